What follows belongs to an exercise in optimizing a design on an open flow for small area, a short achievable clock period and few clock cycles; a production flow would make more cautious choices. Where RTL was checked, it was by simulation tests only, not by an equivalence proof against the original. Order is by start time. A run may have started before the one above it ended, and the first run may already hold edits. Not every run is shown, and edits may drop behaviour that the tests do not exercise. For runs 2 to 12, 15 to 22, 26 to 34 and 47 to 49, only the layout was checked, not whether the RTL still works. Power and IR drop assume default switching activity.

$ cat run.sh
#!/bin/bash
# synth_recipe.tcl (not shown) runs the flow's synth.tcl, then flattens the netlist and writes it again
# the make line also repeats each setting of config.mk as NAME=value (left out here)
make -C /OpenROAD-flow-scripts/flow DESIGN_CONFIG=/design/flow/config.mk WORK_HOME=/design/flow/orfs CLKGATE_MAP_FILE= SYNTH_SCRIPT=/design/flow/synth_recipe.tcl finish
$ cat config.mk
export PLATFORM = sky130hd
export DESIGN_NAME = lidar_scan_packet_deframer
export DESIGN_NICKNAME = lidar_scan_packet_deframer
export VERILOG_FILES = /design/flow/design.v
export SDC_FILE = /design/flow/constraint.sdc
export NUM_CORES = 4
export LEC_CHECK = 0
export CAP_MARGIN = 20
export CORE_MARGIN = 2
export CORE_UTILIZATION = 40
export SLEW_MARGIN = 20
$ cat constraint.sdc
create_clock -name core_clock -period 4.5 [get_ports {clk}]
set_input_delay 0.9000 -clock core_clock [delete_from_list [all_inputs] [get_ports {clk}]]
set_output_delay 0.9000 -clock core_clock [all_outputs]
set_load 0.01 [all_outputs]
$ cat design.v
package lspd_pkg;
  localparam int MAX_SAMPLES = 40;
  localparam int CNT_W       = 7;
  localparam int SAMPLE_AW   = (MAX_SAMPLES > 1) ? $clog2(MAX_SAMPLES) : 1;
  localparam int NUM_W       = 6;
  localparam logic [7:0]       HDR0_BYTE      = 8'hAA;
  localparam logic [7:0]       HDR1_BYTE      = 8'h55;
  localparam logic [7:0]       TYPE_MAX       = 8'h01;
  localparam logic [7:0]       ZERO_PKT_COUNT = 8'h01;
  localparam logic [15:0]      XOR_SEED       = 16'h55AA;
  localparam logic [CNT_W-1:0] LIMIT_RESET    = CNT_W'(40);
  localparam logic [CNT_W-1:0] MAX_LIMIT      = CNT_W'(MAX_SAMPLES);
  localparam logic [7:0]       TALLY_SAT      = 8'd254;
  localparam logic [7:0]       TALLY_NEVER    = 8'd255;
  typedef enum logic [2:0] {
    ST_SAMPLE     = 3'd0,
    ST_BAD_HEADER = 3'd1,
    ST_BAD_TYPE   = 3'd2,
    ST_ZERO_COUNT = 3'd3,
    ST_BAD_COUNT  = 3'd4,
    ST_ANGLE_BIT  = 3'd5,
    ST_CHECKSUM   = 3'd6
  } status_t;
  typedef struct packed {
    logic    hold;
    logic    xor_word;
    logic    set_count;
    logic    set_first;
    logic    set_final;
    logic    store;
    logic    restart;
    logic    err_load;
    status_t err_code;
    logic    good;
    logic    drain_read;
    logic    drain_load;
  } ctrl_cmd_t;
  typedef struct packed {
    logic is_hdr0;
    logic is_hdr1;
    logic type_ok;
    logic angle_lsb;
    logic kind_bad;
    logic range_bad;
    logic last_sample;
    logic xor_ok;
    logic drain_last;
    logic out_busy;
  } dp_status_t;
endpackage
import lspd_pkg::*;
module lspd_regs
(
  input  logic             clk,
  input  logic             rst,
  input  logic             psel,
  input  logic             penable,
  input  logic             pwrite,
  input  logic [2:0]       paddr,
  input  logic [31:0]      pwdata,
  output logic [31:0]      prdata,
  output logic             pready,
  output logic [lspd_pkg::CNT_W-1:0] sample_limit
);
  localparam logic REG_SAMPLE_LIMIT = 1'b0;
  logic wr_en;
  assign pready = 1'b1;
  assign wr_en  = psel && penable && pwrite && pready && (paddr[2] == REG_SAMPLE_LIMIT);
  always_ff @(posedge clk) begin
    if (rst) begin
      sample_limit <= LIMIT_RESET;
    end else if (wr_en) begin
      sample_limit <= pwdata[CNT_W-1:0];
    end
  end
  always_comb begin
    prdata = '0;
    if (paddr[2] == REG_SAMPLE_LIMIT) begin
      prdata = {{(32-CNT_W){1'b0}}, sample_limit};
    end
  end
endmodule
import lspd_pkg::*;
module lidar_scan_packet_deframer
(
  input  logic        clk,
  input  logic        rst,
  input  logic        s_tvalid,
  output logic        s_tready,
  input  logic [7:0]  s_tdata,
  output logic        m_tvalid,
  input  logic        m_tready,
  output logic [63:0] m_tdata,
  output logic [2:0]  m_tuser,
  output logic        m_tlast,
  input  logic        psel,
  input  logic        penable,
  input  logic        pwrite,
  input  logic [2:0]  paddr,
  input  logic [31:0] pwdata,
  output logic [31:0] prdata,
  output logic        pready
);
  localparam int DEPTH = 40;
  logic [CNT_W-1:0] sample_limit;
  lspd_regs u_regs (
    .clk          (clk),
    .rst          (rst),
    .psel         (psel),
    .penable      (penable),
    .pwrite       (pwrite),
    .paddr        (paddr),
    .pwdata       (pwdata),
    .prdata       (prdata),
    .pready       (pready),
    .sample_limit (sample_limit)
  );
  function automatic logic [5:0] inc40(input logic [5:0] p);
    inc40 = (p == 6'd39) ? 6'd0 : p + 6'd1;
  endfunction
  logic       rdy;
  logic       h_v, k_v;
  logic [7:0] h_b, k_b;
  logic       accept;
  logic       go;
  logic       stall;
  assign s_tready = rdy;
  assign accept   = s_tvalid && rdy;
  assign go       = h_v && !stall;
  always_ff @(posedge clk) begin
    if (rst) begin
      h_v <= 1'b0;
      k_v <= 1'b0;
      rdy <= 1'b1;
    end else begin
      if (!h_v || go) begin
        if (k_v) begin
          h_v <= 1'b1;
          k_v <= accept;
          rdy <= !accept;
        end else begin
          h_v <= accept;
          rdy <= 1'b1;
        end
      end else if (accept) begin
        k_v <= 1'b1;
        rdy <= 1'b0;
      end
    end
  end
  always_ff @(posedge clk) begin
    if (!h_v || go) h_b <= k_v ? k_b : s_tdata;
    if (accept && (k_v || (h_v && !go))) k_b <= s_tdata;
  end
  localparam logic [3:0] S_HDR0 = 4'd0, S_HDR1 = 4'd1, S_TYPE = 4'd2,
                         S_COUNT = 4'd3, S_SA_LO = 4'd4, S_SA_HI = 4'd5,
                         S_EA_LO = 4'd6, S_EA_HI = 4'd7, S_CK_LO = 4'd8,
                         S_CK_HI = 4'd9, S_SMP_LO = 4'd10, S_SMP_HI = 4'd11;
  logic [3:0]  st, st_nx;
  logic [7:0]  held;
  logic [15:0] xsum;
  logic [5:0]  p_c;        
  logic        p_t;
  logic [14:0] p_sa, p_ea;
  logic [5:0]  rem;        
  logic [15:0] word;
  logic [15:0] xor_upd;
  logic        err;
  logic [2:0]  code;
  logic        last;
  logic        good;
  logic [6:0]  eff_limit;
  logic [15:0] mem [0:DEPTH-1];
  logic [5:0]  wp, cp, rd;
  logic [5:0]  used;       
  logic [5:0]  ncomm;      
  logic        full;
  logic        busy;
  assign word      = {h_b, held};
  assign xor_upd   = xsum ^ word;
  assign eff_limit = (sample_limit > 7'd40) ? 7'd40 : sample_limit;
  assign last      = (rem == 6'd1);
  assign full      = (used == 6'd40);
  assign stall     = full || ((st == S_SMP_HI) && last && busy);
  always_comb begin
    st_nx = st;
    err   = 1'b0;
    code  = 3'd0;
    good  = 1'b0;
    case (st)
      S_HDR0:  if (h_b == 8'hAA) st_nx = S_HDR1; else begin err = 1'b1; code = 3'd1; end
      S_HDR1:  if (h_b == 8'h55) st_nx = S_TYPE; else begin err = 1'b1; code = 3'd1; end
      S_TYPE:  if (h_b <= 8'h01) st_nx = S_COUNT; else begin err = 1'b1; code = 3'd2; end
      S_COUNT: begin
        if (held[0] && (h_b != 8'h01)) begin err = 1'b1; code = 3'd3; end
        else if ((h_b == 8'd0) || (h_b > {1'b0, eff_limit})) begin err = 1'b1; code = 3'd4; end
        else st_nx = S_SA_LO;
      end
      S_SA_LO: if (h_b[0]) st_nx = S_SA_HI; else begin err = 1'b1; code = 3'd5; end
      S_SA_HI: st_nx = S_EA_LO;
      S_EA_LO: if (h_b[0]) st_nx = S_EA_HI; else begin err = 1'b1; code = 3'd5; end
      S_EA_HI: st_nx = S_CK_LO;
      S_CK_LO: st_nx = S_CK_HI;
      S_CK_HI: st_nx = S_SMP_LO;
      S_SMP_LO: st_nx = S_SMP_HI;
      S_SMP_HI: begin
        if (!last) st_nx = S_SMP_LO;
        else if (xor_upd == 16'd0) begin good = 1'b1; st_nx = S_HDR0; end
        else begin err = 1'b1; code = 3'd6; end
      end
      default: st_nx = S_HDR0;
    endcase
    if (err) st_nx = S_HDR0;
  end
  logic wr_smp;
  assign wr_smp = go && (st == S_SMP_HI) && !err;
  always_ff @(posedge clk) begin
    if (rst) begin
      st <= S_HDR0;
    end else if (go) begin
      st <= st_nx;
    end
  end
  always_ff @(posedge clk) begin
    if (go) begin
      held <= h_b;
      case (st)
        S_HDR0: xsum <= XOR_SEED;
        S_COUNT, S_SA_HI, S_EA_HI, S_CK_HI, S_SMP_HI: xsum <= xor_upd;
        default: ;
      endcase
      if (st == S_COUNT) begin
        p_c <= h_b[5:0];
        p_t <= held[0];
        rem <= h_b[5:0];
      end
      if (st == S_SMP_HI) rem <= rem - 6'd1;
      if (st == S_SA_HI) p_sa <= word[15:1];
      if (st == S_EA_HI) p_ea <= word[15:1];
    end
  end
  logic        pkt_pend;   
  logic        pkt_act;    
  logic [5:0]  pstart;
  logic [14:0] d_sa, d_ea;
  logic        d_t;
  logic [5:0]  d_c;
  logic [5:0]  r_i;
  logic        out_err;
  logic [2:0]  out_code;
  logic [15:0] out_dist;
  logic [5:0]  out_i;
  logic        out_last;
  logic [7:0]  ftally;
  logic        can_rd, ld, rd_smp, rd_last;
  logic [5:0]  idx;
  logic [15:0] rd_word;
  assign busy    = pkt_pend || pkt_act || (m_tvalid && !out_err);
  assign can_rd  = (ncomm != 6'd0);
  assign ld      = can_rd && (!m_tvalid || m_tready);
  assign rd_smp  = pkt_act || (pkt_pend && (rd == pstart));
  assign idx     = pkt_act ? r_i : 6'd0;
  assign rd_last = (idx == d_c - 6'd1);
  assign rd_word = mem[rd];
  always_ff @(posedge clk) begin
    if (rst) begin
      wp    <= '0;
      cp    <= '0;
      rd    <= '0;
      used  <= '0;
      ncomm <= '0;
    end else begin
      if (ld) rd <= inc40(rd);
      if (go && err) begin
        cp    <= inc40(cp);
        wp    <= inc40(cp);
        used  <= ncomm + 6'd1 - {5'd0, ld};
        ncomm <= ncomm + 6'd1 - {5'd0, ld};
      end else if (wr_smp) begin
        wp   <= inc40(wp);
        used <= used + 6'd1 - {5'd0, ld};
        if (good) begin
          cp    <= inc40(wp);
          ncomm <= ncomm + p_c - {5'd0, ld};
        end else begin
          ncomm <= ncomm - {5'd0, ld};
        end
      end else begin
        used  <= used - {5'd0, ld};
        ncomm <= ncomm - {5'd0, ld};
      end
    end
  end
  always_ff @(posedge clk) begin
    if (go && err) mem[cp] <= {13'd0, code};
    else if (wr_smp) mem[wp] <= word;
  end
  always_ff @(posedge clk) begin
    if (rst) begin
      pkt_pend <= 1'b0;
      pkt_act  <= 1'b0;
      m_tvalid <= 1'b0;
      ftally   <= 8'd255;
    end else begin
      if (ld) begin
        m_tvalid <= 1'b1;
        if (rd_smp) begin
          pkt_pend <= 1'b0;
          pkt_act  <= !rd_last;
          ftally   <= 8'd0;
        end else begin
          if (ftally < 8'd254) ftally <= ftally + 8'd1;
        end
      end else if (m_tready) begin
        m_tvalid <= 1'b0;
      end
      if (go && good) pkt_pend <= 1'b1;
    end
  end
  always_ff @(posedge clk) begin
    if (go && good) begin
      pstart <= cp;
      d_sa   <= p_sa;
      d_ea   <= p_ea;
      d_t    <= p_t;
      d_c    <= p_c;
    end
    if (ld) begin
      r_i      <= idx + 6'd1;
      out_err  <= !rd_smp;
      out_code <= rd_smp ? 3'd0 : rd_word[2:0];
      out_dist <= rd_smp ? rd_word : 16'd0;
      out_i    <= rd_smp ? idx : 6'd0;
      out_last <= !rd_smp || rd_last;
    end
  end
  assign m_tdata = {3'b000,
                    ftally & {8{out_err}},
                    d_t & !out_err,
                    d_ea & {15{!out_err}},
                    d_sa & {15{!out_err}},
                    out_i,
                    out_dist};
  assign m_tuser = out_code;
  assign m_tlast = out_last;
endmodule
==> impl_metrics.py, run 1 <==
metrics = {
    "run_status": {
        "status": "timing/DRC/antenna clean",
    },
    "sta": {
        "clock.fmax_mhz": 252.2,
        "worst_slew_pin_slew_ns": 0.9660,
        "fin_crit_ns": 3.965,
        "slew_headroom_pct": 35.53,
        "finalSetupTns_ns": 0,
        "period_share_pct": 88.12,
        "hold_viol_final": 0,
        "fin_skew_ns": 0.02419,
        "grt_setup_unrepaired": "no",
        "setup_violations": 0,
        "drv_slew": 0,
    },
    "worst_setup_path": {
        "reg2reg_depth": 13,
        "cp_cell_sequence": "o31ai_1, nand2b_1, a21oi_1, nand2_1, ha_1, nor2b_1, o211ai_1, a211o_1, a31o_2, a21oi_2, a21oi_1, nor2_1, buf_12",
        "max_stage_delay_ns": 0.48,
        "critPathRequiredTime_ns": 4.84,
        "reg2reg_from": "u_regs.sample_limit[0]",
        "cp_max_fo": 13,
        "crit_slowest_cell": "a21oi_2",
        "crit_path_end_kind": "flop",
        "cp_common_cell": "a21oi_1",
        "startpoint_type": "flop",
        "crit_type": "reg -> reg",
        "rrSetupSlack_ns": 0.53,
        "rr_endpoint": "mem[23][10]",
        "worstPathArrival_ns": 4.30,
    },
    "synthesis": {
        "synth_top_area_share_pct": 67.96,
        "synth_edf_count": 799,
        "yosysSeqAreaShare_pct": 71.42,
        "yosys.area.top_type": "edfxtp_1",
        "ys_ff_latch": 860,
        "synthTopCellsByArea": "edfxtp_1, mux4_2, dfxtp_1",
        "synth-async-reset-ratio_pct": 0,
        "syn_area_per_cell_um2": 18.15,
        "synthFlopType": "edfxtp_1",
        "yosysWarnings": 2,
        "synthDistinctLibCells": 75,
        "synth_area_um2": 35310,
        "syn-instance-count": 1945,
    },
    "detailed_routing": {
        "viasPerCell": 5.435,
        "drt-total-wl_um": 79770,
        "wl_per_cell_um": 23.75,
        "drc": 0,
        "vias": 18260,
        "drtIter0Drc": 1638,
        "drtAntennaViolNets": 0,
        "drt-pass1-iter-count": 6,
    },
    "die": {
        "core-area_um2": 87160,
        "die_width_um": 301.1,
        "dieArea_um2": 90660,
        "std_cell_rows": 108,
        "ios": 153,
        "die_y_um": 301.1,
        "initial_utilization_pct": 40.51,
    },
    "clock_tree": {
        "cts_tree": "built",
        "htreeDepth": 3,
        "numCtsBuffers": 87,
        "cts.sinks": 860,
        "post-cts-setup-buffers": 0,
        "ctsHoldBuffers": 0,
        "cts-root-buf": "clkbuf_16",
        "cts_resized": 0,
        "clock_latency_ns": 0.64,
        "clk_pin_slew_worst_paths_ns": 0.06,
        "clockBufferDepth": 3,
    },
    "grt": {
        "antenna_found_initial": 0,
        "grt_max_degree": 45,
        "grt_first_pass_wirelength_um": 119300,
        "grt_usage_pct": 17.74,
        "grt_overflow": 0,
        "grt_pass1_vias": 18630,
    },
    "layout": {
        "num-nets-final": 2230,
        "final_cell_mix": "edfxtp_1, mux4_2, nor2_1",
        "final_common_cell": "edfxtp_1",
        "area_growth_pct": 15.73,
        "fin_area_um2": 40860,
        "drive_above_1_share_pct": 21.11,
        "n_fill_cell": 7314,
    },
    "min_path": {
        "hp-start": "p_sa[14]",
        "whs_path_depth": 0,
        "whs_endpoint": "d_sa[14]",
        "hold_path_class": "reg -> reg",
    },
    "power_and_ir_drop": {
        "comb_power_share_pct": 19.9,
        "p_leak_nw": 14.23,
        "p_clk_share_pct": 34.6,
        "peakVddDrop_mv": 0.3238,
        "p_sw_mw": 5.418,
        "p_int_mw": 15.08,
        "seq_power_share_pct": 45.6,
        "powerDensity_nw_per_um2": 501.8,
        "switching_share_pct": 26.43,
    },
    "placement": {
        "place_area_um2": 38060,
        "dp_hpwl_um": 48470,
        "place.port_buffers": 96,
        "place_congestion": 0.8103,
    },
    "flow_run": {
        "maxCapViolations": 0,
    },
}
[Yosys cell counts (all sizes together), types with 3 or more instances]
cell type	n
edfxtp	799
mux4	192
nor2	112
nand2	76
buf	68
dfxtp	61
nor2b	57
clkbuf	55
xnor2	51
inv	49
ha	48
a21oi	44
a211oi	33
mux2i	31
and2	26
nand3	20
mux2	19
nor3	19
xor2	19
a31oi	17
o21ai	17
nand4	16
a21o	11
nand2b	10
o211ai	10
and3	9
nor4	6
a211o	5
and4	4
nand3b	4
nand4b	4
nor3b	4
nor4b	4
or3	4
a311oi	3
a41oi	3
and4b	3
o21bai	3
or2	3
[metal layers]
metal / GRT usage [%] / routed length (um) / up-vias
met2: 27.96 / 37430 / 575
li1: - / - / 8015
met5: 0 / 0 / -
met4: 4.418 / 1774 / 0
met1: 26.08 / 36090 / 9548
met3: 2.565 / 4481 / 119
[area by class of cell]
type                    instances  area [um2]  share of cell area, %
clock buffers                 116        2370                  5.800
repair buffers                192        1802                  4.409
multi-input cells             941        9407                  23.02
inverters                      49       183.9                 0.4501
flip-flops and latches        860       25230                  61.74
clock inverters                45       425.4                  1.041
well taps                    1155        1445                  3.537
diodes                          1       2.502               0.006124
[worst max-delay path, delay by kind of cell, from the launching register on]
kind / cells / cell delay [ns]
buffers and inverters: 1 / 0.23
AND/OR/NAND/NOR: 4 / 0.74
AO/OA/AOI/OAI: 7 / 2.03
adder cells (fa/ha/maj): 1 / 0.30
flip-flops: 1 / 0.34
[cells by family after synthesis]
kind of cell             count (synthesis)  share of synthesized area [%]
flip-flops                             860                          71.42
AND/OR/NAND/NOR                        386                          5.677
XOR/XNOR                                70                          1.736
buffers and inverters                  172                          2.318
adder cells (fa/ha/maj)                 49                          1.758
multiplexers                           242                          13.73
other                                    2                        0.02127
AO/OA/AOI/OAI                          164                          3.342
[state kept, by name, indices dropped and copies added, names as in the netlist, 7 cells and up, named ones only]
register,count
ftally,8
u_regs.sample_limit,7
held,8
p_sa,15
d_ea,15
k_b,8
d_sa,15
p_ea,15
out_dist,16
xsum,16
mem,640
h_b,8
[power groups by stage]
stage,clock (mW),sequential [mW],combinational [mW]
2_1_floorplan,0,9.36,2.89
3_3_place_gp,0,9.51,4.05
3_5_place_dp,0,9.52,4.12
4_1_cts,7.22,9.35,4.13
5_1_grt,7.52,9.39,4.46
6_report,7.09,9.34,4.07
[per-stage QoR]
stage,power [mW],util (%),setup slack (ns),hold WS [ns],std cells
4_1_cts,20.70,46.88,0.5606,0.4195,3358
6_report,20.50,46.88,0.5345,0.4155,3359
5_1_grt,21.36,46.88,0.1832,0.4187,3358
3_3_place_gp,13.56,43.67,0.5690,0.4041,3197
2_1_floorplan,12.25,-,0.8616,0.4003,1973
3_5_place_dp,13.64,43.67,0.5682,0.4066,3197
[worst max-delay path by stage]
stage / from / endpoint / slack (ns)
2_1_floorplan: h_b[0] / d_c[0] / 0.86
3_3_place_gp: u_regs.sample_limit[0] / mem[23][5] / 0.57
3_5_place_dp: u_regs.sample_limit[0] / mem[21][9] / 0.57
4_1_cts: u_regs.sample_limit[0] / mem[23][9] / 0.56
5_1_grt: u_regs.sample_limit[0] / mem[23][9] / 0.18
6_report: u_regs.sample_limit[0] / mem[23][10] / 0.53
Testbench counts, summed over its fixed seeds: cycles 18,747.
==> run 2: changes to the inputs <==
--- a/design.v
+++ b/design.v
@@ -60,7 +60,8 @@
   input  logic [31:0]      pwdata,
   output logic [31:0]      prdata,
   output logic             pready,
-  output logic [lspd_pkg::CNT_W-1:0] sample_limit
+  output logic [lspd_pkg::CNT_W-1:0] sample_limit,
+  output logic [5:0]       count_max      
 );
   localparam logic REG_SAMPLE_LIMIT = 1'b0;
   logic wr_en;
@@ -69,8 +70,10 @@
   always_ff @(posedge clk) begin
     if (rst) begin
       sample_limit <= LIMIT_RESET;
+      count_max    <= 6'd40;
     end else if (wr_en) begin
       sample_limit <= pwdata[CNT_W-1:0];
+      count_max    <= (pwdata[CNT_W-1:0] > MAX_LIMIT) ? 6'd40 : pwdata[5:0];
     end
   end
   always_comb begin
@@ -103,6 +106,7 @@
 );
   localparam int DEPTH = 40;
   logic [CNT_W-1:0] sample_limit;
+  logic [5:0]       count_max;
   lspd_regs u_regs (
     .clk          (clk),
     .rst          (rst),
@@ -113,7 +117,8 @@
     .pwdata       (pwdata),
     .prdata       (prdata),
     .pready       (pready),
-    .sample_limit (sample_limit)
+    .sample_limit (sample_limit),
+    .count_max    (count_max)
   );
   function automatic logic [5:0] inc40(input logic [5:0] p);
     inc40 = (p == 6'd39) ? 6'd0 : p + 6'd1;
@@ -169,19 +174,17 @@
   logic [2:0]  code;
   logic        last;
   logic        good;
-  logic [6:0]  eff_limit;
   logic [15:0] mem [0:DEPTH-1];
   logic [5:0]  wp, cp, rd;
   logic [5:0]  used;       
   logic [5:0]  ncomm;      
   logic        full;
-  logic        busy;
+  logic        cm_pend;
   assign word      = {h_b, held};
   assign xor_upd   = xsum ^ word;
-  assign eff_limit = (sample_limit > 7'd40) ? 7'd40 : sample_limit;
   assign last      = (rem == 6'd1);
   assign full      = (used == 6'd40);
-  assign stall     = full || ((st == S_SMP_HI) && last && busy);
+  assign stall     = full || ((st == S_COUNT) && cm_pend);
   always_comb begin
     st_nx = st;
     err   = 1'b0;
@@ -193,7 +196,7 @@
       S_TYPE:  if (h_b <= 8'h01) st_nx = S_COUNT; else begin err = 1'b1; code = 3'd2; end
       S_COUNT: begin
         if (held[0] && (h_b != 8'h01)) begin err = 1'b1; code = 3'd3; end
-        else if ((h_b == 8'd0) || (h_b > {1'b0, eff_limit})) begin err = 1'b1; code = 3'd4; end
+        else if ((h_b == 8'd0) || (h_b > {2'b0, count_max})) begin err = 1'b1; code = 3'd4; end
         else st_nx = S_SA_LO;
       end
       S_SA_LO: if (h_b[0]) st_nx = S_SA_HI; else begin err = 1'b1; code = 3'd5; end
@@ -239,98 +242,104 @@
       if (st == S_EA_HI) p_ea <= word[15:1];
     end
   end
-  logic        pkt_pend;   
+  logic [5:0]  pp_start;   
   logic        pkt_act;    
-  logic [5:0]  pstart;
   logic [14:0] d_sa, d_ea;
   logic        d_t;
-  logic [5:0]  d_c;
   logic [5:0]  r_i;
+  logic [5:0]  r_left;     
   logic        out_err;
   logic [2:0]  out_code;
   logic [15:0] out_dist;
   logic [5:0]  out_i;
   logic        out_last;
   logic [7:0]  ftally;
-  logic        can_rd, ld, rd_smp, rd_last;
-  logic [5:0]  idx;
+  logic        w_en;
+  logic [5:0]  w_addr;
+  logic [15:0] w_data;
+  logic [5:0]  w_cnt;      
+  logic        can_rd, ld, rd_first, rd_smp, rd_last;
   logic [15:0] rd_word;
-  assign busy    = pkt_pend || pkt_act || (m_tvalid && !out_err);
-  assign can_rd  = (ncomm != 6'd0);
-  assign ld      = can_rd && (!m_tvalid || m_tready);
-  assign rd_smp  = pkt_act || (pkt_pend && (rd == pstart));
-  assign idx     = pkt_act ? r_i : 6'd0;
-  assign rd_last = (idx == d_c - 6'd1);
-  assign rd_word = mem[rd];
+  assign can_rd   = (ncomm != 6'd0);
+  assign ld       = can_rd && (!m_tvalid || m_tready);
+  assign rd_first = !pkt_act && cm_pend && (rd == pp_start);
+  assign rd_smp   = pkt_act || rd_first;
+  assign rd_last  = pkt_act ? (r_left == 6'd1) : (p_c == 6'd1);
+  assign rd_word  = mem[rd];
+  logic ckerr;
+  assign ckerr = (st == S_SMP_HI) && err;
   always_ff @(posedge clk) begin
     if (rst) begin
       wp    <= '0;
       cp    <= '0;
-      rd    <= '0;
       used  <= '0;
-      ncomm <= '0;
+      w_en  <= 1'b0;
+      w_cnt <= '0;
     end else begin
-      if (ld) rd <= inc40(rd);
+      w_en   <= go && (err || (st == S_SMP_HI));
+      w_cnt  <= !go ? 6'd0 : err ? 6'd1 : good ? p_c : 6'd0;
       if (go && err) begin
-        cp    <= inc40(cp);
-        wp    <= inc40(cp);
-        used  <= ncomm + 6'd1 - {5'd0, ld};
-        ncomm <= ncomm + 6'd1 - {5'd0, ld};
+        cp   <= inc40(cp);
+        wp   <= inc40(cp);
+        used <= (ckerr ? used + 6'd2 - p_c : used + 6'd1) - {5'd0, ld};
       end else if (wr_smp) begin
         wp   <= inc40(wp);
         used <= used + 6'd1 - {5'd0, ld};
-        if (good) begin
-          cp    <= inc40(wp);
-          ncomm <= ncomm + p_c - {5'd0, ld};
-        end else begin
-          ncomm <= ncomm - {5'd0, ld};
-        end
+        if (good) cp <= inc40(wp);
       end else begin
-        used  <= used - {5'd0, ld};
-        ncomm <= ncomm - {5'd0, ld};
+        used <= used - {5'd0, ld};
       end
     end
   end
   always_ff @(posedge clk) begin
-    if (go && err) mem[cp] <= {13'd0, code};
-    else if (wr_smp) mem[wp] <= word;
+    if (go) begin
+      w_addr <= err ? cp : wp;
+      w_data <= err ? {13'd0, code} : word;
+    end
+    if (go && good) pp_start <= cp;
+  end
+  always_ff @(posedge clk) begin
+    if (w_en) mem[w_addr] <= w_data;
   end
   always_ff @(posedge clk) begin
     if (rst) begin
-      pkt_pend <= 1'b0;
+      rd       <= '0;
+      ncomm    <= '0;
+      cm_pend  <= 1'b0;
       pkt_act  <= 1'b0;
       m_tvalid <= 1'b0;
       ftally   <= 8'd255;
     end else begin
+      if (ld) rd <= inc40(rd);
+      ncomm <= ncomm + w_cnt - {5'd0, ld};
       if (ld) begin
         m_tvalid <= 1'b1;
         if (rd_smp) begin
-          pkt_pend <= 1'b0;
-          pkt_act  <= !rd_last;
-          ftally   <= 8'd0;
+          pkt_act <= !rd_last;
+          ftally  <= 8'd0;
         end else begin
           if (ftally < 8'd254) ftally <= ftally + 8'd1;
         end
       end else if (m_tready) begin
         m_tvalid <= 1'b0;
       end
-      if (go && good) pkt_pend <= 1'b1;
+      if (go && good) cm_pend <= 1'b1;
+      else if (ld && rd_first) cm_pend <= 1'b0;
     end
   end
   always_ff @(posedge clk) begin
-    if (go && good) begin
-      pstart <= cp;
-      d_sa   <= p_sa;
-      d_ea   <= p_ea;
-      d_t    <= p_t;
-      d_c    <= p_c;
+    if (ld && rd_first) begin
+      d_sa <= p_sa;
+      d_ea <= p_ea;
+      d_t  <= p_t;
     end
     if (ld) begin
-      r_i      <= idx + 6'd1;
+      r_i      <= pkt_act ? r_i + 6'd1 : 6'd1;
+      r_left   <= (pkt_act ? r_left : p_c) - 6'd1;
       out_err  <= !rd_smp;
       out_code <= rd_smp ? 3'd0 : rd_word[2:0];
       out_dist <= rd_smp ? rd_word : 16'd0;
-      out_i    <= rd_smp ? idx : 6'd0;
+      out_i    <= pkt_act ? r_i : 6'd0;
       out_last <= !rd_smp || rd_last;
     end
   end
==> run 2 against run 1 <==
Effect of this change:
- still clean
- sequential cell count rose by 35
- sequential power rose by 4.1%
- global-route usage fell by 0.75 points
- critical path depth fell by 1
- core utilization rose by 0.093 points
- critical path type unchanged
- largest power group unchanged
==> impl_metrics.py, run 2 <==
metrics = {
    "layout": {
        "largest_reg_flops": 640,
        "final_common_cell": "edfxtp_1",
        "final_cell_mix": "edfxtp_1, mux4_2, nor2_1",
        "top_register": "mem",
        "num-nets-final": 2232,
        "drive_above_1_share_pct": 20.15,
        "area_growth_pct": 16.15,
        "diodes": 0,
        "utilization_pct": 46.97,
    },
    "detailed_routing": {
        "wl_per_cell_um": 22.91,
        "viasPerCell": 5.308,
        "drt-pass1-iter-count": 5,
        "drtIter0Drc": 1396,
        "drtAntennaViolNets": 0,
        "drc": 0,
        "drt-total-wl_um": 77490,
        "vias": 17960,
    },
    "grt": {
        "grt_overflow": 0,
        "grt_pass1_vias": 18530,
        "grt_first_pass_wirelength_um": 116300,
        "antenna_found_initial": 2,
        "grt_max_degree": 100,
        "grt_usage_pct": 16.99,
    },
    "worst_setup_path": {
        "startpoint_type": "flop",
        "cp_max_fo": 12,
        "critPathRequiredTime_ns": 5.08,
        "worstPathArrival_ns": 4.13,
        "crit_path_end_kind": "flop",
        "cp_cell_sequence": "ha_1, nor2b_1, o211ai_1, a21o_1, a41o_1, a21oi_2, o22ai_1, ha_1, ha_1, and2_1, a21o_1, a21oi_1",
        "cp_common_cell": "ha_1",
        "max_stage_delay_ns": 0.63,
        "crit_type": "reg -> reg",
        "crit_slowest_cell": "edfxtp_1",
    },
    "synthesis": {
        "synth_edf_count": 821,
        "syn_area_per_cell_um2": 18.24,
        "synthFlopType": "edfxtp_1",
        "synth_top_area_share_pct": 68.77,
        "synth-async-reset-ratio_pct": 0,
        "netlist_top_cells_count": "edfxtp_1, mux4_2, nor2_1, nand2_1, dfxtp_1",
        "synthDistinctLibCells": 72,
        "yosysSeqAreaShare_pct": 72.90,
        "synth_area_um2": 35850,
        "yosys.area.top_type": "edfxtp_1",
        "yosysMostFrequentCell": "edfxtp_1",
        "synthTopCellsByArea": "edfxtp_1, mux4_2, dfxtp_1",
        "yosysWarnings": 2,
        "syn-instance-count": 1966,
        "ys_ff_latch": 895,
    },
    "power_and_ir_drop": {
        "p_leak_nw": 13.35,
        "powerDensity_nw_per_um2": 526.1,
        "fin_total_pwr_mw": 21.91,
        "peakVddDrop_mv": 0.2699,
    },
    "clock_tree": {
        "htreeDepth": 3,
        "clock_latency_ns": 0.65,
        "ctsHoldBuffers": 0,
        "cts.sinks": 895,
        "cts-root-buf": "clkbuf_16",
        "clk_pin_slew_worst_paths_ns": 0.06,
        "post-cts-setup-buffers": 0,
        "numCtsBuffers": 93,
        "clockBufferDepth": 3,
        "cts_resized": 0,
        "cts_tree": "built",
    },
    "sta": {
        "holdWs_ns": 0.4143,
        "slew_headroom_pct": 33.58,
        "hold_viol_final": 0,
        "grt_setup_unrepaired": "no",
        "worst_slew_pin_slew_ns": 0.9953,
        "period_share_pct": 78.87,
        "fin_crit_ns": 3.549,
        "fin_skew_ns": 0.03371,
        "clock.fmax_mhz": 281.7,
        "drv_slew": 0,
        "setup_violations": 0,
        "finalSetupTns_ns": 0,
    },
    "die": {
        "die_y_um": 303.4,
        "die_width_um": 303.4,
        "ios": 153,
        "core-area_um2": 88650,
        "initial_utilization_pct": 40.44,
        "std_cell_rows": 109,
        "dieArea_um2": 92040,
    },
    "placement": {
        "place_congestion": 0.8057,
        "dp_hpwl_um": 47530,
        "place.port_buffers": 96,
    },
    "min_path": {
        "hold_path_class": "reg -> reg",
    },
    "flow_run": {
        "maxCapViolations": 0,
    },
    "run_status": {
        "status": "timing/DRC/antenna clean",
    },
}
-- run 2: final timing paths --
| kind | start | to | slack [ns] | depth (start not counted) |
|---|---|---|---|---|
| hold reg to reg | p_sa[5] | d_sa[5] | 0.41 | 0 |
| setup reg to reg | h_b[1] | used[4] | 0.95 | 12 |
| hold / removal | p_sa[5] | d_sa[5] | 0.41 | 0 |
| setup / recovery | h_b[1] | used[4] | 0.95 | 12 |
-- run 2: per-layer routing --
| layer | share of wire (%) | track usage (%) | vias to the layer above |
|---|---|---|---|
| li1 | - | - | 7993 |
| met1 | 43 | 23.15 | 9345 |
| met2 | 49 | 27.92 | 511 |
| met3 | 5.3 | 2.741 | 107 |
| met4 | 2.9 | 5.824 | 2 |
| met5 | 0.021 | 0 | - |
-- run 2: metrics by stage --
| step | worst slack [ns] | cells | cell area [um2] |
|---|---|---|---|
| 6_report | 0.9506 | 3383 | 41640 |
| 5_1_grt | 0.6567 | 3383 | 41640 |
| 4_1_cts | 0.9595 | 3382 | 41620 |
| 3_5_place_dp | 0.8063 | 3210 | 38440 |
| 3_3_place_gp | 0.8450 | 3210 | 38430 |
| 2_1_floorplan | 0.3243 | 1993 | 35950 |
-- run 2: final cells by class --
type / count / area (um2)
clock buffer: 118 / 2472
clock inverter: 54 / 715.7
fill: 7444 / 47010
inverter: 55 / 206.4
multi-input combinational: 922 / 9030
sequential: 895 / 26150
tap: 1165 / 1458
timing repair buffer: 174 / 1612
-- run 2: cell families after synthesis --
group | synth area share (%)
mux | 13.28
flops | 72.90
buf+inv | 2.300
compound gates | 2.673
xor+xnor | 1.539
fa+ha+maj | 1.473
simple gates | 5.818
other cells | 0.02095
-- run 2: critical path: cells and delay by family, from the launching register on --
family | cells | cell delay (ns)
simple gates | 2 | 0.30
compound gates | 7 | 1.70
fa+ha+maj | 3 | 0.85
flops | 1 | 0.63
-- run 2: power breakdown --
group	total [mW]	switching [mW]	internal, mW
logic	4.21	2.06	2.15
clock network	7.97	3.20	4.78
registers	9.72	0.354	9.37
==> run 3: changes to the inputs <==
--- a/config.mk
+++ b/config.mk
@@ -5,6 +5,7 @@
 export SDC_FILE = /design/flow/constraint.sdc
 export NUM_CORES = 4
 export LEC_CHECK = 0
+export ABC_AREA = 1
 export CAP_MARGIN = 20
 export CORE_MARGIN = 2
 export CORE_UTILIZATION = 40
==> run 3 against run 2 <==
Effect of this change:
- still clean on timing, DRC and antenna
- routed wire length is 18% higher
- sequential cell count stayed put
- first-iteration DRC count is 48% higher
- cell count is 31% higher
- die area is 2.1% higher
- sequential power hardly changed
- largest power group unchanged
==> impl_metrics.py, run 3 <==
metrics = {
    "run_status": {
        "status": "timing/DRC/antenna clean",
    },
    "synthesis": {
        "syn-instance-count": 3061,
        "synth_edf_count": 821,
        "synthTopCellsByArea": "edfxtp_1, o21ai_0, nor2_1",
        "synth_area_um2": 36630,
        "yosysSeqAreaShare_pct": 71.36,
        "syn_area_per_cell_um2": 11.97,
        "synth-async-reset-ratio_pct": 0,
        "ys_ff_latch": 895,
        "synth_top_area_share_pct": 67.31,
        "synthFlopType": "edfxtp_1",
        "yosysWarnings": 2,
        "yosysMostFrequentCell": "edfxtp_1",
        "netlist_top_cells_count": "edfxtp_1, nor2_1, o21ai_0, nand2_1, inv_1",
        "yosys.area.top_type": "edfxtp_1",
        "synthDistinctLibCells": 56,
    },
    "layout": {
        "multi_input_area_um2": 8976,
        "largest_reg_flops": 640,
        "num-nets-final": 3265,
        "n_fill_cell": 8016,
        "top_register": "mem",
        "final_cell_mix": "edfxtp_1, nor2_1, o21ai_0",
        "fin_area_um2": 41990,
        "area_growth_pct": 14.64,
        "drive_above_1_share_pct": 8.962,
        "seqCellArea_um2": 26140,
        "final_common_cell": "edfxtp_1",
    },
    "die": {
        "initial_utilization_pct": 40.50,
        "std_cell_rows": 110,
        "ios": 153,
        "die_width_um": 306.6,
        "die_y_um": 306.6,
        "core-area_um2": 90420,
        "dieArea_um2": 94000,
    },
    "grt": {
        "grt_overflow": 0,
        "grt_max_degree": 193,
        "grt_usage_pct": 19.27,
        "grt_pass1_vias": 22410,
        "grt_first_pass_wirelength_um": 137400,
        "antenna_found_initial": 1,
    },
    "worst_setup_path": {
        "reg2reg_from": "h_b[1]",
        "rr_endpoint": "used[2]",
        "critPathRequiredTime_ns": 5.05,
        "crit_buf_inv": 0,
        "cp_top_family": "simple AND/OR/NAND/NOR gates",
        "crit_path_end_kind": "flop",
        "critPathLaunch": "h_b[1]",
        "crit_type": "reg -> reg",
        "reg2reg_depth": 19,
        "worstPathArrival_ns": 4.00,
        "startpoint_type": "flop",
        "rrSetupSlack_ns": 1.05,
        "cp_cell_sequence": "ha_1, nand2_1, nand2_1, nand2_1, nand2_1, nand2_1, nand2_1, nand2_1, nand2_1, nand2_1, nand3_4, nand2_4, o21ai_0, a21oi_1, a21oi_1, ha_1, ha_1, or2_1, a21oi_1",
        "crit_slowest_cell": "edfxtp_1",
        "cp_common_cell": "nand2_1",
        "cp_max_fo": 18,
        "max_stage_delay_ns": 0.77,
    },
    "power_and_ir_drop": {
        "powerDensity_nw_per_um2": 518.6,
        "peakVddDrop_mv": 0.3637,
        "p_clk_mw": 7.20,
        "seq_power_share_pct": 44.6,
        "p_int_mw": 15.10,
        "power_leader": "registers",
        "p_comb_mw": 4.86,
        "p_seq_mw": 9.72,
        "comb_power_share_pct": 22.3,
        "switching_share_pct": 30.63,
        "p_sw_mw": 6.669,
        "p_leak_nw": 14.69,
        "p_clk_share_pct": 33.1,
    },
    "sta": {
        "period_share_pct": 76.71,
        "hold_viol_final": 0,
        "finalSetupTns_ns": 0,
        "drv_slew": 0,
        "fin_skew_ns": 0.02074,
        "fin_crit_ns": 3.452,
        "worst_slew_pin_slew_ns": 1.028,
        "clock.fmax_mhz": 289.7,
        "slew_headroom_pct": 31.49,
        "grt_setup_unrepaired": "no",
        "setup_violations": 0,
    },
    "detailed_routing": {
        "viasPerCell": 5.324,
        "drt-pass1-iter-count": 5,
        "drtAntennaViolNets": 0,
        "wl_per_cell_um": 20.69,
        "vias": 23550,
        "drt-total-wl_um": 91520,
        "drtIter0Drc": 2063,
        "drc": 0,
    },
    "min_path": {
        "whs_endpoint": "d_sa[6]",
        "hp-start": "p_sa[6]",
        "hold_path_class": "reg -> reg",
        "whs_path_depth": 0,
    },
    "clock_tree": {
        "cts.sinks": 895,
        "cts_tree": "built",
        "clock_latency_ns": 0.63,
        "cts_resized": 0,
        "ctsHoldBuffers": 0,
        "clk_pin_slew_worst_paths_ns": 0.06,
        "numCtsBuffers": 86,
        "cts-root-buf": "clkbuf_16",
        "htreeDepth": 3,
        "clockBufferDepth": 3,
        "post-cts-setup-buffers": 0,
    },
    "placement": {
        "place.port_buffers": 96,
        "place_congestion": 0.8332,
        "dp_hpwl_um": 54060,
        "place_area_um2": 39160,
    },
    "flow_run": {
        "maxCapViolations": 0,
    },
}
run 3: cell count changes in the layout (fill, tap and decap cells not counted), sizes merged, moves of 33 or more:
cell,change
o21ai,+437
nor2,+430
mux4,-192
o22ai,+177
inv,+160
nand2,+157
nor2b,-61
a21oi,+36
xnor2,-34
nand3,+33
run 3: kinds of logic after synthesis:
| group | Yosys count | synth area share (%) |
|---|---|---|
| adder cells (fa/ha/maj) | 41 | 1.442 |
| other | 2 | 0.02051 |
| XOR/XNOR | 29 | 0.6935 |
| AND/OR/NAND/NOR | 926 | 10.29 |
| multiplexers | 2 | 0.05466 |
| flip-flops | 895 | 71.36 |
| buffers and inverters | 407 | 4.581 |
| AO/OA/AOI/OAI | 759 | 11.56 |
run 3: stage by stage:
step	hold WS [ns]	util (%)	worst slack (ns)	power [mW]	instances
6_report	0.4130	46.43	1.048	21.77	4424
5_1_grt	0.4149	46.43	0.8145	22.78	4423
4_1_cts	0.4139	46.43	1.026	21.91	4423
3_5_place_dp	0.4045	43.30	0.9504	14.75	4262
3_3_place_gp	0.4015	43.30	0.9641	14.71	4262
2_1_floorplan	0.4003	-	0.9118	12.92	3088
run 3: layout make-up:
class	count	share of cell area (%)
Multi-Input combinational cell	1786	21.38
Sequential cell	895	62.27
Timing Repair Buffer	188	4.142
Inverter	217	1.964
Tap cell	1176	3.505
Antenna cell	1	0.005960
Clock inverter	58	1.189
Clock buffer	103	5.546
run 3: per-layer routing:
layer	wire length, um	vias to the layer above	GRT usage (%)
li1	-	11150	-
met1	38230	11570	25.04
met2	44960	693	32.86
met3	5272	139	2.771
met4	3050	2	7.171
met5	13	-	0
run 3: how the worst max path moves through the flow:
| stage | end | slack, ns | cells past startpoint |
|---|---|---|---|
| after floorplan | ncomm[4] | 0.91 | 13 |
| after global placement | ftally[4] | 0.96 | 13 |
| after detailed placement | ftally[4] | 0.95 | 13 |
| after CTS | used[2] | 1.03 | 19 |
| after global routing | used[2] | 0.81 | 19 |
| final | used[2] | 1.05 | 19 |
run 3: worst register-to-register path, delay by kind of cell (launching register included):
kind                     cells  cell delay, ns
AO/OA/AOI/OAI                4            0.46
adder cells (fa/ha/maj)      3            0.79
AND/OR/NAND/NOR             12            1.34
flip-flops                   1            0.77
==> run 4: changes to the inputs <==
--- a/config.mk
+++ b/config.mk
@@ -5,8 +5,9 @@
 export SDC_FILE = /design/flow/constraint.sdc
 export NUM_CORES = 4
 export LEC_CHECK = 0
-export ABC_AREA = 1
+export ABC_CLOCK_PERIOD_IN_PS = 2500
 export CAP_MARGIN = 20
 export CORE_MARGIN = 2
 export CORE_UTILIZATION = 40
+export SETUP_SLACK_MARGIN = 1.5
 export SLEW_MARGIN = 20
==> run 4 against run 3 <==
Effect of this change:
- setup slack gained 0.51 ns
- largest cell class unchanged
- combinational power shrank 7.0%
- global-route usage shrank 2.0 points
- die area shrank 2.1%
- cell count shrank 23%
- largest power group unchanged
- synthesized cell count shrank 36%
- sequential cell count is the same
- non-clock buffer count grew 13
- routed wire length shrank 14%
- register-to-register slack gained 0.51 ns
==> impl_metrics.py, run 4 <==
metrics = {
    "layout": {
        "final_common_cell": "edfxtp_1",
        "num-nets-final": 2260,
        "drive_above_1_share_pct": 22.23,
        "area_growth_pct": 17.07,
        "n_fill_cell": 7429,
        "largest_reg_flops": 640,
        "diodes": 0,
        "final_cell_mix": "edfxtp_1, mux4_2, nor2_1",
        "top_register": "mem",
    },
    "synthesis": {
        "yosysWarnings": 2,
        "synthFlopType": "edfxtp_1",
        "synth_area_um2": 35850,
        "syn-instance-count": 1966,
        "yosysSeqAreaShare_pct": 72.90,
        "synthDistinctLibCells": 72,
        "synth-async-reset-ratio_pct": 0,
        "synth_edf_count": 821,
        "ys_ff_latch": 895,
        "synth_top_area_share_pct": 68.77,
        "netlist_top_cells_count": "edfxtp_1, mux4_2, nor2_1, nand2_1, dfxtp_1",
        "synthTopCellsByArea": "edfxtp_1, mux4_2, dfxtp_1",
        "yosys.area.top_type": "edfxtp_1",
        "syn_area_per_cell_um2": 18.24,
        "yosysMostFrequentCell": "edfxtp_1",
    },
    "sta": {
        "grt_setup_unrepaired": "yes",
        "finalSetupTns_ns": 0,
        "setup_violations": 0,
        "period_share_pct": 65.45,
        "slew_headroom_pct": 32.47,
        "worst_slew_pin_slew_ns": 1.012,
        "holdWs_ns": 0.4148,
        "clock.fmax_mhz": 339.5,
        "hold_viol_final": 0,
        "fin_skew_ns": 0.04095,
        "fin_crit_ns": 2.945,
        "drv_slew": 0,
    },
    "clock_tree": {
        "ctsHoldBuffers": 0,
        "htreeDepth": 3,
        "clk_pin_slew_worst_paths_ns": 0.06,
        "clockBufferDepth": 3,
        "cts-root-buf": "clkbuf_16",
        "cts.sinks": 895,
        "clock_latency_ns": 0.66,
        "numCtsBuffers": 94,
        "cts_tree": "built",
    },
    "detailed_routing": {
        "drt-total-wl_um": 79010,
        "drt-pass1-iter-count": 5,
        "viasPerCell": 5.314,
        "drc": 0,
        "drtIter0Drc": 1670,
        "vias": 18140,
        "drtAntennaViolNets": 0,
        "wl_per_cell_um": 23.14,
    },
    "min_path": {
        "hp-start": "p_ea[0]",
        "whs_endpoint": "d_ea[0]",
        "hold_path_class": "reg -> reg",
        "whs_path_depth": 0,
    },
    "power_and_ir_drop": {
        "p_leak_nw": 13.51,
        "peakVddDrop_mv": 0.3529,
        "powerDensity_nw_per_um2": 518.1,
    },
    "grt": {
        "grt_overflow": 0,
        "grt_max_degree": 66,
        "grt_usage_pct": 17.29,
        "grt_pass1_vias": 18580,
        "antenna_found_initial": 1,
        "grt_first_pass_wirelength_um": 117700,
    },
    "worst_setup_path": {
        "cp_max_fo": 39,
        "critPathRequiredTime_ns": 3.60,
        "crit_path_end_kind": "primary output",
        "critical_path.endpoint": "m_tdata[40]",
        "crit_type": "reg -> out",
        "worstPathArrival_ns": 2.05,
        "rrSetupSlack_ns": 1.56,
        "rr_endpoint": "out_dist[15]",
        "critPathLaunch": "out_err",
        "startpoint_type": "flop",
        "reg2reg_depth": 6,
    },
    "die": {
        "ios": 153,
        "die_width_um": 303.4,
        "core-area_um2": 88650,
        "die_y_um": 303.4,
        "dieArea_um2": 92040,
        "std_cell_rows": 109,
        "initial_utilization_pct": 40.44,
    },
    "placement": {
        "place_congestion": 0.7973,
        "dp_hpwl_um": 47520,
        "place.port_buffers": 96,
    },
    "run_status": {
        "status": "timing/DRC/antenna clean",
    },
    "flow_run": {
        "maxCapViolations": 0,
    },
}
run 4: cell count changes after synthesis, moves of 144 or more:
cell / change
mux4_2: +192
inv_1: -144
o21ai_0: -415
o22ai_1: -177
nor2_1: -423
nand2_1: -151
run 4: per-layer routing:
layer | GRT usage, % | part of all wire, % | wire length, um | vias to the layer above
li1 | - | - | - | 8062
met1 | 23.71 | 43 | 34170 | 9470
met2 | 28.90 | 50 | 39360 | 497
met3 | 2.627 | 4.7 | 3737 | 112
met4 | 4.797 | 2.2 | 1744 | 0
met5 | 0 | 0 | 0 | -
run 4: worst max-delay path, cell delays in order, from the launching register on:
cell and delay, ns:
edfxtp_1 0.41, buf_12 0.20, nor2b_1 0.18, clkdlybuf4s50_1 0.57
run 4: cell type report:
class / count / area, um2 / share of cell area (%)
clock inverters: 60 / 569.3 / 1.356
repair buffers: 201 / 1918 / 4.570
well taps: 1165 / 1458 / 3.473
inverters: 55 / 210.2 / 0.5008
flip-flops and latches: 895 / 26150 / 62.31
multi-input cells: 922 / 9189 / 21.89
clock buffers: 116 / 2476 / 5.900
run 4: repair_timing:
action                     4_1_cts  5_1_grt
pin swaps                        3        3
setup endpoints to repair      114       54
resized for setup               23       20
setup buffers                   20       10
cloned                           1        0
run 4: logic make-up (layout without fill, tap and decap cells):
| kind of cell | count (synthesis) | after routing | share of synthesized area (%) |
|---|---|---|---|
| XOR/XNOR | 63 | 63 | 1.539 |
| AO/OA/AOI/OAI | 136 | 136 | 2.673 |
| other | 2 | 29 | 0.02095 |
| buffers and inverters | 176 | 432 | 2.300 |
| adder cells (fa/ha/maj) | 41 | 41 | 1.473 |
| AND/OR/NAND/NOR | 419 | 419 | 5.818 |
| multiplexers | 234 | 234 | 13.28 |
| flip-flops | 895 | 895 | 72.90 |
run 4: through the flow:
stage          power [mW]  cells  setup slack (ns)  area [um2]  utilization, %
2_1_floorplan       12.77   1993             1.530       35970               -
3_3_place_gp        14.11   3207            0.9840       38420           43.34
3_5_place_dp        14.19   3207            0.9347       38420           43.34
4_1_cts             21.98   3404             1.447       41790           47.14
5_1_grt             22.66   3414             1.362       41970           47.35
6_report            21.74   3414             1.555       41970           47.35
run 4: power by group:
part           total, mW  internal [mW]  switching (mW)
clock               7.58           4.35            3.23
sequential          9.64           9.37           0.273
combinational       4.52           2.28            2.24
==> run 5: changes to the inputs <==
--- a/design.v
+++ b/design.v
@@ -153,8 +153,18 @@
       end
     end
   end
-  always_ff @(posedge clk) begin
-    if (!h_v || go) h_b <= k_v ? k_b : s_tdata;
+  logic [7:0] n_b;
+  logic       h_aa, h_55, h_le1, h_eq1, h_cok;
+  assign n_b = k_v ? k_b : s_tdata;
+  always_ff @(posedge clk) begin
+    if (!h_v || go) begin
+      h_b   <= n_b;
+      h_aa  <= (n_b == 8'hAA);
+      h_55  <= (n_b == 8'h55);
+      h_le1 <= (n_b[7:1] == 7'd0);
+      h_eq1 <= (n_b == 8'h01);
+      h_cok <= (n_b != 8'd0) && (n_b[7:6] == 2'b00) && (n_b[5:0] <= count_max);
+    end
     if (accept && (k_v || (h_v && !go))) k_b <= s_tdata;
   end
   localparam logic [3:0] S_HDR0 = 4'd0, S_HDR1 = 4'd1, S_TYPE = 4'd2,
@@ -174,9 +184,11 @@
   logic [2:0]  code;
   logic        last;
   logic        good;
+  logic        lo_ok;      
   logic [15:0] mem [0:DEPTH-1];
   logic [5:0]  wp, cp, rd;
   logic [5:0]  used;       
+  logic [5:0]  ubase;      
   logic [5:0]  ncomm;      
   logic        full;
   logic        cm_pend;
@@ -191,12 +203,12 @@
     code  = 3'd0;
     good  = 1'b0;
     case (st)
-      S_HDR0:  if (h_b == 8'hAA) st_nx = S_HDR1; else begin err = 1'b1; code = 3'd1; end
-      S_HDR1:  if (h_b == 8'h55) st_nx = S_TYPE; else begin err = 1'b1; code = 3'd1; end
-      S_TYPE:  if (h_b <= 8'h01) st_nx = S_COUNT; else begin err = 1'b1; code = 3'd2; end
+      S_HDR0:  if (h_aa) st_nx = S_HDR1; else begin err = 1'b1; code = 3'd1; end
+      S_HDR1:  if (h_55) st_nx = S_TYPE; else begin err = 1'b1; code = 3'd1; end
+      S_TYPE:  if (h_le1) st_nx = S_COUNT; else begin err = 1'b1; code = 3'd2; end
       S_COUNT: begin
-        if (held[0] && (h_b != 8'h01)) begin err = 1'b1; code = 3'd3; end
-        else if ((h_b == 8'd0) || (h_b > {2'b0, count_max})) begin err = 1'b1; code = 3'd4; end
+        if (held[0] && !h_eq1) begin err = 1'b1; code = 3'd3; end
+        else if (!h_cok) begin err = 1'b1; code = 3'd4; end
         else st_nx = S_SA_LO;
       end
       S_SA_LO: if (h_b[0]) st_nx = S_SA_HI; else begin err = 1'b1; code = 3'd5; end
@@ -208,7 +220,7 @@
       S_SMP_LO: st_nx = S_SMP_HI;
       S_SMP_HI: begin
         if (!last) st_nx = S_SMP_LO;
-        else if (xor_upd == 16'd0) begin good = 1'b1; st_nx = S_HDR0; end
+        else if (lo_ok && (h_b == xsum[15:8])) begin good = 1'b1; st_nx = S_HDR0; end
         else begin err = 1'b1; code = 3'd6; end
       end
       default: st_nx = S_HDR0;
@@ -238,6 +250,7 @@
         rem <= h_b[5:0];
       end
       if (st == S_SMP_HI) rem <= rem - 6'd1;
+      lo_ok <= (h_b == xsum[7:0]);
       if (st == S_SA_HI) p_sa <= word[15:1];
       if (st == S_EA_HI) p_ea <= word[15:1];
     end
@@ -260,34 +273,48 @@
   logic [5:0]  w_cnt;      
   logic        can_rd, ld, rd_first, rd_smp, rd_last;
   logic [15:0] rd_word;
-  assign can_rd   = (ncomm != 6'd0);
+  logic        nz;         
+  logic [5:0]  nsum;
+  assign nsum     = ncomm + w_cnt;
+  assign can_rd   = nz;
   assign ld       = can_rd && (!m_tvalid || m_tready);
   assign rd_first = !pkt_act && cm_pend && (rd == pp_start);
   assign rd_smp   = pkt_act || rd_first;
   assign rd_last  = pkt_act ? (r_left == 6'd1) : (p_c == 6'd1);
   assign rd_word  = mem[rd];
-  logic ckerr;
-  assign ckerr = (st == S_SMP_HI) && err;
+  logic [5:0] u_up, u_dn, ub_up, ub_dn;
+  assign u_up  = ld ? used : used + 6'd1;
+  assign u_dn  = ld ? used - 6'd1 : used;
+  assign ub_up = ld ? ubase : ubase + 6'd1;
+  assign ub_dn = ld ? ubase - 6'd1 : ubase;
   always_ff @(posedge clk) begin
     if (rst) begin
       wp    <= '0;
       cp    <= '0;
       used  <= '0;
+      ubase <= '0;
       w_en  <= 1'b0;
       w_cnt <= '0;
     end else begin
       w_en   <= go && (err || (st == S_SMP_HI));
       w_cnt  <= !go ? 6'd0 : err ? 6'd1 : good ? p_c : 6'd0;
       if (go && err) begin
-        cp   <= inc40(cp);
-        wp   <= inc40(cp);
-        used <= (ckerr ? used + 6'd2 - p_c : used + 6'd1) - {5'd0, ld};
+        cp    <= inc40(cp);
+        wp    <= inc40(cp);
+        used  <= ub_up;
+        ubase <= ub_up;
       end else if (wr_smp) begin
-        wp   <= inc40(wp);
-        used <= used + 6'd1 - {5'd0, ld};
-        if (good) cp <= inc40(wp);
+        wp    <= inc40(wp);
+        used  <= u_up;
+        if (good) begin
+          cp    <= inc40(wp);
+          ubase <= u_up;
+        end else begin
+          ubase <= ub_dn;
+        end
       end else begin
-        used <= used - {5'd0, ld};
+        used  <= u_dn;
+        ubase <= ub_dn;
       end
     end
   end
@@ -305,13 +332,15 @@
     if (rst) begin
       rd       <= '0;
       ncomm    <= '0;
+      nz       <= 1'b0;
       cm_pend  <= 1'b0;
       pkt_act  <= 1'b0;
       m_tvalid <= 1'b0;
       ftally   <= 8'd255;
     end else begin
       if (ld) rd <= inc40(rd);
-      ncomm <= ncomm + w_cnt - {5'd0, ld};
+      ncomm <= nsum - {5'd0, ld};
+      nz    <= ld ? (nsum > 6'd1) : (nsum != 6'd0);
       if (ld) begin
         m_tvalid <= 1'b1;
         if (rd_smp) begin
--- a/config.mk
+++ b/config.mk
@@ -5,9 +5,9 @@
 export SDC_FILE = /design/flow/constraint.sdc
 export NUM_CORES = 4
 export LEC_CHECK = 0
-export ABC_CLOCK_PERIOD_IN_PS = 2500
+export ABC_CLOCK_PERIOD_IN_PS = 2200
 export CAP_MARGIN = 20
 export CORE_MARGIN = 2
 export CORE_UTILIZATION = 40
-export SETUP_SLACK_MARGIN = 1.5
+export SETUP_SLACK_MARGIN = 2.0
 export SLEW_MARGIN = 20
==> run 5 against run 4 <==
Effect of this change:
- register-to-register slack improved by 0.29 ns
- combinational power rose by 5.3%
- sequential cell count is 13 higher
- cell count increased by 7.1%
- critical path depth is 5 higher
- final area is 6.1% higher
- hold slack gained 0.0014 ns
- core utilization increased by 1.4 points
- non-clock buffer count grew 86
- clock skew grew 0.021 ns
- largest cell class unchanged
- largest power group unchanged
==> impl_metrics.py, run 5 <==
metrics = {
    "clock_tree": {
        "clockBufferDepth": 3,
        "htreeDepth": 3,
        "clock_latency_ns": 0.66,
        "cts_tree": "built",
        "numCtsBuffers": 94,
        "clk_pin_slew_worst_paths_ns": 0.06,
        "cts.sinks": 908,
        "cts-root-buf": "clkbuf_16",
    },
    "layout": {
        "drive_above_1_share_pct": 28.31,
        "top_register": "mem",
        "num-nets-final": 2473,
        "final_cell_mix": "edfxtp_1, mux4_2, buf_4",
        "area_growth_pct": 21.22,
        "largest_reg_flops": 640,
        "final_common_cell": "edfxtp_1",
        "stdcell_count": 3656,
        "fin_area_um2": 44520,
        "utilization_pct": 48.71,
    },
    "sta": {
        "drv_slew": 0,
        "fin_crit_ns": 2.649,
        "finalSetupTns_ns": 0,
        "grt_setup_unrepaired": "yes",
        "holdWs_ns": 0.4162,
        "worst_slew_pin_slew_ns": 1.022,
        "slew_headroom_pct": 31.80,
        "layout_setup_ws_ns": 1.851,
        "fin_skew_ns": 0.06149,
        "clock.fmax_mhz": 377.5,
        "hold_viol_final": 0,
        "period_share_pct": 58.87,
        "setup_violations": 0,
    },
    "worst_setup_path": {
        "worstPathArrival_ns": 3.01,
        "startpoint_type": "flop",
        "crit_path_end_kind": "flop",
        "critPathRequiredTime_ns": 4.86,
        "crit_type": "reg -> reg",
        "cp_max_fo": 5,
    },
    "synthesis": {
        "ys_ff_latch": 908,
        "synth_area_um2": 36720,
        "netlist_top_cells_count": "edfxtp_1, mux4_2, nor2_1, nand2_1, dfxtp_1",
        "yosysSeqAreaShare_pct": 72.04,
        "yosys.area.top_type": "edfxtp_1",
        "synthTopCellsByArea": "edfxtp_1, mux4_2, dfxtp_1",
        "synth-async-reset-ratio_pct": 0,
        "synthFlopType": "edfxtp_1",
        "synthDistinctLibCells": 75,
        "syn-instance-count": 2126,
        "synth_top_area_share_pct": 67.63,
        "yosysMostFrequentCell": "edfxtp_1",
        "yosysWarnings": 2,
        "syn_area_per_cell_um2": 17.27,
        "synth_edf_count": 827,
    },
    "grt": {
        "grt_usage_pct": 18.52,
        "grt_max_degree": 52,
        "grt_pass1_vias": 20520,
        "antenna_found_initial": 1,
        "grt_first_pass_wirelength_um": 130200,
        "grt_overflow": 0,
    },
    "placement": {
        "place_area_um2": 39370,
        "pre_cts_ws_ns": 1.083,
        "place_congestion": 0.8413,
        "placed_cells": 3381,
        "dp_hpwl_um": 49520,
        "place.port_buffers": 96,
    },
    "detailed_routing": {
        "wl_per_cell_um": 24.04,
        "drc": 0,
        "drtIter0Drc": 2038,
        "drt-pass1-iter-count": 6,
        "drt-total-wl_um": 87910,
        "vias": 20040,
        "viasPerCell": 5.481,
        "drtAntennaViolNets": 0,
    },
    "power_and_ir_drop": {
        "fin_total_pwr_mw": 22.00,
        "seq_power_share_pct": 44.0,
        "comb_power_share_pct": 21.6,
        "p_leak_nw": 14.39,
        "p_clk_share_pct": 34.4,
        "switching_share_pct": 26.11,
        "p_sw_mw": 5.743,
        "peakVddDrop_mv": 0.3300,
        "p_int_mw": 16.25,
        "powerDensity_nw_per_um2": 494.2,
    },
    "die": {
        "std_cell_rows": 111,
        "core-area_um2": 91390,
        "ios": 153,
        "initial_utilization_pct": 40.18,
        "dieArea_um2": 94250,
        "die_width_um": 307.0,
        "die_y_um": 307.0,
    },
    "run_status": {
        "status": "timing/DRC/antenna clean",
    },
    "flow_run": {
        "maxCapViolations": 0,
    },
    "min_path": {
        "hold_path_class": "reg -> reg",
    },
}
run 5: changes by cell type after synthesis, sizes merged, moves of 9 or more:
cell	before	now
xnor2	39	53
o21ai	19	44
a211oi	30	75
nand2	87	105
ha	39	26
inv	54	35
and3	7	20
mux4	192	166
mux2i	30	56
a21oi	32	58
nor2b	61	70
clkbuf	56	68
run 5: power by group through the flow:
stage | clock, mW | combinational, mW | sequential (mW)
finish | 7.56 | 4.76 | 9.68
global route | 8.03 | 5.05 | 9.71
CTS | 7.71 | 4.48 | 9.69
detailed placement | 0 | 3.48 | 9.92
global placement | 0 | 3.42 | 9.91
floorplan | 0 | 2.52 | 9.82
run 5: layout make-up:
cell class / count / area (um2)
fillers: 7505 / 46870
inverters: 36 / 156.4
flip-flops and latches: 908 / 26490
clock inverters: 52 / 539.3
diodes: 1 / 2.502
well taps: 1186 / 1484
repair inverters: 1 / 8.758
multi-input cells: 1068 / 10440
repair buffers: 287 / 2918
clock buffers: 117 / 2480
run 5: what timing repair did:
item	4_1_cts	5_1_grt
gates resized for setup	335	76
setup endpoints to repair	249	102
setup buffers	53	38
gates cloned	12	2
pin swaps	34	42
hold buffers	0	0
run 5: cell families after synthesis:
logic type                 Yosys count  share of synthesized area [%]
other                                2                        0.02045
muxes                              233                          12.04
xor gates and xnor gates            80                          1.908
DFF                                908                          72.04
buffers and inverters              177                          2.273
adders and majority gates           27                         0.9404
AOI/OAI and AO/OA                  240                          4.419
and+or+nand+nor                    459                          6.354
run 5: metal layers:
layer / global-route usage (%) / vias up / share of wire [%]
li1: - / 8829 / -
met5: 0 / - / 0
met4: 4.878 / 0 / 2.1
met3: 2.460 / 124 / 5.4
met1: 25.21 / 10450 / 43
met2: 31.48 / 640 / 50
run 5: worst paths after layout:
| kind | from | end | slack [ns] | cells past startpoint |
|---|---|---|---|---|
| max | flop | out_dist[6] | 1.85 | 8 |
| min | p_sa[8] | d_sa[8] | 0.42 | 0 |
| max reg2reg | flop | out_dist[6] | 1.85 | 8 |
| min reg2reg | p_sa[8] | d_sa[8] | 0.42 | 0 |
run 5: critical path: stages, from the launching register on:
cell and delay [ns]:
dfxtp_4 0.36, buf_12 0.15, bufbuf_16 0.28, mux4_2 0.48, nor2b_1 0.15, a211oi_2 0.29, a21oi_1 0.13, a211oi_2 0.46
a211oi_2 0.07
==> run 6: changes to the inputs <==
--- a/config.mk
+++ b/config.mk
@@ -9,5 +9,7 @@
 export CAP_MARGIN = 20
 export CORE_MARGIN = 2
 export CORE_UTILIZATION = 40
+export CTS_BUF_LIST = sky130_fd_sc_hd__clkbuf_8
+export CTS_CLUSTER_SIZE = 24
 export SETUP_SLACK_MARGIN = 2.0
 export SLEW_MARGIN = 20
==> run 6 against run 5 <==
Effect of this change:
- still clean on timing, DRC and antenna
- sequential power hardly changed
- cell count is 3.2% higher
- critical path depth is 3 lower
- hold slack worse by 0.011 ns
- clock skew is 0.025 ns lower
- highest routed layer unchanged
==> impl_metrics.py, run 6 <==
metrics = {
    "run_status": {
        "status": "timing/DRC/antenna clean",
    },
    "worst_setup_path": {
        "worstPathArrival_ns": 3.27,
        "crit_type": "reg -> reg",
        "crit_path_end_kind": "flop",
        "startpoint_type": "flop",
        "crit_slowest_cell": "dfxtp_1",
        "cp_top_family": "flip-flops",
        "crit_buf_inv": 1,
        "critPathRequiredTime_ns": 5.04,
        "cp_max_fo": 20,
        "max_stage_delay_ns": 1.08,
        "cp_cell_sequence": "buf_4, mux4_2, mux2_4, o21ai_4, nor2_1",
    },
    "layout": {
        "area_growth_pct": 21.79,
        "final_cell_mix": "edfxtp_1, mux4_2, clkbuf_8",
        "final_common_cell": "edfxtp_1",
        "drive_above_1_share_pct": 30.11,
        "num-nets-final": 2549,
        "n_fill_cell": 7501,
        "top_register": "mem",
        "largest_reg_flops": 640,
    },
    "detailed_routing": {
        "drc": 0,
        "drt-pass1-iter-count": 6,
        "wl_per_cell_um": 23.79,
        "drt-total-wl_um": 89720,
        "vias": 20510,
        "drtAntennaViolNets": 0,
        "viasPerCell": 5.437,
        "drtIter0Drc": 1985,
    },
    "synthesis": {
        "synth_top_area_share_pct": 67.63,
        "yosysMostFrequentCell": "edfxtp_1",
        "synth-async-reset-ratio_pct": 0,
        "ys_ff_latch": 908,
        "yosysWarnings": 2,
        "synthFlopType": "edfxtp_1",
        "synth_area_um2": 36720,
        "netlist_top_cells_count": "edfxtp_1, mux4_2, nor2_1, nand2_1, dfxtp_1",
        "yosys.area.top_type": "edfxtp_1",
        "syn_area_per_cell_um2": 17.27,
        "synthDistinctLibCells": 75,
        "synthTopCellsByArea": "edfxtp_1, mux4_2, dfxtp_1",
        "synth_edf_count": 827,
        "syn-instance-count": 2126,
        "yosysSeqAreaShare_pct": 72.04,
    },
    "sta": {
        "setup_violations": 0,
        "drv_slew": 0,
        "fin_crit_ns": 2.727,
        "period_share_pct": 60.59,
        "grt_setup_unrepaired": "yes",
        "layout_setup_ws_ns": 1.773,
        "hold_viol_final": 0,
        "finalSetupTns_ns": 0,
        "fin_skew_ns": 0.03660,
        "holdWs_ns": 0.4052,
        "clock.fmax_mhz": 366.8,
        "worst_slew_pin_slew_ns": 1.153,
        "slew_headroom_pct": 23.05,
    },
    "placement": {
        "place_congestion": 0.8413,
        "dp_hpwl_um": 49520,
        "pre_cts_ws_ns": 1.083,
        "place.port_buffers": 96,
    },
    "power_and_ir_drop": {
        "p_leak_nw": 14.79,
        "powerDensity_nw_per_um2": 480.1,
        "peakVddDrop_mv": 0.3254,
    },
    "grt": {
        "grt_first_pass_wirelength_um": 131700,
        "grt_max_degree": 52,
        "grt_usage_pct": 18.91,
        "antenna_found_initial": 2,
        "grt_pass1_vias": 20940,
        "grt_overflow": 0,
    },
    "die": {
        "ios": 153,
        "initial_utilization_pct": 40.18,
        "dieArea_um2": 94250,
        "die_y_um": 307.0,
        "std_cell_rows": 111,
        "die_width_um": 307.0,
        "core-area_um2": 91390,
    },
    "clock_tree": {
        "clock_latency_ns": 0.81,
        "clk_pin_slew_worst_paths_ns": 0.07,
        "clockBufferDepth": 3,
        "numCtsBuffers": 150,
        "cts.sinks": 908,
        "cts_tree": "built",
        "cts-root-buf": "clkbuf_8",
        "htreeDepth": 4,
    },
    "flow_run": {
        "maxCapViolations": 0,
    },
    "min_path": {
        "hold_path_class": "reg -> reg",
    },
}
-- run 6: cell counts after synthesis --
No cell type changed its count.
-- run 6: stage by stage --
stage,total power [mW],cells,utilization (%),instance area (um2)
floorplan,12.34,2153,-,36970
global placement,13.32,3380,43.08,39370
detailed placement,13.40,3381,43.09,39370
CTS,21.30,3724,47.91,43780
global route,22.34,3772,48.94,44720
finish,21.47,3772,48.94,44720
-- run 6: logic make-up (layout without fill, tap and decap cells) --
| family | Yosys count | after routing | share of synthesized area, % |
|---|---|---|---|
| fa+ha+maj | 27 | 27 | 0.9404 |
| compound gates | 240 | 240 | 4.419 |
| other cells | 2 | 31 | 0.02045 |
| buf+inv | 177 | 608 | 2.273 |
| flops | 908 | 908 | 72.04 |
| xor+xnor | 80 | 80 | 1.908 |
| mux | 233 | 233 | 12.04 |
| simple gates | 459 | 459 | 6.354 |
-- run 6: repair_timing --
| action | in CTS | in global routing |
|---|---|---|
| gates cloned | 11 | 6 |
| pin swaps | 39 | 40 |
| gates resized for setup | 354 | 97 |
| endpoints found under the setup margin | 263 | 104 |
| setup buffers | 68 | 40 |
| hold buffers | 0 | 0 |
-- run 6: worst paths after layout --
kind | startpoint | end | slack (ns) | depth (start not counted)
setup / recovery | flop | out_dist[2] | 1.77 | 5
hold / removal | p_sa[7] | d_sa[7] | 0.41 | 0
setup reg to reg | flop | out_dist[2] | 1.77 | 5
hold reg to reg | p_sa[7] | d_sa[7] | 0.41 | 0
-- run 6: layer usage --
layer	global-route usage, %	part of all wire [%]	up-vias
met3	3.549	6.0	140
met5	0	0	-
met2	31.52	50	710
met4	5.956	2.1	0
li1	-	-	9003
met1	25.18	42	10660
-- run 6: area by class of cell --
class | count | area, um2 | area share [%]
Multi-Input combinational cell | 1068 | 10530 | 23.53
Timing Repair Buffer | 308 | 3288 | 7.352
Inverter | 36 | 148.9 | 0.3329
Tap cell | 1186 | 1484 | 3.318
Clock inverter | 108 | 635.6 | 1.421
Antenna cell | 2 | 5.005 | 0.01119
Sequential cell | 908 | 26490 | 59.23
Clock buffer | 156 | 2147 | 4.801
-- run 6: power breakdown --
group          leakage (nW)  internal, mW  total (mW)  switching, mW
combinational          5.01          2.63        4.98           2.35
sequential             8.16          9.46        9.68          0.220
clock                  1.62          3.52        6.82           3.30
==> run 7: changes to the inputs <==
--- a/design.v
+++ b/design.v
@@ -257,11 +257,9 @@
   end
   logic [5:0]  pp_start;   
   logic        pkt_act;    
+  logic [5:0]  r_left;     
   logic [14:0] d_sa, d_ea;
   logic        d_t;
-  logic [5:0]  r_i;
-  logic [5:0]  r_left;     
-  logic        out_err;
   logic [2:0]  out_code;
   logic [15:0] out_dist;
   logic [5:0]  out_i;
@@ -271,13 +269,17 @@
   logic [5:0]  w_addr;
   logic [15:0] w_data;
   logic [5:0]  w_cnt;      
-  logic        can_rd, ld, rd_first, rd_smp, rd_last;
+  logic        r_v;
+  logic [15:0] r_word;
+  logic        r_smp, r_first, r_last;
+  logic [5:0]  r_i;
+  logic        o_ld, ld, rd_first, rd_smp, rd_last;
   logic [15:0] rd_word;
   logic        nz;         
   logic [5:0]  nsum;
   assign nsum     = ncomm + w_cnt;
-  assign can_rd   = nz;
-  assign ld       = can_rd && (!m_tvalid || m_tready);
+  assign o_ld     = r_v && (!m_tvalid || m_tready);
+  assign ld       = nz && (!r_v || !m_tvalid || m_tready);
   assign rd_first = !pkt_act && cm_pend && (rd == pp_start);
   assign rd_smp   = pkt_act || rd_first;
   assign rd_last  = pkt_act ? (r_left == 6'd1) : (p_c == 6'd1);
@@ -335,50 +337,55 @@
       nz       <= 1'b0;
       cm_pend  <= 1'b0;
       pkt_act  <= 1'b0;
+      r_v      <= 1'b0;
       m_tvalid <= 1'b0;
       ftally   <= 8'd255;
     end else begin
-      if (ld) rd <= inc40(rd);
       ncomm <= nsum - {5'd0, ld};
       nz    <= ld ? (nsum > 6'd1) : (nsum != 6'd0);
       if (ld) begin
+        rd <= inc40(rd);
+        if (rd_smp) pkt_act <= !rd_last;
+      end
+      if (ld) r_v <= 1'b1;
+      else if (o_ld) r_v <= 1'b0;
+      if (o_ld) begin
         m_tvalid <= 1'b1;
-        if (rd_smp) begin
-          pkt_act <= !rd_last;
-          ftally  <= 8'd0;
-        end else begin
-          if (ftally < 8'd254) ftally <= ftally + 8'd1;
-        end
+        if (r_smp) ftally <= 8'd0;
+        else if (ftally < 8'd254) ftally <= ftally + 8'd1;
       end else if (m_tready) begin
         m_tvalid <= 1'b0;
       end
       if (go && good) cm_pend <= 1'b1;
-      else if (ld && rd_first) cm_pend <= 1'b0;
+      else if (o_ld && r_first) cm_pend <= 1'b0;
     end
   end
   always_ff @(posedge clk) begin
-    if (ld && rd_first) begin
-      d_sa <= p_sa;
-      d_ea <= p_ea;
-      d_t  <= p_t;
-    end
     if (ld) begin
-      r_i      <= pkt_act ? r_i + 6'd1 : 6'd1;
-      r_left   <= (pkt_act ? r_left : p_c) - 6'd1;
-      out_err  <= !rd_smp;
-      out_code <= rd_smp ? 3'd0 : rd_word[2:0];
-      out_dist <= rd_smp ? rd_word : 16'd0;
-      out_i    <= pkt_act ? r_i : 6'd0;
-      out_last <= !rd_smp || rd_last;
+      r_word  <= rd_word;
+      r_smp   <= rd_smp;
+      r_first <= rd_first;
+      r_last  <= !rd_smp || rd_last;
+      r_i     <= pkt_act ? r_i + 6'd1 : 6'd0;
+      if (rd_smp) r_left <= (pkt_act ? r_left : p_c) - 6'd1;
+    end
+    if (o_ld) begin
+      if (r_first) begin
+        d_sa <= p_sa;
+        d_ea <= p_ea;
+        d_t  <= p_t;
+      end else if (!r_smp) begin
+        d_sa <= '0;
+        d_ea <= '0;
+        d_t  <= 1'b0;
+      end
+      out_code <= r_smp ? 3'd0 : r_word[2:0];
+      out_dist <= r_smp ? r_word : 16'd0;
+      out_i    <= r_smp ? r_i : 6'd0;
+      out_last <= r_last;
     end
   end
-  assign m_tdata = {3'b000,
-                    ftally & {8{out_err}},
-                    d_t & !out_err,
-                    d_ea & {15{!out_err}},
-                    d_sa & {15{!out_err}},
-                    out_i,
-                    out_dist};
+  assign m_tdata = {3'b000, ftally, d_t, d_ea, d_sa, out_i, out_dist};
   assign m_tuser = out_code;
   assign m_tlast = out_last;
 endmodule
==> config.mk (replaced) <==
export PLATFORM = sky130hd
export DESIGN_NAME = lidar_scan_packet_deframer
export DESIGN_NICKNAME = lidar_scan_packet_deframer
export VERILOG_FILES = /design/flow/design.v
export SDC_FILE = /design/flow/constraint.sdc
export NUM_CORES = 4
export LEC_CHECK = 0
export ABC_CLOCK_PERIOD_IN_PS = 2000
export CAP_MARGIN = 20
export CORE_MARGIN = 2
export CORE_UTILIZATION = 40
export SETUP_SLACK_MARGIN = 2.3
export SLEW_MARGIN = 20
==> run 7 against run 6 <==
Effect of this change:
- core utilization is 0.19 points higher
- fmax is 2.1% higher
- final area rose by 0.70%
- hold slack improved by 0.040 ns
- sequential share of layout area increased by 0.61 points
- setup slack improved by 0.056 ns
- synthesized cell count shrank 3.0%
- register-to-register slack gained 0.06 ns
- critical path depth rose by 3
- largest cell class unchanged
- highest routed layer unchanged
==> impl_metrics.py, run 7 <==
metrics = {
    "run_status": {
        "status": "timing/DRC/antenna clean",
    },
    "worst_setup_path": {
        "max_stage_delay_ns": 0.55,
        "reg2reg_from": "rd[0]",
        "cp_max_fo": 7,
        "crit_slowest_cell": "mux4_2",
        "crit_type": "reg -> reg",
        "reg2reg_depth": 8,
        "rr_endpoint": "r_word[11]",
        "crit_path_end_kind": "flop",
        "critPathRequiredTime_ns": 4.86,
        "worstPathArrival_ns": 3.03,
        "cp_cell_sequence": "buf_12, buf_12, buf_16, mux4_2, mux4_2, nor2b_4, a211oi_4, a21oi_2",
        "rrSetupSlack_ns": 1.83,
        "startpoint_type": "flop",
    },
    "sta": {
        "setup_violations": 0,
        "grt_setup_unrepaired": "yes",
        "clock.fmax_mhz": 374.5,
        "holdWs_ns": 0.4452,
        "worst_slew_pin_slew_ns": 1.070,
        "fin_skew_ns": 0.05963,
        "slew_headroom_pct": 28.59,
        "hold_viol_final": 0,
        "finalSetupTns_ns": 0,
        "fin_crit_ns": 2.670,
        "period_share_pct": 59.34,
        "drv_slew": 0,
    },
    "clock_tree": {
        "ctsHoldBuffers": 0,
        "cts-root-buf": "clkbuf_16",
        "numCtsBuffers": 94,
        "htreeDepth": 3,
        "cts_tree": "built",
        "clock_latency_ns": 0.67,
        "cts.sinks": 921,
        "clk_pin_slew_worst_paths_ns": 0.06,
        "clockBufferDepth": 3,
    },
    "power_and_ir_drop": {
        "p_sw_mw": 5.789,
        "p_clk_share_pct": 34.4,
        "fin_total_pwr_mw": 22.43,
        "p_int_mw": 16.64,
        "seq_power_share_pct": 44.6,
        "peakVddDrop_mv": 0.2971,
        "powerDensity_nw_per_um2": 498.1,
        "comb_power_share_pct": 21.1,
        "switching_share_pct": 25.81,
        "p_leak_nw": 14.64,
    },
    "placement": {
        "place.port_buffers": 96,
        "dp_hpwl_um": 50010,
        "placed_cells": 3320,
        "place_congestion": 0.8096,
    },
    "synthesis": {
        "synth-async-reset-ratio_pct": 0,
        "syn-instance-count": 2062,
        "ys_ff_latch": 921,
        "synth_edf_count": 845,
        "synthDistinctLibCells": 75,
        "syn_area_per_cell_um2": 17.92,
        "yosysMostFrequentCell": "edfxtp_1",
        "yosys.area.top_type": "edfxtp_1",
        "yosysWarnings": 2,
        "netlist_top_cells_count": "edfxtp_1, mux4_2, nor2_1, nand2_1",
        "synthFlopType": "edfxtp_1",
        "synth_top_area_share_pct": 68.67,
        "synth_area_um2": 36950,
        "synthTopCellsByArea": "edfxtp_1, mux4_2, dfxtp_1",
        "yosysSeqAreaShare_pct": 72.79,
    },
    "layout": {
        "final_common_cell": "edfxtp_1",
        "seq_cells": 921,
        "clock_buffers": 120,
        "nonClockBufferCount": 289,
        "sh_seq_area_pct": 59.84,
        "top_register": "mem",
        "stdcell_count": 3602,
        "utilization_pct": 49.13,
        "final_cell_mix": "edfxtp_1, mux4_2, buf_4",
        "multi_input_area_um2": 10450,
        "seqCellArea_um2": 26950,
        "area_growth_pct": 21.88,
        "drive_above_1_share_pct": 32.28,
        "diodes": 0,
        "num-nets-final": 2419,
        "largest_reg_flops": 640,
        "buffer_area_share_pct": 6.596,
        "multi_input_cells": 1003,
        "multi_input_area_share_pct": 23.21,
        "nNonClkInverters": 33,
        "dominant_cells": "registers",
        "clock_area_share_pct": 6.779,
        "n_fill_cell": 7458,
    },
    "grt": {
        "grt_pass1_vias": 20160,
        "grt_first_pass_wirelength_um": 131100,
        "antenna_found_initial": 1,
        "grt_overflow": 0,
        "grt_max_degree": 52,
        "grt_usage_pct": 18.65,
    },
    "die": {
        "die_y_um": 307.9,
        "initial_utilization_pct": 40.31,
        "die_width_um": 307.9,
        "core-area_um2": 91660,
        "std_cell_rows": 111,
        "tap_cells": 1186,
        "dieArea_um2": 94830,
        "ios": 153,
    },
    "detailed_routing": {
        "wl_per_cell_um": 24.46,
        "viasPerCell": 5.446,
        "drtIter0Drc": 1803,
        "drt-pass1-iter-count": 5,
        "drt-total-wl_um": 88110,
        "wl_met2_um": 44090,
        "drtAntennaViolNets": 0,
        "drc": 0,
        "top_layer": "met4",
        "vias": 19620,
        "dr_wl_met3_um": 4269,
        "wl_met1_um": 37730,
    },
    "flow_run": {
        "maxCapViolations": 0,
    },
    "min_path": {
        "hp-start": "r_last",
        "hold_path_class": "reg -> reg",
        "whs_path_depth": 0,
        "whs_endpoint": "out_last",
    },
}
## run 7: cell count changes after synthesis, sizes merged, moves of 14 or more
cell,change
mux2i,-26
mux4,+26
a211oi,-50
nor2b,-34
edfxtp,+18
and3,-14
and2,+51
o21ai,-15
## run 7: timing repair
item / in CTS / in global routing
resized for setup: 399 / 95
setup buffers: 84 / 11
pin swaps: 55 / 35
setup endpoints to repair: 387 / 269
cloned: 14 / 2
## run 7: per-stage QoR
step	setup slack, ns	instance area [um2]
2_1_floorplan	1.939	37700
3_3_place_gp	1.158	39860
3_5_place_dp	1.115	39890
4_1_cts	1.838	44670
5_1_grt	1.784	45040
6_report	1.830	45040
## run 7: how the worst max path moves through the flow
stage                    start    endpoint  slack, ns  cells past startpoint
floorplan           s_tdata[1]       h_cok       1.94                      9
global placement         rd[0]   r_word[0]       1.16                      5
detailed placement       rd[0]   r_word[0]       1.12                      5
CTS                      rd[0]   r_word[6]       1.84                      7
global route            rem[1]     used[0]       1.78                     11
finish                   rd[0]  r_word[11]       1.83                      8
## run 7: worst max-delay path: cells and delay by family, from the launching register on
family / cells / cell delay [ns]
buffers and inverters: 3 / 0.45
AOI/OAI and AO/OA: 2 / 0.35
muxes: 2 / 1.06
DFF: 1 / 0.38
and+or+nand+nor: 1 / 0.17
## run 7: cell families (layout without fill, tap and decap cells)
group,after synthesis,count (layout),synth area share (%)
compound gates,167,168,2.973
buf+inv,169,492,2.130
mux,234,234,12.88
flops,921,921,72.79
simple gates,452,455,6.142
xor+xnor,90,90,2.133
other cells,2,29,0.02032
fa+ha+maj,27,27,0.9345
## run 7: power groups by stage
stage	Clock (mW)	Sequential [mW]	Combinational (mW)
after CTS	7.84	10.0	4.54
after global routing	8.18	10.0	5.05
after detailed placement	0	10.3	3.70
final	7.71	10.0	4.73
after global placement	0	10.3	3.62
after floorplan	0	10.1	2.93
## run 7: routing by layer
| layer | GRT usage [%] | up-vias |
|---|---|---|
| met2 | 31.30 | 571 |
| met5 | 0 | - |
| met4 | 5.286 | 0 |
| met3 | 2.295 | 129 |
| met1 | 25.67 | 10340 |
| li1 | - | 8576 |
==> run 8: changes to the inputs <==
--- a/config.mk
+++ b/config.mk
@@ -5,9 +5,9 @@
 export SDC_FILE = /design/flow/constraint.sdc
 export NUM_CORES = 4
 export LEC_CHECK = 0
-export ABC_CLOCK_PERIOD_IN_PS = 2000
+export ABC_CLOCK_PERIOD_IN_PS = 2200
 export CAP_MARGIN = 20
 export CORE_MARGIN = 2
 export CORE_UTILIZATION = 40
-export SETUP_SLACK_MARGIN = 2.3
+export SETUP_SLACK_MARGIN = 2.0
 export SLEW_MARGIN = 20
==> run 8 against run 7 <==
Effect of this change:
- via count rose by 0.43%
- sequential power barely moved
- synthesized cell count did not move
- largest power group unchanged
- die area did not move
- critical path depth did not move
- core utilization fell by 0.27 points
==> impl_metrics.py, run 8 <==
metrics = {
    "worst_setup_path": {
        "worstPathArrival_ns": 3.06,
        "critical_path.endpoint": "r_word[13]",
        "startpoint_type": "flop",
        "reg2reg_from": "rd[0]",
        "critPathRequiredTime_ns": 4.86,
        "cp_max_fo": 6,
        "critPathLaunch": "rd[0]",
        "crit_path_end_kind": "flop",
        "reg2reg_depth": 8,
        "crit_type": "reg -> reg",
        "rr_endpoint": "r_word[13]",
        "rrSetupSlack_ns": 1.80,
    },
    "synthesis": {
        "synth_top_area_share_pct": 68.67,
        "synth_area_um2": 36950,
        "yosys.area.top_type": "edfxtp_1",
        "synthTopCellsByArea": "edfxtp_1, mux4_2, dfxtp_1",
        "ys_ff_latch": 921,
        "synth_edf_count": 845,
        "synthDistinctLibCells": 75,
        "yosysSeqAreaShare_pct": 72.79,
        "synth-async-reset-ratio_pct": 0,
        "yosysWarnings": 2,
        "syn-instance-count": 2062,
        "netlist_top_cells_count": "edfxtp_1, mux4_2, nor2_1, nand2_1",
        "syn_area_per_cell_um2": 17.92,
        "yosysMostFrequentCell": "edfxtp_1",
        "synthFlopType": "edfxtp_1",
    },
    "layout": {
        "largest_reg_flops": 640,
        "num-nets-final": 2397,
        "stdcell_count": 3588,
        "n_fill_cell": 7487,
        "top_register": "mem",
        "area_growth_pct": 21.21,
        "utilization_pct": 48.86,
        "seqCellArea_um2": 26920,
        "final_common_cell": "edfxtp_1",
        "multi_input_area_um2": 10190,
        "drive_above_1_share_pct": 27.63,
        "fin_area_um2": 44790,
        "final_cell_mix": "edfxtp_1, mux4_2, nor2_1",
    },
    "sta": {
        "finalSetupTns_ns": 0,
        "hold_viol_final": 0,
        "drv_slew": 0,
        "worst_slew_pin_slew_ns": 1.128,
        "period_share_pct": 59.96,
        "fin_skew_ns": 0.04260,
        "holdWs_ns": 0.4231,
        "layout_setup_ws_ns": 1.802,
        "fin_crit_ns": 2.698,
        "setup_violations": 0,
        "slew_headroom_pct": 24.83,
        "grt_setup_unrepaired": "yes",
        "clock.fmax_mhz": 370.6,
    },
    "grt": {
        "grt_usage_pct": 18.42,
        "grt_first_pass_wirelength_um": 129300,
        "grt_overflow": 0,
        "antenna_found_initial": 2,
        "grt_pass1_vias": 19910,
        "grt_max_degree": 52,
    },
    "die": {
        "std_cell_rows": 111,
        "dieArea_um2": 94830,
        "ios": 153,
        "die_width_um": 307.9,
        "initial_utilization_pct": 40.31,
        "core-area_um2": 91660,
        "die_y_um": 307.9,
    },
    "min_path": {
        "hold_path_class": "reg -> reg",
        "whs_path_depth": 0,
    },
    "detailed_routing": {
        "vias": 19700,
        "drt-pass1-iter-count": 7,
        "viasPerCell": 5.491,
        "drtAntennaViolNets": 0,
        "wl_per_cell_um": 24.43,
        "drt-total-wl_um": 87650,
        "drc": 0,
        "drtIter0Drc": 1999,
    },
    "power_and_ir_drop": {
        "p_leak_nw": 14.44,
        "powerDensity_nw_per_um2": 505.5,
        "p_int_mw": 16.85,
        "p_clk_share_pct": 34.5,
        "p_sw_mw": 5.793,
        "seq_power_share_pct": 44.2,
        "switching_share_pct": 25.58,
        "peakVddDrop_mv": 0.3030,
        "fin_total_pwr_mw": 22.64,
        "comb_power_share_pct": 21.3,
    },
    "clock_tree": {
        "ctsHoldBuffers": 0,
        "cts-root-buf": "clkbuf_16",
        "cts.sinks": 921,
        "cts_tree": "built",
        "clock_latency_ns": 0.66,
        "clk_pin_slew_worst_paths_ns": 0.06,
        "numCtsBuffers": 95,
        "clockBufferDepth": 3,
        "htreeDepth": 3,
    },
    "placement": {
        "place_area_um2": 39690,
        "pre_cts_ws_ns": 1.083,
        "place.port_buffers": 96,
        "placed_cells": 3327,
        "place_congestion": 0.8197,
        "dp_hpwl_um": 50580,
    },
    "flow_run": {
        "maxCapViolations": 0,
    },
    "run_status": {
        "status": "timing/DRC/antenna clean",
    },
}
[run 8: cell counts after synthesis]
Identical to the previous run, type by type.
[run 8: area by class of cell]
class,instances,area share (%)
sequential,921,60.10
multi-input combinational,1002,22.75
timing repair buffer,267,6.607
clock buffer,120,5.634
tap,1186,3.313
clock inverter,57,1.305
inverter,33,0.2793
antenna,2,0.01117
[run 8: worst min path at each step]
stage / endpoint / slack, ns / start
after global placement: out_last / 0.41 / r_last
after detailed placement: out_last / 0.42 / r_last
after CTS: out_last / 0.43 / r_last
after global routing: out_last / 0.45 / r_last
after floorplan: out_last / 0.40 / r_last
final: out_last / 0.42 / r_last
[run 8: logic make-up after synthesis]
logic type	share of synthesized area (%)
flip-flops	72.79
AND/OR/NAND/NOR	6.142
multiplexers	12.88
buffers and inverters	2.130
AO/OA/AOI/OAI	2.973
XOR/XNOR	2.133
adder cells (fa/ha/maj)	0.9345
other	0.02032
[run 8: timing repair]
action | CTS | global route
setup buffers | 49 | 15
gates cloned | 15 | 2
pin swaps | 37 | 25
endpoints found under the setup margin | 142 | 124
gates resized for setup | 176 | 88
[run 8: power groups by stage]
stage | combinational (mW) | sequential, mW | clock (mW)
2_1_floorplan | 2.61 | 10.1 | 0
3_3_place_gp | 3.59 | 10.3 | 0
3_5_place_dp | 3.64 | 10.3 | 0
4_1_cts | 4.74 | 10.0 | 7.94
5_1_grt | 5.14 | 10.1 | 8.28
6_report | 4.81 | 10.0 | 7.82
[run 8: worst max-delay path, stage by stage (launching register included)]
cell,delay [ns]
dfxtp_4,0.38
buf_12,0.15
buf_12,0.15
buf_12,0.14
mux4_2,0.53
mux4_2,0.52
nor2b_4,0.17
a211oi_4,0.32
a21oi_2,0.06
[run 8: layer usage]
metal / routed length [um] / track usage (%)
met1: 36790 / 25.63
met2: 43690 / 30.59
met5: 20 / 0
met4: 2101 / 5.286
met3: 5043 / 2.240
==> run 9: changes to the inputs <==
==> design.v (replaced) <==
package lspd_pkg;
  localparam int MAX_SAMPLES = 40;
  localparam int CNT_W       = 7;
  localparam int SAMPLE_AW   = (MAX_SAMPLES > 1) ? $clog2(MAX_SAMPLES) : 1;
  localparam int NUM_W       = 6;
  localparam logic [7:0]       HDR0_BYTE      = 8'hAA;
  localparam logic [7:0]       HDR1_BYTE      = 8'h55;
  localparam logic [7:0]       TYPE_MAX       = 8'h01;
  localparam logic [7:0]       ZERO_PKT_COUNT = 8'h01;
  localparam logic [15:0]      XOR_SEED       = 16'h55AA;
  localparam logic [CNT_W-1:0] LIMIT_RESET    = CNT_W'(40);
  localparam logic [CNT_W-1:0] MAX_LIMIT      = CNT_W'(MAX_SAMPLES);
  localparam logic [7:0]       TALLY_SAT      = 8'd254;
  localparam logic [7:0]       TALLY_NEVER    = 8'd255;
  typedef enum logic [2:0] {
    ST_SAMPLE     = 3'd0,
    ST_BAD_HEADER = 3'd1,
    ST_BAD_TYPE   = 3'd2,
    ST_ZERO_COUNT = 3'd3,
    ST_BAD_COUNT  = 3'd4,
    ST_ANGLE_BIT  = 3'd5,
    ST_CHECKSUM   = 3'd6
  } status_t;
  typedef struct packed {
    logic    hold;
    logic    xor_word;
    logic    set_count;
    logic    set_first;
    logic    set_final;
    logic    store;
    logic    restart;
    logic    err_load;
    status_t err_code;
    logic    good;
    logic    drain_read;
    logic    drain_load;
  } ctrl_cmd_t;
  typedef struct packed {
    logic is_hdr0;
    logic is_hdr1;
    logic type_ok;
    logic angle_lsb;
    logic kind_bad;
    logic range_bad;
    logic last_sample;
    logic xor_ok;
    logic drain_last;
    logic out_busy;
  } dp_status_t;
endpackage
import lspd_pkg::*;
module lspd_regs
(
  input  logic             clk,
  input  logic             rst,
  input  logic             psel,
  input  logic             penable,
  input  logic             pwrite,
  input  logic [2:0]       paddr,
  input  logic [31:0]      pwdata,
  output logic [31:0]      prdata,
  output logic             pready,
  output logic [lspd_pkg::CNT_W-1:0] sample_limit
);
  localparam logic REG_SAMPLE_LIMIT = 1'b0;
  logic wr_en;
  assign pready = 1'b1;
  assign wr_en  = psel && penable && pwrite && pready && (paddr[2] == REG_SAMPLE_LIMIT);
  always_ff @(posedge clk) begin
    if (rst) begin
      sample_limit <= LIMIT_RESET;
    end else if (wr_en) begin
      sample_limit <= pwdata[CNT_W-1:0];
    end
  end
  always_comb begin
    prdata = '0;
    if (paddr[2] == REG_SAMPLE_LIMIT) begin
      prdata = {{(32-CNT_W){1'b0}}, sample_limit};
    end
  end
endmodule
import lspd_pkg::*;
module lidar_scan_packet_deframer
(
  input  logic        clk,
  input  logic        rst,
  input  logic        s_tvalid,
  output logic        s_tready,
  input  logic [7:0]  s_tdata,
  output logic        m_tvalid,
  input  logic        m_tready,
  output logic [63:0] m_tdata,
  output logic [2:0]  m_tuser,
  output logic        m_tlast,
  input  logic        psel,
  input  logic        penable,
  input  logic        pwrite,
  input  logic [2:0]  paddr,
  input  logic [31:0] pwdata,
  output logic [31:0] prdata,
  output logic        pready
);
  localparam int DEPTH = 40;
  logic [CNT_W-1:0] sample_limit;
  lspd_regs u_regs (
    .clk          (clk),
    .rst          (rst),
    .psel         (psel),
    .penable      (penable),
    .pwrite       (pwrite),
    .paddr        (paddr),
    .pwdata       (pwdata),
    .prdata       (prdata),
    .pready       (pready),
    .sample_limit (sample_limit)
  );
  function automatic logic [5:0] inc40(input logic [5:0] p);
    inc40 = (p == 6'd39) ? 6'd0 : p + 6'd1;
  endfunction
  localparam logic [3:0] S_HDR0 = 4'd0, S_HDR1 = 4'd1, S_TYPE = 4'd2,
                         S_COUNT = 4'd3, S_SA_LO = 4'd4, S_SA_HI = 4'd5,
                         S_EA_LO = 4'd6, S_EA_HI = 4'd7, S_CK_LO = 4'd8,
                         S_CK_HI = 4'd9, S_SMP_LO = 4'd10, S_SMP_HI = 4'd11,
                         S_CKERR = 4'd12;
  logic       rdy;
  logic       h_v;
  logic [7:0] h_b;
  logic       h_aa, h_55, h_le1, h_eq1, h_cok, h_hiok;
  logic       accept;
  logic       go;
  logic       stall;
  logic [5:0] cmax;
  logic [3:0]  st, st_nx;
  logic [15:0] xsum;
  assign s_tready = rdy;
  assign accept   = s_tvalid && rdy;
  assign go       = h_v && !stall;
  assign cmax     = (sample_limit > 7'd40) ? 6'd40 : sample_limit[5:0];
  always_ff @(posedge clk) begin
    if (rst) begin
      h_v <= 1'b0;
    end else if (!h_v || go) begin
      h_v <= accept;
    end
  end
  always_ff @(posedge clk) begin
    if (!h_v || go) begin
      h_b    <= s_tdata;
      h_aa   <= (s_tdata == 8'hAA);
      h_55   <= (s_tdata == 8'h55);
      h_le1  <= (s_tdata[7:1] == 7'd0);
      h_eq1  <= (s_tdata == 8'h01);
      h_cok  <= (s_tdata != 8'd0) && (s_tdata[7:6] == 2'b00) && (s_tdata[5:0] <= cmax);
      h_hiok <= (s_tdata == xsum[15:8]);
    end
  end
  logic [7:0]  held;
  logic [5:0]  p_c;        
  logic        p_t;
  logic [14:0] p_sa, p_ea;
  logic [5:0]  rem;        
  logic        lo_ok;      
  logic [15:0] word;
  logic        err;
  logic [2:0]  code;
  logic        last;
  logic        good;
  logic        ckerr;
  logic [15:0] mem [0:DEPTH-1];
  logic [5:0]  wp, cp, rd;
  logic [5:0]  used;       
  logic [5:0]  ncomm;      
  logic        nz;         
  logic        cm_pend;    
  logic [5:0]  pp_start;   
  logic        ld;         
  assign word  = {h_b, held};
  assign last  = (rem == 6'd1);
  assign stall = (used == 6'd40) || ((st == S_COUNT) && cm_pend) || (st == S_CKERR);
  always_comb begin
    st_nx = st;
    err   = 1'b0;
    code  = 3'd0;
    good  = 1'b0;
    ckerr = 1'b0;
    case (st)
      S_HDR0:  if (h_aa) st_nx = S_HDR1; else begin err = 1'b1; code = 3'd1; end
      S_HDR1:  if (h_55) st_nx = S_TYPE; else begin err = 1'b1; code = 3'd1; end
      S_TYPE:  if (h_le1) st_nx = S_COUNT; else begin err = 1'b1; code = 3'd2; end
      S_COUNT: begin
        if (held[0] && !h_eq1) begin err = 1'b1; code = 3'd3; end
        else if (!h_cok) begin err = 1'b1; code = 3'd4; end
        else st_nx = S_SA_LO;
      end
      S_SA_LO: if (h_b[0]) st_nx = S_SA_HI; else begin err = 1'b1; code = 3'd5; end
      S_SA_HI: st_nx = S_EA_LO;
      S_EA_LO: if (h_b[0]) st_nx = S_EA_HI; else begin err = 1'b1; code = 3'd5; end
      S_EA_HI: st_nx = S_CK_LO;
      S_CK_LO: st_nx = S_CK_HI;
      S_CK_HI: st_nx = S_SMP_LO;
      S_SMP_LO: st_nx = S_SMP_HI;
      S_SMP_HI: begin
        if (!last) st_nx = S_SMP_LO;
        else if (lo_ok && h_hiok) begin good = 1'b1; st_nx = S_HDR0; end
        else begin ckerr = 1'b1; st_nx = S_CKERR; end
      end
      default: st_nx = S_HDR0;
    endcase
    if (err) st_nx = S_HDR0;
  end
  logic        wr;
  logic        cm1;        
  logic [15:0] wdata;
  assign cm1   = (go && err) || (st == S_CKERR);
  assign wr    = cm1 || (go && (st == S_SMP_HI));
  assign wdata = (st == S_SMP_HI) ? word : {13'd0, (st == S_CKERR) ? 3'd6 : code};
  always_ff @(posedge clk) begin
    if (rst) begin
      st  <= S_HDR0;
      rdy <= 1'b1;
    end else begin
      if (st == S_CKERR) st <= S_HDR0;
      else if (go) st <= st_nx;
      rdy <= !(((h_v && !go) || accept) &&
               (((go ? st_nx : st) == S_COUNT && (cm_pend || (go && good))) ||
                (go && ckerr) || (used >= 6'd38)));
    end
  end
  always_ff @(posedge clk) begin
    if (go) begin
      held <= h_b;
      case (st)
        S_HDR0: xsum <= XOR_SEED;
        S_COUNT, S_SA_HI, S_EA_HI, S_CK_HI, S_SMP_HI: xsum <= xsum ^ word;
        default: ;
      endcase
      if (st == S_COUNT) begin
        p_c <= h_b[5:0];
        p_t <= held[0];
        rem <= h_b[5:0];
      end
      if (st == S_SMP_HI) rem <= rem - 6'd1;
      if (st == S_SA_HI) p_sa <= word[15:1];
      if (st == S_EA_HI) p_ea <= word[15:1];
      if (st == S_SMP_LO) lo_ok <= (h_b == xsum[7:0]);
    end
  end
  logic [5:0] u_up, u_dn, n_up, n_dn, n_pc;
  assign u_up = ld ? used : used + 6'd1;
  assign u_dn = ld ? used - 6'd1 : used;
  assign n_up = ld ? ncomm : ncomm + 6'd1;
  assign n_dn = ld ? ncomm - 6'd1 : ncomm;
  assign n_pc = n_dn + p_c;
  always_ff @(posedge clk) begin
    if (rst) begin
      wp    <= '0;
      cp    <= '0;
      used  <= '0;
      ncomm <= '0;
      nz    <= 1'b0;
    end else begin
      if (cm1) begin
        wp    <= inc40(wp);
        cp    <= inc40(wp);
        used  <= u_up;
        ncomm <= n_up;
        nz    <= 1'b1;
      end else if (go && ckerr) begin
        wp    <= cp;
        used  <= n_dn;
        ncomm <= n_dn;
        nz    <= ld ? (ncomm > 6'd1) : (ncomm != 6'd0);
      end else if (go && (st == S_SMP_HI)) begin
        wp    <= inc40(wp);
        used  <= u_up;
        if (good) begin
          cp    <= inc40(wp);
          ncomm <= n_pc;
          nz    <= 1'b1;
        end else begin
          ncomm <= n_dn;
          nz    <= ld ? (ncomm > 6'd1) : (ncomm != 6'd0);
        end
      end else begin
        used  <= u_dn;
        ncomm <= n_dn;
        nz    <= ld ? (ncomm > 6'd1) : (ncomm != 6'd0);
      end
    end
  end
  always_ff @(posedge clk) begin
    if (wr) mem[wp] <= wdata;
    if (go && good) pp_start <= cp;
  end
  logic        pkt_act;    
  logic [5:0]  r_left;     
  logic [14:0] d_sa, d_ea;
  logic        d_t;
  logic [2:0]  out_code;
  logic [15:0] out_dist;
  logic [5:0]  out_i;
  logic        out_last;
  logic [7:0]  ftally;
  logic        r_v;
  logic [15:0] r_word;
  logic        r_smp, r_first, r_last;
  logic        o_ld, rd_first, rd_smp, rd_last;
  logic [15:0] rd_word;
  assign o_ld     = r_v && (!m_tvalid || m_tready);
  assign ld       = nz && (!r_v || !m_tvalid || m_tready);
  assign rd_first = !pkt_act && cm_pend && (rd == pp_start);
  assign rd_smp   = pkt_act || rd_first;
  assign rd_last  = pkt_act ? (r_left == 6'd1) : (p_c == 6'd1);
  assign rd_word  = mem[rd];
  always_ff @(posedge clk) begin
    if (rst) begin
      rd       <= '0;
      cm_pend  <= 1'b0;
      pkt_act  <= 1'b0;
      r_v      <= 1'b0;
      m_tvalid <= 1'b0;
      ftally   <= 8'd255;
    end else begin
      if (ld) begin
        rd <= inc40(rd);
        if (rd_smp) pkt_act <= !rd_last;
      end
      if (ld) r_v <= 1'b1;
      else if (o_ld) r_v <= 1'b0;
      if (o_ld) begin
        m_tvalid <= 1'b1;
        if (r_smp) ftally <= 8'd0;
        else if (ftally < 8'd254) ftally <= ftally + 8'd1;
      end else if (m_tready) begin
        m_tvalid <= 1'b0;
      end
      if (go && good) cm_pend <= 1'b1;
      else if (o_ld && r_first) cm_pend <= 1'b0;
    end
  end
  always_ff @(posedge clk) begin
    if (ld) begin
      r_word  <= rd_word;
      r_smp   <= rd_smp;
      r_first <= rd_first;
      r_last  <= !rd_smp || rd_last;
      if (rd_smp) r_left <= (pkt_act ? r_left : p_c) - 6'd1;
    end
    if (o_ld) begin
      if (r_first) begin
        d_sa <= p_sa;
        d_ea <= p_ea;
        d_t  <= p_t;
      end else if (!r_smp) begin
        d_sa <= '0;
        d_ea <= '0;
        d_t  <= 1'b0;
      end
      out_code <= r_smp ? 3'd0 : r_word[2:0];
      out_dist <= r_smp ? r_word : 16'd0;
      out_i    <= (r_smp && !r_first) ? out_i + 6'd1 : 6'd0;
      out_last <= r_last;
    end
  end
  assign m_tdata = {3'b000, ftally, d_t, d_ea, d_sa, out_i, out_dist};
  assign m_tuser = out_code;
  assign m_tlast = out_last;
endmodule
--- a/config.mk
+++ b/config.mk
@@ -5,9 +5,9 @@
 export SDC_FILE = /design/flow/constraint.sdc
 export NUM_CORES = 4
 export LEC_CHECK = 0
-export ABC_CLOCK_PERIOD_IN_PS = 2200
+export ABC_CLOCK_PERIOD_IN_PS = 2000
 export CAP_MARGIN = 20
 export CORE_MARGIN = 2
 export CORE_UTILIZATION = 40
-export SETUP_SLACK_MARGIN = 2.0
+export SETUP_SLACK_MARGIN = 2.3
 export SLEW_MARGIN = 20
==> run 9 against run 8 <==
Effect of this change:
- still clean
- largest cell class unchanged
- first-iteration DRC count shrank 5.5%
- clock skew fell by 0.0048 ns
- clock power fell by 6.3%
- sequential share of layout area shrank 3.4 points
- register-to-register slack worse by 0.14 ns
- setup slack got worse by 0.14 ns
- sequential cell count fell by 55
- critical path depth stayed put
- fmax shrank 5.1%
- highest routed layer is now met4
- combinational power down 35%
==> impl_metrics.py, run 9 <==
metrics = {
    "run_status": {
        "status": "timing/DRC/antenna clean",
    },
    "synthesis": {
        "ys_ff_latch": 866,
        "synth_edf_count": 810,
        "netlist_top_cells_count": "edfxtp_1, mux4_2, nor2_1, nand2_1, and2_1",
        "yosysWarnings": 2,
        "synth-async-reset-ratio_pct": 0,
        "synth-compound-area-share_pct": 3.321,
        "synth-simple-area-share_pct": 6.078,
        "synth_top_area_share_pct": 69.06,
        "synthDistinctLibCells": 78,
        "synth_area_um2": 35220,
        "syn_area_per_cell_um2": 18.16,
        "synth_mux_area_share_pct": 13.24,
        "yosysMostFrequentCell": "edfxtp_1",
        "yosys.area.top_type": "edfxtp_1",
        "yosysSeqAreaShare_pct": 72.24,
        "synthTopCellsByArea": "edfxtp_1, mux4_2, dfxtp_1",
        "synth_comb_area_leader": "multiplexers",
        "synthXorXnorAreaFrac_pct": 1.989,
        "synth-adder-area-share_pct": 0.9804,
        "synthFlopType": "edfxtp_1",
        "syn-instance-count": 1940,
    },
    "worst_setup_path": {
        "cp_max_fo": 7,
        "crit_path_end_kind": "flop",
        "reg2reg_from": "rd[0]",
        "rrSetupSlack_ns": 1.66,
        "critPathRequiredTime_ns": 4.84,
        "crit_type": "reg -> reg",
        "worstPathArrival_ns": 3.18,
        "rr_endpoint": "r_word[6]",
        "startpoint_type": "flop",
        "reg2reg_depth": 8,
    },
    "layout": {
        "largest_reg_flops": 640,
        "area_growth_pct": 27.72,
        "stdcell_count": 3512,
        "final_common_cell": "edfxtp_1",
        "drive_above_1_share_pct": 34.58,
        "diodes": 0,
        "num-nets-final": 2369,
        "top_register": "mem",
        "final_cell_mix": "edfxtp_1, mux4_2, buf_4",
    },
    "power_and_ir_drop": {
        "p_comb_mw": 3.15,
        "p_leak_nw": 13.78,
        "p_clk_mw": 7.33,
        "peakVddDrop_mv": 0.3300,
        "seq_power_share_pct": 46.5,
        "p_clk_share_pct": 37.4,
        "powerDensity_nw_per_um2": 435.6,
        "p_int_mw": 14.89,
        "p_sw_mw": 4.704,
        "p_seq_mw": 9.12,
        "fin_total_pwr_mw": 19.60,
        "comb_power_share_pct": 16.1,
        "switching_share_pct": 24.00,
        "power_leader": "registers",
    },
    "sta": {
        "fin_crit_ns": 2.843,
        "slew_headroom_pct": 42.03,
        "hold_viol_final": 0,
        "finalSetupTns_ns": 0,
        "layout_setup_ws_ns": 1.657,
        "period_share_pct": 63.17,
        "clock.fmax_mhz": 351.8,
        "setup_violations": 0,
        "worst_slew_pin_slew_ns": 0.8695,
        "fin_skew_ns": 0.03780,
        "grt_setup_unrepaired": "yes",
        "drv_slew": 0,
    },
    "detailed_routing": {
        "drtAntennaViolNets": 0,
        "drtIter0Drc": 1889,
        "wl_per_cell_um": 25.18,
        "viasPerCell": 5.521,
        "drt-total-wl_um": 88450,
        "drt-pass1-iter-count": 7,
        "vias": 19390,
        "drc": 0,
    },
    "clock_tree": {
        "cts.sinks": 866,
        "ctsHoldBuffers": 0,
        "clockBufferDepth": 3,
        "clock_latency_ns": 0.67,
        "numCtsBuffers": 87,
        "cts-root-buf": "clkbuf_16",
        "clk_pin_slew_worst_paths_ns": 0.06,
        "cts_tree": "built",
        "htreeDepth": 3,
    },
    "die": {
        "std_cell_rows": 108,
        "core-area_um2": 87020,
        "die_width_um": 300.7,
        "die_y_um": 300.7,
        "ios": 153,
        "initial_utilization_pct": 40.47,
        "dieArea_um2": 90440,
    },
    "min_path": {
        "hold_path_class": "reg -> reg",
        "whs_path_depth": 0,
        "hp-start": "r_last",
        "whs_endpoint": "out_last",
    },
    "placement": {
        "place_congestion": 0.8637,
        "placed_cells": 3154,
        "place.port_buffers": 96,
        "pre_cts_ws_ns": 0.6129,
        "dp_hpwl_um": 47780,
    },
    "grt": {
        "grt_usage_pct": 19.19,
        "grt_pass1_vias": 19220,
        "grt_overflow": 0,
        "grt_first_pass_wirelength_um": 127600,
        "antenna_found_initial": 0,
        "grt_max_degree": 41,
    },
    "flow_run": {
        "maxCapViolations": 0,
    },
}
run 9: changes by cell type after synthesis, sizes merged, moves of 9 or more:
| cell | before | now |
|---|---|---|
| nand2 | 94 | 74 |
| clkbuf | 64 | 53 |
| mux2 | 12 | 0 |
| edfxtp | 845 | 810 |
| xor2 | 34 | 25 |
| and2 | 76 | 63 |
| dfxtp | 76 | 56 |
run 9: kinds of logic (layout without fill, tap and decap cells):
kind of cell	Yosys count	count (layout)
other cells	2	29
mux	226	226
buf+inv	152	542
compound gates	174	174
simple gates	413	413
fa+ha+maj	27	27
xor+xnor	80	80
flops	866	866
run 9: critical path, cell delays in order, from the launching register on:
cell and delay (ns):
dfxtp_4 0.41, buf_12 0.14, buf_12 0.14, buf_6 0.11, buf_16 0.13, mux4_2 0.52
mux4_2 0.61, a211oi_4 0.37, a21oi_2 0.08
run 9: repair_timing:
action / 4_1_cts / 5_1_grt
cloned: 32 / 10
pin swaps: 76 / 49
setup buffers: 122 / 40
endpoints found under the setup margin: 1268 / 855
resized for setup: 487 / 112
run 9: per-layer routing:
layer,part of all wire (%),global-route usage (%),vias up
met5,0,0,-
met4,3.4,6.397,0
met3,5.9,2.612,161
met2,51,32.90,756
met1,40,25.26,10120
li1,-,-,8354
run 9: worst max path at each step:
stage,startpoint,endpoint,slack (ns),depth (start not counted)
floorplan,h_b[0],mem[27][0],1.57,7
global placement,m_tready,ncomm[5],0.65,15
detailed placement,m_tready,ncomm[5],0.61,15
CTS,rd[0],r_word[3],1.69,7
global route,h_le1,mem[10][13],1.66,11
finish,rd[0],r_word[6],1.66,8
run 9: layout make-up:
| class | count | area, um2 |
|---|---|---|
| tap | 1155 | 1445 |
| sequential | 866 | 25510 |
| clock buffer | 105 | 2266 |
| multi-input combinational | 949 | 10440 |
| timing repair buffer | 362 | 4611 |
| inverter | 26 | 103.9 |
| fill | 6747 | 42040 |
| clock inverter | 49 | 606.8 |
run 9: stage by stage:
step           utilization [%]  area, um2  hold WS (ns)
6_report                 51.69      44990        0.4366
5_1_grt                  51.69      44990        0.4471
4_1_cts                  50.55      43990        0.4362
3_5_place_dp             43.69      38020        0.4123
3_3_place_gp             43.69      38020        0.4139
2_1_floorplan                -      35880        0.4003
==> run 10: changes to the inputs <==
--- a/design.v
+++ b/design.v
@@ -312,10 +312,15 @@
   assign rd_first = !pkt_act && cm_pend && (rd == pp_start);
   assign rd_smp   = pkt_act || rd_first;
   assign rd_last  = pkt_act ? (r_left == 6'd1) : (p_c == 6'd1);
-  assign rd_word  = mem[rd];
+  logic [DEPTH-1:0] rd_oh;
+  always_comb begin
+    rd_word = '0;
+    for (int k = 0; k < DEPTH; k++) rd_word = rd_word | (mem[k] & {16{rd_oh[k]}});
+  end
   always_ff @(posedge clk) begin
     if (rst) begin
       rd       <= '0;
+      rd_oh    <= DEPTH'(1);
       cm_pend  <= 1'b0;
       pkt_act  <= 1'b0;
       r_v      <= 1'b0;
@@ -323,7 +328,8 @@
       ftally   <= 8'd255;
     end else begin
       if (ld) begin
-        rd <= inc40(rd);
+        rd    <= inc40(rd);
+        rd_oh <= {rd_oh[DEPTH-2:0], rd_oh[DEPTH-1]};
         if (rd_smp) pkt_act <= !rd_last;
       end
       if (ld) r_v <= 1'b1;
==> run 10 against run 9 <==
Effect of this change:
- critical path type unchanged
- critical path depth grew 2
- cell count grew 9.1%
- highest routed layer is now met5
- clock power grew 6.3%
- largest power group unchanged
==> impl_metrics.py, run 10 <==
metrics = {
    "synthesis": {
        "synth_area_um2": 34890,
        "yosys.area.top_type": "edfxtp_1",
        "synthTopCellsByArea": "edfxtp_1, dfxtp_1, a22oi_1",
        "synth-compound-area-share_pct": 10.31,
        "syn_area_per_cell_um2": 15.23,
        "synth-async-reset-ratio_pct": 0,
        "syn-instance-count": 2291,
        "yosysWarnings": 2,
        "synth-adder-area-share_pct": 0.9896,
        "synth_comb_area_leader": "compound AO/OA/AOI/OAI gates",
        "yosysSeqAreaShare_pct": 75.21,
        "yosysMostFrequentCell": "edfxtp_1",
        "synth-simple-area-share_pct": 8.355,
        "synthXorXnorAreaFrac_pct": 2.058,
        "synth_top_area_share_pct": 69.70,
        "synthFlopType": "edfxtp_1",
        "ys_ff_latch": 906,
        "synthDistinctLibCells": 81,
        "synth_edf_count": 810,
        "netlist_top_cells_count": "edfxtp_1, a22oi_1, nand2_1, nor2_1, clkbuf_1",
        "synth_mux_area_share_pct": 0.5809,
    },
    "flow_run": {
        "maxCapViolations": 0,
    },
    "detailed_routing": {
        "drc": 0,
        "drt-total-wl_um": 114700,
        "vias": 22910,
        "drt-pass1-iter-count": 6,
        "drtAntennaViolNets": 0,
        "viasPerCell": 5.978,
        "wl_per_cell_um": 29.94,
        "drtIter0Drc": 3277,
    },
    "sta": {
        "holdWs_ns": 0.4495,
        "finalSetupTns_ns": 0,
        "grt_setup_unrepaired": "yes",
        "hold_viol_final": 0,
        "period_share_pct": 61.79,
        "fin_skew_ns": 0.05464,
        "slew_headroom_pct": 29.98,
        "worst_slew_pin_slew_ns": 1.049,
        "setup_violations": 0,
        "clock.fmax_mhz": 359.6,
        "fin_crit_ns": 2.781,
        "drv_slew": 0,
    },
    "min_path": {
        "hp-start": "r_last",
        "hold_path_class": "reg -> reg",
    },
    "power_and_ir_drop": {
        "comb_power_share_pct": 12.4,
        "powerDensity_nw_per_um2": 452.9,
        "switching_share_pct": 24.71,
        "seq_power_share_pct": 48.5,
        "p_leak_nw": 14.07,
        "p_sw_mw": 4.921,
        "p_int_mw": 15.00,
        "peakVddDrop_mv": 0.3197,
        "p_clk_share_pct": 39.1,
    },
    "grt": {
        "grt_max_degree": 60,
        "grt_pass1_vias": 21890,
        "grt_overflow": 0,
        "grt_usage_pct": 24.53,
        "antenna_found_initial": 3,
        "grt_first_pass_wirelength_um": 158100,
    },
    "die": {
        "initial_utilization_pct": 40.29,
        "dieArea_um2": 89620,
        "ios": 153,
        "die_y_um": 299.4,
        "die_width_um": 299.4,
        "core-area_um2": 86620,
        "std_cell_rows": 108,
    },
    "placement": {
        "place_congestion": 0.8670,
        "place_area_um2": 37840,
        "dp_hpwl_um": 63590,
        "place.port_buffers": 96,
    },
    "layout": {
        "final_cell_mix": "edfxtp_1, a22oi_1, nand2_1",
        "seqCellArea_um2": 26330,
        "num-nets-final": 2676,
        "n_fill_cell": 6979,
        "area_growth_pct": 26.01,
        "utilization_pct": 50.77,
        "drive_above_1_share_pct": 24.44,
        "fin_area_um2": 43970,
        "final_common_cell": "edfxtp_1",
        "top_register": "mem",
        "largestRegisters": "mem x640, rd_oh x40",
        "largest_reg_flops": 640,
        "multi_input_area_um2": 8937,
    },
    "clock_tree": {
        "cts-root-buf": "clkbuf_16",
        "clockBufferDepth": 3,
        "numCtsBuffers": 92,
        "clk_pin_slew_worst_paths_ns": 0.06,
        "htreeDepth": 3,
        "clock_latency_ns": 0.66,
        "cts_tree": "built",
        "cts.sinks": 906,
    },
    "worst_setup_path": {
        "worstPathArrival_ns": 3.10,
        "crit_type": "reg -> reg",
        "rrSetupSlack_ns": 1.72,
        "critical_path.endpoint": "mem[21][7]",
        "cp_max_fo": 7,
        "startpoint_type": "flop",
        "reg2reg_from": "h_le1",
        "rr_endpoint": "mem[21][7]",
        "critPathLaunch": "h_le1",
        "critPathRequiredTime_ns": 4.82,
        "reg2reg_depth": 10,
        "crit_path_end_kind": "flop",
    },
    "run_status": {
        "status": "timing/DRC/antenna clean",
    },
}
## run 10: cells by family (layout without fill, tap and decap cells)
| family | Yosys count | count (layout) |
|---|---|---|
| and+or+nand+nor | 570 | 571 |
| AOI/OAI and AO/OA | 490 | 490 |
| adders and majority gates | 27 | 27 |
| buffers and inverters | 194 | 551 |
| other | 2 | 30 |
| xor gates and xnor gates | 82 | 82 |
| muxes | 20 | 20 |
| DFF | 906 | 906 |
## run 10: layout make-up
class,count,area share (%)
Clock inverter,32,0.9048
Tap cell,1155,3.286
Clock buffer,139,6.169
Inverter,23,0.2646
Timing Repair Buffer,357,9.162
Sequential cell,906,59.88
Multi-Input combinational cell,1219,20.32
Antenna cell,1,0.005691
## run 10: metrics by stage
step	worst slack (ns)	total power, mW	std cells
6_report	1.719	19.92	3832
5_1_grt	1.676	20.53	3831
4_1_cts	1.777	19.83	3777
3_5_place_dp	0.6762	11.91	3487
3_3_place_gp	0.6973	11.88	3487
2_1_floorplan	1.639	11.14	2318
## run 10: critical path: stages (launching register included)
cell,delay (ns)
edfxtp_1,0.38
or4b_4,0.53
or2_4,0.25
nand4_4,0.12
o22ai_4,0.14
nor2_4,0.17
buf_6,0.13
nand3b_4,0.11
buf_6,0.17
nor2_4,0.24
buf_12,0.20
## run 10: worst min-delay path by stage
stage                     endpoint  slack [ns]  depth (start not counted)
after floorplan           out_last        0.40                          0
after global routing      out_last        0.47                          0
after detailed placement  out_last        0.45                          0
after global placement    out_last        0.44                          0
after CTS                 out_last        0.46                          0
final                     out_last        0.45                          0
## run 10: per-layer routing
metal / global-route usage (%) / vias to the layer above / share of wire, %
li1: - / 9521 / -
met4: 8.512 / 2 / 3.9
met3: 5.037 / 269 / 11
met1: 33.03 / 11640 / 38
met5: 0 / - / 0.012
met2: 39.72 / 1475 / 48
## run 10: power groups by stage
stage                     combinational (mW)  clock (mW)  sequential [mW]
after floorplan                         1.36           0             9.78
after global placement                  2.03           0             9.85
after detailed placement                2.06           0             9.86
after CTS                               2.33        7.84             9.66
after global routing                    2.66        8.18             9.69
final                                   2.46        7.79             9.66
## run 10: repair_timing
action | in CTS | in global routing
cloned | 6 | 11
setup endpoints to repair | 1423 | 788
resized for setup | 410 | 109
setup buffers | 113 | 43
pin swaps | 56 | 49
hold buffers | 0 | 0
==> run 11: changes to the inputs <==
--- a/design.v
+++ b/design.v
@@ -118,11 +118,10 @@
   function automatic logic [5:0] inc40(input logic [5:0] p);
     inc40 = (p == 6'd39) ? 6'd0 : p + 6'd1;
   endfunction
-  localparam logic [3:0] S_HDR0 = 4'd0, S_HDR1 = 4'd1, S_TYPE = 4'd2,
-                         S_COUNT = 4'd3, S_SA_LO = 4'd4, S_SA_HI = 4'd5,
-                         S_EA_LO = 4'd6, S_EA_HI = 4'd7, S_CK_LO = 4'd8,
-                         S_CK_HI = 4'd9, S_SMP_LO = 4'd10, S_SMP_HI = 4'd11,
-                         S_CKERR = 4'd12;
+  localparam int S_HDR0 = 0, S_HDR1 = 1, S_TYPE = 2, S_COUNT = 3, S_SA_LO = 4,
+                 S_SA_HI = 5, S_EA_LO = 6, S_EA_HI = 7, S_CK_LO = 8, S_CK_HI = 9,
+                 S_SMP_LO = 10, S_SMP_HI = 11, S_CKERR = 12;
+  localparam logic [12:0] ST_HUNT = 13'd1;
   logic       rdy;
   logic       h_v;
   logic [7:0] h_b;
@@ -131,7 +130,7 @@
   logic       go;
   logic       stall;
   logic [5:0] cmax;
-  logic [3:0]  st, st_nx;
+  logic [12:0] st, st_nx;
   logic [15:0] xsum;
   assign s_tready = rdy;
   assign accept   = s_tvalid && rdy;
@@ -177,73 +176,70 @@
   logic        ld;         
   assign word  = {h_b, held};
   assign last  = (rem == 6'd1);
-  assign stall = (used == 6'd40) || ((st == S_COUNT) && cm_pend) || (st == S_CKERR);
+  assign stall = full || (st[S_COUNT] && cm_pend) || st[S_CKERR];
+  logic cnt_bad;
+  assign cnt_bad = (held[0] && !h_eq1) || !h_cok;
+  assign err = (st[S_HDR0] && !h_aa) || (st[S_HDR1] && !h_55) ||
+               (st[S_TYPE] && !h_le1) || (st[S_COUNT] && cnt_bad) ||
+               ((st[S_SA_LO] || st[S_EA_LO]) && !h_b[0]);
+  assign good  = st[S_SMP_HI] && last && lo_ok && h_hiok;
+  assign ckerr = st[S_SMP_HI] && last && !(lo_ok && h_hiok);
   always_comb begin
-    st_nx = st;
-    err   = 1'b0;
-    code  = 3'd0;
-    good  = 1'b0;
-    ckerr = 1'b0;
-    case (st)
-      S_HDR0:  if (h_aa) st_nx = S_HDR1; else begin err = 1'b1; code = 3'd1; end
-      S_HDR1:  if (h_55) st_nx = S_TYPE; else begin err = 1'b1; code = 3'd1; end
-      S_TYPE:  if (h_le1) st_nx = S_COUNT; else begin err = 1'b1; code = 3'd2; end
-      S_COUNT: begin
-        if (held[0] && !h_eq1) begin err = 1'b1; code = 3'd3; end
-        else if (!h_cok) begin err = 1'b1; code = 3'd4; end
-        else st_nx = S_SA_LO;
-      end
-      S_SA_LO: if (h_b[0]) st_nx = S_SA_HI; else begin err = 1'b1; code = 3'd5; end
-      S_SA_HI: st_nx = S_EA_LO;
-      S_EA_LO: if (h_b[0]) st_nx = S_EA_HI; else begin err = 1'b1; code = 3'd5; end
-      S_EA_HI: st_nx = S_CK_LO;
-      S_CK_LO: st_nx = S_CK_HI;
-      S_CK_HI: st_nx = S_SMP_LO;
-      S_SMP_LO: st_nx = S_SMP_HI;
-      S_SMP_HI: begin
-        if (!last) st_nx = S_SMP_LO;
-        else if (lo_ok && h_hiok) begin good = 1'b1; st_nx = S_HDR0; end
-        else begin ckerr = 1'b1; st_nx = S_CKERR; end
-      end
-      default: st_nx = S_HDR0;
-    endcase
-    if (err) st_nx = S_HDR0;
+    code = 3'd5;
+    if (st[S_HDR0] || st[S_HDR1]) code = 3'd1;
+    if (st[S_TYPE]) code = 3'd2;
+    if (st[S_COUNT]) code = (held[0] && !h_eq1) ? 3'd3 : 3'd4;
+    if (st[S_CKERR]) code = 3'd6;
+  end
+  always_comb begin
+    st_nx = '0;
+    st_nx[S_HDR0]   = err || good;
+    st_nx[S_HDR1]   = st[S_HDR0] && h_aa;
+    st_nx[S_TYPE]   = st[S_HDR1] && h_55;
+    st_nx[S_COUNT]  = st[S_TYPE] && h_le1;
+    st_nx[S_SA_LO]  = st[S_COUNT] && !cnt_bad;
+    st_nx[S_SA_HI]  = st[S_SA_LO] && h_b[0];
+    st_nx[S_EA_LO]  = st[S_SA_HI];
+    st_nx[S_EA_HI]  = st[S_EA_LO] && h_b[0];
+    st_nx[S_CK_LO]  = st[S_EA_HI];
+    st_nx[S_CK_HI]  = st[S_CK_LO];
+    st_nx[S_SMP_LO] = st[S_CK_HI] || (st[S_SMP_HI] && !last);
+    st_nx[S_SMP_HI] = st[S_SMP_LO];
+    st_nx[S_CKERR]  = ckerr;
   end
-  logic        wr;
   logic        cm1;        
+  logic        full;
   logic [15:0] wdata;
-  assign cm1   = (go && err) || (st == S_CKERR);
-  assign wr    = cm1 || (go && (st == S_SMP_HI));
-  assign wdata = (st == S_SMP_HI) ? word : {13'd0, (st == S_CKERR) ? 3'd6 : code};
+  assign full  = (used == 6'd40);
+  assign cm1   = (go && err) || st[S_CKERR];
+  assign wdata = st[S_SMP_HI] ? word : {13'd0, code};
   always_ff @(posedge clk) begin
     if (rst) begin
-      st  <= S_HDR0;
+      st  <= ST_HUNT;
       rdy <= 1'b1;
     end else begin
-      if (st == S_CKERR) st <= S_HDR0;
+      if (st[S_CKERR]) st <= ST_HUNT;
       else if (go) st <= st_nx;
       rdy <= !(((h_v && !go) || accept) &&
-               (((go ? st_nx : st) == S_COUNT && (cm_pend || (go && good))) ||
+               ((go ? st_nx[S_COUNT] : st[S_COUNT]) && (cm_pend || (go && good)) ||
                 (go && ckerr) || (used >= 6'd38)));
     end
   end
   always_ff @(posedge clk) begin
     if (go) begin
       held <= h_b;
-      case (st)
-        S_HDR0: xsum <= XOR_SEED;
-        S_COUNT, S_SA_HI, S_EA_HI, S_CK_HI, S_SMP_HI: xsum <= xsum ^ word;
-        default: ;
-      endcase
-      if (st == S_COUNT) begin
+      if (st[S_HDR0]) xsum <= XOR_SEED;
+      if (st[S_COUNT] || st[S_SA_HI] || st[S_EA_HI] || st[S_CK_HI] || st[S_SMP_HI])
+        xsum <= xsum ^ word;
+      if (st[S_COUNT]) begin
         p_c <= h_b[5:0];
         p_t <= held[0];
         rem <= h_b[5:0];
       end
-      if (st == S_SMP_HI) rem <= rem - 6'd1;
-      if (st == S_SA_HI) p_sa <= word[15:1];
-      if (st == S_EA_HI) p_ea <= word[15:1];
-      if (st == S_SMP_LO) lo_ok <= (h_b == xsum[7:0]);
+      if (st[S_SMP_HI]) rem <= rem - 6'd1;
+      if (st[S_SA_HI]) p_sa <= word[15:1];
+      if (st[S_EA_HI]) p_ea <= word[15:1];
+      if (st[S_SMP_LO]) lo_ok <= (h_b == xsum[7:0]);
     end
   end
   logic [5:0] u_up, u_dn, n_up, n_dn, n_pc;
@@ -271,7 +267,7 @@
         used  <= n_dn;
         ncomm <= n_dn;
         nz    <= ld ? (ncomm > 6'd1) : (ncomm != 6'd0);
-      end else if (go && (st == S_SMP_HI)) begin
+      end else if (go && st[S_SMP_HI]) begin
         wp    <= inc40(wp);
         used  <= u_up;
         if (good) begin
@@ -290,7 +286,7 @@
     end
   end
   always_ff @(posedge clk) begin
-    if (wr) mem[wp] <= wdata;
+    if (!full) mem[wp] <= wdata;
     if (go && good) pp_start <= cp;
   end
   logic        pkt_act;    
==> run 11 against run 10 <==
Effect of this change:
- cell count barely moved
- first-iteration DRC count decreased by 5.8%
- setup slack improved by 0.25 ns
- synthesized cell count increased by 0.83%
- register-to-register slack better by 0.28 ns
- synthesized area increased by 0.49%
- critical path depth is 3 higher
- critical path type is now in -> reg
- largest cell class unchanged
- hold slack worse by 0.028 ns
- still clean on timing, DRC and antenna
- routed wire length increased by 0.38%
==> impl_metrics.py, run 11 <==
metrics = {
    "power_and_ir_drop": {
        "p_int_mw": 14.57,
        "comb_power_share_pct": 11.0,
        "p_clk_share_pct": 38.4,
        "fin_total_pwr_mw": 19.33,
        "powerDensity_nw_per_um2": 444.7,
        "seq_power_share_pct": 50.6,
        "p_leak_nw": 14.41,
        "peakVddDrop_mv": 0.5991,
        "p_sw_mw": 4.757,
        "switching_share_pct": 24.61,
    },
    "placement": {
        "place_area_um2": 37710,
        "dp_hpwl_um": 63880,
        "place.port_buffers": 96,
        "place_congestion": 0.8593,
        "placed_cells": 3493,
        "pre_cts_ws_ns": 0.6816,
    },
    "clock_tree": {
        "clock_latency_ns": 0.66,
        "clockBufferDepth": 3,
        "clk_pin_slew_worst_paths_ns": 0.06,
        "cts.sinks": 915,
        "ctsHoldBuffers": 0,
        "cts-root-buf": "clkbuf_16",
        "cts_tree": "built",
        "htreeDepth": 3,
        "numCtsBuffers": 89,
    },
    "min_path": {
        "hold_path_class": "reg -> reg",
    },
    "worst_setup_path": {
        "critPathRequiredTime_ns": 5.04,
        "crit_buf_inv": 3,
        "worstPathArrival_ns": 3.07,
        "cp_cell_sequence": "buf_6, nand3b_1, buf_4, buf_4, a21oi_4, a21oi_4, ha_4, a211oi_4, o21bai_1, a21oi_2, mux2i_1, nor3_1, nor4_1",
        "max_stage_delay_ns": 0.26,
        "cp_top_family": "compound AO/OA/AOI/OAI gates",
        "cp_max_fo": 3,
        "crit_path_end_kind": "flop",
        "crit_type": "in -> reg",
        "startpoint_type": "input pin",
        "crit_slowest_cell": "a211oi_4",
    },
    "grt": {
        "grt_first_pass_wirelength_um": 159300,
        "grt_overflow": 0,
        "grt_usage_pct": 24.89,
        "grt_pass1_vias": 21770,
        "antenna_found_initial": 1,
        "grt_max_degree": 75,
    },
    "synthesis": {
        "yosysWarnings": 2,
        "yosysSeqAreaShare_pct": 75.36,
        "synthTopCellsByArea": "edfxtp_1, dfxtp_1, a22oi_1",
        "synthFlopType": "edfxtp_1",
        "synth-async-reset-ratio_pct": 0,
        "ys_ff_latch": 915,
        "synth_area_um2": 35060,
        "syn_area_per_cell_um2": 15.18,
        "synth_top_area_share_pct": 69.37,
        "yosys.area.top_type": "edfxtp_1",
        "syn-instance-count": 2310,
        "synth_edf_count": 810,
        "synthDistinctLibCells": 73,
        "netlist_top_cells_count": "edfxtp_1, a22oi_1, nand2_1, nor2_1, dfxtp_1",
        "yosysMostFrequentCell": "edfxtp_1",
    },
    "detailed_routing": {
        "vias": 22970,
        "drt-pass1-iter-count": 5,
        "drc": 0,
        "viasPerCell": 5.990,
        "drtAntennaViolNets": 0,
        "drtIter0Drc": 3087,
        "wl_per_cell_um": 30.03,
        "drt-total-wl_um": 115200,
    },
    "die": {
        "core-area_um2": 86890,
        "initial_utilization_pct": 40.36,
        "die_width_um": 300.1,
        "std_cell_rows": 108,
        "dieArea_um2": 90050,
        "die_y_um": 300.1,
        "ios": 153,
    },
    "sta": {
        "finalSetupTns_ns": 0,
        "holdWs_ns": 0.4216,
        "period_share_pct": 56.31,
        "fin_skew_ns": 0.04067,
        "worst_slew_pin_slew_ns": 0.9213,
        "clock.fmax_mhz": 394.7,
        "fin_crit_ns": 2.534,
        "drv_slew": 0,
        "setup_violations": 0,
        "hold_viol_final": 0,
        "slew_headroom_pct": 38.39,
        "grt_setup_unrepaired": "yes",
        "layout_setup_ws_ns": 1.966,
    },
    "layout": {
        "utilization_pct": 50.03,
        "n_fill_cell": 7118,
        "stdcell_count": 3834,
        "final_common_cell": "edfxtp_1",
        "area_growth_pct": 23.98,
        "fin_area_um2": 43470,
        "largestRegisters": "mem x640, rd_oh x40",
        "drive_above_1_share_pct": 23.42,
        "final_cell_mix": "edfxtp_1, a22oi_1, buf_4",
        "num-nets-final": 2681,
        "top_register": "mem",
        "largest_reg_flops": 640,
    },
    "run_status": {
        "status": "timing/DRC/antenna clean",
    },
    "flow_run": {
        "maxCapViolations": 0,
    },
}
-- run 11: cell families (layout without fill, tap and decap cells) --
group | after synthesis | count (layout) | share of synthesized area, %
compound gates | 498 | 499 | 10.34
other cells | 2 | 31 | 0.02142
buf+inv | 195 | 534 | 2.476
xor+xnor | 78 | 78 | 1.948
flops | 915 | 915 | 75.36
fa+ha+maj | 28 | 28 | 1.021
simple gates | 577 | 577 | 8.343
mux | 17 | 17 | 0.4888
-- run 11: metal layers --
layer | global-route usage, % | part of all wire (%) | up-vias
li1 | - | - | 9545
met1 | 32.94 | 38 | 11730
met2 | 39.72 | 47 | 1431
met3 | 4.704 | 10 | 256
met4 | 11.83 | 4.9 | 2
met5 | 0 | 0.011 | -
-- run 11: power by group through the flow --
| stage | logic [mW] | clock network (mW) | registers, mW |
|---|---|---|---|
| 6_report | 2.13 | 7.42 | 9.78 |
| 5_1_grt | 2.25 | 7.79 | 9.81 |
| 3_5_place_dp | 1.64 | 0 | 9.95 |
| 4_1_cts | 1.94 | 7.43 | 9.78 |
| 3_3_place_gp | 1.61 | 0 | 9.94 |
| 2_1_floorplan | 1.05 | 0 | 9.86 |
-- run 11: path summary, 6_finish.rpt --
kind / end / start / cells past startpoint / slack [ns]
worst max-delay path: ncomm[5] / m_tready / 13 / 1.97
worst min register to register: out_last / r_last / 0 / 0.42
worst max register to register: ncomm[5] / ncomm[0] / 10 / 2.00
worst min-delay path: out_last / r_last / 0 / 0.42
-- run 11: cell type report --
cell class	count	area, um2	area share (%)
tap	1155	1445	3.324
antenna	2	5.005	0.01151
multi-input combinational	1228	8917	20.51
inverter	27	132.6	0.3051
clock inverter	45	495.5	1.140
timing repair buffer	341	3547	8.160
timing repair inverter	1	8.758	0.02015
clock buffer	120	2385	5.486
sequential	915	26540	61.04
-- run 11: worst register-to-register path, cell delays in order (launching register included) --
cell      delay [ns]
dfxtp_4         0.40
inv_1           0.08
ha_1            0.36
a21oi_4         0.22
ha_4            0.25
a211oi_4        0.26
o21bai_1        0.12
a21oi_2         0.14
mux2i_1         0.25
nor3_1          0.08
nor4_1          0.25
-- run 11: what timing repair did --
action | CTS | global route
resized for setup | 368 | 104
setup buffers | 136 | 36
endpoints found under the setup margin | 996 | 443
pin swaps | 85 | 38
cloned | 2 | 0
endpoints found under the hold margin | 0 | 0
==> run 12: changes to the inputs <==
--- a/config.mk
+++ b/config.mk
@@ -5,9 +5,9 @@
 export SDC_FILE = /design/flow/constraint.sdc
 export NUM_CORES = 4
 export LEC_CHECK = 0
-export ABC_CLOCK_PERIOD_IN_PS = 2000
+export ABC_CLOCK_PERIOD_IN_PS = 1800
 export CAP_MARGIN = 20
 export CORE_MARGIN = 2
 export CORE_UTILIZATION = 40
-export SETUP_SLACK_MARGIN = 2.3
+export SETUP_SLACK_MARGIN = 2.6
 export SLEW_MARGIN = 20
==> run 12 against run 11 <==
Effect of this change:
- highest routed layer is now met4
- synthesized area is the same
- critical endpoint is now mem[8][4]
- still clean on timing, DRC and antenna
- largest cell class unchanged
- via count grew 6.4%
- critical path depth is the same
- sequential cell count is the same
- clock power grew 5.3%
- final area grew 8.1%
- register-to-register slack lost 0.03 ns
==> impl_metrics.py, run 12 <==
metrics = {
    "grt": {
        "grt_usage_pct": 26.51,
        "grt_pass1_vias": 23290,
        "grt_overflow": 0,
        "grt_max_degree": 60,
        "antenna_found_initial": 0,
        "grt_first_pass_wirelength_um": 169500,
    },
    "die": {
        "std_cell_rows": 108,
        "initial_utilization_pct": 40.36,
        "dieArea_um2": 90050,
        "ios": 153,
        "die_width_um": 300.1,
        "core-area_um2": 86890,
        "die_y_um": 300.1,
    },
    "worst_setup_path": {
        "cp_cell_sequence": "inv_4, ha_4, and4bb_2, buf_6, buf_6, a21oi_4, buf_6, buf_6, nand2_8, buf_6, buf_12, nor2_4, buf_12",
        "crit_buf_inv": 8,
        "startpoint_type": "flop",
        "crit_slowest_cell": "dfxtp_4",
        "cp_max_fo": 13,
        "crit_path_end_kind": "flop",
        "cp_common_cell": "buf_6",
        "critPathRequiredTime_ns": 4.86,
        "crit_type": "reg -> reg",
        "worstPathArrival_ns": 2.88,
        "max_stage_delay_ns": 0.36,
        "cp_top_family": "buffers and inverters",
    },
    "sta": {
        "holdWs_ns": 0.4253,
        "grt_setup_unrepaired": "yes",
        "period_share_pct": 56.12,
        "clock.fmax_mhz": 396.0,
        "hold_viol_final": 0,
        "drv_slew": 0,
        "fin_crit_ns": 2.525,
        "slew_headroom_pct": 39.80,
        "worst_slew_pin_slew_ns": 0.9029,
        "finalSetupTns_ns": 0,
        "fin_skew_ns": 0.04853,
        "setup_violations": 0,
    },
    "detailed_routing": {
        "drt-pass1-iter-count": 6,
        "viasPerCell": 6.075,
        "wl_per_cell_um": 31.02,
        "drtIter0Drc": 3519,
        "drt-total-wl_um": 124800,
        "drc": 0,
        "drtAntennaViolNets": 0,
        "vias": 24450,
    },
    "clock_tree": {
        "htreeDepth": 3,
        "cts_tree": "built",
        "clock_latency_ns": 0.68,
        "clockBufferDepth": 3,
        "numCtsBuffers": 90,
        "ctsHoldBuffers": 0,
        "cts.sinks": 915,
        "cts-root-buf": "clkbuf_16",
        "clk_pin_slew_worst_paths_ns": 0.06,
    },
    "power_and_ir_drop": {
        "p_clk_mw": 7.81,
        "p_int_mw": 15.21,
        "p_comb_mw": 2.73,
        "p_sw_mw": 5.078,
        "comb_power_share_pct": 13.5,
        "powerDensity_nw_per_um2": 431.9,
        "seq_power_share_pct": 48.1,
        "power_leader": "registers",
        "p_seq_mw": 9.75,
        "fin_total_pwr_mw": 20.29,
        "p_clk_share_pct": 38.5,
        "peakVddDrop_mv": 0.3452,
        "switching_share_pct": 25.03,
        "p_leak_nw": 16.02,
    },
    "synthesis": {
        "synthFlopType": "edfxtp_1",
        "synthDistinctLibCells": 73,
        "syn_area_per_cell_um2": 15.18,
        "ys_ff_latch": 915,
        "synth_top_area_share_pct": 69.37,
        "yosys.area.top_type": "edfxtp_1",
        "synth_area_um2": 35060,
        "syn-instance-count": 2310,
        "synthTopCellsByArea": "edfxtp_1, dfxtp_1, a22oi_1",
        "yosysWarnings": 2,
        "yosysSeqAreaShare_pct": 75.36,
        "yosysMostFrequentCell": "edfxtp_1",
        "synth_edf_count": 810,
        "netlist_top_cells_count": "edfxtp_1, a22oi_1, nand2_1, nor2_1, dfxtp_1",
        "synth-async-reset-ratio_pct": 0,
    },
    "layout": {
        "area_growth_pct": 33.98,
        "drive_above_1_share_pct": 33.93,
        "largest_reg_flops": 640,
        "num-nets-final": 2869,
        "stdcell_count": 4024,
        "final_cell_mix": "edfxtp_1, a22oi_1, buf_4",
        "top_register": "mem",
        "largestRegisters": "mem x640, rd_oh x40",
        "n_fill_cell": 6619,
        "final_common_cell": "edfxtp_1",
    },
    "placement": {
        "dp_hpwl_um": 63940,
        "place.port_buffers": 96,
        "placed_cells": 3486,
        "place_congestion": 0.8736,
    },
    "min_path": {
        "hold_path_class": "reg -> reg",
    },
    "flow_run": {
        "maxCapViolations": 0,
    },
    "run_status": {
        "status": "timing/DRC/antenna clean",
    },
}
[run 12: cell types whose count changed in the layout (fill, tap and decap cells not counted), moves of 19 or more]
cell / before / now
a22oi_2: 1 / 28
buf_8: 4 / 23
buf_12: 62 / 101
clkdlybuf4s15_1: 22 / 0
buf_4: 154 / 184
buf_6: 34 / 123
a22oi_1: 243 / 216
buf_2: 18 / 57
[run 12: path summary, 6_finish.rpt]
path | cells past startpoint | slack [ns] | endpoint | start
worst min-delay path | 0 | 0.43 | out_last | r_last
worst max register to register | 13 | 1.97 | mem[8][4] | used[1]
worst min register to register | 0 | 0.43 | out_last | r_last
worst max-delay path | 13 | 1.97 | mem[8][4] | used[1]
[run 12: what timing repair did]
item / in CTS / in global routing
setup buffers: 279 / 67
gates resized for setup: 703 / 163
pin swaps: 151 / 89
endpoints found under the hold margin: 0 / 0
setup endpoints to repair: 1190 / 968
gates cloned: 13 / 9
[run 12: layout make-up]
type                    count  area (um2)  share of cell area [%]
diodes                      1       2.502                0.005327
clock buffers             103        2332                   4.964
clock inverters            66       724.4                   1.542
inverters                  27       137.6                  0.2930
multi-input cells        1232        9646                   20.53
flip-flops and latches    915       26600                   56.62
well taps                1155        1445                   3.076
repair buffers            524        6062                   12.90
repair inverters            1       30.03                 0.06392
[run 12: logic make-up (layout without fill, tap and decap cells)]
kind of cell / count (synthesis) / count (layout) / share of synthesized area [%]
xor+xnor: 78 / 78 / 1.948
fa+ha+maj: 28 / 28 / 1.021
mux: 17 / 17 / 0.4888
flops: 915 / 915 / 75.36
other cells: 2 / 30 / 0.02142
buf+inv: 195 / 721 / 2.476
compound gates: 498 / 500 / 10.34
simple gates: 577 / 580 / 8.343
[run 12: per-stage QoR]
stage / utilization [%] / area (um2) / worst slack (ns)
6_report: 54.07 / 46980 / 1.975
5_1_grt: 54.07 / 46980 / 1.960
4_1_cts: 52.30 / 45450 / 2.043
3_5_place_dp: 43.61 / 37890 / 0.4585
3_3_place_gp: 43.61 / 37890 / 0.4122
2_1_floorplan: - / 35840 / 1.391
[run 12: layer usage]
metal	routed length [um]	vias to the layer above	track usage [%]
met4	8601	0	15.36
met3	14100	408	5.391
met1	44420	12450	34.18
met5	0	-	0
met2	57700	1637	41.80
li1	-	9951	-
==> run 13: changes to the inputs <==
--- a/design.v
+++ b/design.v
@@ -60,7 +60,8 @@
   input  logic [31:0]      pwdata,
   output logic [31:0]      prdata,
   output logic             pready,
-  output logic [lspd_pkg::CNT_W-1:0] sample_limit
+  output logic [lspd_pkg::CNT_W-1:0] sample_limit,
+  output logic [5:0]       count_max      
 );
   localparam logic REG_SAMPLE_LIMIT = 1'b0;
   logic wr_en;
@@ -69,8 +70,10 @@
   always_ff @(posedge clk) begin
     if (rst) begin
       sample_limit <= LIMIT_RESET;
+      count_max    <= 6'd40;
     end else if (wr_en) begin
       sample_limit <= pwdata[CNT_W-1:0];
+      count_max    <= (pwdata[CNT_W-1:0] > MAX_LIMIT) ? 6'd40 : pwdata[5:0];
     end
   end
   always_comb begin
@@ -113,7 +116,8 @@
     .pwdata       (pwdata),
     .prdata       (prdata),
     .pready       (pready),
-    .sample_limit (sample_limit)
+    .sample_limit (sample_limit),
+    .count_max    (cmax)
   );
   function automatic logic [5:0] inc40(input logic [5:0] p);
     inc40 = (p == 6'd39) ? 6'd0 : p + 6'd1;
@@ -135,7 +139,6 @@
   assign s_tready = rdy;
   assign accept   = s_tvalid && rdy;
   assign go       = h_v && !stall;
-  assign cmax     = (sample_limit > 7'd40) ? 6'd40 : sample_limit[5:0];
   always_ff @(posedge clk) begin
     if (rst) begin
       h_v <= 1'b0;
@@ -242,12 +245,30 @@
       if (st[S_SMP_LO]) lo_ok <= (h_b == xsum[7:0]);
     end
   end
-  logic [5:0] u_up, u_dn, n_up, n_dn, n_pc;
-  assign u_up = ld ? used : used + 6'd1;
-  assign u_dn = ld ? used - 6'd1 : used;
-  assign n_up = ld ? ncomm : ncomm + 6'd1;
-  assign n_dn = ld ? ncomm - 6'd1 : ncomm;
-  assign n_pc = n_dn + p_c;
+  logic       smp_go, cm_any;
+  logic [5:0] nc0, nc1, uc0, uc1, nc_pc;
+  logic       nz0, nz1;
+  assign smp_go = go && st[S_SMP_HI];
+  assign cm_any = cm1 || (smp_go && good);
+  assign nc_pc  = ncomm + p_c;
+  always_comb begin
+    if (cm1) begin
+      nc0 = ncomm + 6'd1;  nc1 = ncomm;
+    end else if (smp_go && good) begin
+      nc0 = nc_pc;         nc1 = nc_pc - 6'd1;
+    end else begin
+      nc0 = ncomm;         nc1 = ncomm - 6'd1;
+    end
+    if (cm1 || (smp_go && !ckerr)) begin
+      uc0 = used + 6'd1;   uc1 = used;
+    end else if (smp_go) begin
+      uc0 = ncomm;         uc1 = ncomm - 6'd1;
+    end else begin
+      uc0 = used;          uc1 = used - 6'd1;
+    end
+    nz0 = cm_any || (ncomm != 6'd0);
+    nz1 = cm_any || (ncomm > 6'd1);
+  end
   always_ff @(posedge clk) begin
     if (rst) begin
       wp    <= '0;
@@ -256,32 +277,17 @@
       ncomm <= '0;
       nz    <= 1'b0;
     end else begin
+      used  <= ld ? uc1 : uc0;
+      ncomm <= ld ? nc1 : nc0;
+      nz    <= ld ? nz1 : nz0;
       if (cm1) begin
-        wp    <= inc40(wp);
-        cp    <= inc40(wp);
-        used  <= u_up;
-        ncomm <= n_up;
-        nz    <= 1'b1;
-      end else if (go && ckerr) begin
-        wp    <= cp;
-        used  <= n_dn;
-        ncomm <= n_dn;
-        nz    <= ld ? (ncomm > 6'd1) : (ncomm != 6'd0);
-      end else if (go && st[S_SMP_HI]) begin
-        wp    <= inc40(wp);
-        used  <= u_up;
-        if (good) begin
-          cp    <= inc40(wp);
-          ncomm <= n_pc;
-          nz    <= 1'b1;
-        end else begin
-          ncomm <= n_dn;
-          nz    <= ld ? (ncomm > 6'd1) : (ncomm != 6'd0);
-        end
-      end else begin
-        used  <= u_dn;
-        ncomm <= n_dn;
-        nz    <= ld ? (ncomm > 6'd1) : (ncomm != 6'd0);
+        wp <= inc40(wp);
+        cp <= inc40(wp);
+      end else if (smp_go && ckerr) begin
+        wp <= cp;
+      end else if (smp_go) begin
+        wp <= inc40(wp);
+        if (good) cp <= inc40(wp);
       end
     end
   end
--- a/config.mk
+++ b/config.mk
@@ -5,9 +5,9 @@
 export SDC_FILE = /design/flow/constraint.sdc
 export NUM_CORES = 4
 export LEC_CHECK = 0
-export ABC_CLOCK_PERIOD_IN_PS = 1800
+export ABC_CLOCK_PERIOD_IN_PS = 2000
 export CAP_MARGIN = 20
 export CORE_MARGIN = 2
-export CORE_UTILIZATION = 40
-export SETUP_SLACK_MARGIN = 2.6
+export CORE_UTILIZATION = 55
+export SETUP_SLACK_MARGIN = 2.3
 export SLEW_MARGIN = 20
==> run 13 against run 12 <==
Effect of this change:
- setup slack gained 0.12 ns
- sequential cell count is 6 higher
- fmax rose by 5.0%
- register-to-register slack better by 0.12 ns
- clock power shrank 2%
- hold slack improved by 0.014 ns
- still clean
- largest power group unchanged
- global-route usage grew 7.0 points
- die area fell by 26%
- routed wire length fell by 9.3%
- clock skew fell by 0.012 ns
- highest routed layer is now met5
==> impl_metrics.py, run 13 <==
metrics = {
    "layout": {
        "utilization_pct": 67.28,
        "final_common_cell": "edfxtp_1",
        "num-nets-final": 2678,
        "n_fill_cell": 4377,
        "top_register": "mem",
        "area_growth_pct": 21.68,
        "largest_reg_flops": 640,
        "drive_above_1_share_pct": 21.05,
        "final_cell_mix": "edfxtp_1, a22oi_1, nand2_1",
        "fin_area_um2": 43140,
        "diodes": 0,
        "stdcell_count": 3530,
        "largestRegisters": "mem x640, rd_oh x40",
    },
    "worst_setup_path": {
        "rr_endpoint": "ncomm[5]",
        "critical_path.endpoint": "ncomm[5]",
        "cp_max_fo": 3,
        "crit_slowest_cell": "edfxtp_1",
        "rrSetupSlack_ns": 2.09,
        "max_stage_delay_ns": 0.49,
        "reg2reg_from": "p_c[0]",
        "critPathLaunch": "p_c[0]",
        "worstPathArrival_ns": 2.95,
        "critPathRequiredTime_ns": 5.04,
        "crit_buf_inv": 0,
        "cp_top_family": "compound AO/OA/AOI/OAI gates",
        "startpoint_type": "flop",
        "cp_num_cells": 8,
        "cp_cell_sequence": "ha_2, fa_2, xor2_2, nor3_4, a21bo_4, o22a_1, o31a_1, o32ai_2",
        "reg2reg_depth": 8,
        "crit_path_end_kind": "flop",
        "crit_type": "reg -> reg",
    },
    "grt": {
        "grt_first_pass_wirelength_um": 157100,
        "grt_max_degree": 66,
        "antenna_found_initial": 2,
        "grt_overflow": 0,
        "grt_usage_pct": 33.49,
        "grt_pass1_vias": 21610,
    },
    "clock_tree": {
        "clock_latency_ns": 0.66,
        "cts-root-buf": "clkbuf_16",
        "cts_tree": "built",
        "clk_pin_slew_worst_paths_ns": 0.06,
        "clockBufferDepth": 3,
        "ctsHoldBuffers": 0,
        "cts.sinks": 921,
        "htreeDepth": 3,
        "numCtsBuffers": 91,
    },
    "sta": {
        "setup_violations": 0,
        "fin_crit_ns": 2.405,
        "clock.fmax_mhz": 415.8,
        "worst_slew_pin_slew_ns": 0.9328,
        "period_share_pct": 53.45,
        "layout_setup_ws_ns": 2.095,
        "grt_setup_unrepaired": "yes",
        "finalSetupTns_ns": 0,
        "holdWs_ns": 0.4391,
        "drv_slew": 0,
        "slew_headroom_pct": 37.82,
        "hold_viol_final": 0,
        "fin_skew_ns": 0.03662,
    },
    "detailed_routing": {
        "drt-total-wl_um": 113200,
        "wl_per_cell_um": 32.06,
        "drt-pass1-iter-count": 5,
        "drtAntennaViolNets": 0,
        "drtIter0Drc": 3312,
        "vias": 23140,
        "drc": 0,
        "viasPerCell": 6.554,
    },
    "synthesis": {
        "synth_area_um2": 35450,
        "synth_edf_count": 810,
        "ys_ff_latch": 921,
        "yosysSeqAreaShare_pct": 74.88,
        "syn_area_per_cell_um2": 15.12,
        "synthTopCellsByArea": "edfxtp_1, dfxtp_1, a22oi_1",
        "synth_top_area_share_pct": 68.61,
        "yosysWarnings": 2,
        "synthFlopType": "edfxtp_1",
        "yosysMostFrequentCell": "edfxtp_1",
        "synthDistinctLibCells": 79,
        "syn-instance-count": 2345,
        "netlist_top_cells_count": "edfxtp_1, a22oi_1, nand2_1, nor2_1, dfxtp_1",
        "yosys.area.top_type": "edfxtp_1",
        "synth-async-reset-ratio_pct": 0,
    },
    "min_path": {
        "hold_path_class": "reg -> reg",
    },
    "power_and_ir_drop": {
        "p_sw_mw": 4.675,
        "peakVddDrop_mv": 0.3306,
        "powerDensity_nw_per_um2": 451.5,
        "fin_total_pwr_mw": 19.48,
        "p_leak_nw": 14.38,
        "comb_power_share_pct": 10.6,
        "p_clk_share_pct": 39.2,
        "switching_share_pct": 24.01,
        "seq_power_share_pct": 50.2,
        "p_int_mw": 14.80,
    },
    "placement": {
        "pre_cts_ws_ns": 1.249,
        "place_area_um2": 37750,
        "place.port_buffers": 96,
        "place_congestion": 0.8479,
        "dp_hpwl_um": 64500,
        "placed_cells": 3234,
    },
    "flow_run": {
        "maxCapViolations": 0,
    },
    "die": {
        "std_cell_rows": 93,
        "die_y_um": 257.9,
        "ios": 153,
        "core-area_um2": 64120,
        "initial_utilization_pct": 55.30,
        "dieArea_um2": 66510,
        "die_width_um": 257.9,
    },
    "run_status": {
        "status": "timing/DRC/antenna clean",
    },
}
[run 13: logic make-up after synthesis]
group,synth area share (%)
other cells,0.02118
buf+inv,2.513
compound gates,10.79
fa+ha+maj,1.045
flops,74.88
mux,0.5576
simple gates,8.177
xor+xnor,2.026
[run 13: layout make-up]
class                      count  area (um2)  area share (%)
clock buffer                 122        2486           5.763
timing repair buffer         301        3233           7.495
tap                          855        1070           2.480
multi-input combinational   1253        9055           20.99
sequential                   921       26630           61.73
clock inverter                47       513.0           1.189
inverter                      29       137.6          0.3190
timing repair inverter         2       15.01         0.03480
[run 13: worst register-to-register path, delay by kind of cell (launching register included)]
kind | cells | cell delay (ns)
compound gates | 4 | 0.87
fa+ha+maj | 2 | 0.62
flops | 1 | 0.49
xor+xnor | 1 | 0.18
simple gates | 1 | 0.16
[run 13: worst min-delay path by stage]
stage / start / to / slack [ns] / cells past startpoint
2_1_floorplan: r_last / out_last / 0.40 / 0
3_3_place_gp: r_last / out_last / 0.41 / 0
3_5_place_dp: r_last / out_last / 0.42 / 0
4_1_cts: r_last / out_last / 0.44 / 0
5_1_grt: r_last / out_last / 0.47 / 0
6_report: r_last / out_last / 0.44 / 0
[run 13: repair_timing]
action                     4_1_cts  5_1_grt
gates resized for setup        288      119
gates cloned                     2        3
setup buffers                   93       29
setup endpoints to repair      908      293
pin swaps                       59       43
[run 13: routing by layer]
metal  wire, um  GRT usage, %  vias up
met5         27             0        -
met4       3485         9.891        4
met3      14880         7.617      228
met2      50460         50.15     1523
met1      44330         49.50    11780
li1           -             -     9606
[run 13: power groups by stage]
stage / Clock, mW / Sequential (mW) / Combinational (mW)
finish: 7.64 / 9.78 / 2.06
global route: 8.02 / 9.81 / 2.19
CTS: 7.69 / 9.76 / 1.83
detailed placement: 0 / 9.95 / 1.69
global placement: 0 / 9.94 / 1.67
floorplan: 0 / 9.88 / 1.08
Testbench counts for the RTL of run 13, summed over its fixed seeds: cycles 18,780.
==> run 14: changes to the inputs <==
--- a/config.mk
+++ b/config.mk
@@ -8,6 +8,6 @@
 export ABC_CLOCK_PERIOD_IN_PS = 2000
 export CAP_MARGIN = 20
 export CORE_MARGIN = 2
-export CORE_UTILIZATION = 55
+export CORE_UTILIZATION = 40
 export SETUP_SLACK_MARGIN = 2.3
 export SLEW_MARGIN = 20
==> run 14 against run 13 <==
Effect of this change:
- still clean on timing, DRC and antenna
- synthesized area unchanged
- routed wire length down 1.1%
- final area up 0.46%
- clock power up 0.8%
- register-to-register slack improved by 0.09 ns
- hold slack improved by 0.016 ns
- via count decreased by 0.78%
- critical path type unchanged
- largest power group unchanged
==> impl_metrics.py, run 14 <==
metrics = {
    "synthesis": {
        "syn_area_per_cell_um2": 15.12,
        "yosysMostFrequentCell": "edfxtp_1",
        "synth-compound-area-share_pct": 10.79,
        "synth-adder-area-share_pct": 1.045,
        "synth_comb_area_leader": "compound AO/OA/AOI/OAI gates",
        "synthDistinctLibCells": 79,
        "synthFlopType": "edfxtp_1",
        "netlist_top_cells_count": "edfxtp_1, a22oi_1, nand2_1, nor2_1, dfxtp_1",
        "synth-simple-area-share_pct": 8.177,
        "syn-instance-count": 2345,
        "yosysSeqAreaShare_pct": 74.88,
        "synthXorXnorAreaFrac_pct": 2.026,
        "synth_mux_area_share_pct": 0.5576,
        "ys_ff_latch": 921,
        "yosysWarnings": 2,
        "synthTopCellsByArea": "edfxtp_1, dfxtp_1, a22oi_1",
        "yosys.area.top_type": "edfxtp_1",
        "synth_area_um2": 35450,
        "synth-async-reset-ratio_pct": 0,
        "synth_top_area_share_pct": 68.61,
        "synth_edf_count": 810,
    },
    "worst_setup_path": {
        "crit_type": "reg -> reg",
        "cp_max_fo": 3,
        "rrSetupSlack_ns": 2.19,
        "crit_path_end_kind": "flop",
        "worstPathArrival_ns": 2.86,
        "startpoint_type": "flop",
        "crit_buf_inv": 0,
        "critPathRequiredTime_ns": 5.05,
        "max_stage_delay_ns": 0.45,
        "cp_cell_sequence": "ha_2, fa_2, xor2_1, nor3_2, a21bo_2, o22a_1, o31a_1, o32ai_1",
        "rr_endpoint": "ncomm[5]",
        "crit_slowest_cell": "edfxtp_1",
        "reg2reg_depth": 8,
        "reg2reg_from": "p_c[0]",
        "cp_top_family": "compound AO/OA/AOI/OAI gates",
    },
    "clock_tree": {
        "post-cts-setup-buffers": 92,
        "clk_pin_slew_worst_paths_ns": 0.06,
        "cts-root-buf": "clkbuf_16",
        "cts.sinks": 921,
        "htreeDepth": 3,
        "cts_resized": 332,
        "ctsHoldBuffers": 0,
        "clock_latency_ns": 0.68,
        "cts_tree": "built",
        "clockBufferDepth": 3,
        "numCtsBuffers": 89,
    },
    "grt": {
        "grt_first_pass_wirelength_um": 157000,
        "grt_busiest_layer": "met2",
        "grt_use_met2_pct": 38.35,
        "met1_usage_pct": 32.64,
        "antenna_found_initial": 0,
        "gr-usage-met3_pct": 5.425,
        "grt_max_degree": 65,
        "grt_usage_pct": 24.20,
        "grt_overflow": 0,
        "grt_pass1_vias": 21640,
    },
    "min_path": {
        "hold_path_class": "reg -> reg",
        "hp-start": "u_regs.sample_limit[6]",
        "whs_endpoint": "u_regs.sample_limit[6]",
        "whs_path_depth": 2,
    },
    "layout": {
        "drive_above_1_share_pct": 22.18,
        "final_common_cell": "edfxtp_1",
        "stdcell_count": 3845,
        "utilization_pct": 49.19,
        "area_growth_pct": 22.23,
        "largest_reg_flops": 640,
        "largestRegisters": "mem x640, rd_oh x40",
        "top_register": "mem",
        "num-nets-final": 2680,
        "final_cell_mix": "edfxtp_1, a22oi_1, nand2_1",
    },
    "sta": {
        "hold_viol_final": 0,
        "worst_slew_pin_slew_ns": 0.9257,
        "setup_violations": 0,
        "grt_setup_unrepaired": "yes",
        "period_share_pct": 51.40,
        "drv_slew": 0,
        "finalSetupTns_ns": 0,
        "slew_headroom_pct": 38.29,
        "fin_crit_ns": 2.313,
        "clock.fmax_mhz": 432.3,
        "fin_skew_ns": 0.05336,
    },
    "detailed_routing": {
        "drt-total-wl_um": 111900,
        "drtIter0Drc": 3117,
        "drt-pass1-iter-count": 6,
        "viasPerCell": 5.970,
        "drc": 0,
        "vias": 22960,
        "drtAntennaViolNets": 0,
        "wl_per_cell_um": 29.11,
    },
    "die": {
        "core-area_um2": 88100,
        "die_width_um": 301.7,
        "ios": 153,
        "die_y_um": 301.7,
        "initial_utilization_pct": 40.24,
        "std_cell_rows": 109,
        "dieArea_um2": 91030,
    },
    "power_and_ir_drop": {
        "p_leak_nw": 14.38,
        "powerDensity_nw_per_um2": 447.8,
        "fin_total_pwr_mw": 19.41,
        "peakVddDrop_mv": 0.3071,
    },
    "run_status": {
        "status": "timing/DRC/antenna clean",
    },
    "placement": {
        "place.port_buffers": 96,
        "dp_hpwl_um": 64140,
        "placed_cells": 3550,
        "place_congestion": 0.8760,
    },
    "flow_run": {
        "maxCapViolations": 0,
    },
}
[run 14: cell types whose count changed in the layout (fill, tap and decap cells not counted), sizes merged, moves of 2 or more]
cell | previous run | this run
clkbuf | 128 | 124
buf | 212 | 238
clkinvlp | 3 | 5
clkdlybuf4s15 | 62 | 33
diode | 0 | 2
clkinv | 35 | 39
[run 14: worst max-delay path by stage]
| stage | depth (start not counted) | endpoint | startpoint |
|---|---|---|---|
| 4_1_cts | 10 | ncomm[0] | used[1] |
| 6_report | 8 | ncomm[5] | p_c[0] |
| 2_1_floorplan | 6 | mem[10][0] | used[0] |
| 3_5_place_dp | 7 | rd_oh[5] | m_tready |
| 3_3_place_gp | 5 | r_word[13] | m_tready |
| 5_1_grt | 7 | ncomm[5] | p_c[1] |
[run 14: cell type report]
class	instances	area, um2
Antenna cell	2	5.005
Clock buffer	112	2419
Clock inverter	56	605.6
Fill cell	7322	44770
Inverter	29	133.9
Multi-Input combinational cell	1253	8967
Sequential cell	921	26640
Tap cell	1165	1458
Timing Repair Buffer	306	3098
Timing Repair inverter	1	6.256
[run 14: cell families (layout without fill, tap and decap cells)]
| kind of cell | Yosys count | in the layout |
|---|---|---|
| muxes | 19 | 19 |
| DFF | 921 | 921 |
| buffers and inverters | 198 | 504 |
| adders and majority gates | 29 | 29 |
| and+or+nand+nor | 576 | 576 |
| AOI/OAI and AO/OA | 518 | 518 |
| other | 2 | 31 |
| xor gates and xnor gates | 82 | 82 |
[run 14: per-layer routing]
metal / share of wire, % / wire length (um)
met5: 0 / 0
met4: 3.8 / 4296
met3: 12 / 13140
met2: 47 / 52100
met1: 38 / 42390
[run 14: where the power goes]
part	leakage [nW]	total, mW	switching (mW)	internal, mW
clock network	1.47	7.70	3.27	4.42
registers	8.40	9.78	0.234	9.55
logic	4.51	1.93	1.14	0.790
total	14.4	19.4	4.65	14.8
[run 14: through the flow]
stage	hold slack (ns)	setup slack (ns)	cell area (um2)
after floorplan	0.4003	2.142	35720
after global placement	0.4401	1.238	38170
after detailed placement	0.4414	1.188	38180
after CTS	0.4582	2.179	42800
after global routing	0.4649	2.115	43330
final	0.4556	2.187	43340
==> run 15: changes to the inputs <==
--- a/design.v
+++ b/design.v
@@ -304,13 +304,9 @@
   logic [5:0]  out_i;
   logic        out_last;
   logic [7:0]  ftally;
-  logic        r_v;
-  logic [15:0] r_word;
-  logic        r_smp, r_first, r_last;
-  logic        o_ld, rd_first, rd_smp, rd_last;
+  logic        rd_first, rd_smp, rd_last;
   logic [15:0] rd_word;
-  assign o_ld     = r_v && (!m_tvalid || m_tready);
-  assign ld       = nz && (!r_v || !m_tvalid || m_tready);
+  assign ld       = nz && (!m_tvalid || m_tready);
   assign rd_first = !pkt_act && cm_pend && (rd == pp_start);
   assign rd_smp   = pkt_act || rd_first;
   assign rd_last  = pkt_act ? (r_left == 6'd1) : (p_c == 6'd1);
@@ -325,50 +321,42 @@
       rd_oh    <= DEPTH'(1);
       cm_pend  <= 1'b0;
       pkt_act  <= 1'b0;
-      r_v      <= 1'b0;
       m_tvalid <= 1'b0;
       ftally   <= 8'd255;
     end else begin
       if (ld) begin
-        rd    <= inc40(rd);
-        rd_oh <= {rd_oh[DEPTH-2:0], rd_oh[DEPTH-1]};
-        if (rd_smp) pkt_act <= !rd_last;
-      end
-      if (ld) r_v <= 1'b1;
-      else if (o_ld) r_v <= 1'b0;
-      if (o_ld) begin
+        rd       <= inc40(rd);
+        rd_oh    <= {rd_oh[DEPTH-2:0], rd_oh[DEPTH-1]};
         m_tvalid <= 1'b1;
-        if (r_smp) ftally <= 8'd0;
-        else if (ftally < 8'd254) ftally <= ftally + 8'd1;
+        if (rd_smp) begin
+          pkt_act <= !rd_last;
+          ftally  <= 8'd0;
+        end else if (ftally < 8'd254) begin
+          ftally  <= ftally + 8'd1;
+        end
       end else if (m_tready) begin
         m_tvalid <= 1'b0;
       end
       if (go && good) cm_pend <= 1'b1;
-      else if (o_ld && r_first) cm_pend <= 1'b0;
+      else if (ld && rd_first) cm_pend <= 1'b0;
     end
   end
   always_ff @(posedge clk) begin
     if (ld) begin
-      r_word  <= rd_word;
-      r_smp   <= rd_smp;
-      r_first <= rd_first;
-      r_last  <= !rd_smp || rd_last;
       if (rd_smp) r_left <= (pkt_act ? r_left : p_c) - 6'd1;
-    end
-    if (o_ld) begin
-      if (r_first) begin
+      if (rd_first) begin
         d_sa <= p_sa;
         d_ea <= p_ea;
         d_t  <= p_t;
-      end else if (!r_smp) begin
+      end else if (!rd_smp) begin
         d_sa <= '0;
         d_ea <= '0;
         d_t  <= 1'b0;
       end
-      out_code <= r_smp ? 3'd0 : r_word[2:0];
-      out_dist <= r_smp ? r_word : 16'd0;
-      out_i    <= (r_smp && !r_first) ? out_i + 6'd1 : 6'd0;
-      out_last <= r_last;
+      out_code <= rd_smp ? 3'd0 : rd_word[2:0];
+      out_dist <= rd_smp ? rd_word : 16'd0;
+      out_i    <= pkt_act ? out_i + 6'd1 : 6'd0;
+      out_last <= !rd_smp || rd_last;
     end
   end
   assign m_tdata = {3'b000, ftally, d_t, d_ea, d_sa, out_i, out_dist};
==> run 15 against run 14 <==
Effect of this change:
- core utilization decreased by 0.46 points
- sequential cell count decreased by 20
- register-to-register slack got worse by 0.097 ns
- global-route usage increased by 0.36 points
- final area decreased by 2.6%
- combinational power increased by 8%
- clock power decreased by 3.8%
- critical endpoint unchanged
- highest routed layer unchanged
==> impl_metrics.py, run 15 <==
metrics = {
    "worst_setup_path": {
        "rr_endpoint": "ncomm[5]",
        "cp_max_fo": 2,
        "crit_type": "reg -> reg",
        "startpoint_type": "flop",
        "worstPathArrival_ns": 2.92,
        "critPathRequiredTime_ns": 5.01,
        "reg2reg_from": "p_c[0]",
        "rrSetupSlack_ns": 2.09,
        "reg2reg_depth": 8,
        "critPathLaunch": "p_c[0]",
        "crit_path_end_kind": "flop",
        "critical_path.endpoint": "ncomm[5]",
    },
    "synthesis": {
        "synth_area_um2": 34910,
        "synth_edf_count": 791,
        "synthTopCellsByArea": "edfxtp_1, dfxtp_1, a22oi_1",
        "syn_area_per_cell_um2": 15.00,
        "synth-async-reset-ratio_pct": 0,
        "yosysMostFrequentCell": "edfxtp_1",
        "yosysWarnings": 2,
        "synthDistinctLibCells": 83,
        "syn-instance-count": 2328,
        "netlist_top_cells_count": "edfxtp_1, a22oi_1, nand2_1, dfxtp_1, nor2_1",
        "yosys.area.top_type": "edfxtp_1",
        "synth_top_area_share_pct": 68.03,
        "yosysSeqAreaShare_pct": 74.34,
        "ys_ff_latch": 901,
        "synthFlopType": "edfxtp_1",
    },
    "layout": {
        "drive_above_1_share_pct": 21.73,
        "largest_reg_flops": 640,
        "diodes": 0,
        "n_fill_cell": 7288,
        "final_common_cell": "edfxtp_1",
        "final_cell_mix": "edfxtp_1, a22oi_1, nand2_1",
        "top_register": "mem",
        "num-nets-final": 2645,
        "stdcell_count": 3792,
        "area_growth_pct": 20.88,
        "fin_area_um2": 42200,
        "largestRegisters": "mem x640, rd_oh x40",
        "utilization_pct": 48.72,
    },
    "clock_tree": {
        "ctsHoldBuffers": 0,
        "htreeDepth": 3,
        "clockBufferDepth": 3,
        "cts-root-buf": "clkbuf_16",
        "cts_tree": "built",
        "clk_pin_slew_worst_paths_ns": 0.06,
        "cts.sinks": 901,
        "numCtsBuffers": 90,
        "clock_latency_ns": 0.67,
    },
    "die": {
        "die_width_um": 299.4,
        "std_cell_rows": 108,
        "core-area_um2": 86620,
        "initial_utilization_pct": 40.31,
        "dieArea_um2": 89660,
        "die_y_um": 299.4,
        "ios": 153,
    },
    "power_and_ir_drop": {
        "p_leak_nw": 14.04,
        "fin_total_pwr_mw": 19.09,
        "peakVddDrop_mv": 0.2776,
        "powerDensity_nw_per_um2": 452.2,
    },
    "sta": {
        "setup_violations": 0,
        "period_share_pct": 53.56,
        "clock.fmax_mhz": 414.9,
        "worst_slew_pin_slew_ns": 1.047,
        "finalSetupTns_ns": 0,
        "slew_headroom_pct": 30.20,
        "grt_setup_unrepaired": "yes",
        "hold_viol_final": 0,
        "holdWs_ns": 0.4556,
        "fin_crit_ns": 2.410,
        "drv_slew": 0,
        "fin_skew_ns": 0.04627,
        "layout_setup_ws_ns": 2.090,
    },
    "placement": {
        "placed_cells": 3545,
        "pre_cts_ws_ns": 1.182,
        "place_area_um2": 37680,
        "place.port_buffers": 96,
        "place_congestion": 0.8865,
        "dp_hpwl_um": 65920,
    },
    "grt": {
        "grt_pass1_vias": 22320,
        "grt_overflow": 0,
        "antenna_found_initial": 0,
        "grt_usage_pct": 24.56,
        "grt_max_degree": 71,
        "grt_first_pass_wirelength_um": 157900,
    },
    "run_status": {
        "status": "timing/DRC/antenna clean",
    },
    "detailed_routing": {
        "wl_per_cell_um": 29.96,
        "drc": 0,
        "viasPerCell": 6.073,
        "drtIter0Drc": 2798,
        "drtAntennaViolNets": 0,
        "drt-total-wl_um": 113600,
        "drt-pass1-iter-count": 6,
        "vias": 23030,
    },
    "min_path": {
        "hp-start": "cp[0]",
        "hold_path_class": "reg -> reg",
    },
    "flow_run": {
        "maxCapViolations": 0,
    },
}
==> run 15: changes by cell type after synthesis, moves of 6 or more <==
cell	before	now
a22oi_1	261	215
a221oi_1	33	57
nand4_1	78	56
edfxtp_1	810	791
a31oi_1	3	20
a22o_1	39	55
nand3_1	41	56
o21ai_0	16	31
and2_1	69	62
nor2_1	117	110
a21o_1	8	2
nand2b_1	12	6
==> run 15: repair_timing <==
action	4_1_cts	5_1_grt
setup buffers	46	32
gates cloned	2	4
endpoints found under the setup margin	928	541
gates resized for setup	369	151
pin swaps	32	22
==> run 15: final cells by class <==
cell class	count	area [um2]	area share, %
multi-input combinational	1252	8916	21.13
timing repair buffer	287	2779	6.584
clock inverter	47	449.2	1.064
clock buffer	116	2434	5.766
tap	1155	1445	3.424
inverter	34	151.4	0.3587
sequential	901	26030	61.68
==> run 15: critical path, stage by stage, from the launching register on <==
cell	delay [ns]
edfxtp_1	0.42
ha_2	0.21
fa_2	0.37
and3_4	0.17
or3_4	0.34
a221oi_2	0.27
xnor3_1	0.26
a21oi_1	0.14
o32ai_1	0.08
==> run 15: cell families (layout without fill, tap and decap cells) <==
logic type / Yosys count / count (layout) / synth area share, %
flops: 901 / 901 / 74.34
simple gates: 559 / 561 / 8.024
compound gates: 534 / 534 / 11.29
other cells: 2 / 29 / 0.02151
fa+ha+maj: 29 / 29 / 1.061
buf+inv: 204 / 484 / 2.659
xor+xnor: 80 / 80 / 2.046
mux: 19 / 19 / 0.5555
==> run 15: per-layer routing <==
metal  wire (um)  vias up  GRT usage (%)
met2       52640     1558          39.78
li1            -     9519              -
met4        6226        0          11.05
met1       41760    11630          31.72
met5           0        -              0
met3       12980      320          5.450
==> run 15: worst min-delay path by stage <==
stage | endpoint | slack (ns) | cells after the start
after CTS | pp_start[0] | 0.46 | 0
after floorplan | pp_start[3] | 0.42 | 0
final | pp_start[0] | 0.46 | 0
after global placement | pp_start[3] | 0.45 | 0
after detailed placement | pp_start[2] | 0.44 | 0
after global routing | pp_start[0] | 0.47 | 0
==> run 15: power by group <==
group,switching (mW),internal [mW]
Clock,3.23,4.19
Sequential,0.253,9.34
Combinational,1.25,0.829
Total,4.73,14.4
==> run 16: changes to the inputs <==
--- a/design.v
+++ b/design.v
@@ -172,7 +172,6 @@
   logic [15:0] mem [0:DEPTH-1];
   logic [5:0]  wp, cp, rd;
   logic [5:0]  used;       
-  logic [5:0]  ncomm;      
   logic        nz;         
   logic        cm_pend;    
   logic [5:0]  pp_start;   
@@ -245,53 +244,46 @@
       if (st[S_SMP_LO]) lo_ok <= (h_b == xsum[7:0]);
     end
   end
-  logic       smp_go, cm_any;
-  logic [5:0] nc0, nc1, uc0, uc1, nc_pc;
-  logic       nz0, nz1;
+  logic       smp_go, cm_any, cfull;
+  logic [5:0] uc0, uc1, ub, rd_nx, cp_nx;
   assign smp_go = go && st[S_SMP_HI];
   assign cm_any = cm1 || (smp_go && good);
-  assign nc_pc  = ncomm + p_c;
+  assign rd_nx  = ld ? inc40(rd) : rd;
+  assign cp_nx  = cm_any ? inc40(wp) : cp;
   always_comb begin
-    if (cm1) begin
-      nc0 = ncomm + 6'd1;  nc1 = ncomm;
-    end else if (smp_go && good) begin
-      nc0 = nc_pc;         nc1 = nc_pc - 6'd1;
-    end else begin
-      nc0 = ncomm;         nc1 = ncomm - 6'd1;
-    end
-    if (cm1 || (smp_go && !ckerr)) begin
+    if (st[S_CKERR]) begin
+      uc0 = ub + 6'd1;     uc1 = ub;
+    end else if ((go && err) || (smp_go && !ckerr)) begin
       uc0 = used + 6'd1;   uc1 = used;
-    end else if (smp_go) begin
-      uc0 = ncomm;         uc1 = ncomm - 6'd1;
     end else begin
       uc0 = used;          uc1 = used - 6'd1;
     end
-    nz0 = cm_any || (ncomm != 6'd0);
-    nz1 = cm_any || (ncomm > 6'd1);
   end
   always_ff @(posedge clk) begin
     if (rst) begin
       wp    <= '0;
       cp    <= '0;
       used  <= '0;
-      ncomm <= '0;
       nz    <= 1'b0;
+      cfull <= 1'b0;
     end else begin
       used  <= ld ? uc1 : uc0;
-      ncomm <= ld ? nc1 : nc0;
-      nz    <= ld ? nz1 : nz0;
+      cp    <= cp_nx;
+      nz    <= cm_any || (cfull && !ld) || (rd_nx != cp);
+      cfull <= cm_any ? (cp_nx == rd_nx) : (cfull && !ld);
       if (cm1) begin
         wp <= inc40(wp);
-        cp <= inc40(wp);
       end else if (smp_go && ckerr) begin
         wp <= cp;
       end else if (smp_go) begin
         wp <= inc40(wp);
-        if (good) cp <= inc40(wp);
       end
     end
   end
   always_ff @(posedge clk) begin
+    if (smp_go && ckerr) ub <= (ld ? used - 6'd1 : used) - p_c + 6'd1;
+  end
+  always_ff @(posedge clk) begin
     if (!full) mem[wp] <= wdata;
     if (go && good) pp_start <= cp;
   end
==> run 16 against run 15 <==
Effect of this change:
- fmax shrank 4.0%
- die area shrank 0.61%
- non-clock buffer count grew 4
- cell count is 1.1% lower
- core utilization is 0.54 points higher
- clock power grew 3%
- global-route usage grew 0.37 points
- total power is 2.3% lower
- clock skew down 0.0092 ns
- hold slack improved by 0.0028 ns
- final area is 0.79% higher
- highest routed layer is now met5
==> impl_metrics.py, run 16 <==
metrics = {
    "worst_setup_path": {
        "cp_max_fo": 3,
        "critPathRequiredTime_ns": 4.90,
        "critPathLaunch": "m_tready",
        "crit_path_end_kind": "flop",
        "crit_type": "in -> reg",
        "startpoint_type": "input pin",
        "reg2reg_depth": 9,
        "critical_path.endpoint": "ub[5]",
        "rrSetupSlack_ns": 2.00,
        "rr_endpoint": "ub[5]",
        "reg2reg_from": "used[0]",
        "worstPathArrival_ns": 2.91,
    },
    "layout": {
        "nNonClkInverters": 39,
        "seq_cells": 902,
        "largestRegisters": "mem x640, rd_oh x40",
        "largest_reg_flops": 640,
        "clock_area_share_pct": 7.083,
        "n_fill_cell": 7153,
        "final_common_cell": "edfxtp_1",
        "sh_seq_area_pct": 61.43,
        "stdcell_count": 3752,
        "area_growth_pct": 22.59,
        "clock_buffers": 126,
        "top_register": "mem",
        "multi_input_cells": 1197,
        "final_cell_mix": "edfxtp_1, a22oi_1, nand2_1",
        "dominant_cells": "registers",
        "multi_input_area_um2": 8855,
        "seqCellArea_um2": 26130,
        "multi_input_area_share_pct": 20.82,
        "utilization_pct": 49.26,
        "nonClockBufferCount": 291,
        "buffer_area_share_pct": 6.827,
        "num-nets-final": 2599,
        "diodes": 0,
        "drive_above_1_share_pct": 23.60,
    },
    "clock_tree": {
        "clockBufferDepth": 3,
        "htreeDepth": 3,
        "numCtsBuffers": 90,
        "clock_latency_ns": 0.66,
        "clk_pin_slew_worst_paths_ns": 0.06,
        "cts-root-buf": "clkbuf_16",
        "cts_tree": "built",
        "cts.sinks": 902,
    },
    "placement": {
        "place_congestion": 0.8482,
        "dp_hpwl_um": 63100,
        "place.port_buffers": 96,
        "placed_cells": 3462,
    },
    "power_and_ir_drop": {
        "p_leak_nw": 14.32,
        "powerDensity_nw_per_um2": 438.3,
        "p_sw_mw": 4.327,
        "peakVddDrop_mv": 0.4205,
        "p_clk_share_pct": 40.8,
        "power_leader": "registers",
        "switching_share_pct": 23.21,
        "comb_power_share_pct": 8.6,
        "seq_power_share_pct": 50.6,
        "p_comb_mw": 1.60,
        "p_int_mw": 14.32,
        "p_seq_mw": 9.44,
        "p_clk_mw": 7.60,
    },
    "die": {
        "die_width_um": 298.5,
        "ios": 153,
        "core-area_um2": 86350,
        "std_cell_rows": 108,
        "tap_cells": 1155,
        "initial_utilization_pct": 40.18,
        "dieArea_um2": 89120,
        "die_y_um": 298.5,
    },
    "sta": {
        "clock.fmax_mhz": 398.5,
        "fin_crit_ns": 2.510,
        "hold_viol_final": 0,
        "setup_violations": 0,
        "grt_setup_unrepaired": "yes",
        "worst_slew_pin_slew_ns": 1.011,
        "period_share_pct": 55.77,
        "finalSetupTns_ns": 0,
        "fin_skew_ns": 0.03706,
        "drv_slew": 0,
        "slew_headroom_pct": 32.61,
    },
    "synthesis": {
        "yosysWarnings": 2,
        "synth_top_area_share_pct": 68.97,
        "synthFlopType": "edfxtp_1",
        "synth_edf_count": 797,
        "netlist_top_cells_count": "edfxtp_1, a22oi_1, nand2_1, nor2_1, dfxtp_1",
        "syn_area_per_cell_um2": 15.25,
        "syn-instance-count": 2276,
        "synth_area_um2": 34700,
        "synthDistinctLibCells": 81,
        "yosysMostFrequentCell": "edfxtp_1",
        "ys_ff_latch": 902,
        "yosysSeqAreaShare_pct": 75.03,
        "yosys.area.top_type": "edfxtp_1",
        "synthTopCellsByArea": "edfxtp_1, dfxtp_1, a22oi_1",
        "synth-async-reset-ratio_pct": 0,
    },
    "detailed_routing": {
        "viasPerCell": 6.039,
        "drt-total-wl_um": 112800,
        "drtIter0Drc": 3163,
        "wl_per_cell_um": 30.07,
        "vias": 22660,
        "drc": 0,
        "drt-pass1-iter-count": 6,
        "drtAntennaViolNets": 0,
    },
    "run_status": {
        "status": "timing/DRC/antenna clean",
    },
    "grt": {
        "antenna_found_initial": 4,
        "grt_overflow": 0,
        "grt_first_pass_wirelength_um": 158800,
        "grt_usage_pct": 24.93,
        "grt_max_degree": 71,
        "grt_pass1_vias": 21720,
    },
    "flow_run": {
        "maxCapViolations": 0,
    },
    "min_path": {
        "hold_path_class": "reg -> reg",
    },
}
## run 16: worst min-delay path by stage
stage | startpoint | depth (start not counted) | end | slack (ns)
floorplan | u_regs.sample_limit[3] | 2 | u_regs.sample_limit[3] | 0.43
global placement | st[8] | 2 | st[9] | 0.44
detailed placement | u_regs.sample_limit[1] | 2 | u_regs.sample_limit[1] | 0.45
CTS | u_regs.sample_limit[1] | 2 | u_regs.sample_limit[1] | 0.46
global route | u_regs.sample_limit[5] | 2 | u_regs.sample_limit[5] | 0.49
finish | u_regs.sample_limit[1] | 2 | u_regs.sample_limit[1] | 0.46
## run 16: stage by stage
| step | hold WS, ns | power (mW) | instance area (um2) | worst slack [ns] |
|---|---|---|---|---|
| 2_1_floorplan | 0.4296 | 10.45 | 35030 | 1.450 |
| 3_3_place_gp | 0.4425 | 10.99 | 37350 | 0.7610 |
| 3_5_place_dp | 0.4528 | 11.00 | 37350 | 0.7377 |
| 4_1_cts | 0.4625 | 18.58 | 42130 | 1.923 |
| 5_1_grt | 0.4891 | 19.17 | 42540 | 1.911 |
| 6_report | 0.4584 | 18.64 | 42540 | 1.990 |
## run 16: timing repair
action	CTS	global route
gates resized for setup	346	125
hold buffers	0	0
setup buffers	106	15
pin swaps	54	31
setup endpoints to repair	1071	233
gates cloned	0	1
hold endpoints to repair	0	0
## run 16: worst max-delay path, cell delays in order
cell and delay [ns]:
buf_6 0.07, nand2b_4 0.15, buf_4 0.13, nand3_2 0.13, or3_4 0.37, xnor2_1 0.14
ha_1 0.29, ha_1 0.32, a21oi_2 0.18, xnor2_2 0.13, xnor2_1 0.09
## run 16: per-layer routing
| layer | routed length (um) | global-route usage (%) | up-vias |
|---|---|---|---|
| li1 | - | - | 9310 |
| met5 | 13 | 0 | - |
| met1 | 42670 | 33.67 | 11470 |
| met4 | 5506 | 10.71 | 2 |
| met3 | 12270 | 4.776 | 327 |
| met2 | 52380 | 39.52 | 1545 |
## run 16: cells by family after synthesis
kind of cell               after synthesis  share of synthesized area, %
other                                    2                       0.02164
buffers and inverters                  204                         2.603
muxes                                   27                        0.8257
and+or+nand+nor                        535                         7.789
DFF                                    902                         75.03
xor gates and xnor gates                86                         2.171
AOI/OAI and AO/OA                      492                         10.53
adders and majority gates               28                         1.031
==> run 17: changes to the inputs <==
--- a/design.v
+++ b/design.v
@@ -210,9 +210,8 @@
     st_nx[S_CKERR]  = ckerr;
   end
   logic        cm1;        
-  logic        full;
+  logic        full;       
   logic [15:0] wdata;
-  assign full  = (used == 6'd40);
   assign cm1   = (go && err) || st[S_CKERR];
   assign wdata = st[S_SMP_HI] ? word : {13'd0, code};
   always_ff @(posedge clk) begin
@@ -264,10 +263,12 @@
       wp    <= '0;
       cp    <= '0;
       used  <= '0;
+      full  <= 1'b0;
       nz    <= 1'b0;
       cfull <= 1'b0;
     end else begin
       used  <= ld ? uc1 : uc0;
+      full  <= ld ? (uc1 == 6'd40) : (uc0 == 6'd40);
       cp    <= cp_nx;
       nz    <= cm_any || (cfull && !ld) || (rd_nx != cp);
       cfull <= cm_any ? (cp_nx == rd_nx) : (cfull && !ld);
==> run 17 against run 16 <==
Effect of this change:
- via count is 1.0% lower
- die area up 0.11%
- sequential power is 3.3% higher
- combinational power increased by 71%
- highest routed layer unchanged
- setup slack gained 0.032 ns
- clock skew grew 0.026 ns
- critical endpoint is now full
- clock power down 0.5%
- sequential share of layout area is 0.082 points lower
- final area is 0.34% higher
- critical path depth is 3 lower
- clock-buffer cell count shrank 5
==> impl_metrics.py, run 17 <==
metrics = {
    "clock_tree": {
        "clock_latency_ns": 0.67,
        "cts_tree": "built",
        "clk_pin_slew_worst_paths_ns": 0.07,
        "cts.sinks": 903,
        "numCtsBuffers": 91,
        "clockBufferDepth": 3,
        "cts-root-buf": "clkbuf_16",
        "htreeDepth": 3,
    },
    "layout": {
        "num-nets-final": 2621,
        "final_cell_mix": "edfxtp_1, a22oi_1, nand2_1",
        "drive_above_1_share_pct": 23.75,
        "area_growth_pct": 22.88,
        "n_fill_cell": 7155,
        "fin_area_um2": 42680,
        "final_common_cell": "edfxtp_1",
        "top_register": "mem",
        "diodes": 0,
        "largestRegisters": "mem x640, rd_oh x40",
        "utilization_pct": 49.43,
        "stdcell_count": 3774,
        "largest_reg_flops": 640,
    },
    "worst_setup_path": {
        "startpoint_type": "flop",
        "cp_num_cells": 8,
        "rr_endpoint": "full",
        "reg2reg_depth": 8,
        "critical_path.endpoint": "full",
        "reg2reg_from": "rem[3]",
        "max_stage_delay_ns": 0.44,
        "cp_top_family": "compound AO/OA/AOI/OAI gates",
        "critPathLaunch": "rem[3]",
        "crit_buf_inv": 1,
        "critPathRequiredTime_ns": 5.05,
        "crit_path_end_kind": "flop",
        "crit_slowest_cell": "or3_4",
        "crit_type": "reg -> reg",
        "cp_cell_sequence": "or3_4, o31a_1, o31a_4, buf_6, mux2i_2, xnor2_1, o21ai_1, and4_1",
        "rrSetupSlack_ns": 2.02,
        "worstPathArrival_ns": 3.03,
        "cp_max_fo": 4,
    },
    "sta": {
        "hold_viol_final": 0,
        "slew_headroom_pct": 26.85,
        "layout_setup_ws_ns": 2.023,
        "holdWs_ns": 0.4508,
        "finalSetupTns_ns": 0,
        "worst_slew_pin_slew_ns": 1.095,
        "period_share_pct": 55.05,
        "grt_setup_unrepaired": "yes",
        "fin_crit_ns": 2.477,
        "drv_slew": 0,
        "setup_violations": 0,
        "clock.fmax_mhz": 403.6,
        "fin_skew_ns": 0.06322,
    },
    "placement": {
        "pre_cts_ws_ns": 0.6545,
        "place_congestion": 0.8401,
        "dp_hpwl_um": 62730,
        "placed_cells": 3465,
        "place.port_buffers": 96,
        "place_area_um2": 37450,
    },
    "power_and_ir_drop": {
        "comb_power_share_pct": 13.7,
        "p_clk_mw": 7.56,
        "fin_total_pwr_mw": 20.05,
        "p_leak_nw": 14.14,
        "p_int_mw": 15.04,
        "p_seq_mw": 9.75,
        "switching_share_pct": 25.02,
        "p_sw_mw": 5.017,
        "powerDensity_nw_per_um2": 469.8,
        "power_leader": "registers",
        "p_clk_share_pct": 37.7,
        "p_comb_mw": 2.74,
        "peakVddDrop_mv": 0.3897,
        "seq_power_share_pct": 48.6,
    },
    "die": {
        "std_cell_rows": 108,
        "die_width_um": 298.7,
        "ios": 153,
        "core-area_um2": 86350,
        "die_y_um": 298.7,
        "dieArea_um2": 89210,
        "initial_utilization_pct": 40.23,
    },
    "synthesis": {
        "synthFlopType": "edfxtp_1",
        "yosysWarnings": 2,
        "syn-instance-count": 2284,
        "ys_ff_latch": 903,
        "synth_area_um2": 34740,
        "syn_area_per_cell_um2": 15.21,
        "netlist_top_cells_count": "edfxtp_1, a22oi_1, nand2_1, clkbuf_1, nor2_1",
        "yosysMostFrequentCell": "edfxtp_1",
        "synth-async-reset-ratio_pct": 0,
        "yosys.area.top_type": "edfxtp_1",
        "yosysSeqAreaShare_pct": 75.01,
        "synth_edf_count": 797,
        "synth_top_area_share_pct": 68.90,
        "synthTopCellsByArea": "edfxtp_1, dfxtp_1, a22oi_1",
        "synthDistinctLibCells": 81,
    },
    "detailed_routing": {
        "drtAntennaViolNets": 0,
        "drc": 0,
        "drtIter0Drc": 2955,
        "drt-pass1-iter-count": 6,
        "wl_per_cell_um": 29.39,
        "vias": 22430,
        "drt-total-wl_um": 110900,
        "viasPerCell": 5.944,
    },
    "grt": {
        "grt_usage_pct": 24.26,
        "grt_max_degree": 90,
        "antenna_found_initial": 2,
        "grt_pass1_vias": 21590,
        "grt_first_pass_wirelength_um": 155000,
        "grt_overflow": 0,
    },
    "min_path": {
        "hold_path_class": "reg -> reg",
    },
    "run_status": {
        "status": "timing/DRC/antenna clean",
    },
    "flow_run": {
        "maxCapViolations": 0,
    },
}
run 17: changes by cell type in the layout (fill, tap and decap cells not counted), sizes merged, moves of 7 or more:
cell | before | now
nor2 | 122 | 108
nand2 | 154 | 162
a211oi | 5 | 12
and3 | 39 | 6
and2 | 28 | 54
buf | 223 | 248
nand3 | 41 | 49
clkdlybuf4s15 | 31 | 17
run 17: logic make-up (layout without fill, tap and decap cells):
group / after synthesis / in the layout / synth area share (%)
other cells: 2 / 29 / 0.02162
simple gates: 530 / 530 / 7.557
fa+ha+maj: 28 / 28 / 1.030
flops: 903 / 903 / 75.01
buf+inv: 209 / 517 / 2.637
compound gates: 499 / 499 / 10.77
mux: 23 / 23 / 0.6880
xor+xnor: 90 / 90 / 2.291
run 17: worst register-to-register path: cells and delay by family (launching register included):
kind                   cells  cell delay, ns
AO/OA/AOI/OAI              3            0.85
AND/OR/NAND/NOR            2            0.65
flip-flops                 1            0.39
multiplexers               1            0.20
XOR/XNOR                   1            0.15
buffers and inverters      1            0.14
run 17: repair_timing:
action,4_1_cts,5_1_grt
cloned,4,0
gates resized for setup,364,133
hold buffers,0,0
setup buffers,97,39
pin swaps,68,39
endpoints found under the setup margin,1014,313
run 17: layout make-up:
type	count	area (um2)	share of cell area [%]
clock buffer	121	2431	5.695
clock inverter	48	536.8	1.258
inverter	39	175.2	0.4104
multi-input combinational	1199	8889	20.82
sequential	903	26190	61.35
tap	1155	1445	3.386
timing repair buffer	308	3014	7.061
timing repair inverter	1	8.758	0.02052
run 17: worst min-delay path by stage:
stage                                        end  depth (start not counted)                    from  slack (ns)
final                     u_regs.sample_limit[3]                          2  u_regs.sample_limit[3]        0.45
after global routing      u_regs.sample_limit[3]                          2  u_regs.sample_limit[3]        0.46
after CTS                 u_regs.sample_limit[3]                          2  u_regs.sample_limit[3]        0.45
after detailed placement  u_regs.sample_limit[3]                          2  u_regs.sample_limit[3]        0.44
after global placement    u_regs.sample_limit[3]                          2  u_regs.sample_limit[3]        0.44
after floorplan           u_regs.sample_limit[3]                          2  u_regs.sample_limit[3]        0.42
run 17: metal layers:
layer	part of all wire (%)	GRT usage (%)	wire, um
met2	47	38.74	51840
met4	4.7	9.883	5211
met1	37	32.41	41410
met3	11	5.140	12440
met5	0.024	0	27
==> run 18: changes to the inputs <==
--- a/design.v
+++ b/design.v
@@ -281,8 +281,11 @@
       end
     end
   end
+  logic [5:0] ub0, ub1;
+  assign ub1 = used - p_c;
+  assign ub0 = ub1 + 6'd1;
   always_ff @(posedge clk) begin
-    if (smp_go && ckerr) ub <= (ld ? used - 6'd1 : used) - p_c + 6'd1;
+    if (smp_go && ckerr) ub <= ld ? ub1 : ub0;
   end
   always_ff @(posedge clk) begin
     if (!full) mem[wp] <= wdata;
@@ -303,23 +306,34 @@
   assign rd_first = !pkt_act && cm_pend && (rd == pp_start);
   assign rd_smp   = pkt_act || rd_first;
   assign rd_last  = pkt_act ? (r_left == 6'd1) : (p_c == 6'd1);
-  logic [DEPTH-1:0] rd_oh;
+  logic [9:0] rd_g;
+  logic [3:0] rd_s;
+  assign rd[1:0] = {rd_s[2] | rd_s[3], rd_s[1] | rd_s[3]};
+  assign rd[5:2] = {rd_g[8] | rd_g[9],
+                    rd_g[4] | rd_g[5] | rd_g[6] | rd_g[7],
+                    rd_g[2] | rd_g[3] | rd_g[6] | rd_g[7],
+                    rd_g[1] | rd_g[3] | rd_g[5] | rd_g[7] | rd_g[9]};
+  logic [15:0] grp_word [0:9];
   always_comb begin
+    for (int g = 0; g < 10; g++) begin
+      grp_word[g] = '0;
+      for (int k = 0; k < 4; k++) grp_word[g] = grp_word[g] | (mem[4*g+k] & {16{rd_s[k]}});
+    end
     rd_word = '0;
-    for (int k = 0; k < DEPTH; k++) rd_word = rd_word | (mem[k] & {16{rd_oh[k]}});
+    for (int g = 0; g < 10; g++) rd_word = rd_word | (grp_word[g] & {16{rd_g[g]}});
   end
   always_ff @(posedge clk) begin
     if (rst) begin
-      rd       <= '0;
-      rd_oh    <= DEPTH'(1);
+      rd_g     <= 10'd1;
+      rd_s     <= 4'd1;
       cm_pend  <= 1'b0;
       pkt_act  <= 1'b0;
       m_tvalid <= 1'b0;
       ftally   <= 8'd255;
     end else begin
       if (ld) begin
-        rd       <= inc40(rd);
-        rd_oh    <= {rd_oh[DEPTH-2:0], rd_oh[DEPTH-1]};
+        rd_s     <= {rd_s[2:0], rd_s[3]};
+        if (rd_s[3]) rd_g <= {rd_g[8:0], rd_g[9]};
         m_tvalid <= 1'b1;
         if (rd_smp) begin
           pkt_act <= !rd_last;
@@ -347,7 +361,7 @@
         d_t  <= 1'b0;
       end
       out_code <= rd_smp ? 3'd0 : rd_word[2:0];
-      out_dist <= rd_smp ? rd_word : 16'd0;
+      out_dist <= {rd_word[15:3], rd_smp ? rd_word[2:0] : 3'd0};
       out_i    <= pkt_act ? out_i + 6'd1 : 6'd0;
       out_last <= !rd_smp || rd_last;
     end
==> run 18 against run 17 <==
Effect of this change:
- critical path type is now in -> reg
- highest routed layer is now met4
- via count decreased by 4.4%
- synthesized area decreased by 1.2%
- sequential share of layout area decreased by 0.93 points
- still clean on timing, DRC and antenna
- clock-buffer cell count increased by 1
- core utilization increased by 0.080 points
- hold slack improved by 0.0079 ns
- clock power decreased by 6.6%
- sequential cell count decreased by 32
- critical endpoint is now cfull
- total power increased by 2.3%
- fmax decreased by 4.5%
- largest cell class unchanged
==> impl_metrics.py, run 18 <==
metrics = {
    "layout": {
        "final_cell_mix": "edfxtp_1, a22oi_1, nand2_1",
        "num-nets-final": 2650,
        "largest_reg_flops": 640,
        "final_common_cell": "edfxtp_1",
        "stdcell_count": 3790,
        "diodes": 0,
        "n_fill_cell": 7119,
        "drive_above_1_share_pct": 23.39,
        "top_register": "mem",
        "area_growth_pct": 22.85,
        "utilization_pct": 49.51,
        "largestRegisters": "mem x640, out_dist x16, xsum x16",
    },
    "clock_tree": {
        "clock_latency_ns": 0.65,
        "numCtsBuffers": 89,
        "clockBufferDepth": 3,
        "clk_pin_slew_worst_paths_ns": 0.06,
        "htreeDepth": 3,
        "cts_tree": "built",
        "cts-root-buf": "clkbuf_16",
        "cts.sinks": 871,
    },
    "grt": {
        "grt_pass1_vias": 21010,
        "antenna_found_initial": 0,
        "grt_max_degree": 43,
        "grt_usage_pct": 20.86,
        "grt_first_pass_wirelength_um": 138500,
        "grt_overflow": 0,
    },
    "detailed_routing": {
        "drc": 0,
        "viasPerCell": 5.657,
        "wl_per_cell_um": 25.38,
        "vias": 21440,
        "drtAntennaViolNets": 0,
        "drt-pass1-iter-count": 6,
        "drt-total-wl_um": 96200,
        "drtIter0Drc": 2176,
    },
    "synthesis": {
        "syn_area_per_cell_um2": 14.79,
        "ys_ff_latch": 871,
        "synthTopCellsByArea": "edfxtp_1, a22oi_1, dfxtp_1",
        "synth-async-reset-ratio_pct": 0,
        "yosys.area.top_type": "edfxtp_1",
        "synthDistinctLibCells": 70,
        "yosysSeqAreaShare_pct": 74.06,
        "netlist_top_cells_count": "edfxtp_1, a22oi_1, nand2_1, nor2_1, clkbuf_1",
        "syn-instance-count": 2320,
        "synth_area_um2": 34320,
        "yosysMostFrequentCell": "edfxtp_1",
        "yosysWarnings": 3,
        "synth_edf_count": 797,
        "synth_top_area_share_pct": 69.74,
        "synthFlopType": "edfxtp_1",
    },
    "placement": {
        "placed_cells": 3507,
        "place_congestion": 0.8355,
        "place.port_buffers": 96,
        "dp_hpwl_um": 52240,
    },
    "worst_setup_path": {
        "max_stage_delay_ns": 0.52,
        "cp_cell_sequence": "clkdlybuf4s50_1, nand2b_4, nand3_4, nor4b_4, a21oi_2, xor2_1, a2bb2oi_1, or4_1, o22ai_2",
        "worstPathArrival_ns": 3.18,
        "crit_path_end_kind": "flop",
        "crit_buf_inv": 1,
        "crit_type": "in -> reg",
        "cp_max_fo": 4,
        "critPathRequiredTime_ns": 5.08,
        "startpoint_type": "input pin",
        "cp_top_family": "simple AND/OR/NAND/NOR gates",
        "crit_slowest_cell": "or4_1",
    },
    "die": {
        "dieArea_um2": 88150,
        "die_y_um": 296.9,
        "std_cell_rows": 107,
        "core-area_um2": 85150,
        "initial_utilization_pct": 40.30,
        "ios": 153,
        "die_width_um": 296.9,
    },
    "sta": {
        "worst_slew_pin_slew_ns": 0.7764,
        "drv_slew": 0,
        "hold_viol_final": 0,
        "setup_violations": 0,
        "fin_crit_ns": 2.594,
        "finalSetupTns_ns": 0,
        "fin_skew_ns": 0.05898,
        "clock.fmax_mhz": 385.5,
        "slew_headroom_pct": 48.24,
        "period_share_pct": 57.64,
        "holdWs_ns": 0.4587,
        "grt_setup_unrepaired": "yes",
    },
    "flow_run": {
        "maxCapViolations": 0,
    },
    "min_path": {
        "hold_path_class": "reg -> reg",
    },
    "run_status": {
        "status": "timing/DRC/antenna clean",
    },
    "power_and_ir_drop": {
        "p_leak_nw": 14.55,
        "peakVddDrop_mv": 0.2870,
        "powerDensity_nw_per_um2": 486.5,
        "fin_total_pwr_mw": 20.51,
    },
}
==> run 18: changes by cell type after synthesis, moves of 13 or more <==
cell	before	now
a22oi_1	206	367
nand2_1	161	243
a221oi_1	58	19
a22o_1	58	19
a21oi_1	81	45
dfxtp_1	106	74
nand4_1	51	25
nand3_1	49	27
a31oi_1	16	3
nor3_1	20	33
==> run 18: report_power, final <==
part,internal [mW],switching [mW]
Combinational,1.54,2.38
Clock,3.99,3.07
Sequential,9.25,0.288
Total,14.8,5.74
==> run 18: stage by stage <==
step,worst slack [ns],cell area [um2]
after floorplan,1.747,34710
after global placement,1.040,37010
after detailed placement,1.026,37010
after CTS,1.944,41160
after global routing,1.837,42160
final,1.906,42160
==> run 18: path summary, 6_finish.rpt <==
kind,startpoint,end,slack [ns],cells past startpoint
setup / recovery,m_tready,cfull,1.91,9
hold / removal,u_regs.sample_limit[4],u_regs.sample_limit[4],0.46,2
setup reg to reg,held[0],cfull,1.91,8
hold reg to reg,u_regs.sample_limit[4],u_regs.sample_limit[4],0.46,2
==> run 18: layout make-up <==
type	instances	area [um2]	share of cell area, %
inverter	36	151.4	0.3591
timing repair buffer	301	2959	7.019
clock buffer	122	2475	5.870
clock inverter	40	324.1	0.7687
tap	1144	1431	3.395
multi-input combinational	1276	9349	22.18
sequential	871	25470	60.41
==> run 18: kinds of logic (layout without fill, tap and decap cells) <==
logic type	count (synthesis)	count (layout)	share of synthesized area, %
flip-flops	871	871	74.06
AND/OR/NAND/NOR	577	579	7.901
AO/OA/AOI/OAI	521	523	11.26
buffers and inverters	204	499	2.651
XOR/XNOR	89	89	2.271
multiplexers	31	31	0.9115
adder cells (fa/ha/maj)	25	25	0.9334
other	2	29	0.02188
==> run 18: layer usage <==
metal / GRT usage (%) / vias up / share of wire [%]
li1: - / 9425 / -
met1: 28.89 / 10940 / 42
met2: 33.96 / 925 / 48
met3: 2.758 / 149 / 7.0
met4: 7.251 / 0 / 3.3
met5: 0 / - / 0
==> run 18: timing repair <==
action | in CTS | in global routing
hold buffers | 0 | 0
gates cloned | 6 | 11
resized for setup | 376 | 178
setup buffers | 77 | 26
pin swaps | 31 | 72
setup endpoints to repair | 451 | 263
==> run 18: tightest hold or removal path, stage by stage, from the launching register on <==
cell	delay [ns]
dfxtp_2	0.32
nand2_1	0.05
a21oi_1	0.05
==> run 19: changes to the inputs <==
--- a/config.mk
+++ b/config.mk
@@ -5,9 +5,9 @@
 export SDC_FILE = /design/flow/constraint.sdc
 export NUM_CORES = 4
 export LEC_CHECK = 0
-export ABC_CLOCK_PERIOD_IN_PS = 2000
+export ABC_CLOCK_PERIOD_IN_PS = 2200
 export CAP_MARGIN = 20
 export CORE_MARGIN = 2
 export CORE_UTILIZATION = 40
-export SETUP_SLACK_MARGIN = 2.3
+export SETUP_SLACK_MARGIN = 2.0
 export SLEW_MARGIN = 20
==> run 19 against run 18 <==
Effect of this change:
- sequential power is essentially flat
- die area is the same
- synthesized area is the same
- clock power grew 4.5%
- sequential cell count is the same
- hold slack is essentially flat
- routed wire length shrank 5.9%
- non-clock buffer count shrank 80
- register-to-register slack gained 0.08 ns
- still clean on timing, DRC and antenna
- core utilization shrank 1.8 points
- fmax grew 3.2%
- synthesized cell count is the same
==> impl_metrics.py, run 19 <==
metrics = {
    "placement": {
        "dp_hpwl_um": 50980,
        "place.port_buffers": 96,
        "placed_cells": 3501,
        "place_congestion": 0.8385,
    },
    "layout": {
        "drive_above_1_share_pct": 13.87,
        "largestRegisters": "mem x640, out_dist x16, xsum x16",
        "n_fill_cell": 7270,
        "final_cell_mix": "edfxtp_1, a22oi_1, nand2_1",
        "stdcell_count": 3712,
        "area_growth_pct": 18.42,
        "top_register": "mem",
        "num-nets-final": 2568,
        "final_common_cell": "edfxtp_1",
        "largest_reg_flops": 640,
        "utilization_pct": 47.73,
    },
    "synthesis": {
        "yosysMostFrequentCell": "edfxtp_1",
        "yosysWarnings": 3,
        "synth_area_um2": 34320,
        "netlist_top_cells_count": "edfxtp_1, a22oi_1, nand2_1, nor2_1, clkbuf_1",
        "synth-async-reset-ratio_pct": 0,
        "yosys.area.top_type": "edfxtp_1",
        "synthFlopType": "edfxtp_1",
        "syn-instance-count": 2320,
        "synthTopCellsByArea": "edfxtp_1, a22oi_1, dfxtp_1",
        "syn_area_per_cell_um2": 14.79,
        "ys_ff_latch": 871,
        "yosysSeqAreaShare_pct": 74.06,
        "synth_edf_count": 797,
        "synthDistinctLibCells": 70,
        "synth_top_area_share_pct": 69.74,
    },
    "worst_setup_path": {
        "cp_cell_sequence": "or3_4, or2_4, nor3_4, or3_4, mux2i_4, xnor2_1, or4_4, o22ai_2",
        "reg2reg_from": "rem[4]",
        "startpoint_type": "flop",
        "cp_common_cell": "or3_4",
        "rr_endpoint": "cfull",
        "max_stage_delay_ns": 0.52,
        "crit_slowest_cell": "or4_4",
        "critPathRequiredTime_ns": 5.09,
        "cp_max_fo": 5,
        "worstPathArrival_ns": 3.10,
        "crit_type": "reg -> reg",
        "rrSetupSlack_ns": 1.99,
        "reg2reg_depth": 8,
        "crit_path_end_kind": "flop",
    },
    "clock_tree": {
        "ctsHoldBuffers": 0,
        "cts.sinks": 871,
        "cts-root-buf": "clkbuf_16",
        "clock_latency_ns": 0.67,
        "cts_tree": "built",
        "numCtsBuffers": 91,
        "htreeDepth": 3,
        "clk_pin_slew_worst_paths_ns": 0.06,
        "clockBufferDepth": 3,
    },
    "flow_run": {
        "maxCapViolations": 0,
    },
    "power_and_ir_drop": {
        "p_leak_nw": 13.92,
        "p_comb_mw": 3.37,
        "power_leader": "registers",
        "fin_total_pwr_mw": 20.30,
        "powerDensity_nw_per_um2": 499.6,
        "p_clk_share_pct": 36.4,
        "comb_power_share_pct": 16.6,
        "p_clk_mw": 7.38,
        "seq_power_share_pct": 47.1,
        "switching_share_pct": 27.10,
        "p_sw_mw": 5.503,
        "p_int_mw": 14.80,
        "p_seq_mw": 9.55,
        "peakVddDrop_mv": 0.3218,
    },
    "sta": {
        "hold_viol_final": 0,
        "setup_violations": 0,
        "fin_crit_ns": 2.513,
        "worst_slew_pin_slew_ns": 1.079,
        "fin_skew_ns": 0.05161,
        "grt_setup_unrepaired": "yes",
        "period_share_pct": 55.86,
        "slew_headroom_pct": 28.00,
        "drv_slew": 0,
        "clock.fmax_mhz": 397.9,
        "finalSetupTns_ns": 0,
    },
    "detailed_routing": {
        "viasPerCell": 5.612,
        "drtAntennaViolNets": 0,
        "drtIter0Drc": 2123,
        "vias": 20830,
        "drt-total-wl_um": 90530,
        "drt-pass1-iter-count": 5,
        "wl_per_cell_um": 24.39,
        "drc": 0,
    },
    "grt": {
        "grt_max_degree": 132,
        "grt_pass1_vias": 20790,
        "grt_usage_pct": 20.02,
        "grt_overflow": 0,
        "grt_first_pass_wirelength_um": 133400,
        "antenna_found_initial": 1,
    },
    "min_path": {
        "hold_path_class": "reg -> reg",
        "hp-start": "u_regs.sample_limit[2]",
        "whs_endpoint": "u_regs.sample_limit[2]",
        "whs_path_depth": 2,
    },
    "run_status": {
        "status": "timing/DRC/antenna clean",
    },
    "die": {
        "initial_utilization_pct": 40.30,
        "die_y_um": 296.9,
        "ios": 153,
        "std_cell_rows": 107,
        "dieArea_um2": 88150,
        "core-area_um2": 85150,
        "die_width_um": 296.9,
    },
}
-- run 19: area by class of cell --
type	count	area [um2]	share of cell area, %
diodes	2	5.005	0.01232
clock buffers	123	2452	6.035
repair buffers	221	2106	5.182
well taps	1144	1431	3.522
clock inverters	43	498.0	1.225
flip-flops and latches	871	25440	62.60
inverters	36	147.6	0.3633
multi-input cells	1272	8557	21.06
-- run 19: worst max path at each step --
| stage | startpoint | endpoint | slack [ns] | depth (start not counted) |
|---|---|---|---|---|
| finish | rem[4] | cfull | 1.99 | 8 |
| global route | rem[4] | cfull | 1.92 | 8 |
| CTS | rem[4] | cfull | 1.98 | 8 |
| detailed placement | m_tready | cfull | 0.76 | 10 |
| global placement | m_tready | cfull | 0.80 | 10 |
| floorplan | wp[2] | mem[30][0] | 1.84 | 4 |
-- run 19: what timing repair did --
action,4_1_cts,5_1_grt
setup endpoints to repair,242,86
pin swaps,12,9
cloned,0,1
gates resized for setup,68,45
setup buffers,30,10
-- run 19: per-layer routing --
layer | global-route usage [%] | up-vias | share of wire (%) | routed length (um)
met5 | 0 | - | 0.014 | 13
met4 | 7.516 | 2 | 3.3 | 3012
met3 | 2.911 | 146 | 7.2 | 6483
met2 | 32.96 | 807 | 49 | 44430
met1 | 26.99 | 10620 | 40 | 36590
li1 | - | 9257 | - | -
-- run 19: critical path, delay by kind of cell, from the launching register on --
| family | cells | cell delay, ns |
|---|---|---|
| xor gates and xnor gates | 1 | 0.10 |
| DFF | 1 | 0.39 |
| AOI/OAI and AO/OA | 1 | 0.12 |
| muxes | 1 | 0.26 |
| and+or+nand+nor | 5 | 1.58 |
-- run 19: logic make-up (layout without fill, tap and decap cells) --
kind of cell / count (synthesis) / count (layout) / synth area share [%]
xor+xnor: 89 / 89 / 2.271
other cells: 2 / 31 / 0.02188
buf+inv: 204 / 423 / 2.651
flops: 871 / 871 / 74.06
mux: 31 / 31 / 0.9115
simple gates: 577 / 577 / 7.901
compound gates: 521 / 521 / 11.26
fa+ha+maj: 25 / 25 / 0.9334
-- run 19: per-stage QoR --
step	worst slack, ns	area [um2]	hold slack, ns
floorplan	1.839	34520	0.4298
finish	1.987	40640	0.4587
CTS	1.981	40290	0.4587
global route	1.921	40630	0.4706
detailed placement	0.7618	36910	0.4494
global placement	0.8034	36910	0.4433
==> run 20: changes to the inputs <==
--- a/design.v
+++ b/design.v
@@ -166,7 +166,7 @@
   logic [15:0] word;
   logic        err;
   logic [2:0]  code;
-  logic        last;
+  logic        last;       
   logic        good;
   logic        ckerr;
   logic [15:0] mem [0:DEPTH-1];
@@ -177,7 +177,6 @@
   logic [5:0]  pp_start;   
   logic        ld;         
   assign word  = {h_b, held};
-  assign last  = (rem == 6'd1);
   assign stall = full || (st[S_COUNT] && cm_pend) || st[S_CKERR];
   logic cnt_bad;
   assign cnt_bad = (held[0] && !h_eq1) || !h_cok;
@@ -235,9 +234,13 @@
       if (st[S_COUNT]) begin
         p_c <= h_b[5:0];
         p_t <= held[0];
-        rem <= h_b[5:0];
+        rem  <= h_b[5:0];
+        last <= (h_b[5:0] == 6'd1);
+      end
+      if (st[S_SMP_HI]) begin
+        rem  <= rem - 6'd1;
+        last <= (rem == 6'd2);
       end
-      if (st[S_SMP_HI]) rem <= rem - 6'd1;
       if (st[S_SA_HI]) p_sa <= word[15:1];
       if (st[S_EA_HI]) p_ea <= word[15:1];
       if (st[S_SMP_LO]) lo_ok <= (h_b == xsum[7:0]);
@@ -249,10 +252,12 @@
   assign cm_any = cm1 || (smp_go && good);
   assign rd_nx  = ld ? inc40(rd) : rd;
   assign cp_nx  = cm_any ? inc40(wp) : cp;
+  logic u_inc;
+  assign u_inc = (go && err) || (smp_go && !ckerr);
   always_comb begin
     if (st[S_CKERR]) begin
       uc0 = ub + 6'd1;     uc1 = ub;
-    end else if ((go && err) || (smp_go && !ckerr)) begin
+    end else if (u_inc) begin
       uc0 = used + 6'd1;   uc1 = used;
     end else begin
       uc0 = used;          uc1 = used - 6'd1;
@@ -268,7 +273,8 @@
       cfull <= 1'b0;
     end else begin
       used  <= ld ? uc1 : uc0;
-      full  <= ld ? (uc1 == 6'd40) : (uc0 == 6'd40);
+      full  <= ld ? (u_inc && full) :
+               st[S_CKERR] ? (ub == 6'd39) : u_inc ? (used == 6'd39) : full;
       cp    <= cp_nx;
       nz    <= cm_any || (cfull && !ld) || (rd_nx != cp);
       cfull <= cm_any ? (cp_nx == rd_nx) : (cfull && !ld);
--- a/config.mk
+++ b/config.mk
@@ -5,9 +5,9 @@
 export SDC_FILE = /design/flow/constraint.sdc
 export NUM_CORES = 4
 export LEC_CHECK = 0
-export ABC_CLOCK_PERIOD_IN_PS = 2200
+export ABC_CLOCK_PERIOD_IN_PS = 2000
 export CAP_MARGIN = 20
 export CORE_MARGIN = 2
 export CORE_UTILIZATION = 40
-export SETUP_SLACK_MARGIN = 2.0
+export SETUP_SLACK_MARGIN = 2.3
 export SLEW_MARGIN = 20
==> run 20 against run 19 <==
Effect of this change:
- synthesized cell count rose by 0.17%
- critical endpoint is now nz
- routed wire length is 5.3% higher
- synthesized area is 0.10% higher
- non-clock buffer count increased by 63
- still clean
- first-iteration DRC count increased by 19%
- register-to-register slack better by 0.15 ns
- sequential power decreased by 2.5%
- clock skew shrank 0.014 ns
==> impl_metrics.py, run 20 <==
metrics = {
    "sta": {
        "drv_slew": 0,
        "fin_crit_ns": 2.359,
        "holdWs_ns": 0.4609,
        "fin_skew_ns": 0.03735,
        "setup_violations": 0,
        "grt_setup_unrepaired": "yes",
        "clock.fmax_mhz": 423.9,
        "worst_slew_pin_slew_ns": 0.8389,
        "period_share_pct": 52.42,
        "finalSetupTns_ns": 0,
        "hold_viol_final": 0,
        "slew_headroom_pct": 43.86,
    },
    "worst_setup_path": {
        "worstPathArrival_ns": 2.85,
        "cp_top_family": "simple AND/OR/NAND/NOR gates",
        "cp_max_fo": 7,
        "crit_slowest_cell": "or4_4",
        "max_stage_delay_ns": 0.54,
        "reg2reg_depth": 11,
        "startpoint_type": "flop",
        "critPathRequiredTime_ns": 4.99,
        "crit_path_end_kind": "flop",
        "cp_common_cell": "buf_6",
        "cp_cell_sequence": "buf_12, or4_4, nor2_8, buf_6, buf_6, nor3_2, xnor2_1, buf_4, xor2_1, nor4_1, a31oi_1",
        "crit_type": "reg -> reg",
        "crit_buf_inv": 4,
        "cp_num_cells": 11,
    },
    "synthesis": {
        "synthDistinctLibCells": 78,
        "yosysMostFrequentCell": "edfxtp_1",
        "yosys.area.top_type": "edfxtp_1",
        "yosysWarnings": 3,
        "synthTopCellsByArea": "edfxtp_1, a22oi_1, dfxtp_1",
        "syn-instance-count": 2324,
        "synth-async-reset-ratio_pct": 0,
        "synth_area_um2": 34350,
        "netlist_top_cells_count": "edfxtp_1, a22oi_1, nand2_1, nor2_1, clkbuf_1",
        "synth_edf_count": 798,
        "ys_ff_latch": 872,
        "syn_area_per_cell_um2": 14.78,
        "synth_top_area_share_pct": 69.76,
        "synthFlopType": "edfxtp_1",
        "yosysSeqAreaShare_pct": 74.07,
    },
    "die": {
        "ios": 153,
        "std_cell_rows": 107,
        "core-area_um2": 85150,
        "initial_utilization_pct": 40.35,
        "die_width_um": 297.1,
        "dieArea_um2": 88240,
        "die_y_um": 297.1,
    },
    "detailed_routing": {
        "drc": 0,
        "drt-total-wl_um": 95360,
        "viasPerCell": 5.639,
        "drtIter0Drc": 2529,
        "drt-pass1-iter-count": 6,
        "drtAntennaViolNets": 0,
        "vias": 21280,
        "wl_per_cell_um": 25.27,
    },
    "clock_tree": {
        "cts.sinks": 872,
        "cts-root-buf": "clkbuf_16",
        "clock_latency_ns": 0.65,
        "clockBufferDepth": 3,
        "numCtsBuffers": 86,
        "clk_pin_slew_worst_paths_ns": 0.06,
        "htreeDepth": 3,
        "cts_tree": "built",
        "ctsHoldBuffers": 0,
    },
    "min_path": {
        "whs_path_depth": 2,
        "hold_path_class": "reg -> reg",
    },
    "placement": {
        "place_congestion": 0.8397,
        "placed_cells": 3499,
        "dp_hpwl_um": 50510,
        "place.port_buffers": 96,
    },
    "layout": {
        "num-nets-final": 2635,
        "diodes": 0,
        "largest_reg_flops": 640,
        "stdcell_count": 3774,
        "area_growth_pct": 21.96,
        "drive_above_1_share_pct": 20.53,
        "largestRegisters": "mem x640, out_dist x16, xsum x16",
        "final_common_cell": "edfxtp_1",
        "n_fill_cell": 7126,
        "final_cell_mix": "edfxtp_1, a22oi_1, nand2_1",
        "top_register": "mem",
    },
    "power_and_ir_drop": {
        "p_int_mw": 14.43,
        "p_leak_nw": 14.27,
        "powerDensity_nw_per_um2": 464.6,
        "fin_total_pwr_mw": 19.47,
        "p_clk_share_pct": 36.9,
        "p_sw_mw": 5.040,
        "switching_share_pct": 25.89,
        "peakVddDrop_mv": 0.2643,
        "seq_power_share_pct": 47.8,
        "comb_power_share_pct": 15.3,
    },
    "grt": {
        "grt_overflow": 0,
        "grt_pass1_vias": 20980,
        "grt_usage_pct": 21.12,
        "antenna_found_initial": 3,
        "grt_max_degree": 60,
        "grt_first_pass_wirelength_um": 138800,
    },
    "flow_run": {
        "maxCapViolations": 0,
    },
    "run_status": {
        "status": "timing/DRC/antenna clean",
    },
}
## run 20: routing by layer
metal	part of all wire, %	vias up	GRT usage (%)
li1	-	9406	-
met5	0.010	-	0
met4	2.5	2	6.578
met1	41	10850	28.38
met3	7.1	135	3.360
met2	49	893	35.30
## run 20: cell families (layout without fill, tap and decap cells)
group	Yosys count	after routing	synth area share, %
DFF	872	872	74.07
and+or+nand+nor	572	574	7.816
AOI/OAI and AO/OA	532	533	11.41
buffers and inverters	205	481	2.641
xor gates and xnor gates	85	85	2.167
muxes	32	32	0.9797
adders and majority gates	24	24	0.8960
other	2	29	0.02186
## run 20: path summary, 6_finish.rpt
kind,slack [ns],end,from
worst max-delay path,2.14,nz,rd_g[5]
worst min-delay path,0.46,u_regs.sample_limit[0],u_regs.sample_limit[0]
worst max register to register,2.14,nz,rd_g[5]
worst min register to register,0.46,u_regs.sample_limit[0],u_regs.sample_limit[0]
## run 20: through the flow
step,area [um2],utilization [%],worst slack (ns)
floorplan,34580,-,2.203
global placement,36820,43.25,1.067
detailed placement,36820,43.25,1.043
CTS,41140,48.32,2.084
global route,41900,49.21,2.047
finish,41900,49.21,2.141
## run 20: repair_timing
action                                  4_1_cts  5_1_grt
gates cloned                                 14        2
pin swaps                                    49       65
endpoints found under the setup margin      392      208
setup buffers                                67       35
resized for setup                           320      120
## run 20: tightest hold or removal path: stages, from the launching register on
cell     delay (ns)
dfxtp_1        0.31
nand2_1        0.05
a21oi_1        0.06
## run 20: cell type report
type	count	area, um2	share of cell area (%)
multi-input cells	1277	8960	21.39
inverters	37	181.4	0.4330
clock buffers	107	2261	5.396
repair inverters	3	26.28	0.06271
flip-flops and latches	872	25490	60.85
well taps	1144	1431	3.416
repair buffers	284	2995	7.149
clock inverters	50	548.0	1.308
## run 20: power by group through the flow
stage	sequential, mW	combinational, mW	clock, mW
floorplan	9.46	1.46	0
global placement	9.56	2.23	0
detailed placement	9.57	2.26	0
CTS	9.30	2.76	7.27
global route	9.33	3.19	7.58
finish	9.31	2.98	7.18
==> run 21: changes to the inputs <==
--- a/config.mk
+++ b/config.mk
@@ -5,9 +5,9 @@
 export SDC_FILE = /design/flow/constraint.sdc
 export NUM_CORES = 4
 export LEC_CHECK = 0
-export ABC_CLOCK_PERIOD_IN_PS = 2000
+export ABC_CLOCK_PERIOD_IN_PS = 2100
 export CAP_MARGIN = 20
 export CORE_MARGIN = 2
 export CORE_UTILIZATION = 40
-export SETUP_SLACK_MARGIN = 2.3
+export SETUP_SLACK_MARGIN = 2.15
 export SLEW_MARGIN = 20
==> run 21 against run 20 <==
Effect of this change:
- core utilization is 1.2 points lower
- total power shrank 2.4%
- clock-buffer cell count increased by 6
- sequential cell count did not move
- global-route usage fell by 0.79 points
- fmax down 2.3%
- register-to-register slack got worse by 0.05 ns
- setup slack got worse by 0.054 ns
- hold slack got worse by 0.0056 ns
- clock skew is 0.0043 ns higher
==> impl_metrics.py, run 21 <==
metrics = {
    "run_status": {
        "status": "timing/DRC/antenna clean",
    },
    "die": {
        "initial_utilization_pct": 40.35,
        "core-area_um2": 85150,
        "dieArea_um2": 88240,
        "die_y_um": 297.1,
        "std_cell_rows": 107,
        "die_width_um": 297.1,
        "ios": 153,
    },
    "clock_tree": {
        "numCtsBuffers": 87,
        "clk_pin_slew_worst_paths_ns": 0.06,
        "cts.sinks": 872,
        "clockBufferDepth": 3,
        "clock_latency_ns": 0.65,
        "ctsHoldBuffers": 0,
        "cts_tree": "built",
        "htreeDepth": 3,
        "cts-root-buf": "clkbuf_16",
    },
    "worst_setup_path": {
        "worstPathArrival_ns": 2.76,
        "startpoint_type": "flop",
        "critPathRequiredTime_ns": 4.85,
        "crit_type": "reg -> reg",
        "critPathLaunch": "rd_s[2]",
        "rrSetupSlack_ns": 2.09,
        "crit_path_end_kind": "flop",
        "reg2reg_depth": 7,
        "reg2reg_from": "rd_s[2]",
        "rr_endpoint": "out_dist[4]",
        "cp_max_fo": 59,
    },
    "sta": {
        "worst_slew_pin_slew_ns": 0.8583,
        "holdWs_ns": 0.4553,
        "clock.fmax_mhz": 414.4,
        "fin_crit_ns": 2.413,
        "setup_violations": 0,
        "finalSetupTns_ns": 0,
        "slew_headroom_pct": 42.64,
        "grt_setup_unrepaired": "yes",
        "hold_viol_final": 0,
        "fin_skew_ns": 0.04164,
        "drv_slew": 0,
        "period_share_pct": 53.63,
    },
    "detailed_routing": {
        "drt-pass1-iter-count": 7,
        "top_layer": "met4",
        "drtAntennaViolNets": 0,
        "wl_met2_um": 44680,
        "wl_per_cell_um": 24.70,
        "drtIter0Drc": 2079,
        "drt-total-wl_um": 92270,
        "wl_met1_um": 38420,
        "viasPerCell": 5.603,
        "vias": 20930,
        "dr_wl_met3_um": 6349,
        "drc": 0,
    },
    "power_and_ir_drop": {
        "p_sw_mw": 4.882,
        "switching_share_pct": 25.69,
        "p_leak_nw": 13.87,
        "seq_power_share_pct": 49.0,
        "powerDensity_nw_per_um2": 465.1,
        "p_int_mw": 14.13,
        "comb_power_share_pct": 13.6,
        "p_clk_share_pct": 37.4,
        "peakVddDrop_mv": 0.2785,
        "fin_total_pwr_mw": 19.01,
    },
    "grt": {
        "antenna_found_initial": 1,
        "grt_first_pass_wirelength_um": 134400,
        "grt_usage_pct": 20.33,
        "grt_pass1_vias": 20070,
        "grt_overflow": 0,
        "grt_max_degree": 80,
    },
    "synthesis": {
        "yosysMostFrequentCell": "edfxtp_1",
        "yosysSeqAreaShare_pct": 74.07,
        "syn_area_per_cell_um2": 14.78,
        "synth-async-reset-ratio_pct": 0,
        "synthDistinctLibCells": 78,
        "netlist_top_cells_count": "edfxtp_1, a22oi_1, nand2_1, nor2_1, clkbuf_1",
        "synth_edf_count": 798,
        "yosysWarnings": 3,
        "syn-instance-count": 2324,
        "synthTopCellsByArea": "edfxtp_1, a22oi_1, dfxtp_1",
        "synth_area_um2": 34350,
        "synthFlopType": "edfxtp_1",
        "ys_ff_latch": 872,
        "synth_top_area_share_pct": 69.76,
        "yosys.area.top_type": "edfxtp_1",
    },
    "flow_run": {
        "maxCapViolations": 0,
    },
    "layout": {
        "diodes": 0,
        "n_fill_cell": 7192,
        "final_common_cell": "edfxtp_1",
        "drive_above_1_share_pct": 14.43,
        "final_cell_mix": "edfxtp_1, a22oi_1, nand2_1",
        "num-nets-final": 2595,
        "largestRegisters": "mem x640, out_dist x16, xsum x16",
        "largest_reg_flops": 640,
        "area_growth_pct": 18.97,
        "stdcell_count": 3735,
        "seqCellArea_um2": 25480,
        "top_register": "mem",
        "multi_input_area_um2": 8546,
    },
    "placement": {
        "place.port_buffers": 96,
        "placed_cells": 3513,
        "place_congestion": 0.8289,
        "dp_hpwl_um": 51190,
    },
    "min_path": {
        "hp-start": "u_regs.sample_limit[4]",
        "whs_path_depth": 2,
        "whs_endpoint": "u_regs.sample_limit[4]",
        "hold_path_class": "reg -> reg",
    },
}
## run 21: cell families after synthesis
group | share of synthesized area, %
AOI/OAI and AO/OA | 11.41
xor gates and xnor gates | 2.167
adders and majority gates | 0.8960
buffers and inverters | 2.641
DFF | 74.07
muxes | 0.9797
other | 0.02186
and+or+nand+nor | 7.816
## run 21: repair_timing
action,in CTS,in global routing
gates cloned,5,2
pin swaps,17,24
setup buffers,28,27
endpoints found under the setup margin,265,94
gates resized for setup,146,52
## run 21: metrics by stage
stage	util (%)	cell area, um2	setup slack [ns]
after global routing	48.00	40870	2.059
after floorplan	-	34530	2.162
after global placement	43.35	36910	0.9966
final	48.00	40870	2.087
after detailed placement	43.35	36910	0.9424
after CTS	47.42	40380	2.026
## run 21: critical path: stages, from the launching register on
cell and delay, ns:
dfxtp_4 0.42, buf_4 0.17, buf_12 0.19, buf_6 0.24
a22oi_1 0.23, nand2_1 0.16, a221oi_2 0.40, nand4_1 0.22
## run 21: layout make-up
type | instances | area share, %
clock inverters | 46 | 1.081
flip-flops and latches | 872 | 62.34
well taps | 1144 | 3.502
repair buffers | 247 | 5.973
multi-input cells | 1276 | 20.91
inverters | 37 | 0.3827
clock buffers | 113 | 5.817
## run 21: how the worst max path moves through the flow
stage | slack (ns) | to
after floorplan | 2.16 | nz
after global placement | 1.0 | rd_g[0]
after detailed placement | 0.94 | rd_g[0]
after CTS | 2.03 | r_left[1]
after global routing | 2.06 | r_left[1]
final | 2.09 | out_dist[4]
## run 21: power groups by stage
stage                     Combinational (mW)  Clock, mW  Sequential (mW)
after floorplan                         1.45          0             9.46
after global placement                  2.27          0             9.54
after detailed placement                2.32          0             9.55
after CTS                               2.47       7.23             9.32
after global routing                    2.80       7.54             9.34
final                                   2.58       7.11             9.31
## run 21: metal layers
| layer | up-vias | GRT usage (%) |
|---|---|---|
| met5 | - | 0 |
| met4 | 0 | 6.566 |
| met3 | 141 | 2.892 |
| met2 | 838 | 33.56 |
| met1 | 10640 | 27.82 |
| li1 | 9308 | - |
==> run 22: changes to the inputs <==
--- a/config.mk
+++ b/config.mk
@@ -5,9 +5,9 @@
 export SDC_FILE = /design/flow/constraint.sdc
 export NUM_CORES = 4
 export LEC_CHECK = 0
-export ABC_CLOCK_PERIOD_IN_PS = 2100
+export ABC_CLOCK_PERIOD_IN_PS = 2000
 export CAP_MARGIN = 20
 export CORE_MARGIN = 2
-export CORE_UTILIZATION = 40
-export SETUP_SLACK_MARGIN = 2.15
+export CORE_UTILIZATION = 30
+export SETUP_SLACK_MARGIN = 2.3
 export SLEW_MARGIN = 20
==> run 22 against run 21 <==
Effect of this change:
- sequential share of layout area is 0.55 points lower
- setup slack better by 0.085 ns
- sequential cell count stayed put
- first-iteration DRC count is 7.8% lower
- routed wire length is 0.41% lower
- core utilization is 12 points lower
- clock power is 4.2% lower
- hold slack better by 0.00089 ns
- global-route usage is 5.2 points lower
- via count is 0.19% lower
- synthesized area stayed put
- register-to-register slack better by 0.09 ns
- highest routed layer unchanged
==> impl_metrics.py, run 22 <==
metrics = {
    "placement": {
        "pre_cts_ws_ns": 1.079,
        "dp_hpwl_um": 51050,
        "place.port_buffers": 96,
        "place_congestion": 0.8292,
    },
    "synthesis": {
        "synth_comb_area_leader": "compound AO/OA/AOI/OAI gates",
        "synth-async-reset-ratio_pct": 0,
        "yosysMostFrequentCell": "edfxtp_1",
        "syn_area_per_cell_um2": 14.78,
        "synthDistinctLibCells": 78,
        "yosysSeqAreaShare_pct": 74.07,
        "synthFlopType": "edfxtp_1",
        "syn-instance-count": 2324,
        "synth_mux_area_share_pct": 0.9797,
        "netlist_top_cells_count": "edfxtp_1, a22oi_1, nand2_1, nor2_1, clkbuf_1",
        "synth_area_um2": 34350,
        "synthXorXnorAreaFrac_pct": 2.167,
        "synthTopCellsByArea": "edfxtp_1, a22oi_1, dfxtp_1",
        "synth_edf_count": 798,
        "ys_ff_latch": 872,
        "yosysWarnings": 3,
        "synth-adder-area-share_pct": 0.8960,
        "synth-compound-area-share_pct": 11.41,
        "synth-simple-area-share_pct": 7.816,
        "yosys.area.top_type": "edfxtp_1",
        "synth_top_area_share_pct": 69.76,
    },
    "detailed_routing": {
        "wl_per_cell_um": 22.38,
        "viasPerCell": 5.088,
        "drtIter0Drc": 1917,
        "vias": 20890,
        "drt-pass1-iter-count": 5,
        "drtAntennaViolNets": 0,
        "drt-total-wl_um": 91890,
        "drc": 0,
    },
    "worst_setup_path": {
        "crit_path_end_kind": "flop",
        "crit_slowest_cell": "or4_4",
        "cp_top_family": "simple AND/OR/NAND/NOR gates",
        "max_stage_delay_ns": 0.51,
        "crit_type": "reg -> reg",
        "worstPathArrival_ns": 2.92,
        "crit_buf_inv": 2,
        "critPathRequiredTime_ns": 5.10,
        "startpoint_type": "flop",
        "cp_cell_sequence": "buf_12, or4_4, nor2_8, xor2_1, o2111a_2, buf_12, nor4_4, nor4b_2, a211o_1",
        "cp_common_cell": "buf_12",
        "cp_max_fo": 8,
    },
    "layout": {
        "n_fill_cell": 10790,
        "largest_reg_flops": 640,
        "diodes": 0,
        "area_growth_pct": 20.11,
        "drive_above_1_share_pct": 17.85,
        "num-nets-final": 2604,
        "top_register": "mem",
        "final_cell_mix": "edfxtp_1, a22oi_1, nand2_1",
        "final_common_cell": "edfxtp_1",
        "largestRegisters": "mem x640, out_dist x16, xsum x16",
    },
    "grt": {
        "grt_max_degree": 84,
        "grt_usage_pct": 15.16,
        "grt_first_pass_wirelength_um": 133500,
        "antenna_found_initial": 3,
        "grt_overflow": 0,
        "grt_pass1_vias": 20080,
    },
    "sta": {
        "worst_slew_pin_slew_ns": 1.116,
        "slew_headroom_pct": 25.49,
        "holdWs_ns": 0.4562,
        "setup_violations": 0,
        "finalSetupTns_ns": 0,
        "drv_slew": 0,
        "hold_viol_final": 0,
        "fin_skew_ns": 0.03348,
        "layout_setup_ws_ns": 2.172,
        "grt_setup_unrepaired": "yes",
        "period_share_pct": 51.74,
        "clock.fmax_mhz": 429.5,
        "fin_crit_ns": 2.328,
    },
    "clock_tree": {
        "clk_pin_slew_worst_paths_ns": 0.06,
        "cts-root-buf": "clkbuf_16",
        "clockBufferDepth": 3,
        "cts.sinks": 872,
        "numCtsBuffers": 84,
        "cts_tree": "built",
        "clock_latency_ns": 0.66,
        "htreeDepth": 3,
        "ctsHoldBuffers": 0,
    },
    "run_status": {
        "status": "timing/DRC/antenna clean",
    },
    "die": {
        "core-area_um2": 113900,
        "die_y_um": 342.4,
        "initial_utilization_pct": 30.17,
        "die_width_um": 342.4,
        "ios": 153,
        "dieArea_um2": 117200,
        "std_cell_rows": 124,
    },
    "power_and_ir_drop": {
        "p_leak_nw": 13.78,
        "peakVddDrop_mv": 0.2956,
        "powerDensity_nw_per_um2": 452.3,
        "fin_total_pwr_mw": 18.66,
    },
    "min_path": {
        "hold_path_class": "reg -> reg",
    },
    "flow_run": {
        "maxCapViolations": 0,
    },
}
[run 22: cell counts after synthesis]
Identical to the previous run, type by type.
[run 22: per-layer routing]
| metal | vias to the layer above | track usage [%] | part of all wire, % |
|---|---|---|---|
| met3 | 125 | 2.369 | 6.7 |
| met1 | 10630 | 20.54 | 42 |
| met4 | 0 | 4.048 | 2.2 |
| li1 | 9323 | - | - |
| met5 | - | 0 | 0 |
| met2 | 808 | 25.28 | 49 |
[run 22: power by group]
group / switching (mW) / internal (mW)
logic: 1.57 / 0.961
registers: 0.209 / 9.10
clock network: 3.02 / 3.79
[run 22: path summary, 6_finish.rpt]
| kind | cells after the start | slack (ns) | start | end |
|---|---|---|---|---|
| hold / removal | 2 | 0.46 | u_regs.sample_limit[2] | u_regs.sample_limit[2] |
| setup reg to reg | 9 | 2.17 | rd_g[3] | ftally[6] |
| hold reg to reg | 2 | 0.46 | u_regs.sample_limit[2] | u_regs.sample_limit[2] |
| setup / recovery | 9 | 2.17 | rd_g[3] | ftally[6] |
[run 22: per-stage QoR]
| step | cell area, um2 | utilization (%) | cells |
|---|---|---|---|
| after detailed placement | 37310 | 32.76 | 3872 |
| after floorplan | 34580 | - | 2351 |
| after global routing | 41260 | 36.23 | 4106 |
| after CTS | 40790 | 35.82 | 4080 |
| final | 41260 | 36.23 | 4106 |
| after global placement | 37280 | 32.74 | 3871 |
[run 22: repair_timing]
item / CTS / global route
setup buffers: 56 / 22
gates resized for setup: 312 / 64
hold endpoints to repair: 0 / 0
gates cloned: 2 / 4
setup endpoints to repair: 515 / 258
pin swaps: 34 / 21
[run 22: area by class of cell]
type                       instances  area (um2)  area share [%]
clock buffer                     104        2240           5.428
sequential                       872       25490           61.78
timing repair inverter             1       6.256         0.01516
multi-input combinational       1274        8672           21.02
clock inverter                    46       401.6          0.9734
tap                             1512        1892           4.585
inverter                          37       151.4          0.3669
timing repair buffer             260        2406           5.831
[run 22: worst reg2reg max path: cells and delay by family (launching register included)]
family / cells / cell delay, ns
buf+inv: 2 / 0.28
xor+xnor: 1 / 0.07
flops: 1 / 0.35
compound gates: 2 / 0.29
simple gates: 4 / 1.27
==> run 23: changes to the inputs <==
--- a/design.v
+++ b/design.v
@@ -250,7 +250,12 @@
   logic [5:0] uc0, uc1, ub, rd_nx, cp_nx;
   assign smp_go = go && st[S_SMP_HI];
   assign cm_any = cm1 || (smp_go && good);
-  assign rd_nx  = ld ? inc40(rd) : rd;
+  logic [5:0] rd_p1;
+  logic       rd_eq_cp, rd1_eq_cp;
+  assign rd_p1     = inc40(rd);
+  assign rd_nx     = ld ? rd_p1 : rd;
+  assign rd_eq_cp  = (rd == cp);
+  assign rd1_eq_cp = (rd_p1 == cp);
   assign cp_nx  = cm_any ? inc40(wp) : cp;
   logic u_inc;
   assign u_inc = (go && err) || (smp_go && !ckerr);
@@ -276,8 +281,8 @@
       full  <= ld ? (u_inc && full) :
                st[S_CKERR] ? (ub == 6'd39) : u_inc ? (used == 6'd39) : full;
       cp    <= cp_nx;
-      nz    <= cm_any || (cfull && !ld) || (rd_nx != cp);
-      cfull <= cm_any ? (cp_nx == rd_nx) : (cfull && !ld);
+      nz    <= cm_any || (ld ? !rd1_eq_cp : (cfull || !rd_eq_cp));
+      cfull <= cm_any ? (ld ? (wp == rd) : (inc40(wp) == rd)) : (cfull && !ld);
       if (cm1) begin
         wp <= inc40(wp);
       end else if (smp_go && ckerr) begin
@@ -309,16 +314,15 @@
   logic        rd_first, rd_smp, rd_last;
   logic [15:0] rd_word;
   assign ld       = nz && (!m_tvalid || m_tready);
-  assign rd_first = !pkt_act && cm_pend && (rd == pp_start);
+  logic pkt_act_nx, cm_pend_nx, at_start_nx;
+  assign pkt_act_nx  = (ld && rd_smp) ? !rd_last : pkt_act;
+  assign cm_pend_nx  = (go && good) || (cm_pend && !(ld && rd_first));
+  assign at_start_nx = (go && good) ? (ld ? rd1_eq_cp : rd_eq_cp)
+                                    : (ld ? (rd_p1 == pp_start) : (rd == pp_start));
   assign rd_smp   = pkt_act || rd_first;
   assign rd_last  = pkt_act ? (r_left == 6'd1) : (p_c == 6'd1);
   logic [9:0] rd_g;
   logic [3:0] rd_s;
-  assign rd[1:0] = {rd_s[2] | rd_s[3], rd_s[1] | rd_s[3]};
-  assign rd[5:2] = {rd_g[8] | rd_g[9],
-                    rd_g[4] | rd_g[5] | rd_g[6] | rd_g[7],
-                    rd_g[2] | rd_g[3] | rd_g[6] | rd_g[7],
-                    rd_g[1] | rd_g[3] | rd_g[5] | rd_g[7] | rd_g[9]};
   logic [15:0] grp_word [0:9];
   always_comb begin
     for (int g = 0; g < 10; g++) begin
@@ -330,19 +334,22 @@
   end
   always_ff @(posedge clk) begin
     if (rst) begin
+      rd       <= '0;
       rd_g     <= 10'd1;
       rd_s     <= 4'd1;
       cm_pend  <= 1'b0;
       pkt_act  <= 1'b0;
+      rd_first <= 1'b0;
       m_tvalid <= 1'b0;
       ftally   <= 8'd255;
     end else begin
       if (ld) begin
+        rd       <= rd_p1;
         rd_s     <= {rd_s[2:0], rd_s[3]};
         if (rd_s[3]) rd_g <= {rd_g[8:0], rd_g[9]};
         m_tvalid <= 1'b1;
         if (rd_smp) begin
-          pkt_act <= !rd_last;
+          pkt_act <= pkt_act_nx;
           ftally  <= 8'd0;
         end else if (ftally < 8'd254) begin
           ftally  <= ftally + 8'd1;
@@ -350,8 +357,8 @@
       end else if (m_tready) begin
         m_tvalid <= 1'b0;
       end
-      if (go && good) cm_pend <= 1'b1;
-      else if (ld && rd_first) cm_pend <= 1'b0;
+      cm_pend  <= cm_pend_nx;
+      rd_first <= cm_pend_nx && !pkt_act_nx && at_start_nx;
     end
   end
   always_ff @(posedge clk) begin
--- a/config.mk
+++ b/config.mk
@@ -9,5 +9,7 @@
 export CAP_MARGIN = 20
 export CORE_MARGIN = 2
 export CORE_UTILIZATION = 30
+export CTS_CLUSTER_DIAMETER = 100
+export CTS_CLUSTER_SIZE = 30
 export SETUP_SLACK_MARGIN = 2.3
 export SLEW_MARGIN = 20
==> run 23 against run 22 <==
Effect of this change:
- still clean
- via count is 0.65% higher
- total power shrank 18%
- sequential power fell by 0.6%
- clock power down about 40%
- die area increased by 1.9%
- setup slack better by 0.16 ns
- core utilization shrank 1.5 points
- combinational power down about 20%
- largest cell class unchanged
- largest power group unchanged
==> impl_metrics.py, run 23 <==
metrics = {
    "layout": {
        "top_register": "mem",
        "largestRegisters": "mem x640, out_dist x16, xsum x16",
        "final_cell_mix": "edfxtp_1, a22oi_1, nand2_1",
        "area_growth_pct": 14.92,
        "stdcell_count": 4121,
        "final_common_cell": "edfxtp_1",
        "diodes": 0,
        "largest_reg_flops": 640,
        "num-nets-final": 2650,
        "drive_above_1_share_pct": 14.59,
        "fin_area_um2": 40230,
    },
    "detailed_routing": {
        "drtAntennaViolNets": 0,
        "vias": 21030,
        "drtIter0Drc": 1925,
        "viasPerCell": 5.102,
        "drc": 0,
        "drt-pass1-iter-count": 5,
        "wl_per_cell_um": 22.32,
        "drt-total-wl_um": 91990,
    },
    "die": {
        "core-area_um2": 115900,
        "ios": 153,
        "dieArea_um2": 119400,
        "initial_utilization_pct": 30.20,
        "std_cell_rows": 125,
        "die_y_um": 345.6,
        "die_width_um": 345.6,
    },
    "synthesis": {
        "syn_area_per_cell_um2": 14.40,
        "netlist_top_cells_count": "edfxtp_1, a22oi_1, nand2_1, nor2_1, clkbuf_1",
        "synthTopCellsByArea": "edfxtp_1, a22oi_1, dfxtp_1",
        "synthFlopType": "edfxtp_1",
        "yosys.area.top_type": "edfxtp_1",
        "synthDistinctLibCells": 79,
        "ys_ff_latch": 879,
        "synth-async-reset-ratio_pct": 0,
        "yosysSeqAreaShare_pct": 73.09,
        "yosysMostFrequentCell": "edfxtp_1",
        "yosysWarnings": 3,
        "synth_area_um2": 35000,
        "synth_top_area_share_pct": 68.46,
        "synth_edf_count": 798,
        "syn-instance-count": 2431,
    },
    "sta": {
        "layout_setup_ws_ns": 2.330,
        "finalSetupTns_ns": 0,
        "period_share_pct": 48.21,
        "drv_slew": 0,
        "fin_crit_ns": 2.170,
        "clock.fmax_mhz": 460.9,
        "slew_headroom_pct": 21.14,
        "setup_violations": 0,
        "fin_skew_ns": 0.04799,
        "worst_slew_pin_slew_ns": 1.181,
        "hold_viol_final": 0,
        "grt_setup_unrepaired": "yes",
    },
    "grt": {
        "grt_first_pass_wirelength_um": 133200,
        "grt_overflow": 0,
        "antenna_found_initial": 0,
        "grt_pass1_vias": 20240,
        "grt_usage_pct": 14.74,
        "grt_max_degree": 57,
    },
    "worst_setup_path": {
        "critPathRequiredTime_ns": 3.60,
        "cp_top_family": "flip-flops",
        "crit_path_end_kind": "primary output",
        "cp_cell_sequence": "dlygate4sd2_1",
        "worstPathArrival_ns": 1.27,
        "crit_type": "reg -> out",
        "crit_buf_inv": 1,
        "cp_max_fo": 6,
        "crit_slowest_cell": "dfxtp_2",
        "startpoint_type": "flop",
        "max_stage_delay_ns": 0.39,
    },
    "clock_tree": {
        "cts.sinks": 879,
        "cts-root-buf": "clkbuf_16",
        "clk_pin_slew_worst_paths_ns": 0.10,
        "ctsHoldBuffers": 0,
        "cts_tree": "built",
        "clock_latency_ns": 0.63,
        "htreeDepth": 2,
        "clockBufferDepth": 3,
        "numCtsBuffers": 36,
    },
    "power_and_ir_drop": {
        "comb_power_share_pct": 13.1,
        "p_int_mw": 11.51,
        "p_sw_mw": 3.873,
        "peakVddDrop_mv": 0.3073,
        "p_clk_share_pct": 26.7,
        "switching_share_pct": 25.18,
        "fin_total_pwr_mw": 15.38,
        "p_leak_nw": 13.41,
        "seq_power_share_pct": 60.2,
        "powerDensity_nw_per_um2": 382.3,
    },
    "placement": {
        "pre_cts_ws_ns": 1.306,
        "place.port_buffers": 96,
        "placed_cells": 3985,
        "place_area_um2": 37980,
        "dp_hpwl_um": 51410,
        "place_congestion": 0.7960,
    },
    "run_status": {
        "status": "timing/DRC/antenna clean",
    },
    "flow_run": {
        "maxCapViolations": 0,
    },
    "min_path": {
        "hold_path_class": "reg -> reg",
    },
}
[run 23: worst register-to-register path, cell delays in order (launching register included)]
cell,delay [ns]
dfxtp_4,0.50
buf_6,0.30
a22oi_1,0.21
nand2_1,0.09
a22o_1,0.24
a221oi_2,0.34
nand4_1,0.21
[run 23: final cells by class]
cell class,count,area (um2)
clock buffers,51,999.7
clock inverters,8,97.59
fillers,11110,75670
inverters,45,195.2
multi-input cells,1357,9065
flip-flops and latches,879,25650
well taps,1524,1907
repair buffers,255,2301
repair inverters,2,13.76
[run 23: repair_timing]
action | 4_1_cts | 5_1_grt
gates cloned | 3 | 1
endpoints found under the setup margin | 530 | 313
pin swaps | 15 | 13
setup buffers | 45 | 28
gates resized for setup | 262 | 84
[run 23: metal layers]
layer / track usage (%) / part of all wire [%]
met5: 0 / 0
met4: 3.849 / 2.4
met3: 2.700 / 6.9
met2: 23.85 / 47
met1: 20.34 / 43
[run 23: power groups by stage]
stage	Sequential [mW]	Clock [mW]	Combinational [mW]
2_1_floorplan	9.39	0	1.17
3_3_place_gp	9.50	0	1.73
3_5_place_dp	9.49	0	1.74
4_1_cts	9.27	4.18	1.92
5_1_grt	9.28	4.43	2.22
6_report	9.25	4.10	2.02
[run 23: through the flow]
| stage | hold WS, ns | utilization [%] |
|---|---|---|
| 2_1_floorplan | 0.4318 | - |
| 3_3_place_gp | 0.4433 | 32.76 |
| 3_5_place_dp | 0.4506 | 32.77 |
| 4_1_cts | 0.4657 | 34.35 |
| 5_1_grt | 0.4891 | 34.71 |
| 6_report | 0.4631 | 34.71 |
[run 23: worst paths after layout]
kind,startpoint,endpoint,slack [ns],cells after the start
worst min register to register,st[8],st[9],0.46,2
worst max-delay path,ftally[0],m_tdata[53],2.33,1
worst min-delay path,st[8],st[9],0.46,2
worst max register to register,rd_s[1],out_dist[8],2.34,6
[run 23: logic make-up (layout without fill, tap and decap cells)]
family	Yosys count	in the layout	share of synthesized area (%)
other	2	29	0.02145
AND/OR/NAND/NOR	625	625	8.375
multiplexers	30	30	0.9043
flip-flops	879	879	73.09
adder cells (fa/ha/maj)	24	24	0.8793
XOR/XNOR	90	90	2.252
buffers and inverters	223	361	2.867
AO/OA/AOI/OAI	558	559	11.61
Testbench counts for the RTL of run 23, summed over its fixed seeds: cycles 18,726.
==> run 24: changes to the inputs <==
--- a/config.mk
+++ b/config.mk
@@ -10,6 +10,6 @@
 export CORE_MARGIN = 2
 export CORE_UTILIZATION = 30
 export CTS_CLUSTER_DIAMETER = 100
-export CTS_CLUSTER_SIZE = 30
+export CTS_CLUSTER_SIZE = 25
 export SETUP_SLACK_MARGIN = 2.3
 export SLEW_MARGIN = 20
==> run 24 against run 23 <==
Effect of this change:
- combinational power rose by 2%
- register-to-register slack got worse by 0.02 ns
- synthesized area did not move
- hold slack worse by 0.0013 ns
- critical path type is now reg -> reg
- largest cell class unchanged
==> impl_metrics.py, run 24 <==
metrics = {
    "grt": {
        "grt_use_met2_pct": 23.96,
        "gr-usage-met3_pct": 2.679,
        "grt_max_degree": 57,
        "grt_pass1_vias": 20280,
        "antenna_found_initial": 2,
        "met1_usage_pct": 20.61,
        "grt_overflow": 0,
        "grt_busiest_layer": "met2",
        "grt_first_pass_wirelength_um": 134500,
        "grt_usage_pct": 14.91,
    },
    "worst_setup_path": {
        "rrSetupSlack_ns": 2.32,
        "cp_num_cells": 8,
        "max_stage_delay_ns": 0.42,
        "crit_buf_inv": 3,
        "cp_max_fo": 17,
        "critPathRequiredTime_ns": 4.84,
        "crit_path_end_kind": "flop",
        "reg2reg_depth": 8,
        "cp_common_cell": "buf_4",
        "crit_type": "reg -> reg",
        "cp_top_family": "compound AO/OA/AOI/OAI gates",
        "worstPathArrival_ns": 2.51,
        "crit_slowest_cell": "dfxtp_4",
        "startpoint_type": "flop",
        "cp_cell_sequence": "buf_4, buf_4, buf_16, a22oi_1, nand2_1, a22o_1, a221oi_1, nand4_1",
    },
    "detailed_routing": {
        "drc": 0,
        "dr_wl_met3_um": 6914,
        "drtAntennaViolNets": 0,
        "vias": 21260,
        "wl_met1_um": 39810,
        "wl_per_cell_um": 22.44,
        "drt-total-wl_um": 92920,
        "wl_met2_um": 43760,
        "drt-pass1-iter-count": 7,
        "drtIter0Drc": 2095,
        "top_layer": "met5",
        "viasPerCell": 5.135,
    },
    "layout": {
        "n_fill_cell": 11060,
        "diodes": 0,
        "top_register": "mem",
        "area_growth_pct": 15.73,
        "num-nets-final": 2666,
        "drive_above_1_share_pct": 15.09,
        "largestRegisters": "mem x640, out_dist x16, xsum x16",
        "final_common_cell": "edfxtp_1",
        "final_cell_mix": "edfxtp_1, a22oi_1, nand2_1",
        "largest_reg_flops": 640,
        "stdcell_count": 4141,
        "fin_area_um2": 40510,
    },
    "synthesis": {
        "synth-simple-area-share_pct": 8.375,
        "synthFlopType": "edfxtp_1",
        "yosysWarnings": 3,
        "synth_area_um2": 35000,
        "netlist_top_cells_count": "edfxtp_1, a22oi_1, nand2_1, nor2_1, clkbuf_1",
        "syn-instance-count": 2431,
        "synth-adder-area-share_pct": 0.8793,
        "synthDistinctLibCells": 79,
        "synthXorXnorAreaFrac_pct": 2.252,
        "syn_area_per_cell_um2": 14.40,
        "synth-async-reset-ratio_pct": 0,
        "ys_ff_latch": 879,
        "synth_comb_area_leader": "compound AO/OA/AOI/OAI gates",
        "yosysSeqAreaShare_pct": 73.09,
        "synth_edf_count": 798,
        "synthTopCellsByArea": "edfxtp_1, a22oi_1, dfxtp_1",
        "synth_top_area_share_pct": 68.46,
        "synth_mux_area_share_pct": 0.9043,
        "synth-compound-area-share_pct": 11.61,
        "yosysMostFrequentCell": "edfxtp_1",
        "yosys.area.top_type": "edfxtp_1",
    },
    "sta": {
        "grt_setup_unrepaired": "yes",
        "slew_headroom_pct": 17.69,
        "finalSetupTns_ns": 0,
        "layout_setup_ws_ns": 2.322,
        "fin_skew_ns": 0.03515,
        "worst_slew_pin_slew_ns": 1.233,
        "drv_slew": 0,
        "clock.fmax_mhz": 459.1,
        "fin_crit_ns": 2.178,
        "setup_violations": 0,
        "hold_viol_final": 0,
        "period_share_pct": 48.40,
    },
    "die": {
        "ios": 153,
        "dieArea_um2": 119400,
        "core-area_um2": 115900,
        "std_cell_rows": 125,
        "initial_utilization_pct": 30.20,
        "die_y_um": 345.6,
        "die_width_um": 345.6,
    },
    "placement": {
        "pre_cts_ws_ns": 1.306,
        "dp_hpwl_um": 51410,
        "place_congestion": 0.7960,
        "place_area_um2": 37980,
        "place.port_buffers": 96,
        "placed_cells": 3985,
    },
    "clock_tree": {
        "clk_pin_slew_worst_paths_ns": 0.11,
        "clock_latency_ns": 0.64,
        "cts.sinks": 879,
        "cts_tree": "built",
        "htreeDepth": 2,
        "numCtsBuffers": 41,
        "clockBufferDepth": 3,
        "cts-root-buf": "clkbuf_16",
    },
    "min_path": {
        "hold_path_class": "reg -> reg",
        "whs_path_depth": 2,
    },
    "run_status": {
        "status": "timing/DRC/antenna clean",
    },
    "power_and_ir_drop": {
        "peakVddDrop_mv": 0.3123,
        "powerDensity_nw_per_um2": 385.0,
        "p_leak_nw": 13.52,
    },
    "flow_run": {
        "maxCapViolations": 0,
    },
}
-- run 24: cell types whose count changed in the layout (fill, tap and decap cells not counted), sizes merged, moves of 4 or more --
cell / previous run / this run
clkdlybuf4s15: 31 / 39
dlygate4sd2: 11 / 3
inv: 48 / 44
clkbuf: 63 / 77
buf: 183 / 193
-- run 24: what timing repair did --
| action | 4_1_cts | 5_1_grt |
|---|---|---|
| gates cloned | 2 | 3 |
| pin swaps | 15 | 11 |
| hold buffers | 0 | 0 |
| resized for setup | 278 | 82 |
| endpoints found under the setup margin | 540 | 344 |
| hold endpoints to repair | 0 | 0 |
| setup buffers | 44 | 39 |
-- run 24: kinds of logic after synthesis --
| family | Yosys count |
|---|---|
| AO/OA/AOI/OAI | 558 |
| XOR/XNOR | 90 |
| adder cells (fa/ha/maj) | 24 |
| buffers and inverters | 223 |
| flip-flops | 879 |
| multiplexers | 30 |
| other | 2 |
| AND/OR/NAND/NOR | 625 |
-- run 24: final cells by class --
class	instances	area, um2	share of cell area [%]
Clock buffer	63	1130	2.789
Clock inverter	5	65.06	0.1606
Inverter	45	198.9	0.4911
Multi-Input combinational cell	1357	9079	22.41
Sequential cell	879	25650	63.31
Tap cell	1524	1907	4.707
Timing Repair Buffer	267	2477	6.115
Timing Repair inverter	1	5.005	0.01235
-- run 24: worst min-delay path, cell delays in order (launching register included) --
cell and delay (ns):
dfxtp_1 0.32, nand2_1 0.05, a21oi_1 0.05
-- run 24: where the power goes --
part | switching [mW] | leakage [nW] | internal, mW
Sequential | 0.189 | 8.09 | 9.06
Clock | 2.50 | 0.572 | 1.78
Combinational | 1.22 | 4.86 | 0.845
Total | 3.91 | 13.5 | 11.7
-- run 24: path summary, 6_finish.rpt --
path | to | from
max reg2reg | out_dist[5] | rd_s[0]
max | out_dist[5] | rd_s[0]
min | st[9] | st[8]
min reg2reg | st[9] | st[8]
-- run 24: metrics by stage --
step | utilization, % | power [mW] | hold slack [ns]
floorplan | - | 10.56 | 0.4318
global placement | 32.76 | 11.22 | 0.4433
detailed placement | 32.77 | 11.24 | 0.4506
CTS | 34.49 | 15.57 | 0.4648
global route | 34.96 | 16.17 | 0.4878
finish | 34.96 | 15.59 | 0.4618
==> run 25: changes to the inputs <==
--- a/config.mk
+++ b/config.mk
@@ -8,8 +8,8 @@
 export ABC_CLOCK_PERIOD_IN_PS = 2000
 export CAP_MARGIN = 20
 export CORE_MARGIN = 2
-export CORE_UTILIZATION = 30
+export CORE_UTILIZATION = 25
 export CTS_CLUSTER_DIAMETER = 100
-export CTS_CLUSTER_SIZE = 25
+export CTS_CLUSTER_SIZE = 30
 export SETUP_SLACK_MARGIN = 2.3
 export SLEW_MARGIN = 20
==> run 25 against run 24 <==
Effect of this change:
- synthesized area did not move
- core utilization decreased by 5.7 points
- sequential power is essentially flat
- non-clock buffer count is 17 lower
- cell count is 8.0% higher
- total power is 1.1% lower
- final area rose by 0.54%
- largest power group unchanged
==> impl_metrics.py, run 25 <==
metrics = {
    "grt": {
        "grt_overflow": 0,
        "grt_first_pass_wirelength_um": 136200,
        "grt_usage_pct": 12.68,
        "grt_max_degree": 60,
        "grt_pass1_vias": 20330,
        "antenna_found_initial": 2,
    },
    "synthesis": {
        "syn-instance-count": 2431,
        "yosysWarnings": 3,
        "yosys.area.top_type": "edfxtp_1",
        "syn_area_per_cell_um2": 14.40,
        "synth-async-reset-ratio_pct": 0,
        "ys_ff_latch": 879,
        "synth_area_um2": 35000,
        "netlist_top_cells_count": "edfxtp_1, a22oi_1, nand2_1, nor2_1, clkbuf_1",
        "yosysMostFrequentCell": "edfxtp_1",
        "synthTopCellsByArea": "edfxtp_1, a22oi_1, dfxtp_1",
        "yosysSeqAreaShare_pct": 73.09,
        "synth_edf_count": 798,
        "synth_top_area_share_pct": 68.46,
        "synthDistinctLibCells": 79,
        "synthFlopType": "edfxtp_1",
    },
    "clock_tree": {
        "cts-root-buf": "clkbuf_16",
        "clockBufferDepth": 3,
        "clock_latency_ns": 0.63,
        "clk_pin_slew_worst_paths_ns": 0.11,
        "htreeDepth": 2,
        "numCtsBuffers": 36,
        "cts.sinks": 879,
        "cts_tree": "built",
        "ctsHoldBuffers": 0,
    },
    "layout": {
        "largest_reg_flops": 640,
        "utilization_pct": 29.26,
        "final_common_cell": "edfxtp_1",
        "drive_above_1_share_pct": 15.26,
        "final_cell_mix": "edfxtp_1, a22oi_1, nand2_1",
        "num-nets-final": 2646,
        "largestRegisters": "mem x640, out_dist x16, xsum x16",
        "diodes": 0,
        "area_growth_pct": 16.36,
        "top_register": "mem",
    },
    "min_path": {
        "hold_path_class": "reg -> reg",
    },
    "die": {
        "std_cell_rows": 137,
        "initial_utilization_pct": 25.15,
        "ios": 153,
        "core-area_um2": 139200,
        "dieArea_um2": 143000,
        "die_y_um": 378.2,
        "die_width_um": 378.2,
    },
    "sta": {
        "grt_setup_unrepaired": "yes",
        "layout_setup_ws_ns": 2.263,
        "worst_slew_pin_slew_ns": 1.293,
        "fin_skew_ns": 0.04036,
        "finalSetupTns_ns": 0,
        "setup_violations": 0,
        "period_share_pct": 49.70,
        "hold_viol_final": 0,
        "clock.fmax_mhz": 447.1,
        "slew_headroom_pct": 13.67,
        "fin_crit_ns": 2.237,
        "drv_slew": 0,
    },
    "detailed_routing": {
        "viasPerCell": 4.777,
        "drt-total-wl_um": 93960,
        "drc": 0,
        "vias": 21360,
        "drtAntennaViolNets": 0,
        "drt-pass1-iter-count": 6,
        "wl_per_cell_um": 21.02,
        "drtIter0Drc": 2183,
    },
    "worst_setup_path": {
        "crit_path_end_kind": "primary output",
        "max_stage_delay_ns": 0.52,
        "crit_slowest_cell": "edfxtp_1",
        "startpoint_type": "flop",
        "cp_cell_sequence": "buf_2",
        "crit_buf_inv": 1,
        "cp_top_family": "flip-flops",
        "cp_max_fo": 1,
        "crit_type": "reg -> out",
        "worstPathArrival_ns": 1.34,
        "critPathRequiredTime_ns": 3.60,
    },
    "run_status": {
        "status": "timing/DRC/antenna clean",
    },
    "placement": {
        "dp_hpwl_um": 52790,
        "place_congestion": 0.7890,
        "pre_cts_ws_ns": 1.171,
        "place.port_buffers": 96,
    },
    "flow_run": {
        "maxCapViolations": 0,
    },
    "power_and_ir_drop": {
        "p_leak_nw": 13.39,
        "peakVddDrop_mv": 0.2534,
        "powerDensity_nw_per_um2": 378.5,
    },
}
[run 25: cell type report]
type,instances,area (um2)
multi-input cells,1358,9131
repair buffers,250,2306
well taps,1876,2347
clock inverters,7,122.6
fillers,13960,98460
repair inverters,2,11.26
clock buffers,54,968.4
inverters,45,187.7
flip-flops and latches,879,25660
[run 25: what timing repair did]
action                                  in CTS  in global routing
gates cloned                                 4                  3
setup buffers                               50                 20
endpoints found under the setup margin     526                248
pin swaps                                   14                 12
resized for setup                          277                106
[run 25: worst paths after layout]
check	slack, ns	startpoint	to	cells after the start
min reg2reg	0.46	u_regs.sample_limit[1]	u_regs.sample_limit[1]	2
max	2.26	out_dist[12]	m_tdata[12]	1
max reg2reg	2.31	rd_s[1]	out_dist[4]	5
min	0.46	u_regs.sample_limit[1]	u_regs.sample_limit[1]	2
[run 25: cells by family (layout without fill, tap and decap cells)]
kind of cell | count (synthesis) | after routing | share of synthesized area (%)
other cells | 2 | 29 | 0.02145
xor+xnor | 90 | 90 | 2.252
simple gates | 625 | 625 | 8.375
buf+inv | 223 | 358 | 2.867
fa+ha+maj | 24 | 24 | 0.8793
flops | 879 | 879 | 73.09
compound gates | 558 | 560 | 11.61
mux | 30 | 30 | 0.9043
[run 25: through the flow]
step	hold WS [ns]	area, um2	power, mW	instances
after global routing	0.4844	40730	15.95	4471
after floorplan	0.4318	35310	10.56	2458
final	0.4621	40730	15.42	4471
after CTS	0.4747	40340	15.43	4448
after global placement	0.4394	38390	11.24	4331
after detailed placement	0.4525	38410	11.26	4333
[run 25: routing by layer]
layer / routed length, um / track usage [%]
met1: 41160 / 17.74
met2: 44260 / 20.78
met3: 6046 / 1.535
met4: 2490 / 3.232
met5: 13 / 0
[run 25: report_power, final]
group          internal [mW]  switching, mW
Sequential              9.06          0.189
Combinational          0.797           1.23
Clock                   1.63           2.51
==> run 26: changes to the inputs <==
--- a/design.v
+++ b/design.v
@@ -176,6 +176,8 @@
   logic        cm_pend;    
   logic [5:0]  pp_start;   
   logic        ld;         
+  logic        cm_pend_nx;
+  logic        rd_first;   
   assign word  = {h_b, held};
   assign stall = full || (st[S_COUNT] && cm_pend) || st[S_CKERR];
   logic cnt_bad;
@@ -221,8 +223,8 @@
       if (st[S_CKERR]) st <= ST_HUNT;
       else if (go) st <= st_nx;
       rdy <= !(((h_v && !go) || accept) &&
-               ((go ? st_nx[S_COUNT] : st[S_COUNT]) && (cm_pend || (go && good)) ||
-                (go && ckerr) || (used >= 6'd38)));
+               ((go ? st_nx[S_COUNT] : st[S_COUNT]) && cm_pend_nx ||
+                (go && ckerr) || full_nx));
     end
   end
   always_ff @(posedge clk) begin
@@ -257,8 +259,10 @@
   assign rd_eq_cp  = (rd == cp);
   assign rd1_eq_cp = (rd_p1 == cp);
   assign cp_nx  = cm_any ? inc40(wp) : cp;
-  logic u_inc;
-  assign u_inc = (go && err) || (smp_go && !ckerr);
+  logic u_inc, full_nx;
+  assign u_inc   = (go && err) || (smp_go && !ckerr);
+  assign full_nx = ld ? (u_inc && full) :
+                   st[S_CKERR] ? (ub == 6'd39) : u_inc ? (used == 6'd39) : full;
   always_comb begin
     if (st[S_CKERR]) begin
       uc0 = ub + 6'd1;     uc1 = ub;
@@ -278,8 +282,7 @@
       cfull <= 1'b0;
     end else begin
       used  <= ld ? uc1 : uc0;
-      full  <= ld ? (u_inc && full) :
-               st[S_CKERR] ? (ub == 6'd39) : u_inc ? (used == 6'd39) : full;
+      full  <= full_nx;
       cp    <= cp_nx;
       nz    <= cm_any || (ld ? !rd1_eq_cp : (cfull || !rd_eq_cp));
       cfull <= cm_any ? (ld ? (wp == rd) : (inc40(wp) == rd)) : (cfull && !ld);
@@ -311,10 +314,10 @@
   logic [5:0]  out_i;
   logic        out_last;
   logic [7:0]  ftally;
-  logic        rd_first, rd_smp, rd_last;
+  logic        rd_smp, rd_last;
   logic [15:0] rd_word;
   assign ld       = nz && (!m_tvalid || m_tready);
-  logic pkt_act_nx, cm_pend_nx, at_start_nx;
+  logic pkt_act_nx, at_start_nx;
   assign pkt_act_nx  = (ld && rd_smp) ? !rd_last : pkt_act;
   assign cm_pend_nx  = (go && good) || (cm_pend && !(ld && rd_first));
   assign at_start_nx = (go && good) ? (ld ? rd1_eq_cp : rd_eq_cp)
--- a/config.mk
+++ b/config.mk
@@ -5,11 +5,11 @@
 export SDC_FILE = /design/flow/constraint.sdc
 export NUM_CORES = 4
 export LEC_CHECK = 0
-export ABC_CLOCK_PERIOD_IN_PS = 2000
+export ABC_CLOCK_PERIOD_IN_PS = 2100
 export CAP_MARGIN = 20
 export CORE_MARGIN = 2
-export CORE_UTILIZATION = 25
+export CORE_UTILIZATION = 30
 export CTS_CLUSTER_DIAMETER = 100
 export CTS_CLUSTER_SIZE = 30
-export SETUP_SLACK_MARGIN = 2.3
+export SETUP_SLACK_MARGIN = 2.2
 export SLEW_MARGIN = 20
==> run 26 against run 25 <==
Effect of this change:
- sequential share of layout area grew 2.0 points
- global-route usage grew 2.2 points
- die area fell by 17%
- total power down 1.1%
- clock skew up 0.012 ns
- routed wire length down 3.8%
- fmax is 2.3% lower
- hold slack got worse by 0.0011 ns
- final area decreased by 3.2%
- setup slack got worse by 0.052 ns
- clock-buffer cell count up 6
- cell count is 9.6% lower
- critical endpoint is now out_dist[4]
==> impl_metrics.py, run 26 <==
metrics = {
    "synthesis": {
        "yosysSeqAreaShare_pct": 73.76,
        "yosysWarnings": 3,
        "yosysMostFrequentCell": "edfxtp_1",
        "syn-instance-count": 2382,
        "yosys.area.top_type": "edfxtp_1",
        "syn_area_per_cell_um2": 14.56,
        "synth-async-reset-ratio_pct": 0,
        "synth_top_area_share_pct": 69.09,
        "netlist_top_cells_count": "edfxtp_1, a22oi_1, nand2_1, nor2_1, clkbuf_1",
        "synth-simple-area-share_pct": 7.983,
        "synthFlopType": "edfxtp_1",
        "synthDistinctLibCells": 76,
        "synthXorXnorAreaFrac_pct": 2.366,
        "ys_ff_latch": 879,
        "synth_area_um2": 34690,
        "synthTopCellsByArea": "edfxtp_1, a22oi_1, dfxtp_1",
        "synth-compound-area-share_pct": 11.58,
        "synth_mux_area_share_pct": 0.6493,
        "synth_comb_area_leader": "compound AO/OA/AOI/OAI gates",
        "synth-adder-area-share_pct": 0.8874,
        "synth_edf_count": 798,
    },
    "clock_tree": {
        "clk_pin_slew_worst_paths_ns": 0.12,
        "cts-root-buf": "clkbuf_16",
        "ctsHoldBuffers": 0,
        "cts_tree": "built",
        "clock_latency_ns": 0.63,
        "cts.sinks": 879,
        "numCtsBuffers": 36,
        "clockBufferDepth": 3,
        "htreeDepth": 2,
    },
    "grt": {
        "grt_pass1_vias": 19340,
        "antenna_found_initial": 0,
        "grt_max_degree": 63,
        "grt_usage_pct": 14.86,
        "grt_first_pass_wirelength_um": 131200,
        "grt_overflow": 0,
    },
    "sta": {
        "worst_slew_pin_slew_ns": 1.215,
        "finalSetupTns_ns": 0,
        "grt_setup_unrepaired": "yes",
        "setup_violations": 0,
        "hold_viol_final": 0,
        "period_share_pct": 50.87,
        "fin_crit_ns": 2.289,
        "holdWs_ns": 0.4610,
        "fin_skew_ns": 0.05199,
        "drv_slew": 0,
        "layout_setup_ws_ns": 2.211,
        "clock.fmax_mhz": 436.9,
        "slew_headroom_pct": 18.87,
    },
    "worst_setup_path": {
        "crit_path_end_kind": "flop",
        "startpoint_type": "flop",
        "cp_cell_sequence": "buf_4, buf_12, a22oi_1, nand2_1, a22o_1, a221oi_2, nand4_1",
        "crit_type": "reg -> reg",
        "crit_buf_inv": 2,
        "critPathRequiredTime_ns": 4.85,
        "cp_top_family": "compound AO/OA/AOI/OAI gates",
        "worstPathArrival_ns": 2.64,
        "crit_slowest_cell": "dfxtp_4",
        "max_stage_delay_ns": 0.47,
        "cp_max_fo": 27,
        "rrSetupSlack_ns": 2.21,
    },
    "die": {
        "initial_utilization_pct": 30.29,
        "core-area_um2": 114500,
        "dieArea_um2": 118400,
        "die_y_um": 344.0,
        "ios": 153,
        "std_cell_rows": 124,
        "die_width_um": 344.0,
    },
    "layout": {
        "utilization_pct": 34.44,
        "top_register": "mem",
        "fin_area_um2": 39440,
        "area_growth_pct": 13.70,
        "stdcell_count": 4042,
        "final_cell_mix": "edfxtp_1, a22oi_1, nand2_1",
        "num-nets-final": 2575,
        "drive_above_1_share_pct": 10.60,
        "largest_reg_flops": 640,
        "largestRegisters": "mem x640, out_dist x16, xsum x16",
        "final_common_cell": "edfxtp_1",
    },
    "run_status": {
        "status": "timing/DRC/antenna clean",
    },
    "power_and_ir_drop": {
        "seq_power_share_pct": 60.6,
        "switching_share_pct": 25.28,
        "fin_total_pwr_mw": 15.24,
        "peakVddDrop_mv": 0.2546,
        "p_sw_mw": 3.853,
        "p_leak_nw": 13.49,
        "p_clk_share_pct": 27.2,
        "powerDensity_nw_per_um2": 386.4,
        "comb_power_share_pct": 12.2,
        "p_int_mw": 11.39,
    },
    "detailed_routing": {
        "drt-pass1-iter-count": 6,
        "viasPerCell": 5.090,
        "wl_per_cell_um": 22.37,
        "drtIter0Drc": 2227,
        "drt-total-wl_um": 90410,
        "drc": 0,
        "drtAntennaViolNets": 0,
        "vias": 20570,
    },
    "placement": {
        "pre_cts_ws_ns": 1.243,
        "place_congestion": 0.7982,
        "place.port_buffers": 96,
        "place_area_um2": 37570,
        "placed_cells": 3932,
        "dp_hpwl_um": 52040,
    },
    "min_path": {
        "hold_path_class": "reg -> reg",
    },
    "flow_run": {
        "maxCapViolations": 0,
    },
}
run 26: final cells by class:
class                   count  area, um2
fillers                 11090      75060
flip-flops and latches    879      25620
multi-input cells        1321       8584
repair buffers            219       2032
well taps                1512       1892
clock buffers              60       1033
inverters                  42      178.9
clock inverters             6      80.08
repair inverters            2      13.76
diodes                      1      2.502
run 26: routing by layer:
layer	up-vias	wire (um)	GRT usage (%)
met5	-	0	0
met4	0	1231	2.690
met3	64	6188	1.775
met2	689	42760	24.21
met1	10540	40230	21.51
li1	9283	-	-
run 26: power groups by stage:
| stage | Combinational, mW | Sequential, mW | Clock [mW] |
|---|---|---|---|
| 2_1_floorplan | 1.04 | 9.38 | 0 |
| 3_3_place_gp | 1.66 | 9.47 | 0 |
| 3_5_place_dp | 1.67 | 9.47 | 0 |
| 4_1_cts | 1.77 | 9.24 | 4.22 |
| 5_1_grt | 2.03 | 9.26 | 4.47 |
| 6_report | 1.86 | 9.23 | 4.14 |
run 26: path summary, 6_finish.rpt:
path,startpoint,end,cells after the start
setup reg to reg,rd_s[0],out_dist[4],7
hold reg to reg,st[8],st[9],2
hold / removal,st[8],st[9],2
setup / recovery,rd_s[0],out_dist[4],7
run 26: logic make-up after synthesis:
kind of cell	Yosys count
flops	879
mux	22
other cells	2
fa+ha+maj	24
compound gates	555
simple gates	595
xor+xnor	92
buf+inv	213
run 26: repair_timing:
action | CTS | global route
setup buffers | 15 | 21
gates cloned | 4 | 3
endpoints found under the setup margin | 224 | 87
gates resized for setup | 168 | 33
pin swaps | 5 | 13
run 26: worst reg2reg max path: stages, from the launching register on:
cell      delay (ns)
dfxtp_4         0.47
buf_4           0.20
buf_12          0.18
a22oi_1         0.19
nand2_1         0.11
a22o_1          0.25
a221oi_2        0.45
nand4_1         0.20
==> run 27: changes to the inputs <==
--- a/config.mk
+++ b/config.mk
@@ -5,11 +5,11 @@
 export SDC_FILE = /design/flow/constraint.sdc
 export NUM_CORES = 4
 export LEC_CHECK = 0
-export ABC_CLOCK_PERIOD_IN_PS = 2100
+export ABC_CLOCK_PERIOD_IN_PS = 2000
 export CAP_MARGIN = 20
 export CORE_MARGIN = 2
 export CORE_UTILIZATION = 30
 export CTS_CLUSTER_DIAMETER = 100
 export CTS_CLUSTER_SIZE = 30
-export SETUP_SLACK_MARGIN = 2.2
+export SETUP_SLACK_MARGIN = 2.3
 export SLEW_MARGIN = 20
==> run 27 against run 26 <==
Effect of this change:
- clock-buffer cell count stayed put
- synthesized cell count stayed put
- first-iteration DRC count is 7.5% lower
- synthesized area stayed put
- via count hardly changed
- total power is 0.70% higher
- sequential cell count stayed put
==> impl_metrics.py, run 27 <==
metrics = {
    "worst_setup_path": {
        "rrSetupSlack_ns": 2.28,
        "cp_cell_sequence": "buf_6, buf_4, a22oi_1, nand2_1, a22o_1, a221oi_1, nand4_1",
        "critPathRequiredTime_ns": 4.80,
        "crit_type": "reg -> reg",
        "worstPathArrival_ns": 2.52,
        "reg2reg_from": "rd_s[3]",
        "rr_endpoint": "out_dist[10]",
        "crit_path_end_kind": "flop",
        "cp_top_family": "compound AO/OA/AOI/OAI gates",
        "critPathLaunch": "rd_s[3]",
        "startpoint_type": "flop",
        "cp_max_fo": 26,
        "max_stage_delay_ns": 0.41,
        "cp_num_cells": 7,
        "crit_buf_inv": 2,
        "crit_slowest_cell": "dfxtp_4",
        "reg2reg_depth": 7,
    },
    "min_path": {
        "whs_path_depth": 2,
        "hold_path_class": "reg -> reg",
        "hp-start": "st[8]",
        "whs_endpoint": "st[9]",
    },
    "synthesis": {
        "netlist_top_cells_count": "edfxtp_1, a22oi_1, nand2_1, nor2_1, clkbuf_1",
        "yosysSeqAreaShare_pct": 73.76,
        "synth-async-reset-ratio_pct": 0,
        "synth_edf_count": 798,
        "synth_area_um2": 34690,
        "synthTopCellsByArea": "edfxtp_1, a22oi_1, dfxtp_1",
        "yosysWarnings": 3,
        "ys_ff_latch": 879,
        "yosys.area.top_type": "edfxtp_1",
        "syn_area_per_cell_um2": 14.56,
        "syn-instance-count": 2382,
        "synthDistinctLibCells": 76,
        "yosysMostFrequentCell": "edfxtp_1",
        "synth_top_area_share_pct": 69.09,
        "synthFlopType": "edfxtp_1",
    },
    "sta": {
        "setup_violations": 0,
        "holdWs_ns": 0.4649,
        "layout_setup_ws_ns": 2.284,
        "slew_headroom_pct": 22.70,
        "hold_viol_final": 0,
        "grt_setup_unrepaired": "yes",
        "clock.fmax_mhz": 451.2,
        "finalSetupTns_ns": 0,
        "fin_skew_ns": 0.04318,
        "drv_slew": 0,
        "period_share_pct": 49.25,
        "worst_slew_pin_slew_ns": 1.158,
        "fin_crit_ns": 2.216,
    },
    "power_and_ir_drop": {
        "p_clk_share_pct": 26.8,
        "fin_total_pwr_mw": 15.35,
        "peakVddDrop_mv": 0.2382,
        "p_leak_nw": 13.68,
        "p_int_mw": 11.49,
        "p_sw_mw": 3.858,
        "powerDensity_nw_per_um2": 383.0,
        "seq_power_share_pct": 60.0,
        "comb_power_share_pct": 13.2,
        "switching_share_pct": 25.14,
    },
    "die": {
        "std_cell_rows": 124,
        "dieArea_um2": 118400,
        "ios": 153,
        "die_width_um": 344.0,
        "initial_utilization_pct": 30.29,
        "die_y_um": 344.0,
        "core-area_um2": 114500,
    },
    "detailed_routing": {
        "drtIter0Drc": 2060,
        "drc": 0,
        "viasPerCell": 5.067,
        "vias": 20580,
        "wl_per_cell_um": 22.18,
        "drtAntennaViolNets": 0,
        "drt-pass1-iter-count": 8,
        "drt-total-wl_um": 90090,
    },
    "grt": {
        "grt_max_degree": 53,
        "grt_pass1_vias": 19550,
        "grt_overflow": 0,
        "grt_usage_pct": 14.81,
        "antenna_found_initial": 2,
        "grt_first_pass_wirelength_um": 130300,
    },
    "run_status": {
        "status": "timing/DRC/antenna clean",
    },
    "layout": {
        "largest_reg_flops": 640,
        "final_cell_mix": "edfxtp_1, a22oi_1, nand2_1",
        "top_register": "mem",
        "final_common_cell": "edfxtp_1",
        "n_fill_cell": 10970,
        "largestRegisters": "mem x640, out_dist x16, xsum x16",
        "utilization_pct": 35.00,
        "area_growth_pct": 15.54,
        "fin_area_um2": 40070,
        "stdcell_count": 4061,
        "num-nets-final": 2594,
        "drive_above_1_share_pct": 14.32,
    },
    "clock_tree": {
        "numCtsBuffers": 36,
        "cts-root-buf": "clkbuf_16",
        "clock_latency_ns": 0.62,
        "htreeDepth": 2,
        "clk_pin_slew_worst_paths_ns": 0.11,
        "clockBufferDepth": 3,
        "cts.sinks": 879,
        "cts_tree": "built",
    },
    "flow_run": {
        "maxCapViolations": 0,
    },
    "placement": {
        "dp_hpwl_um": 51290,
        "place.port_buffers": 96,
        "place_congestion": 0.8011,
        "pre_cts_ws_ns": 1.238,
        "place_area_um2": 37590,
        "placed_cells": 3933,
    },
}
==> run 27: changes by cell type in the layout (fill, tap and decap cells not counted), moves of 7 or more <==
cell	previous run	this run
a22oi_1	366	350
dlygate4sd2_1	61	4
buf_4	99	109
dfxtp_1	63	53
a22o_1	19	12
dfxtp_2	12	19
a22oi_2	1	17
buf_2	8	19
clkdlybuf4s15_1	2	41
buf_12	9	16
==> run 27: area by class of cell <==
cell class,instances,area [um2],share of cell area [%]
diodes,1,2.502,0.006244
clock buffers,60,1033,2.579
clock inverters,6,86.33,0.2154
inverters,42,188.9,0.4714
multi-input cells,1320,8925,22.27
flip-flops and latches,879,25640,63.99
well taps,1512,1892,4.721
repair buffers,240,2300,5.739
repair inverters,1,5.005,0.01249
==> run 27: worst max path at each step <==
stage	slack, ns	endpoint
after global routing	2.24	ub[5]
after detailed placement	1.24	cfull
final	2.28	out_dist[10]
after CTS	2.18	prdata[5]
after global placement	1.23	cfull
after floorplan	2.17	d_ea[0]
==> run 27: kinds of logic (layout without fill, tap and decap cells) <==
logic type	Yosys count	count (layout)	share of synthesized area, %
xor+xnor	92	92	2.366
buf+inv	213	349	2.752
flops	879	879	73.76
compound gates	555	557	11.58
fa+ha+maj	24	24	0.8874
mux	22	22	0.6493
simple gates	595	596	7.983
other cells	2	30	0.02165
==> run 27: what timing repair did <==
| item | 4_1_cts | 5_1_grt |
|---|---|---|
| endpoints found under the setup margin | 266 | 129 |
| pin swaps | 18 | 29 |
| gates resized for setup | 287 | 95 |
| setup buffers | 37 | 17 |
| hold buffers | 0 | 0 |
| gates cloned | 6 | 1 |
| hold endpoints to repair | 0 | 0 |
==> run 27: power groups by stage <==
stage               clock (mW)  sequential [mW]  combinational, mW
finish                    4.11             9.21               2.02
CTS                       4.21             9.22               1.93
global route              4.44             9.24               2.18
global placement             0             9.48               1.65
detailed placement           0             9.48               1.67
floorplan                    0             9.38               1.04
==> run 27: tightest hold or removal path, cell delays in order (launching register included) <==
cell and delay (ns):
dfxtp_1 0.33, nand2_1 0.05, a21oi_1 0.05
==> run 27: per-layer routing <==
layer,track usage (%),wire length [um],up-vias
li1,-,-,9320
met1,21.20,39420,10480
met2,23.66,42400,693
met3,2.348,6556,87
met4,3.297,1708,2
met5,0,11,-
==> run 28: changes to the inputs <==
--- a/config.mk
+++ b/config.mk
@@ -5,11 +5,11 @@
 export SDC_FILE = /design/flow/constraint.sdc
 export NUM_CORES = 4
 export LEC_CHECK = 0
-export ABC_CLOCK_PERIOD_IN_PS = 2000
+export ABC_CLOCK_PERIOD_IN_PS = 1900
 export CAP_MARGIN = 20
 export CORE_MARGIN = 2
 export CORE_UTILIZATION = 30
 export CTS_CLUSTER_DIAMETER = 100
 export CTS_CLUSTER_SIZE = 30
-export SETUP_SLACK_MARGIN = 2.3
+export SETUP_SLACK_MARGIN = 2.45
 export SLEW_MARGIN = 20
==> run 28 against run 27 <==
Effect of this change:
- critical path depth rose by 1
- final area rose by 5.6%
- clock skew barely moved
- synthesized cell count did not move
- hold slack got worse by 0.0027 ns
- cell count rose by 2.1%
- critical path type unchanged
- critical endpoint is now out_dist[13]
- largest cell class unchanged
- highest routed layer unchanged
==> impl_metrics.py, run 28 <==
metrics = {
    "worst_setup_path": {
        "crit_slowest_cell": "dfxtp_4",
        "rrSetupSlack_ns": 2.28,
        "crit_path_end_kind": "flop",
        "cp_cell_sequence": "buf_12, buf_12, buf_16, buf_6, a22oi_2, nand2_1, a22oi_2, nand4_1",
        "critPathRequiredTime_ns": 4.82,
        "startpoint_type": "flop",
        "crit_type": "reg -> reg",
        "cp_max_fo": 8,
        "max_stage_delay_ns": 0.43,
        "worstPathArrival_ns": 2.55,
    },
    "layout": {
        "area_growth_pct": 21.96,
        "largestRegisters": "mem x640, out_dist x16, xsum x16",
        "stdcell_count": 4146,
        "num-nets-final": 2683,
        "diodes": 0,
        "top_register": "mem",
        "final_cell_mix": "edfxtp_1, a22oi_1, nand2_1",
        "final_common_cell": "edfxtp_1",
        "largest_reg_flops": 640,
        "drive_above_1_share_pct": 24.91,
    },
    "sta": {
        "hold_viol_final": 0,
        "drv_slew": 0,
        "finalSetupTns_ns": 0,
        "fin_crit_ns": 2.225,
        "holdWs_ns": 0.4622,
        "grt_setup_unrepaired": "yes",
        "clock.fmax_mhz": 449.5,
        "worst_slew_pin_slew_ns": 1.131,
        "slew_headroom_pct": 24.51,
        "setup_violations": 0,
        "fin_skew_ns": 0.04291,
        "period_share_pct": 49.43,
    },
    "die": {
        "ios": 153,
        "core-area_um2": 114500,
        "std_cell_rows": 124,
        "die_width_um": 344.0,
        "dieArea_um2": 118400,
        "die_y_um": 344.0,
        "initial_utilization_pct": 30.29,
    },
    "clock_tree": {
        "ctsHoldBuffers": 0,
        "cts.sinks": 879,
        "clockBufferDepth": 3,
        "clk_pin_slew_worst_paths_ns": 0.11,
        "numCtsBuffers": 37,
        "cts_tree": "built",
        "clock_latency_ns": 0.65,
        "cts-root-buf": "clkbuf_16",
        "htreeDepth": 2,
    },
    "power_and_ir_drop": {
        "fin_total_pwr_mw": 15.81,
        "peakVddDrop_mv": 0.2872,
        "powerDensity_nw_per_um2": 373.7,
        "p_leak_nw": 14.49,
    },
    "synthesis": {
        "netlist_top_cells_count": "edfxtp_1, a22oi_1, nand2_1, nor2_1, clkbuf_1",
        "syn-instance-count": 2382,
        "synth_area_um2": 34690,
        "yosysSeqAreaShare_pct": 73.76,
        "synth_edf_count": 798,
        "synthFlopType": "edfxtp_1",
        "yosysMostFrequentCell": "edfxtp_1",
        "synth-async-reset-ratio_pct": 0,
        "yosys.area.top_type": "edfxtp_1",
        "syn_area_per_cell_um2": 14.56,
        "synthTopCellsByArea": "edfxtp_1, a22oi_1, dfxtp_1",
        "synth_top_area_share_pct": 69.09,
        "synthDistinctLibCells": 76,
        "yosysWarnings": 3,
        "ys_ff_latch": 879,
    },
    "grt": {
        "grt_overflow": 0,
        "grt_usage_pct": 16.20,
        "grt_pass1_vias": 20540,
        "grt_max_degree": 53,
        "grt_first_pass_wirelength_um": 142200,
        "antenna_found_initial": 5,
    },
    "detailed_routing": {
        "wl_met2_um": 47800,
        "drtAntennaViolNets": 0,
        "top_layer": "met5",
        "drc": 0,
        "drtIter0Drc": 2134,
        "vias": 21620,
        "dr_wl_met3_um": 7186,
        "viasPerCell": 5.214,
        "drt-pass1-iter-count": 5,
        "wl_per_cell_um": 23.87,
        "wl_met1_um": 40700,
        "drt-total-wl_um": 98960,
    },
    "min_path": {
        "hold_path_class": "reg -> reg",
    },
    "run_status": {
        "status": "timing/DRC/antenna clean",
    },
    "placement": {
        "dp_hpwl_um": 52890,
        "placed_cells": 3908,
        "place.port_buffers": 96,
        "place_congestion": 0.8056,
    },
    "flow_run": {
        "maxCapViolations": 0,
    },
}
==> run 28: cell counts after synthesis <==
No cell type changed its count.
==> run 28: per-stage QoR <==
step	util, %	instance area [um2]	setup WS (ns)
floorplan	-	34970	2.168
global placement	32.75	37500	1.027
detailed placement	32.78	37530	1.017
CTS	35.91	41120	2.181
global route	36.94	42300	2.255
finish	36.94	42300	2.275
==> run 28: worst max-delay path, delay by kind of cell, from the launching register on <==
kind,cells,cell delay (ns)
compound gates,2,0.53
buf+inv,4,0.56
flops,1,0.43
simple gates,2,0.39
==> run 28: final cells by class <==
cell class | count | area (um2)
tap | 1512 | 1892
fill | 10720 | 72200
timing repair buffer | 322 | 3513
clock inverter | 9 | 133.9
inverter | 42 | 190.2
timing repair inverter | 2 | 21.27
multi-input combinational | 1325 | 9873
clock buffer | 55 | 993.5
sequential | 879 | 25680
==> run 28: layer usage <==
layer	global-route usage [%]	vias to the layer above
li1	-	9528
met4	4.918	4
met5	0	-
met2	26.75	844
met3	2.579	144
met1	21.93	11100
==> run 28: path summary, 6_finish.rpt <==
check | depth (start not counted) | end | from
max | 8 | out_dist[13] | rd_s[2]
min | 2 | u_regs.sample_limit[4] | u_regs.sample_limit[4]
max reg2reg | 8 | out_dist[13] | rd_s[2]
min reg2reg | 2 | u_regs.sample_limit[4] | u_regs.sample_limit[4]
==> run 28: logic make-up (layout without fill, tap and decap cells) <==
logic type	count (synthesis)	in the layout	share of synthesized area (%)
simple gates	595	599	7.983
buf+inv	213	430	2.752
fa+ha+maj	24	24	0.8874
flops	879	879	73.76
compound gates	555	559	11.58
xor+xnor	92	92	2.366
other cells	2	29	0.02165
mux	22	22	0.6493
==> run 28: timing repair <==
action / CTS / global route
resized for setup: 564 / 159
setup endpoints to repair: 896 / 507
gates cloned: 21 / 6
setup buffers: 109 / 38
pin swaps: 75 / 79
==> run 28: power by group <==
group	internal, mW	switching, mW	leakage, nW	total [mW]
clock network	1.63	2.59	0.539	4.22
logic	0.989	1.38	5.45	2.37
registers	9.06	0.158	8.50	9.22
total	11.7	4.13	14.5	15.8
==> run 29: changes to the inputs <==
--- a/config.mk
+++ b/config.mk
@@ -5,11 +5,11 @@
 export SDC_FILE = /design/flow/constraint.sdc
 export NUM_CORES = 4
 export LEC_CHECK = 0
-export ABC_CLOCK_PERIOD_IN_PS = 1900
+export ABC_CLOCK_PERIOD_IN_PS = 2000
 export CAP_MARGIN = 20
 export CORE_MARGIN = 2
-export CORE_UTILIZATION = 30
+export CORE_UTILIZATION = 35
 export CTS_CLUSTER_DIAMETER = 100
 export CTS_CLUSTER_SIZE = 30
-export SETUP_SLACK_MARGIN = 2.45
+export SETUP_SLACK_MARGIN = 2.3
 export SLEW_MARGIN = 20
==> run 29 against run 28 <==
Effect of this change:
- register-to-register slack about the same
- fmax up 0.55%
- total power down 2.9%
- clock-buffer cell count up 6
- critical path depth down 7
- critical endpoint is now m_tdata[21]
- synthesized cell count unchanged
==> impl_metrics.py, run 29 <==
metrics = {
    "placement": {
        "place_area_um2": 37200,
        "place.port_buffers": 96,
        "place_congestion": 0.8554,
        "dp_hpwl_um": 51810,
        "pre_cts_ws_ns": 1.173,
        "placed_cells": 3690,
    },
    "detailed_routing": {
        "viasPerCell": 5.492,
        "dr_wl_met3_um": 7164,
        "wl_met2_um": 44900,
        "drtAntennaViolNets": 0,
        "drtIter0Drc": 2280,
        "drt-total-wl_um": 93360,
        "top_layer": "met4",
        "wl_per_cell_um": 24.38,
        "drt-pass1-iter-count": 6,
        "wl_met1_um": 38370,
        "vias": 21030,
        "drc": 0,
    },
    "worst_setup_path": {
        "worstPathArrival_ns": 1.31,
        "crit_buf_inv": 1,
        "cp_cell_sequence": "buf_2",
        "cp_max_fo": 2,
        "startpoint_type": "flop",
        "max_stage_delay_ns": 0.52,
        "crit_type": "reg -> out",
        "crit_path_end_kind": "primary output",
        "critPathRequiredTime_ns": 3.60,
        "crit_slowest_cell": "edfxtp_1",
        "cp_top_family": "flip-flops",
    },
    "sta": {
        "grt_setup_unrepaired": "yes",
        "worst_slew_pin_slew_ns": 1.295,
        "slew_headroom_pct": 13.53,
        "hold_viol_final": 0,
        "holdWs_ns": 0.4707,
        "clock.fmax_mhz": 452.0,
        "layout_setup_ws_ns": 2.288,
        "drv_slew": 0,
        "setup_violations": 0,
        "period_share_pct": 49.16,
        "fin_skew_ns": 0.06227,
        "fin_crit_ns": 2.212,
        "finalSetupTns_ns": 0,
    },
    "power_and_ir_drop": {
        "comb_power_share_pct": 13.1,
        "fin_total_pwr_mw": 15.35,
        "switching_share_pct": 25.28,
        "p_int_mw": 11.47,
        "powerDensity_nw_per_um2": 386.3,
        "p_sw_mw": 3.879,
        "p_clk_share_pct": 26.8,
        "p_leak_nw": 13.64,
        "peakVddDrop_mv": 0.3124,
        "seq_power_share_pct": 60.1,
    },
    "die": {
        "core-area_um2": 98280,
        "initial_utilization_pct": 35.29,
        "dieArea_um2": 101600,
        "die_width_um": 318.8,
        "die_y_um": 318.8,
        "std_cell_rows": 115,
        "ios": 153,
    },
    "grt": {
        "grt_pass1_vias": 20560,
        "grt_first_pass_wirelength_um": 136700,
        "grt_max_degree": 53,
        "antenna_found_initial": 1,
        "grt_usage_pct": 17.92,
        "grt_overflow": 0,
    },
    "layout": {
        "fin_area_um2": 39730,
        "largestRegisters": "mem x640, out_dist x16, xsum x16",
        "multi_input_area_um2": 8921,
        "area_growth_pct": 14.54,
        "largest_reg_flops": 640,
        "top_register": "mem",
        "num-nets-final": 2588,
        "drive_above_1_share_pct": 13.61,
        "final_cell_mix": "edfxtp_1, a22oi_1, nand2_1",
        "stdcell_count": 3829,
        "diodes": 0,
        "n_fill_cell": 8904,
        "utilization_pct": 40.43,
        "seqCellArea_um2": 25650,
        "final_common_cell": "edfxtp_1",
    },
    "min_path": {
        "hold_path_class": "reg -> reg",
    },
    "synthesis": {
        "netlist_top_cells_count": "edfxtp_1, a22oi_1, nand2_1, nor2_1, clkbuf_1",
        "synthDistinctLibCells": 76,
        "yosysMostFrequentCell": "edfxtp_1",
        "synthTopCellsByArea": "edfxtp_1, a22oi_1, dfxtp_1",
        "synth_area_um2": 34690,
        "synth_edf_count": 798,
        "ys_ff_latch": 879,
        "syn-instance-count": 2382,
        "synth_top_area_share_pct": 69.09,
        "yosysWarnings": 3,
        "synth-async-reset-ratio_pct": 0,
        "yosysSeqAreaShare_pct": 73.76,
        "synthFlopType": "edfxtp_1",
        "yosys.area.top_type": "edfxtp_1",
        "syn_area_per_cell_um2": 14.56,
    },
    "clock_tree": {
        "clk_pin_slew_worst_paths_ns": 0.10,
        "htreeDepth": 2,
        "cts_tree": "built",
        "ctsHoldBuffers": 0,
        "cts.sinks": 879,
        "clock_latency_ns": 0.62,
        "cts-root-buf": "clkbuf_16",
        "clockBufferDepth": 3,
        "numCtsBuffers": 36,
    },
    "run_status": {
        "status": "timing/DRC/antenna clean",
    },
    "flow_run": {
        "maxCapViolations": 0,
    },
}
-- run 29: power by group through the flow --
stage | clock [mW] | sequential, mW | combinational [mW]
global placement | 0 | 9.49 | 1.60
CTS | 4.18 | 9.23 | 1.93
floorplan | 0 | 9.38 | 1.04
finish | 4.11 | 9.22 | 2.01
global route | 4.44 | 9.25 | 2.17
detailed placement | 0 | 9.47 | 1.68
-- run 29: what timing repair did --
| action | 4_1_cts | 5_1_grt |
|---|---|---|
| setup endpoints to repair | 434 | 153 |
| setup buffers | 39 | 23 |
| gates cloned | 11 | 0 |
| resized for setup | 266 | 88 |
| pin swaps | 20 | 19 |
-- run 29: final timing paths --
kind,startpoint,endpoint,slack (ns),depth (start not counted)
worst max-delay path,out_i[5],m_tdata[21],2.29,1
worst min-delay path,u_regs.sample_limit[4],u_regs.sample_limit[4],0.47,2
worst max register to register,rd_s[0],out_dist[12],2.29,6
worst min register to register,u_regs.sample_limit[4],u_regs.sample_limit[4],0.47,2
-- run 29: kinds of logic after synthesis --
| logic type | after synthesis | share of synthesized area (%) |
|---|---|---|
| buffers and inverters | 213 | 2.752 |
| xor gates and xnor gates | 92 | 2.366 |
| muxes | 22 | 0.6493 |
| and+or+nand+nor | 595 | 7.983 |
| AOI/OAI and AO/OA | 555 | 11.58 |
| adders and majority gates | 24 | 0.8874 |
| other | 2 | 0.02165 |
| DFF | 879 | 73.76 |
-- run 29: cell type report --
type	instances	area share, %
sequential	879	64.56
multi-input combinational	1323	22.45
timing repair buffer	230	5.647
tap	1287	4.053
clock buffer	61	2.611
inverter	42	0.4503
clock inverter	5	0.1953
timing repair inverter	2	0.03464
-- run 29: per-layer routing --
layer	global-route usage [%]	vias up
li1	-	9313
met4	5.498	0
met5	0	-
met3	2.807	124
met1	24.47	10710
met2	29.44	880
==> run 30: changes to the inputs <==
--- a/design.v
+++ b/design.v
@@ -324,22 +324,15 @@
                                     : (ld ? (rd_p1 == pp_start) : (rd == pp_start));
   assign rd_smp   = pkt_act || rd_first;
   assign rd_last  = pkt_act ? (r_left == 6'd1) : (p_c == 6'd1);
-  logic [9:0] rd_g;
-  logic [3:0] rd_s;
-  logic [15:0] grp_word [0:9];
+  logic [DEPTH-1:0] rd_oh;
   always_comb begin
-    for (int g = 0; g < 10; g++) begin
-      grp_word[g] = '0;
-      for (int k = 0; k < 4; k++) grp_word[g] = grp_word[g] | (mem[4*g+k] & {16{rd_s[k]}});
-    end
     rd_word = '0;
-    for (int g = 0; g < 10; g++) rd_word = rd_word | (grp_word[g] & {16{rd_g[g]}});
+    for (int k = 0; k < DEPTH; k++) rd_word = rd_word | (mem[k] & {16{rd_oh[k]}});
   end
   always_ff @(posedge clk) begin
     if (rst) begin
       rd       <= '0;
-      rd_g     <= 10'd1;
-      rd_s     <= 4'd1;
+      rd_oh    <= DEPTH'(1);
       cm_pend  <= 1'b0;
       pkt_act  <= 1'b0;
       rd_first <= 1'b0;
@@ -348,8 +341,7 @@
     end else begin
       if (ld) begin
         rd       <= rd_p1;
-        rd_s     <= {rd_s[2:0], rd_s[3]};
-        if (rd_s[3]) rd_g <= {rd_g[8:0], rd_g[9]};
+        rd_oh    <= {rd_oh[DEPTH-2:0], rd_oh[DEPTH-1]};
         m_tvalid <= 1'b1;
         if (rd_smp) begin
           pkt_act <= pkt_act_nx;
--- a/config.mk
+++ b/config.mk
@@ -5,11 +5,11 @@
 export SDC_FILE = /design/flow/constraint.sdc
 export NUM_CORES = 4
 export LEC_CHECK = 0
-export ABC_CLOCK_PERIOD_IN_PS = 2000
+export ABC_CLOCK_PERIOD_IN_PS = 2100
 export CAP_MARGIN = 20
 export CORE_MARGIN = 2
-export CORE_UTILIZATION = 35
+export CORE_UTILIZATION = 30
 export CTS_CLUSTER_DIAMETER = 100
 export CTS_CLUSTER_SIZE = 30
-export SETUP_SLACK_MARGIN = 2.3
+export SETUP_SLACK_MARGIN = 2.2
 export SLEW_MARGIN = 20
==> run 30 against run 29 <==
Effect of this change:
- routed wire length grew 19%
- clock-buffer cell count fell by 1
- first-iteration DRC count up 42%
- core utilization is 5.3 points lower
- sequential share of layout area is 0.17 points lower
- clock power is 1% higher
- die area up 17%
- register-to-register slack got worse by 0.10 ns
- hold slack worse by 0.0049 ns
- critical endpoint is now out_dist[9]
- largest power group unchanged
==> impl_metrics.py, run 30 <==
metrics = {
    "run_status": {
        "status": "timing/DRC/antenna clean",
    },
    "layout": {
        "area_growth_pct": 16.42,
        "final_cell_mix": "edfxtp_1, a22oi_1, nand2_1",
        "largest_reg_flops": 640,
        "num-nets-final": 2587,
        "top_register": "mem",
        "largestRegisters": "mem x640, rd_oh x40",
        "n_fill_cell": 11020,
        "seqCellArea_um2": 26150,
        "multi_input_area_um2": 8469,
        "drive_above_1_share_pct": 14.25,
        "final_common_cell": "edfxtp_1",
    },
    "flow_run": {
        "maxCapViolations": 0,
    },
    "worst_setup_path": {
        "critPathRequiredTime_ns": 4.89,
        "critPathLaunch": "rd_oh[19]",
        "reg2reg_depth": 6,
        "rr_endpoint": "out_dist[9]",
        "crit_type": "reg -> reg",
        "startpoint_type": "flop",
        "cp_max_fo": 11,
        "worstPathArrival_ns": 2.70,
        "crit_path_end_kind": "flop",
        "reg2reg_from": "rd_oh[19]",
        "rrSetupSlack_ns": 2.19,
    },
    "detailed_routing": {
        "vias": 22080,
        "drtIter0Drc": 3231,
        "drt-total-wl_um": 110600,
        "wl_per_cell_um": 27.22,
        "drtAntennaViolNets": 0,
        "viasPerCell": 5.431,
        "drc": 0,
        "drt-pass1-iter-count": 5,
    },
    "synthesis": {
        "yosys.area.top_type": "edfxtp_1",
        "yosysSeqAreaShare_pct": 74.82,
        "yosysMostFrequentCell": "edfxtp_1",
        "netlist_top_cells_count": "edfxtp_1, a22oi_1, nand2_1, nor2_1, clkbuf_1",
        "syn-instance-count": 2345,
        "synthFlopType": "edfxtp_1",
        "ys_ff_latch": 905,
        "synthTopCellsByArea": "edfxtp_1, dfxtp_1, a22oi_1",
        "synthDistinctLibCells": 67,
        "syn_area_per_cell_um2": 14.88,
        "yosysWarnings": 2,
        "synth_edf_count": 798,
        "synth_area_um2": 34890,
        "synth-async-reset-ratio_pct": 0,
        "synth_top_area_share_pct": 68.68,
    },
    "clock_tree": {
        "clock_latency_ns": 0.65,
        "htreeDepth": 2,
        "ctsHoldBuffers": 0,
        "numCtsBuffers": 36,
        "cts.sinks": 905,
        "clockBufferDepth": 3,
        "cts_tree": "built",
        "clk_pin_slew_worst_paths_ns": 0.12,
        "cts-root-buf": "clkbuf_16",
    },
    "min_path": {
        "whs_endpoint": "u_regs.sample_limit[0]",
        "hp-start": "u_regs.sample_limit[0]",
        "hold_path_class": "reg -> reg",
        "whs_path_depth": 2,
    },
    "sta": {
        "slew_headroom_pct": 31.41,
        "clock.fmax_mhz": 432.4,
        "hold_viol_final": 0,
        "fin_crit_ns": 2.313,
        "period_share_pct": 51.39,
        "setup_violations": 0,
        "worst_slew_pin_slew_ns": 1.029,
        "grt_setup_unrepaired": "yes",
        "drv_slew": 0,
        "fin_skew_ns": 0.05722,
        "finalSetupTns_ns": 0,
    },
    "die": {
        "initial_utilization_pct": 30.15,
        "die_y_um": 345.0,
        "std_cell_rows": 125,
        "die_width_um": 345.0,
        "ios": 153,
        "core-area_um2": 115700,
        "dieArea_um2": 119000,
    },
    "power_and_ir_drop": {
        "peakVddDrop_mv": 0.3242,
        "fin_total_pwr_mw": 14.92,
        "p_leak_nw": 12.46,
        "powerDensity_nw_per_um2": 367.3,
    },
    "placement": {
        "place.port_buffers": 96,
        "place_congestion": 0.8289,
        "dp_hpwl_um": 63540,
    },
    "grt": {
        "grt_usage_pct": 17.98,
        "grt_pass1_vias": 20670,
        "grt_first_pass_wirelength_um": 155200,
        "antenna_found_initial": 1,
        "grt_max_degree": 82,
        "grt_overflow": 0,
    },
}
-- run 30: how the worst max path moves through the flow --
stage | depth (start not counted) | to
6_report | 6 | out_dist[9]
4_1_cts | 3 | prdata[3]
3_3_place_gp | 5 | out_dist[10]
2_1_floorplan | 6 | d_ea[0]
3_5_place_dp | 5 | out_dist[14]
5_1_grt | 7 | rd_first
-- run 30: routing by layer --
layer	track usage, %	wire (um)
met2	28.07	50370
met5	0	0
met1	25.42	44890
met3	2.903	11580
met4	6.113	3800
-- run 30: layout make-up --
| cell class | count | area share [%] |
|---|---|---|
| clock inverters | 5 | 0.1386 |
| flip-flops and latches | 905 | 64.38 |
| repair buffers | 274 | 7.011 |
| diodes | 1 | 0.006161 |
| multi-input cells | 1251 | 20.85 |
| repair inverters | 1 | 0.02156 |
| well taps | 1524 | 4.695 |
| clock buffers | 60 | 2.440 |
| inverters | 44 | 0.4559 |
-- run 30: logic make-up after synthesis --
| family | Yosys count | synth area share [%] |
|---|---|---|
| xor+xnor | 91 | 2.284 |
| fa+ha+maj | 24 | 0.8822 |
| flops | 905 | 74.82 |
| simple gates | 585 | 8.288 |
| buf+inv | 217 | 2.675 |
| other cells | 2 | 0.02152 |
| compound gates | 494 | 10.20 |
| mux | 27 | 0.8248 |
-- run 30: critical path, cell delays in order, from the launching register on --
cell	delay (ns)
dfxtp_1	0.57
buf_4	0.35
a22o_1	0.23
a221oi_1	0.27
nand4_1	0.16
nor3_2	0.34
nand4_1	0.14
-- run 30: timing repair --
item | in CTS | in global routing
setup buffers | 66 | 28
pin swaps | 33 | 17
resized for setup | 164 | 40
cloned | 2 | 0
endpoints found under the setup margin | 858 | 180
-- run 30: where the power goes --
group	switching (mW)	total, mW	internal [mW]
clock	2.58	4.15	1.57
sequential	0.157	9.41	9.25
combinational	0.816	1.36	0.546
-- run 30: per-stage QoR --
stage | utilization (%) | cell area, um2 | setup WS, ns | cells | hold WS, ns
after floorplan | - | 35070 | 2.063 | 2372 | 0.4318
after global placement | 32.86 | 38030 | 1.196 | 3902 | 0.4391
after detailed placement | 32.87 | 38040 | 1.177 | 3903 | 0.4474
after CTS | 34.72 | 40180 | 2.115 | 4036 | 0.4651
after global routing | 35.09 | 40620 | 2.076 | 4064 | 0.4891
final | 35.10 | 40620 | 2.187 | 4065 | 0.4658
==> run 31: changes to the inputs <==
--- a/design.v
+++ b/design.v
@@ -324,15 +324,22 @@
                                     : (ld ? (rd_p1 == pp_start) : (rd == pp_start));
   assign rd_smp   = pkt_act || rd_first;
   assign rd_last  = pkt_act ? (r_left == 6'd1) : (p_c == 6'd1);
-  logic [DEPTH-1:0] rd_oh;
+  logic [9:0] rd_g;
+  logic [3:0] rd_s;
+  logic [15:0] grp_word [0:9];
   always_comb begin
+    for (int g = 0; g < 10; g++) begin
+      grp_word[g] = '0;
+      for (int k = 0; k < 4; k++) grp_word[g] = grp_word[g] | (mem[4*g+k] & {16{rd_s[k]}});
+    end
     rd_word = '0;
-    for (int k = 0; k < DEPTH; k++) rd_word = rd_word | (mem[k] & {16{rd_oh[k]}});
+    for (int g = 0; g < 10; g++) rd_word = rd_word | (grp_word[g] & {16{rd_g[g]}});
   end
   always_ff @(posedge clk) begin
     if (rst) begin
       rd       <= '0;
-      rd_oh    <= DEPTH'(1);
+      rd_g     <= 10'd1;
+      rd_s     <= 4'd1;
       cm_pend  <= 1'b0;
       pkt_act  <= 1'b0;
       rd_first <= 1'b0;
@@ -341,7 +348,8 @@
     end else begin
       if (ld) begin
         rd       <= rd_p1;
-        rd_oh    <= {rd_oh[DEPTH-2:0], rd_oh[DEPTH-1]};
+        rd_s     <= {rd_s[2:0], rd_s[3]};
+        if (rd_s[3]) rd_g <= {rd_g[8:0], rd_g[9]};
         m_tvalid <= 1'b1;
         if (rd_smp) begin
           pkt_act <= pkt_act_nx;
--- a/config.mk
+++ b/config.mk
@@ -5,11 +5,11 @@
 export SDC_FILE = /design/flow/constraint.sdc
 export NUM_CORES = 4
 export LEC_CHECK = 0
-export ABC_CLOCK_PERIOD_IN_PS = 2100
+export ABC_CLOCK_PERIOD_IN_PS = 2000
 export CAP_MARGIN = 20
 export CORE_MARGIN = 2
 export CORE_UTILIZATION = 30
 export CTS_CLUSTER_DIAMETER = 100
-export CTS_CLUSTER_SIZE = 30
-export SETUP_SLACK_MARGIN = 2.2
+export CTS_CLUSTER_SIZE = 28
+export SETUP_SLACK_MARGIN = 2.3
 export SLEW_MARGIN = 20
==> run 31 against run 30 <==
Effect of this change:
- non-clock buffer count fell by 35
- sequential power fell by 2.1%
- final area fell by 1.5%
- sequential share of layout area fell by 0.27 points
- synthesized cell count rose by 1.6%
- sequential cell count fell by 26
- core utilization fell by 0.17 points
- die area fell by 0.58%
- hold slack improved by 0.0029 ns
- clock skew fell by 0.0055 ns
- clock-buffer cell count rose by 3
- critical endpoint is now out_dist[2]
- highest routed layer is now met5
==> impl_metrics.py, run 31 <==
metrics = {
    "run_status": {
        "status": "timing/DRC/antenna clean",
    },
    "detailed_routing": {
        "drt-pass1-iter-count": 7,
        "drtAntennaViolNets": 0,
        "viasPerCell": 5.070,
        "drt-total-wl_um": 89870,
        "wl_per_cell_um": 22.11,
        "drc": 0,
        "vias": 20610,
        "drtIter0Drc": 2097,
    },
    "synthesis": {
        "yosys.area.top_type": "edfxtp_1",
        "ys_ff_latch": 879,
        "synthFlopType": "edfxtp_1",
        "netlist_top_cells_count": "edfxtp_1, a22oi_1, nand2_1, nor2_1, clkbuf_1",
        "synth-async-reset-ratio_pct": 0,
        "yosysMostFrequentCell": "edfxtp_1",
        "yosysSeqAreaShare_pct": 73.76,
        "syn-instance-count": 2382,
        "synthDistinctLibCells": 76,
        "synth_edf_count": 798,
        "yosysWarnings": 3,
        "syn_area_per_cell_um2": 14.56,
        "synth_area_um2": 34690,
        "synth_top_area_share_pct": 69.09,
        "synthTopCellsByArea": "edfxtp_1, a22oi_1, dfxtp_1",
    },
    "die": {
        "core-area_um2": 114500,
        "die_y_um": 344.0,
        "dieArea_um2": 118400,
        "initial_utilization_pct": 30.29,
        "die_width_um": 344.0,
        "std_cell_rows": 124,
        "ios": 153,
    },
    "sta": {
        "period_share_pct": 51.36,
        "finalSetupTns_ns": 0,
        "fin_crit_ns": 2.311,
        "grt_setup_unrepaired": "yes",
        "slew_headroom_pct": 11.64,
        "fin_skew_ns": 0.05169,
        "hold_viol_final": 0,
        "holdWs_ns": 0.4687,
        "setup_violations": 0,
        "drv_slew": 0,
        "worst_slew_pin_slew_ns": 1.324,
        "clock.fmax_mhz": 432.7,
    },
    "worst_setup_path": {
        "crit_slowest_cell": "dfxtp_4",
        "critPathRequiredTime_ns": 4.84,
        "crit_path_end_kind": "flop",
        "crit_buf_inv": 3,
        "cp_cell_sequence": "buf_12, buf_8, buf_6, a22oi_2, nand2_1, a22o_4, a221oi_4, and3_4, nor2_1",
        "cp_max_fo": 3,
        "worstPathArrival_ns": 2.65,
        "max_stage_delay_ns": 0.38,
        "startpoint_type": "flop",
        "rrSetupSlack_ns": 2.19,
        "crit_type": "reg -> reg",
        "cp_top_family": "compound AO/OA/AOI/OAI gates",
    },
    "grt": {
        "met1_usage_pct": 21.16,
        "grt_max_degree": 53,
        "antenna_found_initial": 2,
        "gr-usage-met3_pct": 2.646,
        "grt_busiest_layer": "met2",
        "grt_pass1_vias": 19620,
        "grt_first_pass_wirelength_um": 130800,
        "grt_use_met2_pct": 23.57,
        "grt_overflow": 0,
        "grt_usage_pct": 14.88,
    },
    "layout": {
        "final_cell_mix": "edfxtp_1, a22oi_1, nand2_1",
        "drive_above_1_share_pct": 14.62,
        "largest_reg_flops": 640,
        "stdcell_count": 4064,
        "seqCellArea_um2": 25640,
        "multi_input_area_um2": 8900,
        "largestRegisters": "mem x640, out_dist x16, xsum x16",
        "top_register": "mem",
        "fin_area_um2": 39990,
        "num-nets-final": 2595,
        "n_fill_cell": 10980,
        "final_common_cell": "edfxtp_1",
        "area_growth_pct": 15.31,
    },
    "power_and_ir_drop": {
        "peakVddDrop_mv": 0.2673,
        "powerDensity_nw_per_um2": 384.7,
        "p_leak_nw": 13.66,
        "fin_total_pwr_mw": 15.39,
    },
    "min_path": {
        "hold_path_class": "reg -> reg",
    },
    "placement": {
        "dp_hpwl_um": 51290,
        "place_area_um2": 37590,
        "place_congestion": 0.8011,
        "place.port_buffers": 96,
        "placed_cells": 3933,
    },
    "clock_tree": {
        "clock_latency_ns": 0.64,
        "clockBufferDepth": 3,
        "ctsHoldBuffers": 0,
        "clk_pin_slew_worst_paths_ns": 0.11,
        "cts_tree": "built",
        "cts-root-buf": "clkbuf_16",
        "cts.sinks": 879,
        "numCtsBuffers": 38,
        "htreeDepth": 2,
    },
    "flow_run": {
        "maxCapViolations": 0,
    },
}
## run 31: cell count changes after synthesis, sizes merged, moves of 5 or more
cell    delta
nand4     -57
nand2     +89
a22o      -16
dfxtp     -26
a21oi     -16
buf       +17
mux2i      -5
a221oi    -16
nor4      -10
a22oi    +111
clkbuf    -19
nand3     -11
nor3       -9
## run 31: routing by layer
| metal | part of all wire [%] | vias to the layer above |
|---|---|---|
| met3 | 7.7 | 88 |
| met1 | 43 | 10450 |
| met5 | 0.012 | - |
| met2 | 47 | 754 |
| met4 | 1.8 | 2 |
| li1 | - | 9309 |
## run 31: worst paths after layout
path            from           to  depth (start not counted)
max          rd_s[2]  out_dist[2]                          9
min            st[8]        st[9]                          2
max reg2reg  rd_s[2]  out_dist[2]                          9
min reg2reg    st[8]        st[9]                          2
## run 31: cells by family (layout without fill, tap and decap cells)
| logic type | Yosys count | after routing | synth area share (%) |
|---|---|---|---|
| fa+ha+maj | 24 | 24 | 0.8874 |
| compound gates | 555 | 557 | 11.58 |
| xor+xnor | 92 | 92 | 2.366 |
| simple gates | 595 | 596 | 7.983 |
| mux | 22 | 22 | 0.6493 |
| flops | 879 | 879 | 73.76 |
| buf+inv | 213 | 352 | 2.752 |
| other cells | 2 | 30 | 0.02165 |
## run 31: final cells by class
class / instances / area share (%)
Multi-Input combinational cell: 1320 / 22.25
Inverter: 42 / 0.4724
Timing Repair inverter: 1 / 0.01251
Sequential cell: 879 / 64.11
Antenna cell: 1 / 0.006257
Clock inverter: 7 / 0.2127
Tap cell: 1512 / 4.730
Clock buffer: 63 / 2.665
Timing Repair Buffer: 239 / 5.537
## run 31: power breakdown
part           switching [mW]  total (mW)  internal, mW
Combinational            1.22        1.99         0.770
Clock                    2.50        4.19          1.69
Sequential              0.157        9.21          9.05
## run 31: metrics by stage
step	worst slack (ns)	utilization [%]
after floorplan	2.168	-
after global placement	1.229	32.83
after detailed placement	1.238	32.83
after CTS	2.177	34.62
after global routing	2.131	34.93
final	2.189	34.93
## run 31: what timing repair did
action,CTS,global route
setup buffers,39,15
gates cloned,6,0
resized for setup,295,95
endpoints found under the setup margin,259,160
pin swaps,18,23
==> run 32: changes to the inputs <==
--- a/config.mk
+++ b/config.mk
@@ -10,6 +10,7 @@
 export CORE_MARGIN = 2
 export CORE_UTILIZATION = 30
 export CTS_CLUSTER_DIAMETER = 100
-export CTS_CLUSTER_SIZE = 28
+export CTS_CLUSTER_SIZE = 30
+export PLACE_DENSITY = 0.5
 export SETUP_SLACK_MARGIN = 2.3
 export SLEW_MARGIN = 20
==> run 32 against run 31 <==
Effect of this change:
- sequential cell count unchanged
- routed wire length up 11%
- clock skew is 0.010 ns lower
- highest routed layer unchanged
- fmax increased by 5.1%
- critical path type unchanged
==> impl_metrics.py, run 32 <==
metrics = {
    "run_status": {
        "status": "timing/DRC/antenna clean",
    },
    "sta": {
        "slew_headroom_pct": 14.55,
        "layout_setup_ws_ns": 2.300,
        "setup_violations": 0,
        "period_share_pct": 48.88,
        "grt_setup_unrepaired": "yes",
        "drv_slew": 0,
        "holdWs_ns": 0.4680,
        "fin_skew_ns": 0.04168,
        "hold_viol_final": 0,
        "worst_slew_pin_slew_ns": 1.280,
        "fin_crit_ns": 2.200,
        "clock.fmax_mhz": 454.6,
        "finalSetupTns_ns": 0,
    },
    "die": {
        "ios": 153,
        "initial_utilization_pct": 30.29,
        "die_y_um": 344.0,
        "dieArea_um2": 118400,
        "core-area_um2": 114500,
        "std_cell_rows": 124,
        "die_width_um": 344.0,
    },
    "grt": {
        "gr-usage-met3_pct": 3.081,
        "antenna_found_initial": 2,
        "grt_overflow": 0,
        "grt_max_degree": 70,
        "grt_first_pass_wirelength_um": 141400,
        "grt_pass1_vias": 20500,
        "grt_use_met2_pct": 26.44,
        "grt_busiest_layer": "met2",
        "met1_usage_pct": 21.84,
        "grt_usage_pct": 16.30,
    },
    "synthesis": {
        "synth_area_um2": 34690,
        "yosysWarnings": 3,
        "syn_area_per_cell_um2": 14.56,
        "synth_top_area_share_pct": 69.09,
        "synthTopCellsByArea": "edfxtp_1, a22oi_1, dfxtp_1",
        "ys_ff_latch": 879,
        "yosys.area.top_type": "edfxtp_1",
        "synthDistinctLibCells": 76,
        "synthFlopType": "edfxtp_1",
        "yosysSeqAreaShare_pct": 73.76,
        "yosysMostFrequentCell": "edfxtp_1",
        "syn-instance-count": 2382,
        "netlist_top_cells_count": "edfxtp_1, a22oi_1, nand2_1, nor2_1, clkbuf_1",
        "synth_edf_count": 798,
        "synth-async-reset-ratio_pct": 0,
    },
    "clock_tree": {
        "ctsHoldBuffers": 0,
        "cts-root-buf": "clkbuf_16",
        "numCtsBuffers": 37,
        "clock_latency_ns": 0.63,
        "clockBufferDepth": 3,
        "cts.sinks": 879,
        "htreeDepth": 2,
        "clk_pin_slew_worst_paths_ns": 0.12,
        "cts_tree": "built",
    },
    "detailed_routing": {
        "drtIter0Drc": 2038,
        "vias": 20980,
        "drc": 0,
        "drtAntennaViolNets": 0,
        "wl_per_cell_um": 24.42,
        "drt-pass1-iter-count": 5,
        "drt-total-wl_um": 99390,
        "viasPerCell": 5.156,
    },
    "layout": {
        "largest_reg_flops": 640,
        "utilization_pct": 35.19,
        "final_cell_mix": "edfxtp_1, a22oi_1, nand2_1",
        "final_common_cell": "edfxtp_1",
        "top_register": "mem",
        "diodes": 0,
        "num-nets-final": 2604,
        "stdcell_count": 4070,
        "drive_above_1_share_pct": 15.40,
        "area_growth_pct": 16.18,
        "largestRegisters": "mem x640, out_dist x16, xsum x16",
    },
    "worst_setup_path": {
        "cp_cell_sequence": "buf_6, buf_12, a22oi_1, nand2_1, a22o_1, a221oi_4, nand4_1",
        "reg2reg_from": "rd_s[0]",
        "cp_max_fo": 26,
        "crit_type": "reg -> reg",
        "critical_path.endpoint": "out_dist[8]",
        "critPathRequiredTime_ns": 4.83,
        "worstPathArrival_ns": 2.53,
        "rrSetupSlack_ns": 2.30,
        "critPathLaunch": "rd_s[0]",
        "rr_endpoint": "out_dist[8]",
        "max_stage_delay_ns": 0.44,
        "crit_slowest_cell": "dfxtp_4",
        "startpoint_type": "flop",
        "crit_path_end_kind": "flop",
        "reg2reg_depth": 7,
    },
    "placement": {
        "place.port_buffers": 96,
        "placed_cells": 3921,
        "pre_cts_ws_ns": 1.250,
        "place_congestion": 0.7883,
        "dp_hpwl_um": 55020,
    },
    "power_and_ir_drop": {
        "p_leak_nw": 13.74,
        "peakVddDrop_mv": 0.2633,
        "powerDensity_nw_per_um2": 385.3,
    },
    "flow_run": {
        "maxCapViolations": 0,
    },
    "min_path": {
        "hold_path_class": "reg -> reg",
    },
}
==> run 32: final cells by class <==
cell class / instances / area (um2)
Clock inverter: 8 / 110.1
Clock buffer: 59 / 1051
Timing Repair inverter: 1 / 5.005
Timing Repair Buffer: 244 / 2350
Fill cell: 10990 / 74200
Inverter: 42 / 188.9
Multi-Input combinational cell: 1325 / 9046
Tap cell: 1512 / 1892
Sequential cell: 879 / 25650
==> run 32: routing by layer <==
layer  share of wire [%]  wire [um]
met1                  43      42620
met2                  47      47140
met3                 6.6       6519
met4                 3.0       3026
met5               0.083         82
==> run 32: cells by family (layout without fill, tap and decap cells) <==
| group | count (synthesis) | count (layout) | share of synthesized area [%] |
|---|---|---|---|
| xor+xnor | 92 | 92 | 2.366 |
| other cells | 2 | 29 | 0.02165 |
| simple gates | 595 | 596 | 7.983 |
| fa+ha+maj | 24 | 24 | 0.8874 |
| compound gates | 555 | 562 | 11.58 |
| flops | 879 | 879 | 73.76 |
| mux | 22 | 22 | 0.6493 |
| buf+inv | 213 | 354 | 2.752 |
==> run 32: worst max-delay path: cells and delay by family, from the launching register on <==
family	cells	cell delay, ns
DFF	1	0.44
AOI/OAI and AO/OA	3	0.83
and+or+nand+nor	2	0.25
buffers and inverters	2	0.39
==> run 32: power breakdown <==
part / internal (mW) / switching [mW]
Clock: 1.69 / 2.56
Sequential: 9.05 / 0.168
Combinational: 0.784 / 1.27
Total: 11.5 / 4.00
==> run 32: how the worst min path moves through the flow <==
stage	from	to	slack (ns)	cells past startpoint
after floorplan	u_regs.sample_limit[0]	u_regs.sample_limit[0]	0.43	2
after global placement	st[8]	st[9]	0.44	2
after detailed placement	st[8]	st[8]	0.45	2
after CTS	st[8]	st[9]	0.46	2
after global routing	st[8]	st[9]	0.49	2
final	st[8]	st[8]	0.47	2
==> run 32: timing repair <==
action,4_1_cts,5_1_grt
setup buffers,56,14
gates resized for setup,305,90
cloned,7,5
pin swaps,24,24
endpoints found under the hold margin,0,0
setup endpoints to repair,401,230
==> run 32: metrics by stage <==
step	total power [mW]	instance area, um2
final	15.53	40300
after global routing	16.08	40300
after CTS	15.57	39850
after detailed placement	11.18	37520
after global placement	11.15	37520
after floorplan	10.43	34850
==> run 33: changes to the inputs <==
--- a/config.mk
+++ b/config.mk
@@ -10,7 +10,6 @@
 export CORE_MARGIN = 2
 export CORE_UTILIZATION = 30
 export CTS_CLUSTER_DIAMETER = 100
-export CTS_CLUSTER_SIZE = 30
-export PLACE_DENSITY = 0.5
+export CTS_CLUSTER_SIZE = 25
 export SETUP_SLACK_MARGIN = 2.3
 export SLEW_MARGIN = 20
==> run 33 against run 32 <==
Effect of this change:
- core utilization down 0.081 points
- clock skew down 0.0052 ns
- fmax down 2.9%
- still clean on timing, DRC and antenna
- critical path type unchanged
- setup slack worse by 0.065 ns
==> impl_metrics.py, run 33 <==
metrics = {
    "detailed_routing": {
        "drc": 0,
        "vias": 20770,
        "drtAntennaViolNets": 0,
        "drt-total-wl_um": 90010,
        "drtIter0Drc": 1982,
        "wl_per_cell_um": 22.08,
        "wl_met1_um": 40240,
        "drt-pass1-iter-count": 6,
        "viasPerCell": 5.096,
        "top_layer": "met4",
        "wl_met2_um": 42160,
        "dr_wl_met3_um": 5996,
    },
    "layout": {
        "largestRegisters": "mem x640, out_dist x16, xsum x16",
        "num-nets-final": 2604,
        "stdcell_count": 4076,
        "final_cell_mix": "edfxtp_1, a22oi_1, nand2_1",
        "n_fill_cell": 10950,
        "drive_above_1_share_pct": 14.35,
        "area_growth_pct": 15.91,
        "multi_input_area_um2": 8935,
        "seqCellArea_um2": 25630,
        "utilization_pct": 35.11,
        "diodes": 0,
        "fin_area_um2": 40200,
        "top_register": "mem",
        "largest_reg_flops": 640,
        "final_common_cell": "edfxtp_1",
    },
    "synthesis": {
        "yosysMostFrequentCell": "edfxtp_1",
        "synth_edf_count": 798,
        "yosysSeqAreaShare_pct": 73.76,
        "synth_area_um2": 34690,
        "syn_area_per_cell_um2": 14.56,
        "synthTopCellsByArea": "edfxtp_1, a22oi_1, dfxtp_1",
        "syn-instance-count": 2382,
        "synth-async-reset-ratio_pct": 0,
        "ys_ff_latch": 879,
        "synthDistinctLibCells": 76,
        "yosysWarnings": 3,
        "synth_top_area_share_pct": 69.09,
        "yosys.area.top_type": "edfxtp_1",
        "netlist_top_cells_count": "edfxtp_1, a22oi_1, nand2_1, nor2_1, clkbuf_1",
        "synthFlopType": "edfxtp_1",
    },
    "sta": {
        "grt_setup_unrepaired": "yes",
        "drv_slew": 0,
        "slew_headroom_pct": 18.62,
        "fin_crit_ns": 2.265,
        "period_share_pct": 50.32,
        "clock.fmax_mhz": 441.6,
        "hold_viol_final": 0,
        "fin_skew_ns": 0.03652,
        "finalSetupTns_ns": 0,
        "setup_violations": 0,
        "worst_slew_pin_slew_ns": 1.219,
    },
    "min_path": {
        "whs_path_depth": 2,
        "hold_path_class": "reg -> reg",
    },
    "die": {
        "die_y_um": 344.0,
        "core-area_um2": 114500,
        "std_cell_rows": 124,
        "ios": 153,
        "dieArea_um2": 118400,
        "initial_utilization_pct": 30.29,
        "die_width_um": 344.0,
    },
    "placement": {
        "place.port_buffers": 96,
        "dp_hpwl_um": 51290,
        "place_area_um2": 37590,
        "place_congestion": 0.8011,
        "placed_cells": 3933,
    },
    "clock_tree": {
        "numCtsBuffers": 42,
        "cts-root-buf": "clkbuf_16",
        "clk_pin_slew_worst_paths_ns": 0.10,
        "htreeDepth": 2,
        "cts.sinks": 879,
        "clock_latency_ns": 0.63,
        "cts_tree": "built",
        "ctsHoldBuffers": 0,
        "clockBufferDepth": 3,
    },
    "worst_setup_path": {
        "startpoint_type": "flop",
        "critPathRequiredTime_ns": 5.06,
        "worstPathArrival_ns": 2.82,
        "reg2reg_depth": 8,
        "cp_max_fo": 23,
        "crit_path_end_kind": "flop",
        "crit_type": "reg -> reg",
    },
    "run_status": {
        "status": "timing/DRC/antenna clean",
    },
    "grt": {
        "antenna_found_initial": 1,
        "grt_overflow": 0,
        "grt_max_degree": 53,
        "grt_pass1_vias": 19690,
        "grt_first_pass_wirelength_um": 130700,
        "grt_usage_pct": 14.78,
    },
    "power_and_ir_drop": {
        "comb_power_share_pct": 13.0,
        "peakVddDrop_mv": 0.2858,
        "p_int_mw": 11.72,
        "powerDensity_nw_per_um2": 389.8,
        "seq_power_share_pct": 58.8,
        "p_clk_share_pct": 28.2,
        "p_leak_nw": 13.77,
        "switching_share_pct": 25.22,
        "p_sw_mw": 3.952,
    },
    "flow_run": {
        "maxCapViolations": 0,
    },
}
run 33: final timing paths:
| check | endpoint | slack [ns] | startpoint |
|---|---|---|---|
| setup / recovery | rd_first | 2.24 | pkt_act |
| hold / removal | st[9] | 0.47 | st[8] |
| setup reg to reg | rd_first | 2.24 | pkt_act |
| hold reg to reg | st[9] | 0.47 | st[8] |
run 33: layout make-up:
cell class / count / area share (%)
clock inverter: 6 / 0.2054
timing repair inverter: 1 / 0.01245
tap: 1512 / 4.705
sequential: 879 / 63.74
inverter: 42 / 0.4637
timing repair buffer: 244 / 5.704
clock buffer: 72 / 2.947
multi-input combinational: 1320 / 22.22
run 33: logic make-up after synthesis:
group	after synthesis	share of synthesized area [%]
xor+xnor	92	2.366
compound gates	555	11.58
mux	22	0.6493
fa+ha+maj	24	0.8874
buf+inv	213	2.752
flops	879	73.76
other cells	2	0.02165
simple gates	595	7.983
run 33: metrics by stage:
| stage | worst slack, ns | total power [mW] | hold WS [ns] |
|---|---|---|---|
| after floorplan | 2.168 | 10.43 | 0.4318 |
| after global placement | 1.229 | 11.13 | 0.4442 |
| after detailed placement | 1.238 | 11.14 | 0.4504 |
| after CTS | 2.115 | 15.63 | 0.4637 |
| after global routing | 2.096 | 16.21 | 0.4874 |
| final | 2.235 | 15.67 | 0.4655 |
run 33: critical path, cell delays in order (launching register included):
cell     delay, ns
dfxtp_1       0.37
buf_12        0.21
mux2i_2       0.29
ha_1          0.19
or3b_2        0.51
nor2_2        0.13
nor2_1        0.06
nor4_1        0.29
a32o_1        0.16
run 33: timing repair:
item	CTS	global route
gates cloned	5	0
setup buffers	39	21
endpoints found under the setup margin	249	118
pin swaps	12	33
gates resized for setup	274	95
run 33: per-layer routing:
layer  vias to the layer above  track usage, %
li1                       9349               -
met1                     10580           21.53
met2                       750           23.78
met3                        92           1.769
met4                         0           2.962
met5                         -               0
run 33: power groups by stage:
stage	clock network, mW	logic, mW	registers (mW)
2_1_floorplan	0	1.04	9.38
5_1_grt	4.76	2.21	9.24
3_3_place_gp	0	1.65	9.48
4_1_cts	4.50	1.91	9.22
3_5_place_dp	0	1.67	9.48
6_report	4.41	2.04	9.21
==> run 34: changes to the inputs <==
--- a/config.mk
+++ b/config.mk
@@ -10,6 +10,7 @@
 export CORE_MARGIN = 2
 export CORE_UTILIZATION = 30
 export CTS_CLUSTER_DIAMETER = 100
-export CTS_CLUSTER_SIZE = 25
+export CTS_CLUSTER_SIZE = 30
+export PLACE_DENSITY = 0.4
 export SETUP_SLACK_MARGIN = 2.3
 export SLEW_MARGIN = 20
==> run 34 against run 33 <==
Effect of this change:
- global-route usage up 3.4 points
- clock power up 4.8%
- clock skew up 0.020 ns
- routed wire length up 23%
- die area unchanged
- largest cell class unchanged
- fmax up 0.90%
==> impl_metrics.py, run 34 <==
metrics = {
    "placement": {
        "dp_hpwl_um": 61380,
        "pre_cts_ws_ns": 0.9594,
        "place.port_buffers": 96,
        "place_congestion": 0.7988,
        "placed_cells": 3926,
        "place_area_um2": 37580,
    },
    "sta": {
        "clock.fmax_mhz": 445.6,
        "fin_crit_ns": 2.244,
        "holdWs_ns": 0.4642,
        "fin_skew_ns": 0.05668,
        "layout_setup_ws_ns": 2.256,
        "worst_slew_pin_slew_ns": 1.147,
        "finalSetupTns_ns": 0,
        "setup_violations": 0,
        "drv_slew": 0,
        "period_share_pct": 49.87,
        "grt_setup_unrepaired": "yes",
        "slew_headroom_pct": 23.54,
        "hold_viol_final": 0,
    },
    "layout": {
        "utilization_pct": 36.15,
        "final_cell_mix": "edfxtp_1, a22oi_1, nand2_1",
        "largestRegisters": "mem x640, out_dist x16, xsum x16",
        "drive_above_1_share_pct": 20.90,
        "area_growth_pct": 19.32,
        "final_common_cell": "edfxtp_1",
        "fin_area_um2": 41390,
        "stdcell_count": 4117,
        "largest_reg_flops": 640,
        "num-nets-final": 2649,
        "top_register": "mem",
    },
    "power_and_ir_drop": {
        "seq_power_share_pct": 57.0,
        "peakVddDrop_mv": 0.2115,
        "fin_total_pwr_mw": 16.17,
        "p_int_mw": 11.88,
        "p_leak_nw": 14.29,
        "switching_share_pct": 26.54,
        "p_clk_share_pct": 28.6,
        "powerDensity_nw_per_um2": 390.7,
        "comb_power_share_pct": 14.5,
        "p_sw_mw": 4.291,
    },
    "clock_tree": {
        "htreeDepth": 2,
        "numCtsBuffers": 40,
        "ctsHoldBuffers": 0,
        "cts_tree": "built",
        "cts.sinks": 879,
        "clockBufferDepth": 3,
        "cts-root-buf": "clkbuf_16",
        "clk_pin_slew_worst_paths_ns": 0.12,
        "clock_latency_ns": 0.66,
    },
    "synthesis": {
        "synthDistinctLibCells": 76,
        "synth_area_um2": 34690,
        "synth-async-reset-ratio_pct": 0,
        "syn-instance-count": 2382,
        "ys_ff_latch": 879,
        "synthFlopType": "edfxtp_1",
        "yosysSeqAreaShare_pct": 73.76,
        "yosysMostFrequentCell": "edfxtp_1",
        "yosysWarnings": 3,
        "yosys.area.top_type": "edfxtp_1",
        "synth_edf_count": 798,
        "syn_area_per_cell_um2": 14.56,
        "synth_top_area_share_pct": 69.09,
        "netlist_top_cells_count": "edfxtp_1, a22oi_1, nand2_1, nor2_1, clkbuf_1",
        "synthTopCellsByArea": "edfxtp_1, a22oi_1, dfxtp_1",
    },
    "worst_setup_path": {
        "rrSetupSlack_ns": 2.26,
        "startpoint_type": "flop",
        "cp_max_fo": 6,
        "cp_num_cells": 8,
        "critical_path.endpoint": "out_dist[2]",
        "max_stage_delay_ns": 0.38,
        "crit_buf_inv": 2,
        "crit_path_end_kind": "flop",
        "reg2reg_from": "rd_s[2]",
        "crit_slowest_cell": "dfxtp_4",
        "reg2reg_depth": 8,
        "rr_endpoint": "out_dist[2]",
        "cp_cell_sequence": "buf_12, buf_6, a22oi_2, nand2_2, a22o_4, a221oi_4, and3_4, nor2_1",
        "cp_top_family": "compound AO/OA/AOI/OAI gates",
        "worstPathArrival_ns": 2.60,
        "crit_type": "reg -> reg",
        "critPathLaunch": "rd_s[2]",
        "critPathRequiredTime_ns": 4.86,
    },
    "grt": {
        "antenna_found_initial": 2,
        "gr-usage-met3_pct": 1.912,
        "met1_usage_pct": 26.06,
        "grt_usage_pct": 18.18,
        "grt_overflow": 0,
        "grt_busiest_layer": "met2",
        "grt_use_met2_pct": 29.97,
        "grt_first_pass_wirelength_um": 153500,
        "grt_pass1_vias": 20450,
        "grt_max_degree": 53,
    },
    "flow_run": {
        "maxCapViolations": 0,
    },
    "die": {
        "die_y_um": 344.0,
        "core-area_um2": 114500,
        "dieArea_um2": 118400,
        "initial_utilization_pct": 30.29,
        "die_width_um": 344.0,
        "ios": 153,
        "std_cell_rows": 124,
    },
    "run_status": {
        "status": "timing/DRC/antenna clean",
    },
    "min_path": {
        "hold_path_class": "reg -> reg",
        "whs_path_depth": 2,
    },
    "detailed_routing": {
        "drtAntennaViolNets": 0,
        "drt-pass1-iter-count": 6,
        "wl_per_cell_um": 26.81,
        "drt-total-wl_um": 110400,
        "viasPerCell": 5.110,
        "drtIter0Drc": 1787,
        "drc": 0,
        "vias": 21040,
    },
}
## run 34: cell types whose count changed in the layout (fill, tap and decap cells not counted), moves of 16 or more
cell and delta:
a22oi_1 -31, buf_2 +37, buf_16 +16, clkdlybuf4s15_1 -32
clkbuf_1 -22, a22oi_2 +31, buf_4 +17
## run 34: how the worst min path moves through the flow
stage	startpoint	end	slack, ns
after floorplan	u_regs.sample_limit[0]	u_regs.sample_limit[0]	0.43
after global placement	st[8]	st[9]	0.44
after detailed placement	u_regs.sample_limit[6]	u_regs.sample_limit[6]	0.45
after CTS	st[8]	st[9]	0.46
after global routing	u_regs.sample_limit[4]	u_regs.sample_limit[4]	0.48
final	st[8]	st[9]	0.46
## run 34: kinds of logic after synthesis
kind of cell	after synthesis	share of synthesized area [%]
and+or+nand+nor	595	7.983
buffers and inverters	213	2.752
other	2	0.02165
DFF	879	73.76
AOI/OAI and AO/OA	555	11.58
xor gates and xnor gates	92	2.366
adders and majority gates	24	0.8874
muxes	22	0.6493
## run 34: final cells by class
cell class,count,area (um2)
inverters,42,190.2
clock buffers,50,1091
diodes,2,5.005
flip-flops and latches,879,25660
repair inverters,2,13.76
fillers,10930,73110
well taps,1512,1892
multi-input cells,1320,9210
repair buffers,290,3075
clock inverters,20,247.7
## run 34: routing by layer
metal / routed length, um / share of wire (%) / vias up
met2: 52610 / 48 / 501
met3: 4764 / 4.3 / 83
met5: 0 / 0 / -
li1: - / - / 9444
met1: 51080 / 46 / 11010
met4: 1938 / 1.8 / 0
## run 34: power groups by stage
stage / sequential, mW / combinational, mW / clock [mW]
global route: 9.24 / 2.50 / 5.03
floorplan: 9.38 / 1.04 / 0
finish: 9.21 / 2.34 / 4.62
global placement: 9.45 / 1.78 / 0
detailed placement: 9.45 / 1.80 / 0
CTS: 9.21 / 2.22 / 4.78
## run 34: what timing repair did
action                                  in CTS  in global routing
pin swaps                                   42                 54
endpoints found under the setup margin     457                244
setup buffers                               65                 29
gates resized for setup                    469                113
gates cloned                                19                  4
## run 34: tightest hold or removal path, cell delays in order, from the launching register on
cell and delay, ns:
dfxtp_1 0.32, nand2_1 0.05, a21oi_1 0.05
==> run 35: changes to the inputs <==
--- a/design.v
+++ b/design.v
@@ -326,14 +326,14 @@
   assign rd_last  = pkt_act ? (r_left == 6'd1) : (p_c == 6'd1);
   logic [9:0] rd_g;
   logic [3:0] rd_s;
-  logic [15:0] grp_word [0:9];
+  logic [15:0] sub_word [0:3];
   always_comb begin
-    for (int g = 0; g < 10; g++) begin
-      grp_word[g] = '0;
-      for (int k = 0; k < 4; k++) grp_word[g] = grp_word[g] | (mem[4*g+k] & {16{rd_s[k]}});
+    for (int k = 0; k < 4; k++) begin
+      sub_word[k] = '0;
+      for (int g = 0; g < 10; g++) sub_word[k] = sub_word[k] | (mem[4*g+k] & {16{rd_g[g]}});
     end
     rd_word = '0;
-    for (int g = 0; g < 10; g++) rd_word = rd_word | (grp_word[g] & {16{rd_g[g]}});
+    for (int k = 0; k < 4; k++) rd_word = rd_word | (sub_word[k] & {16{rd_s[k]}});
   end
   always_ff @(posedge clk) begin
     if (rst) begin
--- a/config.mk
+++ b/config.mk
@@ -11,6 +11,6 @@
 export CORE_UTILIZATION = 30
 export CTS_CLUSTER_DIAMETER = 100
 export CTS_CLUSTER_SIZE = 30
-export PLACE_DENSITY = 0.4
+export PLACE_DENSITY = 0.5
 export SETUP_SLACK_MARGIN = 2.3
 export SLEW_MARGIN = 20
==> run 35 against run 34 <==
Effect of this change:
- routed wire length shrank 10%
- combinational power down 42%
- synthesized cell count down 4.7%
- sequential power about the same
- critical path type is now reg -> out
- largest cell class unchanged
==> impl_metrics.py, run 35 <==
metrics = {
    "sta": {
        "fin_crit_ns": 2.216,
        "setup_violations": 0,
        "drv_slew": 0,
        "hold_viol_final": 0,
        "slew_headroom_pct": 46.20,
        "worst_slew_pin_slew_ns": 0.8070,
        "fin_skew_ns": 0.05746,
        "period_share_pct": 49.24,
        "grt_setup_unrepaired": "yes",
        "clock.fmax_mhz": 451.3,
        "finalSetupTns_ns": 0,
        "holdWs_ns": 0.4623,
    },
    "run_status": {
        "status": "timing/DRC/antenna clean",
    },
    "layout": {
        "final_common_cell": "edfxtp_1",
        "fin_area_um2": 39710,
        "drive_above_1_share_pct": 17.33,
        "num-nets-final": 2502,
        "multi_input_area_um2": 8388,
        "diodes": 0,
        "largestRegisters": "mem x640, out_dist x16, xsum x16",
        "seqCellArea_um2": 25680,
        "top_register": "mem",
        "final_cell_mix": "edfxtp_1, a22oi_1, nand2_1",
        "stdcell_count": 3959,
        "area_growth_pct": 15.68,
        "n_fill_cell": 10930,
        "largest_reg_flops": 640,
    },
    "power_and_ir_drop": {
        "switching_share_pct": 24.21,
        "p_leak_nw": 12.94,
        "p_sw_mw": 3.603,
        "peakVddDrop_mv": 0.3050,
        "p_int_mw": 11.28,
        "seq_power_share_pct": 61.9,
        "powerDensity_nw_per_um2": 374.8,
        "p_clk_share_pct": 29.0,
        "comb_power_share_pct": 9.0,
    },
    "grt": {
        "gr-usage-met3_pct": 2.336,
        "grt_overflow": 0,
        "grt_use_met2_pct": 27.00,
        "grt_busiest_layer": "met2",
        "grt_first_pass_wirelength_um": 140500,
        "antenna_found_initial": 2,
        "grt_usage_pct": 16.18,
        "met1_usage_pct": 21.90,
        "grt_max_degree": 65,
        "grt_pass1_vias": 20640,
    },
    "die": {
        "std_cell_rows": 124,
        "die_y_um": 342.3,
        "initial_utilization_pct": 30.15,
        "core-area_um2": 113900,
        "dieArea_um2": 117200,
        "die_width_um": 342.3,
        "ios": 153,
    },
    "placement": {
        "place.port_buffers": 96,
        "dp_hpwl_um": 55400,
        "place_congestion": 0.8128,
        "place_area_um2": 37310,
        "placed_cells": 3821,
    },
    "worst_setup_path": {
        "crit_buf_inv": 2,
        "cp_max_fo": 2,
        "startpoint_type": "flop",
        "crit_path_end_kind": "primary output",
        "crit_slowest_cell": "edfxtp_1",
        "max_stage_delay_ns": 0.40,
        "worstPathArrival_ns": 1.32,
        "cp_cell_sequence": "buf_6, buf_6",
        "cp_top_family": "flip-flops",
        "crit_type": "reg -> out",
        "cp_common_cell": "buf_6",
        "critPathRequiredTime_ns": 3.60,
    },
    "min_path": {
        "hold_path_class": "reg -> reg",
    },
    "synthesis": {
        "synthTopCellsByArea": "edfxtp_1, a22oi_1, dfxtp_1",
        "yosysMostFrequentCell": "edfxtp_1",
        "yosysWarnings": 3,
        "netlist_top_cells_count": "edfxtp_1, a22oi_1, nand2_1, nor2_1, clkbuf_1",
        "yosys.area.top_type": "edfxtp_1",
        "synth_area_um2": 34330,
        "synth_top_area_share_pct": 69.80,
        "syn-instance-count": 2270,
        "synthFlopType": "edfxtp_1",
        "yosysSeqAreaShare_pct": 74.53,
        "syn_area_per_cell_um2": 15.12,
        "ys_ff_latch": 879,
        "synthDistinctLibCells": 79,
        "synth_edf_count": 798,
        "synth-async-reset-ratio_pct": 0,
    },
    "clock_tree": {
        "clock_latency_ns": 0.65,
        "ctsHoldBuffers": 0,
        "htreeDepth": 2,
        "clockBufferDepth": 3,
        "numCtsBuffers": 38,
        "cts.sinks": 879,
        "cts_tree": "built",
        "cts-root-buf": "clkbuf_16",
        "clk_pin_slew_worst_paths_ns": 0.11,
    },
    "detailed_routing": {
        "viasPerCell": 5.254,
        "wl_per_cell_um": 25.06,
        "drtIter0Drc": 1934,
        "vias": 20800,
        "drt-pass1-iter-count": 5,
        "drc": 0,
        "drtAntennaViolNets": 0,
        "drt-total-wl_um": 99200,
    },
    "flow_run": {
        "maxCapViolations": 0,
    },
}
-- run 35: cell count changes in the layout (fill, tap and decap cells not counted), moves of 36 or more --
cell      previous run  this run
a221oi_1             1        62
nand4_1             25        76
nand2_1            259       131
a22o_1               9        65
a22oi_2             48        12
a22oi_1            319       216
-- run 35: layer usage --
metal	vias to the layer above	routed length, um
met3	139	6051
met1	10840	42270
met2	719	47960
met5	-	13
met4	2	2905
li1	9104	-
-- run 35: worst min-delay path: stages, from the launching register on --
cell and delay (ns):
dfxtp_1 0.33, nand2_1 0.05, a21oi_1 0.05
-- run 35: power by group through the flow --
stage | registers, mW | clock network [mW] | logic [mW]
6_report | 9.22 | 4.32 | 1.35
5_1_grt | 9.24 | 4.68 | 1.46
4_1_cts | 9.22 | 4.44 | 1.30
3_5_place_dp | 9.43 | 0 | 1.21
3_3_place_gp | 9.42 | 0 | 1.19
2_1_floorplan | 9.38 | 0 | 0.725
-- run 35: worst paths after layout --
kind	from	end	slack (ns)	cells after the start
hold / removal	st[8]	st[9]	0.46	2
hold reg to reg	st[8]	st[9]	0.46	2
setup reg to reg	wp[4]	mem[20][6]	2.30	4
setup / recovery	out_i[4]	m_tdata[20]	2.28	2
-- run 35: per-stage QoR --
step,worst slack (ns),utilization [%],total power [mW]
floorplan,2.080,-,10.10
finish,2.284,34.87,14.88
detailed placement,1.232,32.76,10.64
global placement,1.304,32.76,10.61
CTS,2.166,34.38,14.97
global route,2.218,34.87,15.39
-- run 35: repair_timing --
item                       in CTS  in global routing
resized for setup             358                 70
setup buffers                  47                 26
pin swaps                      18                 16
gates cloned                    4                  2
setup endpoints to repair     454                203
-- run 35: layout make-up --
type / instances / area share (%)
inverters: 49 / 0.5482
flip-flops and latches: 879 / 64.67
repair buffers: 253 / 5.863
clock inverters: 10 / 0.4379
multi-input cells: 1205 / 21.12
clock buffers: 49 / 2.552
well taps: 1512 / 4.764
repair inverters: 2 / 0.04096
-- run 35: logic make-up after synthesis --
logic type / count (synthesis) / synth area share [%]
AOI/OAI and AO/OA: 531 / 11.39
xor gates and xnor gates: 88 / 2.245
adders and majority gates: 24 / 0.8966
buffers and inverters: 215 / 2.836
DFF: 879 / 74.53
muxes: 18 / 0.5758
other: 2 / 0.02188
and+or+nand+nor: 513 / 7.508
Testbench counts for the RTL of run 35, summed over its fixed seeds: cycles 18,635.
==> run 36: changes to the inputs <==
--- a/config.mk
+++ b/config.mk
@@ -11,6 +11,5 @@
 export CORE_UTILIZATION = 30
 export CTS_CLUSTER_DIAMETER = 100
 export CTS_CLUSTER_SIZE = 30
-export PLACE_DENSITY = 0.5
 export SETUP_SLACK_MARGIN = 2.3
 export SLEW_MARGIN = 20
==> run 36 against run 35 <==
Effect of this change:
- total power fell by 0.88%
- critical path type unchanged
- still clean on timing, DRC and antenna
- final area fell by 0.32%
- setup slack improved by 0.016 ns
- synthesized cell count did not move
==> impl_metrics.py, run 36 <==
metrics = {
    "clock_tree": {
        "cts.sinks": 879,
        "htreeDepth": 2,
        "cts-root-buf": "clkbuf_16",
        "cts_tree": "built",
        "numCtsBuffers": 37,
        "clockBufferDepth": 3,
        "clk_pin_slew_worst_paths_ns": 0.12,
        "clock_latency_ns": 0.64,
        "ctsHoldBuffers": 0,
    },
    "synthesis": {
        "syn-instance-count": 2270,
        "yosysSeqAreaShare_pct": 74.53,
        "yosys.area.top_type": "edfxtp_1",
        "synth_top_area_share_pct": 69.80,
        "synth_area_um2": 34330,
        "ys_ff_latch": 879,
        "synth_edf_count": 798,
        "syn_area_per_cell_um2": 15.12,
        "yosysMostFrequentCell": "edfxtp_1",
        "yosysWarnings": 3,
        "netlist_top_cells_count": "edfxtp_1, a22oi_1, nand2_1, nor2_1, clkbuf_1",
        "synth-async-reset-ratio_pct": 0,
        "synthTopCellsByArea": "edfxtp_1, a22oi_1, dfxtp_1",
        "synthFlopType": "edfxtp_1",
        "synthDistinctLibCells": 79,
    },
    "detailed_routing": {
        "wl_per_cell_um": 23.96,
        "drtAntennaViolNets": 0,
        "drtIter0Drc": 2188,
        "vias": 20490,
        "drt-pass1-iter-count": 5,
        "viasPerCell": 5.202,
        "drt-total-wl_um": 94390,
        "drc": 0,
    },
    "layout": {
        "largest_reg_flops": 640,
        "n_fill_cell": 10870,
        "top_register": "mem",
        "stdcell_count": 3939,
        "utilization_pct": 34.76,
        "area_growth_pct": 15.32,
        "final_cell_mix": "edfxtp_1, a22oi_1, nand2_1",
        "largestRegisters": "mem x640, out_dist x16, xsum x16",
        "drive_above_1_share_pct": 15.66,
        "num-nets-final": 2479,
        "final_common_cell": "edfxtp_1",
        "fin_area_um2": 39590,
    },
    "die": {
        "initial_utilization_pct": 30.15,
        "std_cell_rows": 124,
        "die_width_um": 342.3,
        "core-area_um2": 113900,
        "ios": 153,
        "die_y_um": 342.3,
        "dieArea_um2": 117200,
    },
    "worst_setup_path": {
        "crit_path_end_kind": "primary output",
        "crit_slowest_cell": "edfxtp_1",
        "cp_top_family": "flip-flops",
        "worstPathArrival_ns": 1.30,
        "crit_type": "reg -> out",
        "critPathRequiredTime_ns": 3.60,
        "cp_max_fo": 2,
        "max_stage_delay_ns": 0.51,
        "startpoint_type": "flop",
        "cp_cell_sequence": "buf_6",
        "crit_buf_inv": 1,
    },
    "power_and_ir_drop": {
        "p_int_mw": 11.25,
        "seq_power_share_pct": 62.5,
        "p_clk_share_pct": 28.8,
        "peakVddDrop_mv": 0.3000,
        "powerDensity_nw_per_um2": 372.6,
        "fin_total_pwr_mw": 14.75,
        "p_leak_nw": 12.79,
        "comb_power_share_pct": 8.6,
        "switching_share_pct": 23.72,
        "p_sw_mw": 3.499,
    },
    "sta": {
        "fin_skew_ns": 0.04217,
        "holdWs_ns": 0.4608,
        "drv_slew": 0,
        "period_share_pct": 48.88,
        "setup_violations": 0,
        "slew_headroom_pct": 17.20,
        "grt_setup_unrepaired": "yes",
        "layout_setup_ws_ns": 2.300,
        "hold_viol_final": 0,
        "clock.fmax_mhz": 454.6,
        "finalSetupTns_ns": 0,
        "worst_slew_pin_slew_ns": 1.240,
        "fin_crit_ns": 2.200,
    },
    "placement": {
        "place_congestion": 0.7669,
        "dp_hpwl_um": 50150,
        "placed_cells": 3804,
        "place.port_buffers": 96,
        "place_area_um2": 37220,
        "pre_cts_ws_ns": 1.175,
    },
    "grt": {
        "antenna_found_initial": 4,
        "grt_max_degree": 41,
        "grt_first_pass_wirelength_um": 135600,
        "grt_pass1_vias": 19820,
        "grt_usage_pct": 15.60,
        "grt_overflow": 0,
    },
    "min_path": {
        "hold_path_class": "reg -> reg",
    },
    "run_status": {
        "status": "timing/DRC/antenna clean",
    },
    "flow_run": {
        "maxCapViolations": 0,
    },
}
==> run 36: worst paths after layout <==
kind	end	startpoint	slack, ns	cells after the start
setup / recovery	m_tdata[20]	out_i[4]	2.30	1
hold / removal	st[9]	st[8]	0.46	2
setup reg to reg	mem[20][2]	wp[4]	2.33	4
hold reg to reg	st[9]	st[8]	0.46	2
==> run 36: final cells by class <==
class                      count  area (um2)  area share [%]
sequential                   879       25670           64.84
multi-input combinational   1206        8414           21.26
timing repair buffer         230        2213           5.591
tap                         1512        1892           4.779
clock buffer                  51        1031           2.604
inverter                      49       211.5          0.5342
clock inverter                 9       127.6          0.3224
timing repair inverter         2       25.02         0.06321
antenna                        1       2.502        0.006321
==> run 36: logic make-up (layout without fill, tap and decap cells) <==
group | after synthesis | in the layout | share of synthesized area [%]
DFF | 879 | 879 | 74.53
AOI/OAI and AO/OA | 531 | 533 | 11.39
and+or+nand+nor | 513 | 514 | 7.508
buffers and inverters | 215 | 341 | 2.836
xor gates and xnor gates | 88 | 88 | 2.245
adders and majority gates | 24 | 24 | 0.8966
muxes | 18 | 18 | 0.5758
other | 2 | 30 | 0.02188
==> run 36: what timing repair did <==
action                                  CTS  global route
gates cloned                              5             1
pin swaps                                24            27
setup buffers                            39            29
endpoints found under the setup margin  523           317
resized for setup                       298            63
==> run 36: per-layer routing <==
metal / GRT usage (%) / vias up / wire [um]
met3: 2.286 / 111 / 6622
met1: 21.61 / 10530 / 40590
li1: - / 9072 / -
met4: 4.560 / 0 / 2552
met2: 25.40 / 777 / 44620
met5: 0 / - / 0
==> run 36: power by group through the flow <==
stage	sequential [mW]	combinational (mW)	clock, mW
after floorplan	9.38	0.725	0
after global placement	9.41	1.19	0
after detailed placement	9.41	1.20	0
after CTS	9.23	1.26	4.32
after global routing	9.25	1.40	4.56
final	9.23	1.28	4.25
==> run 37: changes to the inputs <==
--- a/config.mk
+++ b/config.mk
@@ -11,5 +11,5 @@
 export CORE_UTILIZATION = 30
 export CTS_CLUSTER_DIAMETER = 100
 export CTS_CLUSTER_SIZE = 30
-export SETUP_SLACK_MARGIN = 2.3
+export SETUP_SLACK_MARGIN = 2.25
 export SLEW_MARGIN = 20
==> run 37 against run 36 <==
Effect of this change:
- register-to-register slack worse by 0.05 ns
- largest power group unchanged
- non-clock buffer count shrank 11
- first-iteration DRC count is 5.6% higher
- still clean on timing, DRC and antenna
- cell count is 0.33% lower
- routed wire length is 2.3% lower
- sequential cell count did not move
- total power is 0.26% lower
==> impl_metrics.py, run 37 <==
metrics = {
    "run_status": {
        "status": "timing/DRC/antenna clean",
    },
    "clock_tree": {
        "htreeDepth": 2,
        "clock_latency_ns": 0.62,
        "numCtsBuffers": 38,
        "clk_pin_slew_worst_paths_ns": 0.12,
        "cts.sinks": 879,
        "cts_tree": "built",
        "cts-root-buf": "clkbuf_16",
        "clockBufferDepth": 3,
    },
    "grt": {
        "grt_first_pass_wirelength_um": 132500,
        "grt_overflow": 0,
        "antenna_found_initial": 3,
        "grt_pass1_vias": 19670,
        "grt_busiest_layer": "met2",
        "grt_usage_pct": 15.09,
        "grt_use_met2_pct": 25.13,
        "met1_usage_pct": 20.62,
        "gr-usage-met3_pct": 2.319,
        "grt_max_degree": 45,
    },
    "die": {
        "std_cell_rows": 124,
        "core-area_um2": 113900,
        "initial_utilization_pct": 30.15,
        "dieArea_um2": 117200,
        "die_y_um": 342.3,
        "ios": 153,
        "die_width_um": 342.3,
    },
    "synthesis": {
        "syn-instance-count": 2270,
        "synthFlopType": "edfxtp_1",
        "synth_top_area_share_pct": 69.80,
        "synth_area_um2": 34330,
        "yosys.area.top_type": "edfxtp_1",
        "syn_area_per_cell_um2": 15.12,
        "synthTopCellsByArea": "edfxtp_1, a22oi_1, dfxtp_1",
        "yosysSeqAreaShare_pct": 74.53,
        "synth-async-reset-ratio_pct": 0,
        "ys_ff_latch": 879,
        "yosysMostFrequentCell": "edfxtp_1",
        "synth_edf_count": 798,
        "yosysWarnings": 3,
        "netlist_top_cells_count": "edfxtp_1, a22oi_1, nand2_1, nor2_1, clkbuf_1",
        "synthDistinctLibCells": 79,
    },
    "sta": {
        "setup_violations": 0,
        "worst_slew_pin_slew_ns": 1.124,
        "clock.fmax_mhz": 449.8,
        "grt_setup_unrepaired": "yes",
        "finalSetupTns_ns": 0,
        "fin_skew_ns": 0.03521,
        "drv_slew": 0,
        "slew_headroom_pct": 24.92,
        "hold_viol_final": 0,
        "period_share_pct": 49.40,
        "fin_crit_ns": 2.223,
        "layout_setup_ws_ns": 2.277,
    },
    "layout": {
        "final_cell_mix": "edfxtp_1, a22oi_1, nand2_1",
        "top_register": "mem",
        "stdcell_count": 3926,
        "utilization_pct": 34.42,
        "largest_reg_flops": 640,
        "fin_area_um2": 39200,
        "seqCellArea_um2": 25660,
        "drive_above_1_share_pct": 13.27,
        "area_growth_pct": 14.19,
        "num-nets-final": 2468,
        "multi_input_area_um2": 8302,
        "final_common_cell": "edfxtp_1",
        "largestRegisters": "mem x640, out_dist x16, xsum x16",
        "n_fill_cell": 10920,
    },
    "detailed_routing": {
        "viasPerCell": 5.169,
        "drt-pass1-iter-count": 5,
        "vias": 20290,
        "drc": 0,
        "top_layer": "met4",
        "dr_wl_met3_um": 6620,
        "wl_met1_um": 39620,
        "drt-total-wl_um": 92190,
        "drtIter0Drc": 2310,
        "drtAntennaViolNets": 0,
        "wl_per_cell_um": 23.48,
        "wl_met2_um": 43920,
    },
    "worst_setup_path": {
        "critPathRequiredTime_ns": 4.86,
        "worstPathArrival_ns": 2.59,
        "max_stage_delay_ns": 0.53,
        "crit_type": "reg -> reg",
        "cp_max_fo": 24,
        "cp_cell_sequence": "a22o_1, a221oi_1, nand4_1, a22oi_1, nand2_1",
        "startpoint_type": "flop",
        "crit_path_end_kind": "flop",
        "crit_slowest_cell": "dfxtp_4",
        "cp_top_family": "compound AO/OA/AOI/OAI gates",
        "crit_buf_inv": 0,
    },
    "placement": {
        "place_area_um2": 37260,
        "placed_cells": 3816,
        "place.port_buffers": 96,
        "place_congestion": 0.7920,
        "dp_hpwl_um": 51630,
        "pre_cts_ws_ns": 1.134,
    },
    "min_path": {
        "hold_path_class": "reg -> reg",
    },
    "power_and_ir_drop": {
        "comb_power_share_pct": 8.7,
        "powerDensity_nw_per_um2": 375.4,
        "p_sw_mw": 3.502,
        "peakVddDrop_mv": 0.2708,
        "p_leak_nw": 12.66,
        "switching_share_pct": 23.80,
        "p_clk_share_pct": 28.6,
        "seq_power_share_pct": 62.7,
        "p_int_mw": 11.21,
    },
    "flow_run": {
        "maxCapViolations": 0,
    },
}
run 37: cell count changes in the layout (fill, tap and decap cells not counted), moves of 5 or more:
cell,change
clkdlybuf4s15_2,-7
a221oi_2,-5
dfxtp_1,+5
buf_12,-10
buf_2,-20
buf_16,-5
a221oi_1,+5
dlygate4sd2_1,+39
clkdlybuf4s15_1,-8
buf_4,+5
run 37: worst paths after layout:
| check | end | slack (ns) | depth (start not counted) | start |
|---|---|---|---|---|
| max | out_dist[4] | 2.28 | 5 | rd_g[5] |
| min | st[9] | 0.46 | 2 | st[8] |
| max reg2reg | out_dist[4] | 2.28 | 5 | rd_g[5] |
| min reg2reg | st[9] | 0.46 | 2 | st[8] |
run 37: logic make-up (layout without fill, tap and decap cells):
group / count (synthesis) / after routing / synth area share (%)
AOI/OAI and AO/OA: 531 / 532 / 11.39
xor gates and xnor gates: 88 / 88 / 2.245
adders and majority gates: 24 / 24 / 0.8966
buffers and inverters: 215 / 328 / 2.836
DFF: 879 / 879 / 74.53
muxes: 18 / 18 / 0.5758
other: 2 / 31 / 0.02188
and+or+nand+nor: 513 / 514 / 7.508
run 37: power groups by stage:
stage               combinational [mW]  sequential (mW)  clock, mW
floorplan                        0.724             9.38          0
global route                      1.40             9.25       4.54
CTS                               1.20             9.22       4.29
global placement                  1.19             9.41          0
finish                            1.28             9.22       4.22
detailed placement                1.20             9.41          0
run 37: area by class of cell:
type	instances	area share (%)
inverters	49	0.5650
repair buffers	219	4.941
flip-flops and latches	879	65.46
diodes	2	0.01277
clock inverters	12	0.4405
multi-input cells	1205	21.18
clock buffers	46	2.502
well taps	1512	4.826
repair inverters	2	0.07022
run 37: what timing repair did:
item                                    4_1_cts  5_1_grt
endpoints found under the setup margin      460      165
hold buffers                                  0        0
pin swaps                                     8       11
setup buffers                                20       26
gates resized for setup                     187       57
cloned                                        2        2
run 37: worst min-delay path, cell delays in order (launching register included):
cell     delay [ns]
dfxtp_1        0.33
nand2_1        0.05
a21oi_1        0.05
run 37: metrics by stage:
stage | power, mW | hold WS [ns]
2_1_floorplan | 10.10 | 0.4064
3_3_place_gp | 10.60 | 0.4448
3_5_place_dp | 10.61 | 0.4478
4_1_cts | 14.71 | 0.4647
5_1_grt | 15.19 | 0.4697
6_report | 14.71 | 0.4625
==> run 38: changes to the inputs <==
--- a/config.mk
+++ b/config.mk
@@ -5,11 +5,11 @@
 export SDC_FILE = /design/flow/constraint.sdc
 export NUM_CORES = 4
 export LEC_CHECK = 0
-export ABC_CLOCK_PERIOD_IN_PS = 2000
+export ABC_CLOCK_PERIOD_IN_PS = 3000
 export CAP_MARGIN = 20
 export CORE_MARGIN = 2
 export CORE_UTILIZATION = 30
 export CTS_CLUSTER_DIAMETER = 100
 export CTS_CLUSTER_SIZE = 30
-export SETUP_SLACK_MARGIN = 2.25
+export SETUP_SLACK_MARGIN = 2.3
 export SLEW_MARGIN = 20
==> run 38 against run 37 <==
Effect of this change:
- still clean
- die area stayed put
- combinational power hardly changed
- setup slack better by 0.023 ns
==> impl_metrics.py, run 38 <==
metrics = {
    "power_and_ir_drop": {
        "comb_power_share_pct": 8.6,
        "powerDensity_nw_per_um2": 372.6,
        "fin_total_pwr_mw": 14.75,
        "p_leak_nw": 12.79,
        "p_sw_mw": 3.499,
        "peakVddDrop_mv": 0.3000,
        "switching_share_pct": 23.72,
        "p_clk_share_pct": 28.8,
        "seq_power_share_pct": 62.5,
        "p_int_mw": 11.25,
    },
    "worst_setup_path": {
        "startpoint_type": "flop",
        "cp_top_family": "flip-flops",
        "crit_type": "reg -> out",
        "critPathRequiredTime_ns": 3.60,
        "crit_buf_inv": 1,
        "worstPathArrival_ns": 1.30,
        "crit_path_end_kind": "primary output",
        "cp_max_fo": 2,
        "crit_slowest_cell": "edfxtp_1",
        "cp_cell_sequence": "buf_6",
        "max_stage_delay_ns": 0.51,
    },
    "sta": {
        "setup_violations": 0,
        "fin_skew_ns": 0.04217,
        "worst_slew_pin_slew_ns": 1.240,
        "drv_slew": 0,
        "layout_setup_ws_ns": 2.300,
        "clock.fmax_mhz": 454.6,
        "grt_setup_unrepaired": "yes",
        "holdWs_ns": 0.4608,
        "period_share_pct": 48.88,
        "finalSetupTns_ns": 0,
        "slew_headroom_pct": 17.20,
        "fin_crit_ns": 2.200,
        "hold_viol_final": 0,
    },
    "detailed_routing": {
        "drtIter0Drc": 2188,
        "drc": 0,
        "drtAntennaViolNets": 0,
        "viasPerCell": 5.202,
        "drt-total-wl_um": 94390,
        "vias": 20490,
        "drt-pass1-iter-count": 5,
        "wl_per_cell_um": 23.96,
    },
    "synthesis": {
        "synthFlopType": "edfxtp_1",
        "synth_edf_count": 798,
        "yosysSeqAreaShare_pct": 74.53,
        "ys_ff_latch": 879,
        "syn-instance-count": 2270,
        "synthDistinctLibCells": 79,
        "syn_area_per_cell_um2": 15.12,
        "yosysWarnings": 3,
        "synth-async-reset-ratio_pct": 0,
        "synth_area_um2": 34330,
        "netlist_top_cells_count": "edfxtp_1, a22oi_1, nand2_1, nor2_1, clkbuf_1",
        "synthTopCellsByArea": "edfxtp_1, a22oi_1, dfxtp_1",
        "yosysMostFrequentCell": "edfxtp_1",
        "synth_top_area_share_pct": 69.80,
        "yosys.area.top_type": "edfxtp_1",
    },
    "placement": {
        "place_area_um2": 37220,
        "placed_cells": 3804,
        "place_congestion": 0.7669,
        "dp_hpwl_um": 50150,
        "place.port_buffers": 96,
        "pre_cts_ws_ns": 1.175,
    },
    "clock_tree": {
        "clock_latency_ns": 0.64,
        "cts.sinks": 879,
        "htreeDepth": 2,
        "cts-root-buf": "clkbuf_16",
        "clockBufferDepth": 3,
        "numCtsBuffers": 37,
        "cts_tree": "built",
        "clk_pin_slew_worst_paths_ns": 0.12,
        "ctsHoldBuffers": 0,
    },
    "layout": {
        "final_common_cell": "edfxtp_1",
        "largestRegisters": "mem x640, out_dist x16, xsum x16",
        "final_cell_mix": "edfxtp_1, a22oi_1, nand2_1",
        "top_register": "mem",
        "drive_above_1_share_pct": 15.66,
        "area_growth_pct": 15.32,
        "largest_reg_flops": 640,
        "utilization_pct": 34.76,
        "stdcell_count": 3939,
        "fin_area_um2": 39590,
        "num-nets-final": 2479,
    },
    "flow_run": {
        "maxCapViolations": 0,
    },
    "grt": {
        "grt_pass1_vias": 19820,
        "grt_max_degree": 41,
        "grt_first_pass_wirelength_um": 135600,
        "grt_usage_pct": 15.60,
        "grt_overflow": 0,
        "antenna_found_initial": 4,
    },
    "die": {
        "ios": 153,
        "std_cell_rows": 124,
        "core-area_um2": 113900,
        "dieArea_um2": 117200,
        "die_width_um": 342.3,
        "initial_utilization_pct": 30.15,
        "die_y_um": 342.3,
    },
    "run_status": {
        "status": "timing/DRC/antenna clean",
    },
    "min_path": {
        "hold_path_class": "reg -> reg",
    },
}
## run 38: changes by cell type in the layout (fill, tap and decap cells not counted), moves of 4 or more
| cell | before | now |
|---|---|---|
| a221oi_1 | 66 | 61 |
| buf_4 | 105 | 100 |
| dlygate4sd2_1 | 43 | 4 |
| clkdlybuf4s15_1 | 21 | 29 |
| dfxtp_2 | 19 | 23 |
| buf_16 | 0 | 5 |
| nor2_2 | 13 | 9 |
| buf_2 | 10 | 30 |
| clkdlybuf4s15_2 | 0 | 7 |
| dfxtp_1 | 48 | 43 |
| buf_12 | 7 | 17 |
| a221oi_2 | 0 | 5 |
## run 38: timing repair
action,in CTS,in global routing
pin swaps,24,27
setup buffers,39,29
endpoints found under the setup margin,523,317
gates resized for setup,298,63
gates cloned,5,1
## run 38: path summary, 6_finish.rpt
kind	startpoint	endpoint	slack, ns	cells after the start
worst min-delay path	st[8]	st[9]	0.46	2
worst max-delay path	out_i[4]	m_tdata[20]	2.30	1
worst min register to register	st[8]	st[9]	0.46	2
worst max register to register	wp[4]	mem[20][2]	2.33	4
## run 38: routing by layer
metal | GRT usage [%] | wire length, um
met1 | 21.61 | 40590
met2 | 25.40 | 44620
met3 | 2.286 | 6622
met4 | 4.560 | 2552
met5 | 0 | 0
## run 38: logic make-up (layout without fill, tap and decap cells)
family	after synthesis	after routing	synth area share [%]
adder cells (fa/ha/maj)	24	24	0.8966
AND/OR/NAND/NOR	513	514	7.508
AO/OA/AOI/OAI	531	533	11.39
XOR/XNOR	88	88	2.245
flip-flops	879	879	74.53
multiplexers	18	18	0.5758
other	2	30	0.02188
buffers and inverters	215	341	2.836
## run 38: layout make-up
class | instances | area [um2]
diodes | 1 | 2.502
fillers | 10870 | 74290
clock inverters | 9 | 127.6
well taps | 1512 | 1892
inverters | 49 | 211.5
repair buffers | 230 | 2213
clock buffers | 51 | 1031
flip-flops and latches | 879 | 25670
multi-input cells | 1206 | 8414
repair inverters | 2 | 25.02
## run 38: power groups by stage
| stage | sequential, mW | clock, mW | combinational [mW] |
|---|---|---|---|
| after global placement | 9.41 | 0 | 1.19 |
| final | 9.23 | 4.25 | 1.28 |
| after CTS | 9.23 | 4.32 | 1.26 |
| after detailed placement | 9.41 | 0 | 1.20 |
| after global routing | 9.25 | 4.56 | 1.40 |
| after floorplan | 9.38 | 0 | 0.725 |
==> run 39: changes to the inputs <==
--- a/config.mk
+++ b/config.mk
@@ -5,7 +5,7 @@
 export SDC_FILE = /design/flow/constraint.sdc
 export NUM_CORES = 4
 export LEC_CHECK = 0
-export ABC_CLOCK_PERIOD_IN_PS = 3000
+export ABC_CLOCK_PERIOD_IN_PS = 1800
 export CAP_MARGIN = 20
 export CORE_MARGIN = 2
 export CORE_UTILIZATION = 30
==> run 39 against run 38 <==
Effect of this change:
- sequential cell count stayed put
- final area did not move
- clock skew unchanged
- via count is the same
- hold slack unchanged
- sequential share of layout area unchanged
- fmax stayed put
- total power is the same
- die area stayed put
==> impl_metrics.py, run 39 <==
metrics = {
    "run_status": {
        "status": "timing/DRC/antenna clean",
    },
    "power_and_ir_drop": {
        "p_int_mw": 11.25,
        "seq_power_share_pct": 62.5,
        "p_sw_mw": 3.499,
        "p_clk_share_pct": 28.8,
        "peakVddDrop_mv": 0.3000,
        "switching_share_pct": 23.72,
        "p_leak_nw": 12.79,
        "powerDensity_nw_per_um2": 372.6,
        "fin_total_pwr_mw": 14.75,
        "comb_power_share_pct": 8.6,
    },
    "detailed_routing": {
        "drtIter0Drc": 2188,
        "drt-pass1-iter-count": 5,
        "drc": 0,
        "wl_per_cell_um": 23.96,
        "drtAntennaViolNets": 0,
        "vias": 20490,
        "viasPerCell": 5.202,
        "drt-total-wl_um": 94390,
    },
    "synthesis": {
        "yosysWarnings": 3,
        "synth_top_area_share_pct": 69.80,
        "syn_area_per_cell_um2": 15.12,
        "synth-simple-area-share_pct": 7.508,
        "synthTopCellsByArea": "edfxtp_1, a22oi_1, dfxtp_1",
        "synth-compound-area-share_pct": 11.39,
        "synthDistinctLibCells": 79,
        "netlist_top_cells_count": "edfxtp_1, a22oi_1, nand2_1, nor2_1, clkbuf_1",
        "synth-async-reset-ratio_pct": 0,
        "synth_edf_count": 798,
        "synthXorXnorAreaFrac_pct": 2.245,
        "syn-instance-count": 2270,
        "synth_mux_area_share_pct": 0.5759,
        "synth-adder-area-share_pct": 0.8966,
        "ys_ff_latch": 879,
        "yosysSeqAreaShare_pct": 74.53,
        "yosysMostFrequentCell": "edfxtp_1",
        "synthFlopType": "edfxtp_1",
        "synth_comb_area_leader": "compound AO/OA/AOI/OAI gates",
        "synth_area_um2": 34330,
        "yosys.area.top_type": "edfxtp_1",
    },
    "sta": {
        "period_share_pct": 48.88,
        "holdWs_ns": 0.4608,
        "finalSetupTns_ns": 0,
        "grt_setup_unrepaired": "yes",
        "clock.fmax_mhz": 454.6,
        "drv_slew": 0,
        "setup_violations": 0,
        "fin_crit_ns": 2.200,
        "fin_skew_ns": 0.04217,
        "slew_headroom_pct": 17.20,
        "hold_viol_final": 0,
        "worst_slew_pin_slew_ns": 1.240,
    },
    "die": {
        "core-area_um2": 113900,
        "dieArea_um2": 117200,
        "die_y_um": 342.3,
        "die_width_um": 342.3,
        "initial_utilization_pct": 30.15,
        "ios": 153,
        "std_cell_rows": 124,
    },
    "clock_tree": {
        "htreeDepth": 2,
        "ctsHoldBuffers": 0,
        "cts-root-buf": "clkbuf_16",
        "clockBufferDepth": 3,
        "clock_latency_ns": 0.64,
        "clk_pin_slew_worst_paths_ns": 0.12,
        "numCtsBuffers": 37,
        "cts.sinks": 879,
        "cts_tree": "built",
    },
    "grt": {
        "antenna_found_initial": 4,
        "grt_max_degree": 41,
        "met1_usage_pct": 21.61,
        "grt_use_met2_pct": 25.40,
        "grt_overflow": 0,
        "grt_first_pass_wirelength_um": 135600,
        "grt_busiest_layer": "met2",
        "grt_pass1_vias": 19820,
        "gr-usage-met3_pct": 2.286,
        "grt_usage_pct": 15.60,
    },
    "flow_run": {
        "maxCapViolations": 0,
    },
    "layout": {
        "final_common_cell": "edfxtp_1",
        "largest_reg_flops": 640,
        "final_cell_mix": "edfxtp_1, a22oi_1, nand2_1",
        "largestRegisters": "mem x640, out_dist x16, xsum x16",
        "area_growth_pct": 15.32,
        "drive_above_1_share_pct": 15.66,
        "top_register": "mem",
        "num-nets-final": 2479,
    },
    "worst_setup_path": {
        "cp_max_fo": 2,
        "rr_endpoint": "mem[20][2]",
        "startpoint_type": "flop",
        "reg2reg_from": "wp[4]",
        "cp_top_family": "flip-flops",
        "cp_cell_sequence": "buf_6",
        "crit_type": "reg -> out",
        "max_stage_delay_ns": 0.51,
        "critPathRequiredTime_ns": 3.60,
        "rrSetupSlack_ns": 2.33,
        "crit_slowest_cell": "edfxtp_1",
        "worstPathArrival_ns": 1.30,
        "reg2reg_depth": 4,
        "crit_path_end_kind": "primary output",
        "crit_buf_inv": 1,
    },
    "placement": {
        "dp_hpwl_um": 50150,
        "place.port_buffers": 96,
        "place_congestion": 0.7669,
    },
    "min_path": {
        "whs_endpoint": "st[9]",
        "hp-start": "st[8]",
        "whs_path_depth": 2,
        "hold_path_class": "reg -> reg",
    },
}
==> run 39: cell counts in the layout (fill, tap and decap cells not counted) <==
No cell type changed its count.
==> run 39: final cells by class <==
type / instances / area [um2]
Multi-Input combinational cell: 1206 / 8414
Antenna cell: 1 / 2.502
Inverter: 49 / 211.5
Sequential cell: 879 / 25670
Fill cell: 10870 / 74290
Tap cell: 1512 / 1892
Clock buffer: 51 / 1031
Clock inverter: 9 / 127.6
Timing Repair inverter: 2 / 25.02
Timing Repair Buffer: 230 / 2213
==> run 39: power groups by stage <==
stage | combinational [mW] | sequential (mW) | clock, mW
CTS | 1.26 | 9.23 | 4.32
global route | 1.40 | 9.25 | 4.56
detailed placement | 1.20 | 9.41 | 0
global placement | 1.19 | 9.41 | 0
floorplan | 0.725 | 9.38 | 0
finish | 1.28 | 9.23 | 4.25
==> run 39: routing by layer <==
metal	vias to the layer above	routed length [um]
li1	9072	-
met1	10530	40590
met2	777	44620
met3	111	6622
met4	0	2552
met5	-	0
==> run 39: worst max-delay path by stage <==
stage	cells past startpoint	to	startpoint	slack (ns)
global placement	9	cfull	m_tready	1.17
finish	1	m_tdata[20]	out_i[4]	2.30
detailed placement	9	cfull	m_tready	1.18
global route	7	cfull	held[0]	2.24
floorplan	6	d_ea[0]	m_tready	2.08
CTS	3	mem[10][14]	wp[5]	1.96
==> run 39: cells by family (layout without fill, tap and decap cells) <==
group,count (synthesis),in the layout
xor+xnor,88,88
buf+inv,215,341
fa+ha+maj,24,24
compound gates,531,533
simple gates,513,514
other cells,2,30
mux,18,18
flops,879,879
==> run 39: repair_timing <==
item                                    CTS  global route
endpoints found under the setup margin  523           317
gates cloned                              5             1
hold endpoints to repair                  0             0
pin swaps                                24            27
setup buffers                            39            29
gates resized for setup                 298            63
==> run 39: through the flow <==
step / instances / cell area, um2 / setup WS [ns] / utilization (%)
6_report: 3939 / 39590 / 2.300 / 34.76
5_1_grt: 3939 / 39590 / 2.244 / 34.76
4_1_cts: 3908 / 39120 / 1.965 / 34.35
3_5_place_dp: 3804 / 37220 / 1.175 / 32.68
3_3_place_gp: 3803 / 37190 / 1.171 / 32.66
2_1_floorplan: 2297 / 34560 / 2.080 / -
==> run 40: changes to the inputs <==
--- a/config.mk
+++ b/config.mk
@@ -5,7 +5,7 @@
 export SDC_FILE = /design/flow/constraint.sdc
 export NUM_CORES = 4
 export LEC_CHECK = 0
-export ABC_CLOCK_PERIOD_IN_PS = 1800
+export ABC_CLOCK_PERIOD_IN_PS = 2000
 export CAP_MARGIN = 20
 export CORE_MARGIN = 2
 export CORE_UTILIZATION = 30
@@ -13,3 +13,4 @@
 export CTS_CLUSTER_SIZE = 30
 export SETUP_SLACK_MARGIN = 2.3
 export SLEW_MARGIN = 20
+export TNS_END_PERCENT = 20
==> run 40 against run 39 <==
Effect of this change:
- still clean
- routed wire length is 4.5% lower
- sequential cell count stayed put
- synthesized area stayed put
- critical path depth rose by 7
- clock power down 4%
- core utilization shrank 0.54 points
- via count down 1.2%
- clock skew rose by 0.0047 ns
- critical path type is now in -> reg
- largest cell class unchanged
- largest power group unchanged
==> impl_metrics.py, run 40 <==
metrics = {
    "layout": {
        "largest_reg_flops": 640,
        "stdcell_count": 3900,
        "utilization_pct": 34.22,
        "largestRegisters": "mem x640, out_dist x16, xsum x16",
        "seqCellArea_um2": 25650,
        "final_cell_mix": "edfxtp_1, a22oi_1, nand2_1",
        "fin_area_um2": 38970,
        "diodes": 0,
        "n_fill_cell": 10990,
        "num-nets-final": 2446,
        "multi_input_area_um2": 8209,
        "drive_above_1_share_pct": 12.02,
        "final_common_cell": "edfxtp_1",
        "top_register": "mem",
        "area_growth_pct": 13.51,
    },
    "clock_tree": {
        "cts.sinks": 879,
        "cts_tree": "built",
        "htreeDepth": 2,
        "clockBufferDepth": 3,
        "cts-root-buf": "clkbuf_16",
        "clk_pin_slew_worst_paths_ns": 0.11,
        "clock_latency_ns": 0.61,
        "numCtsBuffers": 36,
    },
    "worst_setup_path": {
        "rrSetupSlack_ns": 2.16,
        "reg2reg_from": "wp[4]",
        "crit_buf_inv": 1,
        "cp_common_cell": "o21ai_0",
        "critPathLaunch": "s_tdata[1]",
        "cp_top_family": "compound AO/OA/AOI/OAI gates",
        "cp_cell_sequence": "clkdlybuf4s50_1, ha_1, nor2b_1, o21ai_0, nand2b_1, a21oi_1, o21ai_0, a2111oi_1",
        "max_stage_delay_ns": 0.52,
        "worstPathArrival_ns": 2.75,
        "critPathRequiredTime_ns": 4.89,
        "rr_endpoint": "mem[16][7]",
        "crit_path_end_kind": "flop",
        "crit_slowest_cell": "clkdlybuf4s50_1",
        "startpoint_type": "input pin",
        "reg2reg_depth": 4,
        "cp_max_fo": 5,
        "crit_type": "in -> reg",
    },
    "sta": {
        "hold_viol_final": 0,
        "setup_violations": 0,
        "worst_slew_pin_slew_ns": 1.176,
        "period_share_pct": 52.52,
        "holdWs_ns": 0.4632,
        "clock.fmax_mhz": 423.1,
        "layout_setup_ws_ns": 2.136,
        "drv_slew": 0,
        "fin_skew_ns": 0.04688,
        "fin_crit_ns": 2.364,
        "slew_headroom_pct": 21.50,
        "grt_setup_unrepaired": "yes",
        "finalSetupTns_ns": 0,
    },
    "grt": {
        "grt_max_degree": 41,
        "grt_usage_pct": 15.04,
        "grt_overflow": 0,
        "grt_pass1_vias": 19770,
        "grt_first_pass_wirelength_um": 132500,
        "antenna_found_initial": 0,
    },
    "synthesis": {
        "synth_top_area_share_pct": 69.80,
        "synth_edf_count": 798,
        "syn-instance-count": 2270,
        "yosysSeqAreaShare_pct": 74.53,
        "netlist_top_cells_count": "edfxtp_1, a22oi_1, nand2_1, nor2_1, clkbuf_1",
        "synth_area_um2": 34330,
        "synth-async-reset-ratio_pct": 0,
        "yosys.area.top_type": "edfxtp_1",
        "ys_ff_latch": 879,
        "syn_area_per_cell_um2": 15.12,
        "synthDistinctLibCells": 79,
        "yosysMostFrequentCell": "edfxtp_1",
        "synthTopCellsByArea": "edfxtp_1, a22oi_1, dfxtp_1",
        "synthFlopType": "edfxtp_1",
        "yosysWarnings": 3,
    },
    "detailed_routing": {
        "drtAntennaViolNets": 0,
        "viasPerCell": 5.188,
        "wl_per_cell_um": 23.10,
        "drc": 0,
        "drt-total-wl_um": 90100,
        "vias": 20240,
        "drt-pass1-iter-count": 6,
        "drtIter0Drc": 2148,
    },
    "min_path": {
        "hold_path_class": "reg -> reg",
        "hp-start": "st[8]",
        "whs_path_depth": 2,
        "whs_endpoint": "st[9]",
    },
    "power_and_ir_drop": {
        "p_clk_share_pct": 27.9,
        "p_leak_nw": 12.92,
        "powerDensity_nw_per_um2": 373.4,
        "comb_power_share_pct": 8.6,
        "peakVddDrop_mv": 0.2607,
        "seq_power_share_pct": 63.5,
        "switching_share_pct": 23.08,
        "fin_total_pwr_mw": 14.55,
        "p_sw_mw": 3.359,
        "p_int_mw": 11.19,
    },
    "placement": {
        "place_congestion": 0.7927,
        "pre_cts_ws_ns": 1.106,
        "place_area_um2": 37270,
        "place.port_buffers": 96,
        "dp_hpwl_um": 51900,
        "placed_cells": 3818,
    },
    "run_status": {
        "status": "timing/DRC/antenna clean",
    },
    "die": {
        "initial_utilization_pct": 30.15,
        "dieArea_um2": 117200,
        "die_y_um": 342.3,
        "die_width_um": 342.3,
        "ios": 153,
        "core-area_um2": 113900,
        "std_cell_rows": 124,
    },
    "flow_run": {
        "maxCapViolations": 0,
    },
}
-- run 40: worst min-delay path: stages, from the launching register on --
cell     delay, ns
dfxtp_1       0.33
nand2_1       0.05
a21oi_1       0.05
-- run 40: power by group through the flow --
stage	clock network, mW	registers [mW]	logic [mW]
finish	4.06	9.24	1.25
global route	4.38	9.27	1.37
CTS	4.13	9.25	1.26
detailed placement	0	9.44	1.20
global placement	0	9.44	1.19
floorplan	0	9.38	0.720
-- run 40: what timing repair did --
item,CTS,global route
endpoints found under the hold margin,0,0
cloned,1,0
setup endpoints to repair,441,366
resized for setup,140,68
setup buffers,22,5
pin swaps,12,6
hold buffers,0,0
-- run 40: worst max-delay path by stage --
stage	end	slack (ns)	cells past startpoint
2_1_floorplan	mem[0][0]	1.91	4
3_3_place_gp	ftally[6]	1.13	9
3_5_place_dp	ftally[6]	1.11	9
4_1_cts	m_tdata[53]	1.95	1
5_1_grt	h_cok	1.95	8
6_report	h_cok	2.14	8
-- run 40: layout make-up --
class	instances	area share, %
clock buffers	48	2.562
inverters	49	0.5298
well taps	1512	4.855
clock inverters	6	0.2023
repair buffers	202	4.948
flip-flops and latches	879	65.84
multi-input cells	1204	21.07
-- run 40: cells by family after synthesis --
kind of cell    Yosys count  synth area share, %
flops                   879                74.53
compound gates          531                11.39
simple gates            513                7.508
buf+inv                 215                2.836
xor+xnor                 88                2.245
fa+ha+maj                24               0.8966
mux                      18               0.5758
other cells               2              0.02188
-- run 40: metal layers --
metal | wire, um | GRT usage [%]
met5 | 0 | 0
met4 | 1688 | 3.253
met3 | 5922 | 1.897
met2 | 42930 | 24.69
met1 | 39560 | 21.31
==> run 41: changes to the inputs <==
--- a/config.mk
+++ b/config.mk
@@ -11,6 +11,6 @@
 export CORE_UTILIZATION = 30
 export CTS_CLUSTER_DIAMETER = 100
 export CTS_CLUSTER_SIZE = 30
+export GPL_ROUTABILITY_DRIVEN = 0
 export SETUP_SLACK_MARGIN = 2.3
 export SLEW_MARGIN = 20
-export TNS_END_PERCENT = 20
==> run 41 against run 40 <==
Effect of this change:
- fmax up 7.5%
- synthesized cell count unchanged
- register-to-register slack better by 0.17 ns
- routed wire length up 4.8%
- setup slack better by 0.16 ns
- first-iteration DRC count up 1.9%
- via count up 1.3%
- clock-buffer cell count up 3
- sequential share of layout area down 0.99 points
- largest cell class unchanged
==> impl_metrics.py, run 41 <==
metrics = {
    "worst_setup_path": {
        "worstPathArrival_ns": 1.30,
        "cp_cell_sequence": "buf_6",
        "crit_buf_inv": 1,
        "startpoint_type": "flop",
        "critPathLaunch": "out_i[4]",
        "reg2reg_from": "wp[4]",
        "crit_slowest_cell": "edfxtp_1",
        "cp_max_fo": 2,
        "max_stage_delay_ns": 0.51,
        "cp_top_family": "flip-flops",
        "crit_path_end_kind": "primary output",
        "crit_type": "reg -> out",
        "critPathRequiredTime_ns": 3.60,
    },
    "grt": {
        "grt_max_degree": 41,
        "antenna_found_initial": 4,
        "grt_overflow": 0,
        "grt_usage_pct": 15.60,
        "grt_pass1_vias": 19820,
        "grt_first_pass_wirelength_um": 135600,
    },
    "power_and_ir_drop": {
        "switching_share_pct": 23.72,
        "peakVddDrop_mv": 0.3000,
        "seq_power_share_pct": 62.5,
        "p_sw_mw": 3.499,
        "powerDensity_nw_per_um2": 372.6,
        "fin_total_pwr_mw": 14.75,
        "p_leak_nw": 12.79,
        "p_clk_share_pct": 28.8,
        "p_int_mw": 11.25,
        "comb_power_share_pct": 8.6,
    },
    "die": {
        "ios": 153,
        "die_y_um": 342.3,
        "die_width_um": 342.3,
        "std_cell_rows": 124,
        "dieArea_um2": 117200,
        "initial_utilization_pct": 30.15,
        "core-area_um2": 113900,
    },
    "layout": {
        "drive_above_1_share_pct": 15.66,
        "seqCellArea_um2": 25670,
        "final_common_cell": "edfxtp_1",
        "largestRegisters": "mem x640, out_dist x16, xsum x16",
        "largest_reg_flops": 640,
        "multi_input_area_um2": 8414,
        "n_fill_cell": 10870,
        "num-nets-final": 2479,
        "area_growth_pct": 15.32,
        "fin_area_um2": 39590,
        "final_cell_mix": "edfxtp_1, a22oi_1, nand2_1",
        "top_register": "mem",
    },
    "clock_tree": {
        "numCtsBuffers": 37,
        "cts-root-buf": "clkbuf_16",
        "cts_tree": "built",
        "clk_pin_slew_worst_paths_ns": 0.12,
        "htreeDepth": 2,
        "clockBufferDepth": 3,
        "cts.sinks": 879,
        "clock_latency_ns": 0.64,
    },
    "detailed_routing": {
        "drtAntennaViolNets": 0,
        "drtIter0Drc": 2188,
        "wl_per_cell_um": 23.96,
        "drt-total-wl_um": 94390,
        "viasPerCell": 5.202,
        "drt-pass1-iter-count": 5,
        "vias": 20490,
        "drc": 0,
    },
    "sta": {
        "slew_headroom_pct": 17.20,
        "hold_viol_final": 0,
        "worst_slew_pin_slew_ns": 1.240,
        "fin_skew_ns": 0.04217,
        "clock.fmax_mhz": 454.6,
        "fin_crit_ns": 2.200,
        "period_share_pct": 48.88,
        "grt_setup_unrepaired": "yes",
        "finalSetupTns_ns": 0,
        "drv_slew": 0,
        "setup_violations": 0,
    },
    "placement": {
        "place_area_um2": 37220,
        "dp_hpwl_um": 50150,
        "place.port_buffers": 96,
    },
    "synthesis": {
        "ys_ff_latch": 879,
        "yosysSeqAreaShare_pct": 74.53,
        "syn-instance-count": 2270,
        "synth_edf_count": 798,
        "synthFlopType": "edfxtp_1",
        "synthTopCellsByArea": "edfxtp_1, a22oi_1, dfxtp_1",
        "yosysWarnings": 3,
        "syn_area_per_cell_um2": 15.12,
        "synth-async-reset-ratio_pct": 0,
        "synth_area_um2": 34330,
        "yosys.area.top_type": "edfxtp_1",
        "netlist_top_cells_count": "edfxtp_1, a22oi_1, nand2_1, nor2_1, clkbuf_1",
        "synthDistinctLibCells": 79,
        "yosysMostFrequentCell": "edfxtp_1",
        "synth_top_area_share_pct": 69.80,
    },
    "min_path": {
        "hold_path_class": "reg -> reg",
        "hp-start": "st[8]",
    },
    "run_status": {
        "status": "timing/DRC/antenna clean",
    },
    "flow_run": {
        "maxCapViolations": 0,
    },
}
run 41: cell families after synthesis:
| logic type | count (synthesis) | share of synthesized area, % |
|---|---|---|
| mux | 18 | 0.5758 |
| buf+inv | 215 | 2.836 |
| compound gates | 531 | 11.39 |
| fa+ha+maj | 24 | 0.8966 |
| simple gates | 513 | 7.508 |
| flops | 879 | 74.53 |
| xor+xnor | 88 | 2.245 |
| other cells | 2 | 0.02188 |
run 41: area by class of cell:
class                   instances  area share [%]
well taps                    1512           4.779
repair buffers                230           5.591
clock inverters                 9          0.3224
diodes                          1        0.006321
multi-input cells            1206           21.26
repair inverters                2         0.06321
flip-flops and latches        879           64.84
clock buffers                  51           2.604
inverters                      49          0.5342
run 41: power groups by stage:
stage	clock (mW)	sequential, mW	combinational (mW)
4_1_cts	4.32	9.23	1.26
3_3_place_gp	0	9.41	1.19
2_1_floorplan	0	9.38	0.725
6_report	4.25	9.23	1.28
5_1_grt	4.56	9.25	1.40
3_5_place_dp	0	9.41	1.20
run 41: worst paths after layout:
kind,end,slack [ns],cells after the start
setup / recovery,m_tdata[20],2.30,1
hold / removal,st[9],0.46,2
setup reg to reg,mem[20][2],2.33,4
hold reg to reg,st[9],0.46,2
run 41: what timing repair did:
| action | 4_1_cts | 5_1_grt |
|---|---|---|
| resized for setup | 298 | 63 |
| setup buffers | 39 | 29 |
| pin swaps | 24 | 27 |
| hold buffers | 0 | 0 |
| setup endpoints to repair | 523 | 317 |
| cloned | 5 | 1 |
run 41: routing by layer:
| metal | global-route usage, % | wire length (um) |
|---|---|---|
| met1 | 21.61 | 40590 |
| met2 | 25.40 | 44620 |
| met3 | 2.286 | 6622 |
| met4 | 4.560 | 2552 |
| met5 | 0 | 0 |
run 41: through the flow:
| stage | setup slack [ns] | instances | utilization [%] | hold WS, ns |
|---|---|---|---|---|
| detailed placement | 1.175 | 3804 | 32.68 | 0.4490 |
| global placement | 1.171 | 3803 | 32.66 | 0.4447 |
| finish | 2.300 | 3939 | 34.76 | 0.4608 |
| global route | 2.244 | 3939 | 34.76 | 0.4880 |
| floorplan | 2.080 | 2297 | - | 0.4064 |
| CTS | 1.965 | 3908 | 34.35 | 0.4661 |
==> run 42: changes to the inputs <==
--- a/design.v
+++ b/design.v
@@ -171,7 +171,6 @@
   logic        ckerr;
   logic [15:0] mem [0:DEPTH-1];
   logic [5:0]  wp, cp, rd;
-  logic [5:0]  used;       
   logic        nz;         
   logic        cm_pend;    
   logic [5:0]  pp_start;   
@@ -248,59 +247,38 @@
       if (st[S_SMP_LO]) lo_ok <= (h_b == xsum[7:0]);
     end
   end
-  logic       smp_go, cm_any, cfull;
-  logic [5:0] uc0, uc1, ub, rd_nx, cp_nx;
-  assign smp_go = go && st[S_SMP_HI];
-  assign cm_any = cm1 || (smp_go && good);
-  logic [5:0] rd_p1;
-  logic       rd_eq_cp, rd1_eq_cp;
+  logic       smp_go, cm_any, adv, cfull;
+  logic [5:0] rd_nx, cp_nx, rd_p1, wp_p1;
+  logic       rd_eq_cp, rd1_eq_cp, wp_eq_rd, wp1_eq_rd;
+  assign smp_go    = go && st[S_SMP_HI];
+  assign cm_any    = cm1 || (smp_go && good);
+  assign adv       = cm1 || (smp_go && !ckerr);    
   assign rd_p1     = inc40(rd);
+  assign wp_p1     = inc40(wp);
   assign rd_nx     = ld ? rd_p1 : rd;
+  assign cp_nx     = cm_any ? wp_p1 : cp;
   assign rd_eq_cp  = (rd == cp);
   assign rd1_eq_cp = (rd_p1 == cp);
-  assign cp_nx  = cm_any ? inc40(wp) : cp;
-  logic u_inc, full_nx;
-  assign u_inc   = (go && err) || (smp_go && !ckerr);
-  assign full_nx = ld ? (u_inc && full) :
-                   st[S_CKERR] ? (ub == 6'd39) : u_inc ? (used == 6'd39) : full;
-  always_comb begin
-    if (st[S_CKERR]) begin
-      uc0 = ub + 6'd1;     uc1 = ub;
-    end else if (u_inc) begin
-      uc0 = used + 6'd1;   uc1 = used;
-    end else begin
-      uc0 = used;          uc1 = used - 6'd1;
-    end
-  end
+  assign wp_eq_rd  = (wp == rd);
+  assign wp1_eq_rd = (wp_p1 == rd);
+  logic full_nx;
+  assign full_nx = adv ? (ld ? wp_eq_rd : wp1_eq_rd) : (!(smp_go && ckerr) && full && !ld);
   always_ff @(posedge clk) begin
     if (rst) begin
       wp    <= '0;
       cp    <= '0;
-      used  <= '0;
       full  <= 1'b0;
       nz    <= 1'b0;
       cfull <= 1'b0;
     end else begin
-      used  <= ld ? uc1 : uc0;
       full  <= full_nx;
       cp    <= cp_nx;
       nz    <= cm_any || (ld ? !rd1_eq_cp : (cfull || !rd_eq_cp));
-      cfull <= cm_any ? (ld ? (wp == rd) : (inc40(wp) == rd)) : (cfull && !ld);
-      if (cm1) begin
-        wp <= inc40(wp);
-      end else if (smp_go && ckerr) begin
-        wp <= cp;
-      end else if (smp_go) begin
-        wp <= inc40(wp);
-      end
+      cfull <= cm_any ? (ld ? wp_eq_rd : wp1_eq_rd) : (cfull && !ld);
+      if (adv) wp <= wp_p1;
+      else if (smp_go && ckerr) wp <= cp;
     end
   end
-  logic [5:0] ub0, ub1;
-  assign ub1 = used - p_c;
-  assign ub0 = ub1 + 6'd1;
-  always_ff @(posedge clk) begin
-    if (smp_go && ckerr) ub <= ld ? ub1 : ub0;
-  end
   always_ff @(posedge clk) begin
     if (!full) mem[wp] <= wdata;
     if (go && good) pp_start <= cp;
--- a/config.mk
+++ b/config.mk
@@ -11,6 +11,5 @@
 export CORE_UTILIZATION = 30
 export CTS_CLUSTER_DIAMETER = 100
 export CTS_CLUSTER_SIZE = 30
-export GPL_ROUTABILITY_DRIVEN = 0
 export SETUP_SLACK_MARGIN = 2.3
 export SLEW_MARGIN = 20
==> run 42 against run 41 <==
Effect of this change:
- combinational power increased by 11%
- critical path type is now reg -> reg
- cell count decreased by 4.8%
- via count decreased by 3.5%
- non-clock buffer count down 9
- global-route usage decreased by 0.22 points
- fmax is 1.5% lower
- clock skew shrank 0.0069 ns
- die area fell by 3.4%
- clock-buffer cell count increased by 1
- sequential share of layout area rose by 2.1 points
- total power down 0.40%
- still clean on timing, DRC and antenna
==> impl_metrics.py, run 42 <==
metrics = {
    "synthesis": {
        "yosysMostFrequentCell": "edfxtp_1",
        "netlist_top_cells_count": "edfxtp_1, a22oi_1, nand2_1, nor2_1, clkbuf_1",
        "yosysSeqAreaShare_pct": 76.26,
        "synth_edf_count": 792,
        "synthFlopType": "edfxtp_1",
        "synth_area_um2": 33160,
        "syn_area_per_cell_um2": 15.65,
        "synthDistinctLibCells": 70,
        "yosysWarnings": 3,
        "synth-async-reset-ratio_pct": 0,
        "synth_top_area_share_pct": 71.73,
        "yosys.area.top_type": "edfxtp_1",
        "syn-instance-count": 2118,
        "ys_ff_latch": 867,
        "synthTopCellsByArea": "edfxtp_1, a22oi_1, dfxtp_1",
    },
    "layout": {
        "final_cell_mix": "edfxtp_1, a22oi_1, nand2_1",
        "seqCellArea_um2": 25360,
        "clock_area_share_pct": 2.829,
        "utilization_pct": 34.67,
        "clock_buffers": 52,
        "fin_area_um2": 37900,
        "nNonClkInverters": 35,
        "multi_input_area_share_pct": 19.60,
        "num-nets-final": 2319,
        "sh_seq_area_pct": 66.92,
        "buffer_area_share_pct": 5.378,
        "diodes": 0,
        "nonClockBufferCount": 221,
        "area_growth_pct": 14.31,
        "multi_input_cells": 1094,
        "final_common_cell": "edfxtp_1",
        "dominant_cells": "registers",
        "stdcell_count": 3751,
        "largest_reg_flops": 640,
        "seq_cells": 867,
        "largestRegisters": "mem x640, out_dist x16, xsum x16",
        "drive_above_1_share_pct": 14.15,
        "multi_input_area_um2": 7427,
        "n_fill_cell": 10460,
    },
    "placement": {
        "dp_hpwl_um": 50920,
        "placed_cells": 3647,
        "place_area_um2": 36080,
        "place.port_buffers": 96,
    },
    "sta": {
        "worst_slew_pin_slew_ns": 1.265,
        "fin_skew_ns": 0.03526,
        "finalSetupTns_ns": 0,
        "setup_violations": 0,
        "period_share_pct": 49.61,
        "fin_crit_ns": 2.233,
        "hold_viol_final": 0,
        "grt_setup_unrepaired": "yes",
        "slew_headroom_pct": 15.53,
        "clock.fmax_mhz": 447.9,
    },
    "clock_tree": {
        "clk_pin_slew_worst_paths_ns": 0.11,
        "ctsHoldBuffers": 0,
        "cts.sinks": 867,
        "numCtsBuffers": 36,
        "htreeDepth": 2,
        "clockBufferDepth": 3,
        "clock_latency_ns": 0.61,
        "cts-root-buf": "clkbuf_16",
        "cts_tree": "built",
    },
    "min_path": {
        "hold_path_class": "reg -> reg",
    },
    "power_and_ir_drop": {
        "powerDensity_nw_per_um2": 387.7,
        "p_leak_nw": 11.77,
        "seq_power_share_pct": 63.2,
        "switching_share_pct": 23.81,
        "peakVddDrop_mv": 0.2154,
        "p_sw_mw": 3.498,
        "p_int_mw": 11.20,
        "p_clk_share_pct": 27.1,
        "comb_power_share_pct": 9.7,
    },
    "detailed_routing": {
        "drc": 0,
        "drt-total-wl_um": 90870,
        "viasPerCell": 5.272,
        "drtAntennaViolNets": 0,
        "drt-pass1-iter-count": 7,
        "wl_per_cell_um": 24.22,
        "vias": 19780,
    },
    "die": {
        "core-area_um2": 109300,
        "initial_utilization_pct": 30.33,
        "tap_cells": 1476,
        "std_cell_rows": 121,
        "die_y_um": 336.4,
        "dieArea_um2": 113200,
        "die_width_um": 336.4,
    },
    "worst_setup_path": {
        "crit_path_end_kind": "flop",
        "crit_slowest_cell": "o32a_1",
        "max_stage_delay_ns": 0.45,
        "worstPathArrival_ns": 2.76,
        "crit_type": "reg -> reg",
        "cp_max_fo": 8,
        "critPathRequiredTime_ns": 5.03,
        "cp_cell_sequence": "ha_4, nand4b_1, nor2_2, mux2_4, o221ai_2, o2111ai_2, o32a_1, nor3_2",
        "startpoint_type": "flop",
    },
    "flow_run": {
        "maxCapViolations": 0,
    },
    "run_status": {
        "status": "timing/DRC/antenna clean",
    },
    "grt": {
        "grt_first_pass_wirelength_um": 129000,
        "grt_usage_pct": 15.38,
        "grt_pass1_vias": 19450,
        "antenna_found_initial": 1,
        "grt_overflow": 0,
    },
}
[run 42: cell count changes after synthesis, sizes merged, moves of 8 or more]
cell | before | now
nand2 | 137 | 117
nor2 | 118 | 104
a21o | 8 | 0
a21oi | 79 | 68
xnor2 | 66 | 48
clkbuf | 102 | 84
ha | 23 | 14
inv | 49 | 34
[run 42: per-stage QoR]
step           setup WS, ns  power [mW]
2_1_floorplan         2.190       10.10
3_3_place_gp          1.086       10.74
3_5_place_dp          1.061       10.77
4_1_cts               2.207       14.74
5_1_grt               2.195       15.16
6_report              2.267       14.69
[run 42: logic make-up after synthesis]
group / after synthesis / synth area share [%]
compound gates: 505 / 11.31
flops: 867 / 76.26
xor+xnor: 67 / 1.811
other cells: 2 / 0.02265
simple gates: 462 / 7.023
buf+inv: 185 / 2.547
mux: 16 / 0.4981
fa+ha+maj: 14 / 0.5283
[run 42: metal layers]
metal | up-vias | share of wire, % | global-route usage (%)
met5 | - | 0.014 | 0
met4 | 2 | 2.7 | 4.540
met3 | 128 | 8.2 | 2.387
met2 | 935 | 48 | 25.42
met1 | 10160 | 41 | 20.91
li1 | 8557 | - | -
[run 42: power by group through the flow]
| stage | Clock, mW | Sequential [mW] | Combinational (mW) |
|---|---|---|---|
| after floorplan | 0 | 9.40 | 0.699 |
| after global placement | 0 | 9.46 | 1.28 |
| after detailed placement | 0 | 9.47 | 1.31 |
| after CTS | 4.07 | 9.28 | 1.39 |
| after global routing | 4.32 | 9.31 | 1.53 |
| final | 3.99 | 9.28 | 1.42 |
[run 42: path summary, 6_finish.rpt]
check                          from                     end  slack [ns]
min reg2reg  u_regs.sample_limit[6]  u_regs.sample_limit[6]        0.47
max reg2reg                   rd[0]                rd_first        2.27
min          u_regs.sample_limit[6]  u_regs.sample_limit[6]        0.47
max                           rd[0]                rd_first        2.27
[run 42: critical path, delay by kind of cell (launching register included)]
family,cells,cell delay (ns)
flip-flops,1,0.43
multiplexers,1,0.32
AO/OA/AOI/OAI,3,0.79
adder cells (fa/ha/maj),1,0.19
AND/OR/NAND/NOR,3,0.41
[run 42: timing repair]
| item | CTS | global route |
|---|---|---|
| pin swaps | 10 | 17 |
| gates resized for setup | 275 | 62 |
| hold endpoints to repair | 0 | 0 |
| setup buffers | 18 | 21 |
| cloned | 5 | 2 |
| endpoints found under the setup margin | 444 | 180 |
Testbench counts for the RTL of run 42, summed over its fixed seeds: cycles 18,635.
==> run 43: changes to the inputs <==
--- a/config.mk
+++ b/config.mk
@@ -11,5 +11,5 @@
 export CORE_UTILIZATION = 30
 export CTS_CLUSTER_DIAMETER = 100
 export CTS_CLUSTER_SIZE = 30
-export SETUP_SLACK_MARGIN = 2.3
+export SETUP_SLACK_MARGIN = 2.35
 export SLEW_MARGIN = 20
==> run 43 against run 42 <==
Effect of this change:
- largest power group unchanged
- clock skew up 0.0099 ns
- core utilization up 0.25 points
- final area up 0.72%
- critical path type is now in -> out
- synthesized area unchanged
- combinational power up 6%
==> impl_metrics.py, run 43 <==
metrics = {
    "run_status": {
        "status": "timing/DRC/antenna clean",
    },
    "grt": {
        "grt_overflow": 0,
        "grt_max_degree": 52,
        "antenna_found_initial": 1,
        "grt_usage_pct": 15.37,
        "grt_pass1_vias": 19390,
        "grt_first_pass_wirelength_um": 129400,
    },
    "synthesis": {
        "yosysWarnings": 3,
        "synthDistinctLibCells": 70,
        "syn_area_per_cell_um2": 15.65,
        "synth_edf_count": 792,
        "ys_ff_latch": 867,
        "netlist_top_cells_count": "edfxtp_1, a22oi_1, nand2_1, nor2_1, clkbuf_1",
        "synth_area_um2": 33160,
        "yosysSeqAreaShare_pct": 76.26,
        "synth-async-reset-ratio_pct": 0,
        "yosys.area.top_type": "edfxtp_1",
        "syn-instance-count": 2118,
        "synth_top_area_share_pct": 71.73,
        "synthTopCellsByArea": "edfxtp_1, a22oi_1, dfxtp_1",
        "yosysMostFrequentCell": "edfxtp_1",
        "synthFlopType": "edfxtp_1",
    },
    "detailed_routing": {
        "drt-total-wl_um": 90720,
        "drtAntennaViolNets": 0,
        "drc": 0,
        "drtIter0Drc": 2256,
        "wl_per_cell_um": 24.05,
        "viasPerCell": 5.299,
        "drt-pass1-iter-count": 5,
        "vias": 19990,
    },
    "sta": {
        "finalSetupTns_ns": 0,
        "fin_skew_ns": 0.04517,
        "clock.fmax_mhz": 453.4,
        "period_share_pct": 49.02,
        "grt_setup_unrepaired": "yes",
        "drv_slew": 0,
        "slew_headroom_pct": 41.02,
        "hold_viol_final": 0,
        "worst_slew_pin_slew_ns": 0.8848,
        "setup_violations": 0,
        "fin_crit_ns": 2.206,
    },
    "power_and_ir_drop": {
        "fin_total_pwr_mw": 14.76,
        "powerDensity_nw_per_um2": 386.8,
        "p_leak_nw": 11.89,
        "peakVddDrop_mv": 0.2433,
    },
    "min_path": {
        "hp-start": "u_regs.sample_limit[4]",
        "hold_path_class": "reg -> reg",
    },
    "worst_setup_path": {
        "cp_cell_sequence": "buf_16, nor2b_1, buf_2",
        "critPathLaunch": "paddr[2]",
        "cp_max_fo": 4,
        "crit_slowest_cell": "buf_2",
        "worstPathArrival_ns": 1.31,
        "crit_buf_inv": 2,
        "max_stage_delay_ns": 0.15,
        "reg2reg_from": "wp[5]",
        "startpoint_type": "input pin",
        "crit_type": "in -> out",
        "crit_path_end_kind": "primary output",
        "critPathRequiredTime_ns": 3.60,
        "cp_top_family": "buffers and inverters",
    },
    "clock_tree": {
        "clock_latency_ns": 0.62,
        "ctsHoldBuffers": 0,
        "clk_pin_slew_worst_paths_ns": 0.11,
        "clockBufferDepth": 3,
        "cts-root-buf": "clkbuf_16",
        "cts.sinks": 867,
        "cts_tree": "built",
        "htreeDepth": 2,
        "numCtsBuffers": 36,
    },
    "layout": {
        "final_common_cell": "edfxtp_1",
        "diodes": 0,
        "drive_above_1_share_pct": 17.86,
        "utilization_pct": 34.92,
        "num-nets-final": 2345,
        "area_growth_pct": 15.13,
        "top_register": "mem",
        "stdcell_count": 3772,
        "largest_reg_flops": 640,
        "final_cell_mix": "edfxtp_1, a22oi_1, nand2_1",
        "n_fill_cell": 10330,
        "largestRegisters": "mem x640, out_dist x16, xsum x16",
    },
    "placement": {
        "place_congestion": 0.8139,
        "place.port_buffers": 96,
        "placed_cells": 3649,
        "dp_hpwl_um": 51200,
    },
    "die": {
        "std_cell_rows": 121,
        "initial_utilization_pct": 30.33,
        "die_width_um": 336.4,
        "ios": 153,
        "core-area_um2": 109300,
        "dieArea_um2": 113200,
        "die_y_um": 336.4,
    },
    "flow_run": {
        "maxCapViolations": 0,
    },
}
==> run 43: cell counts after synthesis <==
Identical to the previous run, type by type.
==> run 43: cell families (layout without fill, tap and decap cells) <==
kind of cell    Yosys count  count (layout)  share of synthesized area, %
buf+inv                 185             333                         2.547
other cells               2              29                       0.02265
compound gates          505             506                         11.31
simple gates            462             464                         7.023
xor+xnor                 67              67                         1.811
fa+ha+maj                14              14                        0.5283
mux                      16              16                        0.4981
flops                   867             867                         76.26
==> run 43: layer usage <==
| metal | track usage (%) | routed length (um) |
|---|---|---|
| met5 | 0 | 16 |
| met4 | 4.198 | 2222 |
| met3 | 2.283 | 8437 |
| met2 | 25.12 | 42550 |
| met1 | 21.34 | 37490 |
==> run 43: tightest hold or removal path, stage by stage (launching register included) <==
cell and delay [ns]:
dfxtp_2 0.34, nand2_1 0.05, a21oi_1 0.06
==> run 43: per-stage QoR <==
step	setup WS, ns	instance area, um2	hold slack [ns]
after floorplan	2.190	33360	0.4318
after global placement	0.9644	36070	0.4393
final	2.294	38170	0.4681
after global routing	2.205	38170	0.4959
after detailed placement	0.8134	36100	0.4545
after CTS	2.280	37700	0.4675
==> run 43: path summary, 6_finish.rpt <==
check / to / slack (ns) / cells past startpoint
worst max-delay path: prdata[5] / 2.29 / 3
worst min-delay path: u_regs.sample_limit[4] / 0.47 / 2
worst max register to register: mem[0][4] / 2.34 / 4
worst min register to register: u_regs.sample_limit[4] / 0.47 / 2
==> run 43: timing repair <==
item                       in CTS  in global routing
pin swaps                      14                 18
resized for setup             393                 65
cloned                          7                  1
setup buffers                  35                 27
setup endpoints to repair     498                294
==> run 43: area by class of cell <==
| cell class | count | area, um2 | area share [%] |
|---|---|---|---|
| repair inverters | 3 | 25.02 | 0.06556 |
| clock inverters | 6 | 86.33 | 0.2262 |
| inverters | 34 | 151.4 | 0.3966 |
| flip-flops and latches | 867 | 25390 | 66.52 |
| well taps | 1476 | 1847 | 4.838 |
| multi-input cells | 1096 | 7564 | 19.82 |
| repair buffers | 243 | 2122 | 5.559 |
| clock buffers | 47 | 984.7 | 2.580 |
==> run 43: report_power, final <==
part | switching, mW | internal [mW]
sequential | 0.183 | 9.05
combinational | 0.973 | 0.542
clock | 2.41 | 1.60
==> run 44: changes to the inputs <==
--- a/config.mk
+++ b/config.mk
@@ -11,5 +11,5 @@
 export CORE_UTILIZATION = 30
 export CTS_CLUSTER_DIAMETER = 100
 export CTS_CLUSTER_SIZE = 30
-export SETUP_SLACK_MARGIN = 2.35
+export SETUP_SLACK_MARGIN = 2.4
 export SLEW_MARGIN = 20
==> run 44 against run 43 <==
Effect of this change:
- via count rose by 0.15%
- global-route usage is 0.10 points higher
- largest power group unchanged
- setup slack better by 0.064 ns
- highest routed layer is now met4
- first-iteration DRC count grew 2.8%
- sequential cell count did not move
- sequential power barely moved
- fmax up 3.0%
- total power fell by 0.13%
- largest cell class unchanged
==> impl_metrics.py, run 44 <==
metrics = {
    "sta": {
        "clock.fmax_mhz": 467.0,
        "worst_slew_pin_slew_ns": 1.091,
        "slew_headroom_pct": 27.14,
        "period_share_pct": 47.58,
        "setup_violations": 0,
        "layout_setup_ws_ns": 2.359,
        "grt_setup_unrepaired": "yes",
        "hold_viol_final": 0,
        "finalSetupTns_ns": 0,
        "holdWs_ns": 0.4692,
        "fin_crit_ns": 2.141,
        "fin_skew_ns": 0.04176,
        "drv_slew": 0,
    },
    "synthesis": {
        "ys_ff_latch": 867,
        "synth_edf_count": 792,
        "synthFlopType": "edfxtp_1",
        "yosysMostFrequentCell": "edfxtp_1",
        "synthDistinctLibCells": 70,
        "netlist_top_cells_count": "edfxtp_1, a22oi_1, nand2_1, nor2_1, clkbuf_1",
        "syn-instance-count": 2118,
        "synth_top_area_share_pct": 71.73,
        "synth_area_um2": 33160,
        "synth-async-reset-ratio_pct": 0,
        "yosys.area.top_type": "edfxtp_1",
        "syn_area_per_cell_um2": 15.65,
        "yosysSeqAreaShare_pct": 76.26,
        "yosysWarnings": 3,
        "synthTopCellsByArea": "edfxtp_1, a22oi_1, dfxtp_1",
    },
    "die": {
        "die_width_um": 336.4,
        "ios": 153,
        "core-area_um2": 109300,
        "dieArea_um2": 113200,
        "initial_utilization_pct": 30.33,
        "std_cell_rows": 121,
        "die_y_um": 336.4,
    },
    "detailed_routing": {
        "vias": 20020,
        "drtAntennaViolNets": 0,
        "drc": 0,
        "drt-total-wl_um": 90110,
        "wl_per_cell_um": 23.68,
        "viasPerCell": 5.260,
        "drtIter0Drc": 2320,
        "drt-pass1-iter-count": 5,
    },
    "min_path": {
        "hold_path_class": "reg -> reg",
        "hp-start": "u_regs.sample_limit[0]",
    },
    "placement": {
        "place.port_buffers": 96,
        "pre_cts_ws_ns": 0.8657,
        "place_congestion": 0.8333,
        "place_area_um2": 36080,
        "dp_hpwl_um": 51780,
        "placed_cells": 3645,
    },
    "worst_setup_path": {
        "worstPathArrival_ns": 1.24,
        "cp_max_fo": 5,
        "cp_cell_sequence": "buf_12, nor2b_1, buf_2",
        "critPathLaunch": "paddr[2]",
        "max_stage_delay_ns": 0.13,
        "crit_path_end_kind": "primary output",
        "rrSetupSlack_ns": 2.41,
        "crit_buf_inv": 2,
        "cp_top_family": "buffers and inverters",
        "crit_type": "in -> out",
        "critPathRequiredTime_ns": 3.60,
        "startpoint_type": "input pin",
        "crit_slowest_cell": "buf_2",
        "reg2reg_from": "wp[5]",
    },
    "grt": {
        "grt_pass1_vias": 19770,
        "grt_max_degree": 43,
        "antenna_found_initial": 3,
        "grt_overflow": 0,
        "grt_usage_pct": 15.47,
        "grt_first_pass_wirelength_um": 130800,
    },
    "power_and_ir_drop": {
        "peakVddDrop_mv": 0.2649,
        "p_clk_share_pct": 27.1,
        "p_leak_nw": 12.02,
        "powerDensity_nw_per_um2": 383.4,
        "switching_share_pct": 24.27,
        "p_sw_mw": 3.578,
        "fin_total_pwr_mw": 14.75,
        "p_int_mw": 11.17,
        "seq_power_share_pct": 62.8,
        "comb_power_share_pct": 10.1,
    },
    "clock_tree": {
        "clk_pin_slew_worst_paths_ns": 0.11,
        "clockBufferDepth": 3,
        "numCtsBuffers": 36,
        "cts-root-buf": "clkbuf_16",
        "cts_tree": "built",
        "ctsHoldBuffers": 0,
        "clock_latency_ns": 0.63,
        "cts.sinks": 867,
        "htreeDepth": 2,
    },
    "layout": {
        "largest_reg_flops": 640,
        "final_common_cell": "edfxtp_1",
        "final_cell_mix": "edfxtp_1, a22oi_1, buf_4",
        "top_register": "mem",
        "utilization_pct": 35.18,
        "drive_above_1_share_pct": 19.58,
        "fin_area_um2": 38450,
        "stdcell_count": 3806,
        "n_fill_cell": 10310,
        "area_growth_pct": 15.98,
        "num-nets-final": 2378,
        "largestRegisters": "mem x640, out_dist x16, xsum x16",
    },
    "flow_run": {
        "maxCapViolations": 0,
    },
    "run_status": {
        "status": "timing/DRC/antenna clean",
    },
}
==> run 44: kinds of logic after synthesis <==
group	count (synthesis)	share of synthesized area, %
buf+inv	185	2.547
other cells	2	0.02265
mux	16	0.4981
compound gates	505	11.31
simple gates	462	7.023
fa+ha+maj	14	0.5283
xor+xnor	67	1.811
flops	867	76.26
==> run 44: area by class of cell <==
cell class              count  area [um2]  area share [%]
inverters                  34       151.4          0.3937
clock inverters             7       120.1          0.3124
multi-input cells        1097        7676           19.96
repair inverters            3       22.52         0.05857
repair buffers            275        2293           5.964
clock buffers              46       938.4           2.440
flip-flops and latches    867       25400           66.06
diodes                      1       2.502        0.006507
well taps                1476        1847           4.802
==> run 44: path summary, 6_finish.rpt <==
check	to	depth (start not counted)
setup / recovery	prdata[1]	3
hold reg to reg	u_regs.sample_limit[0]	2
hold / removal	u_regs.sample_limit[0]	2
setup reg to reg	mem[0][13]	4
==> run 44: what timing repair did <==
action / 4_1_cts / 5_1_grt
cloned: 7 / 1
endpoints found under the setup margin: 489 / 245
endpoints found under the hold margin: 0 / 0
gates resized for setup: 425 / 65
setup buffers: 63 / 35
pin swaps: 23 / 28
==> run 44: worst register-to-register path: cells and delay by family (launching register included) <==
family / cells / cell delay [ns]
buffers and inverters: 1 / 0.33
DFF: 1 / 0.42
and+or+nand+nor: 3 / 1.03
==> run 44: routing by layer <==
layer / wire, um / GRT usage (%)
met4: 1943 / 3.894
met2: 42940 / 25.55
met3: 7123 / 2.191
met1: 38110 / 21.46
met5: 0 / 0
==> run 44: power by group through the flow <==
stage,registers [mW],clock network [mW],logic [mW]
floorplan,9.40,0,0.707
global placement,9.44,0,1.28
detailed placement,9.45,0,1.31
CTS,9.26,4.07,1.40
global route,9.29,4.32,1.60
finish,9.26,4.00,1.49
==> run 45: changes to the inputs <==
--- a/design.v
+++ b/design.v
@@ -119,6 +119,13 @@
     .sample_limit (sample_limit),
     .count_max    (cmax)
   );
+  function automatic logic [1:0] enc4(input logic [3:0] h);
+    enc4 = {h[2] | h[3], h[1] | h[3]};
+  endfunction
+  function automatic logic [3:0] enc10(input logic [9:0] h);
+    enc10 = {h[8] | h[9], h[4] | h[5] | h[6] | h[7], h[2] | h[3] | h[6] | h[7],
+             h[1] | h[3] | h[5] | h[7] | h[9]};
+  endfunction
   function automatic logic [5:0] inc40(input logic [5:0] p);
     inc40 = (p == 6'd39) ? 6'd0 : p + 6'd1;
   endfunction
@@ -253,7 +260,12 @@
   assign smp_go    = go && st[S_SMP_HI];
   assign cm_any    = cm1 || (smp_go && good);
   assign adv       = cm1 || (smp_go && !ckerr);    
-  assign rd_p1     = inc40(rd);
+  logic [9:0] rd_g, rd_g1;
+  logic [3:0] rd_s, rd_s1;
+  assign rd_s1 = {rd_s[2:0], rd_s[3]};
+  assign rd_g1 = rd_s[3] ? {rd_g[8:0], rd_g[9]} : rd_g;
+  assign rd    = {enc10(rd_g), enc4(rd_s)};
+  assign rd_p1 = {enc10(rd_g1), enc4(rd_s1)};
   assign wp_p1     = inc40(wp);
   assign rd_nx     = ld ? rd_p1 : rd;
   assign cp_nx     = cm_any ? wp_p1 : cp;
@@ -302,8 +314,6 @@
                                     : (ld ? (rd_p1 == pp_start) : (rd == pp_start));
   assign rd_smp   = pkt_act || rd_first;
   assign rd_last  = pkt_act ? (r_left == 6'd1) : (p_c == 6'd1);
-  logic [9:0] rd_g;
-  logic [3:0] rd_s;
   logic [15:0] sub_word [0:3];
   always_comb begin
     for (int k = 0; k < 4; k++) begin
@@ -315,7 +325,6 @@
   end
   always_ff @(posedge clk) begin
     if (rst) begin
-      rd       <= '0;
       rd_g     <= 10'd1;
       rd_s     <= 4'd1;
       cm_pend  <= 1'b0;
@@ -325,9 +334,8 @@
       ftally   <= 8'd255;
     end else begin
       if (ld) begin
-        rd       <= rd_p1;
-        rd_s     <= {rd_s[2:0], rd_s[3]};
-        if (rd_s[3]) rd_g <= {rd_g[8:0], rd_g[9]};
+        rd_s     <= rd_s1;
+        rd_g     <= rd_g1;
         m_tvalid <= 1'b1;
         if (rd_smp) begin
           pkt_act <= pkt_act_nx;
==> run 45 against run 44 <==
Effect of this change:
- synthesized cell count grew 1.0%
- largest cell class unchanged
- routed wire length up 1.3%
- critical endpoint is now rdy
- still clean
- sequential share of layout area fell by 0.47 points
- combinational power about the same
- global-route usage grew 0.17 points
- critical path depth rose by 3
- cell count about the same
- non-clock buffer count down 17
==> impl_metrics.py, run 45 <==
metrics = {
    "run_status": {
        "status": "timing/DRC/antenna clean",
    },
    "sta": {
        "holdWs_ns": 0.4664,
        "fin_crit_ns": 2.161,
        "layout_setup_ws_ns": 2.339,
        "clock.fmax_mhz": 462.7,
        "period_share_pct": 48.02,
        "worst_slew_pin_slew_ns": 0.8305,
        "slew_headroom_pct": 44.57,
        "setup_violations": 0,
        "finalSetupTns_ns": 0,
        "grt_setup_unrepaired": "yes",
        "drv_slew": 0,
        "fin_skew_ns": 0.05082,
        "hold_viol_final": 0,
    },
    "layout": {
        "num-nets-final": 2367,
        "area_growth_pct": 15.99,
        "largest_reg_flops": 640,
        "drive_above_1_share_pct": 18.61,
        "top_register": "mem",
        "final_cell_mix": "edfxtp_1, a22oi_1, buf_4",
        "utilization_pct": 34.96,
        "diodes": 0,
        "final_common_cell": "edfxtp_1",
        "largestRegisters": "mem x640, out_dist x16, xsum x16",
    },
    "worst_setup_path": {
        "worstPathArrival_ns": 2.69,
        "crit_type": "reg -> reg",
        "rrSetupSlack_ns": 2.34,
        "cp_max_fo": 4,
        "critPathRequiredTime_ns": 5.03,
        "startpoint_type": "flop",
        "crit_path_end_kind": "flop",
        "critical_path.endpoint": "rdy",
        "reg2reg_depth": 6,
        "reg2reg_from": "held[0]",
        "rr_endpoint": "rdy",
        "critPathLaunch": "held[0]",
    },
    "detailed_routing": {
        "drtIter0Drc": 2468,
        "drc": 0,
        "wl_per_cell_um": 23.97,
        "drtAntennaViolNets": 0,
        "drt-total-wl_um": 91320,
        "drt-pass1-iter-count": 6,
        "viasPerCell": 5.283,
        "vias": 20120,
    },
    "grt": {
        "grt_use_met2_pct": 27.15,
        "grt_usage_pct": 15.63,
        "grt_max_degree": 72,
        "gr-usage-met3_pct": 1.708,
        "grt_overflow": 0,
        "met1_usage_pct": 20.68,
        "antenna_found_initial": 1,
        "grt_first_pass_wirelength_um": 131800,
        "grt_busiest_layer": "met2",
        "grt_pass1_vias": 19490,
    },
    "synthesis": {
        "yosysSeqAreaShare_pct": 75.76,
        "syn-instance-count": 2140,
        "netlist_top_cells_count": "edfxtp_1, a22oi_1, nand2_1, clkbuf_1, nor2_1",
        "synth_comb_area_leader": "compound AO/OA/AOI/OAI gates",
        "syn_area_per_cell_um2": 15.52,
        "synth_edf_count": 792,
        "yosysWarnings": 3,
        "synthXorXnorAreaFrac_pct": 1.801,
        "synthTopCellsByArea": "edfxtp_1, a22oi_1, dfxtp_1",
        "ys_ff_latch": 861,
        "synth-adder-area-share_pct": 0.4897,
        "synth_area_um2": 33220,
        "synth-compound-area-share_pct": 11.54,
        "synth_mux_area_share_pct": 0.4558,
        "yosys.area.top_type": "edfxtp_1",
        "synth-async-reset-ratio_pct": 0,
        "synth-simple-area-share_pct": 7.387,
        "synthDistinctLibCells": 75,
        "synth_top_area_share_pct": 71.60,
        "yosysMostFrequentCell": "edfxtp_1",
        "synthFlopType": "edfxtp_1",
    },
    "die": {
        "dieArea_um2": 113400,
        "ios": 153,
        "core-area_um2": 110200,
        "die_width_um": 336.8,
        "std_cell_rows": 122,
        "die_y_um": 336.8,
        "initial_utilization_pct": 30.14,
    },
    "placement": {
        "place.port_buffers": 96,
        "dp_hpwl_um": 50200,
        "pre_cts_ws_ns": 1.071,
        "place_congestion": 0.8473,
    },
    "clock_tree": {
        "clk_pin_slew_worst_paths_ns": 0.12,
        "cts.sinks": 861,
        "clockBufferDepth": 3,
        "cts_resized": 401,
        "post-cts-setup-buffers": 57,
        "clock_latency_ns": 0.63,
        "cts-root-buf": "clkbuf_16",
        "htreeDepth": 2,
        "ctsHoldBuffers": 0,
        "numCtsBuffers": 38,
        "cts_tree": "built",
    },
    "flow_run": {
        "maxCapViolations": 0,
    },
    "power_and_ir_drop": {
        "peakVddDrop_mv": 0.2336,
        "p_leak_nw": 12.36,
        "powerDensity_nw_per_um2": 383.6,
    },
    "min_path": {
        "hold_path_class": "reg -> reg",
    },
}
[run 45: cell count changes after synthesis, sizes merged, moves of 7 or more]
cell,before,now
nor2,104,95
clkbuf,84,99
nor4,3,16
nand2,117,126
inv,34,27
or2,3,10
nor3,26,18
[run 45: worst min-delay path by stage]
| stage | start | end | slack [ns] | cells past startpoint |
|---|---|---|---|---|
| 6_report | u_regs.sample_limit[4] | u_regs.sample_limit[4] | 0.47 | 2 |
| 5_1_grt | u_regs.sample_limit[2] | u_regs.sample_limit[2] | 0.48 | 2 |
| 4_1_cts | u_regs.sample_limit[4] | u_regs.sample_limit[4] | 0.47 | 2 |
| 3_5_place_dp | st[8] | st[9] | 0.45 | 2 |
| 3_3_place_gp | st[8] | st[9] | 0.44 | 2 |
| 2_1_floorplan | cp[0] | pp_start[0] | 0.41 | 0 |
[run 45: cell type report]
cell class / instances / area (um2)
fill: 10460 / 71680
sequential: 861 / 25270
multi-input combinational: 1116 / 7819
timing repair buffer: 258 / 2276
tap: 1488 / 1862
clock buffer: 44 / 973.4
clock inverter: 13 / 188.9
inverter: 27 / 125.1
timing repair inverter: 2 / 15.01
[run 45: power breakdown]
| group | switching (mW) | internal (mW) |
|---|---|---|
| clock | 2.52 | 1.64 |
| sequential | 0.154 | 8.98 |
| combinational | 0.936 | 0.546 |
| total | 3.61 | 11.2 |
[run 45: through the flow]
step,power [mW],area [um2],cells
floorplan,10.06,33450,2167
global placement,10.68,36230,3668
detailed placement,10.72,36240,3668
CTS,14.80,38080,3789
global route,15.25,38530,3809
finish,14.78,38530,3809
[run 45: critical path: stages, from the launching register on]
cell and delay, ns:
edfxtp_1 0.45, nor2b_4 0.17, o21a_1 0.22, o31a_1 0.33, a211o_1 0.29, or3b_4 0.39, a31o_1 0.21
[run 45: logic make-up after synthesis]
kind of cell    Yosys count
fa+ha+maj                13
simple gates            475
flops                   861
compound gates          519
buf+inv                 190
xor+xnor                 65
other cells               2
mux                      15
[run 45: per-layer routing]
metal / vias up / part of all wire [%]
met5: - / 0
met4: 0 / 2.8
met3: 133 / 7.0
met2: 890 / 49
met1: 10380 / 41
li1: 8724 / -
Testbench counts for the RTL of run 45, summed over its fixed seeds: cycles 18,635.
==> run 46: changes to the inputs <==
--- a/config.mk
+++ b/config.mk
@@ -11,5 +11,5 @@
 export CORE_UTILIZATION = 30
 export CTS_CLUSTER_DIAMETER = 100
 export CTS_CLUSTER_SIZE = 30
-export SETUP_SLACK_MARGIN = 2.4
+export SETUP_SLACK_MARGIN = 2.35
 export SLEW_MARGIN = 20
==> run 46 against run 45 <==
Effect of this change:
- synthesized area is the same
- hold slack lost 0.0058 ns
- final area down 1.1%
- clock skew is 0.0015 ns lower
- sequential cell count stayed put
- total power shrank 1.4%
- largest power group unchanged
- via count about the same
- clock power shrank 4%
- setup slack worse by 0.0081 ns
- highest routed layer is now met5
- cell count fell by 0.32%
- global-route usage barely moved
- combinational power barely moved
- largest cell class unchanged
==> impl_metrics.py, run 46 <==
metrics = {
    "synthesis": {
        "syn-instance-count": 2140,
        "synth_top_area_share_pct": 71.60,
        "netlist_top_cells_count": "edfxtp_1, a22oi_1, nand2_1, clkbuf_1, nor2_1",
        "yosysWarnings": 3,
        "yosysMostFrequentCell": "edfxtp_1",
        "synthDistinctLibCells": 75,
        "synth-async-reset-ratio_pct": 0,
        "synthTopCellsByArea": "edfxtp_1, a22oi_1, dfxtp_1",
        "ys_ff_latch": 861,
        "synth_edf_count": 792,
        "synthFlopType": "edfxtp_1",
        "syn_area_per_cell_um2": 15.52,
        "yosys.area.top_type": "edfxtp_1",
        "yosysSeqAreaShare_pct": 75.76,
        "synth_area_um2": 33220,
    },
    "clock_tree": {
        "clock_latency_ns": 0.63,
        "cts_tree": "built",
        "numCtsBuffers": 36,
        "cts.sinks": 861,
        "htreeDepth": 2,
        "ctsHoldBuffers": 0,
        "clk_pin_slew_worst_paths_ns": 0.12,
        "cts-root-buf": "clkbuf_16",
        "clockBufferDepth": 3,
    },
    "sta": {
        "finalSetupTns_ns": 0,
        "worst_slew_pin_slew_ns": 0.8100,
        "hold_viol_final": 0,
        "fin_crit_ns": 2.169,
        "setup_violations": 0,
        "drv_slew": 0,
        "clock.fmax_mhz": 461.0,
        "holdWs_ns": 0.4606,
        "period_share_pct": 48.20,
        "layout_setup_ws_ns": 2.331,
        "fin_skew_ns": 0.04932,
        "grt_setup_unrepaired": "yes",
        "slew_headroom_pct": 45.94,
    },
    "power_and_ir_drop": {
        "p_int_mw": 11.07,
        "seq_power_share_pct": 62.8,
        "comb_power_share_pct": 9.9,
        "p_clk_share_pct": 27.3,
        "powerDensity_nw_per_um2": 382.4,
        "switching_share_pct": 24.02,
        "p_sw_mw": 3.500,
        "fin_total_pwr_mw": 14.57,
        "peakVddDrop_mv": 0.2045,
        "p_leak_nw": 12.20,
    },
    "layout": {
        "top_register": "mem",
        "fin_area_um2": 38100,
        "stdcell_count": 3797,
        "drive_above_1_share_pct": 17.41,
        "area_growth_pct": 14.71,
        "utilization_pct": 34.57,
        "num-nets-final": 2357,
        "seqCellArea_um2": 25260,
        "diodes": 0,
        "final_cell_mix": "edfxtp_1, a22oi_1, buf_4",
        "largestRegisters": "mem x640, out_dist x16, xsum x16",
        "final_common_cell": "edfxtp_1",
        "largest_reg_flops": 640,
        "n_fill_cell": 10490,
        "multi_input_area_um2": 7707,
    },
    "flow_run": {
        "maxCapViolations": 0,
    },
    "grt": {
        "grt_first_pass_wirelength_um": 131300,
        "grt_max_degree": 47,
        "antenna_found_initial": 2,
        "grt_pass1_vias": 19520,
        "grt_overflow": 0,
        "grt_usage_pct": 15.59,
    },
    "worst_setup_path": {
        "critPathRequiredTime_ns": 5.01,
        "cp_top_family": "compound AO/OA/AOI/OAI gates",
        "crit_path_end_kind": "flop",
        "rrSetupSlack_ns": 2.33,
        "cp_cell_sequence": "nor2b_4, o21a_1, o31a_1, a211o_1, or3b_4, a31o_1",
        "crit_type": "reg -> reg",
        "cp_max_fo": 4,
        "crit_slowest_cell": "edfxtp_1",
        "crit_buf_inv": 0,
        "reg2reg_from": "held[0]",
        "startpoint_type": "flop",
        "worstPathArrival_ns": 2.68,
        "max_stage_delay_ns": 0.45,
        "critPathLaunch": "held[0]",
    },
    "detailed_routing": {
        "drc": 0,
        "vias": 20140,
        "drt-pass1-iter-count": 5,
        "drtAntennaViolNets": 0,
        "drt-total-wl_um": 91230,
        "viasPerCell": 5.305,
        "wl_per_cell_um": 24.03,
        "drtIter0Drc": 2516,
    },
    "placement": {
        "pre_cts_ws_ns": 1.132,
        "place_congestion": 0.8380,
        "dp_hpwl_um": 51680,
        "place.port_buffers": 96,
        "placed_cells": 3673,
        "place_area_um2": 36210,
    },
    "die": {
        "std_cell_rows": 122,
        "ios": 153,
        "core-area_um2": 110200,
        "die_y_um": 336.8,
        "die_width_um": 336.8,
        "dieArea_um2": 113400,
        "initial_utilization_pct": 30.14,
    },
    "run_status": {
        "status": "timing/DRC/antenna clean",
    },
    "min_path": {
        "hold_path_class": "reg -> reg",
        "hp-start": "st[8]",
    },
}
==> run 46: changes by cell type in the layout (fill, tap and decap cells not counted), moves of 4 or more <==
cell	previous run	this run
a221oi_1	60	66
buf_2	72	57
a221oi_2	7	1
clkdlybuf4s15_2	0	10
buf_12	15	8
inv_8	4	0
clkbuf_2	1	5
buf_6	10	17
==> run 46: per-layer routing <==
layer | GRT usage, % | up-vias | routed length [um]
met1 | 20.73 | 10430 | 37290
met2 | 27.05 | 905 | 45060
met4 | 3.562 | 2 | 1888
li1 | - | 8683 | -
met5 | 0 | - | 13
met3 | 2.065 | 125 | 6978
==> run 46: repair_timing <==
action	CTS	global route
cloned	4	0
pin swaps	20	8
hold endpoints to repair	0	0
gates resized for setup	378	51
endpoints found under the setup margin	426	340
setup buffers	48	19
==> run 46: kinds of logic (layout without fill, tap and decap cells) <==
kind of cell / after synthesis / count (layout) / share of synthesized area, %
muxes: 15 / 15 / 0.4558
DFF: 861 / 861 / 75.76
AOI/OAI and AO/OA: 519 / 519 / 11.54
other: 2 / 29 / 0.02261
and+or+nand+nor: 475 / 476 / 7.387
xor gates and xnor gates: 65 / 65 / 1.801
buffers and inverters: 190 / 331 / 2.546
adders and majority gates: 13 / 13 / 0.4897
==> run 46: tightest hold or removal path, stage by stage, from the launching register on <==
cell	delay [ns]
dfxtp_1	0.33
nand2_1	0.05
a21oi_1	0.05
==> run 46: worst paths after layout <==
kind	cells past startpoint	end
worst min-delay path	2	st[9]
worst max register to register	6	rdy
worst min register to register	2	st[9]
worst max-delay path	6	rdy
==> run 46: power by group through the flow <==
| stage | Combinational (mW) | Sequential, mW | Clock (mW) |
|---|---|---|---|
| after global placement | 1.33 | 9.34 | 0 |
| final | 1.45 | 9.15 | 3.98 |
| after detailed placement | 1.37 | 9.36 | 0 |
| after CTS | 1.41 | 9.15 | 4.03 |
| after floorplan | 0.730 | 9.33 | 0 |
| after global routing | 1.56 | 9.17 | 4.27 |
==> run 46: layout make-up <==
type | instances | share of cell area [%]
timing repair buffer | 250 | 5.444
clock inverter | 8 | 0.3317
timing repair inverter | 1 | 0.02299
multi-input combinational | 1117 | 20.23
clock buffer | 45 | 2.453
sequential | 861 | 66.30
inverter | 27 | 0.3317
tap | 1488 | 4.886
==> run 47: changes to the inputs <==
--- a/design.v
+++ b/design.v
@@ -164,13 +164,12 @@
       h_hiok <= (s_tdata == xsum[15:8]);
     end
   end
-  logic [7:0]  held;
+  logic        t_held;     
   logic [5:0]  p_c;        
   logic        p_t;
   logic [14:0] p_sa, p_ea;
   logic [5:0]  rem;        
   logic        lo_ok;      
-  logic [15:0] word;
   logic        err;
   logic [2:0]  code;
   logic        last;       
@@ -184,10 +183,9 @@
   logic        ld;         
   logic        cm_pend_nx;
   logic        rd_first;   
-  assign word  = {h_b, held};
   assign stall = full || (st[S_COUNT] && cm_pend) || st[S_CKERR];
   logic cnt_bad;
-  assign cnt_bad = (held[0] && !h_eq1) || !h_cok;
+  assign cnt_bad = (t_held && !h_eq1) || !h_cok;
   assign err = (st[S_HDR0] && !h_aa) || (st[S_HDR1] && !h_55) ||
                (st[S_TYPE] && !h_le1) || (st[S_COUNT] && cnt_bad) ||
                ((st[S_SA_LO] || st[S_EA_LO]) && !h_b[0]);
@@ -197,7 +195,7 @@
     code = 3'd5;
     if (st[S_HDR0] || st[S_HDR1]) code = 3'd1;
     if (st[S_TYPE]) code = 3'd2;
-    if (st[S_COUNT]) code = (held[0] && !h_eq1) ? 3'd3 : 3'd4;
+    if (st[S_COUNT]) code = (t_held && !h_eq1) ? 3'd3 : 3'd4;
     if (st[S_CKERR]) code = 3'd6;
   end
   always_comb begin
@@ -218,9 +216,10 @@
   end
   logic        cm1;        
   logic        full;       
-  logic [15:0] wdata;
+  logic [7:0]  wd_lo, wd_hi;
   assign cm1   = (go && err) || st[S_CKERR];
-  assign wdata = st[S_SMP_HI] ? word : {13'd0, code};
+  assign wd_lo = st[S_SMP_LO] ? h_b : {5'd0, code};
+  assign wd_hi = st[S_SMP_HI] ? h_b : 8'd0;
   always_ff @(posedge clk) begin
     if (rst) begin
       st  <= ST_HUNT;
@@ -235,13 +234,15 @@
   end
   always_ff @(posedge clk) begin
     if (go) begin
-      held <= h_b;
       if (st[S_HDR0]) xsum <= XOR_SEED;
+      if (st[S_TYPE] || st[S_SA_LO] || st[S_EA_LO] || st[S_CK_LO] || st[S_SMP_LO])
+        xsum[7:0] <= xsum[7:0] ^ h_b;
       if (st[S_COUNT] || st[S_SA_HI] || st[S_EA_HI] || st[S_CK_HI] || st[S_SMP_HI])
-        xsum <= xsum ^ word;
+        xsum[15:8] <= xsum[15:8] ^ h_b;
+      if (st[S_TYPE]) t_held <= h_b[0];
       if (st[S_COUNT]) begin
         p_c <= h_b[5:0];
-        p_t <= held[0];
+        p_t <= t_held;
         rem  <= h_b[5:0];
         last <= (h_b[5:0] == 6'd1);
       end
@@ -249,8 +250,10 @@
         rem  <= rem - 6'd1;
         last <= (rem == 6'd2);
       end
-      if (st[S_SA_HI]) p_sa <= word[15:1];
-      if (st[S_EA_HI]) p_ea <= word[15:1];
+      if (st[S_SA_LO]) p_sa[6:0]  <= h_b[7:1];
+      if (st[S_SA_HI]) p_sa[14:7] <= h_b;
+      if (st[S_EA_LO]) p_ea[6:0]  <= h_b[7:1];
+      if (st[S_EA_HI]) p_ea[14:7] <= h_b;
       if (st[S_SMP_LO]) lo_ok <= (h_b == xsum[7:0]);
     end
   end
@@ -292,7 +295,8 @@
     end
   end
   always_ff @(posedge clk) begin
-    if (!full) mem[wp] <= wdata;
+    if (!full && !st[S_SMP_HI]) mem[wp][7:0] <= wd_lo;
+    if (!full) mem[wp][15:8] <= wd_hi;
     if (go && good) pp_start <= cp;
   end
   logic        pkt_act;    
==> run 47 against run 46 <==
Effect of this change:
- cell count shrank 1.7%
- via count shrank 2.6%
- global-route usage shrank 0.58 points
- clock power shrank 1%
- final area grew 0.80%
- core utilization grew 0.66 points
- synthesized area shrank 0.49%
- sequential power shrank 1%
- first-iteration DRC count shrank 15%
- setup slack lost 0.089 ns
- highest routed layer is now met4
==> impl_metrics.py, run 47 <==
metrics = {
    "sta": {
        "period_share_pct": 50.19,
        "fin_crit_ns": 2.259,
        "setup_violations": 0,
        "fin_skew_ns": 0.02993,
        "finalSetupTns_ns": 0,
        "worst_slew_pin_slew_ns": 1.087,
        "slew_headroom_pct": 27.50,
        "drv_slew": 0,
        "grt_setup_unrepaired": "yes",
        "hold_viol_final": 0,
        "clock.fmax_mhz": 442.7,
    },
    "power_and_ir_drop": {
        "p_sw_mw": 3.421,
        "p_int_mw": 10.95,
        "switching_share_pct": 23.82,
        "powerDensity_nw_per_um2": 374.1,
        "peakVddDrop_mv": 0.2228,
        "seq_power_share_pct": 63.0,
        "fin_total_pwr_mw": 14.37,
        "p_clk_share_pct": 27.4,
        "p_leak_nw": 12.05,
        "comb_power_share_pct": 9.6,
    },
    "detailed_routing": {
        "drtAntennaViolNets": 0,
        "wl_per_cell_um": 23.42,
        "vias": 19630,
        "drt-pass1-iter-count": 8,
        "drtIter0Drc": 2127,
        "drt-total-wl_um": 87390,
        "drc": 0,
        "viasPerCell": 5.259,
    },
    "layout": {
        "num-nets-final": 2355,
        "area_growth_pct": 16.20,
        "drive_above_1_share_pct": 21.10,
        "final_cell_mix": "edfxtp_1, a22oi_1, nand2_1",
        "top_register": "mem",
        "diodes": 0,
        "final_common_cell": "edfxtp_1",
        "largestRegisters": "mem x640, out_dist x16, xsum x16",
        "stdcell_count": 3732,
        "largest_reg_flops": 640,
    },
    "synthesis": {
        "synthDistinctLibCells": 75,
        "synthFlopType": "edfxtp_1",
        "syn_area_per_cell_um2": 15.37,
        "synth_edf_count": 785,
        "syn-instance-count": 2151,
        "yosys.area.top_type": "edfxtp_1",
        "synth_area_um2": 33050,
        "yosysWarnings": 3,
        "synth-async-reset-ratio_pct": 0,
        "synth_top_area_share_pct": 71.32,
        "synthTopCellsByArea": "edfxtp_1, dfxtp_1, a22oi_1",
        "yosysSeqAreaShare_pct": 75.49,
        "yosysMostFrequentCell": "edfxtp_1",
        "ys_ff_latch": 854,
        "netlist_top_cells_count": "edfxtp_1, a22oi_1, nor2_1, nand2_1, clkbuf_1",
    },
    "clock_tree": {
        "cts_tree": "built",
        "cts.sinks": 854,
        "clock_latency_ns": 0.62,
        "htreeDepth": 2,
        "clockBufferDepth": 3,
        "cts-root-buf": "clkbuf_16",
        "clk_pin_slew_worst_paths_ns": 0.11,
        "numCtsBuffers": 35,
    },
    "flow_run": {
        "maxCapViolations": 0,
    },
    "worst_setup_path": {
        "crit_type": "in -> out",
        "cp_max_fo": 4,
        "startpoint_type": "input pin",
        "critPathRequiredTime_ns": 3.60,
        "worstPathArrival_ns": 1.36,
        "crit_path_end_kind": "primary output",
    },
    "placement": {
        "placed_cells": 3561,
        "place_congestion": 0.8156,
        "place.port_buffers": 96,
        "dp_hpwl_um": 49870,
    },
    "grt": {
        "grt_max_degree": 41,
        "grt_pass1_vias": 19490,
        "grt_overflow": 0,
        "antenna_found_initial": 2,
        "grt_first_pass_wirelength_um": 127700,
        "grt_usage_pct": 15.01,
    },
    "min_path": {
        "hold_path_class": "reg -> reg",
    },
    "die": {
        "ios": 153,
        "std_cell_rows": 121,
        "initial_utilization_pct": 30.32,
        "core-area_um2": 109000,
        "die_width_um": 335.9,
        "dieArea_um2": 112900,
        "die_y_um": 335.9,
    },
    "run_status": {
        "status": "timing/DRC/antenna clean",
    },
}
-- run 47: power by group through the flow --
stage / Clock (mW) / Sequential, mW / Combinational, mW
final: 3.94 / 9.05 / 1.38
after global routing: 4.27 / 9.07 / 1.49
after CTS: 4.02 / 9.05 / 1.33
after detailed placement: 0 / 9.26 / 1.23
after global placement: 0 / 9.25 / 1.20
after floorplan: 0 / 9.23 / 0.673
-- run 47: timing repair --
action,CTS,global route
hold buffers,0,0
cloned,2,0
setup buffers,77,29
endpoints found under the setup margin,1037,444
resized for setup,497,87
pin swaps,29,21
-- run 47: layout make-up --
| class | instances | area (um2) |
|---|---|---|
| clock inverters | 7 | 83.83 |
| multi-input cells | 1130 | 8230 |
| repair inverters | 1 | 8.758 |
| fillers | 10310 | 70600 |
| repair buffers | 243 | 2182 |
| inverters | 27 | 123.9 |
| well taps | 1414 | 1769 |
| flip-flops and latches | 854 | 25060 |
| clock buffers | 56 | 954.7 |
-- run 47: logic make-up (layout without fill, tap and decap cells) --
| kind of cell | count (synthesis) | in the layout | synth area share (%) |
|---|---|---|---|
| buf+inv | 194 | 334 | 2.684 |
| mux | 16 | 16 | 0.5034 |
| other cells | 2 | 29 | 0.02272 |
| xor+xnor | 57 | 57 | 1.510 |
| compound gates | 523 | 523 | 11.89 |
| flops | 854 | 854 | 75.49 |
| fa+ha+maj | 13 | 13 | 0.4921 |
| simple gates | 492 | 492 | 7.400 |
-- run 47: final timing paths --
kind	to	slack, ns	cells after the start	startpoint
max	prdata[1]	2.24	4	paddr[2]
min	p_t	0.46	0	t_held
max reg2reg	mem[2][15]	2.27	4	wp[0]
min reg2reg	p_t	0.46	0	t_held
-- run 47: layer usage --
layer	global-route usage (%)	part of all wire (%)
met5	0	0
met4	4.246	2.4
met3	1.897	6.6
met2	25.62	49
met1	20.05	42
-- run 47: through the flow --
stage               utilization [%]  cell area, um2  hold slack, ns  worst slack [ns]
global route                  35.24           38410          0.4731             2.210
CTS                           34.72           37840          0.4565             2.089
finish                        35.24           38410          0.4576             2.241
floorplan                         -           33310          0.4150             2.042
global placement              32.61           35550          0.4328             1.156
detailed placement            32.61           35550          0.4253             1.155
-- run 47: critical path, stage by stage --
cell and delay, ns:
buf_12 0.11, buf_12 0.12, nor2b_4 0.11, buf_6 0.11
==> run 48: changes to the inputs <==
--- a/config.mk
+++ b/config.mk
@@ -11,5 +11,5 @@
 export CORE_UTILIZATION = 30
 export CTS_CLUSTER_DIAMETER = 100
 export CTS_CLUSTER_SIZE = 30
-export SETUP_SLACK_MARGIN = 2.35
+export SETUP_SLACK_MARGIN = 2.4
 export SLEW_MARGIN = 20
==> run 48 against run 47 <==
Effect of this change:
- sequential cell count stayed put
- cell count is 1.0% higher
- core utilization is 0.65 points higher
- synthesized area unchanged
- hold slack better by 0.0093 ns
- synthesized cell count is the same
- largest power group unchanged
- register-to-register slack improved by 0.06 ns
==> impl_metrics.py, run 48 <==
metrics = {
    "run_status": {
        "status": "timing/DRC/antenna clean",
    },
    "grt": {
        "grt_first_pass_wirelength_um": 129800,
        "grt_pass1_vias": 19680,
        "grt_max_degree": 65,
        "grt_usage_pct": 15.32,
        "grt_overflow": 0,
        "antenna_found_initial": 1,
    },
    "layout": {
        "num-nets-final": 2404,
        "n_fill_cell": 10120,
        "largestRegisters": "mem x640, out_dist x16, xsum x16",
        "largest_reg_flops": 640,
        "diodes": 0,
        "fin_area_um2": 39110,
        "final_cell_mix": "edfxtp_1, a22oi_1, buf_4",
        "top_register": "mem",
        "utilization_pct": 35.88,
        "area_growth_pct": 18.33,
        "drive_above_1_share_pct": 23.94,
        "final_common_cell": "edfxtp_1",
    },
    "detailed_routing": {
        "drt-pass1-iter-count": 6,
        "drtIter0Drc": 2375,
        "viasPerCell": 5.406,
        "drc": 0,
        "vias": 20380,
        "drt-total-wl_um": 90970,
        "wl_per_cell_um": 24.13,
        "drtAntennaViolNets": 0,
    },
    "worst_setup_path": {
        "reg2reg_depth": 8,
        "cp_num_cells": 4,
        "crit_type": "in -> out",
        "cp_cell_sequence": "buf_12, buf_6, nor2b_1, buf_2",
        "max_stage_delay_ns": 0.15,
        "startpoint_type": "input pin",
        "worstPathArrival_ns": 1.38,
        "critPathRequiredTime_ns": 3.60,
        "crit_slowest_cell": "buf_2",
        "cp_max_fo": 5,
        "cp_top_family": "buffers and inverters",
        "crit_buf_inv": 3,
        "crit_path_end_kind": "primary output",
    },
    "min_path": {
        "whs_path_depth": 2,
        "hold_path_class": "reg -> reg",
    },
    "die": {
        "core-area_um2": 109000,
        "die_width_um": 335.9,
        "die_y_um": 335.9,
        "std_cell_rows": 121,
        "initial_utilization_pct": 30.32,
        "dieArea_um2": 112900,
        "ios": 153,
    },
    "sta": {
        "period_share_pct": 50.61,
        "fin_crit_ns": 2.278,
        "clock.fmax_mhz": 439.1,
        "hold_viol_final": 0,
        "setup_violations": 0,
        "fin_skew_ns": 0.02778,
        "drv_slew": 0,
        "worst_slew_pin_slew_ns": 0.9014,
        "slew_headroom_pct": 39.68,
        "finalSetupTns_ns": 0,
        "grt_setup_unrepaired": "yes",
    },
    "power_and_ir_drop": {
        "p_int_mw": 10.94,
        "p_clk_share_pct": 27.0,
        "comb_power_share_pct": 10.1,
        "powerDensity_nw_per_um2": 366.7,
        "p_sw_mw": 3.404,
        "peakVddDrop_mv": 0.2218,
        "p_leak_nw": 12.42,
        "seq_power_share_pct": 63.0,
        "switching_share_pct": 23.73,
    },
    "clock_tree": {
        "numCtsBuffers": 35,
        "cts-root-buf": "clkbuf_16",
        "cts.sinks": 854,
        "clk_pin_slew_worst_paths_ns": 0.12,
        "cts_tree": "built",
        "htreeDepth": 2,
        "clock_latency_ns": 0.61,
        "clockBufferDepth": 3,
    },
    "placement": {
        "place_congestion": 0.8381,
        "place.port_buffers": 96,
        "dp_hpwl_um": 51500,
        "place_area_um2": 35680,
    },
    "synthesis": {
        "yosysWarnings": 3,
        "ys_ff_latch": 854,
        "synth_area_um2": 33050,
        "yosys.area.top_type": "edfxtp_1",
        "synthDistinctLibCells": 75,
        "syn_area_per_cell_um2": 15.37,
        "synth-async-reset-ratio_pct": 0,
        "synth_top_area_share_pct": 71.32,
        "netlist_top_cells_count": "edfxtp_1, a22oi_1, nor2_1, nand2_1, clkbuf_1",
        "synthFlopType": "edfxtp_1",
        "syn-instance-count": 2151,
        "yosysMostFrequentCell": "edfxtp_1",
        "synthTopCellsByArea": "edfxtp_1, dfxtp_1, a22oi_1",
        "yosysSeqAreaShare_pct": 75.49,
        "synth_edf_count": 785,
    },
    "flow_run": {
        "maxCapViolations": 0,
    },
}
run 48: worst paths after layout:
path | from | end | slack [ns]
max | paddr[2] | prdata[6] | 2.22
max reg2reg | rd_g[6] | cfull | 2.33
min reg2reg | u_regs.sample_limit[0] | u_regs.sample_limit[0] | 0.47
min | u_regs.sample_limit[0] | u_regs.sample_limit[0] | 0.47
run 48: stage by stage:
step                      power [mW]  setup WS, ns  std cells  hold slack (ns)
after floorplan                9.896         2.049       2178           0.4150
after global routing           14.77         2.195       3770           0.4808
after global placement         10.44         1.111       3565           0.4431
after CTS                      14.31         2.068       3708           0.4622
final                          14.34         2.222       3770           0.4669
after detailed placement       10.48         1.153       3566           0.4453
run 48: layout make-up:
cell class | count | area [um2] | area share [%]
flip-flops and latches | 854 | 25080 | 64.12
multi-input cells | 1130 | 8396 | 21.46
repair buffers | 292 | 2739 | 7.002
well taps | 1414 | 1769 | 4.523
clock buffers | 46 | 917.1 | 2.345
inverters | 27 | 123.9 | 0.3167
clock inverters | 6 | 80.08 | 0.2047
repair inverters | 1 | 8.758 | 0.02239
run 48: logic make-up after synthesis:
group           after synthesis  synth area share [%]
compound gates              523                 11.89
xor+xnor                     57                 1.510
fa+ha+maj                    13                0.4921
buf+inv                     194                 2.684
flops                       854                 75.49
mux                          16                0.5034
other cells                   2               0.02272
simple gates                492                 7.400
run 48: worst register-to-register path: cells and delay by family (launching register included):
kind,cells,cell delay [ns]
compound gates,2,0.53
buf+inv,2,0.33
flops,1,0.40
simple gates,4,0.85
run 48: power by group through the flow:
stage               combinational, mW  sequential, mW  clock [mW]
global route                     1.53            9.06        4.18
global placement                 1.19            9.24           0
finish                           1.44            9.03        3.87
CTS                              1.34            9.04        3.92
detailed placement               1.22            9.25           0
floorplan                       0.671            9.23           0
run 48: what timing repair did:
action,CTS,global route
pin swaps,29,46
setup buffers,86,61
resized for setup,529,103
cloned,4,1
setup endpoints to repair,994,561
hold buffers,0,0
run 48: per-layer routing:
layer  up-vias  track usage, %  part of all wire, %
li1       8766               -                    -
met1     10510           20.58                   41
met2       958           25.83                   49
met3       149           2.105                  7.4
met4         0           4.503                  2.7
met5         -               0                    0
==> run 49: changes to the inputs <==
--- a/config.mk
+++ b/config.mk
@@ -11,5 +11,5 @@
 export CORE_UTILIZATION = 30
 export CTS_CLUSTER_DIAMETER = 100
 export CTS_CLUSTER_SIZE = 30
-export SETUP_SLACK_MARGIN = 2.4
+export SETUP_SLACK_MARGIN = 2.3
 export SLEW_MARGIN = 20
==> run 49 against run 48 <==
Effect of this change:
- critical path depth is 3 lower
- total power up 0.48%
- global-route usage fell by 0.069 points
- clock skew grew 0.024 ns
- clock power is 4% higher
- first-iteration DRC count is 13% lower
- largest power group unchanged
- fmax increased by 1.0%
- synthesized cell count unchanged
==> impl_metrics.py, run 49 <==
metrics = {
    "layout": {
        "num-nets-final": 2314,
        "final_common_cell": "edfxtp_1",
        "area_growth_pct": 15.00,
        "largestRegisters": "mem x640, out_dist x16, xsum x16",
        "drive_above_1_share_pct": 16.86,
        "final_cell_mix": "edfxtp_1, a22oi_1, nand2_1",
        "largest_reg_flops": 640,
        "top_register": "mem",
        "n_fill_cell": 10270,
        "diodes": 0,
    },
    "grt": {
        "grt_first_pass_wirelength_um": 129100,
        "grt_busiest_layer": "met2",
        "grt_usage_pct": 15.26,
        "grt_use_met2_pct": 26.23,
        "antenna_found_initial": 0,
        "grt_overflow": 0,
        "met1_usage_pct": 19.88,
        "gr-usage-met3_pct": 2.088,
        "grt_pass1_vias": 19660,
        "grt_max_degree": 45,
    },
    "placement": {
        "place_congestion": 0.8659,
        "pre_cts_ws_ns": 1.133,
        "place.port_buffers": 96,
        "dp_hpwl_um": 52960,
    },
    "clock_tree": {
        "ctsHoldBuffers": 0,
        "cts-root-buf": "clkbuf_16",
        "clock_latency_ns": 0.62,
        "clockBufferDepth": 3,
        "numCtsBuffers": 35,
        "clk_pin_slew_worst_paths_ns": 0.11,
        "cts.sinks": 854,
        "cts_tree": "built",
        "htreeDepth": 2,
    },
    "die": {
        "die_width_um": 335.9,
        "std_cell_rows": 121,
        "ios": 153,
        "die_y_um": 335.9,
        "core-area_um2": 109000,
        "initial_utilization_pct": 30.32,
        "dieArea_um2": 112900,
    },
    "sta": {
        "hold_viol_final": 0,
        "grt_setup_unrepaired": "yes",
        "worst_slew_pin_slew_ns": 1.120,
        "finalSetupTns_ns": 0,
        "slew_headroom_pct": 25.32,
        "clock.fmax_mhz": 443.5,
        "fin_crit_ns": 2.255,
        "setup_violations": 0,
        "drv_slew": 0,
        "holdWs_ns": 0.4610,
        "fin_skew_ns": 0.05154,
        "period_share_pct": 50.11,
        "layout_setup_ws_ns": 2.245,
    },
    "worst_setup_path": {
        "crit_slowest_cell": "edfxtp_1",
        "critPathRequiredTime_ns": 3.60,
        "crit_type": "reg -> out",
        "startpoint_type": "flop",
        "cp_top_family": "flip-flops",
        "worstPathArrival_ns": 1.35,
        "cp_max_fo": 1,
        "cp_num_cells": 1,
        "max_stage_delay_ns": 0.53,
        "rrSetupSlack_ns": 2.26,
        "crit_path_end_kind": "primary output",
        "cp_cell_sequence": "buf_2",
        "crit_buf_inv": 1,
        "reg2reg_depth": 2,
    },
    "synthesis": {
        "syn-instance-count": 2151,
        "yosysMostFrequentCell": "edfxtp_1",
        "syn_area_per_cell_um2": 15.37,
        "ys_ff_latch": 854,
        "synth_top_area_share_pct": 71.32,
        "synth_area_um2": 33050,
        "synthTopCellsByArea": "edfxtp_1, dfxtp_1, a22oi_1",
        "yosysWarnings": 3,
        "synth-async-reset-ratio_pct": 0,
        "synthFlopType": "edfxtp_1",
        "netlist_top_cells_count": "edfxtp_1, a22oi_1, nor2_1, nand2_1, clkbuf_1",
        "synth_edf_count": 785,
        "yosys.area.top_type": "edfxtp_1",
        "yosysSeqAreaShare_pct": 75.49,
        "synthDistinctLibCells": 75,
    },
    "detailed_routing": {
        "wl_per_cell_um": 24.03,
        "drtIter0Drc": 2056,
        "drtAntennaViolNets": 0,
        "vias": 19720,
        "drt-total-wl_um": 88540,
        "drc": 0,
        "drt-pass1-iter-count": 5,
        "viasPerCell": 5.350,
    },
    "min_path": {
        "hold_path_class": "reg -> reg",
        "whs_path_depth": 2,
    },
    "power_and_ir_drop": {
        "switching_share_pct": 23.63,
        "p_clk_share_pct": 27.9,
        "p_leak_nw": 11.82,
        "p_sw_mw": 3.406,
        "peakVddDrop_mv": 0.2210,
        "powerDensity_nw_per_um2": 379.2,
        "comb_power_share_pct": 9.2,
        "seq_power_share_pct": 62.9,
        "p_int_mw": 11.01,
        "fin_total_pwr_mw": 14.41,
    },
    "flow_run": {
        "maxCapViolations": 0,
    },
    "run_status": {
        "status": "timing/DRC/antenna clean",
    },
}
[run 49: kinds of logic (layout without fill, tap and decap cells)]
group / Yosys count / count (layout) / share of synthesized area [%]
xor gates and xnor gates: 57 / 57 / 1.510
other: 2 / 29 / 0.02272
DFF: 854 / 854 / 75.49
muxes: 16 / 16 / 0.5034
buffers and inverters: 194 / 287 / 2.684
adders and majority gates: 13 / 13 / 0.4921
and+or+nand+nor: 492 / 492 / 7.400
AOI/OAI and AO/OA: 523 / 523 / 11.89
[run 49: layout make-up]
cell class,count,area (um2),share of cell area [%]
sequential,854,25060,65.93
multi-input combinational,1130,8155,21.45
timing repair buffer,203,1832,4.819
tap,1414,1769,4.654
clock buffer,51,935.9,2.462
clock inverter,6,138.9,0.3654
inverter,27,120.1,0.3160
[run 49: through the flow]
stage,area (um2),instances,utilization (%)
final,38010,3685,34.87
after global routing,38010,3685,34.87
after CTS,37650,3674,34.54
after detailed placement,35580,3568,32.64
after global placement,35580,3568,32.64
after floorplan,33270,2178,-
[run 49: path summary, 6_finish.rpt]
check,end,start
worst min-delay path,u_regs.sample_limit[3],u_regs.sample_limit[3]
worst max-delay path,m_tdata[4],out_dist[4]
worst min register to register,u_regs.sample_limit[3],u_regs.sample_limit[3]
worst max register to register,mem[32][11],wp[1]
[run 49: metal layers]
metal | vias to the layer above | share of wire (%)
li1 | 8587 | -
met1 | 10120 | 40
met2 | 870 | 49
met4 | 0 | 3.2
met5 | - | 0
met3 | 140 | 7.1
[run 49: timing repair]
| action | CTS | global route |
|---|---|---|
| pin swaps | 19 | 19 |
| setup buffers | 48 | 11 |
| setup endpoints to repair | 836 | 454 |
| gates resized for setup | 345 | 120 |
| gates cloned | 1 | 0 |
[run 49: power groups by stage]
stage,combinational [mW],clock [mW],sequential [mW]
after global routing,1.43,4.33,9.09
after detailed placement,1.26,0,9.26
final,1.33,4.02,9.07
after global placement,1.23,0,9.25
after CTS,1.30,4.07,9.07
after floorplan,0.671,0,9.23
==> run 50: changes to the inputs <==
==> design.v: back to that of run 45 <==
--- a/config.mk
+++ b/config.mk
@@ -8,8 +8,8 @@
 export ABC_CLOCK_PERIOD_IN_PS = 2000
 export CAP_MARGIN = 20
 export CORE_MARGIN = 2
-export CORE_UTILIZATION = 30
+export CORE_UTILIZATION = 33
 export CTS_CLUSTER_DIAMETER = 100
 export CTS_CLUSTER_SIZE = 30
-export SETUP_SLACK_MARGIN = 2.3
+export SETUP_SLACK_MARGIN = 2.35
 export SLEW_MARGIN = 20
==> run 50 against run 49 <==
Effect of this change:
- still clean
- sequential share of layout area rose by 0.37 points
- core utilization grew 3.2 points
- clock-buffer cell count decreased by 7
- synthesized area up 0.49%
- critical path type is now reg -> reg
==> impl_metrics.py, run 50 <==
metrics = {
    "sta": {
        "worst_slew_pin_slew_ns": 0.7779,
        "hold_viol_final": 0,
        "grt_setup_unrepaired": "yes",
        "finalSetupTns_ns": 0,
        "fin_crit_ns": 2.188,
        "slew_headroom_pct": 47.95,
        "clock.fmax_mhz": 457.0,
        "layout_setup_ws_ns": 2.312,
        "period_share_pct": 48.63,
        "drv_slew": 0,
        "setup_violations": 0,
        "fin_skew_ns": 0.02998,
    },
    "worst_setup_path": {
        "crit_type": "reg -> reg",
        "worstPathArrival_ns": 2.71,
        "reg2reg_depth": 8,
        "crit_buf_inv": 2,
        "max_stage_delay_ns": 0.42,
        "rrSetupSlack_ns": 2.31,
        "critPathRequiredTime_ns": 5.03,
        "startpoint_type": "flop",
        "critical_path.endpoint": "rd_first",
        "cp_top_family": "simple AND/OR/NAND/NOR gates",
        "cp_max_fo": 21,
        "cp_cell_sequence": "buf_12, buf_4, or3_1, nor4_2, nor3_1, nor4b_1, nand4_1, a31oi_1",
        "crit_slowest_cell": "or3_1",
        "critPathLaunch": "rd_g[8]",
        "reg2reg_from": "rd_g[8]",
        "cp_num_cells": 8,
        "rr_endpoint": "rd_first",
        "crit_path_end_kind": "flop",
    },
    "synthesis": {
        "synth-async-reset-ratio_pct": 0,
        "yosysSeqAreaShare_pct": 75.76,
        "synth_area_um2": 33220,
        "yosysWarnings": 3,
        "synthDistinctLibCells": 75,
        "synthTopCellsByArea": "edfxtp_1, a22oi_1, dfxtp_1",
        "yosysMostFrequentCell": "edfxtp_1",
        "ys_ff_latch": 861,
        "synth_edf_count": 792,
        "syn_area_per_cell_um2": 15.52,
        "syn-instance-count": 2140,
        "yosys.area.top_type": "edfxtp_1",
        "synthFlopType": "edfxtp_1",
        "netlist_top_cells_count": "edfxtp_1, a22oi_1, nand2_1, clkbuf_1, nor2_1",
        "synth_top_area_share_pct": 71.60,
    },
    "power_and_ir_drop": {
        "comb_power_share_pct": 10.3,
        "switching_share_pct": 23.84,
        "seq_power_share_pct": 62.4,
        "p_int_mw": 11.18,
        "powerDensity_nw_per_um2": 385.0,
        "p_leak_nw": 12.32,
        "fin_total_pwr_mw": 14.68,
        "p_clk_share_pct": 27.4,
        "p_sw_mw": 3.499,
        "peakVddDrop_mv": 0.2259,
    },
    "detailed_routing": {
        "dr_wl_met3_um": 6752,
        "wl_met1_um": 36620,
        "top_layer": "met4",
        "drt-total-wl_um": 91840,
        "wl_per_cell_um": 25.39,
        "wl_met2_um": 45490,
        "drt-pass1-iter-count": 5,
        "drtAntennaViolNets": 0,
        "drc": 0,
        "drtIter0Drc": 2191,
        "viasPerCell": 5.551,
        "vias": 20080,
    },
    "min_path": {
        "hold_path_class": "reg -> reg",
        "hp-start": "u_regs.sample_limit[4]",
        "whs_endpoint": "u_regs.sample_limit[4]",
        "whs_path_depth": 2,
    },
    "layout": {
        "largest_reg_flops": 640,
        "largestRegisters": "mem x640, out_dist x16, xsum x16",
        "area_growth_pct": 14.77,
        "drive_above_1_share_pct": 18.54,
        "top_register": "mem",
        "final_common_cell": "edfxtp_1",
        "num-nets-final": 2369,
        "diodes": 0,
        "final_cell_mix": "edfxtp_1, a22oi_1, buf_4",
    },
    "clock_tree": {
        "cts_tree": "built",
        "clk_pin_slew_worst_paths_ns": 0.10,
        "cts-root-buf": "clkbuf_16",
        "numCtsBuffers": 36,
        "clockBufferDepth": 3,
        "cts.sinks": 861,
        "clock_latency_ns": 0.61,
        "htreeDepth": 2,
    },
    "placement": {
        "place_congestion": 0.8649,
        "pre_cts_ws_ns": 0.9210,
        "dp_hpwl_um": 51590,
        "place.port_buffers": 96,
    },
    "flow_run": {
        "maxCapViolations": 0,
    },
    "die": {
        "std_cell_rows": 116,
        "ios": 153,
        "initial_utilization_pct": 33.22,
        "dieArea_um2": 103200,
        "die_width_um": 321.3,
        "die_y_um": 321.3,
        "core-area_um2": 100000,
    },
    "grt": {
        "grt_overflow": 0,
        "grt_usage_pct": 17.33,
        "grt_first_pass_wirelength_um": 132600,
        "grt_pass1_vias": 19630,
        "grt_max_degree": 41,
        "antenna_found_initial": 1,
    },
    "run_status": {
        "status": "timing/DRC/antenna clean",
    },
}
[run 50: changes by cell type after synthesis, moves of 7 or more]
cell	change
a22oi_1	+74
nor2_1	-53
nand4_1	+27
a31oi_1	-25
a22o_1	-24
a221oi_1	-23
a21oi_1	-21
o21ai_0	+17
nand2_1	+15
nand3_1	+10
nor3_1	-10
edfxtp_1	+7
[run 50: logic make-up after synthesis]
| logic type | share of synthesized area (%) |
|---|---|
| flops | 75.76 |
| compound gates | 11.54 |
| simple gates | 7.387 |
| buf+inv | 2.546 |
| xor+xnor | 1.801 |
| mux | 0.4558 |
| fa+ha+maj | 0.4897 |
| other cells | 0.02261 |
[run 50: timing repair]
item,in CTS,in global routing
pin swaps,22,24
setup endpoints to repair,461,219
gates resized for setup,381,72
gates cloned,5,2
endpoints found under the hold margin,0,0
setup buffers,58,13
hold buffers,0,0
[run 50: power by group through the flow]
stage / Combinational [mW] / Clock (mW) / Sequential (mW)
after floorplan: 0.730 / 0 / 9.33
after global placement: 1.35 / 0 / 9.35
after detailed placement: 1.37 / 0 / 9.36
after CTS: 1.45 / 4.10 / 9.16
after global routing: 1.62 / 4.36 / 9.18
final: 1.51 / 4.02 / 9.15
[run 50: worst min-delay path, cell delays in order (launching register included)]
cell,delay (ns)
dfxtp_2,0.33
nand2_1,0.05
a21oi_1,0.05
[run 50: metrics by stage]
| step | instances | hold slack (ns) | utilization (%) | area [um2] |
|---|---|---|---|---|
| floorplan | 2167 | 0.4064 | - | 33440 |
| global route | 3617 | 0.4849 | 38.12 | 38120 |
| finish | 3617 | 0.4633 | 38.12 | 38120 |
| global placement | 3488 | 0.4427 | 36.04 | 36040 |
| detailed placement | 3488 | 0.4492 | 36.04 | 36040 |
| CTS | 3602 | 0.4657 | 37.81 | 37810 |
[run 50: area by class of cell]
type | instances | area (um2)
Clock inverter | 7 | 96.34
Tap cell | 1298 | 1624
Fill cell | 9094 | 61880
Timing Repair inverter | 2 | 15.01
Timing Repair Buffer | 260 | 2210
Multi-Input combinational cell | 1118 | 7785
Sequential cell | 861 | 25280
Inverter | 27 | 121.4
Clock buffer | 44 | 994.7
[run 50: metal layers]
metal / up-vias / GRT usage, %
li1: 8717 / -
met1: 10270 / 22.60
met2: 927 / 30.02
met3: 164 / 2.254
met4: 0 / 5.348
met5: - / 0
Testbench counts for the RTL of run 50, summed over its fixed seeds: cycles 18,635.
==> run 51: changes to the inputs <==
--- a/config.mk
+++ b/config.mk
@@ -8,7 +8,7 @@
 export ABC_CLOCK_PERIOD_IN_PS = 2000
 export CAP_MARGIN = 20
 export CORE_MARGIN = 2
-export CORE_UTILIZATION = 33
+export CORE_UTILIZATION = 27
 export CTS_CLUSTER_DIAMETER = 100
 export CTS_CLUSTER_SIZE = 30
 export SETUP_SLACK_MARGIN = 2.35
==> run 51 against run 50 <==
Effect of this change:
- non-clock buffer count decreased by 9
- register-to-register slack improved by 0.07 ns
- synthesized cell count unchanged
- sequential cell count unchanged
- combinational power decreased by 5%
- sequential power about the same
- die area increased by 22%
- highest routed layer is now met5
- setup slack improved by 0.034 ns
- clock-buffer cell count unchanged
- largest cell class unchanged
==> impl_metrics.py, run 51 <==
metrics = {
    "worst_setup_path": {
        "cp_cell_sequence": "buf_12, nor2b_1, buf_2",
        "cp_max_fo": 5,
        "startpoint_type": "input pin",
        "cp_num_cells": 3,
        "worstPathArrival_ns": 1.25,
        "max_stage_delay_ns": 0.14,
        "crit_path_end_kind": "primary output",
        "reg2reg_from": "wp[3]",
        "rrSetupSlack_ns": 2.38,
        "crit_buf_inv": 2,
        "rr_endpoint": "rdy",
        "crit_slowest_cell": "buf_2",
        "reg2reg_depth": 6,
        "crit_type": "in -> out",
        "cp_top_family": "buffers and inverters",
        "critPathLaunch": "paddr[2]",
        "critical_path.endpoint": "prdata[5]",
        "critPathRequiredTime_ns": 3.60,
    },
    "synthesis": {
        "synthTopCellsByArea": "edfxtp_1, a22oi_1, dfxtp_1",
        "yosysSeqAreaShare_pct": 75.76,
        "synth_top_area_share_pct": 71.60,
        "ys_ff_latch": 861,
        "netlist_top_cells_count": "edfxtp_1, a22oi_1, nand2_1, clkbuf_1, nor2_1",
        "yosys.area.top_type": "edfxtp_1",
        "syn-instance-count": 2140,
        "synth-async-reset-ratio_pct": 0,
        "synthXorXnorAreaFrac_pct": 1.801,
        "syn_area_per_cell_um2": 15.52,
        "synth_edf_count": 792,
        "synthDistinctLibCells": 75,
        "synth_comb_area_leader": "compound AO/OA/AOI/OAI gates",
        "synth-adder-area-share_pct": 0.4897,
        "synthFlopType": "edfxtp_1",
        "yosysMostFrequentCell": "edfxtp_1",
        "synth_area_um2": 33220,
        "yosysWarnings": 3,
        "synth_mux_area_share_pct": 0.4558,
        "synth-simple-area-share_pct": 7.387,
        "synth-compound-area-share_pct": 11.54,
    },
    "grt": {
        "grt_pass1_vias": 19020,
        "grt_max_degree": 42,
        "grt_usage_pct": 14.48,
        "antenna_found_initial": 3,
        "grt_overflow": 0,
        "grt_first_pass_wirelength_um": 134700,
    },
    "power_and_ir_drop": {
        "powerDensity_nw_per_um2": 381.4,
        "p_leak_nw": 12.29,
        "peakVddDrop_mv": 0.2985,
    },
    "placement": {
        "dp_hpwl_um": 49250,
        "pre_cts_ws_ns": 1.343,
        "place_congestion": 0.8288,
        "place.port_buffers": 96,
        "placed_cells": 3803,
    },
    "min_path": {
        "hold_path_class": "reg -> reg",
        "whs_path_depth": 2,
    },
    "layout": {
        "largest_reg_flops": 640,
        "area_growth_pct": 16.01,
        "top_register": "mem",
        "stdcell_count": 3938,
        "largestRegisters": "mem x640, out_dist x16, xsum x16",
        "diodes": 0,
        "final_common_cell": "edfxtp_1",
        "num-nets-final": 2360,
        "drive_above_1_share_pct": 18.03,
        "final_cell_mix": "edfxtp_1, a22oi_1, nand2_1",
        "utilization_pct": 31.62,
    },
    "die": {
        "die_y_um": 354.8,
        "die_width_um": 354.8,
        "dieArea_um2": 125800,
        "core-area_um2": 121900,
        "ios": 153,
        "std_cell_rows": 128,
        "initial_utilization_pct": 27.25,
    },
    "flow_run": {
        "maxCapViolations": 0,
    },
    "clock_tree": {
        "clock_latency_ns": 0.64,
        "cts.sinks": 861,
        "cts_tree": "built",
        "clk_pin_slew_worst_paths_ns": 0.12,
        "cts-root-buf": "clkbuf_16",
        "numCtsBuffers": 37,
        "htreeDepth": 2,
        "clockBufferDepth": 3,
        "ctsHoldBuffers": 0,
    },
    "sta": {
        "slew_headroom_pct": 39.75,
        "finalSetupTns_ns": 0,
        "clock.fmax_mhz": 464.3,
        "worst_slew_pin_slew_ns": 0.9037,
        "fin_skew_ns": 0.06296,
        "hold_viol_final": 0,
        "holdWs_ns": 0.4632,
        "grt_setup_unrepaired": "yes",
        "drv_slew": 0,
        "layout_setup_ws_ns": 2.346,
        "fin_crit_ns": 2.154,
        "period_share_pct": 47.86,
        "setup_violations": 0,
    },
    "detailed_routing": {
        "drt-total-wl_um": 95130,
        "drt-pass1-iter-count": 7,
        "wl_per_cell_um": 24.16,
        "drc": 0,
        "vias": 20090,
        "viasPerCell": 5.101,
        "drtIter0Drc": 2400,
        "drtAntennaViolNets": 0,
    },
    "run_status": {
        "status": "timing/DRC/antenna clean",
    },
}
[run 51: layer usage]
metal	vias up	GRT usage [%]	share of wire [%]
li1	8698	-	-
met1	10390	19.57	41
met2	882	24.19	48
met3	115	2.581	8.5
met4	2	3.347	2.3
met5	-	0	0.014
[run 51: cells by family after synthesis]
group / count (synthesis)
other: 2
adders and majority gates: 13
AOI/OAI and AO/OA: 519
xor gates and xnor gates: 65
and+or+nand+nor: 475
muxes: 15
DFF: 861
buffers and inverters: 190
[run 51: layout make-up]
cell class / instances / area [um2]
Fill cell: 11800 / 83340
Sequential cell: 861 / 25260
Multi-Input combinational cell: 1117 / 7731
Timing Repair Buffer: 251 / 2240
Tap cell: 1625 / 2033
Clock buffer: 44 / 973.4
Clock inverter: 11 / 162.7
Inverter: 27 / 121.4
Timing Repair inverter: 2 / 15.01
[run 51: timing repair]
| item | CTS | global route |
|---|---|---|
| hold endpoints to repair | 0 | 0 |
| endpoints found under the setup margin | 352 | 193 |
| resized for setup | 356 | 53 |
| pin swaps | 11 | 15 |
| setup buffers | 47 | 28 |
| cloned | 2 | 2 |
[run 51: worst min-delay path: stages (launching register included)]
cell     delay, ns
dfxtp_1       0.33
nand2_1       0.05
a21oi_1       0.05
[run 51: worst min-delay path by stage]
stage | start | to | slack (ns)
finish | st[8] | st[9] | 0.46
floorplan | cp[0] | pp_start[0] | 0.41
CTS | st[8] | st[9] | 0.46
global route | u_regs.sample_limit[4] | u_regs.sample_limit[4] | 0.48
global placement | st[8] | st[9] | 0.44
detailed placement | st[8] | st[9] | 0.45
[run 51: per-stage QoR]
step	total power, mW	cell area [um2]
after CTS	14.74	38020
after floorplan	10.06	33440
after global placement	10.71	36350
after global routing	15.16	38530
final	14.70	38530
after detailed placement	10.72	36350
[run 51: power breakdown]
| group | switching [mW] | total [mW] | internal, mW |
|---|---|---|---|
| registers | 0.183 | 9.16 | 8.98 |
| logic | 0.884 | 1.43 | 0.542 |
| clock network | 2.49 | 4.11 | 1.62 |
==> run 52: changes to the inputs <==
--- a/config.mk
+++ b/config.mk
@@ -11,5 +11,5 @@
 export CORE_UTILIZATION = 27
 export CTS_CLUSTER_DIAMETER = 100
 export CTS_CLUSTER_SIZE = 30
-export SETUP_SLACK_MARGIN = 2.35
+export SETUP_SLACK_MARGIN = 2.4
 export SLEW_MARGIN = 20
==> run 52 against run 51 <==
Effect of this change:
- largest power group unchanged
- first-iteration DRC count rose by 0.21%
- via count up 1.8%
- hold slack about the same
- routed wire length is 1.7% higher
- setup slack better by 0.0033 ns
- non-clock buffer count is 31 higher
- still clean
- global-route usage rose by 0.078 points
- combinational power increased by 8%
- sequential power about the same
- clock skew is 0.0051 ns lower
- highest routed layer unchanged
- total power up 0.62%
- synthesized cell count did not move
==> impl_metrics.py, run 52 <==
metrics = {
    "layout": {
        "utilization_pct": 32.01,
        "n_fill_cell": 11790,
        "largest_reg_flops": 640,
        "largestRegisters": "mem x640, out_dist x16, xsum x16",
        "final_common_cell": "edfxtp_1",
        "top_register": "mem",
        "drive_above_1_share_pct": 19.83,
        "seqCellArea_um2": 25270,
        "num-nets-final": 2392,
        "area_growth_pct": 17.44,
        "multi_input_area_um2": 7869,
        "final_cell_mix": "edfxtp_1, a22oi_1, buf_4",
    },
    "grt": {
        "grt_first_pass_wirelength_um": 135400,
        "grt_max_degree": 43,
        "grt_pass1_vias": 19110,
        "grt_overflow": 0,
        "antenna_found_initial": 6,
        "grt_usage_pct": 14.56,
    },
    "placement": {
        "dp_hpwl_um": 48900,
        "place.port_buffers": 96,
        "place_congestion": 0.7901,
    },
    "detailed_routing": {
        "viasPerCell": 5.144,
        "wl_per_cell_um": 24.34,
        "drt-pass1-iter-count": 5,
        "wl_met1_um": 40430,
        "wl_met2_um": 46320,
        "drt-total-wl_um": 96770,
        "drtAntennaViolNets": 0,
        "drc": 0,
        "drtIter0Drc": 2405,
        "top_layer": "met5",
        "dr_wl_met3_um": 7972,
        "vias": 20450,
    },
    "clock_tree": {
        "htreeDepth": 2,
        "clock_latency_ns": 0.63,
        "cts-root-buf": "clkbuf_16",
        "cts_tree": "built",
        "ctsHoldBuffers": 0,
        "numCtsBuffers": 37,
        "clk_pin_slew_worst_paths_ns": 0.11,
        "clockBufferDepth": 3,
        "cts.sinks": 861,
    },
    "worst_setup_path": {
        "startpoint_type": "input pin",
        "max_stage_delay_ns": 0.14,
        "critPathLaunch": "paddr[2]",
        "cp_max_fo": 5,
        "worstPathArrival_ns": 1.25,
        "cp_cell_sequence": "buf_8, nor2b_1, buf_2",
        "crit_slowest_cell": "buf_2",
        "rr_endpoint": "rdy",
        "critPathRequiredTime_ns": 3.60,
        "crit_type": "in -> out",
        "crit_path_end_kind": "primary output",
        "rrSetupSlack_ns": 2.39,
        "reg2reg_depth": 6,
        "cp_top_family": "buffers and inverters",
        "crit_buf_inv": 2,
        "reg2reg_from": "held[0]",
    },
    "min_path": {
        "whs_endpoint": "u_regs.count_max[1]",
        "hold_path_class": "reg -> reg",
        "hp-start": "u_regs.count_max[1]",
        "whs_path_depth": 2,
    },
    "synthesis": {
        "yosysMostFrequentCell": "edfxtp_1",
        "synthTopCellsByArea": "edfxtp_1, a22oi_1, dfxtp_1",
        "synth_edf_count": 792,
        "syn-instance-count": 2140,
        "synth_top_area_share_pct": 71.60,
        "synth-async-reset-ratio_pct": 0,
        "ys_ff_latch": 861,
        "synthFlopType": "edfxtp_1",
        "netlist_top_cells_count": "edfxtp_1, a22oi_1, nand2_1, clkbuf_1, nor2_1",
        "yosys.area.top_type": "edfxtp_1",
        "syn_area_per_cell_um2": 15.52,
        "yosysSeqAreaShare_pct": 75.76,
        "synthDistinctLibCells": 75,
        "yosysWarnings": 3,
        "synth_area_um2": 33220,
    },
    "die": {
        "core-area_um2": 121900,
        "dieArea_um2": 125800,
        "initial_utilization_pct": 27.25,
        "ios": 153,
        "die_y_um": 354.8,
        "std_cell_rows": 128,
        "die_width_um": 354.8,
    },
    "power_and_ir_drop": {
        "p_leak_nw": 12.48,
        "peakVddDrop_mv": 0.2348,
        "powerDensity_nw_per_um2": 379.1,
        "fin_total_pwr_mw": 14.79,
    },
    "sta": {
        "slew_headroom_pct": 48.43,
        "worst_slew_pin_slew_ns": 0.7728,
        "clock.fmax_mhz": 465.0,
        "period_share_pct": 47.79,
        "fin_skew_ns": 0.05781,
        "fin_crit_ns": 2.151,
        "hold_viol_final": 0,
        "finalSetupTns_ns": 0,
        "drv_slew": 0,
        "setup_violations": 0,
        "grt_setup_unrepaired": "yes",
    },
    "flow_run": {
        "maxCapViolations": 0,
    },
    "run_status": {
        "status": "timing/DRC/antenna clean",
    },
}
-- run 52: logic make-up (layout without fill, tap and decap cells) --
| kind of cell | count (synthesis) | after routing | synth area share (%) |
|---|---|---|---|
| flops | 861 | 861 | 75.76 |
| compound gates | 519 | 521 | 11.54 |
| simple gates | 475 | 475 | 7.387 |
| buf+inv | 190 | 371 | 2.546 |
| xor+xnor | 65 | 65 | 1.801 |
| mux | 15 | 15 | 0.4558 |
| fa+ha+maj | 13 | 13 | 0.4897 |
| other cells | 2 | 30 | 0.02261 |
-- run 52: power breakdown --
| group | internal [mW] | switching (mW) | leakage, nW |
|---|---|---|---|
| logic | 0.590 | 0.955 | 3.99 |
| registers | 8.98 | 0.151 | 7.95 |
| clock network | 1.61 | 2.50 | 0.539 |
-- run 52: stage by stage --
step	setup WS [ns]	hold WS [ns]	cells	instance area (um2)
2_1_floorplan	1.968	0.4064	2167	33450
4_1_cts	2.239	0.4654	3930	38340
3_5_place_dp	1.148	0.4465	3795	36320
3_3_place_gp	1.149	0.4370	3795	36310
5_1_grt	2.323	0.4834	3975	39010
6_report	2.349	0.4631	3976	39010
-- run 52: layout make-up --
cell class	count	area share [%]
inverters	27	0.2983
clock buffers	49	2.489
repair buffers	282	6.601
well taps	1625	5.212
diodes	1	0.006415
clock inverters	11	0.4234
repair inverters	2	0.03207
multi-input cells	1118	20.17
flip-flops and latches	861	64.77
-- run 52: what timing repair did --
action                     4_1_cts  5_1_grt
pin swaps                       23       24
setup buffers                   72       42
gates cloned                     3        3
gates resized for setup        389       65
setup endpoints to repair      560      290
-- run 52: how the worst max path moves through the flow --
stage	cells past startpoint	endpoint	slack, ns
global route	1	m_tdata[14]	2.32
CTS	2	prdata[3]	2.24
floorplan	3	mem[29][0]	1.97
global placement	9	rd_first	1.15
finish	3	prdata[3]	2.35
detailed placement	9	rd_first	1.15
-- run 52: layer usage --
layer / global-route usage (%) / vias up
li1: - / 8766
met1: 20.12 / 10620
met2: 24.18 / 943
met3: 1.990 / 121
met4: 3.534 / 2
met5: 0 / -
-- run 52: worst register-to-register path, delay by kind of cell (launching register included) --
kind             cells  cell delay, ns
AO/OA/AOI/OAI        4            1.01
AND/OR/NAND/NOR      2            0.56
flip-flops           1            0.47
==> run 53: changes to the inputs <==
--- a/config.mk
+++ b/config.mk
@@ -9,7 +9,7 @@
 export CAP_MARGIN = 20
 export CORE_MARGIN = 2
 export CORE_UTILIZATION = 27
-export CTS_CLUSTER_DIAMETER = 100
+export CTS_CLUSTER_DIAMETER = 60
 export CTS_CLUSTER_SIZE = 30
-export SETUP_SLACK_MARGIN = 2.4
+export SETUP_SLACK_MARGIN = 2.35
 export SLEW_MARGIN = 20
==> run 53 against run 52 <==
Effect of this change:
- register-to-register slack about the same
- sequential share of layout area decreased by 1.0 points
- critical endpoint is now prdata[2]
- clock skew increased by 0.015 ns
- routed wire length decreased by 1.0%
- via count decreased by 1.3%
- total power increased by 14%
- highest routed layer unchanged
- clock power increased by 52%
- synthesized cell count unchanged
- final area increased by 1.6%
- core utilization increased by 0.52 points
- cell count increased by 0.38%
==> impl_metrics.py, run 53 <==
metrics = {
    "run_status": {
        "status": "timing/DRC/antenna clean",
    },
    "grt": {
        "grt_pass1_vias": 19250,
        "grt_first_pass_wirelength_um": 135400,
        "grt_usage_pct": 14.56,
        "grt_overflow": 0,
        "grt_max_degree": 42,
        "antenna_found_initial": 3,
    },
    "layout": {
        "utilization_pct": 32.53,
        "largestRegisters": "mem x640, out_dist x16, xsum x16",
        "drive_above_1_share_pct": 20.34,
        "largest_reg_flops": 640,
        "area_growth_pct": 19.36,
        "final_cell_mix": "edfxtp_1, a22oi_1, nand2_1",
        "fin_area_um2": 39650,
        "stdcell_count": 3991,
        "n_fill_cell": 11710,
        "num-nets-final": 2377,
        "top_register": "mem",
        "final_common_cell": "edfxtp_1",
    },
    "sta": {
        "worst_slew_pin_slew_ns": 0.8785,
        "drv_slew": 0,
        "setup_violations": 0,
        "hold_viol_final": 0,
        "fin_crit_ns": 2.167,
        "grt_setup_unrepaired": "yes",
        "fin_skew_ns": 0.07305,
        "finalSetupTns_ns": 0,
        "clock.fmax_mhz": 461.6,
        "layout_setup_ws_ns": 2.334,
        "period_share_pct": 48.14,
        "slew_headroom_pct": 41.44,
    },
    "synthesis": {
        "yosysWarnings": 3,
        "synth_edf_count": 792,
        "syn_area_per_cell_um2": 15.52,
        "synth_top_area_share_pct": 71.60,
        "synth_area_um2": 33220,
        "netlist_top_cells_count": "edfxtp_1, a22oi_1, nand2_1, clkbuf_1, nor2_1",
        "yosys.area.top_type": "edfxtp_1",
        "yosysMostFrequentCell": "edfxtp_1",
        "synthDistinctLibCells": 75,
        "synthTopCellsByArea": "edfxtp_1, a22oi_1, dfxtp_1",
        "yosysSeqAreaShare_pct": 75.76,
        "synthFlopType": "edfxtp_1",
        "syn-instance-count": 2140,
        "synth-async-reset-ratio_pct": 0,
        "ys_ff_latch": 861,
    },
    "clock_tree": {
        "ctsHoldBuffers": 0,
        "clk_pin_slew_worst_paths_ns": 0.08,
        "htreeDepth": 2,
        "clockBufferDepth": 3,
        "clock_latency_ns": 0.70,
        "cts-root-buf": "clkbuf_16",
        "cts_tree": "built",
        "cts.sinks": 861,
        "numCtsBuffers": 59,
    },
    "worst_setup_path": {
        "critPathRequiredTime_ns": 3.60,
        "crit_type": "in -> out",
        "cp_max_fo": 5,
        "startpoint_type": "input pin",
        "worstPathArrival_ns": 1.27,
        "crit_path_end_kind": "primary output",
    },
    "detailed_routing": {
        "drt-total-wl_um": 95770,
        "drtAntennaViolNets": 0,
        "drc": 0,
        "vias": 20180,
        "wl_per_cell_um": 24.00,
        "drt-pass1-iter-count": 5,
        "drtIter0Drc": 2291,
        "viasPerCell": 5.057,
    },
    "placement": {
        "place_area_um2": 36350,
        "dp_hpwl_um": 49250,
        "place.port_buffers": 96,
        "place_congestion": 0.8288,
        "placed_cells": 3803,
        "pre_cts_ws_ns": 1.343,
    },
    "die": {
        "std_cell_rows": 128,
        "ios": 153,
        "dieArea_um2": 125800,
        "core-area_um2": 121900,
        "die_y_um": 354.8,
        "die_width_um": 354.8,
        "initial_utilization_pct": 27.25,
    },
    "power_and_ir_drop": {
        "comb_power_share_pct": 8.5,
        "p_clk_share_pct": 37.2,
        "p_int_mw": 12.44,
        "seq_power_share_pct": 54.3,
        "p_sw_mw": 4.444,
        "switching_share_pct": 26.33,
        "powerDensity_nw_per_um2": 425.7,
        "p_leak_nw": 12.83,
        "peakVddDrop_mv": 0.3838,
    },
    "min_path": {
        "hold_path_class": "reg -> reg",
    },
    "flow_run": {
        "maxCapViolations": 0,
    },
}
-- run 53: cell families (layout without fill, tap and decap cells) --
group                      Yosys count  count (layout)  share of synthesized area, %
AOI/OAI and AO/OA                  519             519                         11.54
buffers and inverters              190             387                         2.546
and+or+nand+nor                    475             476                         7.387
DFF                                861             861                         75.76
adders and majority gates           13              13                        0.4897
other                                2              30                       0.02261
xor gates and xnor gates            65              65                         1.801
muxes                               15              15                        0.4558
-- run 53: worst paths after layout --
| path | startpoint | to | slack [ns] | cells past startpoint |
|---|---|---|---|---|
| max | paddr[2] | prdata[2] | 2.33 | 3 |
| min | st[8] | st[9] | 0.46 | 2 |
| max reg2reg | wp[5] | mem[12][14] | 2.39 | 5 |
| min reg2reg | st[8] | st[9] | 0.46 | 2 |
-- run 53: layout make-up --
type / count / area [um2] / area share (%)
Antenna cell: 1 / 2.502 / 0.006311
Clock buffer: 59 / 1476 / 3.724
Clock inverter: 53 / 845.8 / 2.133
Inverter: 27 / 121.4 / 0.3061
Multi-Input combinational cell: 1117 / 7740 / 19.52
Sequential cell: 861 / 25270 / 63.73
Tap cell: 1625 / 2033 / 5.128
Timing Repair Buffer: 246 / 2146 / 5.412
Timing Repair inverter: 2 / 15.01 / 0.03787
-- run 53: layer usage --
layer	wire length, um	vias to the layer above	GRT usage, %
li1	-	8809	-
met5	15	-	0
met4	2397	2	3.822
met2	45690	907	23.99
met1	39380	10330	19.71
met3	8291	134	2.694
-- run 53: worst max-delay path, stage by stage --
cell and delay (ns):
buf_12 0.12, nor2b_1 0.11, buf_2 0.14
-- run 53: power by group through the flow --
stage          combinational [mW]  sequential [mW]  clock [mW]
2_1_floorplan               0.730             9.33           0
3_3_place_gp                 1.34             9.37           0
3_5_place_dp                 1.35             9.37           0
4_1_cts                      1.37             9.17        6.38
5_1_grt                      1.57             9.19        6.64
6_report                     1.44             9.16        6.28
-- run 53: through the flow --
step / hold WS, ns / power [mW]
floorplan: 0.4064 / 10.06
global placement: 0.4393 / 10.71
detailed placement: 0.4460 / 10.72
CTS: 0.4570 / 16.92
global route: 0.4707 / 17.39
finish: 0.4607 / 16.88
-- run 53: repair_timing --
item / in CTS / in global routing
pin swaps: 12 / 13
endpoints found under the setup margin: 364 / 224
cloned: 1 / 3
gates resized for setup: 389 / 51
setup buffers: 40 / 30
==> run 54: changes to the inputs <==
--- a/config.mk
+++ b/config.mk
@@ -9,7 +9,8 @@
 export CAP_MARGIN = 20
 export CORE_MARGIN = 2
 export CORE_UTILIZATION = 27
-export CTS_CLUSTER_DIAMETER = 60
+export CTS_CLUSTER_DIAMETER = 100
 export CTS_CLUSTER_SIZE = 30
+export PLACE_DENSITY = 0.65
 export SETUP_SLACK_MARGIN = 2.35
 export SLEW_MARGIN = 20
==> run 54 against run 53 <==
Effect of this change:
- still clean
- combinational power about the same
- sequential power hardly changed
- first-iteration DRC count is 8.6% higher
- cell count down 1.3%
- highest routed layer unchanged
==> impl_metrics.py, run 54 <==
metrics = {
    "clock_tree": {
        "cts_tree": "built",
        "numCtsBuffers": 37,
        "clk_pin_slew_worst_paths_ns": 0.09,
        "htreeDepth": 2,
        "clock_latency_ns": 0.62,
        "cts-root-buf": "clkbuf_16",
        "ctsHoldBuffers": 0,
        "cts.sinks": 861,
        "clockBufferDepth": 3,
    },
    "placement": {
        "place_congestion": 0.8244,
        "place_area_um2": 36330,
        "placed_cells": 3799,
        "pre_cts_ws_ns": 1.324,
        "dp_hpwl_um": 49300,
        "place.port_buffers": 96,
    },
    "sta": {
        "fin_crit_ns": 2.154,
        "hold_viol_final": 0,
        "drv_slew": 0,
        "setup_violations": 0,
        "slew_headroom_pct": 44.40,
        "finalSetupTns_ns": 0,
        "period_share_pct": 47.86,
        "worst_slew_pin_slew_ns": 0.8340,
        "holdWs_ns": 0.4587,
        "clock.fmax_mhz": 464.3,
        "layout_setup_ws_ns": 2.346,
        "grt_setup_unrepaired": "yes",
        "fin_skew_ns": 0.04322,
    },
    "power_and_ir_drop": {
        "p_leak_nw": 12.30,
        "powerDensity_nw_per_um2": 385.0,
        "p_clk_share_pct": 28.7,
        "peakVddDrop_mv": 0.2225,
        "fin_total_pwr_mw": 14.87,
        "p_sw_mw": 3.581,
        "switching_share_pct": 24.09,
        "comb_power_share_pct": 9.8,
        "p_int_mw": 11.28,
        "seq_power_share_pct": 61.5,
    },
    "synthesis": {
        "yosysMostFrequentCell": "edfxtp_1",
        "synthFlopType": "edfxtp_1",
        "synth-async-reset-ratio_pct": 0,
        "synth_top_area_share_pct": 71.60,
        "synthDistinctLibCells": 75,
        "syn_area_per_cell_um2": 15.52,
        "yosys.area.top_type": "edfxtp_1",
        "yosysSeqAreaShare_pct": 75.76,
        "yosysWarnings": 3,
        "syn-instance-count": 2140,
        "synth_area_um2": 33220,
        "ys_ff_latch": 861,
        "synthTopCellsByArea": "edfxtp_1, a22oi_1, dfxtp_1",
        "synth_edf_count": 792,
        "netlist_top_cells_count": "edfxtp_1, a22oi_1, nand2_1, clkbuf_1, nor2_1",
    },
    "layout": {
        "n_fill_cell": 11720,
        "final_cell_mix": "edfxtp_1, a22oi_1, nand2_1",
        "final_common_cell": "edfxtp_1",
        "utilization_pct": 31.68,
        "largestRegisters": "mem x640, out_dist x16, xsum x16",
        "fin_area_um2": 38610,
        "largest_reg_flops": 640,
        "drive_above_1_share_pct": 17.76,
        "stdcell_count": 3940,
        "top_register": "mem",
        "area_growth_pct": 16.23,
        "num-nets-final": 2357,
    },
    "die": {
        "die_y_um": 354.8,
        "ios": 153,
        "dieArea_um2": 125800,
        "die_width_um": 354.8,
        "std_cell_rows": 128,
        "core-area_um2": 121900,
        "initial_utilization_pct": 27.25,
    },
    "detailed_routing": {
        "wl_per_cell_um": 23.49,
        "drt-total-wl_um": 92570,
        "drtAntennaViolNets": 0,
        "drc": 0,
        "drtIter0Drc": 2488,
        "viasPerCell": 5.110,
        "drt-pass1-iter-count": 5,
        "vias": 20140,
    },
    "grt": {
        "grt_first_pass_wirelength_um": 132300,
        "grt_overflow": 0,
        "grt_max_degree": 42,
        "grt_usage_pct": 14.06,
        "antenna_found_initial": 3,
        "grt_pass1_vias": 19140,
    },
    "worst_setup_path": {
        "critPathRequiredTime_ns": 3.60,
        "crit_type": "in -> out",
        "startpoint_type": "input pin",
        "crit_path_end_kind": "primary output",
        "cp_max_fo": 5,
        "worstPathArrival_ns": 1.25,
    },
    "min_path": {
        "hold_path_class": "reg -> reg",
    },
    "flow_run": {
        "maxCapViolations": 0,
    },
    "run_status": {
        "status": "timing/DRC/antenna clean",
    },
}
run 54: cells by family after synthesis:
kind of cell,count (synthesis),synth area share (%)
AO/OA/AOI/OAI,519,11.54
XOR/XNOR,65,1.801
adder cells (fa/ha/maj),13,0.4897
buffers and inverters,190,2.546
flip-flops,861,75.76
multiplexers,15,0.4558
other,2,0.02261
AND/OR/NAND/NOR,475,7.387
run 54: cell type report:
| type | count | area [um2] | share of cell area, % |
|---|---|---|---|
| Inverter | 27 | 121.4 | 0.3144 |
| Timing Repair Buffer | 249 | 2201 | 5.700 |
| Timing Repair inverter | 1 | 6.256 | 0.01620 |
| Sequential cell | 861 | 25260 | 65.42 |
| Clock inverter | 10 | 207.7 | 0.5380 |
| Clock buffer | 49 | 992.2 | 2.570 |
| Antenna cell | 1 | 2.502 | 0.006482 |
| Tap cell | 1625 | 2033 | 5.266 |
| Multi-Input combinational cell | 1117 | 7787 | 20.17 |
run 54: power by group through the flow:
stage	Clock, mW	Combinational [mW]	Sequential (mW)
floorplan	0	0.730	9.33
global placement	0	1.37	9.34
global route	4.58	1.57	9.16
CTS	4.33	1.41	9.15
detailed placement	0	1.38	9.35
finish	4.27	1.46	9.14
run 54: worst max-delay path, cell delays in order:
cell and delay [ns]:
buf_8 0.11, nor2b_1 0.10, buf_2 0.14
run 54: path summary, 6_finish.rpt:
path | startpoint | end | slack, ns | cells past startpoint
worst min register to register | u_regs.count_max[4] | u_regs.count_max[4] | 0.46 | 2
worst max register to register | rd_g[1] | out_dist[10] | 2.38 | 6
worst max-delay path | paddr[2] | prdata[6] | 2.35 | 3
worst min-delay path | u_regs.count_max[4] | u_regs.count_max[4] | 0.46 | 2
run 54: per-layer routing:
| metal | part of all wire [%] | wire [um] | vias to the layer above | GRT usage, % |
|---|---|---|---|---|
| li1 | - | - | 8701 | - |
| met1 | 41 | 37960 | 10290 | 19.29 |
| met2 | 48 | 44020 | 1007 | 23.32 |
| met3 | 9.0 | 8315 | 131 | 2.175 |
| met4 | 2.4 | 2266 | 2 | 3.381 |
| met5 | 0.011 | 10 | - | 0 |
run 54: what timing repair did:
action | CTS | global route
resized for setup | 360 | 55
setup endpoints to repair | 524 | 294
setup buffers | 54 | 23
cloned | 2 | 1
pin swaps | 17 | 19
==> run 55: changes to the inputs <==
--- a/config.mk
+++ b/config.mk
@@ -11,6 +11,6 @@
 export CORE_UTILIZATION = 27
 export CTS_CLUSTER_DIAMETER = 100
 export CTS_CLUSTER_SIZE = 30
-export PLACE_DENSITY = 0.65
+export PLACE_DENSITY = 0.55
 export SETUP_SLACK_MARGIN = 2.35
 export SLEW_MARGIN = 20
==> run 55 against run 54 <==
Effect of this change:
- still clean on timing, DRC and antenna
- final area grew 0.54%
- sequential cell count is the same
- sequential power is essentially flat
- die area is the same
- routed wire length grew 6.2%
- clock-buffer cell count shrank 6
- via count grew 0.57%
- hold slack gained 0.0022 ns
- non-clock buffer count grew 13
- critical endpoint is now out_dist[10]
- largest power group unchanged
==> impl_metrics.py, run 55 <==
metrics = {
    "run_status": {
        "status": "timing/DRC/antenna clean",
    },
    "synthesis": {
        "synth_top_area_share_pct": 71.60,
        "ys_ff_latch": 861,
        "yosysSeqAreaShare_pct": 75.76,
        "yosysWarnings": 3,
        "netlist_top_cells_count": "edfxtp_1, a22oi_1, nand2_1, clkbuf_1, nor2_1",
        "synth_edf_count": 792,
        "synthTopCellsByArea": "edfxtp_1, a22oi_1, dfxtp_1",
        "synth_area_um2": 33220,
        "syn_area_per_cell_um2": 15.52,
        "yosysMostFrequentCell": "edfxtp_1",
        "yosys.area.top_type": "edfxtp_1",
        "synth-async-reset-ratio_pct": 0,
        "syn-instance-count": 2140,
        "synthDistinctLibCells": 75,
        "synthFlopType": "edfxtp_1",
    },
    "die": {
        "die_y_um": 354.8,
        "core-area_um2": 121900,
        "std_cell_rows": 128,
        "dieArea_um2": 125800,
        "ios": 153,
        "die_width_um": 354.8,
        "initial_utilization_pct": 27.25,
    },
    "sta": {
        "fin_skew_ns": 0.03921,
        "drv_slew": 0,
        "finalSetupTns_ns": 0,
        "clock.fmax_mhz": 466.4,
        "fin_crit_ns": 2.144,
        "slew_headroom_pct": 41.66,
        "period_share_pct": 47.65,
        "setup_violations": 0,
        "worst_slew_pin_slew_ns": 0.8751,
        "hold_viol_final": 0,
        "grt_setup_unrepaired": "yes",
    },
    "layout": {
        "largest_reg_flops": 640,
        "diodes": 0,
        "top_register": "mem",
        "drive_above_1_share_pct": 19.04,
        "area_growth_pct": 16.86,
        "final_common_cell": "edfxtp_1",
        "fin_area_um2": 38820,
        "largestRegisters": "mem x640, out_dist x16, xsum x16",
        "num-nets-final": 2371,
        "final_cell_mix": "edfxtp_1, a22oi_1, buf_4",
    },
    "worst_setup_path": {
        "worstPathArrival_ns": 2.51,
        "crit_buf_inv": 1,
        "cp_top_family": "compound AO/OA/AOI/OAI gates",
        "startpoint_type": "flop",
        "crit_slowest_cell": "dfxtp_4",
        "crit_path_end_kind": "flop",
        "crit_type": "reg -> reg",
        "cp_max_fo": 7,
        "cp_cell_sequence": "buf_12, a22o_1, a221oi_1, nand4_1, a22oi_1, nand2_1",
        "max_stage_delay_ns": 0.42,
        "critPathRequiredTime_ns": 4.87,
    },
    "power_and_ir_drop": {
        "p_sw_mw": 3.644,
        "powerDensity_nw_per_um2": 383.9,
        "p_clk_mw": 4.29,
        "p_leak_nw": 12.40,
        "p_comb_mw": 1.45,
        "comb_power_share_pct": 9.7,
        "peakVddDrop_mv": 0.2487,
        "switching_share_pct": 24.45,
        "p_int_mw": 11.26,
        "seq_power_share_pct": 61.4,
        "p_clk_share_pct": 28.8,
        "power_leader": "registers",
        "p_seq_mw": 9.16,
    },
    "detailed_routing": {
        "drtIter0Drc": 2388,
        "drtAntennaViolNets": 0,
        "drt-total-wl_um": 98270,
        "viasPerCell": 5.124,
        "vias": 20250,
        "wl_per_cell_um": 24.87,
        "drt-pass1-iter-count": 6,
        "drc": 0,
    },
    "placement": {
        "place.port_buffers": 96,
        "place_congestion": 0.8044,
        "dp_hpwl_um": 50150,
        "place_area_um2": 36360,
    },
    "clock_tree": {
        "htreeDepth": 2,
        "cts-root-buf": "clkbuf_16",
        "cts_tree": "built",
        "cts.sinks": 861,
        "clk_pin_slew_worst_paths_ns": 0.11,
        "clockBufferDepth": 3,
        "numCtsBuffers": 38,
        "clock_latency_ns": 0.63,
    },
    "grt": {
        "grt_max_degree": 42,
        "antenna_found_initial": 3,
        "grt_usage_pct": 15.09,
        "grt_pass1_vias": 19380,
        "grt_first_pass_wirelength_um": 138900,
        "grt_overflow": 0,
    },
    "min_path": {
        "hold_path_class": "reg -> reg",
    },
    "flow_run": {
        "maxCapViolations": 0,
    },
}
[run 55: logic make-up (layout without fill, tap and decap cells)]
group	Yosys count	count (layout)	share of synthesized area, %
other	2	29	0.02261
AND/OR/NAND/NOR	475	475	7.387
AO/OA/AOI/OAI	519	520	11.54
adder cells (fa/ha/maj)	13	13	0.4897
multiplexers	15	15	0.4558
flip-flops	861	861	75.76
XOR/XNOR	65	65	1.801
buffers and inverters	190	349	2.546
[run 55: area by class of cell]
| cell class | instances | area [um2] |
|---|---|---|
| tap | 1625 | 2033 |
| sequential | 861 | 25270 |
| clock buffer | 43 | 991.0 |
| multi-input combinational | 1117 | 7812 |
| clock inverter | 16 | 220.2 |
| fill | 11840 | 83060 |
| timing repair buffer | 262 | 2361 |
| inverter | 27 | 121.4 |
| timing repair inverter | 1 | 6.256 |
[run 55: worst paths after layout]
check / from / end / slack, ns / cells past startpoint
max: rd_g[1] / out_dist[10] / 2.36 / 6
min: st[8] / st[9] / 0.46 / 2
max reg2reg: rd_g[1] / out_dist[10] / 2.36 / 6
min reg2reg: st[8] / st[9] / 0.46 / 2
[run 55: per-stage QoR]
| step | hold slack (ns) | setup WS, ns | instances | power [mW] | utilization [%] |
|---|---|---|---|---|---|
| after floorplan | 0.4064 | 1.968 | 2167 | 10.06 | - |
| after global placement | 0.4377 | 1.028 | 3798 | 10.71 | 29.81 |
| after detailed placement | 0.4436 | 1.042 | 3800 | 10.73 | 29.83 |
| after CTS | 0.4592 | 2.288 | 3930 | 14.98 | 31.56 |
| after global routing | 0.4779 | 2.270 | 3952 | 15.41 | 31.85 |
| final | 0.4609 | 2.356 | 3952 | 14.90 | 31.85 |
[run 55: what timing repair did]
| item | CTS | global route |
|---|---|---|
| hold buffers | 0 | 0 |
| cloned | 3 | 1 |
| gates resized for setup | 369 | 60 |
| setup buffers | 68 | 21 |
| pin swaps | 14 | 20 |
| setup endpoints to repair | 514 | 220 |
[run 55: layer usage]
layer | wire length (um) | up-vias | GRT usage [%]
met2 | 45810 | 868 | 24.23
li1 | - | 8739 | -
met3 | 8348 | 119 | 3.126
met5 | 0 | - | 0
met4 | 2196 | 0 | 3.873
met1 | 41910 | 10520 | 20.79

port drivers added, routing unchanged:
No port has a modelled driver above. Below, the same layouts with a new extraction and two added sets of constraints.
Step 1 sets driving cells, clkbuf_16 on the clock port and buf_2 on the other inputs (assumed; they add their load-dependent delay and slew).
Step 2 adds t to the input delays and takes it off the output delays; t is the mean of the earliest and latest rising clock arrival at the registers after step 1. Input paths then give back, and output paths get back, about the clock's delay inside the block.
Slacks: ideal / step 1 / step 2; pairs: ideal / step 1.
run | shift t [ns] | slack for setup (ns) | hold slack, ns
run 1 | 0.691 | 0.535 / 0.535 / 0.535 | 0.415 / 0.415 / 0.415
run 2 | 0.697 | 0.951 / 0.951 / 0.864 | 0.414 / 0.414 / 0.414
run 3 | 0.681 | 1.048 / 1.048 / 0.949 | 0.413 / 0.413 / 0.413
run 4 | 0.702 | 1.555 / 1.492 / 1.239 | 0.415 / 0.415 / 0.415
run 5 | 0.692 | 1.851 / 1.839 / 1.451 | 0.416 / 0.416 / 0.416
run 6 | 0.853 | 1.773 / 1.723 / 1.306 | 0.405 / 0.405 / 0.405
run 7 | 0.702 | 1.830 / 1.830 / 1.561 | 0.445 / 0.445 / 0.445
run 8 | 0.703 | 1.802 / 1.802 / 1.512 | 0.423 / 0.423 / 0.423
run 9 | 0.708 | 1.657 / 1.657 / 1.396 | 0.437 / 0.437 / 0.437
run 10 | 0.696 | 1.719 / 1.719 / 1.285 | 0.449 / 0.449 / 0.449
run 11 | 0.708 | 1.966 / 2.000 / 1.295 | 0.422 / 0.422 / 0.422
run 12 | 0.718 | 1.975 / 1.975 / 1.328 | 0.425 / 0.425 / 0.425
run 13 | 0.706 | 2.095 / 2.095 / 1.635 | 0.439 / 0.439 / 0.439
run 14 | 0.722 | 2.187 / 2.187 / 1.669 | 0.456 / 0.456 / 0.456
run 15 | 0.708 | 2.090 / 2.090 / 1.718 | 0.456 / 0.449 / 0.456
run 16 | 0.710 | 1.990 / 1.998 / 1.308 | 0.458 / 0.458 / 0.458
run 17 | 0.708 | 2.023 / 2.023 / 1.442 | 0.451 / 0.451 / 0.451
run 18 | 0.685 | 1.906 / 1.907 / 1.253 | 0.459 / 0.459 / 0.459
run 19 | 0.699 | 1.987 / 1.984 / 1.381 | 0.459 / 0.459 / 0.459
run 20 | 0.695 | 2.141 / 2.141 / 1.748 | 0.461 / 0.461 / 0.461
run 21 | 0.698 | 2.087 / 2.087 / 1.499 | 0.455 / 0.455 / 0.455
run 22 | 0.716 | 2.172 / 2.172 / 1.606 | 0.456 / 0.456 / 0.456
run 23 | 0.680 | 2.330 / 2.260 / 1.699 | 0.463 / 0.463 / 0.463
run 24 | 0.691 | 2.322 / 2.273 / 1.702 | 0.462 / 0.462 / 0.462
run 25 | 0.680 | 2.263 / 2.192 / 1.722 | 0.462 / 0.462 / 0.462
run 26 | 0.673 | 2.211 / 2.168 / 1.659 | 0.461 / 0.461 / 0.461
run 27 | 0.669 | 2.284 / 2.258 / 1.756 | 0.465 / 0.465 / 0.465
run 28 | 0.688 | 2.275 / 2.253 / 1.874 | 0.462 / 0.462 / 0.462
run 29 | 0.656 | 2.288 / 2.225 / 1.737 | 0.471 / 0.471 / 0.471
run 30 | 0.694 | 2.187 / 2.168 / 1.619 | 0.466 / 0.466 / 0.466
run 31 | 0.680 | 2.189 / 2.189 / 1.725 | 0.469 / 0.469 / 0.469
run 32 | 0.678 | 2.300 / 2.265 / 1.720 | 0.468 / 0.468 / 0.468
run 33 | 0.680 | 2.235 / 2.235 / 1.583 | 0.466 / 0.466 / 0.466
run 34 | 0.704 | 2.256 / 2.256 / 1.682 | 0.464 / 0.464 / 0.464
run 35 | 0.688 | 2.284 / 2.218 / 1.717 | 0.462 / 0.462 / 0.462
run 36 | 0.677 | 2.300 / 2.240 / 1.679 | 0.461 / 0.461 / 0.461
run 37 | 0.671 | 2.277 / 2.225 / 1.736 | 0.463 / 0.463 / 0.463
run 38 | 0.677 | 2.300 / 2.240 / 1.679 | 0.461 / 0.461 / 0.461
run 39 | 0.677 | 2.300 / 2.240 / 1.679 | 0.461 / 0.461 / 0.461
run 40 | 0.653 | 2.136 / 2.071 / 1.501 | 0.463 / 0.463 / 0.463
run 41 | 0.677 | 2.300 / 2.240 / 1.679 | 0.461 / 0.461 / 0.461
run 42 | 0.659 | 2.267 / 2.267 / 1.694 | 0.470 / 0.470 / 0.470
run 43 | 0.669 | 2.294 / 2.208 / 1.782 | 0.468 / 0.468 / 0.468
run 44 | 0.672 | 2.359 / 2.269 / 1.725 | 0.469 / 0.469 / 0.469
run 45 | 0.668 | 2.339 / 2.260 / 1.777 | 0.466 / 0.466 / 0.466
run 46 | 0.676 | 2.331 / 2.255 / 1.713 | 0.461 / 0.461 / 0.461
run 47 | 0.665 | 2.241 / 2.128 / 1.709 | 0.458 / 0.458 / 0.458
run 48 | 0.661 | 2.222 / 2.177 / 1.763 | 0.467 / 0.467 / 0.467
run 49 | 0.674 | 2.245 / 2.170 / 1.731 | 0.461 / 0.461 / 0.461
run 50 | 0.659 | 2.312 / 2.264 / 1.696 | 0.463 / 0.463 / 0.463
run 51 | 0.675 | 2.346 / 2.275 / 1.744 | 0.463 / 0.463 / 0.463
run 52 | 0.666 | 2.349 / 2.267 / 1.748 | 0.463 / 0.463 / 0.463
run 53 | 0.734 | 2.333 / 2.263 / 1.813 | 0.461 / 0.461 / 0.461
run 54 | 0.674 | 2.346 / 2.267 / 1.810 | 0.459 / 0.459 / 0.459
run 55 | 0.669 | 2.356 / 2.268 / 1.811 | 0.461 / 0.461 / 0.461
After both steps setup and hold are still met in every run listed. For run 16, which loses most, drivers alone change the setup slack by +0.008 ns; drivers and shift together by -0.682 ns.
